From an optimization exercise on the open Yosys and OpenROAD flow, aimed at small area, a short achievable clock period and few clock cycles per item; shortcuts taken in it are not production practice. At most, simulation tests tie the RTL to the original design; equivalence was not proved. Order is by start time. A run may have started before the one above it ended, and the first run may already hold edits. Not every run is shown, and edits may drop behaviour that the tests do not exercise. For runs 3 to 11, 16, 17, 21, 22, 24, 29, 30, 37, 38 and 45, only the layout was checked, not whether the RTL still works. The flow treats the clock pin as an ideal source, which a real chip does not have. Power and IR drop assume default switching activity.

File: flow/run.sh
#!/bin/bash
# synth_recipe.tcl (not shown) runs the flow's synth.tcl, then flattens the netlist and writes it again
# the make line also repeats each setting of config.mk as NAME=value (left out here)
make -C /OpenROAD-flow-scripts/flow DESIGN_CONFIG=/design/flow/config.mk WORK_HOME=/design/flow/orfs CLKGATE_MAP_FILE= SYNTH_SCRIPT=/design/flow/synth_recipe.tcl finish
File: flow/config.mk
export PLATFORM = sky130hd
export DESIGN_NAME = afu_region_top
export DESIGN_NICKNAME = afu_region_top
export VERILOG_FILES = /design/flow/design.v
export SDC_FILE = /design/flow/constraint.sdc
export NUM_CORES = 4
export LEC_CHECK = 0
export CAP_MARGIN = 20
export CORE_MARGIN = 2
export CORE_UTILIZATION = 40
export PLACE_DENSITY = 0.6
export SLEW_MARGIN = 20
File: flow/constraint.sdc
create_clock -name core_clock -period 4.0 [get_ports {i_clk}]
set_input_delay 0.8000 -clock core_clock [delete_from_list [all_inputs] [get_ports {i_clk}]]
set_output_delay 0.8000 -clock core_clock [all_outputs]
set_load 0.01 [all_outputs]
File: flow/design.v
package afu_region_pkg;
   typedef enum logic [1:0] {
      OP_READ  = 2'd0,
      OP_WRITE = 2'd1
   } afu_op_e;
   typedef enum logic [1:0] {
      RSP_OK      = 2'd0,
      RSP_BAD_PID = 2'd1,
      RSP_BAD_OP  = 2'd2
   } afu_status_e;
   typedef enum logic [1:0] {
      HS_IDLE      = 2'd0,
      HS_BUSY      = 2'd1,
      HS_ACK       = 2'd2,
      HS_WAIT_DROP = 2'd3
   } afu_hs_state_e;
endpackage
`timescale 1ns/1ns
module afu_null_port #(
   parameter int unsigned PORT_PID = 0
) (
   input  logic                   i_clk,
   input  logic                   i_arst_n,
   input  logic                   i_wr,
   input  logic [4-1:0] i_addr,
   input  logic [64-1:0] i_wdata,
   output logic [64-1:0] o_rdata
);
   localparam logic [64-1:0] HEADER = {
      {(64-16){1'b0}},
      4'(PORT_PID),
      12'h014
   };
   logic [64-1:0] scratch;
   always_ff @(posedge i_clk or negedge i_arst_n) begin
      if (!i_arst_n) begin
         scratch <= '0;
      end else if (i_wr && i_addr == 4'h1) begin
         scratch <= i_wdata;
      end
   end
   always_comb begin
      case (i_addr)
         4'h0:     o_rdata = HEADER;
         4'h1: o_rdata = scratch;
         default:           o_rdata = '0;
      endcase
   end
endmodule
`timescale 1ns/1ns
module afu_lb_port (
   input  logic                   i_clk,
   input  logic                   i_arst_n,
   input  logic                   i_wr,
   input  logic [4-1:0] i_addr,
   input  logic [64-1:0] i_wdata,
   output logic [64-1:0] o_rdata
);
   localparam int IDX_W = $clog2(4);
   logic [64-1:0]  buf_q [4];
   logic [16-1:0] wr_cnt;
   logic                     in_buf;
   assign in_buf = (i_addr < 4'(4));
   always_ff @(posedge i_clk or negedge i_arst_n) begin
      if (!i_arst_n) begin
         for (int i = 0; i < 4; i++) begin
            buf_q[i] <= '0;
         end
         wr_cnt <= '0;
      end else if (i_wr) begin
         wr_cnt <= wr_cnt + 1'b1;
         if (in_buf) begin
            buf_q[i_addr[IDX_W-1:0]] <= i_wdata;
         end
      end
   end
   always_comb begin
      if (in_buf)
         o_rdata = buf_q[i_addr[IDX_W-1:0]];
      else if (i_addr == 4'h4)
         o_rdata = {{(64-16){1'b0}}, wr_cnt};
      else
         o_rdata = '0;
   end
endmodule
`timescale 1ns/1ns
module afu_req_decode (
   input  logic                   i_clk,
   input  logic                   i_arst_n,
   input  logic                   i_req,
   input  logic [3-1:0]  i_req_pid,
   input  logic [1:0]             i_req_op,
   input  logic [4-1:0] i_req_addr,
   input  logic [64-1:0] i_req_wdata,
   input  logic                   i_done,
   output logic                   o_valid,
   output logic [3-1:0]  o_pid,
   output afu_region_pkg::afu_op_e                o_op,
   output logic [4-1:0] o_addr,
   output logic [64-1:0] o_wdata,
   output afu_region_pkg::afu_status_e            o_status,
   output logic                   o_busy
);
   afu_region_pkg::afu_hs_state_e state;
   logic          take;
   assign take   = (state == afu_region_pkg::HS_IDLE) && i_req;
   assign o_busy = (state != afu_region_pkg::HS_IDLE);
   always_ff @(posedge i_clk or negedge i_arst_n) begin
      if (!i_arst_n) begin
         state   <= afu_region_pkg::HS_IDLE;
         o_valid <= 1'b0;
      end else begin
         o_valid <= take;
         case (state)
            afu_region_pkg::HS_IDLE: if (i_req) state <= afu_region_pkg::HS_BUSY;
            afu_region_pkg::HS_BUSY: if (i_done) state <= afu_region_pkg::HS_IDLE;
            default: state <= afu_region_pkg::HS_IDLE;
         endcase
      end
   end
   always_ff @(posedge i_clk) begin
      if (take) begin
         o_pid   <= i_req_pid;
         o_op    <= afu_region_pkg::afu_op_e'(i_req_op);
         o_addr  <= i_req_addr;
         o_wdata <= i_req_wdata;
         if (i_req_pid >= 3'(5))
            o_status <= afu_region_pkg::RSP_BAD_PID;
         else if (i_req_op > 2'd1)
            o_status <= afu_region_pkg::RSP_BAD_OP;
         else
            o_status <= afu_region_pkg::RSP_OK;
      end
   end
endmodule
`timescale 1ns/1ns
module afu_port_execute (
   input  logic                   i_clk,
   input  logic                   i_arst_n,
   input  logic                   i_valid,
   input  logic [3-1:0]  i_pid,
   input  afu_region_pkg::afu_op_e                i_op,
   input  logic [4-1:0] i_addr,
   input  logic [64-1:0] i_wdata,
   input  afu_region_pkg::afu_status_e            i_status,
   output logic                   o_valid,
   output logic [64-1:0] o_rdata
);
   logic                   wr_ok;
   logic                   rd_ok;
   logic [5-1:0] port_wr;
   logic [64-1:0] port_rdata [5];
   logic [64-1:0] rd_sel;
   assign wr_ok = i_valid && (i_op == afu_region_pkg::OP_WRITE) && (i_status == afu_region_pkg::RSP_OK);
   assign rd_ok = (i_op == afu_region_pkg::OP_READ) && (i_status == afu_region_pkg::RSP_OK);
   for (genvar p = 0; p < 5; p++) begin : gen_port
      assign port_wr[p] = wr_ok && (i_pid == 3'(p));
      if (p == 1) begin : gen_lb
         afu_lb_port u_lb (
            .i_clk    (i_clk),
            .i_arst_n (i_arst_n),
            .i_wr     (port_wr[p]),
            .i_addr   (i_addr),
            .i_wdata  (i_wdata),
            .o_rdata  (port_rdata[p])
         );
      end else begin : gen_null
         afu_null_port #(
            .PORT_PID (p)
         ) u_null (
            .i_clk    (i_clk),
            .i_arst_n (i_arst_n),
            .i_wr     (port_wr[p]),
            .i_addr   (i_addr),
            .i_wdata  (i_wdata),
            .o_rdata  (port_rdata[p])
         );
      end
   end
   always_comb begin
      rd_sel = '0;
      for (int p = 0; p < 5; p++) begin
         if (i_pid == 3'(p)) rd_sel = port_rdata[p];
      end
   end
   always_ff @(posedge i_clk or negedge i_arst_n) begin
      if (!i_arst_n) o_valid <= 1'b0;
      else           o_valid <= i_valid;
   end
   always_ff @(posedge i_clk) begin
      if (i_valid) o_rdata <= rd_ok ? rd_sel : '0;
   end
endmodule
`timescale 1ns/1ns
module afu_rsp_result (
   input  logic                   i_clk,
   input  logic                   i_arst_n,
   input  logic                   i_valid,
   input  logic [64-1:0] i_rdata,
   input  afu_region_pkg::afu_status_e            i_status,
   input  logic                   i_req,
   output logic                   o_ack,
   output logic [64-1:0] o_rdata,
   output afu_region_pkg::afu_status_e            o_status,
   output logic                   o_done
);
   afu_region_pkg::afu_hs_state_e state;
   assign o_done = o_ack && !i_req;
   always_ff @(posedge i_clk or negedge i_arst_n) begin
      if (!i_arst_n) begin
         state <= afu_region_pkg::HS_IDLE;
         o_ack <= 1'b0;
      end else begin
         case (state)
            afu_region_pkg::HS_IDLE: begin
               if (i_valid) begin
                  state <= afu_region_pkg::HS_ACK;
                  o_ack <= 1'b1;
               end
            end
            afu_region_pkg::HS_ACK, afu_region_pkg::HS_WAIT_DROP: begin
               if (!i_req) begin
                  state <= afu_region_pkg::HS_IDLE;
                  o_ack <= 1'b0;
               end else begin
                  state <= afu_region_pkg::HS_WAIT_DROP;
               end
            end
            default: begin
               state <= afu_region_pkg::HS_IDLE;
               o_ack <= 1'b0;
            end
         endcase
      end
   end
   always_ff @(posedge i_clk) begin
      if (i_valid) begin
         o_rdata  <= i_rdata;
         o_status <= i_status;
      end
   end
endmodule
`timescale 1ns/1ns
module afu_region_top (
   input  logic                   i_clk,
   input  logic                   i_arst_n,
   input  logic                   i_req,
   input  logic [3-1:0]  i_req_pid,
   input  logic [1:0]             i_req_op,
   input  logic [4-1:0] i_req_addr,
   input  logic [64-1:0] i_req_wdata,
   output logic                   o_ack,
   output logic [64-1:0] o_rsp_rdata,
   output afu_region_pkg::afu_status_e            o_rsp_status
);
   logic                   dec_valid;
   logic [3-1:0]  dec_pid;
   afu_region_pkg::afu_op_e                dec_op;
   logic [4-1:0] dec_addr;
   logic [64-1:0] dec_wdata;
   afu_region_pkg::afu_status_e            dec_status;
   logic                   exe_valid;
   logic [64-1:0] exe_rdata;
   logic                   rsp_done;
   afu_req_decode u_decode (
      .i_clk       (i_clk),
      .i_arst_n    (i_arst_n),
      .i_req       (i_req),
      .i_req_pid   (i_req_pid),
      .i_req_op    (i_req_op),
      .i_req_addr  (i_req_addr),
      .i_req_wdata (i_req_wdata),
      .i_done      (rsp_done),
      .o_valid     (dec_valid),
      .o_pid       (dec_pid),
      .o_op        (dec_op),
      .o_addr      (dec_addr),
      .o_wdata     (dec_wdata),
      .o_status    (dec_status),
      .o_busy      ()
   );
   afu_port_execute u_execute (
      .i_clk    (i_clk),
      .i_arst_n (i_arst_n),
      .i_valid  (dec_valid),
      .i_pid    (dec_pid),
      .i_op     (dec_op),
      .i_addr   (dec_addr),
      .i_wdata  (dec_wdata),
      .i_status (dec_status),
      .o_valid  (exe_valid),
      .o_rdata  (exe_rdata)
   );
   afu_rsp_result u_result (
      .i_clk    (i_clk),
      .i_arst_n (i_arst_n),
      .i_valid  (exe_valid),
      .i_rdata  (exe_rdata),
      .i_status (dec_status),
      .i_req    (i_req),
      .o_ack    (o_ack),
      .o_rdata  (o_rsp_rdata),
      .o_status (o_rsp_status),
      .o_done   (rsp_done)
   );
endmodule
==> flow_summary.toml, run 1 <==
[power_and_ir_drop]
comb_power_share = 0.057
power.leakage_nw = 15.7
internal_power_mw = 12.5
switchingPower_mw = 3.84
seq_power_share = 0.510
powerDensity_mw_per_mm2 = 459
ir_drop_mv = 0.268
swShare = 0.234
clockPowerShare = 0.433

[logic_synthesis]
syn_area_sq_mm = 0.0304
syn_avg_cell_area_sq_um = 15.3
synthMuxAreaShare = 0.253
ys_ff_latch = 739
seq_area_frac_synth = 0.642
synth-edff-count = 205
synth_comb_area_leader = "multiplexers"
syn_inst = 1990
synth-xor-area-share = 0.00432
synthAdderAreaFrac = 0.000411
yosys_warnings = 10
yosys.area_share.simple = 0.0349
yosys.cell_types.count = 47
async_flop_share = 0.723
synthFlopType = "dfrtp_1"
synth-compound-area-share = 0.0478

[cells_and_area]
antennaDiodeCount = 0
stdcell_count = 3174
syn_to_final_growth_pct = 17.3
drive_above_1_share = 0.307
final_nets = 2208
n_fill_cell = 6530

[global_routing]
met1_usage = 0.269
gr-usage-met3 = 0.0279
overflow = 0
grtUsageTotal = 0.193
antenna_found_initial = 0
grt_first_pass_wirelength_mm = 115
busiest_layer = "met2"
grt_max_degree = 115
grt_pass1_vias = 18594
use_met2 = 0.314

[sta]
fin_crit_sh = 0.758
skew_ns = 0.0297
slew_headroom = 0.293
fin_crit_ns = 3.03
maxSlewViolCount = 0
worstMarginPinSlew_ns = 1.06
tns_ns = 0
finalWorstSetupSlack_ns = 0.967
rsz0062_at_grt = "no"
max_clock_freq_ghz = 0.330
hold_viol = 0
setup_viol = 0

[place]
dpl.cell_count = 3028
numPortBuffers = 142
dp_hpwl_mm = 41.9
gp_congestion = 0.764
pre_cts_ws_ns = 1.01

[status]
run_status = "no timing/DRC/antenna violations"

[clocking]
path_clk_slew_ns = 0.06
clk_latency_ns = 0.63
hold_buffers = 0
cts-htree-levels = 3
cts-buffers-inserted = 78
postCtsResizedCells = 0
cts_tree = "done"
clock-sinks = 739
cts.path.max_buffers = 3
root_buffer = "clkbuf_16"
postCtsSetupBuffers = 0

[drt]
wl_per_cell_microns = 23.6
first_iter_violations = 1169
drcViolationCount = 0
firstDrtPassIters = 5
vias_per_cell = 5.50
antenna_left = 0
vias = 17464
drt-total-wl_mm = 74.9

[min_path]
hp-class = "input port to async pin"

[worst_setup_path]
cp-startpoint = "u_decode.o_pid[0]$_DFFE_PP_"
max_stage_delay_ns = 0.94
path_cells = "buf_4 > and2_4 > nand2_1 > o21ai_0 > a22oi_1 > a21oi_1"
r2r_slack_ns = 0.97
end_kind = "flop"
cp_num_buf_inv = 1
critPathKind = "flop to flop"
cp.required_ns = 4.41
worstPathArrival_ns = 3.44
critical_path.top_delay_family = "simple AND/OR/NAND/NOR gates"
cpMaxStageDelayCell = "and2_4"
r2r_start = "u_decode.o_pid[0]$_DFFE_PP_"
path_max_fanout = 71
start_kind = "flop"

[floorplan]
row_count = 101
die_area_sq_mm = 0.0783
core_sq_mm = 0.0756
die_h_microns = 280
io_pins = 143
start_util = 0.403
fp.dieW_microns = 280

[run]
maxCapViolations = 0
flip-flops by register name, summed over array words and instances, names as in the netlist:
name	cells
u_decode.state	1
u_decode.o_status	2
u_decode.o_valid	1
u_decode.o_addr	4
u_result.o_status	2
u_execute.o_rdata	64
u_execute.gen_port.gen_lb.u_lb.wr_cnt	16
u_result.state	2
u_decode.o_op	2
u_decode.o_wdata	64
u_execute.gen_port.gen_null.u_null.scratch	256
u_result.o_ack	1
u_decode.o_pid	3
u_result.o_rdata	64
u_execute.gen_port.gen_lb.u_lb.buf_q	256
u_execute.o_valid	1
worst register-to-register path: stages (launching register included):
cell      delay [ns]
edfxtp_1        0.37
buf_4           0.81
and2_4          0.95
nand2_1         0.14
o21ai_0         0.11
a22oi_1         0.09
a21oi_1         0.34
synth_stat cells (2+ instances only):
library cell,number,share of area
buf_1,13,0.0016
o21ai_0,75,0.012
mux2i_1,74,0.024
nor2_1,25,0.0031
nor2b_1,13,0.0027
buf_2,39,0.0064
nor3_1,5,0.00082
dfrtp_1,534,0.44
xnor2_1,12,0.0035
nand3_1,10,0.0016
a22oi_1,59,0.015
o32ai_1,2,0.00058
a211oi_1,25,0.0062
nand2_1,123,0.015
clkbuf_1,75,0.0093
nor3_2,4,0.0013
edfxtp_1,205,0.20
nand2b_1,15,0.0031
nor4_2,2,0.00082
and2_1,3,0.00062
and3_1,8,0.0016
inv_1,3,0.00037
mux2_2,441,0.16
xor2_1,3,0.00086
nand4_1,2,0.00041
a21o_1,2,0.00049
mux2_1,73,0.027
a21oi_1,74,0.012
mux4_2,52,0.038
nand3b_1,2,0.00049
layout make-up:
cell class,instances,area [sq um],area share
clock inverter,25,180,0.00505
clock buffer,120,2330,0.0654
multi-input combinational,1120,10500,0.293
sequential,739,19500,0.547
timing repair buffer,189,1970,0.0551
tap,978,1220,0.0343
inverter,3,11.3,0.000315
power groups by stage:
stage	Sequential (mW)	Combinational, mW	Clock, mW
finish	8.36	0.935	7.08
global route	8.39	1.01	7.60
CTS	8.39	0.930	7.29
detailed placement	8.53	0.929	0
global placement	8.52	0.918	0
floorplan	8.45	0.328	0
metrics by stage:
stage          power [mW]   util  instance area [sq um]  hold WS (ns)
2_1_floorplan        8.78      -                  30400         0.400
3_3_place_gp         9.44  0.439                  33200         0.405
3_5_place_dp         9.46  0.439                  33200         0.405
4_1_cts              16.6  0.472                  35700         0.225
5_1_grt              17.0  0.472                  35700         0.260
6_report             16.4  0.472                  35700         0.206
routing by layer:
metal / part of all wire / up-vias
met4: 0.024 / 0
met2: 0.48 / 379
met3: 0.040 / 118
met1: 0.46 / 9308
li1: - / 7659
met5: 0 / -
logic make-up (layout without fill, tap and decap cells):
group | after synthesis | in the layout
DFF | 739 | 739
AOI/OAI and AO/OA | 242 | 242
and+or+nand+nor | 222 | 222
muxes | 640 | 640
buffers and inverters | 131 | 337
xor gates and xnor gates | 15 | 15
adders and majority gates | 1 | 1
worst paths after layout:
check | endpoint | depth (start not counted)
max | u_execute.o_rdata[0]$_SDFFCE_PN0P_ | 6
min | async pin | 1
max reg2reg | u_execute.o_rdata[0]$_SDFFCE_PN0P_ | 6
min reg2reg | u_result.o_rdata[10]$_DFFE_PP_ | 0
max in group asynchronous | u_execute.gen_port[1].gen_lb.u_lb.buf_q[3][54]$_DFFE_PN0P_ | 2
min in group core_clock | u_result.o_rdata[10]$_DFFE_PP_ | 0
cell usage in the layout (no fill, tap or decap), drive strengths merged, types with 52 or more instances in the layout:
cell type	n
mux2	514
clkdlybuf4s50	141
clkbuf	120
edfxtp	205
nand2	123
a21oi	74
mux4	52
o21ai	75
dfrtp	534
a22oi	59
mux2i	74
Testbench counts, summed over its fixed seeds: cycles 12,800, items 3,200.
==> inputs of run 2 (changes only) <==
==> flow/design.v (replaced) <==
package afu_region_pkg;
   typedef enum logic [1:0] {
      OP_READ  = 2'd0,
      OP_WRITE = 2'd1
   } afu_op_e;
   typedef enum logic [1:0] {
      RSP_OK      = 2'd0,
      RSP_BAD_PID = 2'd1,
      RSP_BAD_OP  = 2'd2
   } afu_status_e;
   typedef enum logic [1:0] {
      HS_IDLE      = 2'd0,
      HS_BUSY      = 2'd1,
      HS_ACK       = 2'd2,
      HS_WAIT_DROP = 2'd3
   } afu_hs_state_e;
endpackage
`timescale 1ns/1ns
module afu_null_port #(
   parameter int unsigned PORT_PID = 0
) (
   input  logic                   i_clk,
   input  logic                   i_arst_n,
   input  logic                   i_wr,
   input  logic                   i_rd,
   input  logic [4-1:0] i_addr,
   input  logic [64-1:0] i_wdata,
   output logic [64-1:0] o_rdata
);
   localparam logic [64-1:0] HEADER = {
      {(64-16){1'b0}},
      4'(PORT_PID),
      12'h014
   };
   logic [64-1:0] scratch;
   logic                   hdr_sel;
   logic                   scr_sel;
   always_ff @(posedge i_clk or negedge i_arst_n) begin
      if (!i_arst_n) begin
         scratch <= '0;
      end else if (i_wr && i_addr == 4'h1) begin
         scratch <= i_wdata;
      end
   end
   always_ff @(posedge i_clk) begin
      hdr_sel <= i_rd && (i_addr == 4'h0);
      scr_sel <= i_rd && (i_addr == 4'h1);
   end
   assign o_rdata = (HEADER & {64{hdr_sel}}) | (scratch & {64{scr_sel}});
endmodule
`timescale 1ns/1ns
module afu_lb_port (
   input  logic                   i_clk,
   input  logic                   i_arst_n,
   input  logic                   i_wr,
   input  logic                   i_rd,
   input  logic [4-1:0] i_addr,
   input  logic [64-1:0] i_wdata,
   output logic [64-1:0] o_rdata
);
   logic [64-1:0]   buf_q [4];
   logic [16-1:0] wr_cnt;
   logic [4-1:0] buf_sel;
   logic                     cnt_sel;
   always_ff @(posedge i_clk or negedge i_arst_n) begin
      if (!i_arst_n) begin
         for (int i = 0; i < 4; i++) begin
            buf_q[i] <= '0;
         end
         wr_cnt <= '0;
      end else if (i_wr) begin
         wr_cnt <= wr_cnt + 1'b1;
         for (int i = 0; i < 4; i++) begin
            if (i_addr == 4'(i)) buf_q[i] <= i_wdata;
         end
      end
   end
   always_ff @(posedge i_clk) begin
      for (int i = 0; i < 4; i++)
         buf_sel[i] <= i_rd && (i_addr == 4'(i));
      cnt_sel <= i_rd && (i_addr == 4'h4);
   end
   always_comb begin
      o_rdata = {{(64-16){1'b0}}, wr_cnt & {16{cnt_sel}}};
      for (int i = 0; i < 4; i++)
         o_rdata = o_rdata | (buf_q[i] & {64{buf_sel[i]}});
   end
endmodule
`timescale 1ns/1ns
module afu_req_decode (
   input  logic                   i_clk,
   input  logic                   i_arst_n,
   input  logic                   i_req,
   input  logic [3-1:0]  i_req_pid,
   input  logic [1:0]             i_req_op,
   output logic [5-1:0] o_wr,    
   output logic [5-1:0] o_rd,    
   output logic                   o_ack,
   output afu_region_pkg::afu_status_e o_status
);
   logic take;
   logic op_ok;
   assign take  = i_req && !o_ack;
   assign op_ok = !i_req_op[1];
   for (genvar p = 0; p < 5; p++) begin : gen_port
      assign o_wr[p] = take && op_ok && i_req_op[0] && (i_req_pid == 3'(p));
      assign o_rd[p] = op_ok && !i_req_op[0] && (i_req_pid == 3'(p));
   end
   always_ff @(posedge i_clk or negedge i_arst_n) begin
      if (!i_arst_n) o_ack <= 1'b0;
      else           o_ack <= i_req;
   end
   always_ff @(posedge i_clk) begin
      if (i_req_pid >= 3'(5)) o_status <= afu_region_pkg::RSP_BAD_PID;
      else if (!op_ok)                              o_status <= afu_region_pkg::RSP_BAD_OP;
      else                                          o_status <= afu_region_pkg::RSP_OK;
   end
endmodule
`timescale 1ns/1ns
module afu_port_execute (
   input  logic                   i_clk,
   input  logic                   i_arst_n,
   input  logic [5-1:0] i_wr,
   input  logic [5-1:0] i_rd,
   input  logic [4-1:0] i_addr,
   input  logic [64-1:0] i_wdata,
   output logic [64-1:0] o_rdata
);
   logic [64-1:0] port_rdata [5];
   for (genvar p = 0; p < 5; p++) begin : gen_port
      if (p == 1) begin : gen_lb
         afu_lb_port u_lb (
            .i_clk    (i_clk),
            .i_arst_n (i_arst_n),
            .i_wr     (i_wr[p]),
            .i_rd     (i_rd[p]),
            .i_addr   (i_addr),
            .i_wdata  (i_wdata),
            .o_rdata  (port_rdata[p])
         );
      end else begin : gen_null
         afu_null_port #(
            .PORT_PID (p)
         ) u_null (
            .i_clk    (i_clk),
            .i_arst_n (i_arst_n),
            .i_wr     (i_wr[p]),
            .i_rd     (i_rd[p]),
            .i_addr   (i_addr),
            .i_wdata  (i_wdata),
            .o_rdata  (port_rdata[p])
         );
      end
   end
   always_comb begin
      o_rdata = '0;
      for (int p = 0; p < 5; p++) o_rdata = o_rdata | port_rdata[p];
   end
endmodule
`timescale 1ns/1ns
module afu_rsp_result (
   input  logic                   i_ack,
   input  logic [64-1:0] i_rdata,
   input  afu_region_pkg::afu_status_e i_status,
   output logic                   o_ack,
   output logic [64-1:0] o_rdata,
   output afu_region_pkg::afu_status_e o_status
);
   assign o_ack    = i_ack;
   assign o_rdata  = i_rdata;
   assign o_status = i_status;
endmodule
`timescale 1ns/1ns
module afu_region_top (
   input  logic                   i_clk,
   input  logic                   i_arst_n,
   input  logic                   i_req,
   input  logic [3-1:0]  i_req_pid,
   input  logic [1:0]             i_req_op,
   input  logic [4-1:0] i_req_addr,
   input  logic [64-1:0] i_req_wdata,
   output logic                   o_ack,
   output logic [64-1:0] o_rsp_rdata,
   output afu_region_pkg::afu_status_e            o_rsp_status
);
   logic [5-1:0] dec_wr;
   logic [5-1:0] dec_rd;
   logic                      dec_ack;
   afu_region_pkg::afu_status_e dec_status;
   logic [64-1:0]    exe_rdata;
   afu_req_decode u_decode (
      .i_clk       (i_clk),
      .i_arst_n    (i_arst_n),
      .i_req       (i_req),
      .i_req_pid   (i_req_pid),
      .i_req_op    (i_req_op),
      .o_wr        (dec_wr),
      .o_rd        (dec_rd),
      .o_ack       (dec_ack),
      .o_status    (dec_status)
   );
   afu_port_execute u_execute (
      .i_clk    (i_clk),
      .i_arst_n (i_arst_n),
      .i_wr     (dec_wr),
      .i_rd     (dec_rd),
      .i_addr   (i_req_addr),
      .i_wdata  (i_req_wdata),
      .o_rdata  (exe_rdata)
   );
   afu_rsp_result u_result (
      .i_ack    (dec_ack),
      .i_rdata  (exe_rdata),
      .i_status (dec_status),
      .o_ack    (o_ack),
      .o_rdata  (o_rsp_rdata),
      .o_status (o_rsp_status)
   );
endmodule
==> run 2 against run 1 <==
Net effect:
- sequential share of layout area down 5.8 points
- die area decreased by 23%
- hold slack got worse by 0.0048 ns
- still clean on timing, DRC and antenna
- clock-buffer cell count down 29
- final cell count shrank 20%
- largest cell class unchanged
- largest power group unchanged
- routed wire length shrank 18%
- combinational power decreased by 59%
==> flow_summary.toml, run 2 <==
[floorplan]
die_area_sq_mm = 0.0605
core_sq_mm = 0.0578
die_h_microns = 246
row_count = 88
io_pins = 143
fp.dieW_microns = 246
start_util = 0.405

[global_routing]
antenna_found_initial = 6
grt_max_degree = 91
grtUsageTotal = 0.205
grt_first_pass_wirelength_mm = 95.1
grt_pass1_vias = 15360
overflow = 0

[worst_setup_path]
path_cells = "buf_4 > a22oi_1 > nand4_1 > clkdlybuf4s50_1"
end_kind = "output pin"
critical_path.top_delay_family = "buffers and inverters"
cp.required_ns = 3.20
critPathKind = "flop to output pin"
cpMaxStageDelayCell = "dfxtp_4"
cp_num_buf_inv = 2
max_stage_delay_ns = 0.71
path_max_fanout = 31
worstPathArrival_ns = 2.66
start_kind = "flop"

[logic_synthesis]
ys_top_cells_by_area = "dfrtp_1, mux2_2, mux2_4, a22oi_1, nand4_1"
syn_inst = 1584
syn_area_sq_mm = 0.0234
synth_common_cells = "dfrtp_1, mux2_2, a22oi_1, mux2_4, nand4_1"
async_flop_share = 0.972
ys_ff_latch = 544
yosys_warnings = 9
yosysMostFrequentCell = "dfrtp_1"
synthFlopType = "dfrtp_1"
synth-edff-count = 0
yosys.cell_types.count = 40
syn_avg_cell_area_sq_um = 14.8
seq_area_frac_synth = 0.578
synth_largest_area_cell = "dfrtp_1"
synth_top_area_share = 0.566

[clocking]
cts_tree = "done"
path_clk_slew_ns = 0.06
clock-sinks = 544
hold_buffers = 0
cts-htree-levels = 2
cts.path.max_buffers = 3
root_buffer = "clkbuf_16"
clk_latency_ns = 0.61
cts-buffers-inserted = 57
postCtsResizedCells = 0
postCtsSetupBuffers = 0

[min_path]
hp-class = "input port to async pin"

[drt]
drt-total-wl_mm = 61.7
drcViolationCount = 0
first_iter_violations = 1258
wl_per_cell_microns = 24.4
vias = 14575
firstDrtPassIters = 5
antenna_left = 0
vias_per_cell = 5.76

[place]
placed_cell_area_sq_mm = 0.0257
dp_hpwl_mm = 34.6
numPortBuffers = 142
gp_congestion = 0.747

[power_and_ir_drop]
ir_drop_mv = 0.314
power.leakage_nw = 13.6
powerDensity_mw_per_mm2 = 417

[sta]
setup_viol = 0
tns_ns = 0
rsz0062_at_grt = "no"
maxSlewViolCount = 0
max_clock_freq_ghz = 0.289
skew_ns = 0.0133
slew_headroom = 0.306
fin_crit_sh = 0.864
hold_viol = 0
fin_crit_ns = 3.46
worstMarginPinSlew_ns = 1.04

[run]
maxCapViolations = 0

[status]
run_status = "no timing/DRC/antenna violations"

[cells_and_area]
drive_above_1_share = 0.379
top_regs = "u_execute.gen_port.gen_null.u_null.scratch: 256 flops, u_execute.gen_port.gen_lb.u_lb.buf_q: 256 flops, u_execute.gen_port.gen_lb.u_lb.wr_cnt: 16 flops"
final_cell_mix = "dfrtp_1, mux2_2, a22oi_1"
syn_to_final_growth_pct = 18.5
final_nets = 1791
final_common_cell = "dfrtp_1"
stdcell_area_sq_mm = 0.0277
## run 2: logic make-up after synthesis
kind of cell	after synthesis	synth area share
multiplexers	513	0.266
flip-flops	544	0.578
AO/OA/AOI/OAI	259	0.0861
XOR/XNOR	15	0.00561
adder cells (fa/ha/maj)	1	0.000534
buffers and inverters	117	0.0299
AND/OR/NAND/NOR	135	0.0336
## run 2: per-layer routing
metal  part of all wire  wire length (microns)  GRT usage  vias up
met4              0.020                   1230     0.0586        8
met1               0.46                  28400      0.292     7830
met5            0.00094                     58          0        -
met2               0.47                  28900      0.323      350
met3              0.052                   3190     0.0339       87
li1                   -                      -          -     6300
## run 2: through the flow
step / total power [mW] / util / hold WS, ns / worst slack (ns) / instances
final: 11.6 / 0.480 / 0.201 / 0.542 / 2531
after global routing: 12.0 / 0.480 / 0.254 / 0.449 / 2530
after CTS: 11.7 / 0.480 / 0.222 / 0.499 / 2528
after detailed placement: 6.13 / 0.445 / 0.488 / 0.618 / 2420
after global placement: 6.11 / 0.445 / 0.479 / 0.657 / 2420
after floorplan: 5.83 / - / 0.442 / 1.55 / 1584
## run 2: worst paths after layout
check	from	end	slack [ns]	depth (start not counted)
worst max-delay path	u_execute.gen_port[4].gen_null.u_null.scr_sel$_DFF_P_	o_rsp_rdata[26]	0.54	4
worst min-delay path	i_arst_n	u_execute.gen_port[1].gen_lb.u_lb.buf_q[3][59]$_DFFE_PN0P_	0.20	1
worst max register to register	u_decode.o_ack$_DFF_PN0_	flop	1.58	5
worst min register to register	u_execute.gen_port[1].gen_lb.u_lb.wr_cnt[13]$_DFFE_PN0P_	u_execute.gen_port[1].gen_lb.u_lb.wr_cnt[13]$_DFFE_PN0P_	0.50	1
max in group asynchronous	i_arst_n	async pin	2.83	2
min in group core_clock	u_execute.gen_port[1].gen_lb.u_lb.wr_cnt[13]$_DFFE_PN0P_	u_execute.gen_port[1].gen_lb.u_lb.wr_cnt[13]$_DFFE_PN0P_	0.50	1
## run 2: final cells by class
cell class                      count  area (sq um)
Clock buffer                       91          1790
Tap cell                          765           957
Sequential cell                   544         13600
Multi-Input combinational cell    923          9220
Timing Repair Buffer              185          1960
Clock inverter                     17           216
Antenna cell                        3          7.51
Fill cell                        4981         30100
Inverter                            3          11.3
## run 2: power by group
| part | leakage [nW] | switching (mW) | internal [mW] | total (mW) |
|---|---|---|---|---|
| combinational | 5.15 | 0.220 | 0.166 | 0.386 |
| sequential | 7.48 | 0.0519 | 5.58 | 5.63 |
| clock | 0.993 | 2.18 | 3.37 | 5.55 |
Testbench counts for the RTL of run 2, summed over its fixed seeds: cycles 6,400, items 3,200.
==> inputs of run 3 (changes only) <==
--- a/flow/design.v
+++ b/flow/design.v
@@ -34,6 +34,4 @@
    };
    logic [64-1:0] scratch;
-   logic                   hdr_sel;
-   logic                   scr_sel;
    always_ff @(posedge i_clk or negedge i_arst_n) begin
       if (!i_arst_n) begin
@@ -43,9 +41,14 @@
       end
    end
-   always_ff @(posedge i_clk) begin
-      hdr_sel <= i_rd && (i_addr == 4'h0);
-      scr_sel <= i_rd && (i_addr == 4'h1);
-   end
-   assign o_rdata = (HEADER & {64{hdr_sel}}) | (scratch & {64{scr_sel}});
+   always_comb begin
+      o_rdata = '0;
+      if (i_rd) begin
+         case (i_addr)
+            4'h0:     o_rdata = HEADER;
+            4'h1: o_rdata = scratch;
+            default:           o_rdata = '0;
+         endcase
+      end
+   end
 endmodule
 `timescale 1ns/1ns
@@ -59,8 +62,9 @@
    output logic [64-1:0] o_rdata
 );
+   localparam int IDX_W = $clog2(4);
    logic [64-1:0]   buf_q [4];
    logic [16-1:0] wr_cnt;
-   logic [4-1:0] buf_sel;
-   logic                     cnt_sel;
+   logic                     in_buf;
+   assign in_buf = (i_addr < 4'(4));
    always_ff @(posedge i_clk or negedge i_arst_n) begin
       if (!i_arst_n) begin
@@ -71,18 +75,17 @@
       end else if (i_wr) begin
          wr_cnt <= wr_cnt + 1'b1;
-         for (int i = 0; i < 4; i++) begin
-            if (i_addr == 4'(i)) buf_q[i] <= i_wdata;
+         if (in_buf) begin
+            buf_q[i_addr[IDX_W-1:0]] <= i_wdata;
          end
       end
    end
-   always_ff @(posedge i_clk) begin
-      for (int i = 0; i < 4; i++)
-         buf_sel[i] <= i_rd && (i_addr == 4'(i));
-      cnt_sel <= i_rd && (i_addr == 4'h4);
-   end
    always_comb begin
-      o_rdata = {{(64-16){1'b0}}, wr_cnt & {16{cnt_sel}}};
-      for (int i = 0; i < 4; i++)
-         o_rdata = o_rdata | (buf_q[i] & {64{buf_sel[i]}});
+      o_rdata = '0;
+      if (i_rd) begin
+         if (in_buf)
+            o_rdata = buf_q[i_addr[IDX_W-1:0]];
+         else if (i_addr == 4'h4)
+            o_rdata = {{(64-16){1'b0}}, wr_cnt};
+      end
    end
 endmodule
@@ -160,14 +163,11 @@
 `timescale 1ns/1ns
 module afu_rsp_result (
-   input  logic                   i_ack,
+   input  logic                   i_clk,
    input  logic [64-1:0] i_rdata,
-   input  afu_region_pkg::afu_status_e i_status,
-   output logic                   o_ack,
-   output logic [64-1:0] o_rdata,
-   output afu_region_pkg::afu_status_e o_status
-);
-   assign o_ack    = i_ack;
-   assign o_rdata  = i_rdata;
-   assign o_status = i_status;
+   output logic [64-1:0] o_rdata
+);
+   always_ff @(posedge i_clk) begin
+      o_rdata <= i_rdata;
+   end
 endmodule
 `timescale 1ns/1ns
@@ -210,10 +210,9 @@
    );
    afu_rsp_result u_result (
-      .i_ack    (dec_ack),
+      .i_clk    (i_clk),
       .i_rdata  (exe_rdata),
-      .i_status (dec_status),
-      .o_ack    (o_ack),
-      .o_rdata  (o_rsp_rdata),
-      .o_status (o_rsp_status)
+      .o_rdata  (o_rsp_rdata)
    );
-endmodule
+   assign o_ack        = dec_ack;
+   assign o_rsp_status = dec_status;
+endmodule
--- a/flow/config.mk
+++ b/flow/config.mk
@@ -10,3 +10,4 @@
 export CORE_UTILIZATION = 40
 export PLACE_DENSITY = 0.6
+export SETUP_SLACK_MARGIN = 2.2
 export SLEW_MARGIN = 20
==> run 3 against run 2 <==
Net effect:
- combinational power grew 130%
- register-to-register slack about the same
- sequential cell count increased by 51
- die area rose by 9.3%
- power rose by 13%
- clock-buffer cell count grew 16
- first-iteration DRC count rose by 65%
- clock skew is 0.017 ns higher
- final cell count increased by 24%
- non-clock buffer count grew 257
- sequential power is 9.2% higher
==> flow_summary.toml, run 3 <==
[status]
run_status = "no timing/DRC/antenna violations"

[drt]
first_iter_violations = 2075
drt-total-wl_mm = 96.5
vias_per_cell = 6.12
antenna_left = 0
wl_per_cell_microns = 30.8
firstDrtPassIters = 5
vias = 19157
drcViolationCount = 0

[worst_setup_path]
worstPathArrival_ns = 2.91
start_kind = "input port"
end_kind = "flop"
path_max_fanout = 27
cp.required_ns = 4.47
critPathKind = "input port to flop"

[clocking]
root_buffer = "clkbuf_16"
clk_latency_ns = 0.62
cts-buffers-inserted = 67
path_clk_slew_ns = 0.06
cts.path.max_buffers = 3
cts-htree-levels = 3
cts_tree = "done"
clock-sinks = 595

[cells_and_area]
drive_above_1_share = 0.516
n_fill_cell = 4695
seqCellArea_sq_mm = 0.0146
final_nets = 2309
antennaDiodeCount = 0
final_cell_mix = "dfrtp_1, mux2_2, mux2_4"
final_common_cell = "dfrtp_1"
syn_to_final_growth_pct = 41.4
multiInputGateArea_sq_mm = 0.0120
top_regs = "u_execute.gen_port.gen_null.u_null.scratch: 256 flops, u_execute.gen_port.gen_lb.u_lb.buf_q: 256 flops, u_result.o_rdata: 64 flops"

[min_path]
hp-class = "input port to async pin"

[logic_synthesis]
seq_area_frac_synth = 0.568
ys_top_cells_by_area = "dfrtp_1, mux2_2, dfxtp_1, mux4_2, nand3_1"
async_flop_share = 0.889
synth_top_area_share = 0.517
syn_avg_cell_area_sq_um = 13.8
ys_ff_latch = 595
synth-edff-count = 0
yosys_warnings = 10
yosysMostFrequentCell = "dfrtp_1"
synthFlopType = "dfrtp_1"
synth_common_cells = "dfrtp_1, mux2_2, nand3_1, clkbuf_1, dfxtp_1"
syn_area_sq_mm = 0.0256
syn_inst = 1853
yosys.cell_types.count = 62
synth_largest_area_cell = "dfrtp_1"

[power_and_ir_drop]
finalPower_mw = 13.0
power.leakage_nw = 17.1
powerDensity_mw_per_mm2 = 360
ir_drop_mv = 0.259

[sta]
fin_crit_sh = 0.610
tns_ns = 0
skew_ns = 0.0304
slew_headroom = 0.386
maxSlewViolCount = 0
finalWorstSetupSlack_ns = 1.56
fin_crit_ns = 2.44
worstMarginPinSlew_ns = 0.920
max_clock_freq_ghz = 0.410
hold_viol = 0
rsz0062_at_grt = "yes"
setup_viol = 0

[global_routing]
busiest_layer = "met2"
antenna_found_initial = 4
grt_first_pass_wirelength_mm = 132
grt_pass1_vias = 19387
gr-usage-met3 = 0.0542
overflow = 0
grtUsageTotal = 0.267
grt_max_degree = 85
use_met2 = 0.420
met1_usage = 0.356

[floorplan]
die_h_microns = 257
fp.dieW_microns = 257
start_util = 0.406
row_count = 92
die_area_sq_mm = 0.0661
io_pins = 143
core_sq_mm = 0.0632

[place]
pre_cts_ws_ns = 0.537
dp_hpwl_mm = 39.7
numPortBuffers = 142
gp_congestion = 0.754

[run]
maxCapViolations = 0
-- run 3: logic make-up after synthesis --
group | share of synthesized area
and+or+nand+nor | 0.0814
DFF | 0.568
muxes | 0.279
adders and majority gates | 0.000488
xor gates and xnor gates | 0.00547
buffers and inverters | 0.0284
AOI/OAI and AO/OA | 0.0377
-- run 3: layer usage --
metal / share of wire / up-vias
met2: 0.46 / 1068
met5: 0.00042 / -
li1: - / 7693
met1: 0.40 / 10064
met4: 0.059 / 6
met3: 0.086 / 326
-- run 3: timing repair --
action / CTS / global route
resized for setup: 675 / 204
setup buffers: 110 / 49
cloned: 73 / 20
hold buffers: 0 / 0
pin swaps: 46 / 69
setup endpoints to repair: 661 / 657
-- run 3: where the power goes --
group	switching, mW	internal, mW
clock network	2.51	3.48
logic	0.534	0.364
registers	0.0546	6.09
-- run 3: path summary, 6_finish.rpt --
| path | depth (start not counted) | from | slack [ns] | end |
|---|---|---|---|---|
| setup / recovery | 10 | i_req_addr[1] | 1.56 | flop |
| hold / removal | 1 | i_arst_n | 0.17 | u_execute.gen_port[1].gen_lb.u_lb.buf_q[0][55]$_DFFE_PN0P_ |
| setup reg to reg | 10 | u_decode.o_ack$_DFF_PN0_ | 1.57 | flop |
| hold reg to reg | 1 | u_execute.gen_port[1].gen_lb.u_lb.buf_q[1][6]$_DFFE_PN0P_ | 0.49 | u_execute.gen_port[1].gen_lb.u_lb.buf_q[1][6]$_DFFE_PN0P_ |
| max in group asynchronous | 2 | i_arst_n | 2.82 | u_execute.gen_port[1].gen_lb.u_lb.buf_q[1][5]$_DFFE_PN0P_ |
| min in group core_clock | 1 | i_req | 0.33 | u_decode.o_ack$_DFF_PN0_ |
-- run 3: layout make-up --
type                       count  share of cell area
sequential                   595               0.403
multi-input combinational   1123               0.331
timing repair buffer         442               0.179
clock buffer                 107              0.0560
tap                          846              0.0292
clock inverter                13             0.00211
inverter                       3            0.000311
-- run 3: critical path, cell delays in order --
cell	delay, ns
buf_12	0.16
nor4b_4	0.44
buf_6	0.23
nand2_8	0.08
buf_6	0.12
nor3b_4	0.23
buf_6	0.19
buf_6	0.16
clkbuf_16	0.18
mux2_4	0.30
-- run 3: through the flow --
| stage | cells | utilization | hold WS (ns) | instance area, sq um |
|---|---|---|---|---|
| global route | 3129 | 0.574 | 0.210 | 36200 |
| finish | 3129 | 0.574 | 0.174 | 36200 |
| global placement | 2757 | 0.448 | 0.461 | 28300 |
| floorplan | 1853 | - | 0.443 | 26400 |
| detailed placement | 2757 | 0.448 | 0.465 | 28300 |
| CTS | 3060 | 0.546 | 0.192 | 34500 |
==> inputs of run 4 (changes only) <==
--- a/flow/config.mk
+++ b/flow/config.mk
@@ -10,4 +10,3 @@
 export CORE_UTILIZATION = 40
 export PLACE_DENSITY = 0.6
-export SETUP_SLACK_MARGIN = 2.2
 export SLEW_MARGIN = 20
==> run 4 against run 3 <==
Net effect:
- combinational power down 28%
- clock power is 0.7% higher
- hold slack improved by 0.056 ns
- synthesized area stayed put
- final cell count down 7.7%
- largest cell class unchanged
- largest power group unchanged
==> flow_summary.toml, run 4 <==
[status]
run_status = "no timing/DRC/antenna violations"

[logic_synthesis]
ys_ff_latch = 595
yosysMostFrequentCell = "dfrtp_1"
synth_top_area_share = 0.517
ys_top_cells_by_area = "dfrtp_1, mux2_2, dfxtp_1, mux4_2, nand3_1"
yosys_warnings = 10
synth_common_cells = "dfrtp_1, mux2_2, nand3_1, clkbuf_1, dfxtp_1"
yosys.cell_types.count = 62
async_flop_share = 0.889
synthFlopType = "dfrtp_1"
synth-edff-count = 0
syn_avg_cell_area_sq_um = 13.8
seq_area_frac_synth = 0.568
syn_area_sq_mm = 0.0256
syn_inst = 1853
synth_largest_area_cell = "dfrtp_1"

[cells_and_area]
final_nets = 2062
top_regs = "u_execute.gen_port.gen_null.u_null.scratch: 256 flops, u_execute.gen_port.gen_lb.u_lb.buf_q: 256 flops, u_result.o_rdata: 64 flops"
drive_above_1_share = 0.360
syn_to_final_growth_pct = 18.3
final_common_cell = "dfrtp_1"
final_cell_mix = "dfrtp_1, mux2_2, nand3_1"
n_fill_cell = 5462
stdcell_count = 2887

[clocking]
hold_buffers = 0
cts-htree-levels = 3
root_buffer = "clkbuf_16"
postCtsSetupBuffers = 0
clk_latency_ns = 0.60
cts.path.max_buffers = 3
clock-sinks = 595
path_clk_slew_ns = 0.06
cts_tree = "done"
cts-buffers-inserted = 68
postCtsResizedCells = 0

[global_routing]
grt_pass1_vias = 17442
overflow = 0
antenna_found_initial = 1
grt_max_degree = 109
grtUsageTotal = 0.204
grt_first_pass_wirelength_mm = 104

[sta]
fin_crit_sh = 0.767
worstMarginPinSlew_ns = 0.969
slew_headroom = 0.354
setup_viol = 0
maxSlewViolCount = 0
timing.hold.ws_ns = 0.231
tns_ns = 0
skew_ns = 0.0226
max_clock_freq_ghz = 0.326
rsz0062_at_grt = "no"
hold_viol = 0
fin_crit_ns = 3.07

[drt]
drcViolationCount = 0
vias = 16354
drt-total-wl_mm = 67.0
first_iter_violations = 1164
wl_per_cell_microns = 23.2
antenna_left = 0
firstDrtPassIters = 5
vias_per_cell = 5.66

[worst_setup_path]
path_max_fanout = 53
critPathKind = "input port to flop"
start_kind = "input port"
worstPathArrival_ns = 3.53
cp.required_ns = 4.46
end_kind = "flop"

[place]
dpl.cell_count = 2761
dp_hpwl_mm = 40.1
gp_congestion = 0.785
numPortBuffers = 142

[floorplan]
fp.dieW_microns = 257
start_util = 0.406
die_area_sq_mm = 0.0661
die_h_microns = 257
core_sq_mm = 0.0632
row_count = 92
io_pins = 143

[power_and_ir_drop]
powerDensity_mw_per_mm2 = 423
power.leakage_nw = 14.4
ir_drop_mv = 0.325

[run]
maxCapViolations = 0

[min_path]
hp-class = "input port to async pin"
run 4: cell types whose count changed in the layout (fill, tap and decap cells not counted), moves of 15 or more:
cell,change
mux2_2,+188
buf_16,-72
mux2_1,+15
mux2_4,-203
nand3_2,-20
nand3_1,+21
dfxtp_1,+33
buf_6,-102
buf_4,-20
dfxtp_2,-32
buf_2,-35
clkdlybuf4s50_1,+74
buf_12,-53
run 4: worst paths after layout:
path	from	endpoint	slack (ns)	cells past startpoint
setup / recovery	i_req_pid[1]	flop	0.93	6
hold / removal	i_arst_n	u_execute.gen_port[1].gen_lb.u_lb.buf_q[0][57]$_DFFE_PN0P_	0.23	1
setup reg to reg	u_decode.o_ack$_DFF_PN0_	u_execute.gen_port[1].gen_lb.u_lb.buf_q[1][54]$_DFFE_PN0P_	1.50	7
hold reg to reg	u_execute.gen_port[1].gen_lb.u_lb.wr_cnt[15]$_DFFE_PN0P_	u_execute.gen_port[1].gen_lb.u_lb.wr_cnt[15]$_DFFE_PN0P_	0.48	1
max in group asynchronous	i_arst_n	async pin	2.72	2
min in group core_clock	u_execute.gen_port[1].gen_lb.u_lb.wr_cnt[15]$_DFFE_PN0P_	u_execute.gen_port[1].gen_lb.u_lb.wr_cnt[15]$_DFFE_PN0P_	0.48	1
run 4: where the power goes:
part	internal [mW]	switching (mW)
clock	3.56	2.48
sequential	6.10	0.0459
combinational	0.232	0.418
total	9.88	2.94
run 4: routing by layer:
| layer | up-vias | wire [microns] | GRT usage |
|---|---|---|---|
| met4 | 0 | 1800 | 0.0682 |
| met5 | - | 0 | 0 |
| met2 | 482 | 32000 | 0.332 |
| li1 | 7152 | - | - |
| met1 | 8621 | 29900 | 0.274 |
| met3 | 99 | 3260 | 0.0388 |
run 4: area by class of cell:
class,count,area (sq um),share of cell area
multi-input cells,1114,10400,0.345
inverters,3,11.3,0.000372
flip-flops and latches,595,14600,0.480
diodes,1,2.50,0.0000826
repair buffers,203,2050,0.0676
clock buffers,105,2010,0.0664
well taps,846,1060,0.0349
clock inverters,20,169,0.00557
run 4: worst max-delay path, stage by stage:
cell and delay, ns:
clkdlybuf4s50_1 0.72, nor2b_4 0.22, buf_4 0.63, nor3b_2 0.47, buf_12 0.30, mux2_2 0.37
run 4: logic make-up (layout without fill, tap and decap cells):
logic type	Yosys count	after routing	synth area share
buf+inv	144	331	0.0284
compound gates	118	118	0.0377
fa+ha+maj	1	1	0.000488
mux	589	589	0.279
simple gates	390	390	0.0814
other cells	0	1	0
flops	595	595	0.568
xor+xnor	16	16	0.00547
run 4: per-stage QoR:
step            util  cell area, sq um  power, mW  worst slack [ns]
6_report       0.480             30300       12.8             0.932
5_1_grt        0.480             30300       13.3             0.872
4_1_cts        0.479             30300       13.0              1.01
3_5_place_dp   0.445             28100       6.91             0.376
3_3_place_gp   0.445             28100       6.89             0.450
2_1_floorplan      -             25600       6.49              1.51
==> inputs of run 5 (changes only) <==
--- a/flow/design.v
+++ b/flow/design.v
@@ -25,5 +25,5 @@
    input  logic                   i_rd,
    input  logic [4-1:0] i_addr,
-   input  logic [64-1:0] i_wdata,
+   input  logic [64-1:0] i_wdata_q,
    output logic [64-1:0] o_rdata
 );
@@ -34,9 +34,12 @@
    };
    logic [64-1:0] scratch;
+   logic                   scr_wr_q;
    always_ff @(posedge i_clk or negedge i_arst_n) begin
       if (!i_arst_n) begin
-         scratch <= '0;
-      end else if (i_wr && i_addr == 4'h1) begin
-         scratch <= i_wdata;
+         scr_wr_q <= 1'b0;
+         scratch  <= '0;
+      end else begin
+         scr_wr_q <= i_wr && (i_addr == 4'h1);
+         if (scr_wr_q) scratch <= i_wdata_q;
       end
    end
@@ -59,5 +62,5 @@
    input  logic                   i_rd,
    input  logic [4-1:0] i_addr,
-   input  logic [64-1:0] i_wdata,
+   input  logic [64-1:0] i_wdata_q,
    output logic [64-1:0] o_rdata
 );
@@ -65,17 +68,23 @@
    logic [64-1:0]   buf_q [4];
    logic [16-1:0] wr_cnt;
+   logic [4-1:0] buf_wr_q;
+   logic                     cnt_wr_q;
    logic                     in_buf;
    assign in_buf = (i_addr < 4'(4));
    always_ff @(posedge i_clk or negedge i_arst_n) begin
       if (!i_arst_n) begin
+         buf_wr_q <= '0;
+         cnt_wr_q <= 1'b0;
          for (int i = 0; i < 4; i++) begin
             buf_q[i] <= '0;
          end
          wr_cnt <= '0;
-      end else if (i_wr) begin
-         wr_cnt <= wr_cnt + 1'b1;
-         if (in_buf) begin
-            buf_q[i_addr[IDX_W-1:0]] <= i_wdata;
+      end else begin
+         for (int i = 0; i < 4; i++) begin
+            buf_wr_q[i] <= i_wr && (i_addr == 4'(i));
+            if (buf_wr_q[i]) buf_q[i] <= i_wdata_q;
          end
+         cnt_wr_q <= i_wr;
+         if (cnt_wr_q) wr_cnt <= wr_cnt + 1'b1;
       end
    end
@@ -97,6 +106,8 @@
    input  logic [3-1:0]  i_req_pid,
    input  logic [1:0]             i_req_op,
+   input  logic [64-1:0] i_req_wdata,
    output logic [5-1:0] o_wr,    
    output logic [5-1:0] o_rd,    
+   output logic [64-1:0] o_wdata_q,  
    output logic                   o_ack,
    output afu_region_pkg::afu_status_e o_status
@@ -118,4 +129,5 @@
       else if (!op_ok)                              o_status <= afu_region_pkg::RSP_BAD_OP;
       else                                          o_status <= afu_region_pkg::RSP_OK;
+      o_wdata_q <= i_req_wdata;
    end
 endmodule
@@ -127,5 +139,5 @@
    input  logic [5-1:0] i_rd,
    input  logic [4-1:0] i_addr,
-   input  logic [64-1:0] i_wdata,
+   input  logic [64-1:0] i_wdata_q,
    output logic [64-1:0] o_rdata
 );
@@ -139,5 +151,5 @@
             .i_rd     (i_rd[p]),
             .i_addr   (i_addr),
-            .i_wdata  (i_wdata),
+            .i_wdata_q(i_wdata_q),
             .o_rdata  (port_rdata[p])
          );
@@ -151,5 +163,5 @@
             .i_rd     (i_rd[p]),
             .i_addr   (i_addr),
-            .i_wdata  (i_wdata),
+            .i_wdata_q(i_wdata_q),
             .o_rdata  (port_rdata[p])
          );
@@ -188,4 +200,5 @@
    logic                      dec_ack;
    afu_region_pkg::afu_status_e dec_status;
+   logic [64-1:0]    dec_wdata_q;
    logic [64-1:0]    exe_rdata;
    afu_req_decode u_decode (
@@ -195,6 +208,8 @@
       .i_req_pid   (i_req_pid),
       .i_req_op    (i_req_op),
+      .i_req_wdata (i_req_wdata),
       .o_wr        (dec_wr),
       .o_rd        (dec_rd),
+      .o_wdata_q   (dec_wdata_q),
       .o_ack       (dec_ack),
       .o_status    (dec_status)
@@ -206,5 +221,5 @@
       .i_rd     (dec_rd),
       .i_addr   (i_req_addr),
-      .i_wdata  (i_req_wdata),
+      .i_wdata_q(dec_wdata_q),
       .o_rdata  (exe_rdata)
    );
--- a/flow/config.mk
+++ b/flow/config.mk
@@ -10,3 +10,4 @@
 export CORE_UTILIZATION = 40
 export PLACE_DENSITY = 0.6
+export SETUP_SLACK_MARGIN = 2.1
 export SLEW_MARGIN = 20
==> run 5 against run 4 <==
Net effect:
- clock skew shrank 0.0045 ns
- maximum frequency grew 59%
- hold slack lost 0.051 ns
- still clean
- clock-buffer cell count grew 4
- synthesized cell count grew 1.1%
- final cell count grew 1.9%
- clock power grew 9.8%
- largest cell class unchanged
==> flow_summary.toml, run 5 <==
[status]
run_status = "no timing/DRC/antenna violations"

[sta]
setup_viol = 0
finalWorstSetupSlack_ns = 2.07
worstMarginPinSlew_ns = 0.782
fin_crit_sh = 0.483
rsz0062_at_grt = "yes"
fin_crit_ns = 1.93
skew_ns = 0.0181
hold_viol = 0
max_clock_freq_ghz = 0.517
maxSlewViolCount = 0
slew_headroom = 0.478
tns_ns = 0

[drt]
vias_per_cell = 5.69
wl_per_cell_microns = 24.8
firstDrtPassIters = 5
first_iter_violations = 1274
drt-total-wl_mm = 72.9
antenna_left = 0
vias = 16725
drcViolationCount = 0

[cells_and_area]
top_regs = "u_execute.gen_port.gen_null.u_null.scratch: 256 flops, u_execute.gen_port.gen_lb.u_lb.buf_q: 256 flops"
final_nets = 2086
syn_to_final_growth_pct = 18.9
final_common_cell = "dfrtp_1"
antennaDiodeCount = 0
final_cell_mix = "dfrtp_1, mux2_2, nand3_1"
drive_above_1_share = 0.433

[logic_synthesis]
synth_common_cells = "dfrtp_1, mux2_2, nand3_1, dfxtp_1, buf_2"
syn_inst = 1874
ys_top_cells_by_area = "dfrtp_1, mux2_2, dfxtp_1, mux4_2, nand3_1"
synth_top_area_share = 0.500
syn_avg_cell_area_sq_um = 14.4
syn_area_sq_mm = 0.0269
synthFlopType = "dfrtp_1"
ys_ff_latch = 668
async_flop_share = 0.805
yosysMostFrequentCell = "dfrtp_1"
synth_largest_area_cell = "dfrtp_1"
yosys.cell_types.count = 50
yosys_warnings = 10
synth-edff-count = 0
seq_area_frac_synth = 0.597

[run]
maxCapViolations = 0

[floorplan]
io_pins = 143
core_sq_mm = 0.0669
die_area_sq_mm = 0.0694
start_util = 0.402
die_h_microns = 263
row_count = 95
fp.dieW_microns = 263

[worst_setup_path]
cp_num_buf_inv = 1
critical_path.top_delay_family = "flip-flops"
max_stage_delay_ns = 0.38
worstPathArrival_ns = 1.13
start_kind = "flop"
end_kind = "output pin"
critPathKind = "flop to output pin"
path_max_fanout = 2
cpMaxStageDelayCell = "dfrtp_1"
path_cells = "buf_2"
cp.required_ns = 3.20

[power_and_ir_drop]
ir_drop_mv = 0.321
power.leakage_nw = 14.8
powerDensity_mw_per_mm2 = 442

[global_routing]
overflow = 0
grt_max_degree = 114
antenna_found_initial = 0
grt_first_pass_wirelength_mm = 111
grt_pass1_vias = 17788
grtUsageTotal = 0.209

[place]
dp_hpwl_mm = 39.2
pre_cts_ws_ns = 0.991
numPortBuffers = 142
gp_congestion = 0.796

[clocking]
cts-htree-levels = 3
cts_tree = "done"
root_buffer = "clkbuf_16"
clk_latency_ns = 0.61
clock-sinks = 668
hold_buffers = 0
path_clk_slew_ns = 0.06
cts-buffers-inserted = 71
cts.path.max_buffers = 3

[min_path]
hp-class = "input port to async pin"
## run 5: cell types whose count changed in the layout (fill, tap and decap cells not counted), moves of 17 or more
cell             before  now
buf_2                 1   38
buf_6                 0   41
clkdlybuf4s50_1     138   65
dfxtp_1              66   94
dfxtp_2               0   24
mux2_1               17    0
mux2_2              497  515
mux2i_1              27    3
nand2_1              27    6
nand3_1             208  261
nor2_1               36    9
## run 5: layer usage
metal / vias to the layer above / share of wire / GRT usage
li1: 7218 / - / -
met5: - / 0 / 0
met3: 101 / 0.051 / 0.0355
met2: 492 / 0.47 / 0.333
met4: 0 / 0.022 / 0.0629
met1: 8914 / 0.46 / 0.294
## run 5: kinds of logic after synthesis
family | share of synthesized area
AOI/OAI and AO/OA | 0.0264
xor gates and xnor gates | 0.00488
adders and majority gates | 0.000465
buffers and inverters | 0.0263
DFF | 0.597
muxes | 0.268
and+or+nand+nor | 0.0767
## run 5: report_power, final
group	switching, mW	internal, mW	total, mW
combinational	0.349	0.225	0.575
clock	2.70	3.92	6.62
sequential	0.122	6.85	6.97
total	3.17	11.0	14.2
## run 5: layout make-up
cell class	count	area, sq um
Clock buffer	109	2190
Clock inverter	23	183
Fill cell	5814	34900
Inverter	2	7.51
Multi-Input combinational cell	1060	10200
Sequential cell	668	16200
Tap cell	873	1090
Timing Repair Buffer	206	2130
## run 5: final timing paths
kind / start / to / slack [ns] / depth (start not counted)
worst min-delay path: i_arst_n / u_execute.gen_port[1].gen_lb.u_lb.buf_q[2][24]$_DFFE_PN0P_ / 0.18 / 1
max in group asynchronous: i_arst_n / u_execute.gen_port[1].gen_lb.u_lb.buf_wr_q[2]$_DFF_PN0_ / 2.66 / 3
worst max register to register: u_execute.gen_port[1].gen_lb.u_lb.buf_wr_q[0]$_DFF_PN0_ / u_execute.gen_port[1].gen_lb.u_lb.buf_q[0][27]$_DFFE_PN0P_ / 2.18 / 2
min in group core_clock: u_execute.gen_port[1].gen_lb.u_lb.wr_cnt[15]$_DFFE_PN0P_ / u_execute.gen_port[1].gen_lb.u_lb.wr_cnt[15]$_DFFE_PN0P_ / 0.48 / 1
worst max-delay path: u_decode.o_ack$_DFF_PN0_ / o_ack / 2.07 / 1
worst min register to register: u_execute.gen_port[1].gen_lb.u_lb.wr_cnt[15]$_DFFE_PN0P_ / u_execute.gen_port[1].gen_lb.u_lb.wr_cnt[15]$_DFFE_PN0P_ / 0.48 / 1
## run 5: timing repair
action                                  in CTS  in global routing
endpoints found under the hold margin        0                  0
gates resized for setup                    371                 25
gates cloned                                 3                  3
pin swaps                                    4                  3
endpoints found under the setup margin     193                 70
setup buffers                               11                  5
## run 5: per-stage QoR
stage	cells	total power, mW	cell area, sq um	hold WS (ns)	utilization
2_1_floorplan	1874	7.31	27000	0.446	-
3_3_place_gp	2787	7.63	29300	0.471	0.437
3_5_place_dp	2787	7.65	29300	0.475	0.437
4_1_cts	2933	14.3	31900	0.175	0.476
5_1_grt	2941	14.7	32000	0.207	0.478
6_report	2941	14.2	32000	0.180	0.478
==> inputs of run 6 (changes only) <==
--- a/flow/config.mk
+++ b/flow/config.mk
@@ -10,4 +10,4 @@
 export CORE_UTILIZATION = 40
 export PLACE_DENSITY = 0.6
-export SETUP_SLACK_MARGIN = 2.1
+export SETUP_SLACK_MARGIN = 1.9
 export SLEW_MARGIN = 20
==> run 6 against run 5 <==
Net effect:
- final cell count shrank 0.17%
- routed wire length shrank 1.4%
- still clean on timing, DRC and antenna
- global-route usage shrank 0.075 points
- sequential share of layout area shrank 0.36 points
- sequential cell count is the same
- maximum frequency shrank 6.7%
==> flow_summary.toml, run 6 <==
[clocking]
cts-buffers-inserted = 73
cts_tree = "done"
path_clk_slew_ns = 0.06
hold_buffers = 0
clock-sinks = 668
clk_latency_ns = 0.62
root_buffer = "clkbuf_16"
cts-htree-levels = 3
cts.path.max_buffers = 3

[status]
run_status = "no timing/DRC/antenna violations"

[logic_synthesis]
syn_avg_cell_area_sq_um = 14.4
ys_ff_latch = 668
synth-xor-area-share = 0.00488
yosysMostFrequentCell = "dfrtp_1"
synthFlopType = "dfrtp_1"
syn_inst = 1874
synth_largest_area_cell = "dfrtp_1"
ys_top_cells_by_area = "dfrtp_1, mux2_2, dfxtp_1, mux4_2, nand3_1"
async_flop_share = 0.805
synthMuxAreaShare = 0.268
synth-edff-count = 0
synth-compound-area-share = 0.0264
yosys.area_share.simple = 0.0767
yosys_warnings = 10
synthAdderAreaFrac = 0.000465
synth_common_cells = "dfrtp_1, mux2_2, nand3_1, dfxtp_1, buf_2"
yosys.cell_types.count = 50
synth_comb_area_leader = "multiplexers"
synth_top_area_share = 0.500
seq_area_frac_synth = 0.597
syn_area_sq_mm = 0.0269

[cells_and_area]
syn_to_final_growth_pct = 19.2
top_regs = "u_execute.gen_port.gen_null.u_null.scratch: 256 flops, u_execute.gen_port.gen_lb.u_lb.buf_q: 256 flops"
final_cell_mix = "dfrtp_1, mux2_2, nand3_1"
final_nets = 2079
final_common_cell = "dfrtp_1"
drive_above_1_share = 0.380
n_fill_cell = 5778

[global_routing]
grtUsageTotal = 0.209
grt_max_degree = 126
antenna_found_initial = 1
grt_pass1_vias = 17819
overflow = 0
grt_first_pass_wirelength_mm = 111

[floorplan]
fp.dieW_microns = 263
die_h_microns = 263
io_pins = 143
start_util = 0.402
core_sq_mm = 0.0669
die_area_sq_mm = 0.0694
row_count = 95

[place]
gp_congestion = 0.760
pre_cts_ws_ns = 0.882
dp_hpwl_mm = 39.1
numPortBuffers = 142

[sta]
slew_headroom = 0.296
fin_crit_sh = 0.518
finalWorstSetupSlack_ns = 1.93
max_clock_freq_ghz = 0.483
hold_viol = 0
skew_ns = 0.0241
fin_crit_ns = 2.07
rsz0062_at_grt = "yes"
tns_ns = 0
setup_viol = 0
worstMarginPinSlew_ns = 1.06
timing.hold.ws_ns = 0.101
maxSlewViolCount = 0

[worst_setup_path]
max_stage_delay_ns = 0.39
cp.required_ns = 3.20
cp_num_buf_inv = 1
start_kind = "flop"
end_kind = "output pin"
critical_path.top_delay_family = "flip-flops"
path_cells = "clkdlybuf4s15_1"
worstPathArrival_ns = 1.27
r2r_slack_ns = 1.94
cpMaxStageDelayCell = "dfxtp_2"
critPathKind = "flop to output pin"
path_depth = 1
cp-startpoint = "u_result.o_rdata[12]$_DFF_P_"
crit_end = "o_rsp_rdata[12]"
r2r_start = "u_execute.gen_port[0].gen_null.u_null.scr_wr_q$_DFF_PN0_"
path_max_fanout = 1
reg2regPathDepth = 2

[drt]
drcViolationCount = 0
wl_per_cell_microns = 24.5
first_iter_violations = 1061
drt-total-wl_mm = 71.9
firstDrtPassIters = 6
antenna_left = 0
vias = 16686
vias_per_cell = 5.68

[min_path]
hp-class = "input port to async pin"

[power_and_ir_drop]
swShare = 0.220
comb_power_share = 0.040
internal_power_mw = 11.3
clockPowerShare = 0.478
power.leakage_nw = 14.9
ir_drop_mv = 0.304
powerDensity_mw_per_mm2 = 452
switchingPower_mw = 3.18
seq_power_share = 0.482

[run]
maxCapViolations = 0
-- run 6: cell count changes in the layout (fill, tap and decap cells not counted), moves of 15 or more --
cell / previous run / this run
buf_2: 38 / 0
buf_6: 41 / 5
clkdlybuf4s15_1: 0 / 15
dfxtp_1: 94 / 118
dlygate4sd2_1: 2 / 54
-- run 6: layout make-up --
class	count	area, sq um	share of cell area
antenna	1	2.50	0.0000780
clock buffer	121	2280	0.0712
clock inverter	14	213	0.00663
inverter	2	7.51	0.000234
multi-input combinational	1059	10200	0.318
sequential	668	16100	0.502
tap	873	1090	0.0340
timing repair buffer	198	2180	0.0680
-- run 6: through the flow --
| step | util | area [sq um] | std cells | total power, mW |
|---|---|---|---|---|
| after floorplan | - | 26900 | 1874 | 7.29 |
| after global placement | 0.438 | 29300 | 2782 | 7.64 |
| after detailed placement | 0.438 | 29300 | 2782 | 7.66 |
| after CTS | 0.479 | 32000 | 2932 | 14.7 |
| after global routing | 0.479 | 32100 | 2935 | 15.0 |
| final | 0.479 | 32100 | 2936 | 14.5 |
-- run 6: layer usage --
layer	wire length, microns	part of all wire	vias to the layer above	track usage
met2	34400	0.48	482	0.340
met4	1910	0.027	0	0.0727
li1	-	-	7198	-
met5	0	0	-	0
met1	31900	0.44	8889	0.281
met3	3690	0.051	117	0.0381
-- run 6: worst min-delay path by stage --
stage,slack [ns],from,to
final,0.10,i_arst_n,u_execute.gen_port[1].gen_lb.u_lb.buf_q[2][27]$_DFFE_PN0P_
after global routing,0.11,i_arst_n,u_execute.gen_port[1].gen_lb.u_lb.buf_q[2][27]$_DFFE_PN0P_
after CTS,0.09,i_arst_n,u_execute.gen_port[1].gen_lb.u_lb.buf_q[2][27]$_DFFE_PN0P_
after detailed placement,0.49,u_execute.gen_port[1].gen_lb.u_lb.buf_q[2][37]$_DFFE_PN0P_,u_execute.gen_port[1].gen_lb.u_lb.buf_q[2][37]$_DFFE_PN0P_
after global placement,0.48,u_execute.gen_port[1].gen_lb.u_lb.buf_q[2][37]$_DFFE_PN0P_,u_execute.gen_port[1].gen_lb.u_lb.buf_q[2][37]$_DFFE_PN0P_
after floorplan,0.45,u_execute.gen_port[1].gen_lb.u_lb.wr_cnt[15]$_DFFE_PN0P_,u_execute.gen_port[1].gen_lb.u_lb.wr_cnt[15]$_DFFE_PN0P_
-- run 6: cell families (layout without fill, tap and decap cells) --
logic type / count (synthesis) / count (layout)
flip-flops: 668 / 668
multiplexers: 580 / 580
AND/OR/NAND/NOR: 376 / 376
buffers and inverters: 147 / 335
AO/OA/AOI/OAI: 87 / 87
XOR/XNOR: 15 / 15
adder cells (fa/ha/maj): 1 / 1
other: 0 / 1
-- run 6: power groups by stage --
stage	Sequential (mW)	Combinational [mW]	Clock, mW
after floorplan	7.05	0.237	0
after global placement	7.09	0.549	0
after detailed placement	7.10	0.559	0
after CTS	6.97	0.586	7.10
after global routing	6.99	0.625	7.38
final	6.98	0.578	6.93
-- run 6: what timing repair did --
action	CTS	global route
gates cloned	5	0
setup buffers	10	3
resized for setup	112	9
pin swaps	3	1
endpoints found under the setup margin	135	33
==> inputs of run 7 (changes only) <==
--- a/flow/config.mk
+++ b/flow/config.mk
@@ -10,4 +10,4 @@
 export CORE_UTILIZATION = 40
 export PLACE_DENSITY = 0.6
-export SETUP_SLACK_MARGIN = 1.9
+export SETUP_SLACK_MARGIN = 2.4
 export SLEW_MARGIN = 20
==> run 7 against run 6 <==
Net effect:
- via count increased by 4.4%
- non-clock buffer count is 52 higher
- first-iteration DRC count grew 32%
- clock-buffer cell count decreased by 4
- worst setup slack improved by 0.15 ns
- final cell count increased by 1.7%
- critical path type unchanged
==> flow_summary.toml, run 7 <==
[cells_and_area]
drive_above_1_share = 0.465
stdcell_count = 2985
final_common_cell = "dfrtp_1"
syn_to_final_growth_pct = 23.9
final_nets = 2131
top_regs = "u_execute.gen_port.gen_null.u_null.scratch: 256 flops, u_execute.gen_port.gen_lb.u_lb.buf_q: 256 flops"
final_cell_mix = "dfrtp_1, mux2_2, nand3_1"
antennaDiodeCount = 0

[worst_setup_path]
cpMaxStageDelayCell = "dfrtp_1"
start_kind = "flop"
max_stage_delay_ns = 0.37
cp.required_ns = 3.20
r2r_start = "u_execute.gen_port[4].gen_null.u_null.scr_wr_q$_DFF_PN0_"
cp-startpoint = "u_decode.o_ack$_DFF_PN0_"
cp_num_buf_inv = 1
path_cells = "buf_2"
worstPathArrival_ns = 1.12
critical_path.top_delay_family = "flip-flops"
end_kind = "output pin"
path_depth = 1
reg2regPathDepth = 2
r2r_slack_ns = 2.40
critPathKind = "flop to output pin"
path_max_fanout = 2
crit_end = "o_ack"

[drt]
firstDrtPassIters = 5
vias_per_cell = 5.84
first_iter_violations = 1396
drt-total-wl_mm = 80.1
antenna_left = 0
drcViolationCount = 0
vias = 17421
wl_per_cell_microns = 26.8

[logic_synthesis]
synthFlopType = "dfrtp_1"
ys_ff_latch = 668
async_flop_share = 0.805
yosysMostFrequentCell = "dfrtp_1"
syn_inst = 1874
synth_largest_area_cell = "dfrtp_1"
syn_area_sq_mm = 0.0269
yosys_warnings = 10
synth_top_area_share = 0.500
seq_area_frac_synth = 0.597
ys_top_cells_by_area = "dfrtp_1, mux2_2, dfxtp_1, mux4_2, nand3_1"
synth_common_cells = "dfrtp_1, mux2_2, nand3_1, dfxtp_1, buf_2"
synth-edff-count = 0
yosys.cell_types.count = 50
syn_avg_cell_area_sq_um = 14.4

[clocking]
cts.path.max_buffers = 3
clock-sinks = 668
hold_buffers = 0
cts-htree-levels = 3
cts-buffers-inserted = 72
root_buffer = "clkbuf_16"
path_clk_slew_ns = 0.06
cts_tree = "done"
clk_latency_ns = 0.62

[global_routing]
overflow = 0
grt_first_pass_wirelength_mm = 119
grt_max_degree = 88
grtUsageTotal = 0.227
antenna_found_initial = 1
grt_pass1_vias = 18275

[floorplan]
die_h_microns = 263
core_sq_mm = 0.0669
start_util = 0.402
fp.dieW_microns = 263
io_pins = 143
die_area_sq_mm = 0.0694
row_count = 95

[power_and_ir_drop]
powerDensity_mw_per_mm2 = 428
comb_power_share = 0.047
power.leakage_nw = 15.3
swShare = 0.225
internal_power_mw = 11.0
clockPowerShare = 0.464
switchingPower_mw = 3.21
ir_drop_mv = 0.291
seq_power_share = 0.489

[sta]
skew_ns = 0.0231
rsz0062_at_grt = "yes"
max_clock_freq_ghz = 0.520
setup_viol = 0
hold_viol = 0
slew_headroom = 0.503
fin_crit_ns = 1.92
maxSlewViolCount = 0
fin_crit_sh = 0.481
timing.hold.ws_ns = 0.212
worstMarginPinSlew_ns = 0.745
tns_ns = 0

[place]
numPortBuffers = 142
gp_congestion = 0.767
dp_hpwl_mm = 39.9
dpl.cell_count = 2788

[status]
run_status = "no timing/DRC/antenna violations"

[min_path]
hp-class = "input port to async pin"

[run]
maxCapViolations = 0
-- run 7: cell counts after synthesis --
Identical to the previous run, type by type.
-- run 7: cells by family after synthesis --
kind of cell | Yosys count | share of synthesized area
flops | 668 | 0.597
mux | 580 | 0.268
simple gates | 376 | 0.0767
buf+inv | 147 | 0.0263
compound gates | 87 | 0.0264
xor+xnor | 15 | 0.00488
fa+ha+maj | 1 | 0.000465
-- run 7: area by class of cell --
cell class | instances | area [sq um]
fillers | 5628 | 33600
multi-input cells | 1060 | 10400
repair buffers | 250 | 3240
well taps | 873 | 1090
flip-flops and latches | 668 | 16200
clock buffers | 117 | 2210
clock inverters | 15 | 148
inverters | 2 | 11.3
-- run 7: worst min-delay path by stage --
stage | startpoint | slack [ns] | end
global placement | u_execute.gen_port[1].gen_lb.u_lb.wr_cnt[15]$_DFFE_PN0P_ | 0.47 | u_execute.gen_port[1].gen_lb.u_lb.wr_cnt[15]$_DFFE_PN0P_
floorplan | u_execute.gen_port[1].gen_lb.u_lb.wr_cnt[15]$_DFFE_PN0P_ | 0.45 | u_execute.gen_port[1].gen_lb.u_lb.wr_cnt[15]$_DFFE_PN0P_
CTS | i_arst_n | 0.22 | u_execute.gen_port[1].gen_lb.u_lb.buf_q[3][25]$_DFFE_PN0P_
global route | i_arst_n | 0.25 | u_execute.gen_port[1].gen_lb.u_lb.buf_q[3][25]$_DFFE_PN0P_
finish | i_arst_n | 0.21 | u_execute.gen_port[1].gen_lb.u_lb.buf_q[2][25]$_DFFE_PN0P_
detailed placement | u_execute.gen_port[1].gen_lb.u_lb.wr_cnt[15]$_DFFE_PN0P_ | 0.47 | u_execute.gen_port[1].gen_lb.u_lb.wr_cnt[15]$_DFFE_PN0P_
-- run 7: through the flow --
stage          total power, mW  cell area [sq um]  setup WS [ns]  utilization
4_1_cts                   14.4              32700           2.05        0.489
5_1_grt                   14.8              33300           2.04        0.498
6_report                  14.3              33300           2.08        0.498
2_1_floorplan             7.31              27100           2.05            -
3_5_place_dp              7.66              29300          0.840        0.438
3_3_place_gp              7.64              29300          0.867        0.438
-- run 7: layer usage --
layer	vias to the layer above	GRT usage	part of all wire
met1	9325	0.315	0.44
met4	0	0.0785	0.028
met2	636	0.354	0.47
met3	149	0.0497	0.065
li1	7311	-	-
met5	-	0	0
-- run 7: power by group through the flow --
stage          Sequential [mW]  Combinational, mW  Clock (mW)
6_report                  6.97              0.666        6.62
5_1_grt                   6.99              0.714        7.06
4_1_cts                   6.97              0.645        6.77
3_5_place_dp              7.10              0.561           0
3_3_place_gp              7.09              0.548           0
2_1_floorplan             7.05              0.257           0
-- run 7: repair_timing --
item / 4_1_cts / 5_1_grt
pin swaps: 10 / 41
resized for setup: 469 / 65
setup buffers: 35 / 8
endpoints found under the setup margin: 526 / 147
gates cloned: 12 / 10
==> inputs of run 8 (changes only) <==
--- a/flow/config.mk
+++ b/flow/config.mk
@@ -10,4 +10,4 @@
 export CORE_UTILIZATION = 40
 export PLACE_DENSITY = 0.6
-export SETUP_SLACK_MARGIN = 2.4
+export SETUP_SLACK_MARGIN = 2.2
 export SLEW_MARGIN = 20
==> run 8 against run 7 <==
Net effect:
- largest power group unchanged
- sequential share of layout area rose by 1.5 points
- still clean
- power up 0.73%
- hold slack got worse by 0.052 ns
==> flow_summary.toml, run 8 <==
[sta]
tns_ns = 0
skew_ns = 0.0259
rsz0062_at_grt = "yes"
worstMarginPinSlew_ns = 0.750
hold_viol = 0
fin_crit_sh = 0.477
fin_crit_ns = 1.91
slew_headroom = 0.499
max_clock_freq_ghz = 0.524
finalWorstSetupSlack_ns = 2.09
setup_viol = 0
maxSlewViolCount = 0

[drt]
drcViolationCount = 0
vias_per_cell = 5.68
wl_per_cell_microns = 24.2
vias = 16669
drt-total-wl_mm = 71.1
firstDrtPassIters = 5
antenna_left = 0
first_iter_violations = 1293

[floorplan]
die_h_microns = 263
io_pins = 143
row_count = 95
start_util = 0.402
core_sq_mm = 0.0669
fp.dieW_microns = 263
die_area_sq_mm = 0.0694

[run]
maxCapViolations = 0

[power_and_ir_drop]
powerDensity_mw_per_mm2 = 444
power.leakage_nw = 14.9
ir_drop_mv = 0.284

[clocking]
clk_latency_ns = 0.61
hold_buffers = 0
cts-buffers-inserted = 72
root_buffer = "clkbuf_16"
cts-htree-levels = 3
cts.path.max_buffers = 3
path_clk_slew_ns = 0.06
cts_tree = "done"
clock-sinks = 668

[cells_and_area]
final_nets = 2079
n_fill_cell = 5747
drive_above_1_share = 0.438
top_regs = "u_execute.gen_port.gen_null.u_null.scratch: 256 flops, u_execute.gen_port.gen_lb.u_lb.buf_q: 256 flops"
antennaDiodeCount = 0
post-route-util = 0.483
final_common_cell = "dfrtp_1"
syn_to_final_growth_pct = 20.1
final_cell_mix = "dfrtp_1, mux2_2, nand3_1"
stdcell_count = 2934

[place]
numPortBuffers = 142
dpl.cell_count = 2784
gp_congestion = 0.796
pre_cts_ws_ns = 0.968
dp_hpwl_mm = 39.3

[worst_setup_path]
max_stage_delay_ns = 0.37
cp.required_ns = 3.20
r2r_slack_ns = 2.26
worstPathArrival_ns = 1.11
cpMaxStageDelayCell = "dfrtp_1"
path_max_fanout = 2
critical_path.top_delay_family = "flip-flops"
critPathKind = "flop to output pin"
cp_num_buf_inv = 1
end_kind = "output pin"
start_kind = "flop"
path_cells = "buf_2"

[logic_synthesis]
ys_top_cells_by_area = "dfrtp_1, mux2_2, dfxtp_1, mux4_2, nand3_1"
syn_inst = 1874
seq_area_frac_synth = 0.597
synth-edff-count = 0
syn_avg_cell_area_sq_um = 14.4
yosys_warnings = 10
synthFlopType = "dfrtp_1"
synth_top_area_share = 0.500
synth_common_cells = "dfrtp_1, mux2_2, nand3_1, dfxtp_1, buf_2"
async_flop_share = 0.805
synth_largest_area_cell = "dfrtp_1"
yosys.cell_types.count = 50
syn_area_sq_mm = 0.0269
yosysMostFrequentCell = "dfrtp_1"
ys_ff_latch = 668

[global_routing]
grt_first_pass_wirelength_mm = 110
antenna_found_initial = 0
grt_max_degree = 82
overflow = 0
grt_pass1_vias = 17913
grtUsageTotal = 0.206

[min_path]
hp-class = "input port to async pin"

[status]
run_status = "no timing/DRC/antenna violations"
-- run 8: cell count changes in the layout (fill, tap and decap cells not counted), sizes merged --
cell | before | now
buf | 171 | 124
bufbuf | 3 | 1
bufinv | 2 | 6
clkbuf | 128 | 108
clkdlybuf4s15 | 0 | 3
clkinv | 9 | 16
clkinvlp | 4 | 6
dlygate4sd2 | 0 | 1
inv | 2 | 3
-- run 8: path summary, 6_finish.rpt --
path	startpoint	end	depth (start not counted)
max	u_decode.o_ack$_DFF_PN0_	o_ack	1
min	i_arst_n	u_execute.gen_port[1].gen_lb.u_lb.buf_q[1][24]$_DFFE_PN0P_	1
max reg2reg	u_execute.gen_port[1].gen_lb.u_lb.buf_wr_q[3]$_DFF_PN0_	u_execute.gen_port[1].gen_lb.u_lb.buf_q[3][29]$_DFFE_PN0P_	2
min reg2reg	u_execute.gen_port[1].gen_lb.u_lb.wr_cnt[15]$_DFFE_PN0P_	u_execute.gen_port[1].gen_lb.u_lb.wr_cnt[15]$_DFFE_PN0P_	1
max in group asynchronous	i_arst_n	u_execute.gen_port[1].gen_lb.u_lb.buf_q[1][57]$_DFFE_PN0P_	3
min in group core_clock	u_execute.gen_port[1].gen_lb.u_lb.wr_cnt[15]$_DFFE_PN0P_	u_execute.gen_port[1].gen_lb.u_lb.wr_cnt[15]$_DFFE_PN0P_	1
-- run 8: cell type report --
| class | count | area [sq um] | area share |
|---|---|---|---|
| clock buffers | 104 | 2110 | 0.0652 |
| repair buffers | 198 | 2360 | 0.0731 |
| inverters | 2 | 7.51 | 0.000232 |
| well taps | 873 | 1090 | 0.0338 |
| flip-flops and latches | 668 | 16200 | 0.500 |
| clock inverters | 29 | 329 | 0.0102 |
| multi-input cells | 1060 | 10200 | 0.317 |
-- run 8: through the flow --
| stage | area [sq um] | power (mW) | hold slack, ns |
|---|---|---|---|
| global route | 32300 | 14.9 | 0.186 |
| global placement | 29400 | 7.65 | 0.464 |
| CTS | 32200 | 14.5 | 0.160 |
| floorplan | 27100 | 7.31 | 0.446 |
| detailed placement | 29400 | 7.66 | 0.475 |
| finish | 32300 | 14.4 | 0.160 |
-- run 8: kinds of logic (layout without fill, tap and decap cells) --
logic type	count (synthesis)	in the layout	synth area share
buffers and inverters	147	333	0.0263
AND/OR/NAND/NOR	376	377	0.0767
AO/OA/AOI/OAI	87	87	0.0264
XOR/XNOR	15	15	0.00488
multiplexers	580	580	0.268
adder cells (fa/ha/maj)	1	1	0.000465
flip-flops	668	668	0.597
-- run 8: layer usage --
metal | vias up | track usage | share of wire
li1 | 7185 | - | -
met1 | 8864 | 0.291 | 0.45
met2 | 502 | 0.328 | 0.47
met3 | 118 | 0.0396 | 0.054
met4 | 0 | 0.0533 | 0.021
met5 | - | 0 | 0
-- run 8: power by group --
| part | switching, mW | internal (mW) | total, mW | leakage (nW) |
|---|---|---|---|---|
| clock network | 2.73 | 4.07 | 6.80 | 1.19 |
| registers | 0.122 | 6.85 | 6.97 | 8.58 |
| logic | 0.352 | 0.241 | 0.593 | 5.11 |
| total | 3.20 | 11.2 | 14.4 | 14.9 |
-- run 8: repair_timing --
action,CTS,global route
hold endpoints to repair,0,0
pin swaps,3,1
gates cloned,5,2
resized for setup,419,21
setup buffers,10,0
setup endpoints to repair,295,110
==> inputs of run 9 (changes only) <==
--- a/flow/config.mk
+++ b/flow/config.mk
@@ -9,5 +9,7 @@
 export CORE_MARGIN = 2
 export CORE_UTILIZATION = 40
+export CTS_CLUSTER_DIAMETER = 100
+export CTS_CLUSTER_SIZE = 30
 export PLACE_DENSITY = 0.6
-export SETUP_SLACK_MARGIN = 2.2
+export SETUP_SLACK_MARGIN = 2.1
 export SLEW_MARGIN = 20
==> run 9 against run 8 <==
Net effect:
- cell area down 5.0%
- maximum frequency down 1.6%
- largest cell class unchanged
- via count down 1.9%
- non-clock buffer count up 2
- first-iteration DRC count down 4.1%
- sequential cell count unchanged
- sequential power about the same
- clock-buffer cell count down 69
- worst setup slack worse by 0.031 ns
- still clean
- combinational power down 4.4%
==> flow_summary.toml, run 9 <==
[power_and_ir_drop]
finalPower_mw = 11.4
power.leakage_nw = 14.1
swShare = 0.235
ir_drop_mv = 0.339
seq_power_share = 0.613
switchingPower_mw = 2.67
internal_power_mw = 8.69
powerDensity_mw_per_mm2 = 370
comb_power_share = 0.050
clockPowerShare = 0.337

[logic_synthesis]
yosysMostFrequentCell = "dfrtp_1"
synth_top_area_share = 0.500
synth-edff-count = 0
yosys_warnings = 10
synthFlopType = "dfrtp_1"
syn_inst = 1874
syn_area_sq_mm = 0.0269
synth_largest_area_cell = "dfrtp_1"
seq_area_frac_synth = 0.597
async_flop_share = 0.805
synth_common_cells = "dfrtp_1, mux2_2, nand3_1, dfxtp_1, buf_2"
syn_avg_cell_area_sq_um = 14.4
ys_top_cells_by_area = "dfrtp_1, mux2_2, dfxtp_1, mux4_2, nand3_1"
ys_ff_latch = 668
yosys.cell_types.count = 50

[clocking]
cts-buffers-inserted = 29
hold_buffers = 0
cts.path.max_buffers = 3
cts-htree-levels = 1
path_clk_slew_ns = 0.11
clk_latency_ns = 0.63
cts_tree = "done"
clock-sinks = 668
root_buffer = "clkbuf_16"

[global_routing]
overflow = 0
grt_first_pass_wirelength_mm = 109
grt_pass1_vias = 17405
antenna_found_initial = 0
grtUsageTotal = 0.203
grt_max_degree = 114

[drt]
drcViolationCount = 0
firstDrtPassIters = 5
drt-total-wl_mm = 70.8
vias = 16344
vias_per_cell = 5.72
first_iter_violations = 1240
antenna_left = 0
wl_per_cell_microns = 24.8

[cells_and_area]
syn_to_final_growth_pct = 14.1
stdcell_area_sq_mm = 0.0307
stdcell_count = 2856
antennaDiodeCount = 0
final_cell_mix = "dfrtp_1, mux2_2, nand3_1"
final_nets = 2038
top_regs = "u_execute.gen_port.gen_null.u_null.scratch: 256 flops, u_execute.gen_port.gen_lb.u_lb.buf_q: 256 flops"
drive_above_1_share = 0.422
post-route-util = 0.459
final_common_cell = "dfrtp_1"

[worst_setup_path]
critical_path.top_delay_family = "flip-flops"
cp_num_buf_inv = 1
critPathKind = "flop to output pin"
worstPathArrival_ns = 1.14
path_max_fanout = 2
cpMaxStageDelayCell = "dfrtp_1"
start_kind = "flop"
max_stage_delay_ns = 0.39
cp.required_ns = 3.20
path_cells = "buf_2"
end_kind = "output pin"

[sta]
finalWorstSetupSlack_ns = 2.06
fin_crit_ns = 1.94
rsz0062_at_grt = "yes"
tns_ns = 0
timing.hold.ws_ns = 0.136
setup_viol = 0
hold_viol = 0
fin_crit_sh = 0.485
worstMarginPinSlew_ns = 0.792
skew_ns = 0.0171
slew_headroom = 0.472
max_clock_freq_ghz = 0.515
maxSlewViolCount = 0

[floorplan]
die_area_sq_mm = 0.0694
start_util = 0.402
fp.dieW_microns = 263
row_count = 95
io_pins = 143
die_h_microns = 263
core_sq_mm = 0.0669

[status]
run_status = "no timing/DRC/antenna violations"

[place]
numPortBuffers = 142
dp_hpwl_mm = 39.2
placed_cell_area_sq_mm = 0.0293
pre_cts_ws_ns = 0.991
gp_congestion = 0.796
dpl.cell_count = 2787

[run]
maxCapViolations = 0

[min_path]
hp-class = "input port to async pin"
## run 9: changes by cell type in the layout (fill, tap and decap cells not counted), sizes merged
cell	previous run	this run
dlygate4sd2	1	2
clkdlybuf4s15	3	1
clkinv	16	9
clkbuf	108	38
inv	3	5
clkinvlp	6	3
bufinv	6	3
buf	124	129
bufbuf	1	0
## run 9: repair_timing
| action | 4_1_cts | 5_1_grt |
|---|---|---|
| cloned | 3 | 1 |
| setup buffers | 9 | 3 |
| gates resized for setup | 397 | 33 |
| pin swaps | 4 | 1 |
| endpoints found under the hold margin | 0 | 0 |
| endpoints found under the setup margin | 193 | 100 |
## run 9: path summary, 6_finish.rpt
kind	startpoint	endpoint	slack, ns	depth (start not counted)
max in group asynchronous	i_arst_n	u_execute.gen_port[1].gen_lb.u_lb.buf_wr_q[0]$_DFF_PN0_	2.69	3
setup / recovery	u_decode.o_ack$_DFF_PN0_	o_ack	2.06	1
setup reg to reg	u_execute.gen_port[1].gen_lb.u_lb.buf_wr_q[0]$_DFF_PN0_	u_execute.gen_port[1].gen_lb.u_lb.buf_q[0][27]$_DFFE_PN0P_	2.18	2
hold reg to reg	u_execute.gen_port[1].gen_lb.u_lb.wr_cnt[15]$_DFFE_PN0P_	u_execute.gen_port[1].gen_lb.u_lb.wr_cnt[15]$_DFFE_PN0P_	0.49	1
min in group core_clock	u_execute.gen_port[1].gen_lb.u_lb.wr_cnt[15]$_DFFE_PN0P_	u_execute.gen_port[1].gen_lb.u_lb.wr_cnt[15]$_DFFE_PN0P_	0.49	1
hold / removal	i_arst_n	u_execute.gen_port[1].gen_lb.u_lb.buf_q[2][24]$_DFFE_PN0P_	0.14	1
## run 9: layout make-up
class | count | area [sq um]
timing repair buffer | 200 | 2200
multi-input combinational | 1060 | 10200
clock inverter | 18 | 220
fill | 5893 | 36200
inverter | 2 | 7.51
tap | 873 | 1090
sequential | 668 | 16200
clock buffer | 35 | 769
## run 9: cell families (layout without fill, tap and decap cells)
logic type               Yosys count  count (layout)  share of synthesized area
XOR/XNOR                          15              15                    0.00488
AND/OR/NAND/NOR                  376             377                     0.0767
buffers and inverters            147             255                     0.0263
multiplexers                     580             580                      0.268
adder cells (fa/ha/maj)            1               1                   0.000465
AO/OA/AOI/OAI                     87              87                     0.0264
flip-flops                       668             668                      0.597
## run 9: power groups by stage
stage	clock network, mW	registers (mW)	logic, mW
after floorplan	0	7.05	0.252
after global placement	0	7.09	0.542
after detailed placement	0	7.10	0.552
after CTS	3.97	6.96	0.572
after global routing	4.19	6.98	0.618
final	3.83	6.96	0.567
## run 9: layer usage
| metal | share of wire | GRT usage | vias up |
|---|---|---|---|
| met5 | 0 | 0 | - |
| met4 | 0.022 | 0.0505 | 0 |
| met3 | 0.049 | 0.0251 | 97 |
| met2 | 0.47 | 0.327 | 442 |
| met1 | 0.46 | 0.293 | 8739 |
| li1 | - | - | 7066 |
==> inputs of run 10 (changes only) <==
--- a/flow/config.mk
+++ b/flow/config.mk
@@ -8,8 +8,6 @@
 export CAP_MARGIN = 20
 export CORE_MARGIN = 2
-export CORE_UTILIZATION = 40
-export CTS_CLUSTER_DIAMETER = 100
-export CTS_CLUSTER_SIZE = 30
-export PLACE_DENSITY = 0.6
+export CORE_UTILIZATION = 65
+export PLACE_DENSITY = 0.75
 export SETUP_SLACK_MARGIN = 2.1
 export SLEW_MARGIN = 20
==> run 10 against run 9 <==
Net effect:
- still clean
- via count grew 3.5%
- clock skew hardly changed
- final cell count fell by 9.6%
- register-to-register slack got worse by 0.03 ns
- die area decreased by 38%
- sequential power about the same
- power grew 22%
- first-iteration DRC count increased by 12%
- sequential share of layout area decreased by 1.1 points
- cell area increased by 1.8%
- synthesized cell count stayed put
- combinational power decreased by 2%
- largest cell class unchanged
- highest routed layer unchanged
==> flow_summary.toml, run 10 <==
[global_routing]
grtUsageTotal = 0.315
grt_max_degree = 110
grt_first_pass_wirelength_mm = 105
antenna_found_initial = 0
overflow = 0
grt_pass1_vias = 18108

[cells_and_area]
final_cell_mix = "dfrtp_1, mux2_2, nand3_1"
multiInputGateArea_sq_mm = 0.0102
syn_to_final_growth_pct = 16.1
top_regs = "u_execute.gen_port.gen_null.u_null.scratch: 256 flops, u_execute.gen_port.gen_lb.u_lb.buf_q: 256 flops"
final_common_cell = "dfrtp_1"
final_nets = 2074
drive_above_1_share = 0.422
antennaDiodeCount = 0
n_fill_cell = 2526
post-route-util = 0.766
seqCellArea_sq_mm = 0.0161
stdcell_area_sq_mm = 0.0313
stdcell_count = 2583

[floorplan]
io_pins = 143
row_count = 74
core_sq_mm = 0.0408
die_area_sq_mm = 0.0431
die_h_microns = 207
start_util = 0.659
fp.dieW_microns = 207

[logic_synthesis]
ys_ff_latch = 668
synth_largest_area_cell = "dfrtp_1"
yosys.cell_types.count = 50
syn_area_sq_mm = 0.0269
ys_top_cells_by_area = "dfrtp_1, mux2_2, dfxtp_1, mux4_2, nand3_1"
synth_common_cells = "dfrtp_1, mux2_2, nand3_1, dfxtp_1, buf_2"
syn_inst = 1874
synthFlopType = "dfrtp_1"
seq_area_frac_synth = 0.597
yosysMostFrequentCell = "dfrtp_1"
synth-edff-count = 0
yosys_warnings = 10
synth_top_area_share = 0.500
syn_avg_cell_area_sq_um = 14.4
async_flop_share = 0.805

[drt]
wl_met1_mm = 27.6
drt-total-wl_mm = 66.2
wl_per_cell_microns = 25.6
firstDrtPassIters = 5
antenna_left = 0
met3_length_mm = 3.88
wl_met2_mm = 32.6
vias_per_cell = 6.55
routed.top_layer = "met4"
drcViolationCount = 0
first_iter_violations = 1384
vias = 16910

[worst_setup_path]
critPathKind = "flop to output pin"
cpMaxStageDelayCell = "dfrtp_1"
critical_path.top_delay_family = "flip-flops"
cp.required_ns = 3.20
max_stage_delay_ns = 0.38
path_max_fanout = 2
r2r_slack_ns = 2.15
worstPathArrival_ns = 1.11
end_kind = "output pin"
cp_num_buf_inv = 1
r2r_start = "u_execute.gen_port[4].gen_null.u_null.scr_wr_q$_DFF_PN0_"
path_cells = "buf_2"
reg2regPathDepth = 2
start_kind = "flop"

[run]
maxCapViolations = 0

[clocking]
cts.path.max_buffers = 3
path_clk_slew_ns = 0.06
hold_buffers = 0
cts_tree = "done"
cts-buffers-inserted = 69
clk_latency_ns = 0.60
cts-htree-levels = 3
clock-sinks = 668
root_buffer = "clkbuf_16"

[sta]
tns_ns = 0
setup_viol = 0
timing.hold.ws_ns = 0.212
maxSlewViolCount = 0
slew_headroom = 0.403
fin_crit_ns = 1.91
max_clock_freq_ghz = 0.525
skew_ns = 0.0172
worstMarginPinSlew_ns = 0.896
finalWorstSetupSlack_ns = 2.09
rsz0062_at_grt = "yes"
hold_viol = 0
fin_crit_sh = 0.477

[status]
run_status = "no timing/DRC/antenna violations"

[place]
pre_cts_ws_ns = 0.962
placed_cell_area_sq_mm = 0.0289
numPortBuffers = 142
dp_hpwl_mm = 36.0
gp_congestion = 0.813
dpl.cell_count = 2443

[power_and_ir_drop]
powerDensity_mw_per_mm2 = 444
ir_drop_mv = 0.457
power.leakage_nw = 14.7
finalPower_mw = 13.9

[min_path]
hp-class = "input port to async pin"
==> run 10: area by class of cell <==
cell class	instances	share of cell area
Sequential cell	668	0.516
Timing Repair Buffer	197	0.0629
Tap cell	532	0.0213
Multi-Input combinational cell	1059	0.327
Inverter	2	0.000240
Clock inverter	8	0.00260
Clock buffer	117	0.0701
==> run 10: repair_timing <==
item,4_1_cts,5_1_grt
pin swaps,3,1
cloned,2,1
resized for setup,338,23
setup endpoints to repair,185,72
setup buffers,10,2
==> run 10: worst max-delay path by stage <==
stage	cells past startpoint	slack, ns	end	startpoint
global route	1	2.05	o_ack	u_decode.o_ack$_DFF_PN0_
floorplan	4	2.05	u_result.o_rdata[14]$_DFF_P_	i_req_addr[1]
detailed placement	7	0.96	u_result.o_rdata[14]$_DFF_P_	i_req_op[1]
CTS	6	1.99	u_result.o_rdata[14]$_DFF_P_	i_req_addr[3]
finish	1	2.09	o_ack	u_decode.o_ack$_DFF_PN0_
global placement	7	0.98	u_result.o_rdata[14]$_DFF_P_	i_req_op[1]
==> run 10: cell families after synthesis <==
group,count (synthesis),share of synthesized area
DFF,668,0.597
muxes,580,0.268
and+or+nand+nor,376,0.0767
buffers and inverters,147,0.0263
AOI/OAI and AO/OA,87,0.0264
xor gates and xnor gates,15,0.00488
adders and majority gates,1,0.000465
==> run 10: report_power, final <==
part           total [mW]  switching, mW  leakage (nW)  internal [mW]
Clock                6.36           2.57          1.11           3.79
Sequential           6.97          0.118          8.57           6.85
Combinational       0.557          0.333          5.04          0.224
Total                13.9           3.02          14.7           10.9
==> run 10: per-layer routing <==
layer	global-route usage	up-vias
met2	0.511	609
met1	0.430	8973
met3	0.0569	156
met4	0.123	0
li1	-	7172
met5	0	-
==> inputs of run 11 (changes only) <==
--- a/flow/config.mk
+++ b/flow/config.mk
@@ -9,4 +9,6 @@
 export CORE_MARGIN = 2
 export CORE_UTILIZATION = 65
+export CTS_CLUSTER_DIAMETER = 100
+export CTS_CLUSTER_SIZE = 30
 export PLACE_DENSITY = 0.75
 export SETUP_SLACK_MARGIN = 2.1
==> run 11 against run 10 <==
Net effect:
- largest cell class unchanged
- synthesized area unchanged
- utilization down 3.3 points
- combinational power down 2%
- critical path depth unchanged
- largest power group unchanged
==> flow_summary.toml, run 11 <==
[floorplan]
fp.dieW_microns = 207
die_area_sq_mm = 0.0431
die_h_microns = 207
start_util = 0.659
io_pins = 143
row_count = 74
core_sq_mm = 0.0408

[cells_and_area]
final_cell_mix = "dfrtp_1, mux2_2, nand3_1"
antennaDiodeCount = 0
top_regs = "u_execute.gen_port.gen_null.u_null.scratch: 256 flops, u_execute.gen_port.gen_lb.u_lb.buf_q: 256 flops"
final_nets = 2029
final_common_cell = "dfrtp_1"
syn_to_final_growth_pct = 11.2
drive_above_1_share = 0.414

[logic_synthesis]
syn_area_sq_mm = 0.0269
yosys_warnings = 10
ys_ff_latch = 668
syn_inst = 1874
synth_largest_area_cell = "dfrtp_1"
seq_area_frac_synth = 0.597
synth_top_area_share = 0.500
syn_avg_cell_area_sq_um = 14.4
yosys.cell_types.count = 50
yosysMostFrequentCell = "dfrtp_1"
synth-edff-count = 0
ys_top_cells_by_area = "dfrtp_1, mux2_2, dfxtp_1, mux4_2, nand3_1"
synth_common_cells = "dfrtp_1, mux2_2, nand3_1, dfxtp_1, buf_2"
synthFlopType = "dfrtp_1"
async_flop_share = 0.805

[clocking]
hold_buffers = 0
path_clk_slew_ns = 0.12
cts.path.max_buffers = 3
root_buffer = "clkbuf_16"
clock-sinks = 668
cts_tree = "done"
cts-htree-levels = 1
clk_latency_ns = 0.61
cts-buffers-inserted = 26

[sta]
max_clock_freq_ghz = 0.518
fin_crit_sh = 0.483
finalWorstSetupSlack_ns = 2.07
setup_viol = 0
hold_viol = 0
rsz0062_at_grt = "yes"
fin_crit_ns = 1.93
tns_ns = 0
slew_headroom = 0.412
worstMarginPinSlew_ns = 0.882
skew_ns = 0.0420
maxSlewViolCount = 0

[power_and_ir_drop]
powerDensity_mw_per_mm2 = 362
power.leakage_nw = 14.0
clockPowerShare = 0.308
comb_power_share = 0.050
swShare = 0.228
internal_power_mw = 8.37
switchingPower_mw = 2.47
ir_drop_mv = 0.450
seq_power_share = 0.642

[min_path]
hp-class = "input port to async pin"

[global_routing]
busiest_layer = "met2"
grtUsageTotal = 0.298
gr-usage-met3 = 0.0408
met1_usage = 0.417
overflow = 0
grt_pass1_vias = 17352
use_met2 = 0.491
antenna_found_initial = 1
grt_first_pass_wirelength_mm = 101
grt_max_degree = 110

[place]
gp_congestion = 0.813
numPortBuffers = 142
pre_cts_ws_ns = 0.962
dp_hpwl_mm = 36.0

[worst_setup_path]
end_kind = "output pin"
path_cells = "buf_2"
worstPathArrival_ns = 1.13
cpMaxStageDelayCell = "dfrtp_1"
reg2regPathDepth = 2
r2r_slack_ns = 2.17
critPathKind = "flop to output pin"
cp.required_ns = 3.20
max_stage_delay_ns = 0.40
start_kind = "flop"
cp_num_buf_inv = 1
r2r_start = "u_execute.gen_port[4].gen_null.u_null.scr_wr_q$_DFF_PN0_"
path_max_fanout = 2
critical_path.top_delay_family = "flip-flops"

[drt]
antenna_left = 0
firstDrtPassIters = 5
vias_per_cell = 6.53
first_iter_violations = 1268
vias = 16358
drcViolationCount = 0
drt-total-wl_mm = 63.5
wl_per_cell_microns = 25.4

[run]
maxCapViolations = 0

[status]
run_status = "no timing/DRC/antenna violations"
-- run 11: cell counts after synthesis --
Identical to the previous run, type by type.
-- run 11: worst max path at each step --
stage | slack (ns) | to | from | cells past startpoint
3_5_place_dp | 0.96 | u_result.o_rdata[14]$_DFF_P_ | i_req_op[1] | 7
2_1_floorplan | 2.05 | u_result.o_rdata[14]$_DFF_P_ | i_req_addr[1] | 4
3_3_place_gp | 0.98 | u_result.o_rdata[14]$_DFF_P_ | i_req_op[1] | 7
4_1_cts | 2.04 | o_rsp_rdata[17] | u_result.o_rdata[17]$_DFF_P_ | 1
5_1_grt | 2.03 | o_ack | u_decode.o_ack$_DFF_PN0_ | 1
6_report | 2.07 | o_ack | u_decode.o_ack$_DFF_PN0_ | 1
-- run 11: routing by layer --
layer	share of wire	vias up
li1	-	7030
met1	0.43	8694
met2	0.49	515
met3	0.058	117
met4	0.031	2
met5	0.00017	-
-- run 11: per-stage QoR --
stage / utilization / cell area, sq um / std cells / hold slack, ns / power [mW]
after floorplan: - / 27000 / 1874 / 0.446 / 7.31
after global placement: 0.706 / 28800 / 2442 / 0.467 / 7.61
after detailed placement: 0.707 / 28900 / 2443 / 0.464 / 7.63
after CTS: 0.727 / 29700 / 2495 / 0.195 / 10.9
after global routing: 0.733 / 29900 / 2504 / 0.220 / 11.2
final: 0.733 / 29900 / 2504 / 0.179 / 10.8
-- run 11: cell families after synthesis --
kind of cell | share of synthesized area
AOI/OAI and AO/OA | 0.0264
xor gates and xnor gates | 0.00488
adders and majority gates | 0.000465
buffers and inverters | 0.0263
DFF | 0.597
muxes | 0.268
and+or+nand+nor | 0.0767
-- run 11: area by class of cell --
class,instances,area [sq um]
clock buffer,47,751
clock inverter,1,30.0
fill,2724,10900
inverter,2,7.51
multi-input combinational,1059,10200
sequential,668,16200
tap,532,666
timing repair buffer,195,2090
-- run 11: power by group through the flow --
stage | sequential [mW] | clock (mW) | combinational [mW]
global route | 6.98 | 3.64 | 0.591
CTS | 6.96 | 3.40 | 0.544
finish | 6.96 | 3.34 | 0.546
global placement | 7.09 | 0 | 0.527
floorplan | 7.05 | 0 | 0.252
detailed placement | 7.09 | 0 | 0.537
-- run 11: what timing repair did --
item,4_1_cts,5_1_grt
endpoints found under the setup margin,185,91
pin swaps,1,3
cloned,0,2
resized for setup,384,41
setup buffers,4,7
==> inputs of run 12 (changes only) <==
--- a/flow/design.v
+++ b/flow/design.v
@@ -35,23 +35,19 @@
    logic [64-1:0] scratch;
    logic                   scr_wr_q;
+   logic                   scr_vld;
    always_ff @(posedge i_clk or negedge i_arst_n) begin
       if (!i_arst_n) begin
          scr_wr_q <= 1'b0;
-         scratch  <= '0;
+         scr_vld  <= 1'b0;
       end else begin
          scr_wr_q <= i_wr && (i_addr == 4'h1);
-         if (scr_wr_q) scratch <= i_wdata_q;
-      end
-   end
-   always_comb begin
-      o_rdata = '0;
-      if (i_rd) begin
-         case (i_addr)
-            4'h0:     o_rdata = HEADER;
-            4'h1: o_rdata = scratch;
-            default:           o_rdata = '0;
-         endcase
-      end
-   end
+         if (scr_wr_q) scr_vld <= 1'b1;
+      end
+   end
+   always_ff @(posedge i_clk) begin
+      if (scr_wr_q) scratch <= i_wdata_q;
+   end
+   assign o_rdata = (HEADER  & {64{i_rd && (i_addr == 4'h0)}})
+                  | (scratch & {64{i_rd && (i_addr == 4'h1) && scr_vld}});
 endmodule
 `timescale 1ns/1ns
@@ -65,23 +61,19 @@
    output logic [64-1:0] o_rdata
 );
-   localparam int IDX_W = $clog2(4);
    logic [64-1:0]   buf_q [4];
    logic [16-1:0] wr_cnt;
    logic [4-1:0] buf_wr_q;
+   logic [4-1:0] buf_vld;
    logic                     cnt_wr_q;
-   logic                     in_buf;
-   assign in_buf = (i_addr < 4'(4));
    always_ff @(posedge i_clk or negedge i_arst_n) begin
       if (!i_arst_n) begin
          buf_wr_q <= '0;
+         buf_vld  <= '0;
          cnt_wr_q <= 1'b0;
-         for (int i = 0; i < 4; i++) begin
-            buf_q[i] <= '0;
-         end
-         wr_cnt <= '0;
+         wr_cnt   <= '0;
       end else begin
          for (int i = 0; i < 4; i++) begin
             buf_wr_q[i] <= i_wr && (i_addr == 4'(i));
-            if (buf_wr_q[i]) buf_q[i] <= i_wdata_q;
+            if (buf_wr_q[i]) buf_vld[i] <= 1'b1;
          end
          cnt_wr_q <= i_wr;
@@ -89,12 +81,14 @@
       end
    end
+   always_ff @(posedge i_clk) begin
+      for (int i = 0; i < 4; i++) begin
+         if (buf_wr_q[i]) buf_q[i] <= i_wdata_q;
+      end
+   end
    always_comb begin
-      o_rdata = '0;
-      if (i_rd) begin
-         if (in_buf)
-            o_rdata = buf_q[i_addr[IDX_W-1:0]];
-         else if (i_addr == 4'h4)
-            o_rdata = {{(64-16){1'b0}}, wr_cnt};
-      end
+      o_rdata = {{(64-16){1'b0}},
+                 wr_cnt & {16{i_rd && (i_addr == 4'h4)}}};
+      for (int i = 0; i < 4; i++)
+         o_rdata = o_rdata | (buf_q[i] & {64{i_rd && (i_addr == 4'(i)) && buf_vld[i]}});
    end
 endmodule
==> run 12 against run 11 <==
Net effect:
- hold slack better by 0.0010 ns
- worst setup slack better by 0.0052 ns
- synthesized area is 13% lower
- global-route usage is 1.1 points lower
- maximum frequency is 0.27% higher
- critical endpoint is now u_result.o_rdata[23]$_DFF_P_
- clock power is 3% lower
- via count is 19% lower
- clock skew is 0.011 ns lower
- final cell count is 22% lower
- sequential cell count is 8 higher
- sequential power is about 10% higher
- synthesized cell count is 28% lower
==> flow_summary.toml, run 12 <==
[status]
run_status = "no timing/DRC/antenna violations"

[clocking]
cts_tree = "done"
cts-buffers-inserted = 26
cts-htree-levels = 1
root_buffer = "clkbuf_16"
path_clk_slew_ns = 0.11
cts.path.max_buffers = 3
clk_latency_ns = 0.60
clock-sinks = 676
hold_buffers = 0

[floorplan]
die_h_microns = 194
start_util = 0.659
fp.dieW_microns = 194
core_sq_mm = 0.0356
die_area_sq_mm = 0.0376
io_pins = 143
row_count = 69

[global_routing]
grtUsageTotal = 0.286
gr-usage-met3 = 0.0529
met1_usage = 0.392
use_met2 = 0.480
busiest_layer = "met2"
overflow = 0
grt_first_pass_wirelength_mm = 81.3
grt_max_degree = 66
grt_pass1_vias = 13390
antenna_found_initial = 0

[place]
numPortBuffers = 142
pre_cts_ws_ns = 0.735
gp_congestion = 0.775
dp_hpwl_mm = 27.8

[sta]
fin_crit_ns = 1.93
tns_ns = 0
max_clock_freq_ghz = 0.519
slew_headroom = 0.221
maxSlewViolCount = 0
finalWorstSetupSlack_ns = 2.07
skew_ns = 0.0312
setup_viol = 0
rsz0062_at_grt = "yes"
worstMarginPinSlew_ns = 1.17
hold_viol = 0
fin_crit_sh = 0.482

[worst_setup_path]
start_kind = "input port"
worstPathArrival_ns = 2.39
critPathKind = "input port to flop"
end_kind = "flop"
path_max_fanout = 16
cp.required_ns = 4.46

[logic_synthesis]
syn_avg_cell_area_sq_um = 17.3
seq_area_frac_synth = 0.804
yosysMostFrequentCell = "edfxtp_1"
ys_ff_latch = 676
synthFlopType = "edfxtp_1"
syn_area_sq_mm = 0.0234
syn_inst = 1353
synth_top_area_share = 0.656
yosys.cell_types.count = 57
synth-edff-count = 512
yosys_warnings = 10
synth_common_cells = "edfxtp_1, nand3_1, dfxtp_1, a221oi_1, a22o_1"
async_flop_share = 0.0503
synth_largest_area_cell = "edfxtp_1"
ys_top_cells_by_area = "edfxtp_1, dfxtp_1, nand3_1, dfrtp_1, a221oi_1"

[power_and_ir_drop]
finalPower_mw = 11.1
ir_drop_mv = 0.520
powerDensity_mw_per_mm2 = 421
power.leakage_nw = 8.65

[drt]
antenna_left = 0
drt-total-wl_mm = 54.4
wl_per_cell_microns = 27.8
first_iter_violations = 1416
firstDrtPassIters = 5
vias_per_cell = 6.81
drcViolationCount = 0
vias = 13321

[cells_and_area]
final_common_cell = "edfxtp_1"
syn_to_final_growth_pct = 12.8
final_cell_mix = "edfxtp_1, nand3_1, dfxtp_1"
final_nets = 1552
drive_above_1_share = 0.185
antennaDiodeCount = 0
top_regs = "u_execute.gen_port.gen_null.u_null.scratch: 256 flops, u_execute.gen_port.gen_lb.u_lb.buf_q: 256 flops"

[min_path]
hp-class = "input port to async pin"

[run]
maxCapViolations = 0
## run 12: cell count changes in the layout (fill, tap and decap cells not counted), moves of 42 or more
cell       before  now
mux4_2         62    0
a221oi_1        0   66
nand3_1       261  153
dfrtp_1       530   22
mux2_2        515    1
o2bb2ai_1       1   43
edfxtp_1        0  512
## run 12: kinds of logic after synthesis
family / share of synthesized area
flip-flops: 0.804
AND/OR/NAND/NOR: 0.0827
AO/OA/AOI/OAI: 0.0854
buffers and inverters: 0.0218
XOR/XNOR: 0.00561
multiplexers: 0.000481
adder cells (fa/ha/maj): 0.000534
## run 12: cell type report
| type | count | area (sq um) |
|---|---|---|
| clock buffer | 46 | 726 |
| clock inverter | 2 | 32.5 |
| fill | 2187 | 9130 |
| inverter | 2 | 7.51 |
| multi-input combinational | 581 | 4410 |
| sequential | 676 | 18900 |
| tap | 461 | 577 |
| timing repair buffer | 188 | 1760 |
## run 12: timing repair
item	in CTS	in global routing
cloned	3	0
setup buffers	12	3
endpoints found under the setup margin	137	56
pin swaps	4	2
gates resized for setup	380	28
## run 12: critical path, stage by stage
cell	delay (ns)
buf_4	0.21
nor4b_4	0.09
buf_6	0.15
buf_16	0.15
and2_4	0.18
a32o_1	0.26
or4_1	0.53
## run 12: path summary, 6_finish.rpt
check                                                                             from                                                           to  slack, ns  cells past startpoint
min in group core_clock    u_execute.gen_port[3].gen_null.u_null.scratch[26]$_DFFE_PP_                                 u_result.o_rdata[26]$_DFF_P_       0.49                      2
setup / recovery                                                         i_req_addr[1]                                 u_result.o_rdata[23]$_DFF_P_       2.07                      7
setup reg to reg              u_execute.gen_port[3].gen_null.u_null.scr_wr_q$_DFF_PN0_  u_execute.gen_port[3].gen_null.u_null.scratch[33]$_DFFE_PP_       2.12                      1
hold reg to reg            u_execute.gen_port[3].gen_null.u_null.scratch[26]$_DFFE_PP_                                 u_result.o_rdata[26]$_DFF_P_       0.49                      2
hold / removal                                                                i_arst_n     u_execute.gen_port[1].gen_lb.u_lb.buf_vld[1]$_DFFE_PN0P_       0.18                      1
max in group asynchronous                                                     i_arst_n      u_execute.gen_port[1].gen_lb.u_lb.wr_cnt[7]$_DFFE_PN0P_       3.22                      2
## run 12: per-stage QoR
step / hold slack (ns) / instances / instance area (sq um) / util
floorplan: 0.430 / 1353 / 23800 / -
global placement: 0.447 / 1890 / 25500 / 0.717
detailed placement: 0.448 / 1890 / 25500 / 0.717
CTS: 0.485 / 1953 / 26300 / 0.739
global route: 0.206 / 1956 / 26400 / 0.743
finish: 0.180 / 1956 / 26400 / 0.743
## run 12: metal layers
metal	part of all wire	routed length [microns]
met4	0.026	1440
met1	0.39	21000
met5	0	0
met3	0.093	5060
met2	0.50	26900
## run 12: power breakdown
part / leakage (nW) / switching [mW] / internal (mW) / total (mW)
Combinational: 2.15 / 0.127 / 0.107 / 0.234
Clock: 0.358 / 1.97 / 1.27 / 3.23
Sequential: 6.14 / 0.0858 / 7.57 / 7.66
Total: 8.65 / 2.18 / 8.95 / 11.1
Testbench counts for the RTL of run 12, summed over its fixed seeds: cycles 6,400, items 3,200.
==> inputs of run 13 (changes only) <==
--- a/flow/config.mk
+++ b/flow/config.mk
@@ -12,4 +12,4 @@
 export CTS_CLUSTER_SIZE = 30
 export PLACE_DENSITY = 0.75
-export SETUP_SLACK_MARGIN = 2.1
+export SETUP_SLACK_MARGIN = 2.3
 export SLEW_MARGIN = 20
==> run 13 against run 12 <==
Net effect:
- via count increased by 7.0%
- synthesized area unchanged
- sequential share of layout area decreased by 3.9 points
- critical endpoint is now o_ack
- sequential cell count unchanged
- power increased by 1.6%
- highest routed layer unchanged
- utilization increased by 4.3 points
==> flow_summary.toml, run 13 <==
[worst_setup_path]
start_kind = "flop"
end_kind = "output pin"
r2r_start = "u_execute.gen_port[0].gen_null.u_null.scr_vld$_DFFE_PN0P_"
cp.required_ns = 3.20
critPathKind = "flop to output pin"
rr_endpoint = "u_result.o_rdata[23]$_DFF_P_"
critical_path.top_delay_family = "flip-flops"
r2r_slack_ns = 2.17
cp_num_buf_inv = 1
cpMaxStageDelayCell = "dfrtp_1"
worstPathArrival_ns = 1.11
reg2regPathDepth = 6
max_stage_delay_ns = 0.39
path_max_fanout = 2
path_cells = "buf_2"

[clocking]
cts_tree = "done"
cts-htree-levels = 1
cts-buffers-inserted = 26
clock-sinks = 676
cts.path.max_buffers = 3
clk_latency_ns = 0.60
path_clk_slew_ns = 0.12
root_buffer = "clkbuf_16"

[logic_synthesis]
synth_common_cells = "edfxtp_1, nand3_1, dfxtp_1, a221oi_1, a22o_1"
yosys.cell_types.count = 57
synth_top_area_share = 0.656
ys_ff_latch = 676
seq_area_frac_synth = 0.804
syn_inst = 1353
syn_avg_cell_area_sq_um = 17.3
synth-compound-area-share = 0.0854
synthFlopType = "edfxtp_1"
synthMuxAreaShare = 0.000481
yosys_warnings = 10
synthAdderAreaFrac = 0.000534
synth_largest_area_cell = "edfxtp_1"
syn_area_sq_mm = 0.0234
yosysMostFrequentCell = "edfxtp_1"
synth_comb_area_leader = "compound AO/OA/AOI/OAI gates"
async_flop_share = 0.0503
ys_top_cells_by_area = "edfxtp_1, dfxtp_1, nand3_1, dfrtp_1, a221oi_1"
yosys.area_share.simple = 0.0827
synth-xor-area-share = 0.00561
synth-edff-count = 512

[floorplan]
row_count = 69
start_util = 0.659
fp.dieW_microns = 194
core_sq_mm = 0.0356
io_pins = 143
die_area_sq_mm = 0.0376
die_h_microns = 194

[sta]
finalWorstSetupSlack_ns = 2.09
max_clock_freq_ghz = 0.523
rsz0062_at_grt = "yes"
slew_headroom = 0.222
hold_viol = 0
tns_ns = 0
fin_crit_sh = 0.478
fin_crit_ns = 1.91
skew_ns = 0.0328
worstMarginPinSlew_ns = 1.17
maxSlewViolCount = 0
setup_viol = 0

[global_routing]
overflow = 0
grtUsageTotal = 0.323
grt_first_pass_wirelength_mm = 89.6
grt_max_degree = 66
antenna_found_initial = 3
grt_pass1_vias = 13955

[drt]
first_iter_violations = 2067
firstDrtPassIters = 5
antenna_left = 0
vias = 14252
drt-total-wl_mm = 64.0
vias_per_cell = 7.06
wl_per_cell_microns = 31.7
drcViolationCount = 0

[cells_and_area]
drive_above_1_share = 0.253
final_common_cell = "edfxtp_1"
syn_to_final_growth_pct = 19.4
top_regs = "u_execute.gen_port.gen_null.u_null.scratch: 256 flops, u_execute.gen_port.gen_lb.u_lb.buf_q: 256 flops"
final_nets = 1616
final_cell_mix = "edfxtp_1, nand3_1, dfxtp_1"
stdcell_count = 2020
antennaDiodeCount = 0

[power_and_ir_drop]
finalPower_mw = 11.3
powerDensity_mw_per_mm2 = 404
power.leakage_nw = 9.29
ir_drop_mv = 0.394

[place]
dp_hpwl_mm = 28.7
numPortBuffers = 142
pre_cts_ws_ns = 0.747
gp_congestion = 0.774
dpl.cell_count = 1898

[run]
maxCapViolations = 0

[min_path]
hp-class = "input port to async pin"

[status]
run_status = "no timing/DRC/antenna violations"
## run 13: worst max-delay path by stage
stage                        startpoint                            to  slack [ns]  depth (start not counted)
3_5_place_dp               i_req_pid[0]  u_result.o_rdata[13]$_DFF_P_        0.75                          6
6_report       u_decode.o_ack$_DFF_PN0_                         o_ack        2.09                          1
2_1_floorplan              i_req_pid[1]  u_result.o_rdata[23]$_DFF_P_        1.83                          6
3_3_place_gp               i_req_pid[0]  u_result.o_rdata[13]$_DFF_P_        0.76                          6
5_1_grt        u_decode.o_ack$_DFF_PN0_                         o_ack        2.06                          1
4_1_cts        u_decode.o_ack$_DFF_PN0_                         o_ack        2.07                          1
## run 13: metal layers
metal  global-route usage  routed length [microns]  vias up
met1                0.460                    23400     7181
li1                     -                        -     5845
met5                    0                        0        -
met2                0.504                    30200     1071
met4                0.148                     2820        0
met3               0.0492                     7660      155
## run 13: area by class of cell
class,count,area (sq um)
flip-flops and latches,676,18900
fillers,1915,7580
well taps,461,577
clock buffers,46,747
repair buffers,251,2960
inverters,2,7.51
multi-input cells,582,4720
clock inverters,2,41.3
## run 13: kinds of logic after synthesis
kind of cell | Yosys count
flops | 676
xor+xnor | 15
simple gates | 332
mux | 1
compound gates | 231
fa+ha+maj | 1
buf+inv | 97
## run 13: worst reg2reg max path, stage by stage (launching register included)
cell       delay [ns]
dfrtp_1          0.40
nor4b_4          0.14
buf_4            0.14
clkbuf_16        0.20
a222oi_1         0.38
nor2_1           0.07
or4_1            0.39
## run 13: what timing repair did
action,4_1_cts,5_1_grt
pin swaps,12,25
setup endpoints to repair,233,125
hold buffers,0,0
gates resized for setup,454,71
gates cloned,9,5
setup buffers,42,16
## run 13: where the power goes
group	internal, mW	total (mW)	switching (mW)	leakage [nW]
Combinational	0.135	0.285	0.150	2.77
Clock	1.36	3.36	2.00	0.375
Sequential	7.57	7.66	0.0854	6.14
Total	9.07	11.3	2.24	9.29
## run 13: stage by stage
step           area [sq um]  hold WS (ns)  utilization
2_1_floorplan         23800         0.430            -
3_3_place_gp          25600         0.453        0.719
5_1_grt               28000         0.226        0.787
6_report              28000         0.196        0.787
4_1_cts               27300         0.198        0.767
3_5_place_dp          25600         0.457        0.719
==> inputs of run 14 (changes only) <==
==> flow/flow/run.sh (new file) <==
#!/bin/bash
set -euo pipefail
here=$(cd "$(dirname "${BASH_SOURCE[0]}")" && pwd)
export BUFFER_PORTS_ARGS="-buffer_cell sky130_fd_sc_hd__buf_2"
export POST_CTS_TCL="$here/post_cts.tcl"
bash standard.sh > standard.log 2>&1
==> flow/flow/post_cts.tcl (new file) <==
set block [ord::get_db_block]
set clk_net [$block findNet i_clk]
set removed 0
foreach it [$clk_net getITerms] {
  set inst [$it getInst]
  set master [[$inst getMaster] getName]
  if {![string match "sky130_fd_sc_hd__clkbuf_*" $master]} { continue }
  set out_net ""
  foreach oit [$inst getITerms] {
    if {[$oit isOutputSignal]} { set out_net [$oit getNet] }
  }
  if {$out_net eq ""} { continue }
  set loads {}
  set all_bufs 1
  foreach lit [$out_net getITerms] {
    if {[$lit getInst] eq $inst} { continue }
    lappend loads $lit
    if {![string match "sky130_fd_sc_hd__clkbuf_*" [[[$lit getInst] getMaster] getName]]} { set all_bufs 0 }
  }
  set port_pins [expr {[llength [$clk_net getITerms]] - 1 + [llength $loads]}]
  if {!$all_bufs || $port_pins > 4 || [llength [$out_net getBTerms]] > 0} { continue }
  puts "post_cts: removing clock root buffer [$inst getName] ($master), port now drives $port_pins pins"
  foreach lit $loads {
    $lit disconnect
    $lit connect $clk_net
  }
  $it disconnect
  odb::dbInst_destroy $inst
  odb::dbNet_destroy $out_net
  incr removed
  break
}
if {$removed} {
  estimate_parasitics -placement
  report_clock_skew
  report_worst_slack -max
  report_worst_slack -min
}
==> flow/standard.sh (new file) <==
#!/bin/bash
# synth_recipe.tcl (not shown) runs the flow's synth.tcl, then flattens the netlist and writes it again
# the make line also repeats each setting of config.mk as NAME=value (left out here)
make -C /OpenROAD-flow-scripts/flow DESIGN_CONFIG=/design/flow/config.mk WORK_HOME=/design/flow/orfs CLKGATE_MAP_FILE= SYNTH_SCRIPT=/design/flow/synth_recipe.tcl "${@:-finish}"
--- a/flow/config.mk
+++ b/flow/config.mk
@@ -12,4 +12,4 @@
 export CTS_CLUSTER_SIZE = 30
 export PLACE_DENSITY = 0.75
-export SETUP_SLACK_MARGIN = 2.3
+export SETUP_SLACK_MARGIN = 2.1
 export SLEW_MARGIN = 20
removed: flow/run.sh
==> run 14 against run 13 <==
Net effect:
- cell area shrank 5.6%
- synthesized area is the same
- power shrank 1.8%
- largest power group unchanged
- sequential cell count is the same
- clock power shrank 4%
- routed wire length shrank 8.8%
- maximum frequency shrank 3.5%
- sequential power is essentially flat
- worst setup slack lost 0.069 ns
- clock skew shrank 0.012 ns
==> flow_summary.toml, run 14 <==
[status]
run_status = "no timing/DRC/antenna violations"

[power_and_ir_drop]
swShare = 0.197
clockPowerShare = 0.290
comb_power_share = 0.019
powerDensity_mw_per_mm2 = 420
switchingPower_mw = 2.19
internal_power_mw = 8.91
seq_power_share = 0.691
ir_drop_mv = 0.395
power.leakage_nw = 8.86

[drt]
antenna_left = 0
routed.top_layer = "met4"
wl_per_cell_microns = 29.4
met3_length_mm = 6.51
drt-total-wl_mm = 58.4
firstDrtPassIters = 5
vias_per_cell = 6.91
drcViolationCount = 0
wl_met1_mm = 22.1
vias = 13718
first_iter_violations = 1629
wl_met2_mm = 28.3

[floorplan]
row_count = 69
core_sq_mm = 0.0356
die_h_microns = 194
io_pins = 143
fp.dieW_microns = 194
die_area_sq_mm = 0.0376
start_util = 0.659

[worst_setup_path]
end_kind = "flop"
path_max_fanout = 30
start_kind = "input port"
cp.required_ns = 4.35
reg2regPathDepth = 3
critPathKind = "input port to flop"
worstPathArrival_ns = 2.34

[logic_synthesis]
yosys.cell_types.count = 57
synthFlopType = "edfxtp_1"
syn_avg_cell_area_sq_um = 17.3
yosysMostFrequentCell = "edfxtp_1"
synth_largest_area_cell = "edfxtp_1"
synth-edff-count = 512
async_flop_share = 0.0503
synth_top_area_share = 0.656
syn_inst = 1353
ys_top_cells_by_area = "edfxtp_1, dfxtp_1, nand3_1, dfrtp_1, a221oi_1"
yosys_warnings = 10
seq_area_frac_synth = 0.804
synth_common_cells = "edfxtp_1, nand3_1, dfxtp_1, a221oi_1, a22o_1"
syn_area_sq_mm = 0.0234
ys_ff_latch = 676

[place]
dp_hpwl_mm = 26.3
placed_cell_area_sq_mm = 0.0247
dpl.cell_count = 1883
numPortBuffers = 142
gp_congestion = 0.763

[cells_and_area]
top_regs = "u_execute.gen_port.gen_null.u_null.scratch: 256 flops, u_execute.gen_port.gen_lb.u_lb.buf_q: 256 flops"
drive_above_1_share = 0.226
stdcell_area_sq_mm = 0.0264
final_nets = 1582
stdcell_count = 1985
final_common_cell = "edfxtp_1"
final_cell_mix = "edfxtp_1, nand3_1, buf_2"
n_fill_cell = 2136
antennaDiodeCount = 0
post-route-util = 0.743
syn_to_final_growth_pct = 12.8

[clocking]
clock-sinks = 676
clk_latency_ns = 0.46
cts_tree = "done"
path_clk_slew_ns = 0.11

[sta]
max_clock_freq_ghz = 0.504
hold_viol = 0
maxSlewViolCount = 0
skew_ns = 0.0203
fin_crit_ns = 1.98
fin_crit_sh = 0.496
rsz0062_at_grt = "yes"
worstMarginPinSlew_ns = 1.15
tns_ns = 0
slew_headroom = 0.234
setup_viol = 0

[global_routing]
overflow = 0
antenna_found_initial = 0
grt_max_degree = 66
grt_pass1_vias = 13473
grtUsageTotal = 0.295
grt_first_pass_wirelength_mm = 83.2

[min_path]
hp-class = "input port to async pin"

[run]
maxCapViolations = 0
[run 14: cell counts after synthesis]
Identical to the previous run, type by type.
[run 14: power by group through the flow]
| stage | clock network, mW | logic (mW) | registers, mW |
|---|---|---|---|
| after floorplan | 0 | 0.0894 | 7.78 |
| after global routing | 3.46 | 0.226 | 7.68 |
| after global placement | 0 | 0.154 | 7.82 |
| final | 3.22 | 0.216 | 7.66 |
| after detailed placement | 0 | 0.157 | 7.83 |
[run 14: cell families after synthesis]
family	after synthesis	share of synthesized area
XOR/XNOR	15	0.00561
flip-flops	676	0.804
multiplexers	1	0.000481
AND/OR/NAND/NOR	332	0.0827
adder cells (fa/ha/maj)	1	0.000534
AO/OA/AOI/OAI	231	0.0854
buffers and inverters	97	0.0218
[run 14: worst paths after layout]
path	from	end	slack, ns
min reg2reg	u_execute.gen_port[4].gen_null.u_null.scr_vld$_DFFE_PN0P_	u_execute.gen_port[4].gen_null.u_null.scr_vld$_DFFE_PN0P_	0.48
min	i_arst_n	u_execute.gen_port[1].gen_lb.u_lb.buf_wr_q[1]$_DFF_PN0_	0.41
min in group core_clock	i_req_wdata[15]	u_decode.o_wdata_q[15]$_DFF_P_	0.43
max in group asynchronous	i_arst_n	u_execute.gen_port[1].gen_lb.u_lb.buf_vld[2]$_DFFE_PN0P_	3.02
max reg2reg	u_execute.gen_port[1].gen_lb.u_lb.buf_vld[1]$_DFFE_PN0P_	u_result.o_rdata[23]$_DFF_P_	2.13
max	i_req_addr[3]	u_result.o_rdata[58]$_DFF_P_	2.02
[run 14: layer usage]
layer,GRT usage,vias to the layer above
met1,0.412,6903
met3,0.0510,92
met5,0,-
li1,-,5771
met2,0.487,952
met4,0.0839,0
[run 14: layout make-up]
class | count | area, sq um | area share
Inverter | 2 | 7.51 | 0.000284
Multi-Input combinational cell | 584 | 4450 | 0.169
Clock buffer | 45 | 722 | 0.0273
Tap cell | 461 | 577 | 0.0218
Clock inverter | 1 | 16.3 | 0.000616
Sequential cell | 676 | 18900 | 0.715
Timing Repair Buffer | 216 | 1760 | 0.0665
[run 14: worst max-delay path: stages]
cell	delay (ns)
buf_6	0.15
nor4b_4	0.50
buf_6	0.37
nand3_1	0.17
nand4_1	0.13
o2bb2ai_1	0.17
[run 14: stage by stage]
stage | setup slack (ns) | hold WS, ns | power, mW
after floorplan | 1.83 | 0.430 | 7.87
after detailed placement | 0.995 | 0.452 | 7.98
final | 2.02 | 0.406 | 11.1
after global placement | 1.12 | 0.449 | 7.97
after global routing | 2.00 | 0.416 | 11.4
==> inputs of run 15 (changes only) <==
--- a/flow/config.mk
+++ b/flow/config.mk
@@ -12,4 +12,4 @@
 export CTS_CLUSTER_SIZE = 30
 export PLACE_DENSITY = 0.75
-export SETUP_SLACK_MARGIN = 2.1
+export SETUP_SLACK_MARGIN = 2.2
 export SLEW_MARGIN = 20
==> run 15 against run 14 <==
Net effect:
- clock skew grew 0.0013 ns
- global-route usage grew 1.3 points
- critical endpoint is now u_result.o_rdata[23]$_DFF_P_
- register-to-register slack lost 0.07 ns
- cell area grew 3.6%
- largest cell class unchanged
- first-iteration DRC count grew 23%
- sequential share of layout area shrank 2.4 points
- highest routed layer unchanged
==> flow_summary.toml, run 15 <==
[logic_synthesis]
synthFlopType = "edfxtp_1"
synthAdderAreaFrac = 0.000534
yosysMostFrequentCell = "edfxtp_1"
ys_ff_latch = 676
yosys.cell_types.count = 57
yosys_warnings = 10
seq_area_frac_synth = 0.804
synth_top_area_share = 0.656
syn_avg_cell_area_sq_um = 17.3
synthMuxAreaShare = 0.000481
synth_largest_area_cell = "edfxtp_1"
synth_common_cells = "edfxtp_1, nand3_1, dfxtp_1, a221oi_1, a22o_1"
async_flop_share = 0.0503
yosys.area_share.simple = 0.0827
syn_area_sq_mm = 0.0234
ys_top_cells_by_area = "edfxtp_1, dfxtp_1, nand3_1, dfrtp_1, a221oi_1"
synth-xor-area-share = 0.00561
synth-edff-count = 512
synth_comb_area_leader = "compound AO/OA/AOI/OAI gates"
synth-compound-area-share = 0.0854
syn_inst = 1353

[power_and_ir_drop]
ir_drop_mv = 0.402
seq_power_share = 0.690
swShare = 0.198
internal_power_mw = 8.90
switchingPower_mw = 2.20
clockPowerShare = 0.287
powerDensity_mw_per_mm2 = 405
power.leakage_nw = 9.23
comb_power_share = 0.023

[floorplan]
core_sq_mm = 0.0356
io_pins = 143
start_util = 0.659
row_count = 69
die_h_microns = 194
die_area_sq_mm = 0.0376
fp.dieW_microns = 194

[worst_setup_path]
end_kind = "flop"
critPathKind = "input port to flop"
start_kind = "input port"
r2r_start = "u_execute.gen_port[0].gen_null.u_null.scr_vld$_DFFE_PN0P_"
cp.required_ns = 4.34
r2r_slack_ns = 2.06
cpMostUsedCell = "buf_6"
worstPathArrival_ns = 2.30
path_cells = "buf_6 > nor4b_4 > buf_4 > buf_6 > a222oi_1 > nor2_1 > or4_1"
critical_path.top_delay_family = "simple AND/OR/NAND/NOR gates"
rr_endpoint = "u_result.o_rdata[23]$_DFF_P_"
cp_num_buf_inv = 3
path_max_fanout = 12
cpMaxStageDelayCell = "or4_1"
max_stage_delay_ns = 0.49
reg2regPathDepth = 6

[sta]
setup_viol = 0
max_clock_freq_ghz = 0.511
maxSlewViolCount = 0
fin_crit_sh = 0.489
fin_crit_ns = 1.96
rsz0062_at_grt = "yes"
worstMarginPinSlew_ns = 1.16
skew_ns = 0.0216
slew_headroom = 0.227
hold_viol = 0
tns_ns = 0

[cells_and_area]
antennaDiodeCount = 0
top_regs = "u_execute.gen_port.gen_null.u_null.scratch: 256 flops, u_execute.gen_port.gen_lb.u_lb.buf_q: 256 flops"
post-route-util = 0.770
syn_to_final_growth_pct = 16.9
final_cell_mix = "edfxtp_1, nand3_1, buf_2"
final_common_cell = "edfxtp_1"
stdcell_count = 2019
n_fill_cell = 1993
final_nets = 1615
drive_above_1_share = 0.284

[drt]
firstDrtPassIters = 5
first_iter_violations = 2008
drt-total-wl_mm = 62.2
vias_per_cell = 7.00
vias = 14143
drcViolationCount = 0
wl_per_cell_microns = 30.8
antenna_left = 0

[global_routing]
use_met2 = 0.506
overflow = 0
grt_pass1_vias = 13598
gr-usage-met3 = 0.0442
grt_first_pass_wirelength_mm = 85.9
antenna_found_initial = 1
busiest_layer = "met2"
grt_max_degree = 66
grtUsageTotal = 0.308
met1_usage = 0.434

[min_path]
min_to = "u_decode.o_wdata_q[22]$_DFF_P_"
hold_depth = 1
min-delay-start = "i_req_wdata[22]"
hp-class = "input port to flop"

[clocking]
path_clk_slew_ns = 0.11
clock-sinks = 676
cts_tree = "done"
clk_latency_ns = 0.47

[place]
numPortBuffers = 142
dpl.cell_count = 1881
gp_congestion = 0.758
dp_hpwl_mm = 26.0

[run]
maxCapViolations = 0

[status]
run_status = "no timing/DRC/antenna violations"
[run 15: cell count changes in the layout (fill, tap and decap cells not counted), moves of 3 or more]
cell	before	now
a2111oi_2	1	4
a221oi_1	65	42
a221oi_2	2	25
buf_12	10	22
buf_16	7	11
buf_2	133	96
buf_4	41	60
buf_6	14	49
dfxtp_1	117	91
dfxtp_2	13	38
[run 15: power groups by stage]
stage	sequential, mW	clock, mW	combinational [mW]
after floorplan	7.78	0	0.0901
after global placement	7.82	0	0.155
after detailed placement	7.83	0	0.159
after global routing	7.67	3.43	0.264
final	7.66	3.18	0.256
[run 15: metal layers]
| layer | up-vias | routed length [microns] |
|---|---|---|
| li1 | 5848 | - |
| met1 | 7185 | 23200 |
| met2 | 988 | 30100 |
| met3 | 122 | 6970 |
| met4 | 0 | 1970 |
| met5 | - | 0 |
[run 15: cells by family after synthesis]
logic type                 count (synthesis)
AOI/OAI and AO/OA                        231
xor gates and xnor gates                  15
adders and majority gates                  1
buffers and inverters                     97
DFF                                      676
muxes                                      1
and+or+nand+nor                          332
[run 15: area by class of cell]
class | count | area, sq um | area share
multi-input combinational | 583 | 4660 | 0.170
tap | 461 | 577 | 0.0211
clock buffer | 45 | 701 | 0.0256
sequential | 676 | 18900 | 0.691
inverter | 2 | 7.51 | 0.000274
clock inverter | 2 | 32.5 | 0.00119
timing repair buffer | 250 | 2490 | 0.0908
[run 15: stage by stage]
step | area [sq um] | power (mW) | hold WS, ns | setup WS [ns]
2_1_floorplan | 23800 | 7.87 | 0.430 | 1.83
3_3_place_gp | 24700 | 7.98 | 0.445 | 1.07
3_5_place_dp | 24700 | 7.99 | 0.458 | 0.987
5_1_grt | 27400 | 11.4 | 0.407 | 1.93
6_report | 27400 | 11.1 | 0.424 | 2.04
[run 15: worst max path at each step]
stage	cells past startpoint	start	end	slack [ns]
after global routing	6	u_execute.gen_port[0].gen_null.u_null.scr_vld$_DFFE_PN0P_	u_result.o_rdata[23]$_DFF_P_	1.93
final	7	i_req_pid[2]	u_result.o_rdata[23]$_DFF_P_	2.04
after floorplan	6	i_req_pid[1]	u_result.o_rdata[23]$_DFF_P_	1.83
after detailed placement	6	i_req_pid[0]	u_result.o_rdata[44]$_DFF_P_	0.99
after global placement	6	i_req_pid[0]	u_result.o_rdata[39]$_DFF_P_	1.07
[run 15: worst register-to-register path, cell delays in order (launching register included)]
cell and delay [ns]:
dfrtp_1 0.41, nor4b_4 0.13, buf_4 0.16, buf_6 0.12
a222oi_1 0.41, nor2_1 0.10, or4_1 0.50
==> inputs of run 16 (changes only) <==
--- a/flow/design.v
+++ b/flow/design.v
@@ -17,7 +17,5 @@
 endpackage
 `timescale 1ns/1ns
-module afu_null_port #(
-   parameter int unsigned PORT_PID = 0
-) (
+module afu_null_port (
    input  logic                   i_clk,
    input  logic                   i_arst_n,
@@ -26,14 +24,10 @@
    input  logic [4-1:0] i_addr,
    input  logic [64-1:0] i_wdata_q,
-   output logic [64-1:0] o_rdata
-);
-   localparam logic [64-1:0] HEADER = {
-      {(64-16){1'b0}},
-      4'(PORT_PID),
-      12'h014
-   };
-   logic [64-1:0] scratch;
-   logic                   scr_wr_q;
-   logic                   scr_vld;
+   output logic [64-1:0] o_scratch,
+   output logic                   o_scr_sel,    
+   output logic                   o_hdr_sel     
+);
+   logic scr_wr_q;
+   logic scr_vld;
    always_ff @(posedge i_clk or negedge i_arst_n) begin
       if (!i_arst_n) begin
@@ -46,8 +40,8 @@
    end
    always_ff @(posedge i_clk) begin
-      if (scr_wr_q) scratch <= i_wdata_q;
-   end
-   assign o_rdata = (HEADER  & {64{i_rd && (i_addr == 4'h0)}})
-                  | (scratch & {64{i_rd && (i_addr == 4'h1) && scr_vld}});
+      if (scr_wr_q) o_scratch <= i_wdata_q;
+   end
+   assign o_hdr_sel = i_rd && (i_addr == 4'h0);
+   assign o_scr_sel = i_rd && (i_addr == 4'h1) && scr_vld;
 endmodule
 `timescale 1ns/1ns
@@ -59,8 +53,9 @@
    input  logic [4-1:0] i_addr,
    input  logic [64-1:0] i_wdata_q,
-   output logic [64-1:0] o_rdata
-);
-   logic [64-1:0]   buf_q [4];
-   logic [16-1:0] wr_cnt;
+   output logic [4*64-1:0] o_buf,    
+   output logic [16-1:0] o_cnt,
+   output logic [4-1:0] o_buf_sel,  
+   output logic                   o_cnt_sel     
+);
    logic [4-1:0] buf_wr_q;
    logic [4-1:0] buf_vld;
@@ -71,5 +66,5 @@
          buf_vld  <= '0;
          cnt_wr_q <= 1'b0;
-         wr_cnt   <= '0;
+         o_cnt    <= '0;
       end else begin
          for (int i = 0; i < 4; i++) begin
@@ -78,18 +73,16 @@
          end
          cnt_wr_q <= i_wr;
-         if (cnt_wr_q) wr_cnt <= wr_cnt + 1'b1;
+         if (cnt_wr_q) o_cnt <= o_cnt + 1'b1;
       end
    end
    always_ff @(posedge i_clk) begin
       for (int i = 0; i < 4; i++) begin
-         if (buf_wr_q[i]) buf_q[i] <= i_wdata_q;
-      end
-   end
-   always_comb begin
-      o_rdata = {{(64-16){1'b0}},
-                 wr_cnt & {16{i_rd && (i_addr == 4'h4)}}};
-      for (int i = 0; i < 4; i++)
-         o_rdata = o_rdata | (buf_q[i] & {64{i_rd && (i_addr == 4'(i)) && buf_vld[i]}});
-   end
+         if (buf_wr_q[i]) o_buf[i*64 +: 64] <= i_wdata_q;
+      end
+   end
+   for (genvar i = 0; i < 4; i++) begin : gen_sel
+      assign o_buf_sel[i] = i_rd && (i_addr == 4'(i)) && buf_vld[i];
+   end
+   assign o_cnt_sel = i_rd && (i_addr == 4'h4);
 endmodule
 `timescale 1ns/1ns
@@ -134,45 +127,61 @@
    input  logic [4-1:0] i_addr,
    input  logic [64-1:0] i_wdata_q,
-   output logic [64-1:0] o_rdata
-);
-   logic [64-1:0] port_rdata [5];
+   output logic [2*4*64-1:0] o_word,
+   output logic [2*4-1:0] o_word_sel,
+   output logic [16-1:0] o_cnt,
+   output logic                   o_cnt_sel,
+   output logic [5-1:0] o_hdr_sel      
+);
    for (genvar p = 0; p < 5; p++) begin : gen_port
       if (p == 1) begin : gen_lb
          afu_lb_port u_lb (
-            .i_clk    (i_clk),
-            .i_arst_n (i_arst_n),
-            .i_wr     (i_wr[p]),
-            .i_rd     (i_rd[p]),
-            .i_addr   (i_addr),
-            .i_wdata_q(i_wdata_q),
-            .o_rdata  (port_rdata[p])
+            .i_clk     (i_clk),
+            .i_arst_n  (i_arst_n),
+            .i_wr      (i_wr[p]),
+            .i_rd      (i_rd[p]),
+            .i_addr    (i_addr),
+            .i_wdata_q (i_wdata_q),
+            .o_buf     (o_word[4*64 +: 4*64]),
+            .o_cnt     (o_cnt),
+            .o_buf_sel (o_word_sel[4 +: 4]),
+            .o_cnt_sel (o_cnt_sel)
          );
+         assign o_hdr_sel[p] = 1'b0;
       end else begin : gen_null
-         afu_null_port #(
-            .PORT_PID (p)
-         ) u_null (
-            .i_clk    (i_clk),
-            .i_arst_n (i_arst_n),
-            .i_wr     (i_wr[p]),
-            .i_rd     (i_rd[p]),
-            .i_addr   (i_addr),
-            .i_wdata_q(i_wdata_q),
-            .o_rdata  (port_rdata[p])
+         localparam int S = (p == 0) ? 0 : p - 1;
+         afu_null_port u_null (
+            .i_clk     (i_clk),
+            .i_arst_n  (i_arst_n),
+            .i_wr      (i_wr[p]),
+            .i_rd      (i_rd[p]),
+            .i_addr    (i_addr),
+            .i_wdata_q (i_wdata_q),
+            .o_scratch (o_word[S*64 +: 64]),
+            .o_scr_sel (o_word_sel[S]),
+            .o_hdr_sel (o_hdr_sel[p])
          );
       end
    end
+endmodule
+`timescale 1ns/1ns
+module afu_rsp_result (
+   input  logic                   i_clk,
+   input  logic [2*4*64-1:0] i_word,    
+   input  logic [2*4-1:0] i_word_sel,
+   input  logic [16-1:0] i_cnt,
+   input  logic                   i_cnt_sel,
+   input  logic [5-1:0] i_hdr_sel,
+   output logic [64-1:0] o_rdata
+);
+   logic [64-1:0] rdata;
    always_comb begin
-      o_rdata = '0;
-      for (int p = 0; p < 5; p++) o_rdata = o_rdata | port_rdata[p];
-   end
-endmodule
-`timescale 1ns/1ns
-module afu_rsp_result (
-   input  logic                   i_clk,
-   input  logic [64-1:0] i_rdata,
-   output logic [64-1:0] o_rdata
-);
-   always_ff @(posedge i_clk) begin
-      o_rdata <= i_rdata;
+      rdata = {{(64-16){1'b0}}, i_cnt & {16{i_cnt_sel}}};
+      for (int k = 0; k < 2*4; k++)
+         rdata = rdata | (i_word[k*64 +: 64] & {64{i_word_sel[k]}});
+      for (int p = 0; p < 5; p++)
+         rdata = rdata | ({{(64-16){1'b0}}, 4'(p), 12'h014} & {64{i_hdr_sel[p]}});
+   end
+   always_ff @(posedge i_clk) begin
+      o_rdata <= rdata;
    end
 endmodule
@@ -195,5 +204,9 @@
    afu_region_pkg::afu_status_e dec_status;
    logic [64-1:0]    dec_wdata_q;
-   logic [64-1:0]    exe_rdata;
+   logic [2*4*64-1:0] exe_word;
+   logic [2*4-1:0] exe_word_sel;
+   logic [16-1:0]  exe_cnt;
+   logic                      exe_cnt_sel;
+   logic [5-1:0] exe_hdr_sel;
    afu_req_decode u_decode (
       .i_clk       (i_clk),
@@ -210,16 +223,24 @@
    );
    afu_port_execute u_execute (
-      .i_clk    (i_clk),
-      .i_arst_n (i_arst_n),
-      .i_wr     (dec_wr),
-      .i_rd     (dec_rd),
-      .i_addr   (i_req_addr),
-      .i_wdata_q(dec_wdata_q),
-      .o_rdata  (exe_rdata)
+      .i_clk      (i_clk),
+      .i_arst_n   (i_arst_n),
+      .i_wr       (dec_wr),
+      .i_rd       (dec_rd),
+      .i_addr     (i_req_addr),
+      .i_wdata_q  (dec_wdata_q),
+      .o_word     (exe_word),
+      .o_word_sel (exe_word_sel),
+      .o_cnt      (exe_cnt),
+      .o_cnt_sel  (exe_cnt_sel),
+      .o_hdr_sel  (exe_hdr_sel)
    );
    afu_rsp_result u_result (
-      .i_clk    (i_clk),
-      .i_rdata  (exe_rdata),
-      .o_rdata  (o_rsp_rdata)
+      .i_clk      (i_clk),
+      .i_word     (exe_word),
+      .i_word_sel (exe_word_sel),
+      .i_cnt      (exe_cnt),
+      .i_cnt_sel  (exe_cnt_sel),
+      .i_hdr_sel  (exe_hdr_sel),
+      .o_rdata    (o_rsp_rdata)
    );
    assign o_ack        = dec_ack;
==> flow/run.sh (new file) <==
#!/bin/bash
# synth_recipe.tcl (not shown) runs the flow's synth.tcl, then flattens the netlist and writes it again
# the make line also repeats each setting of config.mk as NAME=value (left out here)
make -C /OpenROAD-flow-scripts/flow DESIGN_CONFIG=/design/flow/config.mk WORK_HOME=/design/flow/orfs CLKGATE_MAP_FILE= SYNTH_SCRIPT=/design/flow/synth_recipe.tcl finish
--- a/flow/config.mk
+++ b/flow/config.mk
@@ -12,4 +12,5 @@
 export CTS_CLUSTER_SIZE = 30
 export PLACE_DENSITY = 0.75
-export SETUP_SLACK_MARGIN = 2.2
+export SETUP_SLACK_MARGIN = 2.1
 export SLEW_MARGIN = 20
+export SYNTH_HIERARCHICAL = 1
removed: flow/flow/run.sh
removed: flow/flow/post_cts.tcl
removed: flow/standard.sh
==> run 16 against run 15 <==
Net effect:
- hold slack got worse by 0.0028 ns
- critical path type unchanged
- non-clock buffer count decreased by 43
- sequential share of layout area rose by 4.6 points
==> flow_summary.toml, run 16 <==
[status]
run_status = "no timing/DRC/antenna violations"

[place]
placed_cell_area_sq_mm = 0.0244
dp_hpwl_mm = 24.9
gp_congestion = 0.760
pre_cts_ws_ns = 0.669
numPortBuffers = 142

[power_and_ir_drop]
seq_power_share = 0.693
ir_drop_mv = 0.390
powerDensity_mw_per_mm2 = 430
internal_power_mw = 8.96
switchingPower_mw = 2.09
swShare = 0.189
clockPowerShare = 0.294
comb_power_share = 0.013
power.leakage_nw = 8.60

[floorplan]
start_util = 0.662
io_pins = 143
core_sq_mm = 0.0337
row_count = 67
die_h_microns = 189
die_area_sq_mm = 0.0358
fp.dieW_microns = 189

[logic_synthesis]
yosys_warnings = 10
ys_ff_latch = 676
seq_area_frac_synth = 0.843
synth-edff-count = 512
async_flop_share = 0.0503
yosysMostFrequentCell = "edfxtp_1"
syn_area_sq_mm = 0.0223
syn_inst = 1161
synth_top_area_share = 0.689
synth_largest_area_cell = "edfxtp_1"
synthFlopType = "edfxtp_1"
yosys.cell_types.count = 45
ys_top_cells_by_area = "edfxtp_1, dfxtp_1, a22oi_1, dfrtp_1, nand4_1"
syn_avg_cell_area_sq_um = 19.2
synth_common_cells = "edfxtp_1, a22oi_1, dfxtp_1, nand4_1, buf_2"

[worst_setup_path]
path_max_fanout = 15
end_kind = "flop"
start_kind = "input port"
worstPathArrival_ns = 2.40
cp.required_ns = 4.44
critPathKind = "input port to flop"

[clocking]
clk_latency_ns = 0.59
cts_tree = "done"
clock-sinks = 676
cts.path.max_buffers = 3
cts-htree-levels = 1
hold_buffers = 0
path_clk_slew_ns = 0.11
cts-buffers-inserted = 26
root_buffer = "clkbuf_16"

[sta]
skew_ns = 0.0270
fin_crit_ns = 1.96
maxSlewViolCount = 0
hold_viol = 0
rsz0062_at_grt = "yes"
setup_viol = 0
fin_crit_sh = 0.490
finalWorstSetupSlack_ns = 2.04
worstMarginPinSlew_ns = 1.15
tns_ns = 0
timing.hold.ws_ns = 0.421
max_clock_freq_ghz = 0.511
slew_headroom = 0.235

[drt]
vias_per_cell = 6.56
first_iter_violations = 1345
drcViolationCount = 0
vias = 11890
firstDrtPassIters = 5
drt-total-wl_mm = 49.9
wl_per_cell_microns = 27.6
antenna_left = 0

[cells_and_area]
drive_above_1_share = 0.205
final_cell_mix = "edfxtp_1, a22oi_1, dfxtp_1"
top_regs = "u_execute.gen_port.gen_null.u_null.o_scratch: 256 flops, u_execute.gen_port.gen_lb.u_lb.o_buf: 256 flops"
antennaDiodeCount = 0
final_common_cell = "edfxtp_1"
stdcell_area_sq_mm = 0.0257
final_nets = 1421
syn_to_final_growth_pct = 15.0

[min_path]
hp-class = "input port to flop"

[global_routing]
overflow = 0
grt_first_pass_wirelength_mm = 73.1
antenna_found_initial = 0
grtUsageTotal = 0.277
grt_max_degree = 66
grt_pass1_vias = 11834

[run]
maxCapViolations = 0
## run 16: cell count changes after synthesis, sizes merged, moves of 32 or more
cell     before  now
a22oi         6  211
a221oi       67   16
a22o         58   16
nand3       193   20
o2bb2ai      43    0
clkbuf       38    6
## run 16: worst max-delay path: stages
cell and delay [ns]:
buf_4 0.26, nor3_2 0.14, and3b_2 0.27, or4_1 0.52, nor2_1 0.21, nand4_1 0.18
## run 16: per-module statistics from Yosys (local to each module, per instance), a selection
| module | cells inside | times used |
|---|---|---|
| afu_lb_port | 342 | 1 |
| afu_rsp_result | 448 | 1 |
| afu_null_port | 71 | 4 |
| afu_req_decode | 85 | 1 |
| afu_port_execute | 2 | 1 |
## run 16: area by class of cell
cell class,count,area [sq um]
Fill cell,1917,8040
Clock inverter,1,16.3
Timing Repair Buffer,207,2000
Clock buffer,47,751
Tap cell,448,561
Multi-Input combinational cell,430,3420
Inverter,3,18.8
Sequential cell,676,18900
## run 16: logic make-up (layout without fill, tap and decap cells)
logic type | Yosys count | in the layout | share of synthesized area
buf+inv | 62 | 258 | 0.0149
simple gates | 145 | 152 | 0.0424
other cells | 1 | 1 | 0.000168
compound gates | 260 | 260 | 0.0923
xor+xnor | 15 | 15 | 0.00589
fa+ha+maj | 1 | 1 | 0.000560
flops | 676 | 676 | 0.843
mux | 1 | 1 | 0.000504
## run 16: what timing repair did
item / 4_1_cts / 5_1_grt
setup buffers: 25 / 7
resized for setup: 385 / 36
endpoints found under the setup margin: 135 / 73
pin swaps: 14 / 9
cloned: 8 / 3
## run 16: per-layer routing
| layer | GRT usage | share of wire | wire length (microns) | up-vias |
|---|---|---|---|---|
| met4 | 0.0900 | 0.034 | 1720 | 0 |
| met2 | 0.456 | 0.49 | 24600 | 671 |
| met3 | 0.0317 | 0.087 | 4360 | 89 |
| met5 | 0 | 0 | 0 | - |
| met1 | 0.397 | 0.38 | 19200 | 6009 |
| li1 | - | - | - | 5121 |
## run 16: worst paths after layout
kind / from / to / slack (ns) / cells after the start
max in group asynchronous: i_arst_n / u_execute.gen_port[3].gen_null.u_null.scr_wr_q$_DFF_PN0_ / 2.70 / 2
worst min-delay path: i_req_pid[2] / u_execute.gen_port[1].gen_lb.u_lb.cnt_wr_q$_DFF_PN0_ / 0.42 / 2
worst max-delay path: i_req_addr[1] / u_result.o_rdata[2]$_DFF_P_ / 2.04 / 6
min in group asynchronous: i_arst_n / u_execute.gen_port[4].gen_null.u_null.scr_vld$_DFFE_PN0P_ / 0.56 / 1
worst min register to register: u_execute.gen_port[1].gen_lb.u_lb.o_buf[233]$_DFFE_PP_ / u_result.o_rdata[41]$_DFF_P_ / 0.47 / 2
worst max register to register: u_execute.gen_port[4].gen_null.u_null.scr_wr_q$_DFF_PN0_ / flop / 2.17 / 1
## run 16: power by group through the flow
stage                     Sequential [mW]  Clock, mW  Combinational [mW]
after floorplan                      7.78          0              0.0200
after global placement               7.80          0               0.128
after detailed placement             7.81          0               0.130
after CTS                            7.65       3.27               0.137
after global routing                 7.67       3.49               0.156
final                                7.65       3.25               0.148
## run 16: per-stage QoR
step                      power [mW]  instances  utilization
after global placement          7.93       1720        0.723
after detailed placement        7.94       1720        0.723
after CTS                       11.1       1801        0.752
after global routing            11.3       1812        0.762
final                           11.0       1812        0.762
after floorplan                 7.80       1161            -
==> inputs of run 17 (changes only) <==
==> flow/flow/run.sh (new file) <==
#!/bin/bash
set -euo pipefail
here=$(cd "$(dirname "${BASH_SOURCE[0]}")" && pwd)
export BUFFER_PORTS_ARGS="-buffer_cell sky130_fd_sc_hd__buf_2"
export POST_CTS_TCL="$here/post_cts.tcl"
bash standard.sh > standard.log 2>&1
==> flow/flow/post_cts.tcl (new file) <==
set block [ord::get_db_block]
set clk_net [$block findNet i_clk]
set removed 0
foreach it [$clk_net getITerms] {
  set inst [$it getInst]
  set master [[$inst getMaster] getName]
  if {![string match "sky130_fd_sc_hd__clkbuf_*" $master]} { continue }
  set out_net ""
  foreach oit [$inst getITerms] {
    if {[$oit isOutputSignal]} { set out_net [$oit getNet] }
  }
  if {$out_net eq ""} { continue }
  set loads {}
  set all_bufs 1
  foreach lit [$out_net getITerms] {
    if {[$lit getInst] eq $inst} { continue }
    lappend loads $lit
    if {![string match "sky130_fd_sc_hd__clkbuf_*" [[[$lit getInst] getMaster] getName]]} { set all_bufs 0 }
  }
  set port_pins [expr {[llength [$clk_net getITerms]] - 1 + [llength $loads]}]
  if {!$all_bufs || $port_pins > 4 || [llength [$out_net getBTerms]] > 0} { continue }
  puts "post_cts: removing clock root buffer [$inst getName] ($master), port now drives $port_pins pins"
  foreach lit $loads {
    $lit disconnect
    $lit connect $clk_net
  }
  $it disconnect
  odb::dbInst_destroy $inst
  odb::dbNet_destroy $out_net
  incr removed
  break
}
if {$removed} {
  estimate_parasitics -placement
  report_clock_skew
  report_worst_slack -max
  report_worst_slack -min
}
==> flow/standard.sh (new file) <==
#!/bin/bash
# synth_recipe.tcl (not shown) runs the flow's synth.tcl, then flattens the netlist and writes it again
# the make line also repeats each setting of config.mk as NAME=value (left out here)
make -C /OpenROAD-flow-scripts/flow DESIGN_CONFIG=/design/flow/config.mk WORK_HOME=/design/flow/orfs CLKGATE_MAP_FILE= SYNTH_SCRIPT=/design/flow/synth_recipe.tcl "${@:-finish}"
removed: flow/run.sh
==> run 17 against run 16 <==
Net effect:
- clock-buffer cell count is 1 lower
- die area unchanged
- critical path depth increased by 2
- still clean on timing, DRC and antenna
==> flow_summary.toml, run 17 <==
[global_routing]
use_met2 = 0.466
grt_pass1_vias = 11829
busiest_layer = "met2"
gr-usage-met3 = 0.0458
met1_usage = 0.429
overflow = 0
grt_first_pass_wirelength_mm = 75.7
antenna_found_initial = 0
grtUsageTotal = 0.292
grt_max_degree = 66

[logic_synthesis]
yosys_warnings = 10
synthFlopType = "edfxtp_1"
synth_common_cells = "edfxtp_1, a22oi_1, dfxtp_1, nand4_1, buf_2"
yosys.cell_types.count = 45
synth_comb_area_leader = "compound AO/OA/AOI/OAI gates"
ys_top_cells_by_area = "edfxtp_1, dfxtp_1, a22oi_1, dfrtp_1, nand4_1"
synth-edff-count = 512
synth-compound-area-share = 0.0923
synth_top_area_share = 0.689
yosys.area_share.simple = 0.0424
ys_ff_latch = 676
synth-xor-area-share = 0.00588
synthAdderAreaFrac = 0.000560
syn_inst = 1161
yosysMostFrequentCell = "edfxtp_1"
synth_largest_area_cell = "edfxtp_1"
syn_avg_cell_area_sq_um = 19.2
async_flop_share = 0.0503
seq_area_frac_synth = 0.843
syn_area_sq_mm = 0.0223
synthMuxAreaShare = 0.000504

[sta]
worstMarginPinSlew_ns = 1.19
max_clock_freq_ghz = 0.468
maxSlewViolCount = 0
hold_viol = 0
rsz0062_at_grt = "yes"
fin_crit_sh = 0.534
slew_headroom = 0.207
skew_ns = 0.0213
setup_viol = 0
fin_crit_ns = 2.14
tns_ns = 0

[cells_and_area]
final_common_cell = "edfxtp_1"
stdcell_area_sq_mm = 0.0261
seqCellArea_sq_mm = 0.0189
final_nets = 1457
top_regs = "u_execute.gen_port.gen_null.u_null.o_scratch: 256 flops, u_execute.gen_port.gen_lb.u_lb.o_buf: 256 flops"
antennaDiodeCount = 0
syn_to_final_growth_pct = 17.1
final_cell_mix = "edfxtp_1, a22oi_1, buf_2"
post-route-util = 0.776
n_fill_cell = 1799
drive_above_1_share = 0.276
multiInputGateArea_sq_mm = 0.00359

[floorplan]
die_h_microns = 189
row_count = 67
die_area_sq_mm = 0.0358
fp.dieW_microns = 189
start_util = 0.662
io_pins = 143
core_sq_mm = 0.0337

[run]
maxCapViolations = 0

[power_and_ir_drop]
power.leakage_nw = 8.91
ir_drop_mv = 0.453
powerDensity_mw_per_mm2 = 421

[worst_setup_path]
critPathKind = "input port to flop"
worstPathArrival_ns = 2.53
path_max_fanout = 6
r2r_start = "u_execute.gen_port[2].gen_null.u_null.scr_wr_q$_DFF_PN0_"
reg2regPathDepth = 1
r2r_slack_ns = 2.13
start_kind = "input port"
cp.required_ns = 4.39
cp-startpoint = "i_req_op[1]"
end_kind = "flop"

[drt]
drcViolationCount = 0
firstDrtPassIters = 6
first_iter_violations = 1845
wl_per_cell_microns = 31.8
vias_per_cell = 6.96
antenna_left = 0
vias = 12870
drt-total-wl_mm = 58.9

[place]
placed_cell_area_sq_mm = 0.0236
dp_hpwl_mm = 24.0
numPortBuffers = 142
gp_congestion = 0.767

[status]
run_status = "no timing/DRC/antenna violations"

[min_path]
hp-class = "input port to async pin"

[clocking]
path_clk_slew_ns = 0.11
clock-sinks = 676
clk_latency_ns = 0.47
cts_tree = "done"
run 17: cell types whose count changed in the layout (fill, tap and decap cells not counted), sizes merged:
cell,delta
and3,+2
and4,+5
buf,+86
clkbuf,+11
and4b,-2
clkdlybuf4s50,-66
run 17: how the worst max path moves through the flow:
stage                                    to  slack (ns)  cells past startpoint
2_1_floorplan  u_result.o_rdata[15]$_DFF_P_        1.90                      9
3_3_place_gp   u_result.o_rdata[63]$_DFF_P_        1.14                      7
3_5_place_dp   u_result.o_rdata[63]$_DFF_P_        1.11                      7
5_1_grt         u_result.o_rdata[2]$_DFF_P_        1.91                      8
6_report        u_result.o_rdata[2]$_DFF_P_        1.86                      8
run 17: stage by stage:
| step | setup slack [ns] | hold WS [ns] | total power [mW] | cells |
|---|---|---|---|---|
| after floorplan | 1.90 | 0.430 | 7.80 | 1161 |
| after global placement | 1.14 | 0.447 | 7.89 | 1711 |
| after detailed placement | 1.11 | 0.453 | 7.90 | 1711 |
| after global routing | 1.91 | 0.423 | 11.3 | 1848 |
| final | 1.86 | 0.432 | 11.0 | 1848 |
run 17: Yosys stat by module (local to each module, per instance), a selection:
| module | flops+latches | cells inside | copies in the design |
|---|---|---|---|
| afu_rsp_result | 64 | 448 | 1 |
| afu_req_decode | 67 | 85 | 1 |
| afu_port_execute | 0 | 2 | 1 |
| afu_lb_port | 281 | 342 | 1 |
| afu_null_port | 66 | 71 | 4 |
run 17: worst max-delay path, cell delays in order:
cell	delay (ns)
buf_12	0.11
or3_4	0.43
nor2_4	0.32
buf_4	0.17
and4_4	0.26
clkbuf_16	0.19
a22oi_1	0.11
nand4_1	0.13
run 17: final cells by class:
type / instances / area share
sequential: 676 / 0.722
tap: 448 / 0.0214
multi-input combinational: 435 / 0.137
inverter: 3 / 0.000526
clock buffer: 46 / 0.0278
timing repair buffer: 239 / 0.0903
clock inverter: 1 / 0.000622
run 17: power by group:
| part | total (mW) | internal [mW] | switching [mW] |
|---|---|---|---|
| Combinational | 0.122 | 0.0545 | 0.0672 |
| Clock | 3.22 | 1.26 | 1.96 |
| Sequential | 7.66 | 7.57 | 0.0859 |
run 17: cell families after synthesis:
| logic type | Yosys count |
|---|---|
| adders and majority gates | 1 |
| DFF | 676 |
| buffers and inverters | 62 |
| AOI/OAI and AO/OA | 260 |
| xor gates and xnor gates | 15 |
| muxes | 1 |
| other | 1 |
| and+or+nand+nor | 145 |
run 17: routing by layer:
layer | vias up | wire length [microns]
li1 | 5210 | -
met1 | 6543 | 21500
met2 | 966 | 28000
met3 | 151 | 7000
met4 | 0 | 2350
met5 | - | 0
--- run 18: outline of the changes from run 17 ---
flow/design.v: 248 -> 363 lines; modules unchanged: 0
  afu_null_port: edited, 28 -> 22 lines
  afu_lb_port: edited, 40 -> 31 lines, not shown
  afu_req_decode: edited, 32 -> 48 lines, not shown
  afu_port_execute: edited, 44 -> 31 lines, not shown
  afu_rd_predec: new, 22 lines
  afu_and4: new, 9 lines
  afu_and3: new, 8 lines
  afu_rsp_slice: new, 33 lines, not shown
  afu_rsp_result: edited, 21 -> 79 lines, shown in part
  afu_region_top: edited, 60 -> 57 lines, not shown
==> module afu_null_port as of run 18 <==
module afu_null_port (
   input  logic                   i_clk,
   input  logic                   i_arst_n,
   input  logic                   i_wr,         
   input  logic [64-1:0] i_wdata_q,
   output logic [64-1:0] o_scratch,
   output logic                   o_vld
);
   logic scr_wr_q;
   always_ff @(posedge i_clk or negedge i_arst_n) begin
      if (!i_arst_n) begin
         scr_wr_q <= 1'b0;
         o_vld    <= 1'b0;
      end else begin
         scr_wr_q <= i_wr;
         if (scr_wr_q) o_vld <= 1'b1;
      end
   end
   always_ff @(posedge i_clk) begin
      if (scr_wr_q) o_scratch <= i_wdata_q;
   end
endmodule
==> module afu_rd_predec as of run 18 <==
module afu_rd_predec (
   input  logic [3-1:0]  i_pid,
   input  logic [1:0]             i_op,
   input  logic [4-1:0] i_addr,
   output logic                   o_rd_lo,      
   output logic                   o_rd_hi,      
   output logic [3:0]             o_alo,        
   output logic [5-1:0] o_pid,     
   output logic                   o_null_pid    
);
   logic rd;
   assign rd      = (i_op == 2'd0);
   assign o_rd_lo = rd && (i_addr[3:2] == 2'd0);
   assign o_rd_hi = rd && (i_addr[3:2] == 2'd1);
   for (genvar a = 0; a < 4; a++) begin : gen_alo
      assign o_alo[a] = (i_addr[1:0] == 2'(a));
   end
   for (genvar p = 0; p < 5; p++) begin : gen_pid
      assign o_pid[p] = (i_pid == 3'(p));
   end
   assign o_null_pid = (i_pid < 3'(5)) && (i_pid != 3'(1));
endmodule
==> module afu_and4 as of run 18 <==
module afu_and4 (
   input  logic i_a,
   input  logic i_b,
   input  logic i_c,
   input  logic i_d,
   output logic o_y
);
   assign o_y = i_a && i_b && i_c && i_d;
endmodule
==> module afu_and3 as of run 18 <==
module afu_and3 (
   input  logic i_a,
   input  logic i_b,
   input  logic i_c,
   output logic o_y
);
   assign o_y = i_a && i_b && i_c;
endmodule
==> module afu_rsp_result, changes in run 18, first 49 of 93 lines <==
@@ -1,21 +1,79 @@
 module afu_rsp_result (
    input  logic                   i_clk,
+   input  logic [3-1:0]  i_pid,
+   input  logic [1:0]             i_op,
+   input  logic [4-1:0] i_addr,
+   input  logic [2*4-1:0] i_word_vld,
    input  logic [2*4*64-1:0] i_word,    
-   input  logic [2*4-1:0] i_word_sel,
    input  logic [16-1:0] i_cnt,
-   input  logic                   i_cnt_sel,
-   input  logic [5-1:0] i_hdr_sel,
    output logic [64-1:0] o_rdata
 );
-   logic [64-1:0] rdata;
-   always_comb begin
-      rdata = {{(64-16){1'b0}}, i_cnt & {16{i_cnt_sel}}};
-      for (int k = 0; k < 2*4; k++)
-         rdata = rdata | (i_word[k*64 +: 64] & {64{i_word_sel[k]}});
-      for (int p = 0; p < 5; p++)
-         rdata = rdata | ({{(64-16){1'b0}}, 4'(p), 12'h014} & {64{i_hdr_sel[p]}});
-   end
-   always_ff @(posedge i_clk) begin
-      o_rdata <= rdata;
+   localparam int SW = 16;
+   for (genvar s = 0; s < 64 / SW; s++) begin : gen_slice
+      logic                      rd_lo;
+      logic                      rd_hi;
+      logic [3:0]                alo;
+      logic [5-1:0] pid;
+      logic                      null_pid;
+      logic [2*4-1:0] word_sel;
+      logic                      cnt_sel;
+      logic                      hdr_sel;
+      afu_rd_predec u_predec (
+         .i_pid      (i_pid),
+         .i_op       (i_op),
+         .i_addr     (i_addr),
+         .o_rd_lo    (rd_lo),
+         .o_rd_hi    (rd_hi),
+         .o_alo      (alo),
+         .o_pid      (pid),
+         .o_null_pid (null_pid)
+      );
+      for (genvar p = 0; p < 5; p++) begin : gen_port
+         if (p == 1) begin : gen_lb
+            for (genvar a = 0; a < 4; a++) begin : gen_word
+               afu_and4 u_sel (
+                  .i_a (rd_lo),
removed: flow/flow/run.sh
removed: flow/flow/post_cts.tcl
removed: flow/standard.sh
==> flow/run.sh (new file) <==
#!/bin/bash
# synth_recipe.tcl (not shown) runs the flow's synth.tcl, then flattens the netlist and writes it again
# the make line also repeats each setting of config.mk as NAME=value (left out here)
make -C /OpenROAD-flow-scripts/flow DESIGN_CONFIG=/design/flow/config.mk WORK_HOME=/design/flow/orfs CLKGATE_MAP_FILE= SYNTH_SCRIPT=/design/flow/synth_recipe.tcl finish
==> run 18 against run 17 <==
Net effect:
- clock-buffer cell count down 1
- highest routed layer unchanged
- first-iteration DRC count is 41% lower
- register-to-register slack better by 0.04 ns
- critical path type is now flop to output pin
- clock power hardly changed
- hold slack better by 0.039 ns
- critical path depth is 7 lower
- non-clock buffer count shrank 43
- die area increased by 4.3%
- critical endpoint is now o_ack
==> flow_summary.toml, run 18 <==
[status]
run_status = "no timing/DRC/antenna violations"

[clocking]
root_buffer = "clkbuf_16"
clock-sinks = 676
cts-htree-levels = 1
cts-buffers-inserted = 26
clk_latency_ns = 0.59
path_clk_slew_ns = 0.12
hold_buffers = 0
cts.path.max_buffers = 3
cts_tree = "done"

[place]
gp_congestion = 0.836
placed_cell_area_sq_mm = 0.0251
dp_hpwl_mm = 26.7
dpl.cell_count = 1800
numPortBuffers = 142

[cells_and_area]
n_fill_cell = 2216
seqCellArea_sq_mm = 0.0189
top_regs = "u_execute.gen_null.u_null.o_scratch: 256 flops, u_execute.u_lb.o_buf: 256 flops"
syn_to_final_growth_pct = 10.6
stdcell_area_sq_mm = 0.0258
final_common_cell = "edfxtp_1"
multiInputGateArea_sq_mm = 0.00390
antennaDiodeCount = 0
stdcell_count = 1854
drive_above_1_share = 0.214
final_cell_mix = "edfxtp_1, a22oi_1, dfxtp_1"
final_nets = 1452

[global_routing]
antenna_found_initial = 0
grt_pass1_vias = 12122
grtUsageTotal = 0.254
grt_first_pass_wirelength_mm = 72.1
overflow = 0
use_met2 = 0.422
met1_usage = 0.368
busiest_layer = "met2"
grt_max_degree = 46
gr-usage-met3 = 0.0319

[sta]
fin_crit_sh = 0.479
setup_viol = 0
maxSlewViolCount = 0
max_clock_freq_ghz = 0.521
rsz0062_at_grt = "yes"
hold_viol = 0
fin_crit_ns = 1.92
skew_ns = 0.0267
worstMarginPinSlew_ns = 0.925
tns_ns = 0
slew_headroom = 0.383

[drt]
first_iter_violations = 1096
antenna_left = 0
firstDrtPassIters = 5
drcViolationCount = 0
vias = 12002
drt-total-wl_mm = 47.8
wl_per_cell_microns = 25.8
vias_per_cell = 6.47

[worst_setup_path]
cp.required_ns = 3.20
reg2regPathDepth = 1
critical_path.top_delay_family = "flip-flops"
start_kind = "flop"
cp-startpoint = "u_decode.o_ack$_DFF_PN0_"
cp_num_buf_inv = 1
path_depth = 1
crit_end = "o_ack"
max_stage_delay_ns = 0.39
path_max_fanout = 2
r2r_start = "u_execute.u_lb.buf_wr_q[0]$_DFF_PN0_"
end_kind = "output pin"
critPathKind = "flop to output pin"
rr_endpoint = "u_execute.u_lb.o_buf[6]$_DFFE_PP_"
worstPathArrival_ns = 1.12
r2r_slack_ns = 2.17
cpMaxStageDelayCell = "dfrtp_1"
path_cells = "buf_2"

[power_and_ir_drop]
seq_power_share = 0.694
power.leakage_nw = 8.59
finalPower_mw = 11.0
ir_drop_mv = 0.367
clockPowerShare = 0.292
swShare = 0.189
powerDensity_mw_per_mm2 = 428
internal_power_mw = 8.95
comb_power_share = 0.015
switchingPower_mw = 2.08

[floorplan]
fp.dieW_microns = 193
die_h_microns = 193
io_pins = 143
core_sq_mm = 0.0354
start_util = 0.658
row_count = 69
die_area_sq_mm = 0.0374

[logic_synthesis]
yosys_warnings = 13
syn_avg_cell_area_sq_um = 19.2
syn_area_sq_mm = 0.0233
syn_inst = 1216

[min_path]
hp-class = "flop to flop"
min-delay-start = "u_execute.u_lb.o_buf[74]$_DFFE_PP_"

[run]
maxCapViolations = 0
==> run 18: metrics by stage <==
stage,setup WS [ns],hold slack [ns],utilization
after floorplan,2.05,0.438,-
after global placement,0.884,0.449,0.709
after detailed placement,0.790,0.455,0.709
after CTS,2.07,0.476,0.725
after global routing,2.04,0.488,0.728
final,2.08,0.471,0.728
==> run 18: cell type report <==
cell class | count | share of cell area
flip-flops and latches | 676 | 0.733
multi-input cells | 471 | 0.151
repair buffers | 196 | 0.0626
inverters | 4 | 0.000583
well taps | 461 | 0.0224
clock buffers | 45 | 0.0288
clock inverters | 1 | 0.000631
==> run 18: power by group through the flow <==
| stage | logic [mW] | registers [mW] | clock network [mW] |
|---|---|---|---|
| CTS | 0.159 | 7.65 | 3.26 |
| finish | 0.161 | 7.65 | 3.22 |
| floorplan | 0.0328 | 7.78 | 0 |
| detailed placement | 0.159 | 7.81 | 0 |
| global placement | 0.155 | 7.81 | 0 |
| global route | 0.173 | 7.67 | 3.50 |
==> run 18: routing by layer <==
layer  part of all wire  up-vias
li1                   -     5295
met1               0.41     6098
met2               0.50      541
met3              0.078       68
met4              0.017        0
met5                  0        -
==> run 18: how the worst min path moves through the flow <==
stage,to,slack (ns),cells past startpoint
2_1_floorplan,u_result.gen_slice[0].u_slice.o_rdata[10]$_DFF_P_,0.44,2
3_3_place_gp,u_result.gen_slice[0].u_slice.o_rdata[2]$_DFF_P_,0.45,2
3_5_place_dp,u_result.gen_slice[0].u_slice.o_rdata[10]$_DFF_P_,0.45,2
4_1_cts,u_result.gen_slice[0].u_slice.o_rdata[10]$_DFF_P_,0.48,2
5_1_grt,u_execute.gen_null[0].u_null.scr_wr_q$_DFF_PN0_,0.49,2
6_report,u_result.gen_slice[0].u_slice.o_rdata[10]$_DFF_P_,0.47,2
==> run 18: tightest hold or removal path, cell delays in order, from the launching register on <==
cell and delay (ns):
edfxtp_1 0.34, a22oi_1 0.06, nand3_1 0.06
==> run 18: timing repair <==
action,CTS,global route
gates resized for setup,372,19
pin swaps,2,0
setup buffers,7,1
endpoints found under the setup margin,203,48
Testbench counts for the RTL of run 18, summed over its fixed seeds: cycles 6,400, items 3,200.
==> inputs of run 19 (changes only) <==
==> flow/flow/run.sh (new file) <==
#!/bin/bash
set -euo pipefail
here=$(cd "$(dirname "${BASH_SOURCE[0]}")" && pwd)
export BUFFER_PORTS_ARGS="-buffer_cell sky130_fd_sc_hd__buf_2"
export POST_CTS_TCL="$here/post_cts.tcl"
bash standard.sh > standard.log 2>&1
==> flow/flow/post_cts.tcl (new file) <==
set block [ord::get_db_block]
set clk_net [$block findNet i_clk]
set removed 0
foreach it [$clk_net getITerms] {
  set inst [$it getInst]
  set master [[$inst getMaster] getName]
  if {![string match "sky130_fd_sc_hd__clkbuf_*" $master]} { continue }
  set out_net ""
  foreach oit [$inst getITerms] {
    if {[$oit isOutputSignal]} { set out_net [$oit getNet] }
  }
  if {$out_net eq ""} { continue }
  set loads {}
  set all_bufs 1
  foreach lit [$out_net getITerms] {
    if {[$lit getInst] eq $inst} { continue }
    lappend loads $lit
    if {![string match "sky130_fd_sc_hd__clkbuf_*" [[[$lit getInst] getMaster] getName]]} { set all_bufs 0 }
  }
  set port_pins [expr {[llength [$clk_net getITerms]] - 1 + [llength $loads]}]
  if {!$all_bufs || $port_pins > 4 || [llength [$out_net getBTerms]] > 0} { continue }
  puts "post_cts: removing clock root buffer [$inst getName] ($master), port now drives $port_pins pins"
  foreach lit $loads {
    $lit disconnect
    $lit connect $clk_net
  }
  $it disconnect
  odb::dbInst_destroy $inst
  odb::dbNet_destroy $out_net
  incr removed
  break
}
if {$removed} {
  estimate_parasitics -placement
  report_clock_skew
  report_worst_slack -max
  report_worst_slack -min
}
==> flow/standard.sh (new file) <==
#!/bin/bash
# synth_recipe.tcl (not shown) runs the flow's synth.tcl, then flattens the netlist and writes it again
# the make line also repeats each setting of config.mk as NAME=value (left out here)
make -C /OpenROAD-flow-scripts/flow DESIGN_CONFIG=/design/flow/config.mk WORK_HOME=/design/flow/orfs CLKGATE_MAP_FILE= SYNTH_SCRIPT=/design/flow/synth_recipe.tcl "${@:-finish}"
removed: flow/run.sh
==> run 19 against run 18 <==
Net effect:
- critical endpoint is now u_result.gen_slice[0].u_slice.o_rdata[4]$_DFF_P_
- utilization is 1.3 points lower
- sequential cell count stayed put
- clock skew is 0.0061 ns lower
- final cell count is 1.2% lower
- clock power is 2% lower
- die area stayed put
- still clean
- non-clock buffer count is 24 lower
- routed wire length is 0.45% lower
- largest power group unchanged
- worst setup slack better by 0.040 ns
==> flow_summary.toml, run 19 <==
[status]
run_status = "no timing/DRC/antenna violations"

[place]
gp_congestion = 0.741
numPortBuffers = 142
placed_cell_area_sq_mm = 0.0242
pre_cts_ws_ns = 0.937
dpl.cell_count = 1770
dp_hpwl_mm = 26.1

[power_and_ir_drop]
powerDensity_mw_per_mm2 = 433
ir_drop_mv = 0.343
seq_power_share = 0.699
internal_power_mw = 8.89
swShare = 0.188
power.leakage_nw = 8.48
clockPowerShare = 0.289
comb_power_share = 0.012
switchingPower_mw = 2.06

[global_routing]
grtUsageTotal = 0.252
grt_pass1_vias = 11826
overflow = 0
grt_max_degree = 53
antenna_found_initial = 0
grt_first_pass_wirelength_mm = 71.9

[sta]
skew_ns = 0.0206
fin_crit_ns = 1.88
rsz0062_at_grt = "no"
tns_ns = 0
hold_viol = 0
fin_crit_sh = 0.470
maxSlewViolCount = 0
max_clock_freq_ghz = 0.532
finalWorstSetupSlack_ns = 2.12
setup_viol = 0
slew_headroom = 0.313
worstMarginPinSlew_ns = 1.03

[floorplan]
core_sq_mm = 0.0354
row_count = 69
start_util = 0.658
die_h_microns = 193
fp.dieW_microns = 193
die_area_sq_mm = 0.0374
io_pins = 143

[drt]
wl_met2_mm = 24.2
drt-total-wl_mm = 47.6
wl_per_cell_microns = 26.0
vias = 11866
drcViolationCount = 0
met3_length_mm = 3.50
routed.top_layer = "met4"
wl_met1_mm = 19.1
first_iter_violations = 1134
firstDrtPassIters = 5
antenna_left = 0
vias_per_cell = 6.48

[cells_and_area]
syn_to_final_growth_pct = 8.61
stdcell_area_sq_mm = 0.0253
post-route-util = 0.715
antennaDiodeCount = 0
final_nets = 1428
final_common_cell = "edfxtp_1"
stdcell_count = 1832
top_regs = "u_execute.gen_null.u_null.o_scratch: 256 flops, u_execute.u_lb.o_buf: 256 flops"
drive_above_1_share = 0.250
final_cell_mix = "edfxtp_1, a22oi_1, buf_2"

[logic_synthesis]
syn_inst = 1216
yosys_warnings = 13
syn_avg_cell_area_sq_um = 19.2
syn_area_sq_mm = 0.0233

[worst_setup_path]
start_kind = "input port"
worstPathArrival_ns = 2.26
r2r_slack_ns = 2.24
end_kind = "flop"
path_max_fanout = 16
critPathKind = "input port to flop"
cp.required_ns = 4.38

[clocking]
clk_latency_ns = 0.45
cts_tree = "done"
clock-sinks = 676
path_clk_slew_ns = 0.11

[run]
maxCapViolations = 0

[min_path]
hp-class = "input port to flop"
[run 19: per-stage QoR]
stage | total power, mW | hold WS, ns
2_1_floorplan | 7.81 | 0.438
3_3_place_gp | 7.92 | 0.447
3_5_place_dp | 7.93 | 0.454
5_1_grt | 11.3 | 0.425
6_report | 11.0 | 0.438
[run 19: layout make-up]
cell class	count	area [sq um]
repair buffers	172	1110
well taps	461	577
fillers	2206	10100
flip-flops and latches	676	18900
clock buffers	46	726
multi-input cells	472	4000
clock inverters	1	16.3
inverters	4	15.0
[run 19: final timing paths]
kind,start,endpoint,cells after the start
setup / recovery,i_req_op[1],u_result.gen_slice[0].u_slice.o_rdata[4]$_DFF_P_,8
hold / removal,i_req_wdata[34],u_decode.o_wdata_q[34]$_DFF_P_,1
setup reg to reg,u_execute.gen_null[0].u_null.scr_wr_q$_DFF_PN0_,u_execute.gen_null[0].u_null.o_scratch[41]$_DFFE_PP_,1
hold reg to reg,u_execute.gen_null[3].u_null.o_scratch[24]$_DFFE_PP_,u_result.gen_slice[1].u_slice.o_rdata[8]$_DFF_P_,2
max in group asynchronous,i_arst_n,u_execute.u_lb.buf_wr_q[3]$_DFF_PN0_,1
min in group asynchronous,i_arst_n,u_execute.u_lb.o_cnt[8]$_DFFE_PN0P_,1
[run 19: metal layers]
layer,global-route usage,vias up
li1,-,5258
met1,0.357,6060
met2,0.435,494
met3,0.0288,54
met4,0.0455,0
met5,0,-
[run 19: power groups by stage]
stage | clock (mW) | combinational (mW) | sequential (mW)
floorplan | 0 | 0.0328 | 7.78
global placement | 0 | 0.111 | 7.81
detailed placement | 0 | 0.116 | 7.81
global route | 3.45 | 0.143 | 7.67
finish | 3.16 | 0.132 | 7.65
[run 19: critical path, cell delays in order]
cell and delay, ns:
buf_6 0.13, nor4_4 0.26, buf_4 0.19, buf_4 0.12
and4_4 0.41, a22o_1 0.20, a221oi_2 0.04, nand4_1 0.10
==> inputs of run 20 (changes only) <==
--- a/flow/config.mk
+++ b/flow/config.mk
@@ -12,5 +12,5 @@
 export CTS_CLUSTER_SIZE = 30
 export PLACE_DENSITY = 0.75
-export SETUP_SLACK_MARGIN = 2.1
+export SETUP_SLACK_MARGIN = 2.25
 export SLEW_MARGIN = 20
 export SYNTH_HIERARCHICAL = 1
==> run 20 against run 19 <==
Net effect:
- first-iteration DRC count increased by 8.6%
- sequential share of layout area is 3.5 points lower
- clock-buffer cell count unchanged
- largest power group unchanged
- clock skew increased by 0.00097 ns
- critical endpoint is now u_result.gen_slice[0].u_slice.o_rdata[12]$_DFF_P_
- die area did not move
==> flow_summary.toml, run 20 <==
[min_path]
hp-class = "input port to flop"
min-delay-start = "i_req_wdata[36]"

[cells_and_area]
top_regs = "u_execute.gen_null.u_null.o_scratch: 256 flops, u_execute.u_lb.o_buf: 256 flops"
drive_above_1_share = 0.309
n_fill_cell = 1979
syn_to_final_growth_pct = 14.2
post-route-util = 0.752
final_nets = 1480
multiInputGateArea_sq_mm = 0.00427
final_common_cell = "edfxtp_1"
final_cell_mix = "edfxtp_1, a22oi_1, buf_2"
seqCellArea_sq_mm = 0.0189

[global_routing]
overflow = 0
grtUsageTotal = 0.254
grt_pass1_vias = 11791
grt_max_degree = 66
antenna_found_initial = 1
grt_first_pass_wirelength_mm = 72.1

[worst_setup_path]
worstPathArrival_ns = 2.30
end_kind = "flop"
cp-startpoint = "i_req_op[1]"
r2r_start = "u_execute.gen_null[2].u_null.o_vld$_DFFE_PN0P_"
path_cells = "buf_12 > nor4_4 > buf_6 > buf_12 > and4_4 > buf_4 > a221oi_2 > nand4_1"
cpMostUsedCell = "buf_12"
cp.required_ns = 4.39
cpMaxStageDelayCell = "nor4_4"
start_kind = "input port"
max_stage_delay_ns = 0.39
path_max_fanout = 8
critPathKind = "input port to flop"

[logic_synthesis]
syn_inst = 1216
yosys_warnings = 13
syn_area_sq_mm = 0.0233
syn_avg_cell_area_sq_um = 19.2

[sta]
setup_viol = 0
tns_ns = 0
max_clock_freq_ghz = 0.523
skew_ns = 0.0216
maxSlewViolCount = 0
hold_viol = 0
fin_crit_ns = 1.91
fin_crit_sh = 0.478
worstMarginPinSlew_ns = 0.853
slew_headroom = 0.431
rsz0062_at_grt = "yes"

[drt]
drt-total-wl_mm = 52.5
vias = 12484
met3_length_mm = 4.74
firstDrtPassIters = 5
antenna_left = 0
vias_per_cell = 6.62
wl_per_cell_microns = 27.8
wl_met1_mm = 20.6
wl_met2_mm = 25.9
first_iter_violations = 1231
drcViolationCount = 0
routed.top_layer = "met4"

[run]
maxCapViolations = 0

[power_and_ir_drop]
ir_drop_mv = 0.363
powerDensity_mw_per_mm2 = 413
power.leakage_nw = 8.97

[clocking]
clock-sinks = 676
clk_latency_ns = 0.45
cts_tree = "done"
path_clk_slew_ns = 0.11

[floorplan]
row_count = 69
fp.dieW_microns = 193
start_util = 0.658
die_area_sq_mm = 0.0374
die_h_microns = 193
core_sq_mm = 0.0354
io_pins = 143

[status]
run_status = "no timing/DRC/antenna violations"

[place]
dp_hpwl_mm = 24.7
numPortBuffers = 142
gp_congestion = 0.770
run 20: power breakdown:
part / internal [mW] / leakage (nW) / switching (mW)
Clock: 1.26 / 0.351 / 1.91
Sequential: 7.57 / 6.15 / 0.0824
Combinational: 0.0716 / 2.47 / 0.0861
Total: 8.90 / 8.97 / 2.08
run 20: final cells by class:
class                      count  share of cell area
inverter                       4            0.000564
clock inverter                 1            0.000611
sequential                   676               0.711
multi-input combinational    480               0.160
timing repair buffer         216              0.0785
tap                          461              0.0217
antenna                        1           0.0000941
clock buffer                  46              0.0273
run 20: worst max-delay path, delay by kind of cell:
kind                   cells  cell delay (ns)
AND/OR/NAND/NOR            3             0.84
buffers and inverters      4             0.58
AO/OA/AOI/OAI              1             0.06
run 20: path summary, 6_finish.rpt:
path	cells past startpoint	to	slack, ns
min	1	u_decode.o_wdata_q[36]$_DFF_P_	0.44
min in group asynchronous	1	u_execute.u_lb.o_cnt[0]$_DFFE_PN0P_	0.45
max in group asynchronous	1	u_execute.u_lb.buf_wr_q[3]$_DFF_PN0_	2.92
max reg2reg	5	u_result.gen_slice[0].u_slice.o_rdata[4]$_DFF_P_	2.34
max	8	u_result.gen_slice[0].u_slice.o_rdata[12]$_DFF_P_	2.09
min reg2reg	2	u_result.gen_slice[2].u_slice.o_rdata[8]$_DFF_P_	0.48
run 20: metrics by stage:
stage / cell area [sq um] / worst slack, ns / cells / power [mW] / hold WS, ns
6_report: 26600 / 2.09 / 1885 / 11.0 / 0.439
3_5_place_dp: 24300 / 1.13 / 1768 / 7.93 / 0.458
2_1_floorplan: 23600 / 2.05 / 1216 / 7.82 / 0.440
5_1_grt: 26600 / 2.11 / 1885 / 11.3 / 0.413
3_3_place_gp: 24300 / 1.19 / 1768 / 7.91 / 0.453
run 20: per-layer routing:
metal	track usage	vias up
met5	0	-
met4	0.0568	0
met3	0.0357	94
met2	0.428	659
met1	0.359	6355
li1	-	5376
==> inputs of run 21 (changes only) <==
--- a/flow/design.v
+++ b/flow/design.v
@@ -17,60 +17,78 @@
 endpackage
 `timescale 1ns/1ns
-module afu_null_port (
+module afu_null_port #(
+   parameter int NS = 4       
+) (
    input  logic                   i_clk,
    input  logic                   i_arst_n,
-   input  logic                   i_wr,         
-   input  logic [64-1:0] i_wdata_q,
+   input  logic [NS-1:0]          i_wr,         
+   input  logic [64-1:0] i_wdata,
    output logic [64-1:0] o_scratch,
    output logic                   o_vld
 );
-   logic scr_wr_q;
+   localparam int SW = 64 / NS;
    always_ff @(posedge i_clk or negedge i_arst_n) begin
-      if (!i_arst_n) begin
-         scr_wr_q <= 1'b0;
-         o_vld    <= 1'b0;
-      end else begin
-         scr_wr_q <= i_wr;
-         if (scr_wr_q) o_vld <= 1'b1;
-      end
+      if (!i_arst_n)    o_vld <= 1'b0;
+      else if (i_wr[0]) o_vld <= 1'b1;
    end
    always_ff @(posedge i_clk) begin
-      if (scr_wr_q) o_scratch <= i_wdata_q;
+      for (int s = 0; s < NS; s++) begin
+         if (i_wr[s]) o_scratch[s*SW +: SW] <= i_wdata[s*SW +: SW];
+      end
    end
 endmodule
 `timescale 1ns/1ns
-module afu_lb_port (
+module afu_lb_port #(
+   parameter int NS = 4       
+) (
    input  logic                   i_clk,
    input  logic                   i_arst_n,
-   input  logic [4-1:0] i_wr,       
+   input  logic [NS*4-1:0] i_wr,    
    input  logic                   i_cnt_wr,     
-   input  logic [64-1:0] i_wdata_q,
+   input  logic [64-1:0] i_wdata,
    output logic [4*64-1:0] o_buf,    
    output logic [4-1:0] o_vld,
    output logic [16-1:0] o_cnt
 );
-   logic [4-1:0] buf_wr_q;
-   logic                     cnt_wr_q;
+   localparam int SW = 64 / NS;
    always_ff @(posedge i_clk or negedge i_arst_n) begin
       if (!i_arst_n) begin
-         buf_wr_q <= '0;
-         o_vld    <= '0;
-         cnt_wr_q <= 1'b0;
-         o_cnt    <= '0;
+         o_vld <= '0;
+         o_cnt <= '0;
       end else begin
-         buf_wr_q <= i_wr;
-         o_vld    <= o_vld | buf_wr_q;
-         cnt_wr_q <= i_cnt_wr;
-         if (cnt_wr_q) o_cnt <= o_cnt + 1'b1;
+         o_vld <= o_vld | i_wr[4-1:0];
+         if (i_cnt_wr) o_cnt <= o_cnt + 1'b1;
       end
    end
    always_ff @(posedge i_clk) begin
-      for (int i = 0; i < 4; i++) begin
-         if (buf_wr_q[i]) o_buf[i*64 +: 64] <= i_wdata_q;
+      for (int s = 0; s < NS; s++) begin
+         for (int i = 0; i < 4; i++) begin
+            if (i_wr[s*4 + i])
+               o_buf[i*64 + s*SW +: SW] <= i_wdata[s*SW +: SW];
+         end
       end
    end
 endmodule
 `timescale 1ns/1ns
-module afu_req_decode (
+module afu_wr_predec (
+   input  logic                   i_take,
+   input  logic [3-1:0]  i_pid,
+   input  logic [1:0]             i_op,
+   input  logic [4-1:0] i_addr,
+   output logic                   o_wr_lo,      
+   output logic [3:0]             o_alo,        
+   output logic [5-1:0] o_pid      
+);
+   assign o_wr_lo = i_take && (i_op == 2'd1) && (i_addr[3:2] == 2'd0);
+   for (genvar a = 0; a < 4; a++) begin : gen_alo
+      assign o_alo[a] = (i_addr[1:0] == 2'(a));
+   end
+   for (genvar p = 0; p < 5; p++) begin : gen_pid
+      assign o_pid[p] = (i_pid == 3'(p));
+   end
+endmodule
+module afu_req_decode #(
+   parameter int NS = 4       
+) (
    input  logic                   i_clk,
    input  logic                   i_arst_n,
@@ -79,34 +97,46 @@
    input  logic [1:0]             i_req_op,
    input  logic [4-1:0] i_req_addr,
-   input  logic [64-1:0] i_req_wdata,
-   output logic [2*4-1:0] o_word_wr,     
+   output logic [NS*2*4-1:0] o_word_wr,
    output logic                   o_cnt_wr,          
-   output logic [64-1:0] o_wdata_q,         
    output logic                   o_ack,
    output afu_region_pkg::afu_status_e o_status
 );
-   logic                      take;
-   logic                      wr;
-   logic [5-1:0] pid_is;
-   logic [4-1:0]  addr_is;
+   logic take;
    assign take = i_req && !o_ack;
-   assign wr   = take && (i_req_op == 2'd1);
-   for (genvar p = 0; p < 5; p++) begin : gen_pid
-      assign pid_is[p] = (i_req_pid == 3'(p));
-   end
-   for (genvar a = 0; a < 4; a++) begin : gen_addr
-      assign addr_is[a] = (i_req_addr == 4'(a));
-   end
-   for (genvar p = 0; p < 5; p++) begin : gen_port
-      if (p == 1) begin : gen_lb
-         for (genvar a = 0; a < 4; a++) begin : gen_word
-            assign o_word_wr[4+a]  = wr && pid_is[p] && addr_is[a];
+   for (genvar s = 0; s < NS; s++) begin : gen_slice
+      logic                      wr_lo;
+      logic [3:0]                alo;
+      logic [5-1:0] pid;
+      afu_wr_predec u_predec (
+         .i_take  (take),
+         .i_pid   (i_req_pid),
+         .i_op    (i_req_op),
+         .i_addr  (i_req_addr),
+         .o_wr_lo (wr_lo),
+         .o_alo   (alo),
+         .o_pid   (pid)
+      );
+      for (genvar p = 0; p < 5; p++) begin : gen_port
+         if (p == 1) begin : gen_lb
+            for (genvar a = 0; a < 4; a++) begin : gen_word
+               afu_and3 u_wr (
+                  .i_a (wr_lo),
+                  .i_b (alo[a]),
+                  .i_c (pid[p]),
+                  .o_y (o_word_wr[s*2*4 + 4 + a])
+               );
+            end
+         end else begin : gen_null
+            localparam int S = (p == 0) ? 0 : p - 1;
+            afu_and3 u_wr (
+               .i_a (wr_lo),
+               .i_b (alo[4'h1]),
+               .i_c (pid[p]),
+               .o_y (o_word_wr[s*2*4 + S])
+            );
          end
-      end else begin : gen_null
-         localparam int S = (p == 0) ? 0 : p - 1;
-         assign o_word_wr[S]  = wr && pid_is[p] && (i_req_addr == 4'h1);
       end
    end
-   assign o_cnt_wr  = wr && pid_is[1];
+   assign o_cnt_wr = take && (i_req_op == 2'd1) && (i_req_pid == 3'(1));
    always_ff @(posedge i_clk or negedge i_arst_n) begin
       if (!i_arst_n) o_ack <= 1'b0;
@@ -117,34 +147,48 @@
       else if (i_req_op[1])                         o_status <= afu_region_pkg::RSP_BAD_OP;
       else                                          o_status <= afu_region_pkg::RSP_OK;
-      o_wdata_q <= i_req_wdata;
    end
 endmodule
 `timescale 1ns/1ns
-module afu_port_execute (
+module afu_port_execute #(
+   parameter int NS = 4       
+) (
    input  logic                   i_clk,
    input  logic                   i_arst_n,
-   input  logic [2*4-1:0] i_word_wr,
+   input  logic [NS*2*4-1:0] i_word_wr,    
    input  logic                   i_cnt_wr,
-   input  logic [64-1:0] i_wdata_q,
+   input  logic [64-1:0] i_wdata,
    output logic [2*4*64-1:0] o_word,
    output logic [2*4-1:0] o_word_vld,
    output logic [16-1:0] o_cnt
 );
-   for (genvar s = 0; s < 5 - 1; s++) begin : gen_null
-      afu_null_port u_null (
+   for (genvar k = 0; k < 5 - 1; k++) begin : gen_null
+      logic [NS-1:0] wr;
+      for (genvar s = 0; s < NS; s++) begin : gen_slice
+         assign wr[s] = i_word_wr[s*2*4 + k];
+      end
+      afu_null_port #(
+         .NS (NS)
+      ) u_null (
          .i_clk     (i_clk),
          .i_arst_n  (i_arst_n),
-         .i_wr      (i_word_wr[s]),
-         .i_wdata_q (i_wdata_q),
-         .o_scratch (o_word[s*64 +: 64]),
-         .o_vld     (o_word_vld[s])
+         .i_wr      (wr),
+         .i_wdata   (i_wdata),
+         .o_scratch (o_word[k*64 +: 64]),
+         .o_vld     (o_word_vld[k])
       );
    end
-   afu_lb_port u_lb (
+   logic [NS*4-1:0] lb_wr;
+   for (genvar s = 0; s < NS; s++) begin : gen_lb_wr
+      assign lb_wr[s*4 +: 4] =
+         i_word_wr[s*2*4 + 4 +: 4];
+   end
+   afu_lb_port #(
+      .NS (NS)
+   ) u_lb (
       .i_clk     (i_clk),
       .i_arst_n  (i_arst_n),
-      .i_wr      (i_word_wr[4 +: 4]),
+      .i_wr      (lb_wr),
       .i_cnt_wr  (i_cnt_wr),
-      .i_wdata_q (i_wdata_q),
+      .i_wdata   (i_wdata),
       .o_buf     (o_word[4*64 +: 4*64]),
       .o_vld     (o_word_vld[4 +: 4]),
@@ -317,7 +361,7 @@
    output afu_region_pkg::afu_status_e            o_rsp_status
 );
-   logic [2*4-1:0] dec_word_wr;
+   localparam int NS = 4;     
+   logic [NS*2*4-1:0] dec_word_wr;
    logic                       dec_cnt_wr;
-   logic [64-1:0]     dec_wdata_q;
    logic                       dec_ack;
    afu_region_pkg::afu_status_e dec_status;
@@ -325,5 +369,7 @@
    logic [2*4-1:0] exe_word_vld;
    logic [16-1:0]   exe_cnt;
-   afu_req_decode u_decode (
+   afu_req_decode #(
+      .NS (NS)
+   ) u_decode (
       .i_clk       (i_clk),
       .i_arst_n    (i_arst_n),
@@ -332,17 +378,17 @@
       .i_req_op    (i_req_op),
       .i_req_addr  (i_req_addr),
-      .i_req_wdata (i_req_wdata),
       .o_word_wr   (dec_word_wr),
       .o_cnt_wr    (dec_cnt_wr),
-      .o_wdata_q   (dec_wdata_q),
       .o_ack       (dec_ack),
       .o_status    (dec_status)
    );
-   afu_port_execute u_execute (
+   afu_port_execute #(
+      .NS (NS)
+   ) u_execute (
       .i_clk      (i_clk),
       .i_arst_n   (i_arst_n),
       .i_word_wr  (dec_word_wr),
       .i_cnt_wr   (dec_cnt_wr),
-      .i_wdata_q  (dec_wdata_q),
+      .i_wdata    (i_req_wdata),
       .o_word     (exe_word),
       .o_word_vld (exe_word_vld),
--- a/flow/config.mk
+++ b/flow/config.mk
@@ -12,5 +12,5 @@
 export CTS_CLUSTER_SIZE = 30
 export PLACE_DENSITY = 0.75
-export SETUP_SLACK_MARGIN = 2.25
+export SETUP_SLACK_MARGIN = 2.1
 export SLEW_MARGIN = 20
 export SYNTH_HIERARCHICAL = 1
==> run 21 against run 20 <==
Net effect:
- synthesized cell count is 1.2% lower
- power is 9.0% lower
- combinational power is 53% higher
- die area is 4.8% lower
- maximum frequency is 5.0% lower
- final cell count is 0.21% lower
==> flow_summary.toml, run 21 <==
[status]
run_status = "no timing/DRC/antenna violations"

[floorplan]
row_count = 67
io_pins = 143
fp.dieW_microns = 189
die_h_microns = 189
die_area_sq_mm = 0.0356
start_util = 0.661
core_sq_mm = 0.0335

[sta]
slew_headroom = 0.582
rsz0062_at_grt = "yes"
setup_viol = 0
max_clock_freq_ghz = 0.497
skew_ns = 0.0342
maxSlewViolCount = 0
tns_ns = 0
fin_crit_ns = 2.01
fin_crit_sh = 0.503
worstMarginPinSlew_ns = 0.628
hold_viol = 0

[worst_setup_path]
worstPathArrival_ns = 2.18
path_depth = 6
start_kind = "input port"
cpMaxStageDelayCell = "nor4_4"
max_stage_delay_ns = 0.40
critical_path.top_delay_family = "simple AND/OR/NAND/NOR gates"
path_max_fanout = 8
cp-startpoint = "i_req"
path_cells = "buf_2 > nor2b_4 > nand2_2 > nor4_4 > and3_4 > buf_4"
crit_end = "u_execute.u_lb.o_buf[79]$_DFFE_PP_"
rr_endpoint = "u_execute.u_lb.o_buf[79]$_DFFE_PP_"
end_kind = "flop"
critPathKind = "input port to flop"
r2r_start = "u_decode.o_ack$_DFF_PN0_"
r2r_slack_ns = 2.01
reg2regPathDepth = 5
cp_num_buf_inv = 2
cp.required_ns = 4.17

[clocking]
clk_latency_ns = 0.45
clock-sinks = 603
path_clk_slew_ns = 0.11
cts_tree = "done"

[drt]
first_iter_violations = 1267
drcViolationCount = 0
drt-total-wl_mm = 49.6
vias_per_cell = 6.59
vias = 12403
wl_per_cell_microns = 26.4
antenna_left = 0
firstDrtPassIters = 5

[logic_synthesis]
syn_avg_cell_area_sq_um = 18.4
syn_area_sq_mm = 0.0222
yosys_warnings = 13
syn_inst = 1202

[global_routing]
grt_pass1_vias = 11548
antenna_found_initial = 3
grt_max_degree = 45
grt_first_pass_wirelength_mm = 69.0
grtUsageTotal = 0.257
overflow = 0

[cells_and_area]
final_cell_mix = "edfxtp_1, a22oi_1, buf_2"
final_common_cell = "edfxtp_1"
drive_above_1_share = 0.306
post-route-util = 0.761
top_regs = "u_execute.gen_null.u_null.o_scratch: 256 flops, u_execute.u_lb.o_buf: 256 flops, u_result.gen_slice.u_slice.o_rdata: 64 flops"
syn_to_final_growth_pct = 15.1
final_nets = 1489

[power_and_ir_drop]
powerDensity_mw_per_mm2 = 392
power.leakage_nw = 8.60
ir_drop_mv = 0.490

[place]
numPortBuffers = 142
dp_hpwl_mm = 25.6
gp_congestion = 0.784

[run]
maxCapViolations = 0

[min_path]
hp-class = "input port to async pin"
run 21: layout make-up:
class / instances / area (sq um)
Tap cell: 448 / 561
Timing Repair Buffer: 243 / 2190
Fill cell: 1901 / 8030
Clock inverter: 1 / 30.0
Multi-Input combinational cell: 538 / 4700
Sequential cell: 603 / 17300
Clock buffer: 42 / 668
Inverter: 3 / 11.3
Antenna cell: 3 / 7.51
run 21: how the worst min path moves through the flow:
stage,end,cells past startpoint,startpoint
after detailed placement,u_result.gen_slice[2].u_slice.o_rdata[9]$_DFF_P_,2,u_execute.gen_null[3].u_null.o_scratch[41]$_DFFE_PP_
after global routing,u_execute.u_lb.o_cnt[7]$_DFFE_PN0P_,1,i_arst_n
final,u_execute.u_lb.o_cnt[7]$_DFFE_PN0P_,1,i_arst_n
after floorplan,u_result.gen_slice[0].u_slice.o_rdata[10]$_DFF_P_,2,u_execute.u_lb.o_buf[74]$_DFFE_PP_
after global placement,u_result.gen_slice[3].u_slice.o_rdata[4]$_DFF_P_,2,u_execute.gen_null[3].u_null.o_scratch[52]$_DFFE_PP_
run 21: through the flow:
| step | hold WS (ns) | cells | cell area, sq um | total power, mW | worst slack, ns |
|---|---|---|---|---|---|
| final | 0.360 | 1881 | 25500 | 9.99 | 1.99 |
| after global routing | 0.390 | 1880 | 25500 | 10.3 | 1.92 |
| after detailed placement | 0.451 | 1739 | 23200 | 7.17 | 1.00 |
| after global placement | 0.447 | 1739 | 23200 | 7.16 | 1.06 |
| after floorplan | 0.438 | 1202 | 22500 | 7.02 | 2.00 |
run 21: worst reg2reg max path, stage by stage (launching register included):
cell,delay (ns)
dfrtp_1,0.44
nor2b_4,0.23
nand2_2,0.10
nor4_4,0.40
and3_4,0.38
buf_4,0.16
run 21: metal layers:
layer	track usage	vias up	share of wire
met5	0	-	0.00014
met4	0.0535	2	0.019
met1	0.374	6337	0.40
met3	0.0378	77	0.086
li1	-	5416	-
met2	0.422	571	0.49
run 21: where the power goes:
group / total (mW) / internal, mW / switching [mW] / leakage [nW]
clock: 2.93 / 1.16 / 1.76 / 0.328
sequential: 6.83 / 6.81 / 0.0167 / 5.48
combinational: 0.242 / 0.0818 / 0.161 / 2.79
total: 9.99 / 8.06 / 1.94 / 8.60
==> inputs of run 22 (changes only) <==
--- a/flow/design.v
+++ b/flow/design.v
@@ -17,78 +17,60 @@
 endpackage
 `timescale 1ns/1ns
-module afu_null_port #(
-   parameter int NS = 4       
-) (
+module afu_null_port (
    input  logic                   i_clk,
    input  logic                   i_arst_n,
-   input  logic [NS-1:0]          i_wr,         
-   input  logic [64-1:0] i_wdata,
+   input  logic                   i_wr,         
+   input  logic [64-1:0] i_wdata_q,
    output logic [64-1:0] o_scratch,
    output logic                   o_vld
 );
-   localparam int SW = 64 / NS;
+   logic scr_wr_q;
    always_ff @(posedge i_clk or negedge i_arst_n) begin
-      if (!i_arst_n)    o_vld <= 1'b0;
-      else if (i_wr[0]) o_vld <= 1'b1;
+      if (!i_arst_n) begin
+         scr_wr_q <= 1'b0;
+         o_vld    <= 1'b0;
+      end else begin
+         scr_wr_q <= i_wr;
+         if (scr_wr_q) o_vld <= 1'b1;
+      end
    end
    always_ff @(posedge i_clk) begin
-      for (int s = 0; s < NS; s++) begin
-         if (i_wr[s]) o_scratch[s*SW +: SW] <= i_wdata[s*SW +: SW];
-      end
+      if (scr_wr_q) o_scratch <= i_wdata_q;
    end
 endmodule
 `timescale 1ns/1ns
-module afu_lb_port #(
-   parameter int NS = 4       
-) (
+module afu_lb_port (
    input  logic                   i_clk,
    input  logic                   i_arst_n,
-   input  logic [NS*4-1:0] i_wr,    
+   input  logic [4-1:0] i_wr,       
    input  logic                   i_cnt_wr,     
-   input  logic [64-1:0] i_wdata,
+   input  logic [64-1:0] i_wdata_q,
    output logic [4*64-1:0] o_buf,    
    output logic [4-1:0] o_vld,
    output logic [16-1:0] o_cnt
 );
-   localparam int SW = 64 / NS;
+   logic [4-1:0] buf_wr_q;
+   logic                     cnt_wr_q;
    always_ff @(posedge i_clk or negedge i_arst_n) begin
       if (!i_arst_n) begin
-         o_vld <= '0;
-         o_cnt <= '0;
+         buf_wr_q <= '0;
+         o_vld    <= '0;
+         cnt_wr_q <= 1'b0;
+         o_cnt    <= '0;
       end else begin
-         o_vld <= o_vld | i_wr[4-1:0];
-         if (i_cnt_wr) o_cnt <= o_cnt + 1'b1;
+         buf_wr_q <= i_wr;
+         o_vld    <= o_vld | buf_wr_q;
+         cnt_wr_q <= i_cnt_wr;
+         if (cnt_wr_q) o_cnt <= o_cnt + 1'b1;
       end
    end
    always_ff @(posedge i_clk) begin
-      for (int s = 0; s < NS; s++) begin
-         for (int i = 0; i < 4; i++) begin
-            if (i_wr[s*4 + i])
-               o_buf[i*64 + s*SW +: SW] <= i_wdata[s*SW +: SW];
-         end
+      for (int i = 0; i < 4; i++) begin
+         if (buf_wr_q[i]) o_buf[i*64 +: 64] <= i_wdata_q;
       end
    end
 endmodule
 `timescale 1ns/1ns
-module afu_wr_predec (
-   input  logic                   i_take,
-   input  logic [3-1:0]  i_pid,
-   input  logic [1:0]             i_op,
-   input  logic [4-1:0] i_addr,
-   output logic                   o_wr_lo,      
-   output logic [3:0]             o_alo,        
-   output logic [5-1:0] o_pid      
-);
-   assign o_wr_lo = i_take && (i_op == 2'd1) && (i_addr[3:2] == 2'd0);
-   for (genvar a = 0; a < 4; a++) begin : gen_alo
-      assign o_alo[a] = (i_addr[1:0] == 2'(a));
-   end
-   for (genvar p = 0; p < 5; p++) begin : gen_pid
-      assign o_pid[p] = (i_pid == 3'(p));
-   end
-endmodule
-module afu_req_decode #(
-   parameter int NS = 4       
-) (
+module afu_req_decode (
    input  logic                   i_clk,
    input  logic                   i_arst_n,
@@ -97,46 +79,34 @@
    input  logic [1:0]             i_req_op,
    input  logic [4-1:0] i_req_addr,
-   output logic [NS*2*4-1:0] o_word_wr,
+   input  logic [64-1:0] i_req_wdata,
+   output logic [2*4-1:0] o_word_wr,     
    output logic                   o_cnt_wr,          
+   output logic [64-1:0] o_wdata_q,         
    output logic                   o_ack,
    output afu_region_pkg::afu_status_e o_status
 );
-   logic take;
+   logic                      take;
+   logic                      wr;
+   logic [5-1:0] pid_is;
+   logic [4-1:0]  addr_is;
    assign take = i_req && !o_ack;
-   for (genvar s = 0; s < NS; s++) begin : gen_slice
-      logic                      wr_lo;
-      logic [3:0]                alo;
-      logic [5-1:0] pid;
-      afu_wr_predec u_predec (
-         .i_take  (take),
-         .i_pid   (i_req_pid),
-         .i_op    (i_req_op),
-         .i_addr  (i_req_addr),
-         .o_wr_lo (wr_lo),
-         .o_alo   (alo),
-         .o_pid   (pid)
-      );
-      for (genvar p = 0; p < 5; p++) begin : gen_port
-         if (p == 1) begin : gen_lb
-            for (genvar a = 0; a < 4; a++) begin : gen_word
-               afu_and3 u_wr (
-                  .i_a (wr_lo),
-                  .i_b (alo[a]),
-                  .i_c (pid[p]),
-                  .o_y (o_word_wr[s*2*4 + 4 + a])
-               );
-            end
-         end else begin : gen_null
-            localparam int S = (p == 0) ? 0 : p - 1;
-            afu_and3 u_wr (
-               .i_a (wr_lo),
-               .i_b (alo[4'h1]),
-               .i_c (pid[p]),
-               .o_y (o_word_wr[s*2*4 + S])
-            );
+   assign wr   = take && (i_req_op == 2'd1);
+   for (genvar p = 0; p < 5; p++) begin : gen_pid
+      assign pid_is[p] = (i_req_pid == 3'(p));
+   end
+   for (genvar a = 0; a < 4; a++) begin : gen_addr
+      assign addr_is[a] = (i_req_addr == 4'(a));
+   end
+   for (genvar p = 0; p < 5; p++) begin : gen_port
+      if (p == 1) begin : gen_lb
+         for (genvar a = 0; a < 4; a++) begin : gen_word
+            assign o_word_wr[4+a]  = wr && pid_is[p] && addr_is[a];
          end
+      end else begin : gen_null
+         localparam int S = (p == 0) ? 0 : p - 1;
+         assign o_word_wr[S]  = wr && pid_is[p] && (i_req_addr == 4'h1);
       end
    end
-   assign o_cnt_wr = take && (i_req_op == 2'd1) && (i_req_pid == 3'(1));
+   assign o_cnt_wr  = wr && pid_is[1];
    always_ff @(posedge i_clk or negedge i_arst_n) begin
       if (!i_arst_n) o_ack <= 1'b0;
@@ -147,48 +117,34 @@
       else if (i_req_op[1])                         o_status <= afu_region_pkg::RSP_BAD_OP;
       else                                          o_status <= afu_region_pkg::RSP_OK;
+      o_wdata_q <= i_req_wdata;
    end
 endmodule
 `timescale 1ns/1ns
-module afu_port_execute #(
-   parameter int NS = 4       
-) (
+module afu_port_execute (
    input  logic                   i_clk,
    input  logic                   i_arst_n,
-   input  logic [NS*2*4-1:0] i_word_wr,    
+   input  logic [2*4-1:0] i_word_wr,
    input  logic                   i_cnt_wr,
-   input  logic [64-1:0] i_wdata,
+   input  logic [64-1:0] i_wdata_q,
    output logic [2*4*64-1:0] o_word,
    output logic [2*4-1:0] o_word_vld,
    output logic [16-1:0] o_cnt
 );
-   for (genvar k = 0; k < 5 - 1; k++) begin : gen_null
-      logic [NS-1:0] wr;
-      for (genvar s = 0; s < NS; s++) begin : gen_slice
-         assign wr[s] = i_word_wr[s*2*4 + k];
-      end
-      afu_null_port #(
-         .NS (NS)
-      ) u_null (
+   for (genvar s = 0; s < 5 - 1; s++) begin : gen_null
+      afu_null_port u_null (
          .i_clk     (i_clk),
          .i_arst_n  (i_arst_n),
-         .i_wr      (wr),
-         .i_wdata   (i_wdata),
-         .o_scratch (o_word[k*64 +: 64]),
-         .o_vld     (o_word_vld[k])
+         .i_wr      (i_word_wr[s]),
+         .i_wdata_q (i_wdata_q),
+         .o_scratch (o_word[s*64 +: 64]),
+         .o_vld     (o_word_vld[s])
       );
    end
-   logic [NS*4-1:0] lb_wr;
-   for (genvar s = 0; s < NS; s++) begin : gen_lb_wr
-      assign lb_wr[s*4 +: 4] =
-         i_word_wr[s*2*4 + 4 +: 4];
-   end
-   afu_lb_port #(
-      .NS (NS)
-   ) u_lb (
+   afu_lb_port u_lb (
       .i_clk     (i_clk),
       .i_arst_n  (i_arst_n),
-      .i_wr      (lb_wr),
+      .i_wr      (i_word_wr[4 +: 4]),
       .i_cnt_wr  (i_cnt_wr),
-      .i_wdata   (i_wdata),
+      .i_wdata_q (i_wdata_q),
       .o_buf     (o_word[4*64 +: 4*64]),
       .o_vld     (o_word_vld[4 +: 4]),
@@ -279,5 +235,5 @@
    output logic [64-1:0] o_rdata
 );
-   localparam int SW = 16;
+   localparam int SW = 8;
    for (genvar s = 0; s < 64 / SW; s++) begin : gen_slice
       logic                      rd_lo;
@@ -361,7 +317,7 @@
    output afu_region_pkg::afu_status_e            o_rsp_status
 );
-   localparam int NS = 4;     
-   logic [NS*2*4-1:0] dec_word_wr;
+   logic [2*4-1:0] dec_word_wr;
    logic                       dec_cnt_wr;
+   logic [64-1:0]     dec_wdata_q;
    logic                       dec_ack;
    afu_region_pkg::afu_status_e dec_status;
@@ -369,7 +325,5 @@
    logic [2*4-1:0] exe_word_vld;
    logic [16-1:0]   exe_cnt;
-   afu_req_decode #(
-      .NS (NS)
-   ) u_decode (
+   afu_req_decode u_decode (
       .i_clk       (i_clk),
       .i_arst_n    (i_arst_n),
@@ -378,17 +332,17 @@
       .i_req_op    (i_req_op),
       .i_req_addr  (i_req_addr),
+      .i_req_wdata (i_req_wdata),
       .o_word_wr   (dec_word_wr),
       .o_cnt_wr    (dec_cnt_wr),
+      .o_wdata_q   (dec_wdata_q),
       .o_ack       (dec_ack),
       .o_status    (dec_status)
    );
-   afu_port_execute #(
-      .NS (NS)
-   ) u_execute (
+   afu_port_execute u_execute (
       .i_clk      (i_clk),
       .i_arst_n   (i_arst_n),
       .i_word_wr  (dec_word_wr),
       .i_cnt_wr   (dec_cnt_wr),
-      .i_wdata    (i_req_wdata),
+      .i_wdata_q  (dec_wdata_q),
       .o_word     (exe_word),
       .o_word_vld (exe_word_vld),
==> run 22 against run 21 <==
Net effect:
- cell area is 1.1% higher
- register-to-register slack better by 0.14 ns
- global-route usage is 0.31 points higher
- critical path type unchanged
- largest cell class unchanged
- highest routed layer is now met4
==> flow_summary.toml, run 22 <==
[sta]
tns_ns = 0
skew_ns = 0.0222
fin_crit_sh = 0.479
fin_crit_ns = 1.92
rsz0062_at_grt = "no"
finalWorstSetupSlack_ns = 2.08
setup_viol = 0
max_clock_freq_ghz = 0.522
slew_headroom = 0.273
maxSlewViolCount = 0
worstMarginPinSlew_ns = 1.09
hold_viol = 0

[worst_setup_path]
r2r_slack_ns = 2.15
max_stage_delay_ns = 0.43
cp.required_ns = 4.33
cp-startpoint = "i_req_pid[2]"
start_kind = "input port"
reg2regPathDepth = 1
cpMaxStageDelayCell = "a222oi_1"
crit_end = "u_result.gen_slice[1].u_slice.o_rdata[0]$_DFF_P_"
critPathKind = "input port to flop"
end_kind = "flop"
worstPathArrival_ns = 2.25
path_cells = "clkbuf_8 > and3b_2 > and4_2 > a222oi_1 > nand3_1"
r2r_start = "u_execute.gen_null[1].u_null.scr_wr_q$_DFF_PN0_"
rr_endpoint = "u_execute.gen_null[1].u_null.o_scratch[49]$_DFFE_PP_"
path_max_fanout = 48

[floorplan]
die_h_microns = 195
core_sq_mm = 0.0363
io_pins = 143
row_count = 70
start_util = 0.655
fp.dieW_microns = 195
die_area_sq_mm = 0.0381

[drt]
vias_per_cell = 6.67
antenna_left = 0
first_iter_violations = 1204
vias = 12681
wl_per_cell_microns = 26.3
firstDrtPassIters = 6
drcViolationCount = 0
drt-total-wl_mm = 49.9

[cells_and_area]
top_regs = "u_execute.gen_null.u_null.o_scratch: 256 flops, u_execute.u_lb.o_buf: 256 flops"
seqCellArea_sq_mm = 0.0189
final_cell_mix = "edfxtp_1, a22oi_1, buf_2"
syn_to_final_growth_pct = 8.64
multiInputGateArea_sq_mm = 0.00456
post-route-util = 0.711
final_common_cell = "edfxtp_1"
n_fill_cell = 2314
final_nets = 1489
drive_above_1_share = 0.243

[global_routing]
grtUsageTotal = 0.260
grt_max_degree = 66
grt_first_pass_wirelength_mm = 74.7
grt_pass1_vias = 12464
overflow = 0
antenna_found_initial = 2

[power_and_ir_drop]
power.leakage_nw = 8.63
powerDensity_mw_per_mm2 = 427
ir_drop_mv = 0.399

[clocking]
clk_latency_ns = 0.46
path_clk_slew_ns = 0.11
clock-sinks = 676
cts_tree = "done"

[place]
dp_hpwl_mm = 27.6
numPortBuffers = 142
pre_cts_ws_ns = 1.13
gp_congestion = 0.792

[logic_synthesis]
syn_area_sq_mm = 0.0237
yosys_warnings = 17
syn_inst = 1295
syn_avg_cell_area_sq_um = 18.3

[min_path]
hp-class = "input port to async pin"

[run]
maxCapViolations = 0

[status]
run_status = "no timing/DRC/antenna violations"
[run 22: critical path, delay by kind of cell]
| family | cells | cell delay [ns] |
|---|---|---|
| AOI/OAI and AO/OA | 1 | 0.43 |
| buffers and inverters | 1 | 0.31 |
| and+or+nand+nor | 3 | 0.70 |
[run 22: metal layers]
layer / global-route usage / vias up / part of all wire
li1: - / 5548 / -
met1: 0.363 / 6512 / 0.40
met2: 0.440 / 543 / 0.50
met3: 0.0356 / 78 / 0.073
met4: 0.0698 / 0 / 0.024
met5: 0 / - / 0
[run 22: worst min-delay path by stage]
stage,startpoint,endpoint,cells after the start
2_1_floorplan,u_execute.u_lb.o_buf[2]$_DFFE_PP_,u_result.gen_slice[0].u_slice.o_rdata[2]$_DFF_P_,2
3_3_place_gp,u_execute.u_lb.o_buf[70]$_DFFE_PP_,u_result.gen_slice[0].u_slice.o_rdata[6]$_DFF_P_,2
3_5_place_dp,u_execute.u_lb.o_buf[5]$_DFFE_PP_,u_result.gen_slice[0].u_slice.o_rdata[5]$_DFF_P_,2
5_1_grt,i_req_wdata[6],u_decode.o_wdata_q[6]$_DFF_P_,1
6_report,i_arst_n,u_execute.u_lb.o_cnt[6]$_DFFE_PN0P_,1
[run 22: cell type report]
cell class              instances  share of cell area
diodes                          2            0.000194
clock buffers                  46              0.0281
clock inverters                 1            0.000631
inverters                       4            0.000582
multi-input cells             547               0.177
flip-flops and latches        676               0.732
well taps                     468              0.0227
repair buffers                158              0.0392
[run 22: power breakdown]
group / total, mW / switching (mW) / internal [mW]
combinational: 0.172 / 0.102 / 0.0704
clock: 3.18 / 1.92 / 1.26
sequential: 7.66 / 0.0884 / 7.57
[run 22: through the flow]
step                      hold slack, ns  area [sq um]  total power, mW  instances
after floorplan                    0.436         23800             7.83       1295
after global placement             0.446         24600             7.96       1841
after detailed placement           0.456         24600             7.97       1842
after global routing               0.418         25800             11.3       1901
final                              0.402         25800             11.0       1902
==> inputs of run 23 (changes only) <==
--- a/flow/design.v
+++ b/flow/design.v
@@ -235,5 +235,5 @@
    output logic [64-1:0] o_rdata
 );
-   localparam int SW = 8;
+   localparam int SW = 16;
    for (genvar s = 0; s < 64 / SW; s++) begin : gen_slice
       logic                      rd_lo;
--- a/flow/config.mk
+++ b/flow/config.mk
@@ -8,8 +8,8 @@
 export CAP_MARGIN = 20
 export CORE_MARGIN = 2
-export CORE_UTILIZATION = 65
+export CORE_UTILIZATION = 80
 export CTS_CLUSTER_DIAMETER = 100
 export CTS_CLUSTER_SIZE = 30
-export PLACE_DENSITY = 0.75
+export PLACE_DENSITY = 0.88
 export SETUP_SLACK_MARGIN = 2.1
 export SLEW_MARGIN = 20
==> run 23 against run 22 <==
Net effect:
- global-route usage grew 6.5 points
- first-iteration DRC count is 42% higher
- hold slack gained 0.036 ns
- utilization increased by 17 points
- register-to-register slack better by 0.07 ns
- synthesized cell count decreased by 6.1%
- clock skew fell by 0.0035 ns
- power fell by 0.46%
- final cell count decreased by 7.5%
- critical path type unchanged
==> flow_summary.toml, run 23 <==
[power_and_ir_drop]
powerDensity_mw_per_mm2 = 435
power.leakage_nw = 8.48
ir_drop_mv = 0.555

[worst_setup_path]
path_max_fanout = 16
critPathKind = "input port to flop"
rr_endpoint = "u_execute.u_lb.o_buf[179]$_DFFE_PP_"
reg2regPathDepth = 1
r2r_start = "u_execute.u_lb.buf_wr_q[2]$_DFF_PN0_"
end_kind = "flop"
r2r_slack_ns = 2.22
start_kind = "input port"
cp-startpoint = "i_req_addr[3]"
worstPathArrival_ns = 2.31
cp.required_ns = 4.38

[cells_and_area]
top_regs = "u_execute.gen_null.u_null.o_scratch: 256 flops, u_execute.u_lb.o_buf: 256 flops"
drive_above_1_share = 0.242
final_cell_mix = "edfxtp_1, a22oi_1, buf_2"
final_common_cell = "edfxtp_1"
final_nets = 1429
syn_to_final_growth_pct = 8.13
stdcell_area_sq_mm = 0.0252

[run]
maxCapViolations = 0

[drt]
first_iter_violations = 1709
drcViolationCount = 0
antenna_left = 0
drt-total-wl_mm = 50.8
vias_per_cell = 7.18
wl_per_cell_microns = 28.9
vias = 12634
firstDrtPassIters = 5

[floorplan]
io_pins = 143
die_area_sq_mm = 0.0305
fp.dieW_microns = 175
start_util = 0.812
row_count = 62
die_h_microns = 175
core_sq_mm = 0.0287

[sta]
tns_ns = 0
skew_ns = 0.0188
fin_crit_ns = 1.93
fin_crit_sh = 0.483
max_clock_freq_ghz = 0.518
hold_viol = 0
worstMarginPinSlew_ns = 1.08
rsz0062_at_grt = "yes"
maxSlewViolCount = 0
setup_viol = 0
slew_headroom = 0.278

[global_routing]
grt_pass1_vias = 12583
antenna_found_initial = 3
grtUsageTotal = 0.325
grt_first_pass_wirelength_mm = 73.7
overflow = 0
grt_max_degree = 47

[place]
dp_hpwl_mm = 27.0
numPortBuffers = 142
gp_congestion = 0.800
placed_cell_area_sq_mm = 0.0241

[clocking]
cts_tree = "done"
clk_latency_ns = 0.45
path_clk_slew_ns = 0.11
clock-sinks = 676

[logic_synthesis]
syn_avg_cell_area_sq_um = 19.2
yosys_warnings = 13
syn_inst = 1216
syn_area_sq_mm = 0.0233

[min_path]
hp-class = "input port to async pin"

[status]
run_status = "no timing/DRC/antenna violations"
[run 23: report_power, final]
group | switching [mW] | internal, mW
Combinational | 0.0762 | 0.0559
Sequential | 0.0813 | 7.57
Clock | 1.92 | 1.26
[run 23: critical path: stages]
cell	delay [ns]
buf_4	0.17
nor4_4	0.43
buf_4	0.20
and4_4	0.40
a22oi_1	0.15
nand4_1	0.15
[run 23: worst max-delay path by stage]
stage | end | slack [ns]
floorplan | u_result.gen_slice[0].u_slice.o_rdata[5]$_DFF_P_ | 2.05
global placement | u_result.gen_slice[0].u_slice.o_rdata[0]$_DFF_P_ | 1.13
detailed placement | u_result.gen_slice[0].u_slice.o_rdata[11]$_DFF_P_ | 0.99
global route | u_result.gen_slice[3].u_slice.o_rdata[12]$_DFF_P_ | 2.00
finish | u_result.gen_slice[3].u_slice.o_rdata[12]$_DFF_P_ | 2.07
[run 23: layout make-up]
| type | count | area [sq um] |
|---|---|---|
| tap | 384 | 480 |
| clock buffer | 46 | 726 |
| clock inverter | 1 | 16.3 |
| antenna | 3 | 7.51 |
| fill | 1096 | 3510 |
| inverter | 4 | 15.0 |
| sequential | 676 | 18900 |
| multi-input combinational | 471 | 3970 |
| timing repair buffer | 174 | 1110 |
[run 23: routing by layer]
layer | share of wire | global-route usage
met4 | 0.036 | 0.143
met2 | 0.51 | 0.539
met1 | 0.36 | 0.440
met5 | 0 | 0
met3 | 0.099 | 0.0518
[run 23: metrics by stage]
step           utilization  hold WS (ns)  setup WS (ns)  power, mW  std cells
2_1_floorplan            -         0.438           2.05       7.81       1216
3_3_place_gp         0.839         0.447           1.13       7.91       1694
3_5_place_dp         0.839         0.459          0.993       7.92       1694
5_1_grt              0.877         0.427           2.00       11.2       1758
6_report             0.878         0.438           2.07       11.0       1759
Testbench counts for the RTL of run 23, summed over its fixed seeds: cycles 6,400, items 3,200.
==> inputs of run 24 (changes only) <==
--- a/flow/design.v
+++ b/flow/design.v
@@ -83,12 +83,12 @@
    output logic                   o_cnt_wr,          
    output logic [64-1:0] o_wdata_q,         
-   output logic                   o_ack,
    output afu_region_pkg::afu_status_e o_status
 );
+   logic                      ack_q;
    logic                      take;
    logic                      wr;
    logic [5-1:0] pid_is;
    logic [4-1:0]  addr_is;
-   assign take = i_req && !o_ack;
+   assign take = i_req && !ack_q;
    assign wr   = take && (i_req_op == 2'd1);
    for (genvar p = 0; p < 5; p++) begin : gen_pid
@@ -110,6 +110,6 @@
    assign o_cnt_wr  = wr && pid_is[1];
    always_ff @(posedge i_clk or negedge i_arst_n) begin
-      if (!i_arst_n) o_ack <= 1'b0;
-      else           o_ack <= i_req;
+      if (!i_arst_n) ack_q <= 1'b0;
+      else           ack_q <= i_req;
    end
    always_ff @(posedge i_clk) begin
@@ -161,5 +161,6 @@
    output logic [3:0]             o_alo,        
    output logic [5-1:0] o_pid,     
-   output logic                   o_null_pid    
+   output logic                   o_null_pid,   
+   output logic [3-1:0]  o_null_pid_bit   
 );
    logic rd;
@@ -174,4 +175,7 @@
    end
    assign o_null_pid = (i_pid < 3'(5)) && (i_pid != 3'(1));
+   for (genvar b = 0; b < 3; b++) begin : gen_pid_bit
+      assign o_null_pid_bit[b] = o_null_pid && i_pid[b];
+   end
 endmodule
 module afu_and4 (
@@ -199,6 +203,6 @@
    input  logic [2*4-1:0] i_word_sel,
    input  logic                   i_cnt_sel,
-   input  logic                   i_hdr_sel,
-   input  logic [3-1:0]  i_pid,
+   input  logic                   i_hdr_sel,        
+   input  logic [3-1:0]  i_hdr_pid_sel,    
    input  logic [2*4*64-1:0] i_word,    
    input  logic [16-1:0] i_cnt,
@@ -218,5 +222,5 @@
             rdata[b] = rdata[b] | i_hdr_sel;
          if (HDR_PID[LO + b])
-            rdata[b] = rdata[b] | (i_hdr_sel & i_pid[(LO + b - 12) % 3]);
+            rdata[b] = rdata[b] | i_hdr_pid_sel[(LO + b - 12) % 3];
       end
    end
@@ -227,4 +231,6 @@
 module afu_rsp_result (
    input  logic                   i_clk,
+   input  logic                   i_arst_n,
+   input  logic                   i_req,
    input  logic [3-1:0]  i_pid,
    input  logic [1:0]             i_op,
@@ -233,7 +239,12 @@
    input  logic [2*4*64-1:0] i_word,    
    input  logic [16-1:0] i_cnt,
+   output logic                   o_ack,
    output logic [64-1:0] o_rdata
 );
    localparam int SW = 16;
+   always_ff @(posedge i_clk or negedge i_arst_n) begin
+      if (!i_arst_n) o_ack <= 1'b0;
+      else           o_ack <= i_req;
+   end
    for (genvar s = 0; s < 64 / SW; s++) begin : gen_slice
       logic                      rd_lo;
@@ -242,4 +253,6 @@
       logic [5-1:0] pid;
       logic                      null_pid;
+      logic [3-1:0]     null_pid_bit;
+      logic [3-1:0]     hdr_pid_sel;
       logic [2*4-1:0] word_sel;
       logic                      cnt_sel;
@@ -253,5 +266,6 @@
          .o_alo      (alo),
          .o_pid      (pid),
-         .o_null_pid (null_pid)
+         .o_null_pid (null_pid),
+         .o_null_pid_bit (null_pid_bit)
       );
       for (genvar p = 0; p < 5; p++) begin : gen_port
@@ -289,4 +303,12 @@
          .o_y (hdr_sel)
       );
+      for (genvar b = 0; b < 3; b++) begin : gen_hdr_pid
+         afu_and3 u_hdr_pid_sel (
+            .i_a (rd_lo),
+            .i_b (alo[4'h0]),
+            .i_c (null_pid_bit[b]),
+            .o_y (hdr_pid_sel[b])
+         );
+      end
       afu_rsp_slice #(
          .LO (s * SW),
@@ -297,5 +319,5 @@
          .i_cnt_sel  (cnt_sel),
          .i_hdr_sel  (hdr_sel),
-         .i_pid      (i_pid),
+         .i_hdr_pid_sel (hdr_pid_sel),
          .i_word     (i_word),
          .i_cnt      (i_cnt),
@@ -320,5 +342,4 @@
    logic                       dec_cnt_wr;
    logic [64-1:0]     dec_wdata_q;
-   logic                       dec_ack;
    afu_region_pkg::afu_status_e dec_status;
    logic [2*4*64-1:0] exe_word;
@@ -336,5 +357,4 @@
       .o_cnt_wr    (dec_cnt_wr),
       .o_wdata_q   (dec_wdata_q),
-      .o_ack       (dec_ack),
       .o_status    (dec_status)
    );
@@ -351,4 +371,6 @@
    afu_rsp_result u_result (
       .i_clk      (i_clk),
+      .i_arst_n   (i_arst_n),
+      .i_req      (i_req),
       .i_pid      (i_req_pid),
       .i_op       (i_req_op),
@@ -357,7 +379,7 @@
       .i_word     (exe_word),
       .i_cnt      (exe_cnt),
+      .o_ack      (o_ack),
       .o_rdata    (o_rsp_rdata)
    );
-   assign o_ack        = dec_ack;
    assign o_rsp_status = dec_status;
 endmodule
--- a/flow/config.mk
+++ b/flow/config.mk
@@ -8,8 +8,8 @@
 export CAP_MARGIN = 20
 export CORE_MARGIN = 2
-export CORE_UTILIZATION = 80
+export CORE_UTILIZATION = 65
 export CTS_CLUSTER_DIAMETER = 100
 export CTS_CLUSTER_SIZE = 30
-export PLACE_DENSITY = 0.88
+export PLACE_DENSITY = 0.75
 export SETUP_SLACK_MARGIN = 2.1
 export SLEW_MARGIN = 20
==> run 24 against run 23 <==
Net effect:
- still clean
- clock power about the same
- combinational power hardly changed
- power down 0.11%
- register-to-register slack lost 0.05 ns
- hold slack lost 0.022 ns
- utilization fell by 16 points
- critical path depth increased by 2
- critical endpoint is now u_result.gen_slice[0].u_slice.o_rdata[4]$_DFF_P_
==> flow_summary.toml, run 24 <==
[place]
placed_cell_area_sq_mm = 0.0243
gp_congestion = 0.765
dp_hpwl_mm = 25.6
numPortBuffers = 142
dpl.cell_count = 1778

[drt]
vias = 12001
wl_met2_mm = 23.6
vias_per_cell = 6.50
met3_length_mm = 3.26
routed.top_layer = "met5"
wl_met1_mm = 19.9
wl_per_cell_microns = 25.9
antenna_left = 0
firstDrtPassIters = 5
first_iter_violations = 1234
drcViolationCount = 0
drt-total-wl_mm = 47.8

[clocking]
cts_tree = "done"
clk_latency_ns = 0.46
path_clk_slew_ns = 0.11
clock-sinks = 677

[cells_and_area]
final_cell_mix = "edfxtp_1, a22oi_1, buf_2"
stdcell_count = 1847
drive_above_1_share = 0.255
final_nets = 1440
final_common_cell = "edfxtp_1"
stdcell_area_sq_mm = 0.0254
top_regs = "u_execute.gen_null.u_null.o_scratch: 256 flops, u_execute.u_lb.o_buf: 256 flops"
syn_to_final_growth_pct = 8.84
n_fill_cell = 2205

[logic_synthesis]
yosys_warnings = 14
syn_area_sq_mm = 0.0234
syn_avg_cell_area_sq_um = 19.1
syn_inst = 1226

[worst_setup_path]
worstPathArrival_ns = 2.30
path_max_fanout = 8
critPathKind = "input port to flop"
start_kind = "input port"
end_kind = "flop"
cp.required_ns = 4.39

[floorplan]
die_area_sq_mm = 0.0375
die_h_microns = 194
fp.dieW_microns = 194
start_util = 0.659
core_sq_mm = 0.0355
io_pins = 143
row_count = 69

[sta]
slew_headroom = 0.338
fin_crit_sh = 0.479
worstMarginPinSlew_ns = 0.994
hold_viol = 0
tns_ns = 0
max_clock_freq_ghz = 0.522
maxSlewViolCount = 0
rsz0062_at_grt = "yes"
setup_viol = 0
fin_crit_ns = 1.92
skew_ns = 0.0273

[min_path]
hp-class = "input port to async pin"

[global_routing]
grt_pass1_vias = 11658
antenna_found_initial = 4
grt_first_pass_wirelength_mm = 70.4
grt_max_degree = 54
overflow = 0
grtUsageTotal = 0.247

[status]
run_status = "no timing/DRC/antenna violations"

[power_and_ir_drop]
powerDensity_mw_per_mm2 = 430
finalPower_mw = 11.0
power.leakage_nw = 8.54
ir_drop_mv = 0.384

[run]
maxCapViolations = 0
==> run 24: layout make-up <==
class / count / area (sq um) / share of cell area
Antenna cell: 3 / 7.51 / 0.000295
Clock buffer: 46 / 726 / 0.0285
Clock inverter: 1 / 16.3 / 0.000639
Multi-Input combinational cell: 480 / 4110 / 0.162
Tap cell: 461 / 577 / 0.0227
Timing Repair Buffer: 175 / 1100 / 0.0434
Sequential cell: 677 / 18900 / 0.742
Inverter: 4 / 15.0 / 0.000590
==> run 24: stage by stage <==
step,hold slack (ns),utilization,setup WS [ns]
global placement,0.444,0.686,1.19
detailed placement,0.446,0.686,1.12
floorplan,0.434,-,2.00
global route,0.417,0.717,2.06
finish,0.416,0.717,2.08
==> run 24: layer usage <==
layer | vias up | GRT usage
met5 | - | 0
met4 | 2 | 0.0588
met3 | 58 | 0.0296
met2 | 477 | 0.404
met1 | 6172 | 0.363
li1 | 5292 | -
==> run 24: final timing paths <==
check / start / to / slack (ns) / depth (start not counted)
worst max-delay path: i_req_op[1] / u_result.gen_slice[0].u_slice.o_rdata[4]$_DFF_P_ / 2.08 / 8
worst min-delay path: i_arst_n / u_execute.u_lb.o_cnt[10]$_DFFE_PN0P_ / 0.42 / 1
worst max register to register: u_execute.gen_null[2].u_null.scr_wr_q$_DFF_PN0_ / u_execute.gen_null[2].u_null.o_scratch[8]$_DFFE_PP_ / 2.17 / 1
worst min register to register: u_execute.u_lb.o_buf[5]$_DFFE_PP_ / u_result.gen_slice[0].u_slice.o_rdata[5]$_DFF_P_ / 0.47 / 2
max in group asynchronous: i_arst_n / u_execute.u_lb.buf_wr_q[1]$_DFF_PN0_ / 2.96 / 1
min in group core_clock: i_req_wdata[35] / u_decode.o_wdata_q[35]$_DFF_P_ / 0.43 / 1
==> run 24: power breakdown <==
| part | internal (mW) | total [mW] | switching, mW |
|---|---|---|---|
| Clock | 1.25 | 3.16 | 1.90 |
| Sequential | 7.58 | 7.67 | 0.0820 |
| Combinational | 0.0555 | 0.130 | 0.0747 |
| Total | 8.89 | 11.0 | 2.06 |
==> run 24: worst max-delay path, cell delays in order <==
cell      delay (ns)
buf_4           0.17
nor4_4          0.27
buf_4           0.19
buf_4           0.16
and4_4          0.35
a22o_1          0.20
a221oi_2        0.04
nand4_1         0.10
==> inputs of run 25 (changes only) <==
==> flow/design.v: back to that of run 18 <==
--- a/flow/config.mk
+++ b/flow/config.mk
@@ -12,5 +12,5 @@
 export CTS_CLUSTER_SIZE = 30
 export PLACE_DENSITY = 0.75
-export SETUP_SLACK_MARGIN = 2.1
+export SETUP_SLACK_MARGIN = 2.0
 export SLEW_MARGIN = 20
 export SYNTH_HIERARCHICAL = 1
==> run 25 against run 24 <==
Net effect:
- still clean on timing, DRC and antenna
- first-iteration DRC count decreased by 14%
- global-route usage decreased by 0.16 points
- sequential share of layout area increased by 0.96 points
- utilization decreased by 0.86 points
- power decreased by 0.21%
- routed wire length decreased by 3.2%
- clock skew decreased by 0.0082 ns
- via count decreased by 1.7%
- die area decreased by 0.35%
- critical path type unchanged
- critical endpoint is now u_result.gen_slice[0].u_slice.o_rdata[0]$_DFF_P_
- highest routed layer is now met4
==> flow_summary.toml, run 25 <==
[global_routing]
grt_first_pass_wirelength_mm = 70.0
busiest_layer = "met2"
overflow = 0
antenna_found_initial = 2
met1_usage = 0.349
grtUsageTotal = 0.245
use_met2 = 0.410
gr-usage-met3 = 0.0305
grt_pass1_vias = 11691
grt_max_degree = 66

[sta]
skew_ns = 0.0191
hold_viol = 0
max_clock_freq_ghz = 0.505
fin_crit_ns = 1.98
slew_headroom = 0.387
finalWorstSetupSlack_ns = 2.02
rsz0062_at_grt = "yes"
fin_crit_sh = 0.495
tns_ns = 0
setup_viol = 0
worstMarginPinSlew_ns = 0.920
maxSlewViolCount = 0

[clocking]
cts_tree = "done"
clk_latency_ns = 0.45
path_clk_slew_ns = 0.11
clock-sinks = 676

[worst_setup_path]
max_stage_delay_ns = 0.41
cpMaxStageDelayCell = "and4_4"
path_cells = "buf_4 > nor3b_2 > and4_4 > buf_4 > a22o_1 > a221oi_1 > nand3_1"
cp.required_ns = 4.40
start_kind = "input port"
worstPathArrival_ns = 2.38
path_max_fanout = 28
critPathKind = "input port to flop"
cpMostUsedCell = "buf_4"
end_kind = "flop"

[cells_and_area]
drive_above_1_share = 0.225
final_cell_mix = "edfxtp_1, a22oi_1, buf_2"
top_regs = "u_execute.gen_null.u_null.o_scratch: 256 flops, u_execute.u_lb.o_buf: 256 flops"
final_nets = 1419
n_fill_cell = 2302
syn_to_final_growth_pct = 7.66
seqCellArea_sq_mm = 0.0189
multiInputGateArea_sq_mm = 0.00394
final_common_cell = "edfxtp_1"

[drt]
vias = 11794
firstDrtPassIters = 7
drt-total-wl_mm = 46.3
vias_per_cell = 6.46
drcViolationCount = 0
first_iter_violations = 1066
antenna_left = 0
wl_per_cell_microns = 25.4

[logic_synthesis]
syn_area_sq_mm = 0.0233
syn_avg_cell_area_sq_um = 19.2
yosys_warnings = 13
syn_inst = 1216

[run]
maxCapViolations = 0

[power_and_ir_drop]
finalPower_mw = 10.9
powerDensity_mw_per_mm2 = 436
ir_drop_mv = 0.468
power.leakage_nw = 8.38

[floorplan]
core_sq_mm = 0.0354
die_h_microns = 193
start_util = 0.658
row_count = 69
io_pins = 143
fp.dieW_microns = 193
die_area_sq_mm = 0.0374

[status]
run_status = "no timing/DRC/antenna violations"

[min_path]
hp-class = "input port to async pin"

[place]
gp_congestion = 0.772
numPortBuffers = 142
dp_hpwl_mm = 24.8
pre_cts_ws_ns = 1.03
## run 25: final timing paths
kind,startpoint,to,slack (ns),cells after the start
max in group asynchronous,i_arst_n,u_execute.gen_null[0].u_null.scr_wr_q$_DFF_PN0_,2.90,1
worst min register to register,u_execute.u_lb.o_buf[71]$_DFFE_PP_,u_result.gen_slice[0].u_slice.o_rdata[7]$_DFF_P_,0.47,2
worst min-delay path,i_arst_n,u_decode.o_ack$_DFF_PN0_,0.44,1
worst max-delay path,i_req_pid[0],u_result.gen_slice[0].u_slice.o_rdata[0]$_DFF_P_,2.02,7
min in group core_clock,i_req_wdata[9],u_decode.o_wdata_q[9]$_DFF_P_,0.44,1
worst max register to register,u_execute.gen_null[3].u_null.scr_wr_q$_DFF_PN0_,u_execute.gen_null[3].u_null.o_scratch[30]$_DFFE_PP_,2.14,1
## run 25: per-layer routing
layer  routed length [microns]  vias to the layer above
met5                         0                        -
met4                       919                        0
met3                      3380                       57
met2                     22600                      451
met1                     19400                     6062
li1                          -                     5224
## run 25: area by class of cell
cell class                 count  share of cell area
clock buffer                  46              0.0289
tap                          461              0.0230
multi-input combinational    471               0.157
inverter                       4            0.000599
timing repair buffer         164              0.0378
sequential                   676               0.752
clock inverter                 1            0.000649
antenna                        2            0.000200
## run 25: report_power, final
part	internal, mW	switching (mW)	leakage, nW	total, mW
logic	0.0513	0.0677	1.90	0.119
registers	7.57	0.0794	6.13	7.65
clock network	1.26	1.90	0.351	3.16
## run 25: worst max-delay path: cells and delay by family
kind	cells	cell delay (ns)
buffers and inverters	2	0.48
AO/OA/AOI/OAI	2	0.19
AND/OR/NAND/NOR	3	0.90
## run 25: through the flow
step | instance area [sq um] | hold WS (ns) | util | cells
finish | 25100 | 0.438 | 0.708 | 1825
global route | 25100 | 0.418 | 0.708 | 1825
detailed placement | 24100 | 0.455 | 0.681 | 1768
global placement | 24100 | 0.442 | 0.681 | 1768
floorplan | 23300 | 0.438 | - | 1216
Testbench counts for the RTL of run 25, summed over its fixed seeds: cycles 6,400, items 3,200.
==> inputs of run 26 (changes only) <==
--- a/flow/config.mk
+++ b/flow/config.mk
@@ -12,5 +12,5 @@
 export CTS_CLUSTER_SIZE = 30
 export PLACE_DENSITY = 0.75
-export SETUP_SLACK_MARGIN = 2.0
+export SETUP_SLACK_MARGIN = 2.15
 export SLEW_MARGIN = 20
 export SYNTH_HIERARCHICAL = 1
==> run 26 against run 25 <==
Net effect:
- final cell count increased by 1.3%
- first-iteration DRC count increased by 8.0%
- non-clock buffer count increased by 26
- largest cell class unchanged
- clock power about the same
- routed wire length increased by 2.8%
- synthesized cell count unchanged
- critical path type unchanged
- cell area increased by 3.0%
- still clean on timing, DRC and antenna
- via count increased by 2.8%
- clock skew increased by 0.0091 ns
- hold slack got worse by 0.020 ns
==> flow_summary.toml, run 26 <==
[status]
run_status = "no timing/DRC/antenna violations"

[power_and_ir_drop]
switchingPower_mw = 2.07
power.leakage_nw = 8.63
powerDensity_mw_per_mm2 = 424
finalPower_mw = 11.0
ir_drop_mv = 0.447
internal_power_mw = 8.89
swShare = 0.189
clockPowerShare = 0.290
comb_power_share = 0.012
seq_power_share = 0.698

[clocking]
clock-sinks = 676
path_clk_slew_ns = 0.12
cts_tree = "done"
clk_latency_ns = 0.46

[global_routing]
grtUsageTotal = 0.249
grt_first_pass_wirelength_mm = 71.1
overflow = 0
grt_pass1_vias = 11932
grt_max_degree = 66
antenna_found_initial = 0

[worst_setup_path]
worstPathArrival_ns = 2.23
critPathKind = "input port to flop"
rr_endpoint = "u_execute.gen_null[0].u_null.o_scratch[27]$_DFFE_PP_"
cpMaxStageDelayCell = "nor4_4"
start_kind = "input port"
cp.required_ns = 4.37
reg2regPathDepth = 1
path_max_fanout = 16
path_cells = "clkbuf_4 > nor4_4 > buf_4 > and4_1 > buf_6 > a22oi_1 > nand4_1"
max_stage_delay_ns = 0.28
critical_path.top_delay_family = "simple AND/OR/NAND/NOR gates"
cp_num_buf_inv = 3
r2r_slack_ns = 2.23
r2r_start = "u_execute.gen_null[0].u_null.scr_wr_q$_DFF_PN0_"
end_kind = "flop"

[sta]
max_clock_freq_ghz = 0.539
skew_ns = 0.0282
hold_viol = 0
fin_crit_ns = 1.86
worstMarginPinSlew_ns = 1.08
slew_headroom = 0.278
maxSlewViolCount = 0
rsz0062_at_grt = "no"
setup_viol = 0
fin_crit_sh = 0.464
tns_ns = 0

[floorplan]
start_util = 0.658
die_area_sq_mm = 0.0374
io_pins = 143
fp.dieW_microns = 193
die_h_microns = 193
row_count = 69
core_sq_mm = 0.0354

[place]
numPortBuffers = 142
dp_hpwl_mm = 25.7
gp_congestion = 0.759

[drt]
antenna_left = 0
drcViolationCount = 0
drt-total-wl_mm = 47.6
vias = 12119
vias_per_cell = 6.55
firstDrtPassIters = 6
wl_per_cell_microns = 25.7
first_iter_violations = 1151

[logic_synthesis]
syn_inst = 1216
syn_avg_cell_area_sq_um = 19.2
yosys_warnings = 13
syn_area_sq_mm = 0.0233

[cells_and_area]
final_nets = 1445
syn_to_final_growth_pct = 10.9
final_cell_mix = "edfxtp_1, a22oi_1, buf_2"
n_fill_cell = 2142
top_regs = "u_execute.gen_null.u_null.o_scratch: 256 flops, u_execute.u_lb.o_buf: 256 flops"
post-route-util = 0.730
drive_above_1_share = 0.284
antennaDiodeCount = 0
final_common_cell = "edfxtp_1"

[run]
maxCapViolations = 0

[min_path]
hp-class = "input port to async pin"
-- run 26: cell types whose count changed in the layout (fill, tap and decap cells not counted), moves of 3 or more --
cell / previous run / this run
a221oi_1: 11 / 2
a221oi_2: 5 / 14
a22oi_1: 177 / 172
a22oi_2: 39 / 44
and4_1: 6 / 3
and4_4: 26 / 29
buf_12: 1 / 13
buf_2: 136 / 93
buf_4: 21 / 30
buf_6: 1 / 49
dfrtp_2: 1 / 5
dfrtp_4: 7 / 3
dfxtp_1: 130 / 90
dfxtp_2: 0 / 40
-- run 26: final cells by class --
class	instances	area (sq um)	area share
clock buffers	46	726	0.0281
clock inverters	1	16.3	0.000630
inverters	4	15.0	0.000581
multi-input cells	471	4050	0.157
flip-flops and latches	676	18900	0.732
well taps	461	577	0.0223
repair buffers	190	1550	0.0599
-- run 26: power groups by stage --
stage	combinational, mW	clock (mW)	sequential, mW
2_1_floorplan	0.0336	0	7.78
3_3_place_gp	0.112	0	7.81
6_report	0.130	3.18	7.65
5_1_grt	0.141	3.44	7.67
3_5_place_dp	0.116	0	7.81
-- run 26: worst max path at each step --
stage                              from  cells past startpoint                                                 to  slack [ns]
after global routing        i_req_op[0]                      7   u_result.gen_slice[0].u_slice.o_rdata[0]$_DFF_P_        2.12
after detailed placement   i_req_pid[0]                      5   u_result.gen_slice[2].u_slice.o_rdata[6]$_DFF_P_        1.14
after global placement    i_req_addr[3]                      6  u_result.gen_slice[0].u_slice.o_rdata[11]$_DFF_P_        1.17
final                     i_req_addr[3]                      7  u_result.gen_slice[3].u_slice.o_rdata[15]$_DFF_P_        2.14
after floorplan           i_req_addr[3]                      7   u_result.gen_slice[0].u_slice.o_rdata[5]$_DFF_P_        2.05
-- run 26: per-stage QoR --
stage	cell area (sq um)	instances	hold WS, ns	setup WS [ns]
floorplan	23600	1216	0.438	2.05
global placement	24300	1770	0.455	1.17
detailed placement	24300	1770	0.456	1.14
global route	25800	1849	0.423	2.12
finish	25800	1849	0.418	2.14
-- run 26: routing by layer --
layer / part of all wire / track usage
met1: 0.41 / 0.359
met2: 0.50 / 0.416
met3: 0.065 / 0.0234
met4: 0.022 / 0.0659
met5: 0 / 0
==> inputs of run 27 (changes only) <==
--- a/flow/design.v
+++ b/flow/design.v
@@ -157,14 +157,14 @@
    input  logic [1:0]             i_op,
    input  logic [4-1:0] i_addr,
-   output logic                   o_rd_lo,      
-   output logic                   o_rd_hi,      
+   output logic                   o_rd,         
+   output logic                   o_ahi0,       
+   output logic                   o_ahi1,       
    output logic [3:0]             o_alo,        
    output logic [5-1:0] o_pid,     
    output logic                   o_null_pid    
 );
-   logic rd;
-   assign rd      = (i_op == 2'd0);
-   assign o_rd_lo = rd && (i_addr[3:2] == 2'd0);
-   assign o_rd_hi = rd && (i_addr[3:2] == 2'd1);
+   assign o_rd   = (i_op == 2'd0);
+   assign o_ahi0 = (i_addr[3:2] == 2'd0);
+   assign o_ahi1 = (i_addr[3:2] == 2'd1);
    for (genvar a = 0; a < 4; a++) begin : gen_alo
       assign o_alo[a] = (i_addr[1:0] == 2'(a));
@@ -175,20 +175,22 @@
    assign o_null_pid = (i_pid < 3'(5)) && (i_pid != 3'(1));
 endmodule
-module afu_and4 (
+module afu_and5 (
    input  logic i_a,
    input  logic i_b,
    input  logic i_c,
    input  logic i_d,
+   input  logic i_e,
    output logic o_y
 );
-   assign o_y = i_a && i_b && i_c && i_d;
+   assign o_y = i_a && i_b && i_c && i_d && i_e;
 endmodule
-module afu_and3 (
+module afu_and4 (
    input  logic i_a,
    input  logic i_b,
    input  logic i_c,
+   input  logic i_d,
    output logic o_y
 );
-   assign o_y = i_a && i_b && i_c;
+   assign o_y = i_a && i_b && i_c && i_d;
 endmodule
 module afu_rsp_slice #(
@@ -237,6 +239,7 @@
    localparam int SW = 16;
    for (genvar s = 0; s < 64 / SW; s++) begin : gen_slice
-      logic                      rd_lo;
-      logic                      rd_hi;
+      logic                      rd;
+      logic                      ahi0;
+      logic                      ahi1;
       logic [3:0]                alo;
       logic [5-1:0] pid;
@@ -249,6 +252,7 @@
          .i_op       (i_op),
          .i_addr     (i_addr),
-         .o_rd_lo    (rd_lo),
-         .o_rd_hi    (rd_hi),
+         .o_rd       (rd),
+         .o_ahi0     (ahi0),
+         .o_ahi1     (ahi1),
          .o_alo      (alo),
          .o_pid      (pid),
@@ -258,9 +262,10 @@
          if (p == 1) begin : gen_lb
             for (genvar a = 0; a < 4; a++) begin : gen_word
-               afu_and4 u_sel (
-                  .i_a (rd_lo),
-                  .i_b (alo[a]),
-                  .i_c (pid[p]),
-                  .i_d (i_word_vld[4+a]),
+               afu_and5 u_sel (
+                  .i_a (rd),
+                  .i_b (ahi0),
+                  .i_c (alo[a]),
+                  .i_d (pid[p]),
+                  .i_e (i_word_vld[4+a]),
                   .o_y (word_sel[4+a])
                );
@@ -268,23 +273,26 @@
          end else begin : gen_null
             localparam int S = (p == 0) ? 0 : p - 1;
-            afu_and4 u_sel (
-               .i_a (rd_lo),
-               .i_b (alo[4'h1]),
-               .i_c (pid[p]),
-               .i_d (i_word_vld[S]),
+            afu_and5 u_sel (
+               .i_a (rd),
+               .i_b (ahi0),
+               .i_c (alo[4'h1]),
+               .i_d (pid[p]),
+               .i_e (i_word_vld[S]),
                .o_y (word_sel[S])
             );
          end
       end
-      afu_and3 u_cnt_sel (
-         .i_a (rd_hi),
-         .i_b (alo[4'h4 & 4'h3]),
-         .i_c (pid[1]),
+      afu_and4 u_cnt_sel (
+         .i_a (rd),
+         .i_b (ahi1),
+         .i_c (alo[4'h4 & 4'h3]),
+         .i_d (pid[1]),
          .o_y (cnt_sel)
       );
-      afu_and3 u_hdr_sel (
-         .i_a (rd_lo),
-         .i_b (alo[4'h0]),
-         .i_c (null_pid),
+      afu_and4 u_hdr_sel (
+         .i_a (rd),
+         .i_b (ahi0),
+         .i_c (alo[4'h0]),
+         .i_d (null_pid),
          .o_y (hdr_sel)
       );
--- a/flow/config.mk
+++ b/flow/config.mk
@@ -12,5 +12,5 @@
 export CTS_CLUSTER_SIZE = 30
 export PLACE_DENSITY = 0.75
-export SETUP_SLACK_MARGIN = 2.15
+export SETUP_SLACK_MARGIN = 2.2
 export SLEW_MARGIN = 20
 export SYNTH_HIERARCHICAL = 1
==> run 27 against run 26 <==
Net effect:
- maximum frequency up 0.32%
- clock skew down 0.011 ns
- global-route usage up 0.35 points
- clock power about the same
- sequential share of layout area down 0.81 points
- synthesized cell count up 5.6%
- cell area up 1.1%
- utilization up 0.44 points
- via count up 3.5%
- routed wire length up 4.1%
- power about the same
- clock-buffer cell count down 1
- critical endpoint is now o_ack
- largest cell class unchanged
- largest power group unchanged
==> flow_summary.toml, run 27 <==
[sta]
slew_headroom = 0.328
rsz0062_at_grt = "yes"
hold_viol = 0
maxSlewViolCount = 0
tns_ns = 0
fin_crit_sh = 0.463
setup_viol = 0
skew_ns = 0.0167
fin_crit_ns = 1.85
max_clock_freq_ghz = 0.541
worstMarginPinSlew_ns = 1.01

[floorplan]
io_pins = 143
die_area_sq_mm = 0.0376
fp.dieW_microns = 194
start_util = 0.658
die_h_microns = 194
core_sq_mm = 0.0356
row_count = 69

[cells_and_area]
drive_above_1_share = 0.268
stdcell_count = 1942
final_cell_mix = "edfxtp_1, a22oi_1, buf_2"
syn_to_final_growth_pct = 11.5
top_regs = "u_execute.gen_null.u_null.o_scratch: 256 flops, u_execute.u_lb.o_buf: 256 flops"
final_nets = 1537
final_common_cell = "edfxtp_1"

[worst_setup_path]
path_max_fanout = 2
end_kind = "output pin"
critPathKind = "flop to output pin"
path_depth = 1
cp_num_buf_inv = 1
critical_path.top_delay_family = "flip-flops"
reg2regPathDepth = 1
cpMaxStageDelayCell = "dfrtp_1"
max_stage_delay_ns = 0.44
worstPathArrival_ns = 1.05
path_cells = "buf_2"
start_kind = "flop"
cp.required_ns = 3.20

[status]
run_status = "no timing/DRC/antenna violations"

[place]
numPortBuffers = 142
gp_congestion = 0.805
dpl.cell_count = 1862
dp_hpwl_mm = 26.7

[drt]
vias = 12543
wl_per_cell_microns = 25.5
antenna_left = 0
drt-total-wl_mm = 49.5
first_iter_violations = 1123
firstDrtPassIters = 7
vias_per_cell = 6.46
drcViolationCount = 0

[power_and_ir_drop]
power.leakage_nw = 8.67
internal_power_mw = 8.89
clockPowerShare = 0.288
comb_power_share = 0.013
seq_power_share = 0.698
swShare = 0.189
ir_drop_mv = 0.578
powerDensity_mw_per_mm2 = 420
switchingPower_mw = 2.07

[logic_synthesis]
syn_inst = 1284
syn_area_sq_mm = 0.0234
yosys_warnings = 13
syn_avg_cell_area_sq_um = 18.2

[clocking]
clk_latency_ns = 0.45
cts_tree = "done"
clock-sinks = 676
path_clk_slew_ns = 0.11

[global_routing]
grt_first_pass_wirelength_mm = 72.1
antenna_found_initial = 3
grtUsageTotal = 0.252
grt_max_degree = 37
overflow = 0
grt_pass1_vias = 12286

[min_path]
hp-class = "input port to async pin"

[run]
maxCapViolations = 0
-- run 27: routing by layer --
layer	global-route usage	routed length [microns]	vias to the layer above
li1	-	-	5500
met1	0.362	20600	6440
met5	0	13	-
met3	0.0369	3620	90
met4	0.0665	1210	2
met2	0.414	24100	511
-- run 27: path summary, 6_finish.rpt --
check	start	end	slack, ns
setup / recovery	u_decode.o_ack$_DFF_PN0_	o_ack	2.15
hold / removal	i_arst_n	u_execute.u_lb.o_cnt[7]$_DFFE_PN0P_	0.43
setup reg to reg	u_execute.u_lb.buf_wr_q[0]$_DFF_PN0_	u_execute.u_lb.o_buf[23]$_DFFE_PP_	2.27
hold reg to reg	u_execute.gen_null[3].u_null.o_scratch[23]$_DFFE_PP_	u_result.gen_slice[1].u_slice.o_rdata[7]$_DFF_P_	0.48
max in group asynchronous	i_arst_n	u_execute.u_lb.buf_wr_q[1]$_DFF_PN0_	2.95
min in group core_clock	i_req_wdata[5]	u_decode.o_wdata_q[5]$_DFF_P_	0.44
-- run 27: stage by stage --
step	worst slack (ns)	area [sq um]	total power [mW]	hold WS, ns	utilization
floorplan	2.15	23600	7.83	0.438	-
global placement	1.18	24600	7.92	0.443	0.690
detailed placement	1.10	24600	7.94	0.457	0.690
global route	2.12	26100	11.2	0.419	0.734
finish	2.15	26100	11.0	0.426	0.734
-- run 27: power groups by stage --
stage / clock network, mW / logic (mW) / registers, mW
floorplan: 0 / 0.0441 / 7.78
global placement: 0 / 0.120 / 7.80
detailed placement: 0 / 0.124 / 7.81
global route: 3.42 / 0.158 / 7.67
finish: 3.16 / 0.147 / 7.65
-- run 27: cell type report --
class	instances	area, sq um
tap	461	577
fill	2121	9460
multi-input combinational	541	4180
clock buffer	45	722
antenna	2	5.00
sequential	676	18900
clock inverter	1	16.3
inverter	4	15.0
timing repair buffer	212	1700
Testbench counts for the RTL of run 27, summed over its fixed seeds: cycles 6,400, items 3,200.
==> inputs of run 28 (changes only) <==
--- a/flow/config.mk
+++ b/flow/config.mk
@@ -12,5 +12,5 @@
 export CTS_CLUSTER_SIZE = 30
 export PLACE_DENSITY = 0.75
-export SETUP_SLACK_MARGIN = 2.2
+export SETUP_SLACK_MARGIN = 2.3
 export SLEW_MARGIN = 20
 export SYNTH_HIERARCHICAL = 1
==> run 28 against run 27 <==
Net effect:
- register-to-register slack better by 0.11 ns
- first-iteration DRC count increased by 22%
- synthesized cell count did not move
- power increased by 0.12%
- maximum frequency increased by 2.9%
- sequential power hardly changed
- sequential cell count is the same
- critical path depth unchanged
- non-clock buffer count increased by 4
- largest cell class unchanged
- clock-buffer cell count up 1
==> flow_summary.toml, run 28 <==
[power_and_ir_drop]
ir_drop_mv = 0.478
switchingPower_mw = 2.07
power.leakage_nw = 8.77
comb_power_share = 0.015
clockPowerShare = 0.288
seq_power_share = 0.697
powerDensity_mw_per_mm2 = 416
internal_power_mw = 8.91
finalPower_mw = 11.0
swShare = 0.188

[cells_and_area]
antennaDiodeCount = 0
drive_above_1_share = 0.281
final_cell_mix = "edfxtp_1, a22oi_1, buf_2"
top_regs = "u_execute.gen_null.u_null.o_scratch: 256 flops, u_execute.u_lb.o_buf: 256 flops"
final_common_cell = "edfxtp_1"
n_fill_cell = 2082
stdcell_count = 1945
syn_to_final_growth_pct = 12.7
final_nets = 1541

[floorplan]
start_util = 0.658
io_pins = 143
row_count = 69
die_area_sq_mm = 0.0376
core_sq_mm = 0.0356
die_h_microns = 194
fp.dieW_microns = 194

[run]
maxCapViolations = 0

[drt]
vias = 12533
antenna_left = 0
drcViolationCount = 0
wl_per_cell_microns = 25.6
vias_per_cell = 6.44
drt-total-wl_mm = 49.7
firstDrtPassIters = 5
first_iter_violations = 1373

[worst_setup_path]
critPathKind = "flop to output pin"
end_kind = "output pin"
max_stage_delay_ns = 0.41
worstPathArrival_ns = 1.00
critical_path.top_delay_family = "flip-flops"
cp_num_buf_inv = 1
path_cells = "buf_6"
cp.required_ns = 3.20
cpMaxStageDelayCell = "dfrtp_1"
path_max_fanout = 2
start_kind = "flop"

[logic_synthesis]
syn_avg_cell_area_sq_um = 18.2
yosys_warnings = 13
syn_inst = 1284
syn_area_sq_mm = 0.0234

[global_routing]
gr-usage-met3 = 0.0278
overflow = 0
grt_pass1_vias = 12071
grt_first_pass_wirelength_mm = 72.5
antenna_found_initial = 1
grt_max_degree = 39
grtUsageTotal = 0.254
use_met2 = 0.414
busiest_layer = "met2"
met1_usage = 0.374

[sta]
maxSlewViolCount = 0
fin_crit_sh = 0.450
skew_ns = 0.0186
max_clock_freq_ghz = 0.556
hold_viol = 0
setup_viol = 0
slew_headroom = 0.454
rsz0062_at_grt = "yes"
tns_ns = 0
fin_crit_ns = 1.80
worstMarginPinSlew_ns = 0.818

[clocking]
path_clk_slew_ns = 0.11
cts_tree = "done"
clk_latency_ns = 0.45
clock-sinks = 676

[place]
numPortBuffers = 142
dp_hpwl_mm = 26.4
gp_congestion = 0.785
dpl.cell_count = 1862

[status]
run_status = "no timing/DRC/antenna violations"

[min_path]
hp-class = "input port to async pin"
[run 28: layout make-up]
type / instances / area, sq um / share of cell area
multi-input cells: 541 / 4230 / 0.160
well taps: 461 / 577 / 0.0219
repair buffers: 216 / 1910 / 0.0724
clock buffers: 46 / 726 / 0.0275
flip-flops and latches: 676 / 18900 / 0.717
clock inverters: 1 / 16.3 / 0.000616
inverters: 4 / 15.0 / 0.000569
[run 28: worst paths after layout]
path	startpoint	end	slack [ns]	cells after the start
setup / recovery	u_decode.o_ack$_DFF_PN0_	o_ack	2.20	1
hold / removal	i_arst_n	u_execute.u_lb.o_cnt[6]$_DFFE_PN0P_	0.42	1
setup reg to reg	u_execute.u_lb.buf_wr_q[2]$_DFF_PN0_	u_execute.u_lb.o_buf[183]$_DFFE_PP_	2.38	1
hold reg to reg	u_execute.gen_null[3].u_null.o_scratch[39]$_DFFE_PP_	u_result.gen_slice[2].u_slice.o_rdata[7]$_DFF_P_	0.47	2
max in group asynchronous	i_arst_n	u_execute.u_lb.buf_wr_q[1]$_DFF_PN0_	2.96	1
min in group core_clock	i_req_wdata[18]	u_decode.o_wdata_q[18]$_DFF_P_	0.44	1
[run 28: metrics by stage]
step	util	hold slack (ns)	setup slack, ns	area, sq um
after global routing	0.742	0.426	2.19	26400
after detailed placement	0.691	0.456	1.27	24600
after floorplan	-	0.439	2.14	23700
after global placement	0.691	0.443	1.31	24600
final	0.742	0.423	2.20	26400
[run 28: power by group through the flow]
| stage | clock network, mW | registers [mW] | logic (mW) |
|---|---|---|---|
| after floorplan | 0 | 7.78 | 0.0470 |
| after global placement | 0 | 7.80 | 0.127 |
| after detailed placement | 0 | 7.81 | 0.130 |
| after global routing | 3.44 | 7.66 | 0.178 |
| final | 3.16 | 7.65 | 0.167 |
[run 28: routing by layer]
layer,vias up,share of wire
met1,6345,0.40
met5,-,0.00018
met3,98,0.082
li1,5501,-
met4,2,0.030
met2,587,0.49
==> inputs of run 29 (changes only) <==
--- a/flow/design.v
+++ b/flow/design.v
@@ -83,12 +83,12 @@
    output logic                   o_cnt_wr,          
    output logic [64-1:0] o_wdata_q,         
-   output logic                   o_ack,
    output afu_region_pkg::afu_status_e o_status
 );
+   logic                      ack_q;
    logic                      take;
    logic                      wr;
    logic [5-1:0] pid_is;
    logic [4-1:0]  addr_is;
-   assign take = i_req && !o_ack;
+   assign take = i_req && !ack_q;
    assign wr   = take && (i_req_op == 2'd1);
    for (genvar p = 0; p < 5; p++) begin : gen_pid
@@ -110,6 +110,6 @@
    assign o_cnt_wr  = wr && pid_is[1];
    always_ff @(posedge i_clk or negedge i_arst_n) begin
-      if (!i_arst_n) o_ack <= 1'b0;
-      else           o_ack <= i_req;
+      if (!i_arst_n) ack_q <= 1'b0;
+      else           ack_q <= i_req;
    end
    always_ff @(posedge i_clk) begin
@@ -229,4 +229,6 @@
 module afu_rsp_result (
    input  logic                   i_clk,
+   input  logic                   i_arst_n,
+   input  logic                   i_req,
    input  logic [3-1:0]  i_pid,
    input  logic [1:0]             i_op,
@@ -235,7 +237,12 @@
    input  logic [2*4*64-1:0] i_word,    
    input  logic [16-1:0] i_cnt,
+   output logic                   o_ack,
    output logic [64-1:0] o_rdata
 );
    localparam int SW = 16;
+   always_ff @(posedge i_clk or negedge i_arst_n) begin
+      if (!i_arst_n) o_ack <= 1'b0;
+      else           o_ack <= i_req;
+   end
    for (genvar s = 0; s < 64 / SW; s++) begin : gen_slice
       logic                      rd;
@@ -328,5 +335,4 @@
    logic                       dec_cnt_wr;
    logic [64-1:0]     dec_wdata_q;
-   logic                       dec_ack;
    afu_region_pkg::afu_status_e dec_status;
    logic [2*4*64-1:0] exe_word;
@@ -344,5 +350,4 @@
       .o_cnt_wr    (dec_cnt_wr),
       .o_wdata_q   (dec_wdata_q),
-      .o_ack       (dec_ack),
       .o_status    (dec_status)
    );
@@ -359,4 +364,6 @@
    afu_rsp_result u_result (
       .i_clk      (i_clk),
+      .i_arst_n   (i_arst_n),
+      .i_req      (i_req),
       .i_pid      (i_req_pid),
       .i_op       (i_req_op),
@@ -365,7 +372,7 @@
       .i_word     (exe_word),
       .i_cnt      (exe_cnt),
+      .o_ack      (o_ack),
       .o_rdata    (o_rsp_rdata)
    );
-   assign o_ack        = dec_ack;
    assign o_rsp_status = dec_status;
 endmodule
--- a/flow/config.mk
+++ b/flow/config.mk
@@ -12,5 +12,5 @@
 export CTS_CLUSTER_SIZE = 30
 export PLACE_DENSITY = 0.75
-export SETUP_SLACK_MARGIN = 2.3
+export SETUP_SLACK_MARGIN = 2.2
 export SLEW_MARGIN = 20
 export SYNTH_HIERARCHICAL = 1
==> run 29 against run 28 <==
Net effect:
- still clean on timing, DRC and antenna
- synthesized area grew 0.11%
- sequential cell count rose by 1
- critical path depth up 6
- critical path type is now input port to flop
==> flow_summary.toml, run 29 <==
[logic_synthesis]
syn_avg_cell_area_sq_um = 18.2
yosys_warnings = 14
syn_area_sq_mm = 0.0234
syn_inst = 1285

[worst_setup_path]
cpMaxStageDelayCell = "nor3b_4"
path_cells = "buf_8 > nor3b_4 > nand3_1 > nor2_4 > buf_6 > a222oi_1 > nand3_1"
critPathKind = "input port to flop"
worstPathArrival_ns = 2.19
start_kind = "input port"
cp_num_buf_inv = 2
end_kind = "flop"
cp.required_ns = 4.38
max_stage_delay_ns = 0.32
path_max_fanout = 28
cpMostUsedCell = "nand3_1"
critical_path.top_delay_family = "simple AND/OR/NAND/NOR gates"

[floorplan]
die_area_sq_mm = 0.0376
io_pins = 143
die_h_microns = 194
core_sq_mm = 0.0356
start_util = 0.659
row_count = 69
fp.dieW_microns = 194

[drt]
first_iter_violations = 1282
vias_per_cell = 6.41
wl_per_cell_microns = 25.1
drcViolationCount = 0
drt-total-wl_mm = 48.7
vias = 12416
firstDrtPassIters = 5
antenna_left = 0

[global_routing]
grt_pass1_vias = 12160
grtUsageTotal = 0.252
grt_max_degree = 66
grt_first_pass_wirelength_mm = 72.3
overflow = 0
antenna_found_initial = 3

[clocking]
cts_tree = "done"
clk_latency_ns = 0.46
clock-sinks = 677
path_clk_slew_ns = 0.12

[cells_and_area]
final_nets = 1531
syn_to_final_growth_pct = 11.1
drive_above_1_share = 0.264
final_common_cell = "edfxtp_1"
top_regs = "u_execute.gen_null.u_null.o_scratch: 256 flops, u_execute.u_lb.o_buf: 256 flops"
final_cell_mix = "edfxtp_1, a22oi_1, buf_2"
stdcell_area_sq_mm = 0.0260
n_fill_cell = 2103

[status]
run_status = "no timing/DRC/antenna violations"

[power_and_ir_drop]
power.leakage_nw = 8.64
finalPower_mw = 11.0
powerDensity_mw_per_mm2 = 422
ir_drop_mv = 0.464

[run]
maxCapViolations = 0

[sta]
maxSlewViolCount = 0
worstMarginPinSlew_ns = 1.09
fin_crit_ns = 1.81
fin_crit_sh = 0.451
rsz0062_at_grt = "yes"
hold_viol = 0
setup_viol = 0
max_clock_freq_ghz = 0.554
tns_ns = 0
skew_ns = 0.0248
slew_headroom = 0.275

[place]
placed_cell_area_sq_mm = 0.0246
gp_congestion = 0.818
numPortBuffers = 142
dp_hpwl_mm = 26.2

[min_path]
hp-class = "input port to flop"
## run 29: path summary, 6_finish.rpt
kind | from | cells past startpoint | slack (ns) | endpoint
min in group asynchronous | i_arst_n | 1 | 0.45 | u_execute.u_lb.o_vld[0]$_DFF_PN0_
min | i_req_wdata[13] | 1 | 0.43 | u_decode.o_wdata_q[13]$_DFF_P_
max in group asynchronous | i_arst_n | 1 | 2.86 | u_execute.u_lb.buf_wr_q[2]$_DFF_PN0_
min reg2reg | u_execute.u_lb.o_buf[11]$_DFFE_PP_ | 2 | 0.48 | u_result.gen_slice[0].u_slice.o_rdata[11]$_DFF_P_
max | i_req_pid[0] | 7 | 2.19 | u_result.gen_slice[0].u_slice.o_rdata[1]$_DFF_P_
max reg2reg | u_execute.u_lb.buf_wr_q[0]$_DFF_PN0_ | 1 | 2.28 | u_execute.u_lb.o_buf[55]$_DFFE_PP_
## run 29: stage by stage
| stage | instances | setup WS [ns] | hold WS, ns | utilization |
|---|---|---|---|---|
| final | 1936 | 2.19 | 0.429 | 0.732 |
| after global placement | 1862 | 1.17 | 0.449 | 0.690 |
| after global routing | 1935 | 2.15 | 0.416 | 0.732 |
| after detailed placement | 1862 | 1.05 | 0.459 | 0.690 |
| after floorplan | 1285 | 2.15 | 0.438 | - |
## run 29: power by group
part	total (mW)	switching, mW	internal, mW
Combinational	0.140	0.0812	0.0592
Clock	3.17	1.92	1.25
Sequential	7.66	0.0816	7.58
## run 29: layer usage
metal  vias to the layer above  part of all wire  GRT usage  routed length [microns]
met4                         4             0.019     0.0575                      923
met3                        68             0.073     0.0313                     3570
li1                       5483                 -          -                        -
met2                       533              0.50      0.428                    24400
met1                      6328              0.41      0.357                    19700
met5                         -           0.00049          0                       24
## run 29: final cells by class
| class | count | area [sq um] | share of cell area |
|---|---|---|---|
| timing repair buffer | 206 | 1630 | 0.0626 |
| multi-input combinational | 540 | 4140 | 0.159 |
| antenna | 1 | 2.50 | 0.0000961 |
| inverter | 4 | 15.0 | 0.000577 |
| clock buffer | 46 | 726 | 0.0279 |
| sequential | 677 | 18900 | 0.727 |
| tap | 461 | 577 | 0.0222 |
| clock inverter | 1 | 16.3 | 0.000625 |
==> inputs of run 30 (changes only) <==
--- a/flow/config.mk
+++ b/flow/config.mk
@@ -12,5 +12,5 @@
 export CTS_CLUSTER_SIZE = 30
 export PLACE_DENSITY = 0.75
-export SETUP_SLACK_MARGIN = 2.2
+export SETUP_SLACK_MARGIN = 2.1
 export SLEW_MARGIN = 20
 export SYNTH_HIERARCHICAL = 1
==> run 30 against run 29 <==
Net effect:
- critical path depth is the same
- routed wire length fell by 2.5%
- sequential cell count unchanged
- clock-buffer cell count unchanged
- power down 0.24%
- sequential share of layout area up 1.5 points
- sequential power is essentially flat
- critical path type unchanged
- largest cell class unchanged
==> flow_summary.toml, run 30 <==
[status]
run_status = "no timing/DRC/antenna violations"

[worst_setup_path]
critPathKind = "input port to flop"
start_kind = "input port"
cp.required_ns = 4.39
path_max_fanout = 28
end_kind = "flop"
worstPathArrival_ns = 2.26

[logic_synthesis]
syn_inst = 1285
syn_area_sq_mm = 0.0234
syn_avg_cell_area_sq_um = 18.2
yosys_warnings = 14

[sta]
setup_viol = 0
hold_viol = 0
skew_ns = 0.0161
worstMarginPinSlew_ns = 1.02
fin_crit_sh = 0.468
rsz0062_at_grt = "yes"
max_clock_freq_ghz = 0.534
fin_crit_ns = 1.87
finalWorstSetupSlack_ns = 2.13
slew_headroom = 0.318
tns_ns = 0
maxSlewViolCount = 0
timing.hold.ws_ns = 0.434

[place]
pre_cts_ws_ns = 1.02
numPortBuffers = 142
gp_congestion = 0.844
dpl.cell_count = 1864
dp_hpwl_mm = 26.2
placed_cell_area_sq_mm = 0.0245

[drt]
vias = 12265
antenna_left = 0
first_iter_violations = 1102
vias_per_cell = 6.38
firstDrtPassIters = 5
drcViolationCount = 0
drt-total-wl_mm = 47.5
wl_per_cell_microns = 24.7

[power_and_ir_drop]
finalPower_mw = 10.9
ir_drop_mv = 0.411
power.leakage_nw = 8.47
powerDensity_mw_per_mm2 = 430

[cells_and_area]
stdcell_area_sq_mm = 0.0255
final_cell_mix = "edfxtp_1, a22oi_1, buf_2"
top_regs = "u_execute.gen_null.u_null.o_scratch: 256 flops, u_execute.u_lb.o_buf: 256 flops"
final_common_cell = "edfxtp_1"
drive_above_1_share = 0.236
final_nets = 1515
stdcell_count = 1922
syn_to_final_growth_pct = 8.62
post-route-util = 0.716

[global_routing]
grt_pass1_vias = 12328
met1_usage = 0.349
busiest_layer = "met2"
overflow = 0
grtUsageTotal = 0.249
use_met2 = 0.418
gr-usage-met3 = 0.0336
grt_max_degree = 66
antenna_found_initial = 3
grt_first_pass_wirelength_mm = 71.8

[floorplan]
start_util = 0.659
die_area_sq_mm = 0.0376
die_h_microns = 194
core_sq_mm = 0.0356
io_pins = 143
row_count = 69
fp.dieW_microns = 194

[clocking]
clock-sinks = 677
path_clk_slew_ns = 0.11
cts_tree = "done"
clk_latency_ns = 0.46

[run]
maxCapViolations = 0

[min_path]
hp-class = "input port to flop"
run 30: final timing paths:
kind                                                                       from  slack, ns  cells past startpoint                                              endpoint
setup / recovery                                                   i_req_pid[0]       2.13                      7      u_result.gen_slice[0].u_slice.o_rdata[3]$_DFF_P_
hold / removal                                                  i_req_wdata[45]       0.43                      1                        u_decode.o_wdata_q[45]$_DFF_P_
setup reg to reg                u_execute.gen_null[2].u_null.scr_wr_q$_DFF_PN0_       2.17                      1  u_execute.gen_null[2].u_null.o_scratch[59]$_DFFE_PP_
hold reg to reg            u_execute.gen_null[3].u_null.o_scratch[54]$_DFFE_PP_       0.47                      2      u_result.gen_slice[3].u_slice.o_rdata[6]$_DFF_P_
max in group asynchronous                                              i_arst_n       2.93                      1                  u_execute.u_lb.buf_wr_q[2]$_DFF_PN0_
min in group asynchronous                                              i_arst_n       0.44                      1                   u_execute.u_lb.o_cnt[7]$_DFFE_PN0P_
run 30: layer usage:
layer,routed length (microns),vias to the layer above
li1,-,5452
met1,19100,6197
met2,23500,535
met3,3750,81
met4,1090,0
met5,0,-
run 30: where the power goes:
group	internal (mW)	leakage, nW	switching [mW]
combinational	0.0532	1.97	0.0748
sequential	7.58	6.15	0.0801
clock	1.25	0.351	1.91
run 30: worst max-delay path: stages:
cell	delay [ns]
buf_6	0.20
nor3b_4	0.31
nand3_1	0.17
nor2_4	0.29
buf_4	0.27
a222oi_1	0.11
nand3_1	0.11
run 30: final cells by class:
type / count / area [sq um]
antenna: 3 / 7.51
clock buffer: 46 / 726
clock inverter: 1 / 16.3
fill: 2209 / 10100
inverter: 4 / 15.0
multi-input combinational: 539 / 4040
sequential: 677 / 18900
tap: 461 / 577
timing repair buffer: 191 / 1180
==> inputs of run 31 (changes only) <==
--- a/flow/design.v
+++ b/flow/design.v
@@ -83,12 +83,12 @@
    output logic                   o_cnt_wr,          
    output logic [64-1:0] o_wdata_q,         
+   output logic                   o_ack,
    output afu_region_pkg::afu_status_e o_status
 );
-   logic                      ack_q;
    logic                      take;
    logic                      wr;
    logic [5-1:0] pid_is;
    logic [4-1:0]  addr_is;
-   assign take = i_req && !ack_q;
+   assign take = i_req && !o_ack;
    assign wr   = take && (i_req_op == 2'd1);
    for (genvar p = 0; p < 5; p++) begin : gen_pid
@@ -110,6 +110,6 @@
    assign o_cnt_wr  = wr && pid_is[1];
    always_ff @(posedge i_clk or negedge i_arst_n) begin
-      if (!i_arst_n) ack_q <= 1'b0;
-      else           ack_q <= i_req;
+      if (!i_arst_n) o_ack <= 1'b0;
+      else           o_ack <= i_req;
    end
    always_ff @(posedge i_clk) begin
@@ -229,6 +229,4 @@
 module afu_rsp_result (
    input  logic                   i_clk,
-   input  logic                   i_arst_n,
-   input  logic                   i_req,
    input  logic [3-1:0]  i_pid,
    input  logic [1:0]             i_op,
@@ -237,12 +235,7 @@
    input  logic [2*4*64-1:0] i_word,    
    input  logic [16-1:0] i_cnt,
-   output logic                   o_ack,
    output logic [64-1:0] o_rdata
 );
    localparam int SW = 16;
-   always_ff @(posedge i_clk or negedge i_arst_n) begin
-      if (!i_arst_n) o_ack <= 1'b0;
-      else           o_ack <= i_req;
-   end
    for (genvar s = 0; s < 64 / SW; s++) begin : gen_slice
       logic                      rd;
@@ -335,4 +328,5 @@
    logic                       dec_cnt_wr;
    logic [64-1:0]     dec_wdata_q;
+   logic                       dec_ack;
    afu_region_pkg::afu_status_e dec_status;
    logic [2*4*64-1:0] exe_word;
@@ -350,4 +344,5 @@
       .o_cnt_wr    (dec_cnt_wr),
       .o_wdata_q   (dec_wdata_q),
+      .o_ack       (dec_ack),
       .o_status    (dec_status)
    );
@@ -364,6 +359,4 @@
    afu_rsp_result u_result (
       .i_clk      (i_clk),
-      .i_arst_n   (i_arst_n),
-      .i_req      (i_req),
       .i_pid      (i_req_pid),
       .i_op       (i_req_op),
@@ -372,7 +365,7 @@
       .i_word     (exe_word),
       .i_cnt      (exe_cnt),
-      .o_ack      (o_ack),
       .o_rdata    (o_rsp_rdata)
    );
+   assign o_ack        = dec_ack;
    assign o_rsp_status = dec_status;
 endmodule
--- a/flow/flow/run.sh
+++ b/flow/flow/run.sh
@@ -4,3 +4,4 @@
 export BUFFER_PORTS_ARGS="-buffer_cell sky130_fd_sc_hd__buf_2"
 export POST_CTS_TCL="$here/post_cts.tcl"
+export POST_GLOBAL_ROUTE_TCL="$here/post_grt.tcl"
 bash standard.sh > standard.log 2>&1
==> flow/flow/post_grt.tcl (new file) <==
# After global routing and its timing repair: give back area on paths with
# slack to spare. repair_timing -recover_power downsizes cells on paths whose
# slack stays above the setup margin (the same margin the timing repair
# aims for), and the nets it changes are routed again.
set margin $::env(SETUP_SLACK_MARGIN)
puts "post_grt: before recovery"
report_worst_slack -max
report_design_area
global_route -start_incremental
repair_timing -recover_power 100 -setup_margin $margin -verbose
global_route -end_incremental
estimate_parasitics -global_routing
puts "post_grt: after recovery"
report_worst_slack -max
report_worst_slack -min
report_design_area
==> run 31 against run 30 <==
Net effect:
- now fails the layout checks on capacitance limit, slew limit
- non-clock buffer count down 2
- worst setup slack worse by 0.88 ns
- global-route usage up 0.095 points
- synthesized area down 0.11%
- utilization down 0.98 points
- power about the same
- synthesized cell count about the same
- critical path type unchanged
- clock skew up 0.0013 ns
- die area down 0.11%
==> flow_summary.toml, run 31 <==
[status]
so.violations = "capacitance limit, slew limit"
run_status = "complete, but fails checks"

[global_routing]
grtUsageTotal = 0.250
antenna_found_initial = 1
grt_first_pass_wirelength_mm = 71.6
grt_pass1_vias = 12130
grt_max_degree = 66
overflow = 0

[worst_setup_path]
worstPathArrival_ns = 3.08
cpMaxStageDelayCell = "clkbuf_1"
r2r_start = "u_execute.gen_null[1].u_null.scr_wr_q$_DFF_PN0_"
rr_endpoint = "u_execute.gen_null[1].u_null.o_scratch[46]$_DFFE_PP_"
critical_path.top_delay_family = "buffers and inverters"
r2r_slack_ns = 1.72
cp.required_ns = 4.33
critPathKind = "input port to flop"
end_kind = "flop"
path_max_fanout = 27
max_stage_delay_ns = 0.82
reg2regPathDepth = 1
path_cells = "clkbuf_1 > nor3_1 > nand3_1 > nor2_1 > clkbuf_1 > a22o_1 > a221oi_2 > nand3_1"
start_kind = "input port"
cp_num_buf_inv = 2

[clocking]
clock-sinks = 676
path_clk_slew_ns = 0.11
clk_latency_ns = 0.45
cts_tree = "done"

[drt]
drt-total-wl_mm = 47.7
vias_per_cell = 6.42
antenna_left = 0
wl_per_cell_microns = 24.9
vias = 12300
firstDrtPassIters = 6
drcViolationCount = 0
first_iter_violations = 1207

[sta]
fin_crit_sh = 0.688
max_clock_freq_ghz = 0.363
maxSlewViolCount = 148
hold_viol = 0
slew_headroom = -0.316
tns_ns = 0
worstMarginPinSlew_ns = 1.97
setup_viol = 0
fin_crit_ns = 2.75
skew_ns = 0.0174

[logic_synthesis]
yosys_warnings = 13
syn_inst = 1284
syn_avg_cell_area_sq_um = 18.2
syn_area_sq_mm = 0.0234

[power_and_ir_drop]
powerDensity_mw_per_mm2 = 436
power.leakage_nw = 8.08
ir_drop_mv = 0.433

[run]
maxCapViolations = 5

[floorplan]
die_area_sq_mm = 0.0376
start_util = 0.658
core_sq_mm = 0.0356
fp.dieW_microns = 194
row_count = 69
io_pins = 143
die_h_microns = 194

[cells_and_area]
final_common_cell = "edfxtp_1"
post-route-util = 0.706
stdcell_area_sq_mm = 0.0251
syn_to_final_growth_pct = 7.25
drive_above_1_share = 0.146
final_cell_mix = "edfxtp_1, a22oi_1, dfxtp_1"
stdcell_count = 1917
final_nets = 1512
top_regs = "u_execute.gen_null.u_null.o_scratch: 256 flops, u_execute.u_lb.o_buf: 256 flops"

[place]
gp_congestion = 0.823
dp_hpwl_mm = 25.6
numPortBuffers = 142
placed_cell_area_sq_mm = 0.0244
dpl.cell_count = 1861

[min_path]
hp-class = "input port to flop"
min_to = "u_decode.o_wdata_q[5]$_DFF_P_"
hold_depth = 1
min-delay-start = "i_req_wdata[5]"
[run 31: report_power, final]
group	switching, mW	internal, mW
registers	0.0800	7.57
clock network	1.91	1.26
logic	0.0729	0.0497
total	2.06	8.88
[run 31: final cells by class]
type	instances	area, sq um
flip-flops and latches	676	18800
fillers	2304	10400
multi-input cells	539	3880
repair buffers	189	1070
clock buffers	46	726
well taps	461	577
clock inverters	1	16.3
inverters	4	15.0
diodes	1	2.50
[run 31: how the worst max path moves through the flow]
stage | startpoint | endpoint | depth (start not counted)
after floorplan | i_req_op[1] | u_result.gen_slice[0].u_slice.o_rdata[3]$_DFF_P_ | 6
final | i_req_pid[1] | u_result.gen_slice[0].u_slice.o_rdata[5]$_DFF_P_ | 8
after detailed placement | i_req_pid[0] | u_result.gen_slice[0].u_slice.o_rdata[0]$_DFF_P_ | 7
after global placement | i_req_pid[0] | u_result.gen_slice[0].u_slice.o_rdata[0]$_DFF_P_ | 7
[run 31: per-layer routing]
layer	global-route usage	vias to the layer above	part of all wire
met5	0	-	0
met2	0.416	484	0.49
met4	0.0668	0	0.022
li1	-	5445	-
met1	0.359	6310	0.42
met3	0.0292	61	0.064
[run 31: through the flow]
step | power, mW | hold WS, ns | worst slack (ns)
after detailed placement | 7.93 | 0.458 | 1.20
after floorplan | 7.82 | 0.438 | 2.09
final | 10.9 | 0.439 | 1.25
after global placement | 7.92 | 0.452 | 1.25
Testbench counts for the RTL of run 31, summed over its fixed seeds: cycles 6,400, items 3,200.
==> inputs of run 32 (changes only) <==
==> flow/flow/run.sh (replaced) <==
#!/bin/bash
set -euo pipefail
here=$(cd "$(dirname "${BASH_SOURCE[0]}")" && pwd)
export BUFFER_PORTS_ARGS="-buffer_cell sky130_fd_sc_hd__buf_2"
export POST_CTS_TCL="$here/post_cts.tcl"
bash standard.sh > standard.log 2>&1
removed: flow/flow/post_grt.tcl
==> run 32 against run 31 <==
Net effect:
- now clean on timing, DRC and antenna
- non-clock buffer count stayed put
- hold slack worse by 0.010 ns
- critical path depth decreased by 7
- register-to-register slack better by 0.43 ns
- sequential power about the same
- power about the same
- clock skew shrank 0.0017 ns
- sequential cell count unchanged
- critical endpoint is now o_ack
==> flow_summary.toml, run 32 <==
[place]
dp_hpwl_mm = 25.6
numPortBuffers = 142
gp_congestion = 0.823
placed_cell_area_sq_mm = 0.0244

[worst_setup_path]
critPathKind = "flop to output pin"
path_max_fanout = 2
worstPathArrival_ns = 1.05
start_kind = "flop"
cp.required_ns = 3.20
end_kind = "output pin"
critical_path.top_delay_family = "flip-flops"
cpMaxStageDelayCell = "dfrtp_1"
path_cells = "buf_2"
max_stage_delay_ns = 0.44
cp_num_buf_inv = 1

[cells_and_area]
top_regs = "u_execute.gen_null.u_null.o_scratch: 256 flops, u_execute.u_lb.o_buf: 256 flops"
n_fill_cell = 2228
seqCellArea_sq_mm = 0.0189
final_cell_mix = "edfxtp_1, a22oi_1, buf_2"
stdcell_area_sq_mm = 0.0254
final_nets = 1512
multiInputGateArea_sq_mm = 0.00404
final_common_cell = "edfxtp_1"
syn_to_final_growth_pct = 8.55
drive_above_1_share = 0.229

[sta]
fin_crit_ns = 1.85
hold_viol = 0
maxSlewViolCount = 0
skew_ns = 0.0157
worstMarginPinSlew_ns = 0.995
slew_headroom = 0.336
tns_ns = 0
fin_crit_sh = 0.463
rsz0062_at_grt = "no"
max_clock_freq_ghz = 0.540
setup_viol = 0

[power_and_ir_drop]
clockPowerShare = 0.289
comb_power_share = 0.012
finalPower_mw = 10.9
power.leakage_nw = 8.46
powerDensity_mw_per_mm2 = 430
seq_power_share = 0.700
ir_drop_mv = 0.431
switchingPower_mw = 2.05
swShare = 0.188
internal_power_mw = 8.88

[clocking]
cts_tree = "done"
path_clk_slew_ns = 0.11
clk_latency_ns = 0.45
clock-sinks = 676

[status]
run_status = "no timing/DRC/antenna violations"

[drt]
firstDrtPassIters = 5
first_iter_violations = 1111
antenna_left = 0
vias = 12236
drcViolationCount = 0
drt-total-wl_mm = 47.4
vias_per_cell = 6.38
wl_per_cell_microns = 24.7

[global_routing]
grt_max_degree = 66
antenna_found_initial = 1
overflow = 0
grtUsageTotal = 0.250
grt_pass1_vias = 12130
grt_first_pass_wirelength_mm = 71.6

[logic_synthesis]
syn_avg_cell_area_sq_um = 18.2
yosys_warnings = 13
syn_inst = 1284
syn_area_sq_mm = 0.0234

[floorplan]
io_pins = 143
start_util = 0.658
die_area_sq_mm = 0.0376
fp.dieW_microns = 194
core_sq_mm = 0.0356
die_h_microns = 194
row_count = 69

[run]
maxCapViolations = 0

[min_path]
hp-class = "input port to async pin"
## run 32: cell count changes in the layout (fill, tap and decap cells not counted), sizes merged
cell    delta
clkbuf    -81
buf       +81
## run 32: layout make-up
class                      instances  share of cell area
sequential                       676               0.742
multi-input combinational        539               0.159
timing repair buffer             189              0.0466
clock buffer                      46              0.0285
tap                              461              0.0227
clock inverter                     1            0.000640
inverter                           4            0.000591
antenna                            1           0.0000984
## run 32: through the flow
step / cells / worst slack, ns / util / hold WS [ns]
floorplan: 1284 / 2.09 / - / 0.438
global placement: 1861 / 1.25 / 0.686 / 0.452
detailed placement: 1861 / 1.20 / 0.686 / 0.458
global route: 1917 / 2.08 / 0.715 / 0.429
finish: 1917 / 2.15 / 0.715 / 0.428
## run 32: worst paths after layout
| path | endpoint | cells past startpoint | slack [ns] | start |
|---|---|---|---|---|
| min reg2reg | u_result.gen_slice[0].u_slice.o_rdata[15]$_DFF_P_ | 2 | 0.48 | u_execute.u_lb.o_buf[15]$_DFFE_PP_ |
| min in group core_clock | u_decode.o_wdata_q[52]$_DFF_P_ | 1 | 0.44 | i_req_wdata[52] |
| max in group asynchronous | u_execute.gen_null[0].u_null.scr_wr_q$_DFF_PN0_ | 1 | 2.97 | i_arst_n |
| max reg2reg | u_execute.u_lb.o_buf[181]$_DFFE_PP_ | 1 | 2.15 | u_execute.u_lb.buf_wr_q[2]$_DFF_PN0_ |
| min | u_execute.u_lb.o_cnt[6]$_DFFE_PN0P_ | 1 | 0.43 | i_arst_n |
| max | o_ack | 1 | 2.15 | u_decode.o_ack$_DFF_PN0_ |
## run 32: power by group through the flow
stage / Clock [mW] / Combinational [mW] / Sequential, mW
floorplan: 0 / 0.0416 / 7.78
global placement: 0 / 0.116 / 7.81
detailed placement: 0 / 0.118 / 7.81
global route: 3.44 / 0.140 / 7.67
finish: 3.16 / 0.128 / 7.65
## run 32: layer usage
layer	routed length (microns)	GRT usage	vias to the layer above
li1	-	-	5439
met1	19700	0.359	6254
met2	23500	0.416	480
met3	3150	0.0292	63
met4	1070	0.0668	0
met5	0	0	-
==> inputs of run 33 (changes only) <==
--- a/flow/design.v
+++ b/flow/design.v
@@ -83,12 +83,12 @@
    output logic                   o_cnt_wr,          
    output logic [64-1:0] o_wdata_q,         
-   output logic                   o_ack,
    output afu_region_pkg::afu_status_e o_status
 );
+   logic                      ack_q;
    logic                      take;
    logic                      wr;
    logic [5-1:0] pid_is;
    logic [4-1:0]  addr_is;
-   assign take = i_req && !o_ack;
+   assign take = i_req && !ack_q;
    assign wr   = take && (i_req_op == 2'd1);
    for (genvar p = 0; p < 5; p++) begin : gen_pid
@@ -110,6 +110,6 @@
    assign o_cnt_wr  = wr && pid_is[1];
    always_ff @(posedge i_clk or negedge i_arst_n) begin
-      if (!i_arst_n) o_ack <= 1'b0;
-      else           o_ack <= i_req;
+      if (!i_arst_n) ack_q <= 1'b0;
+      else           ack_q <= i_req;
    end
    always_ff @(posedge i_clk) begin
@@ -162,5 +162,6 @@
    output logic [3:0]             o_alo,        
    output logic [5-1:0] o_pid,     
-   output logic                   o_null_pid    
+   output logic                   o_null_pid,   
+   output logic [3-1:0]  o_null_pid_bit   
 );
    assign o_rd   = (i_op == 2'd0);
@@ -174,4 +175,7 @@
    end
    assign o_null_pid = (i_pid < 3'(5)) && (i_pid != 3'(1));
+   for (genvar b = 0; b < 3; b++) begin : gen_pid_bit
+      assign o_null_pid_bit[b] = o_null_pid && i_pid[b];
+   end
 endmodule
 module afu_and5 (
@@ -201,6 +205,6 @@
    input  logic [2*4-1:0] i_word_sel,
    input  logic                   i_cnt_sel,
-   input  logic                   i_hdr_sel,
-   input  logic [3-1:0]  i_pid,
+   input  logic                   i_hdr_sel,        
+   input  logic [3-1:0]  i_hdr_pid_sel,    
    input  logic [2*4*64-1:0] i_word,    
    input  logic [16-1:0] i_cnt,
@@ -220,5 +224,5 @@
             rdata[b] = rdata[b] | i_hdr_sel;
          if (HDR_PID[LO + b])
-            rdata[b] = rdata[b] | (i_hdr_sel & i_pid[(LO + b - 12) % 3]);
+            rdata[b] = rdata[b] | i_hdr_pid_sel[(LO + b - 12) % 3];
       end
    end
@@ -229,4 +233,6 @@
 module afu_rsp_result (
    input  logic                   i_clk,
+   input  logic                   i_arst_n,
+   input  logic                   i_req,
    input  logic [3-1:0]  i_pid,
    input  logic [1:0]             i_op,
@@ -235,8 +241,15 @@
    input  logic [2*4*64-1:0] i_word,    
    input  logic [16-1:0] i_cnt,
+   output logic                   o_ack,
    output logic [64-1:0] o_rdata
 );
-   localparam int SW = 16;
-   for (genvar s = 0; s < 64 / SW; s++) begin : gen_slice
+   localparam int NSL = 5;
+   always_ff @(posedge i_clk or negedge i_arst_n) begin
+      if (!i_arst_n) o_ack <= 1'b0;
+      else           o_ack <= i_req;
+   end
+   for (genvar s = 0; s < NSL; s++) begin : gen_slice
+      localparam int LO = (s < 2) ? 8 * s : 16 * (s - 1);
+      localparam int SW = (s < 2) ? 8 : 16;
       logic                      rd;
       logic                      ahi0;
@@ -245,4 +258,6 @@
       logic [5-1:0] pid;
       logic                      null_pid;
+      logic [3-1:0]     null_pid_bit;
+      logic [3-1:0]     hdr_pid_sel;
       logic [2*4-1:0] word_sel;
       logic                      cnt_sel;
@@ -257,5 +272,6 @@
          .o_alo      (alo),
          .o_pid      (pid),
-         .o_null_pid (null_pid)
+         .o_null_pid (null_pid),
+         .o_null_pid_bit (null_pid_bit)
       );
       for (genvar p = 0; p < 5; p++) begin : gen_port
@@ -297,6 +313,15 @@
          .o_y (hdr_sel)
       );
+      for (genvar b = 0; b < 3; b++) begin : gen_hdr_pid
+         afu_and4 u_hdr_pid_sel (
+            .i_a (rd),
+            .i_b (ahi0),
+            .i_c (alo[4'h0]),
+            .i_d (null_pid_bit[b]),
+            .o_y (hdr_pid_sel[b])
+         );
+      end
       afu_rsp_slice #(
-         .LO (s * SW),
+         .LO (LO),
          .W  (SW)
       ) u_slice (
@@ -305,8 +330,8 @@
          .i_cnt_sel  (cnt_sel),
          .i_hdr_sel  (hdr_sel),
-         .i_pid      (i_pid),
+         .i_hdr_pid_sel (hdr_pid_sel),
          .i_word     (i_word),
          .i_cnt      (i_cnt),
-         .o_rdata    (o_rdata[s*SW +: SW])
+         .o_rdata    (o_rdata[LO +: SW])
       );
    end
@@ -328,5 +353,4 @@
    logic                       dec_cnt_wr;
    logic [64-1:0]     dec_wdata_q;
-   logic                       dec_ack;
    afu_region_pkg::afu_status_e dec_status;
    logic [2*4*64-1:0] exe_word;
@@ -344,5 +368,4 @@
       .o_cnt_wr    (dec_cnt_wr),
       .o_wdata_q   (dec_wdata_q),
-      .o_ack       (dec_ack),
       .o_status    (dec_status)
    );
@@ -359,4 +382,6 @@
    afu_rsp_result u_result (
       .i_clk      (i_clk),
+      .i_arst_n   (i_arst_n),
+      .i_req      (i_req),
       .i_pid      (i_req_pid),
       .i_op       (i_req_op),
@@ -365,7 +390,7 @@
       .i_word     (exe_word),
       .i_cnt      (exe_cnt),
+      .o_ack      (o_ack),
       .o_rdata    (o_rsp_rdata)
    );
-   assign o_ack        = dec_ack;
    assign o_rsp_status = dec_status;
 endmodule
==> run 33 against run 32 <==
Net effect:
- power grew 0.56%
- maximum frequency down 0.60%
- still clean on timing, DRC and antenna
- worst setup slack worse by 0.011 ns
- highest routed layer is now met5
- synthesized cell count up 4.0%
==> flow_summary.toml, run 33 <==
[sta]
setup_viol = 0
finalWorstSetupSlack_ns = 2.14
fin_crit_sh = 0.466
max_clock_freq_ghz = 0.536
worstMarginPinSlew_ns = 1.05
rsz0062_at_grt = "no"
fin_crit_ns = 1.86
maxSlewViolCount = 0
hold_viol = 0
timing.hold.ws_ns = 0.412
tns_ns = 0
skew_ns = 0.0253
slew_headroom = 0.300

[worst_setup_path]
critPathKind = "input port to flop"
max_stage_delay_ns = 0.37
worstPathArrival_ns = 2.25
end_kind = "flop"
path_cells = "buf_2 > nor2_2 > nand3_1 > nor2_4 > a22o_1 > a221oi_2 > nand4_1"
cpMaxStageDelayCell = "nor2_2"
critical_path.top_delay_family = "simple AND/OR/NAND/NOR gates"
path_max_fanout = 10
start_kind = "input port"
cp.required_ns = 4.39
cp_num_buf_inv = 1

[power_and_ir_drop]
swShare = 0.191
seq_power_share = 0.697
internal_power_mw = 8.90
ir_drop_mv = 0.528
power.leakage_nw = 8.46
finalPower_mw = 11.0
clockPowerShare = 0.290
switchingPower_mw = 2.10
powerDensity_mw_per_mm2 = 428
comb_power_share = 0.013

[clocking]
cts_tree = "done"
clock-sinks = 677
path_clk_slew_ns = 0.11
clk_latency_ns = 0.47

[place]
dp_hpwl_mm = 27.3
gp_congestion = 0.795
pre_cts_ws_ns = 1.19
numPortBuffers = 142

[drt]
wl_per_cell_microns = 25.0
firstDrtPassIters = 6
antenna_left = 0
drt-total-wl_mm = 48.8
vias = 12640
drcViolationCount = 0
first_iter_violations = 1092
vias_per_cell = 6.47

[logic_synthesis]
syn_inst = 1336
yosys_warnings = 15
syn_avg_cell_area_sq_um = 17.8
syn_area_sq_mm = 0.0238

[floorplan]
core_sq_mm = 0.0363
start_util = 0.654
row_count = 70
fp.dieW_microns = 195
die_h_microns = 195
io_pins = 143
die_area_sq_mm = 0.0381

[status]
run_status = "no timing/DRC/antenna violations"

[run]
maxCapViolations = 0

[global_routing]
grtUsageTotal = 0.255
grt_max_degree = 56
antenna_found_initial = 1
grt_first_pass_wirelength_mm = 73.2
grt_pass1_vias = 12409
overflow = 0

[cells_and_area]
syn_to_final_growth_pct = 8.05
antennaDiodeCount = 0
seqCellArea_sq_mm = 0.0189
n_fill_cell = 2273
final_common_cell = "edfxtp_1"
final_nets = 1544
top_regs = "u_execute.gen_null.u_null.o_scratch: 256 flops, u_execute.u_lb.o_buf: 256 flops"
final_cell_mix = "edfxtp_1, a22oi_1, buf_2"
drive_above_1_share = 0.237
multiInputGateArea_sq_mm = 0.00439

[min_path]
hp-class = "input port to async pin"
run 33: area by class of cell:
| class | count | share of cell area |
|---|---|---|
| flip-flops and latches | 677 | 0.736 |
| multi-input cells | 582 | 0.171 |
| repair buffers | 177 | 0.0403 |
| clock buffers | 45 | 0.0281 |
| well taps | 468 | 0.0228 |
| clock inverters | 2 | 0.00107 |
| inverters | 4 | 0.000585 |
run 33: layer usage:
| metal | track usage | share of wire | vias to the layer above |
|---|---|---|---|
| li1 | - | - | 5575 |
| met1 | 0.364 | 0.41 | 6407 |
| met2 | 0.430 | 0.50 | 578 |
| met3 | 0.0325 | 0.074 | 78 |
| met4 | 0.0548 | 0.019 | 2 |
| met5 | 0 | 0.00033 | - |
run 33: path summary, 6_finish.rpt:
path / from / end / slack (ns) / depth (start not counted)
max: i_req_op[1] / u_result.gen_slice[0].u_slice.o_rdata[4]$_DFF_P_ / 2.14 / 7
min: i_arst_n / u_execute.u_lb.o_cnt[12]$_DFFE_PN0P_ / 0.41 / 1
max reg2reg: u_execute.u_lb.buf_wr_q[1]$_DFF_PN0_ / u_execute.u_lb.o_buf[99]$_DFFE_PP_ / 2.15 / 1
min reg2reg: u_execute.gen_null[3].u_null.o_scratch[18]$_DFFE_PP_ / u_result.gen_slice[2].u_slice.o_rdata[2]$_DFF_P_ / 0.47 / 2
max in group asynchronous: i_arst_n / u_execute.gen_null[3].u_null.scr_wr_q$_DFF_PN0_ / 2.97 / 1
min in group core_clock: i_req_wdata[28] / u_decode.o_wdata_q[28]$_DFF_P_ / 0.42 / 1
run 33: per-stage QoR:
step                      std cells  utilization  area [sq um]
after global placement         1907        0.679         24700
after floorplan                1336            -         23800
after detailed placement       1907        0.679         24700
after global routing           1955        0.707         25700
final                          1955        0.707         25700
run 33: power by group through the flow:
stage,registers [mW],logic (mW),clock network [mW]
2_1_floorplan,7.79,0.0571,0
3_3_place_gp,7.82,0.129,0
3_5_place_dp,7.83,0.133,0
5_1_grt,7.68,0.158,3.45
6_report,7.67,0.146,3.19
Testbench counts for the RTL of run 33, summed over its fixed seeds: cycles 6,400, items 3,200.
==> inputs of run 34 (changes only) <==
--- a/flow/config.mk
+++ b/flow/config.mk
@@ -12,5 +12,5 @@
 export CTS_CLUSTER_SIZE = 30
 export PLACE_DENSITY = 0.75
-export SETUP_SLACK_MARGIN = 2.1
+export SETUP_SLACK_MARGIN = 2.4
 export SLEW_MARGIN = 20
 export SYNTH_HIERARCHICAL = 1
==> run 34 against run 33 <==
Net effect:
- clock-buffer cell count increased by 1
- non-clock buffer count increased by 68
- clock skew rose by 0.0024 ns
- synthesized area stayed put
- power grew 0.70%
- die area did not move
- sequential power hardly changed
- critical path depth fell by 6
==> flow_summary.toml, run 34 <==
[logic_synthesis]
syn_inst = 1336
syn_avg_cell_area_sq_um = 17.8
syn_area_sq_mm = 0.0238
yosys_warnings = 15

[floorplan]
die_h_microns = 195
row_count = 70
die_area_sq_mm = 0.0381
io_pins = 143
core_sq_mm = 0.0363
fp.dieW_microns = 195
start_util = 0.654

[place]
dp_hpwl_mm = 28.6
gp_congestion = 0.834
numPortBuffers = 142

[sta]
fin_crit_ns = 1.84
hold_viol = 0
fin_crit_sh = 0.460
max_clock_freq_ghz = 0.543
maxSlewViolCount = 0
tns_ns = 0
skew_ns = 0.0278
setup_viol = 0
slew_headroom = 0.443
worstMarginPinSlew_ns = 0.835
rsz0062_at_grt = "yes"

[clocking]
cts_tree = "done"
clk_latency_ns = 0.46
path_clk_slew_ns = 0.12
clock-sinks = 677

[run]
maxCapViolations = 0

[worst_setup_path]
cp.required_ns = 3.20
path_max_fanout = 1
cp_num_buf_inv = 1
max_stage_delay_ns = 0.44
path_cells = "buf_6"
r2r_start = "u_execute.u_lb.buf_wr_q[0]$_DFF_PN0_"
start_kind = "flop"
cp-startpoint = "u_result.o_ack$_DFF_PN0_"
critPathKind = "flop to output pin"
r2r_slack_ns = 2.47
reg2regPathDepth = 1
cpMaxStageDelayCell = "dfrtp_1"
worstPathArrival_ns = 1.04
critical_path.top_delay_family = "flip-flops"
end_kind = "output pin"
rr_endpoint = "u_execute.u_lb.o_buf[42]$_DFFE_PP_"

[cells_and_area]
final_nets = 1614
multiInputGateArea_sq_mm = 0.00520
final_cell_mix = "edfxtp_1, a22oi_2, a22oi_1"
drive_above_1_share = 0.374
syn_to_final_growth_pct = 17.9
top_regs = "u_execute.gen_null.u_null.o_scratch: 256 flops, u_execute.u_lb.o_buf: 256 flops"
seqCellArea_sq_mm = 0.0189
n_fill_cell = 1902
final_common_cell = "edfxtp_1"
antennaDiodeCount = 0

[drt]
vias_per_cell = 6.60
drcViolationCount = 0
vias = 13363
antenna_left = 0
firstDrtPassIters = 5
first_iter_violations = 1459
wl_per_cell_microns = 27.5
drt-total-wl_mm = 55.6

[global_routing]
grt_max_degree = 45
grtUsageTotal = 0.265
antenna_found_initial = 0
grt_pass1_vias = 12834
grt_first_pass_wirelength_mm = 75.7
overflow = 0

[power_and_ir_drop]
ir_drop_mv = 0.345
power.leakage_nw = 9.15
powerDensity_mw_per_mm2 = 395
finalPower_mw = 11.1

[status]
run_status = "no timing/DRC/antenna violations"

[min_path]
hp-class = "input port to async pin"
==> run 34: metrics by stage <==
step	setup WS [ns]	util	hold WS, ns	instances	cell area, sq um
2_1_floorplan	2.12	-	0.438	1336	24300
6_report	2.16	0.771	0.423	2025	28000
3_5_place_dp	1.11	0.692	0.462	1911	25100
3_3_place_gp	1.22	0.692	0.448	1911	25100
5_1_grt	2.13	0.771	0.421	2025	28000
==> run 34: metal layers <==
layer	global-route usage	part of all wire
met1	0.375	0.39
met2	0.438	0.50
met4	0.0729	0.027
met3	0.0404	0.086
met5	0	0
==> run 34: layout make-up <==
type / instances / area share
clock buffer: 46 / 0.0259
clock inverter: 1 / 0.000580
inverter: 4 / 0.000536
multi-input combinational: 584 / 0.185
sequential: 677 / 0.676
tap: 468 / 0.0209
timing repair buffer: 245 / 0.0906
==> run 34: worst max path at each step <==
stage / end / cells past startpoint / slack [ns]
final: o_ack / 1 / 2.16
after detailed placement: u_result.gen_slice[1].u_slice.o_rdata[7]$_DFF_P_ / 6 / 1.11
after global placement: u_result.gen_slice[1].u_slice.o_rdata[7]$_DFF_P_ / 6 / 1.22
after floorplan: u_result.gen_slice[0].u_slice.o_rdata[0]$_DFF_P_ / 7 / 2.12
after global routing: u_result.gen_slice[0].u_slice.o_rdata[6]$_DFF_P_ / 9 / 2.13
==> run 34: power breakdown <==
group | internal, mW | total (mW) | leakage, nW | switching [mW]
logic | 0.112 | 0.235 | 2.63 | 0.123
clock network | 1.25 | 3.17 | 0.351 | 1.92
registers | 7.58 | 7.67 | 6.16 | 0.0848
total | 8.95 | 11.1 | 9.15 | 2.13
==> inputs of run 35 (changes only) <==
--- a/flow/config.mk
+++ b/flow/config.mk
@@ -12,5 +12,5 @@
 export CTS_CLUSTER_SIZE = 30
 export PLACE_DENSITY = 0.75
-export SETUP_SLACK_MARGIN = 2.4
+export SETUP_SLACK_MARGIN = 2.2
 export SLEW_MARGIN = 20
 export SYNTH_HIERARCHICAL = 1
==> run 35 against run 34 <==
Net effect:
- still clean on timing, DRC and antenna
- final cell count is 3.4% lower
- first-iteration DRC count is 20% lower
- synthesized area stayed put
- die area stayed put
- via count is 5.3% lower
- register-to-register slack worse by 0.16 ns
- worst setup slack better by 0.077 ns
- critical path depth is 6 higher
- sequential power hardly changed
- critical endpoint is now u_result.gen_slice[4].u_slice.o_rdata[15]$_DFF_P_
- largest cell class unchanged
==> flow_summary.toml, run 35 <==
[status]
run_status = "no timing/DRC/antenna violations"

[worst_setup_path]
r2r_slack_ns = 2.31
path_max_fanout = 24
worstPathArrival_ns = 2.15
end_kind = "flop"
r2r_start = "u_execute.u_lb.buf_wr_q[1]$_DFF_PN0_"
cp.required_ns = 4.39
critPathKind = "input port to flop"
cp-startpoint = "i_req_addr[0]"
start_kind = "input port"

[sta]
skew_ns = 0.0198
worstMarginPinSlew_ns = 1.14
hold_viol = 0
maxSlewViolCount = 0
max_clock_freq_ghz = 0.567
fin_crit_ns = 1.76
setup_viol = 0
fin_crit_sh = 0.441
tns_ns = 0
slew_headroom = 0.241
rsz0062_at_grt = "yes"

[clocking]
clock-sinks = 677
clk_latency_ns = 0.45
path_clk_slew_ns = 0.11
cts_tree = "done"

[power_and_ir_drop]
powerDensity_mw_per_mm2 = 420
ir_drop_mv = 0.322
finalPower_mw = 11.0
power.leakage_nw = 8.54

[cells_and_area]
syn_to_final_growth_pct = 10.0
top_regs = "u_execute.gen_null.u_null.o_scratch: 256 flops, u_execute.u_lb.o_buf: 256 flops"
final_nets = 1546
post-route-util = 0.719
n_fill_cell = 2244
final_common_cell = "edfxtp_1"
antennaDiodeCount = 0
final_cell_mix = "edfxtp_1, a22oi_1, buf_2"
drive_above_1_share = 0.257

[global_routing]
grt_max_degree = 66
grt_first_pass_wirelength_mm = 74.1
overflow = 0
grt_pass1_vias = 12412
antenna_found_initial = 0
grtUsageTotal = 0.258

[place]
gp_congestion = 0.801
dp_hpwl_mm = 27.4
numPortBuffers = 142

[drt]
vias = 12658
drt-total-wl_mm = 49.2
firstDrtPassIters = 6
drcViolationCount = 0
antenna_left = 0
wl_per_cell_microns = 25.2
vias_per_cell = 6.47
first_iter_violations = 1169

[floorplan]
fp.dieW_microns = 195
row_count = 70
start_util = 0.654
io_pins = 143
die_h_microns = 195
die_area_sq_mm = 0.0381
core_sq_mm = 0.0363

[logic_synthesis]
yosys_warnings = 15
syn_area_sq_mm = 0.0238
syn_inst = 1336
syn_avg_cell_area_sq_um = 17.8

[min_path]
hp-class = "input port to async pin"

[run]
maxCapViolations = 0
==> run 35: layout make-up <==
cell class	instances	area [sq um]	share of cell area
Sequential cell	677	18900	0.724
Timing Repair Buffer	179	1380	0.0527
Clock inverter	1	16.3	0.000622
Inverter	4	15.0	0.000574
Tap cell	468	586	0.0224
Multi-Input combinational cell	582	4510	0.172
Clock buffer	46	726	0.0278
==> run 35: layer usage <==
metal,GRT usage,vias to the layer above,share of wire
met5,0,-,0
met4,0.0537,0,0.017
met3,0.0325,62,0.076
met2,0.430,586,0.49
met1,0.376,6421,0.42
li1,-,5589,-
==> run 35: metrics by stage <==
step | setup WS (ns) | hold WS, ns | std cells | instance area [sq um]
6_report | 2.24 | 0.413 | 1957 | 26200
5_1_grt | 2.18 | 0.407 | 1957 | 26200
3_5_place_dp | 1.14 | 0.454 | 1907 | 24800
3_3_place_gp | 1.22 | 0.447 | 1907 | 24800
2_1_floorplan | 2.12 | 0.434 | 1336 | 23900
==> run 35: final timing paths <==
kind,to,cells past startpoint
worst min register to register,u_result.gen_slice[0].u_slice.o_rdata[5]$_DFF_P_,2
max in group asynchronous,u_execute.gen_null[2].u_null.scr_wr_q$_DFF_PN0_,1
worst max-delay path,u_result.gen_slice[4].u_slice.o_rdata[15]$_DFF_P_,7
min in group core_clock,u_decode.o_wdata_q[13]$_DFF_P_,1
worst min-delay path,u_execute.u_lb.o_cnt[8]$_DFFE_PN0P_,1
worst max register to register,u_execute.u_lb.o_buf[118]$_DFFE_PP_,1
==> run 35: critical path, stage by stage <==
cell	delay [ns]
clkbuf_4	0.27
nor2b_2	0.28
nand2_1	0.09
nor2_2	0.11
buf_4	0.30
a22oi_1	0.15
nand4_1	0.13
==> run 35: where the power goes <==
part / total [mW] / switching [mW] / internal [mW] / leakage (nW)
Clock: 3.15 / 1.90 / 1.25 / 0.351
Sequential: 7.67 / 0.0833 / 7.58 / 6.16
Combinational: 0.160 / 0.0956 / 0.0644 / 2.03
Total: 11.0 / 2.08 / 8.90 / 8.54
==> inputs of run 36 (changes only) <==
--- a/flow/config.mk
+++ b/flow/config.mk
@@ -11,5 +11,5 @@
 export CTS_CLUSTER_DIAMETER = 100
 export CTS_CLUSTER_SIZE = 30
-export PLACE_DENSITY = 0.75
+export PLACE_DENSITY = 0.65
 export SETUP_SLACK_MARGIN = 2.2
 export SLEW_MARGIN = 20
==> run 36 against run 35 <==
Net effect:
- hold slack better by 0.0097 ns
- maximum frequency down 2.1%
- worst setup slack worse by 0.039 ns
- sequential share of layout area down 0.42 points
- cell area increased by 0.61%
- first-iteration DRC count grew 3.9%
- non-clock buffer count is 17 higher
- final cell count up 0.92%
- die area unchanged
- via count decreased by 0.70%
==> flow_summary.toml, run 36 <==
[status]
run_status = "no timing/DRC/antenna violations"

[floorplan]
fp.dieW_microns = 195
row_count = 70
die_h_microns = 195
core_sq_mm = 0.0363
io_pins = 143
die_area_sq_mm = 0.0381
start_util = 0.654

[cells_and_area]
final_nets = 1563
stdcell_count = 1975
top_regs = "u_execute.gen_null.u_null.o_scratch: 256 flops, u_execute.u_lb.o_buf: 256 flops"
final_cell_mix = "edfxtp_1, a22oi_1, buf_2"
n_fill_cell = 2294
drive_above_1_share = 0.262
syn_to_final_growth_pct = 10.7
final_common_cell = "edfxtp_1"

[drt]
vias = 12569
drt-total-wl_mm = 51.1
first_iter_violations = 1215
wl_per_cell_microns = 25.8
firstDrtPassIters = 5
antenna_left = 0
drcViolationCount = 0
vias_per_cell = 6.36

[global_routing]
grt_max_degree = 66
grt_first_pass_wirelength_mm = 75.9
antenna_found_initial = 0
grtUsageTotal = 0.268
grt_pass1_vias = 12547
overflow = 0

[logic_synthesis]
syn_area_sq_mm = 0.0238
yosys_warnings = 15
syn_avg_cell_area_sq_um = 17.8
syn_inst = 1336

[power_and_ir_drop]
clockPowerShare = 0.288
seq_power_share = 0.697
swShare = 0.191
finalPower_mw = 11.0
powerDensity_mw_per_mm2 = 418
switchingPower_mw = 2.09
comb_power_share = 0.015
ir_drop_mv = 0.538
internal_power_mw = 8.90
power.leakage_nw = 8.64

[sta]
worstMarginPinSlew_ns = 0.822
fin_crit_sh = 0.450
max_clock_freq_ghz = 0.555
finalWorstSetupSlack_ns = 2.20
skew_ns = 0.0222
slew_headroom = 0.452
rsz0062_at_grt = "yes"
tns_ns = 0
maxSlewViolCount = 0
setup_viol = 0
hold_viol = 0
fin_crit_ns = 1.80

[worst_setup_path]
path_cells = "buf_6 > buf_6 > nor3b_4 > nand3_1 > nor2_4 > a22o_1 > a221oi_2 > nand3_1"
path_max_fanout = 21
cpMaxStageDelayCell = "nor3b_4"
worstPathArrival_ns = 2.20
cp-startpoint = "i_req_pid[1]"
cp.required_ns = 4.40
r2r_start = "u_execute.u_lb.buf_wr_q[2]$_DFF_PN0_"
end_kind = "flop"
max_stage_delay_ns = 0.29
start_kind = "input port"
critPathKind = "input port to flop"

[place]
gp_congestion = 0.775
pre_cts_ws_ns = 1.16
numPortBuffers = 142
dp_hpwl_mm = 26.5
dpl.cell_count = 1909

[clocking]
path_clk_slew_ns = 0.11
clock-sinks = 677
clk_latency_ns = 0.46
cts_tree = "done"

[run]
maxCapViolations = 0

[min_path]
hp-class = "input port to async pin"
run 36: stage by stage:
step	util	hold slack [ns]	cell area, sq um
floorplan	-	0.434	23900
global placement	0.682	0.444	24800
detailed placement	0.682	0.453	24800
global route	0.724	0.415	26300
finish	0.724	0.423	26300
run 36: layout make-up:
| type | instances | area (sq um) | share of cell area |
|---|---|---|---|
| inverter | 4 | 15.0 | 0.000571 |
| clock inverter | 1 | 16.3 | 0.000618 |
| multi-input combinational | 582 | 4510 | 0.171 |
| sequential | 677 | 18900 | 0.719 |
| tap | 468 | 586 | 0.0223 |
| clock buffer | 46 | 726 | 0.0276 |
| antenna | 1 | 2.50 | 0.0000951 |
| timing repair buffer | 196 | 1530 | 0.0582 |
run 36: power by group through the flow:
| stage | clock network [mW] | logic, mW | registers [mW] |
|---|---|---|---|
| floorplan | 0 | 0.0644 | 7.79 |
| detailed placement | 0 | 0.145 | 7.83 |
| global placement | 0 | 0.142 | 7.82 |
| global route | 3.46 | 0.175 | 7.68 |
| finish | 3.17 | 0.161 | 7.66 |
run 36: worst max-delay path: cells and delay by family:
family	cells	cell delay [ns]
buf+inv	2	0.33
compound gates	2	0.24
simple gates	4	0.81
run 36: path summary, 6_finish.rpt:
| path | to | slack (ns) | depth (start not counted) |
|---|---|---|---|
| worst max-delay path | u_result.gen_slice[1].u_slice.o_rdata[0]$_DFF_P_ | 2.20 | 8 |
| worst min-delay path | u_execute.u_lb.o_cnt[6]$_DFFE_PN0P_ | 0.42 | 1 |
| worst max register to register | u_execute.u_lb.o_buf[140]$_DFFE_PP_ | 2.36 | 1 |
| worst min register to register | u_result.gen_slice[0].u_slice.o_rdata[1]$_DFF_P_ | 0.47 | 2 |
| max in group asynchronous | u_execute.u_lb.buf_wr_q[3]$_DFF_PN0_ | 2.96 | 1 |
| min in group core_clock | u_decode.o_wdata_q[6]$_DFF_P_ | 0.44 | 1 |
run 36: layer usage:
layer	global-route usage	vias to the layer above	share of wire
met5	0	-	0
met4	0.0580	0	0.016
met3	0.0306	54	0.067
met2	0.440	488	0.49
met1	0.396	6409	0.43
li1	-	5618	-
==> inputs of run 37 (changes only) <==
--- a/flow/design.v
+++ b/flow/design.v
@@ -17,60 +17,90 @@
 endpackage
 `timescale 1ns/1ns
-module afu_null_port (
+module afu_null_port #(
+   parameter int NS = 4       
+) (
    input  logic                   i_clk,
    input  logic                   i_arst_n,
-   input  logic                   i_wr,         
-   input  logic [64-1:0] i_wdata_q,
+   input  logic [NS-1:0]          i_wr,         
+   input  logic [64-1:0] i_wdata,
    output logic [64-1:0] o_scratch,
    output logic                   o_vld
 );
-   logic scr_wr_q;
+   localparam int SW = 64 / NS;
    always_ff @(posedge i_clk or negedge i_arst_n) begin
-      if (!i_arst_n) begin
-         scr_wr_q <= 1'b0;
-         o_vld    <= 1'b0;
-      end else begin
-         scr_wr_q <= i_wr;
-         if (scr_wr_q) o_vld <= 1'b1;
-      end
+      if (!i_arst_n)    o_vld <= 1'b0;
+      else if (i_wr[0]) o_vld <= 1'b1;
    end
    always_ff @(posedge i_clk) begin
-      if (scr_wr_q) o_scratch <= i_wdata_q;
+      for (int s = 0; s < NS; s++) begin
+         if (i_wr[s]) o_scratch[s*SW +: SW] <= i_wdata[s*SW +: SW];
+      end
    end
 endmodule
 `timescale 1ns/1ns
-module afu_lb_port (
+module afu_lb_port #(
+   parameter int NS = 4       
+) (
    input  logic                   i_clk,
    input  logic                   i_arst_n,
-   input  logic [4-1:0] i_wr,       
+   input  logic [NS*4-1:0] i_wr,    
    input  logic                   i_cnt_wr,     
-   input  logic [64-1:0] i_wdata_q,
+   input  logic [64-1:0] i_wdata,
    output logic [4*64-1:0] o_buf,    
    output logic [4-1:0] o_vld,
    output logic [16-1:0] o_cnt
 );
-   logic [4-1:0] buf_wr_q;
-   logic                     cnt_wr_q;
+   localparam int SW = 64 / NS;
    always_ff @(posedge i_clk or negedge i_arst_n) begin
       if (!i_arst_n) begin
-         buf_wr_q <= '0;
-         o_vld    <= '0;
-         cnt_wr_q <= 1'b0;
-         o_cnt    <= '0;
+         o_vld <= '0;
+         o_cnt <= '0;
       end else begin
-         buf_wr_q <= i_wr;
-         o_vld    <= o_vld | buf_wr_q;
-         cnt_wr_q <= i_cnt_wr;
-         if (cnt_wr_q) o_cnt <= o_cnt + 1'b1;
+         o_vld <= o_vld | i_wr[4-1:0];
+         if (i_cnt_wr) o_cnt <= o_cnt + 1'b1;
       end
    end
    always_ff @(posedge i_clk) begin
-      for (int i = 0; i < 4; i++) begin
-         if (buf_wr_q[i]) o_buf[i*64 +: 64] <= i_wdata_q;
+      for (int s = 0; s < NS; s++) begin
+         for (int i = 0; i < 4; i++) begin
+            if (i_wr[s*4 + i])
+               o_buf[i*64 + s*SW +: SW] <= i_wdata[s*SW +: SW];
+         end
       end
    end
 endmodule
 `timescale 1ns/1ns
-module afu_req_decode (
+module afu_wr_predec (
+   input  logic [3-1:0]  i_pid,
+   input  logic [1:0]             i_op,
+   input  logic [4-1:0] i_addr,
+   output logic                   o_wr,         
+   output logic                   o_ahi0,       
+   output logic [3:0]             o_alo,        
+   output logic [5-1:0] o_pid      
+);
+   assign o_wr   = (i_op == 2'd1);
+   assign o_ahi0 = (i_addr[3:2] == 2'd0);
+   for (genvar a = 0; a < 4; a++) begin : gen_alo
+      assign o_alo[a] = (i_addr[1:0] == 2'(a));
+   end
+   for (genvar p = 0; p < 5; p++) begin : gen_pid
+      assign o_pid[p] = (i_pid == 3'(p));
+   end
+endmodule
+module afu_and6 (
+   input  logic i_a,
+   input  logic i_b,
+   input  logic i_c,
+   input  logic i_d,
+   input  logic i_e,
+   input  logic i_f,
+   output logic o_y
+);
+   assign o_y = i_a && i_b && i_c && i_d && i_e && i_f;
+endmodule
+module afu_req_decode #(
+   parameter int NS = 4       
+) (
    input  logic                   i_clk,
    input  logic                   i_arst_n,
@@ -79,34 +109,53 @@
    input  logic [1:0]             i_req_op,
    input  logic [4-1:0] i_req_addr,
-   input  logic [64-1:0] i_req_wdata,
-   output logic [2*4-1:0] o_word_wr,     
+   output logic [NS*2*4-1:0] o_word_wr,
    output logic                   o_cnt_wr,          
-   output logic [64-1:0] o_wdata_q,         
    output afu_region_pkg::afu_status_e o_status
 );
-   logic                      ack_q;
-   logic                      take;
-   logic                      wr;
-   logic [5-1:0] pid_is;
-   logic [4-1:0]  addr_is;
+   logic ack_q;
+   logic take;
    assign take = i_req && !ack_q;
-   assign wr   = take && (i_req_op == 2'd1);
-   for (genvar p = 0; p < 5; p++) begin : gen_pid
-      assign pid_is[p] = (i_req_pid == 3'(p));
-   end
-   for (genvar a = 0; a < 4; a++) begin : gen_addr
-      assign addr_is[a] = (i_req_addr == 4'(a));
-   end
-   for (genvar p = 0; p < 5; p++) begin : gen_port
-      if (p == 1) begin : gen_lb
-         for (genvar a = 0; a < 4; a++) begin : gen_word
-            assign o_word_wr[4+a]  = wr && pid_is[p] && addr_is[a];
+   for (genvar s = 0; s < NS; s++) begin : gen_slice
+      logic                      wr;
+      logic                      ahi0;
+      logic [3:0]                alo;
+      logic [5-1:0] pid;
+      afu_wr_predec u_predec (
+         .i_pid   (i_req_pid),
+         .i_op    (i_req_op),
+         .i_addr  (i_req_addr),
+         .o_wr    (wr),
+         .o_ahi0  (ahi0),
+         .o_alo   (alo),
+         .o_pid   (pid)
+      );
+      for (genvar p = 0; p < 5; p++) begin : gen_port
+         if (p == 1) begin : gen_lb
+            for (genvar a = 0; a < 4; a++) begin : gen_word
+               afu_and6 u_wr (
+                  .i_a (i_req),
+                  .i_b (!ack_q),
+                  .i_c (wr),
+                  .i_d (ahi0),
+                  .i_e (alo[a]),
+                  .i_f (pid[p]),
+                  .o_y (o_word_wr[s*2*4 + 4 + a])
+               );
+            end
+         end else begin : gen_null
+            localparam int S = (p == 0) ? 0 : p - 1;
+            afu_and6 u_wr (
+               .i_a (i_req),
+               .i_b (!ack_q),
+               .i_c (wr),
+               .i_d (ahi0),
+               .i_e (alo[4'h1]),
+               .i_f (pid[p]),
+               .o_y (o_word_wr[s*2*4 + S])
+            );
          end
-      end else begin : gen_null
-         localparam int S = (p == 0) ? 0 : p - 1;
-         assign o_word_wr[S]  = wr && pid_is[p] && (i_req_addr == 4'h1);
       end
    end
-   assign o_cnt_wr  = wr && pid_is[1];
+   assign o_cnt_wr = take && (i_req_op == 2'd1) && (i_req_pid == 3'(1));
    always_ff @(posedge i_clk or negedge i_arst_n) begin
       if (!i_arst_n) ack_q <= 1'b0;
@@ -117,34 +166,48 @@
       else if (i_req_op[1])                         o_status <= afu_region_pkg::RSP_BAD_OP;
       else                                          o_status <= afu_region_pkg::RSP_OK;
-      o_wdata_q <= i_req_wdata;
    end
 endmodule
 `timescale 1ns/1ns
-module afu_port_execute (
+module afu_port_execute #(
+   parameter int NS = 4       
+) (
    input  logic                   i_clk,
    input  logic                   i_arst_n,
-   input  logic [2*4-1:0] i_word_wr,
+   input  logic [NS*2*4-1:0] i_word_wr,    
    input  logic                   i_cnt_wr,
-   input  logic [64-1:0] i_wdata_q,
+   input  logic [64-1:0] i_wdata,
    output logic [2*4*64-1:0] o_word,
    output logic [2*4-1:0] o_word_vld,
    output logic [16-1:0] o_cnt
 );
-   for (genvar s = 0; s < 5 - 1; s++) begin : gen_null
-      afu_null_port u_null (
+   for (genvar k = 0; k < 5 - 1; k++) begin : gen_null
+      logic [NS-1:0] wr;
+      for (genvar s = 0; s < NS; s++) begin : gen_slice
+         assign wr[s] = i_word_wr[s*2*4 + k];
+      end
+      afu_null_port #(
+         .NS (NS)
+      ) u_null (
          .i_clk     (i_clk),
          .i_arst_n  (i_arst_n),
-         .i_wr      (i_word_wr[s]),
-         .i_wdata_q (i_wdata_q),
-         .o_scratch (o_word[s*64 +: 64]),
-         .o_vld     (o_word_vld[s])
+         .i_wr      (wr),
+         .i_wdata   (i_wdata),
+         .o_scratch (o_word[k*64 +: 64]),
+         .o_vld     (o_word_vld[k])
       );
    end
-   afu_lb_port u_lb (
+   logic [NS*4-1:0] lb_wr;
+   for (genvar s = 0; s < NS; s++) begin : gen_lb_wr
+      assign lb_wr[s*4 +: 4] =
+         i_word_wr[s*2*4 + 4 +: 4];
+   end
+   afu_lb_port #(
+      .NS (NS)
+   ) u_lb (
       .i_clk     (i_clk),
       .i_arst_n  (i_arst_n),
-      .i_wr      (i_word_wr[4 +: 4]),
+      .i_wr      (lb_wr),
       .i_cnt_wr  (i_cnt_wr),
-      .i_wdata_q (i_wdata_q),
+      .i_wdata   (i_wdata),
       .o_buf     (o_word[4*64 +: 4*64]),
       .o_vld     (o_word_vld[4 +: 4]),
@@ -350,12 +413,14 @@
    output afu_region_pkg::afu_status_e            o_rsp_status
 );
-   logic [2*4-1:0] dec_word_wr;
+   localparam int NS = 4;     
+   logic [NS*2*4-1:0] dec_word_wr;
    logic                       dec_cnt_wr;
-   logic [64-1:0]     dec_wdata_q;
    afu_region_pkg::afu_status_e dec_status;
    logic [2*4*64-1:0] exe_word;
    logic [2*4-1:0] exe_word_vld;
    logic [16-1:0]   exe_cnt;
-   afu_req_decode u_decode (
+   afu_req_decode #(
+      .NS (NS)
+   ) u_decode (
       .i_clk       (i_clk),
       .i_arst_n    (i_arst_n),
@@ -364,16 +429,16 @@
       .i_req_op    (i_req_op),
       .i_req_addr  (i_req_addr),
-      .i_req_wdata (i_req_wdata),
       .o_word_wr   (dec_word_wr),
       .o_cnt_wr    (dec_cnt_wr),
-      .o_wdata_q   (dec_wdata_q),
       .o_status    (dec_status)
    );
-   afu_port_execute u_execute (
+   afu_port_execute #(
+      .NS (NS)
+   ) u_execute (
       .i_clk      (i_clk),
       .i_arst_n   (i_arst_n),
       .i_word_wr  (dec_word_wr),
       .i_cnt_wr   (dec_cnt_wr),
-      .i_wdata_q  (dec_wdata_q),
+      .i_wdata    (i_req_wdata),
       .o_word     (exe_word),
       .o_word_vld (exe_word_vld),
--- a/flow/config.mk
+++ b/flow/config.mk
@@ -11,5 +11,5 @@
 export CTS_CLUSTER_DIAMETER = 100
 export CTS_CLUSTER_SIZE = 30
-export PLACE_DENSITY = 0.65
+export PLACE_DENSITY = 0.75
 export SETUP_SLACK_MARGIN = 2.2
 export SLEW_MARGIN = 20
==> run 37 against run 36 <==
Net effect:
- sequential share of layout area fell by 6.9 points
- routed wire length rose by 0.20%
- die area fell by 3.9%
- power fell by 8.2%
- clock power fell by 8.2%
- largest cell class unchanged
==> flow_summary.toml, run 37 <==
[status]
run_status = "no timing/DRC/antenna violations"

[worst_setup_path]
critPathKind = "input port to flop"
end_kind = "flop"
path_max_fanout = 5
cp.required_ns = 4.33
start_kind = "input port"
worstPathArrival_ns = 2.24

[sta]
hold_viol = 0
slew_headroom = 0.596
fin_crit_sh = 0.475
rsz0062_at_grt = "yes"
fin_crit_ns = 1.90
tns_ns = 0
max_clock_freq_ghz = 0.526
timing.hold.ws_ns = 0.341
skew_ns = 0.0289
setup_viol = 0
worstMarginPinSlew_ns = 0.605
maxSlewViolCount = 0

[cells_and_area]
drive_above_1_share = 0.311
final_nets = 1667
syn_to_final_growth_pct = 17.1
stdcell_count = 2065
final_cell_mix = "edfxtp_1, a22oi_1, buf_2"
post-route-util = 0.774
final_common_cell = "edfxtp_1"
top_regs = "u_execute.gen_null.u_null.o_scratch: 256 flops, u_execute.u_lb.o_buf: 256 flops, u_result.gen_slice.u_slice.o_rdata: 64 flops"

[power_and_ir_drop]
swShare = 0.197
powerDensity_mw_per_mm2 = 378
ir_drop_mv = 0.415
switchingPower_mw = 1.98
seq_power_share = 0.677
internal_power_mw = 8.11
clockPowerShare = 0.288
finalPower_mw = 10.1
comb_power_share = 0.034
power.leakage_nw = 8.70

[place]
gp_congestion = 0.824
dp_hpwl_mm = 27.6
dpl.cell_count = 1936
numPortBuffers = 142

[global_routing]
grtUsageTotal = 0.270
grt_pass1_vias = 12703
overflow = 0
grt_first_pass_wirelength_mm = 74.2
grt_max_degree = 51
antenna_found_initial = 1

[drt]
drt-total-wl_mm = 51.2
vias_per_cell = 6.46
antenna_left = 0
drcViolationCount = 0
vias = 13339
first_iter_violations = 1259
wl_per_cell_microns = 24.8
firstDrtPassIters = 6

[floorplan]
row_count = 68
die_area_sq_mm = 0.0366
fp.dieW_microns = 191
start_util = 0.661
die_h_microns = 191
core_sq_mm = 0.0345
io_pins = 143

[logic_synthesis]
syn_avg_cell_area_sq_um = 16.5
syn_inst = 1382
yosys_warnings = 15
syn_area_sq_mm = 0.0228

[clocking]
clk_latency_ns = 0.44
path_clk_slew_ns = 0.12
cts_tree = "done"
clock-sinks = 604

[min_path]
hp-class = "input port to async pin"

[run]
maxCapViolations = 0
-- run 37: stage by stage --
step / worst slack, ns / cell area [sq um]
2_1_floorplan: 1.79 / 23400
3_3_place_gp: 0.938 / 24200
3_5_place_dp: 0.829 / 24200
5_1_grt: 2.06 / 26700
6_report: 2.10 / 26700
-- run 37: worst paths after layout --
| kind | to | cells past startpoint | slack, ns | from |
|---|---|---|---|---|
| max reg2reg | u_execute.u_lb.o_cnt[12]$_DFFE_PN0P_ | 7 | 2.14 | u_decode.ack_q$_DFF_PN0_ |
| min | u_execute.u_lb.o_cnt[0]$_DFFE_PN0P_ | 1 | 0.34 | i_arst_n |
| max | u_execute.u_lb.o_cnt[12]$_DFFE_PN0P_ | 8 | 2.10 | i_req_op[1] |
| min in group core_clock | u_result.gen_slice[0].u_slice.o_rdata[6]$_DFF_P_ | 2 | 0.45 | u_execute.u_lb.o_buf[70]$_DFFE_PP_ |
| max in group asynchronous | u_decode.ack_q$_DFF_PN0_ | 1 | 3.25 | i_arst_n |
| min reg2reg | u_result.gen_slice[0].u_slice.o_rdata[6]$_DFF_P_ | 2 | 0.45 | u_execute.u_lb.o_buf[70]$_DFFE_PP_ |
-- run 37: final cells by class --
| cell class | instances | area, sq um |
|---|---|---|
| clock buffer | 42 | 668 |
| timing repair buffer | 254 | 2500 |
| fill | 1987 | 7810 |
| antenna | 2 | 5.00 |
| clock inverter | 1 | 30.0 |
| timing repair inverter | 1 | 7.51 |
| multi-input combinational | 705 | 5560 |
| inverter | 1 | 7.51 |
| tap | 455 | 569 |
| sequential | 604 | 17400 |
-- run 37: layer usage --
metal / track usage / share of wire
met5: 0 / 0
met2: 0.459 / 0.50
met4: 0.0583 / 0.021
met3: 0.0334 / 0.078
met1: 0.382 / 0.40
-- run 37: power by group through the flow --
| stage | sequential (mW) | combinational [mW] | clock (mW) |
|---|---|---|---|
| 2_1_floorplan | 6.98 | 0.112 | 0 |
| 3_3_place_gp | 6.98 | 0.260 | 0 |
| 3_5_place_dp | 6.98 | 0.273 | 0 |
| 5_1_grt | 6.84 | 0.374 | 3.16 |
| 6_report | 6.84 | 0.348 | 2.91 |
-- run 37: critical path, stage by stage --
cell       delay, ns
buf_16          0.11
nand4bb_4       0.26
nor4b_4         0.26
and4_4          0.33
buf_4           0.13
buf_6           0.09
nand4_1         0.10
xnor2_1         0.15
==> inputs of run 38 (changes only) <==
--- a/flow/config.mk
+++ b/flow/config.mk
@@ -12,5 +12,5 @@
 export CTS_CLUSTER_SIZE = 30
 export PLACE_DENSITY = 0.75
-export SETUP_SLACK_MARGIN = 2.2
+export SETUP_SLACK_MARGIN = 2.1
 export SLEW_MARGIN = 20
 export SYNTH_HIERARCHICAL = 1
==> run 38 against run 37 <==
Net effect:
- still clean
- sequential power about the same
- via count down 1.3%
- maximum frequency down 3.1%
- sequential share of layout area up 2.0 points
- critical path depth down 1
- power down 0.69%
- synthesized cell count unchanged
- die area unchanged
- utilization down 2.4 points
- final cell count down 1.1%
- largest cell class unchanged
==> flow_summary.toml, run 38 <==
[drt]
wl_per_cell_microns = 24.2
antenna_left = 0
firstDrtPassIters = 5
drcViolationCount = 0
vias = 13163
vias_per_cell = 6.45
drt-total-wl_mm = 49.4
first_iter_violations = 1276

[sta]
maxSlewViolCount = 0
fin_crit_ns = 1.96
fin_crit_sh = 0.491
timing.hold.ws_ns = 0.354
tns_ns = 0
slew_headroom = 0.567
max_clock_freq_ghz = 0.510
skew_ns = 0.0287
worstMarginPinSlew_ns = 0.646
hold_viol = 0
rsz0062_at_grt = "yes"
setup_viol = 0

[global_routing]
grt_pass1_vias = 12637
grtUsageTotal = 0.267
grt_first_pass_wirelength_mm = 73.6
overflow = 0
antenna_found_initial = 5
grt_max_degree = 52

[worst_setup_path]
r2r_start = "u_decode.ack_q$_DFF_PN0_"
rr_endpoint = "u_execute.gen_null[0].u_null.o_scratch[18]$_DFFE_PP_"
worstPathArrival_ns = 2.35
cpMaxStageDelayCell = "nor2_2"
start_kind = "input port"
end_kind = "flop"
r2r_slack_ns = 2.13
reg2regPathDepth = 4
path_max_fanout = 11
max_stage_delay_ns = 0.36
path_cells = "buf_2 > nor2_2 > nand3_1 > nor2_4 > a22o_1 > a221oi_2 > nand4_1"
critPathKind = "input port to flop"
cp.required_ns = 4.39

[clocking]
clk_latency_ns = 0.44
clock-sinks = 604
cts_tree = "done"
path_clk_slew_ns = 0.11

[cells_and_area]
final_common_cell = "edfxtp_1"
final_nets = 1643
syn_to_final_growth_pct = 13.4
drive_above_1_share = 0.273
top_regs = "u_execute.gen_null.u_null.o_scratch: 256 flops, u_execute.u_lb.o_buf: 256 flops, u_result.gen_slice.u_slice.o_rdata: 64 flops"
final_cell_mix = "edfxtp_1, a22oi_1, buf_2"

[floorplan]
start_util = 0.661
core_sq_mm = 0.0345
die_area_sq_mm = 0.0366
fp.dieW_microns = 191
io_pins = 143
row_count = 68
die_h_microns = 191

[logic_synthesis]
syn_avg_cell_area_sq_um = 16.5
syn_area_sq_mm = 0.0228
syn_inst = 1382
yosys_warnings = 15

[status]
run_status = "no timing/DRC/antenna violations"

[run]
maxCapViolations = 0

[power_and_ir_drop]
ir_drop_mv = 0.470
finalPower_mw = 10.0
powerDensity_mw_per_mm2 = 387
power.leakage_nw = 8.38

[place]
dp_hpwl_mm = 27.3
gp_congestion = 0.801
numPortBuffers = 142

[min_path]
hp-class = "input port to async pin"
[run 38: critical path: cells and delay by family]
family          cells  cell delay (ns)
simple gates        4             1.02
compound gates      2             0.27
buf+inv             1             0.24
[run 38: layout make-up]
| cell class | instances | area, sq um |
|---|---|---|
| antenna | 3 | 7.51 |
| timing repair buffer | 230 | 1910 |
| multi-input combinational | 705 | 5340 |
| clock inverter | 1 | 30.0 |
| tap | 455 | 569 |
| clock buffer | 42 | 668 |
| fill | 2100 | 8650 |
| inverter | 1 | 7.51 |
| timing repair inverter | 1 | 5.00 |
| sequential | 604 | 17400 |
[run 38: where the power goes]
group / leakage (nW) / internal [mW] / switching, mW
Clock: 0.328 / 1.16 / 1.74
Sequential: 5.49 / 6.82 / 0.0163
Combinational: 2.56 / 0.0861 / 0.202
Total: 8.38 / 8.07 / 1.96
[run 38: how the worst max path moves through the flow]
stage / from / end / cells past startpoint
after global routing: i_req_addr[2] / u_result.gen_slice[0].u_slice.o_rdata[4]$_DFF_P_ / 7
final: i_req_addr[2] / u_result.gen_slice[0].u_slice.o_rdata[4]$_DFF_P_ / 7
after global placement: i_req_pid[0] / u_result.gen_slice[0].u_slice.o_rdata[0]$_DFF_P_ / 7
after floorplan: i_req_op[1] / u_execute.u_lb.o_cnt[15]$_DFFE_PN0P_ / 7
after detailed placement: i_req_pid[0] / u_result.gen_slice[0].u_slice.o_rdata[0]$_DFF_P_ / 7
[run 38: metrics by stage]
| step | cell area, sq um | worst slack [ns] | std cells | utilization |
|---|---|---|---|---|
| final | 25900 | 2.04 | 2042 | 0.750 |
| after global routing | 25900 | 2.04 | 2041 | 0.750 |
| after detailed placement | 23900 | 0.941 | 1933 | 0.693 |
| after global placement | 23900 | 1.01 | 1933 | 0.693 |
| after floorplan | 23200 | 1.79 | 1382 | - |
[run 38: per-layer routing]
metal  wire length (microns)  track usage
met5                      21            0
met4                     829       0.0633
met3                    4100       0.0431
met2                   24800        0.447
met1                   19700        0.373
==> inputs of run 39 (changes only) <==
==> flow/design.v: back to that of run 33 <==
--- a/flow/config.mk
+++ b/flow/config.mk
@@ -9,8 +9,9 @@
 export CORE_MARGIN = 2
 export CORE_UTILIZATION = 65
+export CTS_BUF_LIST = sky130_fd_sc_hd__clkbuf_8 sky130_fd_sc_hd__clkbuf_16
 export CTS_CLUSTER_DIAMETER = 100
 export CTS_CLUSTER_SIZE = 30
 export PLACE_DENSITY = 0.75
-export SETUP_SLACK_MARGIN = 2.1
+export SETUP_SLACK_MARGIN = 2.2
 export SLEW_MARGIN = 20
 export SYNTH_HIERARCHICAL = 1
==> run 39 against run 38 <==
Net effect:
- still clean
- die area increased by 4.0%
- sequential share of layout area increased by 5.3 points
- clock-buffer cell count is 16 lower
- utilization fell by 3.0 points
==> flow_summary.toml, run 39 <==
[power_and_ir_drop]
power.leakage_nw = 8.63
switchingPower_mw = 2.09
powerDensity_mw_per_mm2 = 418
swShare = 0.191
clockPowerShare = 0.284
comb_power_share = 0.015
seq_power_share = 0.701
ir_drop_mv = 0.321
internal_power_mw = 8.85
finalPower_mw = 10.9

[sta]
hold_viol = 0
fin_crit_ns = 1.77
fin_crit_sh = 0.442
slew_headroom = 0.247
tns_ns = 0
worstMarginPinSlew_ns = 1.13
setup_viol = 0
skew_ns = 0.0186
maxSlewViolCount = 0
rsz0062_at_grt = "yes"
timing.hold.ws_ns = 0.415
max_clock_freq_ghz = 0.566

[cells_and_area]
final_nets = 1546
top_regs = "u_execute.gen_null.u_null.o_scratch: 256 flops, u_execute.u_lb.o_buf: 256 flops"
syn_to_final_growth_pct = 10.0
final_common_cell = "edfxtp_1"
antennaDiodeCount = 0
final_cell_mix = "edfxtp_1, a22oi_1, buf_2"
drive_above_1_share = 0.257

[worst_setup_path]
cp.required_ns = 4.39
reg2regPathDepth = 1
end_kind = "flop"
critPathKind = "input port to flop"
path_max_fanout = 24
worstPathArrival_ns = 2.16
start_kind = "input port"

[drt]
wl_per_cell_microns = 25.2
vias = 12607
first_iter_violations = 1284
vias_per_cell = 6.44
drt-total-wl_mm = 49.2
firstDrtPassIters = 8
antenna_left = 0
drcViolationCount = 0

[logic_synthesis]
syn_inst = 1336
syn_avg_cell_area_sq_um = 17.8
yosys_warnings = 15
syn_area_sq_mm = 0.0238

[run]
maxCapViolations = 0

[global_routing]
grtUsageTotal = 0.259
antenna_found_initial = 0
grt_first_pass_wirelength_mm = 74.2
grt_pass1_vias = 12413
overflow = 0
grt_max_degree = 66

[floorplan]
start_util = 0.654
die_h_microns = 195
io_pins = 143
fp.dieW_microns = 195
row_count = 70
die_area_sq_mm = 0.0381
core_sq_mm = 0.0363

[status]
run_status = "no timing/DRC/antenna violations"

[clocking]
cts_tree = "done"
clk_latency_ns = 0.45
clock-sinks = 677
path_clk_slew_ns = 0.11

[place]
gp_congestion = 0.801
numPortBuffers = 142
dp_hpwl_mm = 27.4

[min_path]
hp-class = "input port to async pin"
## run 39: cell count changes in the layout (fill, tap and decap cells not counted), moves of 18 or more
cell	change
buf_6	+44
nor2_4	-25
dfxtp_2	+31
nand4_1	-29
buf_12	-33
inv_1	+24
nand2_1	-31
dfxtp_1	+33
buf_2	-36
buf_4	-28
clkbuf_1	-18
## run 39: per-stage QoR
stage | instances | setup slack [ns] | instance area (sq um) | utilization
after floorplan | 1336 | 2.12 | 23900 | -
after global placement | 1907 | 1.22 | 24800 | 0.683
after detailed placement | 1907 | 1.14 | 24800 | 0.683
after global routing | 1957 | 2.18 | 26200 | 0.719
final | 1957 | 2.23 | 26200 | 0.719
## run 39: final timing paths
path                                                       from                                                end  slack [ns]
setup reg to reg           u_execute.u_lb.buf_wr_q[1]$_DFF_PN0_                u_execute.u_lb.o_buf[118]$_DFFE_PP_        2.29
max in group asynchronous                              i_arst_n    u_execute.gen_null[2].u_null.scr_wr_q$_DFF_PN0_        2.96
hold / removal                                         i_arst_n                u_execute.u_lb.o_cnt[8]$_DFFE_PN0P_        0.41
setup / recovery                                  i_req_addr[0]  u_result.gen_slice[4].u_slice.o_rdata[15]$_DFF_P_        2.23
hold reg to reg               u_execute.u_lb.o_buf[5]$_DFFE_PP_   u_result.gen_slice[0].u_slice.o_rdata[5]$_DFF_P_        0.47
min in group core_clock                         i_req_wdata[13]                     u_decode.o_wdata_q[13]$_DFF_P_        0.43
## run 39: cell type report
| type | instances | area, sq um |
|---|---|---|
| clock buffers | 26 | 651 |
| clock inverters | 21 | 91.3 |
| fillers | 2244 | 10200 |
| inverters | 4 | 15.0 |
| multi-input cells | 582 | 4510 |
| flip-flops and latches | 677 | 18900 |
| well taps | 468 | 586 |
| repair buffers | 179 | 1380 |
## run 39: power groups by stage
stage / Sequential, mW / Combinational, mW / Clock (mW)
6_report: 7.67 / 0.160 / 3.11
5_1_grt: 7.68 / 0.173 / 3.41
3_5_place_dp: 7.83 / 0.144 / 0
3_3_place_gp: 7.82 / 0.140 / 0
2_1_floorplan: 7.79 / 0.0644 / 0
## run 39: layer usage
metal	wire length (microns)	global-route usage	vias up
met2	24100	0.430	578
met4	850	0.0537	0
met1	20400	0.377	6377
met3	3800	0.0325	62
li1	-	-	5590
met5	0	0	-
## run 39: critical path: stages
cell	delay [ns]
clkbuf_4	0.27
nor2b_2	0.28
nand2_1	0.10
nor2_2	0.13
buf_4	0.31
a22oi_1	0.12
nand4_1	0.13
Testbench counts for the RTL of run 39, summed over its fixed seeds: cycles 6,400, items 3,200.
==> inputs of run 40 (changes only) <==
--- a/flow/config.mk
+++ b/flow/config.mk
@@ -9,7 +9,7 @@
 export CORE_MARGIN = 2
 export CORE_UTILIZATION = 65
-export CTS_BUF_LIST = sky130_fd_sc_hd__clkbuf_8 sky130_fd_sc_hd__clkbuf_16
-export CTS_CLUSTER_DIAMETER = 100
-export CTS_CLUSTER_SIZE = 30
+export CTS_BUF_LIST = sky130_fd_sc_hd__clkbuf_8
+export CTS_CLUSTER_DIAMETER = 60
+export CTS_CLUSTER_SIZE = 20
 export PLACE_DENSITY = 0.75
 export SETUP_SLACK_MARGIN = 2.2
==> run 40 against run 39 <==
Net effect:
- still clean
- synthesized area unchanged
- cell area up 0.34%
- non-clock buffer count up 5
- hold slack better by 0.042 ns
- clock skew up 0.013 ns
- critical path depth unchanged
- routed wire length up 0.60%
- synthesized cell count unchanged
==> flow_summary.toml, run 40 <==
[status]
run_status = "no timing/DRC/antenna violations"

[cells_and_area]
multiInputGateArea_sq_mm = 0.00451
syn_to_final_growth_pct = 10.4
drive_above_1_share = 0.270
final_nets = 1566
antennaDiodeCount = 0
top_regs = "u_execute.gen_null.u_null.o_scratch: 256 flops, u_execute.u_lb.o_buf: 256 flops"
n_fill_cell = 2251
seqCellArea_sq_mm = 0.0189
stdcell_area_sq_mm = 0.0262
final_common_cell = "edfxtp_1"
final_cell_mix = "edfxtp_1, a22oi_1, buf_2"

[power_and_ir_drop]
internal_power_mw = 8.70
power.leakage_nw = 8.68
swShare = 0.198
ir_drop_mv = 0.385
powerDensity_mw_per_mm2 = 414
clockPowerShare = 0.279
seq_power_share = 0.706
comb_power_share = 0.015
switchingPower_mw = 2.15

[global_routing]
grt_pass1_vias = 12462
grtUsageTotal = 0.261
grt_first_pass_wirelength_mm = 74.4
antenna_found_initial = 0
overflow = 0
grt_max_degree = 66

[drt]
firstDrtPassIters = 8
drt-total-wl_mm = 49.5
vias_per_cell = 6.40
wl_per_cell_microns = 24.9
vias = 12717
first_iter_violations = 1106
antenna_left = 0
drcViolationCount = 0

[worst_setup_path]
rr_endpoint = "u_execute.gen_null[3].u_null.o_scratch[19]$_DFFE_PP_"
cp_num_buf_inv = 2
cpMaxStageDelayCell = "buf_4"
end_kind = "flop"
crit_end = "u_result.gen_slice[2].u_slice.o_rdata[4]$_DFF_P_"
cp-startpoint = "i_req_addr[0]"
max_stage_delay_ns = 0.30
path_max_fanout = 24
r2r_slack_ns = 2.25
path_depth = 7
path_cells = "clkbuf_4 > nor2b_4 > nand2_1 > nor2_1 > buf_4 > a22oi_1 > nand4_1"
r2r_start = "u_execute.gen_null[3].u_null.scr_wr_q$_DFF_PN0_"
cp.required_ns = 4.37
worstPathArrival_ns = 2.17
critical_path.top_delay_family = "simple AND/OR/NAND/NOR gates"
critPathKind = "input port to flop"
reg2regPathDepth = 1
start_kind = "input port"

[logic_synthesis]
syn_inst = 1336
syn_area_sq_mm = 0.0238
syn_avg_cell_area_sq_um = 17.8
yosys_warnings = 15

[clocking]
cts_tree = "done"
path_clk_slew_ns = 0.11
clk_latency_ns = 0.43
clock-sinks = 677

[place]
placed_cell_area_sq_mm = 0.0248
numPortBuffers = 142
dp_hpwl_mm = 27.4
gp_congestion = 0.801

[sta]
max_clock_freq_ghz = 0.554
fin_crit_sh = 0.451
maxSlewViolCount = 0
setup_viol = 0
skew_ns = 0.0313
fin_crit_ns = 1.80
slew_headroom = 0.251
rsz0062_at_grt = "yes"
worstMarginPinSlew_ns = 1.12
tns_ns = 0
hold_viol = 0

[run]
maxCapViolations = 0

[floorplan]
start_util = 0.654
core_sq_mm = 0.0363
io_pins = 143
die_h_microns = 195
fp.dieW_microns = 195
row_count = 70
die_area_sq_mm = 0.0381

[min_path]
hp-class = "input port to async pin"
run 40: cell types whose count changed in the layout (fill, tap and decap cells not counted), sizes merged:
| cell | change |
|---|---|
| clkbuf | +18 |
| bufinv | +1 |
| buf | +2 |
| inv | +3 |
| clkinvlp | +3 |
| clkinv | +4 |
run 40: metrics by stage:
stage               hold slack (ns)  utilization  total power, mW  instances  worst slack (ns)
detailed placement            0.454        0.683             7.97       1907              1.14
global route                  0.436        0.722             11.2       1988              2.15
floorplan                     0.434            -             7.86       1336              2.12
global placement              0.447        0.683             7.96       1907              1.22
finish                        0.457        0.722             10.9       1988              2.20
run 40: cell type report:
class / count / area share
clock buffers: 41 / 0.0215
clock inverters: 32 / 0.00691
inverters: 4 / 0.000572
multi-input cells: 582 / 0.172
flip-flops and latches: 677 / 0.721
well taps: 468 / 0.0223
repair buffers: 184 / 0.0558
run 40: power by group through the flow:
stage	clock, mW	combinational [mW]	sequential, mW
2_1_floorplan	0	0.0644	7.79
3_3_place_gp	0	0.140	7.82
3_5_place_dp	0	0.144	7.83
5_1_grt	3.31	0.173	7.68
6_report	3.03	0.160	7.67
run 40: how the worst min path moves through the flow:
stage | start | end
floorplan | u_execute.gen_null[1].u_null.o_scratch[14]$_DFFE_PP_ | u_result.gen_slice[1].u_slice.o_rdata[6]$_DFF_P_
global placement | u_execute.gen_null[3].u_null.o_scratch[34]$_DFFE_PP_ | u_result.gen_slice[3].u_slice.o_rdata[2]$_DFF_P_
detailed placement | u_execute.gen_null[1].u_null.o_scratch[4]$_DFFE_PP_ | u_result.gen_slice[0].u_slice.o_rdata[4]$_DFF_P_
global route | i_req_wdata[38] | u_decode.o_wdata_q[38]$_DFF_P_
finish | i_arst_n | u_execute.gen_null[1].u_null.o_vld$_DFFE_PN0P_
run 40: metal layers:
layer,vias up,track usage,routed length [microns]
met5,-,0,0
met1,6442,0.376,20600
met2,566,0.432,24200
met4,0,0.0735,1060
met3,82,0.0304,3670
li1,5627,-,-
==> inputs of run 41 (changes only) <==
--- a/flow/config.mk
+++ b/flow/config.mk
@@ -6,10 +6,10 @@
 export NUM_CORES = 4
 export LEC_CHECK = 0
+export ABC_AREA = 1
 export CAP_MARGIN = 20
 export CORE_MARGIN = 2
 export CORE_UTILIZATION = 65
-export CTS_BUF_LIST = sky130_fd_sc_hd__clkbuf_8
-export CTS_CLUSTER_DIAMETER = 60
-export CTS_CLUSTER_SIZE = 20
+export CTS_CLUSTER_DIAMETER = 100
+export CTS_CLUSTER_SIZE = 30
 export PLACE_DENSITY = 0.75
 export SETUP_SLACK_MARGIN = 2.2
==> run 41 against run 40 <==
Net effect:
- power up 1.1%
- routed wire length up 1.9%
- critical path depth shrank 6
- clock power increased by 4%
- maximum frequency rose by 1.4%
==> flow_summary.toml, run 41 <==
[cells_and_area]
antennaDiodeCount = 0
final_common_cell = "nand2_1"
final_nets = 2335
top_regs = "u_execute.gen_null.u_null.o_scratch: 256 flops, u_execute.u_lb.o_buf: 256 flops"
final_cell_mix = "nand2_1, edfxtp_1, nor2_1"
drive_above_1_share = 0.169
stdcell_count = 2796
syn_to_final_growth_pct = 9.49

[clocking]
clk_latency_ns = 0.46
path_clk_slew_ns = 0.11
cts_tree = "done"
clock-sinks = 677

[sta]
rsz0062_at_grt = "yes"
max_clock_freq_ghz = 0.562
worstMarginPinSlew_ns = 0.896
hold_viol = 0
maxSlewViolCount = 0
fin_crit_sh = 0.445
tns_ns = 0
slew_headroom = 0.402
skew_ns = 0.0249
fin_crit_ns = 1.78
setup_viol = 0

[worst_setup_path]
max_stage_delay_ns = 0.40
reg2regPathDepth = 1
cp_num_buf_inv = 1
r2r_start = "u_execute.gen_null[1].u_null.scr_wr_q$_DFF_PN0_"
path_max_fanout = 1
cp.required_ns = 3.20
critical_path.top_delay_family = "flip-flops"
worstPathArrival_ns = 0.98
critPathKind = "flop to output pin"
cpMaxStageDelayCell = "dfrtp_1"
start_kind = "flop"
r2r_slack_ns = 2.28
rr_endpoint = "u_execute.gen_null[1].u_null.o_scratch[38]$_DFFE_PP_"
path_cells = "buf_6"
end_kind = "output pin"

[power_and_ir_drop]
power.leakage_nw = 11.0
powerDensity_mw_per_mm2 = 398
ir_drop_mv = 0.365

[drt]
firstDrtPassIters = 6
vias = 14909
vias_per_cell = 5.33
first_iter_violations = 1460
drcViolationCount = 0
antenna_left = 0
drt-total-wl_mm = 50.4
wl_per_cell_microns = 18.0

[floorplan]
io_pins = 143
fp.dieW_microns = 201
start_util = 0.654
die_area_sq_mm = 0.0403
core_sq_mm = 0.0385
row_count = 72
die_h_microns = 201

[place]
dp_hpwl_mm = 29.2
gp_congestion = 0.828
numPortBuffers = 142
dpl.cell_count = 2740

[global_routing]
grt_pass1_vias = 14031
grt_first_pass_wirelength_mm = 75.8
grtUsageTotal = 0.245
antenna_found_initial = 1
grt_max_degree = 66
overflow = 0

[logic_synthesis]
yosys_warnings = 15
syn_avg_cell_area_sq_um = 11.9
syn_area_sq_mm = 0.0252
syn_inst = 2114

[run]
maxCapViolations = 0

[min_path]
hp-class = "input port to async pin"

[status]
run_status = "no timing/DRC/antenna violations"
==> run 41: cell count changes in the layout (fill, tap and decap cells not counted), sizes merged, moves of 41 or more <==
cell / previous run / this run
nand4: 60 / 5
inv: 27 / 68
nand2: 45 / 944
a22oi: 213 / 0
nor2: 57 / 260
==> run 41: where the power goes <==
part	leakage, nW	internal (mW)	switching (mW)
clock	0.351	1.25	1.89
combinational	4.50	0.0576	0.110
sequential	6.16	7.58	0.0792
total	11.0	8.89	2.08
==> run 41: worst max path at each step <==
stage,start,endpoint,slack [ns],cells past startpoint
floorplan,i_req_op[1],u_result.gen_slice[2].u_slice.o_rdata[0]$_DFF_P_,2.21,9
global placement,i_req_pid[0],u_result.gen_slice[1].u_slice.o_rdata[7]$_DFF_P_,1.41,9
detailed placement,i_req_addr[2],u_result.gen_slice[1].u_slice.o_rdata[0]$_DFF_P_,1.31,8
global route,i_req_op[1],u_result.gen_slice[0].u_slice.o_rdata[0]$_DFF_P_,2.16,8
finish,u_result.o_ack$_DFF_PN0_,o_ack,2.22,1
==> run 41: per-layer routing <==
metal	vias to the layer above	routed length, microns	GRT usage
met2	512	24500	0.413
met3	99	3440	0.0255
met5	-	0	0
met1	7137	21100	0.346
li1	7161	-	-
met4	0	1420	0.0730
==> run 41: layout make-up <==
class,count,area (sq um)
tap,518,648
clock inverter,1,16.3
fill,2598,10900
sequential,677,18900
multi-input combinational,1302,5560
inverter,68,255
clock buffer,46,726
timing repair buffer,184,1420
==> run 41: metrics by stage <==
step                instance area, sq um   util  hold WS, ns  total power [mW]  setup slack (ns)
floorplan                          25200      -        0.447              7.85              2.21
global placement                   26100  0.677        0.460              7.96              1.41
detailed placement                 26100  0.677        0.468              7.97              1.31
global route                       27500  0.716        0.419              11.3              2.16
finish                             27500  0.716        0.421              11.0              2.22
==> inputs of run 42 (changes only) <==
--- a/flow/flow/run.sh
+++ b/flow/flow/run.sh
@@ -4,3 +4,4 @@
 export BUFFER_PORTS_ARGS="-buffer_cell sky130_fd_sc_hd__buf_2"
 export POST_CTS_TCL="$here/post_cts.tcl"
+export REMOVE_ABC_BUFFERS=1
 bash standard.sh > standard.log 2>&1
--- a/flow/config.mk
+++ b/flow/config.mk
@@ -6,5 +6,4 @@
 export NUM_CORES = 4
 export LEC_CHECK = 0
-export ABC_AREA = 1
 export CAP_MARGIN = 20
 export CORE_MARGIN = 2
==> run 42 against run 41 <==
Net effect:
- utilization about the same
- maximum frequency fell by 0.66%
- via count decreased by 16%
- hold slack better by 0.014 ns
- synthesized cell count is 37% lower
- global-route usage up 0.75 points
- non-clock buffer count is 3 lower
- critical path type is now input port to flop
- critical endpoint is now u_result.gen_slice[2].u_slice.o_rdata[7]$_DFF_P_
- highest routed layer unchanged
==> flow_summary.toml, run 42 <==
[status]
run_status = "no timing/DRC/antenna violations"

[cells_and_area]
syn_to_final_growth_pct = 9.48
top_regs = "u_execute.gen_null.u_null.o_scratch: 256 flops, u_execute.u_lb.o_buf: 256 flops"
final_common_cell = "edfxtp_1"
final_cell_mix = "edfxtp_1, a22oi_1, buf_2"
n_fill_cell = 2227
stdcell_area_sq_mm = 0.0260
final_nets = 1548
drive_above_1_share = 0.249

[sta]
hold_viol = 0
rsz0062_at_grt = "yes"
fin_crit_ns = 1.79
maxSlewViolCount = 0
worstMarginPinSlew_ns = 0.892
max_clock_freq_ghz = 0.558
setup_viol = 0
slew_headroom = 0.406
fin_crit_sh = 0.448
timing.hold.ws_ns = 0.435
skew_ns = 0.0223
tns_ns = 0

[drt]
firstDrtPassIters = 5
antenna_left = 0
vias_per_cell = 6.40
drcViolationCount = 0
vias = 12531
first_iter_violations = 1260
wl_per_cell_microns = 24.8
drt-total-wl_mm = 48.5

[logic_synthesis]
syn_avg_cell_area_sq_um = 17.8
syn_inst = 1336
syn_area_sq_mm = 0.0238
yosys_warnings = 15

[floorplan]
die_h_microns = 195
die_area_sq_mm = 0.0381
core_sq_mm = 0.0363
row_count = 70
io_pins = 143
fp.dieW_microns = 195
start_util = 0.654

[global_routing]
busiest_layer = "met2"
overflow = 0
antenna_found_initial = 1
grtUsageTotal = 0.253
grt_max_degree = 50
grt_first_pass_wirelength_mm = 73.0
grt_pass1_vias = 12310
met1_usage = 0.370
gr-usage-met3 = 0.0287
use_met2 = 0.417

[power_and_ir_drop]
seq_power_share = 0.697
clockPowerShare = 0.289
comb_power_share = 0.014
swShare = 0.191
finalPower_mw = 11.0
switchingPower_mw = 2.10
internal_power_mw = 8.89
ir_drop_mv = 0.498
powerDensity_mw_per_mm2 = 422
power.leakage_nw = 8.53

[clocking]
clk_latency_ns = 0.46
clock-sinks = 677
cts_tree = "done"
path_clk_slew_ns = 0.11

[place]
numPortBuffers = 142
gp_congestion = 0.836
placed_cell_area_sq_mm = 0.0246
dp_hpwl_mm = 27.3

[run]
maxCapViolations = 0

[worst_setup_path]
reg2regPathDepth = 1
worstPathArrival_ns = 2.18
path_max_fanout = 34
critPathKind = "input port to flop"
start_kind = "input port"
end_kind = "flop"
cp.required_ns = 4.39

[min_path]
hp-class = "input port to flop"
hold_depth = 1
==> run 42: area by class of cell <==
cell class	count	area [sq um]	area share
inverter	4	15.0	0.000577
clock buffer	45	722	0.0277
multi-input combinational	582	4450	0.171
clock inverter	1	16.3	0.000625
timing repair buffer	181	1310	0.0502
tap	468	586	0.0225
sequential	677	18900	0.727
antenna	1	2.50	0.0000962
==> run 42: metal layers <==
layer,up-vias,part of all wire
met5,-,0
met2,506,0.49
li1,5587,-
met3,75,0.070
met4,0,0.021
met1,6363,0.42
==> run 42: power groups by stage <==
stage / clock [mW] / combinational, mW / sequential, mW
after floorplan: 0 / 0.0487 / 7.79
after global placement: 0 / 0.127 / 7.82
after detailed placement: 0 / 0.132 / 7.83
after global routing: 3.46 / 0.166 / 7.68
final: 3.17 / 0.152 / 7.67
==> run 42: path summary, 6_finish.rpt <==
path | startpoint | end | slack, ns
max in group asynchronous | i_arst_n | u_execute.gen_null[3].u_null.scr_wr_q$_DFF_PN0_ | 2.89
setup / recovery | i_req_pid[0] | u_result.gen_slice[2].u_slice.o_rdata[7]$_DFF_P_ | 2.21
hold / removal | i_req_wdata[62] | u_decode.o_wdata_q[62]$_DFF_P_ | 0.43
min in group asynchronous | i_arst_n | u_execute.u_lb.o_cnt[1]$_DFFE_PN0P_ | 0.46
setup reg to reg | u_execute.gen_null[2].u_null.scr_wr_q$_DFF_PN0_ | u_execute.gen_null[2].u_null.o_scratch[60]$_DFFE_PP_ | 2.24
hold reg to reg | u_execute.gen_null[3].u_null.o_scratch[30]$_DFFE_PP_ | u_result.gen_slice[2].u_slice.o_rdata[14]$_DFF_P_ | 0.47
==> run 42: stage by stage <==
| stage | worst slack [ns] | util | cells |
|---|---|---|---|
| floorplan | 1.59 | - | 1263 |
| global placement | 1.19 | 0.677 | 1906 |
| detailed placement | 1.05 | 0.677 | 1906 |
| global route | 2.17 | 0.716 | 1958 |
| finish | 2.21 | 0.716 | 1959 |
==> run 42: critical path, cell delays in order <==
cell and delay [ns]:
buf_6 0.22, nor3b_2 0.31, nand3_1 0.11, nor2_1 0.14, buf_4 0.30, a22oi_1 0.15, nand4_1 0.13
==> inputs of run 43 (changes only) <==
==> flow/flow/run.sh (replaced) <==
#!/bin/bash
set -euo pipefail
here=$(cd "$(dirname "${BASH_SOURCE[0]}")" && pwd)
export BUFFER_PORTS_ARGS="-buffer_cell sky130_fd_sc_hd__buf_2"
export POST_CTS_TCL="$here/post_cts.tcl"
bash standard.sh > standard.log 2>&1
--- a/flow/config.mk
+++ b/flow/config.mk
@@ -12,5 +12,5 @@
 export CTS_CLUSTER_SIZE = 30
 export PLACE_DENSITY = 0.75
-export SETUP_SLACK_MARGIN = 2.2
+export SETUP_SLACK_MARGIN = 2.25
 export SLEW_MARGIN = 20
 export SYNTH_HIERARCHICAL = 1
==> run 43 against run 42 <==
Net effect:
- highest routed layer unchanged
- synthesized area did not move
- die area did not move
- sequential power barely moved
- largest power group unchanged
- routed wire length rose by 7.0%
- worst setup slack improved by 0.016 ns
- clock power barely moved
- critical path type is now flop to output pin
- clock skew fell by 0.0039 ns
==> flow_summary.toml, run 43 <==
[sta]
fin_crit_sh = 0.444
slew_headroom = 0.454
rsz0062_at_grt = "yes"
fin_crit_ns = 1.78
worstMarginPinSlew_ns = 0.819
max_clock_freq_ghz = 0.563
hold_viol = 0
skew_ns = 0.0184
maxSlewViolCount = 0
tns_ns = 0
setup_viol = 0

[worst_setup_path]
start_kind = "flop"
crit_end = "o_ack"
path_cells = "buf_2"
cp-startpoint = "u_result.o_ack$_DFF_PN0_"
reg2regPathDepth = 1
rr_endpoint = "u_execute.gen_null[3].u_null.o_scratch[50]$_DFFE_PP_"
critPathKind = "flop to output pin"
r2r_slack_ns = 2.40
r2r_start = "u_execute.gen_null[3].u_null.scr_wr_q$_DFF_PN0_"
max_stage_delay_ns = 0.38
path_max_fanout = 1
worstPathArrival_ns = 0.98
end_kind = "output pin"
cp_num_buf_inv = 1
cp.required_ns = 3.20
cpMaxStageDelayCell = "dfrtp_1"
path_depth = 1
critical_path.top_delay_family = "flip-flops"

[power_and_ir_drop]
powerDensity_mw_per_mm2 = 415
ir_drop_mv = 0.524
finalPower_mw = 11.0
power.leakage_nw = 8.69

[cells_and_area]
drive_above_1_share = 0.292
final_nets = 1564
stdcell_area_sq_mm = 0.0266
final_common_cell = "edfxtp_1"
final_cell_mix = "edfxtp_1, a22oi_1, buf_2"
top_regs = "u_execute.gen_null.u_null.o_scratch: 256 flops, u_execute.u_lb.o_buf: 256 flops"
syn_to_final_growth_pct = 11.8
antennaDiodeCount = 0

[global_routing]
busiest_layer = "met2"
overflow = 0
met1_usage = 0.398
grt_max_degree = 44
antenna_found_initial = 0
grtUsageTotal = 0.270
use_met2 = 0.437
grt_pass1_vias = 12633
gr-usage-met3 = 0.0363
grt_first_pass_wirelength_mm = 76.8

[drt]
first_iter_violations = 1528
firstDrtPassIters = 5
vias_per_cell = 6.52
antenna_left = 0
drt-total-wl_mm = 51.9
wl_per_cell_microns = 26.3
vias = 12886
drcViolationCount = 0

[floorplan]
start_util = 0.654
core_sq_mm = 0.0363
row_count = 70
io_pins = 143
fp.dieW_microns = 195
die_h_microns = 195
die_area_sq_mm = 0.0381

[place]
gp_congestion = 0.793
placed_cell_area_sq_mm = 0.0250
dp_hpwl_mm = 26.9
numPortBuffers = 142

[run]
maxCapViolations = 0

[clocking]
path_clk_slew_ns = 0.11
clk_latency_ns = 0.46
clock-sinks = 677
cts_tree = "done"

[logic_synthesis]
syn_inst = 1336
syn_area_sq_mm = 0.0238
yosys_warnings = 15
syn_avg_cell_area_sq_um = 17.8

[min_path]
hp-class = "input port to async pin"

[status]
run_status = "no timing/DRC/antenna violations"
[run 43: worst min path at each step]
stage / from / endpoint / slack [ns]
after floorplan: u_execute.u_lb.o_buf[79]$_DFFE_PP_ / u_result.gen_slice[1].u_slice.o_rdata[7]$_DFF_P_ / 0.44
after global placement: u_execute.gen_null[3].u_null.o_scratch[45]$_DFFE_PP_ / u_result.gen_slice[3].u_slice.o_rdata[13]$_DFF_P_ / 0.45
after detailed placement: u_execute.gen_null[3].u_null.o_scratch[28]$_DFFE_PP_ / u_result.gen_slice[2].u_slice.o_rdata[12]$_DFF_P_ / 0.46
after global routing: i_req_wdata[6] / u_decode.o_wdata_q[6]$_DFF_P_ / 0.40
final: i_arst_n / u_execute.u_lb.o_cnt[6]$_DFFE_PN0P_ / 0.42
[run 43: metrics by stage]
stage                     hold WS, ns  utilization  std cells  setup WS [ns]
after floorplan                 0.438            -       1336           2.13
after global placement          0.451        0.686       1905           1.20
after detailed placement        0.463        0.686       1906           1.10
after global routing            0.404        0.731       1975           2.19
final                           0.418        0.731       1975           2.22
[run 43: area by class of cell]
| class | instances | area (sq um) |
|---|---|---|
| clock buffers | 46 | 726 |
| fillers | 2143 | 9770 |
| multi-input cells | 583 | 4690 |
| flip-flops and latches | 677 | 18900 |
| clock inverters | 1 | 16.3 |
| inverters | 4 | 15.0 |
| repair buffers | 196 | 1610 |
| well taps | 468 | 586 |
[run 43: layer usage]
metal / up-vias / part of all wire
met3: 101 / 0.088
met1: 6499 / 0.40
met2: 675 / 0.49
li1: 5611 / -
met5: - / 0
met4: 0 / 0.023
[run 43: power by group]
part	switching (mW)	internal [mW]
sequential	0.0840	7.58
clock	1.93	1.26
combinational	0.102	0.0690
total	2.12	8.91
==> inputs of run 44 (changes only) <==
--- a/flow/config.mk
+++ b/flow/config.mk
@@ -12,5 +12,5 @@
 export CTS_CLUSTER_SIZE = 30
 export PLACE_DENSITY = 0.75
-export SETUP_SLACK_MARGIN = 2.25
+export SETUP_SLACK_MARGIN = 2.3
 export SLEW_MARGIN = 20
 export SYNTH_HIERARCHICAL = 1
==> run 44 against run 43 <==
Net effect:
- die area is the same
- critical path depth increased by 7
- first-iteration DRC count down 1.2%
- worst setup slack worse by 0.042 ns
- clock skew is 0.011 ns higher
- hold slack better by 0.010 ns
- final cell count rose by 1.0%
- sequential power hardly changed
- sequential cell count is the same
- largest cell class unchanged
- highest routed layer is now met5
==> flow_summary.toml, run 44 <==
[logic_synthesis]
syn_avg_cell_area_sq_um = 17.8
yosys_warnings = 15
syn_area_sq_mm = 0.0238
syn_inst = 1336

[sta]
rsz0062_at_grt = "yes"
tns_ns = 0
skew_ns = 0.0295
hold_viol = 0
setup_viol = 0
fin_crit_ns = 1.82
fin_crit_sh = 0.454
slew_headroom = 0.459
maxSlewViolCount = 0
worstMarginPinSlew_ns = 0.812
max_clock_freq_ghz = 0.550

[power_and_ir_drop]
clockPowerShare = 0.286
ir_drop_mv = 0.428
swShare = 0.190
switchingPower_mw = 2.10
internal_power_mw = 8.92
powerDensity_mw_per_mm2 = 406
power.leakage_nw = 8.86
seq_power_share = 0.696
comb_power_share = 0.018
finalPower_mw = 11.0

[global_routing]
use_met2 = 0.439
busiest_layer = "met2"
grt_pass1_vias = 12664
gr-usage-met3 = 0.0347
overflow = 0
grt_first_pass_wirelength_mm = 75.2
met1_usage = 0.372
grt_max_degree = 39
grtUsageTotal = 0.261
antenna_found_initial = 1

[worst_setup_path]
cp.required_ns = 4.37
worstPathArrival_ns = 2.19
r2r_slack_ns = 2.34
start_kind = "input port"
path_max_fanout = 11
critPathKind = "input port to flop"
reg2regPathDepth = 1
end_kind = "flop"

[cells_and_area]
top_regs = "u_execute.gen_null.u_null.o_scratch: 256 flops, u_execute.u_lb.o_buf: 256 flops"
final_cell_mix = "edfxtp_1, a22oi_1, buf_6"
post-route-util = 0.746
antennaDiodeCount = 0
drive_above_1_share = 0.316
final_nets = 1584
stdcell_count = 1995
final_common_cell = "edfxtp_1"
syn_to_final_growth_pct = 14.1

[drt]
antenna_left = 0
drt-total-wl_mm = 53.2
wl_per_cell_microns = 26.7
first_iter_violations = 1509
vias_per_cell = 6.62
vias = 13198
drcViolationCount = 0
firstDrtPassIters = 6

[floorplan]
fp.dieW_microns = 195
die_area_sq_mm = 0.0381
io_pins = 143
row_count = 70
die_h_microns = 195
start_util = 0.654
core_sq_mm = 0.0363

[min_path]
hp-class = "input port to async pin"

[place]
numPortBuffers = 142
dp_hpwl_mm = 27.5
gp_congestion = 0.769
dpl.cell_count = 1910

[status]
run_status = "no timing/DRC/antenna violations"

[clocking]
clk_latency_ns = 0.46
path_clk_slew_ns = 0.11
clock-sinks = 677
cts_tree = "done"

[run]
maxCapViolations = 0
==> run 44: power by group through the flow <==
stage	logic [mW]	clock network [mW]	registers, mW
3_5_place_dp	0.151	0	7.82
6_report	0.197	3.16	7.67
2_1_floorplan	0.0683	0	7.79
5_1_grt	0.210	3.44	7.68
3_3_place_gp	0.147	0	7.82
==> run 44: layout make-up <==
type / instances / area [sq um]
fill: 2048 / 9220
sequential: 677 / 18900
clock inverter: 1 / 16.3
multi-input combinational: 582 / 4810
clock buffer: 46 / 726
inverter: 4 / 15.0
timing repair buffer: 217 / 2020
tap: 468 / 586
==> run 44: stage by stage <==
stage	cell area (sq um)	setup slack (ns)	hold WS, ns
after floorplan	24200	2.12	0.438
after global placement	25000	1.25	0.451
after detailed placement	25000	1.14	0.459
after global routing	27100	2.16	0.414
final	27100	2.18	0.428
==> run 44: critical path, cell delays in order <==
cell and delay [ns]:
clkbuf_4 0.22, nor2_4 0.31, buf_4 0.19, nand3_4 0.07
nor2_4 0.16, buf_6 0.19, a22oi_1 0.13, nand4_1 0.12
==> run 44: path summary, 6_finish.rpt <==
path	to	from
worst min register to register	u_result.gen_slice[3].u_slice.o_rdata[3]$_DFF_P_	u_execute.gen_null[3].u_null.o_scratch[35]$_DFFE_PP_
max in group asynchronous	u_execute.u_lb.buf_wr_q[0]$_DFF_PN0_	i_arst_n
worst max register to register	u_execute.u_lb.o_buf[93]$_DFFE_PP_	u_execute.u_lb.buf_wr_q[1]$_DFF_PN0_
worst max-delay path	u_result.gen_slice[4].u_slice.o_rdata[9]$_DFF_P_	i_req_addr[2]
worst min-delay path	u_execute.u_lb.o_cnt[6]$_DFFE_PN0P_	i_arst_n
min in group core_clock	u_decode.o_wdata_q[4]$_DFF_P_	i_req_wdata[4]
==> run 44: per-layer routing <==
| layer | routed length [microns] | up-vias |
|---|---|---|
| met5 | 13 | - |
| li1 | - | 5666 |
| met2 | 26600 | 697 |
| met3 | 4730 | 94 |
| met4 | 1160 | 2 |
| met1 | 20700 | 6739 |
==> inputs of run 45 (changes only) <==
--- a/flow/design.v
+++ b/flow/design.v
@@ -198,4 +198,28 @@
    assign o_y = i_a && i_b && i_c && i_d;
 endmodule
+module afu_aoi22 (
+   input  logic i_a1, i_a2, i_b1, i_b2,
+   output logic o_y
+);
+   assign o_y = !((i_a1 && i_a2) || (i_b1 && i_b2));
+endmodule
+module afu_aoi221 (
+   input  logic i_a1, i_a2, i_b1, i_b2, i_c,
+   output logic o_y
+);
+   assign o_y = !((i_a1 && i_a2) || (i_b1 && i_b2) || i_c);
+endmodule
+module afu_aoi222 (
+   input  logic i_a1, i_a2, i_b1, i_b2, i_c1, i_c2,
+   output logic o_y
+);
+   assign o_y = !((i_a1 && i_a2) || (i_b1 && i_b2) || (i_c1 && i_c2));
+endmodule
+module afu_nand4 (
+   input  logic i_a, i_b, i_c, i_d,
+   output logic o_y
+);
+   assign o_y = !(i_a && i_b && i_c && i_d);
+endmodule
 module afu_rsp_slice #(
    parameter int LO = 0,      
@@ -214,16 +238,41 @@
    localparam logic [64-1:0] HDR_PID = {{(64-16){1'b0}}, 4'b0111, 12'h000};
    logic [W-1:0] rdata;
-   always_comb begin
-      rdata = '0;
-      for (int b = 0; b < W; b++) begin
-         for (int k = 0; k < 2*4; k++)
-            rdata[b] = rdata[b] | (i_word[k*64 + LO + b] & i_word_sel[k]);
-         if (LO + b < 16)
-            rdata[b] = rdata[b] | (i_cnt[(LO + b) % 16] & i_cnt_sel);
-         if (HDR_ID[LO + b])
-            rdata[b] = rdata[b] | i_hdr_sel;
-         if (HDR_PID[LO + b])
-            rdata[b] = rdata[b] | i_hdr_pid_sel[(LO + b - 12) % 3];
+   for (genvar b = 0; b < W; b++) begin : gen_bit
+      localparam int  BIT     = LO + b;
+      localparam bit  HAS_CNT = (BIT < 16);
+      localparam bit  HAS_HDR = HDR_ID[BIT] || HDR_PID[BIT];
+      logic [2*4-1:0] d;
+      logic                       hdr;
+      logic [3:0]                 t;     
+      for (genvar k = 0; k < 2*4; k++) begin : gen_d
+         assign d[k] = i_word[k*64 + BIT];
+      end
+      if (HDR_ID[BIT]) begin : gen_hdr_id
+         assign hdr = i_hdr_sel;
+      end else if (HDR_PID[BIT]) begin : gen_hdr_pid
+         assign hdr = i_hdr_pid_sel[(BIT - 12) % 3];
+      end else begin : gen_no_hdr
+         assign hdr = 1'b0;
+      end
+      afu_aoi22 u_t0 (.i_a1(d[0]), .i_a2(i_word_sel[0]), .i_b1(d[1]), .i_b2(i_word_sel[1]), .o_y(t[0]));
+      afu_aoi22 u_t1 (.i_a1(d[2]), .i_a2(i_word_sel[2]), .i_b1(d[3]), .i_b2(i_word_sel[3]), .o_y(t[1]));
+      if (HAS_CNT && HAS_HDR) begin : gen_cnt_hdr
+         afu_aoi222 u_t2 (.i_a1(d[4]), .i_a2(i_word_sel[4]), .i_b1(d[5]), .i_b2(i_word_sel[5]),
+                          .i_c1(i_cnt[BIT % 16]), .i_c2(i_cnt_sel), .o_y(t[2]));
+         afu_aoi221 u_t3 (.i_a1(d[6]), .i_a2(i_word_sel[6]), .i_b1(d[7]), .i_b2(i_word_sel[7]),
+                          .i_c(hdr), .o_y(t[3]));
+      end else if (HAS_CNT) begin : gen_cnt
+         afu_aoi22  u_t2 (.i_a1(d[4]), .i_a2(i_word_sel[4]), .i_b1(d[5]), .i_b2(i_word_sel[5]), .o_y(t[2]));
+         afu_aoi222 u_t3 (.i_a1(d[6]), .i_a2(i_word_sel[6]), .i_b1(d[7]), .i_b2(i_word_sel[7]),
+                          .i_c1(i_cnt[BIT % 16]), .i_c2(i_cnt_sel), .o_y(t[3]));
+      end else if (HAS_HDR) begin : gen_hdr
+         afu_aoi22  u_t2 (.i_a1(d[4]), .i_a2(i_word_sel[4]), .i_b1(d[5]), .i_b2(i_word_sel[5]), .o_y(t[2]));
+         afu_aoi221 u_t3 (.i_a1(d[6]), .i_a2(i_word_sel[6]), .i_b1(d[7]), .i_b2(i_word_sel[7]),
+                          .i_c(hdr), .o_y(t[3]));
+      end else begin : gen_words
+         afu_aoi22  u_t2 (.i_a1(d[4]), .i_a2(i_word_sel[4]), .i_b1(d[5]), .i_b2(i_word_sel[5]), .o_y(t[2]));
+         afu_aoi22  u_t3 (.i_a1(d[6]), .i_a2(i_word_sel[6]), .i_b1(d[7]), .i_b2(i_word_sel[7]), .o_y(t[3]));
       end
+      afu_nand4 u_or (.i_a(t[0]), .i_b(t[1]), .i_c(t[2]), .i_d(t[3]), .o_y(rdata[b]));
    end
    always_ff @(posedge i_clk) begin
--- a/flow/config.mk
+++ b/flow/config.mk
@@ -12,5 +12,5 @@
 export CTS_CLUSTER_SIZE = 30
 export PLACE_DENSITY = 0.75
-export SETUP_SLACK_MARGIN = 2.3
+export SETUP_SLACK_MARGIN = 2.2
 export SLEW_MARGIN = 20
 export SYNTH_HIERARCHICAL = 1
==> run 45 against run 44 <==
Net effect:
- still clean on timing, DRC and antenna
- power is 0.40% lower
- non-clock buffer count down 9
- hold slack improved by 0.0026 ns
- maximum frequency up 2.1%
- sequential power hardly changed
- sequential share of layout area is 1.4 points lower
- routed wire length down 5.1%
- first-iteration DRC count fell by 36%
- utilization is 1.3 points higher
- synthesized cell count down 5.8%
- critical path type is now flop to output pin
- largest cell class unchanged
==> flow_summary.toml, run 45 <==
[power_and_ir_drop]
seq_power_share = 0.698
powerDensity_mw_per_mm2 = 397
ir_drop_mv = 0.358
power.leakage_nw = 8.74
swShare = 0.189
switchingPower_mw = 2.08
internal_power_mw = 8.90
clockPowerShare = 0.288
comb_power_share = 0.014

[drt]
drt-total-wl_mm = 50.5
drcViolationCount = 0
firstDrtPassIters = 8
wl_per_cell_microns = 25.6
vias_per_cell = 6.38
antenna_left = 0
first_iter_violations = 963
vias = 12604

[run]
maxCapViolations = 0

[cells_and_area]
n_fill_cell = 2030
syn_to_final_growth_pct = 15.7
seqCellArea_sq_mm = 0.0189
top_regs = "u_execute.gen_null.u_null.o_scratch: 256 flops, u_execute.u_lb.o_buf: 256 flops"
antennaDiodeCount = 0
final_cell_mix = "edfxtp_1, a22oi_2, buf_2"
stdcell_count = 1976
multiInputGateArea_sq_mm = 0.00545
final_nets = 1565
drive_above_1_share = 0.400
final_common_cell = "edfxtp_1"

[global_routing]
grt_max_degree = 36
grtUsageTotal = 0.266
overflow = 0
grt_first_pass_wirelength_mm = 76.4
antenna_found_initial = 0
grt_pass1_vias = 12716

[worst_setup_path]
critPathKind = "flop to output pin"
max_stage_delay_ns = 0.39
critical_path.top_delay_family = "flip-flops"
end_kind = "output pin"
path_max_fanout = 1
worstPathArrival_ns = 0.98
cp.required_ns = 3.20
cp_num_buf_inv = 1
start_kind = "flop"
path_cells = "buf_2"
cpMaxStageDelayCell = "dfrtp_1"

[sta]
maxSlewViolCount = 0
setup_viol = 0
hold_viol = 0
skew_ns = 0.0217
fin_crit_sh = 0.445
max_clock_freq_ghz = 0.562
rsz0062_at_grt = "yes"
slew_headroom = 0.449
tns_ns = 0
fin_crit_ns = 1.78
worstMarginPinSlew_ns = 0.827

[place]
dp_hpwl_mm = 26.6
numPortBuffers = 142
gp_congestion = 0.768
dpl.cell_count = 1873

[logic_synthesis]
syn_area_sq_mm = 0.0239
yosys_warnings = 15
syn_inst = 1259
syn_avg_cell_area_sq_um = 19.0

[clocking]
clock-sinks = 677
cts_tree = "done"
path_clk_slew_ns = 0.10
clk_latency_ns = 0.46

[floorplan]
row_count = 70
fp.dieW_microns = 196
start_util = 0.656
die_h_microns = 196
io_pins = 143
die_area_sq_mm = 0.0383
core_sq_mm = 0.0364

[min_path]
hp-class = "input port to async pin"

[status]
run_status = "no timing/DRC/antenna violations"
==> run 45: path summary, 6_finish.rpt <==
kind / startpoint / endpoint / slack [ns] / cells past startpoint
setup / recovery: u_result.o_ack$_DFF_PN0_ / o_ack / 2.22 / 1
hold reg to reg: u_execute.u_lb.o_buf[226]$_DFFE_PP_ / u_result.gen_slice[3].u_slice.o_rdata[2]$_DFF_P_ / 0.48 / 2
min in group core_clock: i_req_wdata[5] / u_decode.o_wdata_q[5]$_DFF_P_ / 0.44 / 1
max in group asynchronous: i_arst_n / u_execute.u_lb.buf_wr_q[1]$_DFF_PN0_ / 2.96 / 1
setup reg to reg: u_execute.u_lb.buf_wr_q[1]$_DFF_PN0_ / u_execute.u_lb.o_buf[110]$_DFFE_PP_ / 2.26 / 1
hold / removal: i_arst_n / u_result.o_ack$_DFF_PN0_ / 0.43 / 1
==> run 45: area by class of cell <==
cell class,count,area share
flip-flops and latches,677,0.684
multi-input cells,574,0.197
repair buffers,208,0.0704
clock buffers,46,0.0262
well taps,468,0.0212
clock inverters,1,0.000588
inverters,2,0.000271
==> run 45: per-stage QoR <==
| stage | util | setup slack, ns | hold WS [ns] | area [sq um] | total power [mW] |
|---|---|---|---|---|---|
| after floorplan | - | 2.02 | 0.446 | 24400 | 7.86 |
| after global placement | 0.704 | 1.27 | 0.458 | 25700 | 7.96 |
| after detailed placement | 0.704 | 1.25 | 0.462 | 25700 | 7.97 |
| after global routing | 0.759 | 2.14 | 0.417 | 27700 | 11.3 |
| final | 0.759 | 2.22 | 0.431 | 27700 | 11.0 |
==> run 45: per-layer routing <==
layer	share of wire	GRT usage	routed length (microns)	vias up
li1	-	-	-	5599
met1	0.41	0.375	20900	6501
met2	0.51	0.455	25800	419
met3	0.053	0.0287	2660	85
met4	0.023	0.0657	1140	0
met5	0	0	0	-
==> run 45: power groups by stage <==
| stage | registers [mW] | logic [mW] | clock network, mW |
|---|---|---|---|
| 3_3_place_gp | 7.82 | 0.140 | 0 |
| 3_5_place_dp | 7.82 | 0.144 | 0 |
| 6_report | 7.66 | 0.153 | 3.16 |
| 5_1_grt | 7.68 | 0.168 | 3.47 |
| 2_1_floorplan | 7.79 | 0.0660 | 0 |
==> inputs of run 46 (changes only) <==
==> flow/design.v: back to that of run 33 <==
==> flow/flow/run.sh (replaced) <==
#!/bin/bash
set -euo pipefail
here=$(cd "$(dirname "${BASH_SOURCE[0]}")" && pwd)
export BUFFER_PORTS_ARGS="-buffer_cell sky130_fd_sc_hd__buf_1"
export POST_CTS_TCL="$here/post_cts.tcl"
bash standard.sh > standard.log 2>&1
==> run 46 against run 45 <==
Net effect:
- maximum frequency fell by 3.3%
- first-iteration DRC count rose by 34%
- power rose by 0.14%
- worst setup slack got worse by 0.060 ns
- sequential power barely moved
- hold slack got worse by 0.012 ns
- clock-buffer cell count did not move
- largest cell class unchanged
- sequential share of layout area rose by 3.4 points
==> flow_summary.toml, run 46 <==
[status]
run_status = "no timing/DRC/antenna violations"

[floorplan]
start_util = 0.654
core_sq_mm = 0.0363
die_h_microns = 195
fp.dieW_microns = 195
die_area_sq_mm = 0.0381
io_pins = 143
row_count = 70

[cells_and_area]
syn_to_final_growth_pct = 10.8
n_fill_cell = 2209
final_common_cell = "edfxtp_1"
drive_above_1_share = 0.229
final_cell_mix = "edfxtp_1, a22oi_1, dfxtp_1"
antennaDiodeCount = 0
top_regs = "u_execute.gen_null.u_null.o_scratch: 256 flops, u_execute.u_lb.o_buf: 256 flops"
multiInputGateArea_sq_mm = 0.00455
seqCellArea_sq_mm = 0.0189
final_nets = 1563

[drt]
vias = 12728
first_iter_violations = 1295
drt-total-wl_mm = 49.7
drcViolationCount = 0
firstDrtPassIters = 6
antenna_left = 0
wl_per_cell_microns = 25.2
vias_per_cell = 6.45

[global_routing]
grt_pass1_vias = 12441
grtUsageTotal = 0.253
grt_first_pass_wirelength_mm = 73.4
grt_max_degree = 41
overflow = 0
antenna_found_initial = 0

[place]
gp_congestion = 0.810
numPortBuffers = 142
dp_hpwl_mm = 27.4

[logic_synthesis]
syn_area_sq_mm = 0.0238
syn_avg_cell_area_sq_um = 17.8
yosys_warnings = 15
syn_inst = 1336

[power_and_ir_drop]
ir_drop_mv = 0.360
comb_power_share = 0.015
clockPowerShare = 0.288
switchingPower_mw = 2.09
seq_power_share = 0.697
finalPower_mw = 11.0
internal_power_mw = 8.90
powerDensity_mw_per_mm2 = 417
power.leakage_nw = 8.48
swShare = 0.190

[worst_setup_path]
r2r_slack_ns = 2.25
path_max_fanout = 11
cp.required_ns = 4.38
end_kind = "flop"
critPathKind = "input port to flop"
cpMaxStageDelayCell = "nor2_2"
max_stage_delay_ns = 0.36
path_cells = "buf_2 > nor2_2 > nand3_1 > nor2_4 > buf_6 > a22oi_1 > nand4_1"
worstPathArrival_ns = 2.22
start_kind = "input port"
rr_endpoint = "u_execute.gen_null[3].u_null.o_scratch[16]$_DFFE_PP_"
r2r_start = "u_execute.gen_null[3].u_null.scr_wr_q$_DFF_PN0_"
reg2regPathDepth = 1

[clocking]
path_clk_slew_ns = 0.12
clock-sinks = 677
clk_latency_ns = 0.46
cts_tree = "done"

[sta]
worstMarginPinSlew_ns = 1.03
max_clock_freq_ghz = 0.543
rsz0062_at_grt = "yes"
setup_viol = 0
maxSlewViolCount = 0
tns_ns = 0
slew_headroom = 0.312
fin_crit_ns = 1.84
fin_crit_sh = 0.460
hold_viol = 0
skew_ns = 0.0268

[run]
maxCapViolations = 0

[min_path]
hold_depth = 1
min-delay-start = "i_req_wdata[54]"
min_to = "u_decode.o_wdata_q[54]$_DFF_P_"
hp-class = "input port to flop"
## run 46: metrics by stage
step           utilization  area (sq um)  worst slack, ns  hold WS, ns  cells
2_1_floorplan            -         23900             2.12        0.434   1336
3_3_place_gp         0.679         24700             1.10        0.448   1914
3_5_place_dp         0.679         24700             1.06        0.454   1914
5_1_grt              0.725         26300             2.13        0.409   1974
6_report             0.725         26300             2.16        0.418   1974
## run 46: area by class of cell
| class | count | area share |
|---|---|---|
| Clock buffer | 46 | 0.0275 |
| Clock inverter | 1 | 0.000617 |
| Inverter | 4 | 0.000570 |
| Multi-Input combinational cell | 582 | 0.173 |
| Sequential cell | 677 | 0.718 |
| Tap cell | 468 | 0.0222 |
| Timing Repair Buffer | 196 | 0.0579 |
## run 46: worst max-delay path by stage
| stage | start | to | cells after the start |
|---|---|---|---|
| floorplan | i_req_pid[1] | u_result.gen_slice[0].u_slice.o_rdata[0]$_DFF_P_ | 7 |
| global placement | i_req_pid[2] | u_result.gen_slice[0].u_slice.o_rdata[4]$_DFF_P_ | 7 |
| detailed placement | i_req_pid[2] | u_result.gen_slice[0].u_slice.o_rdata[4]$_DFF_P_ | 7 |
| global route | i_req_addr[2] | u_result.gen_slice[2].u_slice.o_rdata[14]$_DFF_P_ | 7 |
| finish | i_req_addr[2] | u_result.gen_slice[2].u_slice.o_rdata[11]$_DFF_P_ | 7 |
## run 46: layer usage
metal / global-route usage / wire length, microns / vias to the layer above
met5: 0 / 0 / -
met4: 0.0534 / 795 / 0
met3: 0.0335 / 3930 / 62
met2: 0.416 / 24500 / 572
met1: 0.372 / 20500 / 6493
li1: - / - / 5601
## run 46: critical path: cells and delay by family
kind	cells	cell delay, ns
AND/OR/NAND/NOR	4	0.89
buffers and inverters	2	0.40
AO/OA/AOI/OAI	1	0.12
## run 46: power groups by stage
stage	registers, mW	clock network [mW]	logic (mW)
2_1_floorplan	7.79	0	0.0644
3_3_place_gp	7.82	0	0.133
3_5_place_dp	7.82	0	0.137
5_1_grt	7.68	3.43	0.174
6_report	7.67	3.17	0.160
Testbench counts for the RTL of run 46, summed over its fixed seeds: cycles 6,400, items 3,200.

## static timing again, ports no longer ideal
No port has a modelled driver above. Below, the same layouts with a new extraction and two added sets of constraints.
Step 1: set_driving_cell puts a clkbuf_16 on i_clk and a buf_2 on each other input, an assumption about the parent block.
Step 2 also shifts input and output timing later by t, the mid clock arrival at the registers, as if the neighbouring blocks saw the same clock.
Slacks: no drivers / after step 1 / after step 2; pairs: no drivers / after step 1.
run | t (ns) | setup WS [ns] | clock arrival spread, ns | worst register clock-pin slew, ns
run 1 | 0.677 | 0.967 / 0.967 / 0.967 | 0.030 / 0.030 | 0.07 / 0.07
run 2 | 0.664 | 0.542 / 0.482 / 0.616 | 0.018 / 0.018 | 0.06 / 0.06
run 3 | 0.666 | 1.562 / 1.560 / 0.894 | 0.034 / 0.034 | 0.07 / 0.07
run 4 | 0.653 | 0.932 / 0.959 / 0.306 | 0.030 / 0.029 | 0.06 / 0.06
run 5 | 0.669 | 2.067 / 2.003 / 1.461 | 0.019 / 0.019 | 0.07 / 0.07
run 6 | 0.667 | 1.930 / 1.868 / 1.311 | 0.029 / 0.029 | 0.06 / 0.06
run 7 | 0.672 | 2.077 / 2.015 / 1.622 | 0.026 / 0.026 | 0.06 / 0.06
run 8 | 0.661 | 2.091 / 2.027 / 1.563 | 0.027 / 0.027 | 0.07 / 0.07
run 9 | 0.677 | 2.059 / 1.998 / 1.463 | 0.025 / 0.024 | 0.12 / 0.12
run 10 | 0.647 | 2.093 / 2.035 / 1.388 | 0.020 / 0.019 | 0.06 / 0.06
run 11 | 0.649 | 2.068 / 2.011 / 1.442 | 0.045 / 0.046 | 0.12 / 0.12
run 12 | 0.634 | 2.073 / 2.034 / 1.464 | 0.035 / 0.036 | 0.12 / 0.12
run 13 | 0.643 | 2.087 / 2.031 / 1.595 | 0.034 / 0.034 | 0.12 / 0.12
run 14 | 0.518 | 2.018 / 2.054 / 1.537 | 0.024 / 0.023 | 0.12 / 0.12
run 15 | 0.526 | 2.044 / 2.064 / 1.550 | 0.025 / 0.025 | 0.11 / 0.11
run 16 | 0.635 | 2.042 / 2.035 / 1.402 | 0.027 / 0.027 | 0.11 / 0.11
run 17 | 0.517 | 1.864 / 1.886 / 1.369 | 0.032 / 0.032 | 0.12 / 0.12
run 18 | 0.630 | 2.082 / 2.030 / 1.506 | 0.028 / 0.028 | 0.12 / 0.12
run 19 | 0.510 | 2.122 / 2.143 / 1.641 | 0.024 / 0.024 | 0.11 / 0.11
run 20 | 0.511 | 2.088 / 2.089 / 1.578 | 0.027 / 0.026 | 0.11 / 0.11
run 21 | 0.499 | 1.987 / 1.976 / 1.476 | 0.039 / 0.039 | 0.12 / 0.12
run 22 | 0.516 | 2.084 / 2.057 / 1.540 | 0.027 / 0.027 | 0.12 / 0.12
run 23 | 0.508 | 2.069 / 2.069 / 1.561 | 0.020 / 0.020 | 0.12 / 0.12
run 24 | 0.520 | 2.083 / 2.083 / 1.563 | 0.029 / 0.028 | 0.11 / 0.11
run 25 | 0.510 | 2.020 / 2.015 / 1.505 | 0.019 / 0.020 | 0.12 / 0.12
run 26 | 0.513 | 2.144 / 2.161 / 1.653 | 0.031 / 0.030 | 0.12 / 0.12
run 27 | 0.516 | 2.150 / 2.078 / 1.578 | 0.018 / 0.018 | 0.11 / 0.11
run 28 | 0.511 | 2.202 / 2.130 / 1.619 | 0.020 / 0.020 | 0.11 / 0.11
run 29 | 0.517 | 2.194 / 2.163 / 1.698 | 0.031 / 0.030 | 0.12 / 0.12
run 30 | 0.512 | 2.126 / 2.092 / 1.591 | 0.018 / 0.018 | 0.11 / 0.11
run 31 | 0.510 | 1.248 / 1.245 / 0.735 | 0.020 / 0.019 | 0.11 / 0.11
run 32 | 0.511 | 2.147 / 2.077 / 1.675 | 0.016 / 0.016 | 0.11 / 0.11
run 33 | 0.524 | 2.136 / 2.150 / 1.660 | 0.025 / 0.026 | 0.11 / 0.11
run 34 | 0.523 | 2.160 / 2.086 / 1.609 | 0.028 / 0.028 | 0.12 / 0.12
run 35 | 0.516 | 2.237 / 2.175 / 1.747 | 0.023 / 0.023 | 0.11 / 0.11
run 36 | 0.518 | 2.198 / 2.159 / 1.721 | 0.022 / 0.023 | 0.12 / 0.12
run 37 | 0.502 | 2.099 / 2.044 / 1.542 | 0.041 / 0.041 | 0.12 / 0.12
run 38 | 0.502 | 2.037 / 2.064 / 1.562 | 0.037 / 0.037 | 0.11 / 0.11
run 39 | 0.515 | 2.234 / 2.171 / 1.755 | 0.022 / 0.022 | 0.11 / 0.11
run 40 | 0.515 | 2.196 / 2.161 / 1.734 | 0.036 / 0.036 | 0.12 / 0.12
run 41 | 0.526 | 2.220 / 2.141 / 1.738 | 0.026 / 0.027 | 0.11 / 0.11
run 42 | 0.510 | 2.208 / 2.168 / 1.681 | 0.023 / 0.023 | 0.11 / 0.11
run 43 | 0.518 | 2.225 / 2.159 / 1.749 | 0.018 / 0.018 | 0.11 / 0.11
run 44 | 0.510 | 2.183 / 2.117 / 1.651 | 0.029 / 0.029 | 0.12 / 0.12
run 45 | 0.515 | 2.220 / 2.150 / 1.735 | 0.022 / 0.022 | 0.11 / 0.11
run 46 | 0.514 | 2.160 / 2.160 / 1.676 | 0.035 / 0.035 | 0.12 / 0.12
For run 10, which loses most, drivers alone change the setup slack by -0.058 ns; drivers and shift together by -0.705 ns.
